What follows belongs to an exercise in optimizing a design on an open flow for small area, a short achievable clock period and few clock cycles; a production flow would make more cautious choices. At most, simulation tests tie the RTL to the original design; equivalence was not proved. Runs are listed by start time; runs that overlapped did not see each other's results, and the first one shown may already differ from the original design. Not every run is shown, and edits may drop behaviour that the tests do not exercise. Function not checked in runs 3 to 6, 9 and 12 to 14: the RTL went through the layout flow alone. Power is estimated from default activity; no workload was simulated.

File: flow/constraint.sdc
create_clock -name core_clock -period 8.0 [get_ports {clk_i}]
set_input_delay 1.6000 -clock core_clock [delete_from_list [all_inputs] [get_ports {clk_i}]]
set_output_delay 1.6000 -clock core_clock [all_outputs]
set_load 0.01 [all_outputs]
File: flow/run.sh
#!/bin/bash
# synth_recipe.tcl (not shown) runs the flow's synth.tcl, then flattens the netlist and writes it again
# the make line also repeats each setting of config.mk as NAME=value (left out here)
make -C /OpenROAD-flow-scripts/flow DESIGN_CONFIG=/design/flow/config.mk WORK_HOME=/design/flow/orfs CLKGATE_MAP_FILE= SYNTH_SCRIPT=/design/flow/synth_recipe.tcl finish
File: flow/config.mk
export PLATFORM = sky130hd
export DESIGN_NAME = integer_to_padded_ascii
export DESIGN_NICKNAME = integer_to_padded_ascii
export VERILOG_FILES = /design/flow/design.v
export SDC_FILE = /design/flow/constraint.sdc
export NUM_CORES = 4
export LEC_CHECK = 0
export CAP_MARGIN = 20
export CORE_MARGIN = 2
export CORE_UTILIZATION = 40
export SLEW_MARGIN = 20
File: flow/design.v
`timescale 1ns / 1ps
`default_nettype none
package itap_pkg;
  localparam int VALUE_W     = 64;
  localparam int FUNC_W      = 3;
  localparam int WIDTH_W     = 6;
  localparam int PREC_W      = 7;
  localparam int CH_W        = 8;
  localparam int IN_TDATA_W  = 88;
  localparam int IN_TUSER_W  = 4;
  localparam int OUT_TDATA_W = 8;
  localparam int DEF_MAX_FIELD  = 62;
  localparam int DEF_VALUE_BITS = 64;
  typedef enum logic [FUNC_W-1:0] {
    FN_SDEC = 3'd0,
    FN_UDEC = 3'd1,
    FN_HEXL = 3'd2,
    FN_HEXU = 3'd3,
    FN_PTR  = 3'd4
  } itap_func_e;
  localparam logic [CH_W-1:0] CH_SPACE   = 8'h20;
  localparam logic [CH_W-1:0] CH_PLUS    = 8'h2b;
  localparam logic [CH_W-1:0] CH_MINUS   = 8'h2d;
  localparam logic [CH_W-1:0] CH_ZERO    = 8'h30;
  localparam logic [CH_W-1:0] CH_X       = 8'h78;
  localparam logic [CH_W-1:0] CH_LOWER_A = 8'h61;
  localparam logic [CH_W-1:0] CH_UPPER_A = 8'h41;
  typedef struct packed {
    logic clear;
    logic shift;
  } itap_row_ctrl_t;
endpackage
`default_nettype wire
`timescale 1ns / 1ps
`default_nettype none
module itap_bcd_cell (
  input  logic                   clk_i,
  input  logic                   rst_ni,
  input  itap_pkg::itap_row_ctrl_t ctrl_i,
  input  logic                   carry_i,
  output logic                   carry_o,
  output logic [3:0]             digit_o
);
  logic [3:0] digit_q;
  logic [3:0] adj;
  assign adj     = (digit_q >= 4'd5) ? (digit_q + 4'd3) : digit_q;
  assign carry_o = adj[3];
  assign digit_o = digit_q;
  always_ff @(posedge clk_i or negedge rst_ni) begin
    if (!rst_ni) begin
      digit_q <= 4'd0;
    end else if (ctrl_i.clear) begin
      digit_q <= 4'd0;
    end else if (ctrl_i.shift) begin
      digit_q <= {adj[2:0], carry_i};
    end
  end
endmodule
`default_nettype wire
`timescale 1ns / 1ps
`default_nettype none
module itap_bcd_row #(
  parameter int NDIG = 20
) (
  input  logic                     clk_i,
  input  logic                     rst_ni,
  input  itap_pkg::itap_row_ctrl_t ctrl_i,
  input  logic                     bit_i,
  output logic [NDIG*4-1:0]        digits_o,
  output logic                     ovf_o
);
  logic [NDIG:0] carry;
  assign carry[0] = bit_i;
  assign ovf_o    = carry[NDIG];
  for (genvar k = 0; k < NDIG; k++) begin : g_cell
    itap_bcd_cell u_cell (
      .clk_i   (clk_i),
      .rst_ni  (rst_ni),
      .ctrl_i  (ctrl_i),
      .carry_i (carry[k]),
      .carry_o (carry[k+1]),
      .digit_o (digits_o[k*4 +: 4])
    );
  end
endmodule
`default_nettype wire
`timescale 1ns / 1ps
`default_nettype none
import itap_pkg::*;
module integer_to_padded_ascii #(
  parameter int MAX_FIELD  = itap_pkg::DEF_MAX_FIELD,
  parameter int VALUE_BITS = itap_pkg::DEF_VALUE_BITS
) (
  input  logic                             clk_i,
  input  logic                             rst_ni,
  input  logic                             s_axis_tvalid,
  output logic                             s_axis_tready,
  input  logic [itap_pkg::IN_TDATA_W-1:0]  s_axis_tdata,
  input  logic [itap_pkg::IN_TUSER_W-1:0]  s_axis_tuser,
  output logic                             m_axis_tvalid,
  input  logic                             m_axis_tready,
  output logic [itap_pkg::OUT_TDATA_W-1:0] m_axis_tdata,
  output logic                             m_axis_tlast
);
  localparam int NDIG  = (VALUE_BITS * 301) / 1000 + 1;
  localparam int NHEX  = (VALUE_BITS + 3) / 4;
  localparam int HEX_W = NHEX * 4;
  localparam int CNT_W = $clog2(MAX_FIELD + 1);
  localparam int ND_W  = $clog2(NDIG + 1);
  localparam int DG_W  = $clog2(NDIG);
  localparam int BC_W  = $clog2(VALUE_BITS);
  typedef enum logic [1:0] {
    S_IDLE,
    S_CONV,
    S_SIZE,
    S_EMIT
  } state_e;
  state_e                  state_q;
  itap_pkg::itap_func_e              func_q;
  logic                    neg_q, fplus_q, fspace_q, fzero_q, fprefix_q, pnone_q;
  logic [CNT_W-1:0]        width_q, precc_q;
  logic [VALUE_BITS-1:0]   sh_q;
  logic [BC_W-1:0]         bcnt_q;
  logic [CNT_W-1:0]        sp_cnt_q, zr_cnt_q;
  logic                    sign_pend_q, pfx0_pend_q, pfxx_pend_q;
  logic [CH_W-1:0]         sign_ch_q;
  logic [DG_W-1:0]         dg_idx_q;
  logic                    m_tvalid_q, m_last_q;
  logic [CH_W-1:0]         m_ch_q;
  logic [VALUE_W-1:0]      value_in;
  itap_pkg::itap_func_e              func_in;
  logic                    wide_in;
  logic [WIDTH_W-1:0]      width_in;
  logic [PREC_W-1:0]       prec_in;
  logic                    in_fire, is_dec_in, is_hex_in, use_wide;
  logic [VALUE_BITS-1:0]   mask, vm, val_ld;
  logic                    sbit, neg_in;
  logic [CNT_W-1:0]        width_sat, precc_in;
  assign value_in = s_axis_tdata[63:0];
  assign width_in = s_axis_tdata[73:68];
  assign prec_in  = s_axis_tdata[80:74];
  assign func_in  = itap_pkg::itap_func_e'(s_axis_tuser[2:0]);
  assign wide_in  = s_axis_tuser[3];
  assign s_axis_tready = (state_q == S_IDLE);
  assign in_fire       = s_axis_tvalid && s_axis_tready;
  assign is_dec_in     = (func_in == FN_SDEC) || (func_in == FN_UDEC);
  assign is_hex_in     = (func_in == FN_HEXL) || (func_in == FN_HEXU) || (func_in == FN_PTR);
  assign use_wide      = wide_in || (func_in == FN_PTR);
  assign mask          = use_wide ? {VALUE_BITS{1'b1}} : VALUE_BITS'(32'hffff_ffff);
  assign vm            = value_in[VALUE_BITS-1:0] & mask;
  assign sbit          = use_wide ? vm[VALUE_BITS-1] : vm[31];
  assign neg_in        = (func_in == FN_SDEC) && sbit;
  assign val_ld        = neg_in ? ((~vm + VALUE_BITS'(1)) & mask) : vm;
  assign width_sat = (width_in > WIDTH_W'(MAX_FIELD)) ? CNT_W'(MAX_FIELD) : CNT_W'(width_in);
  assign precc_in  = prec_in[PREC_W-1] ? '0 :
                     (prec_in[5:0] > 6'(MAX_FIELD)) ? CNT_W'(MAX_FIELD) : CNT_W'(prec_in[5:0]);
  itap_pkg::itap_row_ctrl_t          row_ctrl;
  logic [NDIG*4-1:0]       bcd_flat;
  logic                    row_ovf;
  assign row_ctrl.clear = in_fire;
  assign row_ctrl.shift = (state_q == S_CONV);
  itap_bcd_row #(
    .NDIG (NDIG)
  ) u_row (
    .clk_i    (clk_i),
    .rst_ni   (rst_ni),
    .ctrl_i   (row_ctrl),
    .bit_i    (sh_q[VALUE_BITS-1]),
    .digits_o (bcd_flat),
    .ovf_o    (row_ovf)
  );
  logic                    is_dec;
  logic [HEX_W-1:0]        hexv;
  logic [3:0]              src [NDIG];
  logic [ND_W-1:0]         nd;
  assign is_dec = (func_q == FN_SDEC) || (func_q == FN_UDEC);
  assign hexv   = HEX_W'(sh_q);
  for (genvar k = 0; k < NDIG; k++) begin : g_src
    if (k < NHEX) begin : g_both
      assign src[k] = is_dec ? bcd_flat[k*4 +: 4] : hexv[k*4 +: 4];
    end else begin : g_dec
      assign src[k] = is_dec ? bcd_flat[k*4 +: 4] : 4'd0;
    end
  end
  always_comb begin
    nd = ND_W'(1);
    for (int k = 0; k < NDIG; k++) begin
      if (src[k] != 4'd0) begin
        nd = ND_W'(k + 1);
      end
    end
  end
  function automatic logic signed [7:0] clamp0(input logic signed [7:0] a);
    clamp0 = (a < 0) ? 8'sd0 : a;
  endfunction
  logic                    has_sign, has_pfx;
  logic [CH_W-1:0]         sign_ch;
  logic signed [7:0]       nd_s, w_s, p_s, len_s, mw_s, pad_s, sp_s;
  assign has_sign = is_dec && (neg_q || fplus_q || fspace_q);
  assign has_pfx  = !is_dec && (fprefix_q || (func_q == FN_PTR));
  assign sign_ch  = neg_q ? CH_MINUS : (fplus_q ? CH_PLUS : CH_SPACE);
  always_comb begin
    nd_s  = $signed(8'(nd));
    w_s   = $signed(8'(width_q));
    p_s   = $signed(8'(precc_q));
    len_s = nd_s + $signed(8'(has_sign));
    mw_s  = (p_s > w_s) ? p_s : w_s;
    if (is_dec) begin
      pad_s = clamp0(w_s - len_s);
      sp_s  = clamp0(pad_s - clamp0(p_s - len_s));
      if (fzero_q && pnone_q) begin
        sp_s = 8'sd0;
      end
    end else begin
      pad_s = clamp0(mw_s - nd_s);
      if (has_pfx) begin
        pad_s = clamp0(pad_s - 8'sd2);
      end
      if (!pnone_q) begin
        sp_s = clamp0(pad_s - clamp0(p_s - nd_s));
      end else begin
        sp_s = fzero_q ? 8'sd0 : pad_s;
      end
    end
  end
  logic                    emit_go, emit_last, emit_digit;
  logic [3:0]              dval;
  logic [CH_W-1:0]         dig_ch, emit_ch;
  assign emit_go = (state_q == S_EMIT) && (!m_tvalid_q || m_axis_tready);
  assign dval    = src[dg_idx_q];
  assign dig_ch  = (is_dec || dval < 4'd10) ? (CH_ZERO + CH_W'(dval)) :
                   (((func_q == FN_HEXU) ? CH_UPPER_A : CH_LOWER_A) + CH_W'(dval) - 8'd10);
  always_comb begin
    emit_digit = 1'b0;
    priority if (sp_cnt_q != '0) begin
      emit_ch = CH_SPACE;
    end else if (sign_pend_q) begin
      emit_ch = sign_ch_q;
    end else if (pfx0_pend_q) begin
      emit_ch = CH_ZERO;
    end else if (pfxx_pend_q) begin
      emit_ch = CH_X;
    end else if (zr_cnt_q != '0) begin
      emit_ch = CH_ZERO;
    end else begin
      emit_ch    = dig_ch;
      emit_digit = 1'b1;
    end
  end
  assign emit_last = emit_digit && (dg_idx_q == '0);
  always_ff @(posedge clk_i or negedge rst_ni) begin
    if (!rst_ni) begin
      state_q     <= S_IDLE;
      func_q      <= FN_SDEC;
      neg_q       <= 1'b0;
      fplus_q     <= 1'b0;
      fspace_q    <= 1'b0;
      fzero_q     <= 1'b0;
      fprefix_q   <= 1'b0;
      pnone_q     <= 1'b0;
      width_q     <= '0;
      precc_q     <= '0;
      sh_q        <= '0;
      bcnt_q      <= '0;
      sp_cnt_q    <= '0;
      zr_cnt_q    <= '0;
      sign_pend_q <= 1'b0;
      pfx0_pend_q <= 1'b0;
      pfxx_pend_q <= 1'b0;
      sign_ch_q   <= '0;
      dg_idx_q    <= '0;
      m_tvalid_q  <= 1'b0;
      m_last_q    <= 1'b0;
      m_ch_q      <= '0;
    end else begin
      if (m_tvalid_q && m_axis_tready && !emit_go) begin
        m_tvalid_q <= 1'b0;
      end
      unique case (state_q)
        S_IDLE: begin
          if (in_fire) begin
            func_q    <= func_in;
            neg_q     <= neg_in;
            fplus_q   <= s_axis_tdata[64];
            fspace_q  <= s_axis_tdata[65];
            fzero_q   <= s_axis_tdata[66];
            fprefix_q <= s_axis_tdata[67];
            pnone_q   <= (prec_in == {PREC_W{1'b1}});
            width_q   <= width_sat;
            precc_q   <= precc_in;
            sh_q      <= val_ld;
            bcnt_q    <= BC_W'(VALUE_BITS - 1);
            if (is_dec_in) begin
              state_q <= S_CONV;
            end else if (is_hex_in) begin
              state_q <= S_SIZE;
            end
          end
        end
        S_CONV: begin
          sh_q <= sh_q << 1;
          if (bcnt_q == '0) begin
            state_q <= S_SIZE;
          end else begin
            bcnt_q <= bcnt_q - BC_W'(1);
          end
        end
        S_SIZE: begin
          sp_cnt_q    <= CNT_W'(sp_s);
          zr_cnt_q    <= CNT_W'(pad_s - sp_s);
          sign_pend_q <= has_sign;
          sign_ch_q   <= sign_ch;
          pfx0_pend_q <= has_pfx;
          pfxx_pend_q <= has_pfx;
          dg_idx_q    <= DG_W'(nd - ND_W'(1));
          state_q     <= S_EMIT;
        end
        S_EMIT: begin
          if (emit_go) begin
            m_tvalid_q <= 1'b1;
            m_ch_q     <= emit_ch;
            m_last_q   <= emit_last;
            priority if (sp_cnt_q != '0) begin
              sp_cnt_q <= sp_cnt_q - CNT_W'(1);
            end else if (sign_pend_q) begin
              sign_pend_q <= 1'b0;
            end else if (pfx0_pend_q) begin
              pfx0_pend_q <= 1'b0;
            end else if (pfxx_pend_q) begin
              pfxx_pend_q <= 1'b0;
            end else if (zr_cnt_q != '0) begin
              zr_cnt_q <= zr_cnt_q - CNT_W'(1);
            end else if (dg_idx_q != '0) begin
              dg_idx_q <= dg_idx_q - DG_W'(1);
            end else begin
              state_q <= S_IDLE;
            end
          end
        end
      endcase
    end
  end
  assign m_axis_tvalid = m_tvalid_q;
  assign m_axis_tdata  = m_ch_q;
  assign m_axis_tlast  = m_last_q;
endmodule
`default_nettype wire
==> results of run 1 <==
cells by family after synthesis:
logic type	after synthesis	synth area share (%)
buffers and inverters	207	5.00
DFF	206	30.7
adders and majority gates	112	8.65
muxes	71	4.32
other	2	0.0447
xor gates and xnor gates	112	5.83
AOI/OAI and AO/OA	632	22.7
and+or+nand+nor	778	22.8
critical path: cells and delay by family (launching register included):
| kind | cells | cell delay (ps) |
|---|---|---|
| AOI/OAI and AO/OA | 23 | 3690 |
| adders and majority gates | 5 | 1220 |
| buffers and inverters | 4 | 500 |
| DFF | 1 | 400 |
| muxes | 1 | 220 |
| and+or+nand+nor | 9 | 1470 |
repair_timing:
item                                    4_1_cts  5_1_grt
gates cloned                                  0        1
gates resized for setup                       6       34
setup buffers                                 0        5
pin swaps                                     0        7
endpoints found under the setup margin        1        2
registers in the layout, indices dropped and copies added (netlist names), 2 cells and up:
register                     flops
precc_q                          6
zr_cnt_q                         6
width_q                          6
func_q                           3
m_ch_q                           7
dg_idx_q                         5
sign_ch_q                        4
state_q                          2
sh_q                            64
sp_cnt_q                         6
bcnt_q                           6
u_row.g_cell.u_cell.digit_q     80
synth_stat cells, drive strengths merged (33+ instances only):
cell    number  area, µm²
inv        100        375
ha         105       1310
o21ai      199        996
dfrtp      206       5150
mux2i       62        621
o22ai       33        206
nor4        43        275
nand2      208        781
clkbuf      77        289
nor3        41        210
nor2       235        885
nand3       52        260
xor2        61        534
a21oi      222       1120
xnor2       51        447
nand2b      36        225
through the flow:
| step | total power [mW] | utilization, % | instance area, µm² | setup TNS [ps] | setup slack, ps |
|---|---|---|---|---|---|
| final | 2.50 | 47.9 | 20000 | 0 | 347 |
| after global routing | 2.60 | 47.9 | 20000 | -20.0 | -20.0 |
| after CTS | 2.52 | 47.3 | 19800 | 0 | 8.14 |
| after detailed placement | 1.36 | 45.2 | 18900 | -96.5 | -96.5 |
| after global placement | 1.35 | 45.2 | 18900 | 0 | 41.4 |
| after floorplan | 1.22 | - | 16800 | 0 | 417 |
final cells by class:
class / count / area [µm²]
fill: 4058 / 21800
multi-input combinational: 1708 / 11100
sequential: 206 / 5160
timing repair buffer: 210 / 1880
clock buffer: 39 / 761
tap: 539 / 674
inverter: 100 / 375
clock inverter: 8 / 71.3
routing by layer:
| metal | wire length, µm | vias to the layer above |
|---|---|---|
| li1 | - | 7881 |
| met4 | 1410 | 0 |
| met1 | 23600 | 8009 |
| met3 | 2450 | 85 |
| met5 | 0 | - |
| met2 | 26800 | 396 |
power by group through the flow:
stage	clock network [mW]	logic (mW)	registers, mW
final	1.16	0.260	1.08
after global routing	1.23	0.290	1.08
after CTS	1.18	0.257	1.08
after detailed placement	0	0.256	1.10
after global placement	0	0.250	1.10
after floorplan	0	0.126	1.10
worst paths after layout:
path | slack [ps] | endpoint | from | cells after the start
setup / recovery | 350 | zr_cnt_q[5] | u_row.g_cell[2].u_cell.digit_q[3] | 42
setup reg to reg | 350 | zr_cnt_q[5] | u_row.g_cell[2].u_cell.digit_q[3] | 42
hold reg to reg | 450 | sign_ch_q[5] | sign_ch_q[5] | 2
min in group asynchronous | 1120 | precc_q[2] | rst_ni | 1
hold / removal | 450 | sign_ch_q[5] | sign_ch_q[5] | 2
max in group asynchronous | 5580 | neg_q | rst_ni | 2
==> tab_implementation.tex, run 1 <==
\begin{tabular}{lr}
\hline
Metric & Value \\
\hline
\multicolumn{2}{l}{\textbf{Floorplanning}} \\
\quad Area of the die & 43700 µm² \\
\quad Die X-Extent & 209 µm \\
\quad Std-Cell Core Area & 41800 µm² \\
\quad Num ports & 107 \\
\quad Die span in y & 209 µm \\
\quad Initial Utilization & 40.3\% \\
\quad Core Rows & 75 \\
\multicolumn{2}{l}{\textbf{Clock network}} \\
\quad Clock transition at the registers of the reported paths & 60 ps \\
\quad Clock tree from TritonCTS & done \\
\quad Num CTS Buffers & 26 \\
\quad Quantity of hold-fixing buffers added after cts & 0 \\
\quad Maximum clock path buffer count & 3 \\
\quad CTS H-tree lvls & 1 \\
\quad Clock insertion delay at the later pin of the skew report & 560 ps \\
\quad Clk sink count & 206 \\
\quad CTS Root Cell & clkbuf\_16 \\
\multicolumn{2}{l}{\textbf{Power and ir drop}} \\
\quad Clock network power share & 46.4\% \\
\quad Share of total power in sequential cells & 43.2\% \\
\quad IR Drop Worst-Case VDD & 0.169 mV \\
\quad Cell leakage power & 8.45 nW \\
\quad Combinational share of power & 10.4\% \\
\quad PD cells & 125 nW/µm² \\
\quad Net switching power figure & 637 µW \\
\quad Switching part of the total power & 25.5\% \\
\quad Cell-internal power & 1.87 mW \\
\multicolumn{2}{l}{\textbf{Global route}} \\
\quad Met1 Use GR & 32.0\% \\
\quad Grt met2 use & 42.1\% \\
\quad Combined global-route utilization of all metal layers & 24.2\% \\
\quad Gr ovfl total & 0 \\
\quad Global-route track usage on met3 & 2.51\% \\
\quad Initial antenna violation count & 0 \\
\quad Layer carrying the most global-route usage & met2 \\
\quad Largest net degree at the start of global routing & 108 \\
\quad Global-route wire length before repair & 85200 µm \\
\quad Vias in the first global route & 15700 \\
\multicolumn{2}{l}{\textbf{Logic synthesis}} \\
\quad Sequential fraction of the synthesis area & 30.7\% \\
\quad Yosys warning count & 3 \\
\quad Async set or reset register ratio after synthesis & 100\% \\
\quad Flip-flop and latch count after synthesis & 206 \\
\quad Most frequently used flop master after synthesis & dfrtp\_1 \\
\quad Number of flops mapped to enable cells by yosys & 0 \\
\quad Post-synthesis area per instance & 7.93 µm² \\
\quad Synthesized instance count & 2120 \\
\quad Post-synthesis cell type count & 90 \\
\quad Cell area after synthesis & 16800 µm² \\
\multicolumn{2}{l}{\textbf{Routing}} \\
\quad Number of DRC violations after detailed-routing iteration 0 & 1177 \\
\quad Total vias in the final route & 16400 \\
\quad Number of iterations in the first detailed-routing pass & 5 \\
\quad DRT antenna net count & 0 \\
\quad Via-to-Cell Ratio & 5.83 \\
\quad Post-Route WL & 54300 µm \\
\quad Number of remaining DRC errors & 0 \\
\quad Routed length per placed instance & 19.3 µm \\
\multicolumn{2}{l}{\textbf{Critical path}} \\
\quad Critical path data arrival time & 8080 ps \\
\quad Critical path start-end classification & flop to flop \\
\quad Largest stage delay on the critical path & 400 ps \\
\quad Worst setup EP type & flop \\
\quad Highest fanout seen on the critical path & 4 \\
\quad Sort of element at the start of the critical path & flop \\
\quad Worst EP required & 8430 ps \\
\quad Slowest cell on the critical path & dfrtp\_1 \\
\multicolumn{2}{l}{\textbf{Timing}} \\
\quad Final-layout worst hold slack & 450 ps \\
\quad Total of endpoints with negative setup slack in the final report & 0 \\
\quad Share of the clock period used by the worst path & 95.7\% \\
\quad Worst-margin pin slew & 963 ps \\
\quad Max frequency & 131 MHz \\
\quad Slew headroom & 35.8\% \\
\quad Min Tclk post-route & 7650 ps \\
\quad Final Hold Fails & 0 \\
\quad Max Transition Viols Final & 0 \\
\quad Final worst clock skew & 25.3 ps \\
\multicolumn{2}{l}{\textbf{Final layout}} \\
\quad Net count reported at finish & 2460 \\
\quad Number of diodes added for antenna fixing & 0 \\
\quad Most frequent cells in the layout & 234 x nor2\_1, 219 x a21oi\_1, 208 x nand2\_1 \\
\quad Most common cell after layout, fill and taps aside & nor2\_1 \\
\quad Fraction of layout cells with a size suffix above 1 & 9.95\% \\
\quad Synth-to-Final Area Change & 18.8\% \\
\quad Final Instance Count excl. Fillers & 2810 \\
\multicolumn{2}{l}{\textbf{Run}} \\
\quad Max-capacitance violation count & 0 \\
\multicolumn{2}{l}{\textbf{Placed design}} \\
\quad Number of cells in the design after placement & 2757 \\
\quad Port Buffer Count & 98 \\
\quad Detail Placement HPWL & 40700 µm \\
\quad RD Place Congestion & 0.920 \\
\multicolumn{2}{l}{\textbf{Outcome}} \\
\quad Result of the run & finished clean \\
\multicolumn{2}{l}{\textbf{Hold path}} \\
\quad Kind of path behind the tightest hold check & flop to flop \\
\hline
\end{tabular}
Testbench counts, summed over its fixed seeds: cycles 64,853.
==> run 2, diff against run 1 <==
==> flow/design.v (replaced) <==
`timescale 1ns / 1ps
`default_nettype none
package itap_pkg;
  localparam int VALUE_W     = 64;
  localparam int FUNC_W      = 3;
  localparam int WIDTH_W     = 6;
  localparam int PREC_W      = 7;
  localparam int CH_W        = 8;
  localparam int IN_TDATA_W  = 88;
  localparam int IN_TUSER_W  = 4;
  localparam int OUT_TDATA_W = 8;
  localparam int DEF_MAX_FIELD  = 62;
  localparam int DEF_VALUE_BITS = 64;
  typedef enum logic [FUNC_W-1:0] {
    FN_SDEC = 3'd0,
    FN_UDEC = 3'd1,
    FN_HEXL = 3'd2,
    FN_HEXU = 3'd3,
    FN_PTR  = 3'd4
  } itap_func_e;
  localparam logic [CH_W-1:0] CH_SPACE   = 8'h20;
  localparam logic [CH_W-1:0] CH_PLUS    = 8'h2b;
  localparam logic [CH_W-1:0] CH_MINUS   = 8'h2d;
  localparam logic [CH_W-1:0] CH_ZERO    = 8'h30;
  localparam logic [CH_W-1:0] CH_X       = 8'h78;
  localparam logic [CH_W-1:0] CH_LOWER_A = 8'h61;
  localparam logic [CH_W-1:0] CH_UPPER_A = 8'h41;
  typedef struct packed {
    logic clear;
    logic shift;
  } itap_row_ctrl_t;
endpackage
`default_nettype wire
`timescale 1ns / 1ps
`default_nettype none
module itap_bcd_cell (
  input  logic       en_i,
  input  logic [3:0] d_i,
  output logic [3:0] d_o
);
  assign d_o = (en_i && (d_i >= 4'd5)) ? (d_i + 4'd3) : d_i;
endmodule
`default_nettype wire
`timescale 1ns / 1ps
`default_nettype none
module itap_bcd_row #(
  parameter int NDIG = 20,
  parameter int W    = (NDIG - 1) * 4 + 1
) (
  input  logic         dec_i,
  input  logic [W-1:0] acc_i,
  input  logic [3:0]   nib_i,
  output logic [W-1:0] acc_o
);
  logic [NDIG*4-1:0] lay [5];
  assign lay[0] = (NDIG*4)'(acc_i);
  for (genvar l = 0; l < 4; l++) begin : g_layer
    logic [NDIG*4-1:0] adj;
    for (genvar j = 0; j < NDIG; j++) begin : g_dig
      itap_bcd_cell u_cell (
        .en_i (dec_i),
        .d_i  (lay[l][j*4 +: 4]),
        .d_o  (adj[j*4 +: 4])
      );
    end
    assign lay[l+1] = (NDIG*4)'({adj[W-2:0], nib_i[3-l]});
  end
  assign acc_o = lay[4][W-1:0];
endmodule
`default_nettype wire
`timescale 1ns / 1ps
`default_nettype none
import itap_pkg::*;
module integer_to_padded_ascii #(
  parameter int MAX_FIELD  = itap_pkg::DEF_MAX_FIELD,
  parameter int VALUE_BITS = itap_pkg::DEF_VALUE_BITS
) (
  input  logic                             clk_i,
  input  logic                             rst_ni,
  input  logic                             s_axis_tvalid,
  output logic                             s_axis_tready,
  input  logic [itap_pkg::IN_TDATA_W-1:0]  s_axis_tdata,
  input  logic [itap_pkg::IN_TUSER_W-1:0]  s_axis_tuser,
  output logic                             m_axis_tvalid,
  input  logic                             m_axis_tready,
  output logic [itap_pkg::OUT_TDATA_W-1:0] m_axis_tdata,
  output logic                             m_axis_tlast
);
  localparam int NDIG  = 20;
  localparam int ACC_W = (NDIG - 1) * 4 + 1;
  logic [63:0] v;
  logic [2:0]  fn;
  logic        wide_in, isdec_in, ishex_in, sgn_in, neg_in;
  assign v        = s_axis_tdata[63:0];
  assign fn       = s_axis_tuser[2:0];
  assign wide_in  = s_axis_tuser[3] || (fn == 3'd4);
  assign isdec_in = (fn == 3'd0) || (fn == 3'd1);
  assign ishex_in = (fn == 3'd2) || (fn == 3'd3) || (fn == 3'd4);
  assign sgn_in   = wide_in ? v[63] : v[31];
  assign neg_in   = (fn == 3'd0) && sgn_in;
  logic [15:0] nz, nf, fp, fneg;
  always_comb begin
    for (int g = 0; g < 16; g++) begin
      nz[g] = |v[g*4 +: 4];
      nf[g] = ~&v[g*4 +: 4];
    end
    for (int g = 0; g < 16; g++) begin
      fp[g] = nz[g] && ((g < 8) || wide_in);
    end
    fneg[0] = 1'b0;
    for (int g = 1; g < 16; g++) begin
      fneg[g] = ((g < 8) || wide_in) &&
                (nf[g-1] || (((g == 15) || (g == 7 && !wide_in)) && nf[g]));
    end
  end
  logic [3:0] hp_in, hn_in, lz_in;
  always_comb begin
    hp_in = 4'd0;
    hn_in = 4'd0;
    for (int g = 0; g < 16; g++) begin
      if (fp[g])   hp_in = 4'(g);
      if (fneg[g]) hn_in = 4'(g);
    end
    lz_in = 4'd0;
    for (int g = 15; g >= 0; g--) begin
      if (nz[g]) lz_in = 4'(g);
    end
  end
  typedef enum logic [1:0] {Q_IDLE, Q_FETCH, Q_FDONE, Q_UNDEF} q_state_e;
  q_state_e   q_st, q_st_n;
  logic       q_neg, q_isdec, q_first, q_first_n, qs, qs_n;
  logic [3:0] q_hp, q_hn, q_lz, q_g, q_g_n;
  logic       tready_q, tready_n, accept;
  logic       f_valid, f_valid_n, f_first, f_last;
  logic [3:0] f_nib;
  logic       f_first_n_w;
  logic [3:0] idx, nib, mag;
  logic       fetch, consume, c_start;
  assign accept = tready_q && s_axis_tvalid;
  assign idx    = q_first ? (q_neg ? q_hn : q_hp) : q_g;
  assign nib    = v[idx*4 +: 4];
  assign mag    = q_neg ? (~nib + 4'((idx <= q_lz) ? 1 : 0)) : nib;
  assign fetch  = (q_st == Q_FETCH) && (!f_valid || consume);
  assign f_first_n_w = fetch ? q_first : f_first;
  typedef enum logic [1:0] {C_IDLE, C_RUN, C_SIZE, C_DONE} c_state_e;
  c_state_e          c_st, c_st_n;
  logic [ACC_W-1:0]  acc, acc_in, acc_nx;
  logic              c_isdec;
  logic [4:0]        c_ndm1;
  logic              handoff;
  logic [5:0]        s_wc, s_pc;
  logic              s_pnone, s_zero, s_neg, s_plus, s_upper;
  logic [1:0]        s_pre;
  assign c_start = f_valid && f_first && ((c_st == C_IDLE) || handoff);
  assign consume = c_start || (c_st == C_RUN);
  assign acc_in  = c_start ? '0 : acc;
  itap_bcd_row #(
    .NDIG (NDIG)
  ) u_row (
    .dec_i (c_start ? q_isdec : c_isdec),
    .acc_i (acc_in),
    .nib_i (f_nib),
    .acc_o (acc_nx)
  );
  logic [4:0] ndm1_nx;
  always_comb begin
    ndm1_nx = 5'd0;
    for (int j = 0; j < NDIG; j++) begin
      if (j < NDIG - 1) begin
        if (acc[j*4 +: 4] != 4'd0) ndm1_nx = 5'(j);
      end else begin
        if (acc[ACC_W-1]) ndm1_nx = 5'(j);
      end
    end
  end
  logic [ACC_W-1:0] e_buf;
  logic             e_busy, e_isdec, e_upper, e_neg, e_plus;
  logic [5:0]       e_pos, e_am1;
  logic [4:0]       e_ndm1;
  logic [1:0]       e_pre;
  logic             o_valid, o_last;
  logic [7:0]       o_ch;
  logic             adv, e_take, emit;
  assign adv     = !o_valid || m_axis_tready;
  assign e_take  = !e_busy || (adv && (e_pos == 6'd0));
  assign handoff = (c_st == C_DONE) && e_take;
  assign emit    = e_busy && adv;
  logic [6:0] lm1, mm1, zm1, tm1, am1;
  logic [6:0] wc7, pc7;
  always_comb begin
    wc7 = {1'b0, s_wc};
    pc7 = {1'b0, s_pc};
    lm1 = 7'(c_ndm1) + 7'(s_pre);
    if (c_isdec) begin
      mm1 = wc7;
      if (s_zero && s_pnone) zm1 = wc7;
      else                   zm1 = (pc7 < wc7) ? pc7 : wc7;
    end else begin
      mm1 = (pc7 > wc7) ? pc7 : wc7;
      if (s_pnone) zm1 = s_zero ? 7'd64 : 7'd0;
      else         zm1 = pc7 + 7'(s_pre);
    end
    tm1 = (mm1 > lm1 + 7'd1) ? mm1 - 7'd1 : lm1;
    am1 = (zm1 > lm1 + 7'd1) ? zm1 - 7'd1 : lm1;
  end
  logic       sp, pfx, zr;
  logic [3:0] dval;
  logic [7:0] dch, ch;
  logic [3:0] ebd [NDIG];
  always_comb begin
    for (int j = 0; j < NDIG - 1; j++) ebd[j] = e_buf[j*4 +: 4];
    ebd[NDIG-1] = {3'b000, e_buf[ACC_W-1]};
  end
  assign dval = ebd[e_pos[4:0]];
  assign sp   = e_pos > e_am1;
  assign pfx  = e_pre != 2'd0;
  assign zr   = e_pos > {1'b0, e_ndm1};
  assign dch  = (e_isdec || dval < 4'd10) ? {4'h3, dval} :
                {(e_upper ? 4'h4 : 4'h6), dval - 4'd9};
  always_comb begin
    if (sp)               ch = CH_SPACE;
    else if (pfx) begin
      if (e_isdec)        ch = e_neg ? CH_MINUS : (e_plus ? CH_PLUS : CH_SPACE);
      else                ch = e_pre[1] ? CH_ZERO : CH_X;
    end
    else if (zr)          ch = CH_ZERO;
    else                  ch = dch;
  end
  always_comb begin
    q_st_n    = q_st;
    q_g_n     = q_g;
    q_first_n = q_first;
    qs_n      = qs;
    f_valid_n = f_valid;
    if (consume) f_valid_n = 1'b0;
    if (fetch) begin
      f_valid_n = 1'b1;
      q_first_n = 1'b0;
      q_g_n     = idx - 4'd1;
      if (idx == 4'd0) q_st_n = Q_FDONE;
    end
    if (c_start) qs_n = 1'b1;
    case (q_st)
      Q_IDLE: begin
        if (s_axis_tvalid) begin
          q_first_n = 1'b1;
          if (isdec_in || ishex_in) q_st_n = Q_FETCH;
          else                      q_st_n = Q_UNDEF;
        end
      end
      default: ;
    endcase
    if (accept) begin
      q_st_n = Q_IDLE;
      qs_n   = 1'b0;
    end
    tready_n = (q_st_n == Q_UNDEF) ||
               (((q_st_n == Q_FDONE) || ((q_st_n == Q_FETCH) && !q_first_n && (q_g_n == 4'd0))) &&
                (qs_n || (f_valid_n && f_first_n_w && (c_st_n == C_IDLE))));
  end
  always_comb begin
    c_st_n = c_st;
    case (c_st)
      C_RUN:  if (f_last) c_st_n = C_SIZE;
      C_SIZE: c_st_n = C_DONE;
      C_DONE: if (handoff) c_st_n = C_IDLE;
      default: ;
    endcase
    if (c_start) c_st_n = f_last ? C_SIZE : C_RUN;
  end
  always_ff @(posedge clk_i or negedge rst_ni) begin
    if (!rst_ni) begin
      q_st     <= Q_IDLE;
      q_first  <= 1'b0;
      qs       <= 1'b0;
      tready_q <= 1'b0;
      f_valid  <= 1'b0;
      c_st     <= C_IDLE;
      e_busy   <= 1'b0;
      o_valid  <= 1'b0;
    end else begin
      q_st     <= q_st_n;
      q_first  <= q_first_n;
      qs       <= qs_n;
      tready_q <= tready_n;
      f_valid  <= f_valid_n;
      c_st     <= c_st_n;
      if (adv) o_valid <= e_busy;
      if (emit && (e_pos == 6'd0)) e_busy <= 1'b0;
      if (handoff) e_busy <= 1'b1;
    end
  end
  always_ff @(posedge clk_i) begin
    if ((q_st == Q_IDLE) && s_axis_tvalid) begin
      q_neg   <= neg_in;
      q_isdec <= isdec_in;
      q_hp    <= hp_in;
      q_hn    <= hn_in;
      q_lz    <= lz_in;
    end
    q_g <= q_g_n;
    if (fetch) begin
      f_nib   <= mag;
      f_first <= q_first;
      f_last  <= (idx == 4'd0);
    end
    if (consume) acc <= acc_nx;
    if (c_start) begin
      c_isdec <= q_isdec;
      s_neg   <= q_neg;
      s_plus  <= s_axis_tdata[64];
      s_zero  <= s_axis_tdata[66];
      s_upper <= (fn == 3'd3);
      s_wc    <= (s_axis_tdata[73:68] == 6'd63) ? 6'd62 : s_axis_tdata[73:68];
      s_pnone <= (s_axis_tdata[80:74] == 7'h7f);
      s_pc    <= s_axis_tdata[80] ? 6'd0 :
                 ((s_axis_tdata[79:74] == 6'd63) ? 6'd62 : s_axis_tdata[79:74]);
      if (isdec_in) s_pre <= {1'b0, q_neg || s_axis_tdata[64] || s_axis_tdata[65]};
      else          s_pre <= (s_axis_tdata[67] || (fn == 3'd4)) ? 2'd2 : 2'd0;
    end
    if (c_st == C_SIZE) c_ndm1 <= ndm1_nx;
    if (emit && pfx && !sp) e_pre <= e_pre - 2'd1;
    if (emit) e_pos <= e_pos - 6'd1;
    if (handoff) begin
      e_buf   <= acc;
      e_pos   <= tm1[5:0];
      e_am1   <= am1[5:0];
      e_ndm1  <= c_ndm1;
      e_pre   <= s_pre;
      e_isdec <= c_isdec;
      e_upper <= s_upper;
      e_neg   <= s_neg;
      e_plus  <= s_plus;
    end
    if (adv && e_busy) begin
      o_ch   <= ch;
      o_last <= (e_pos == 6'd0);
    end
  end
  assign s_axis_tready = tready_q;
  assign m_axis_tvalid = o_valid;
  assign m_axis_tdata  = o_ch;
  assign m_axis_tlast  = o_last;
endmodule
`default_nettype wire
==> run 2 against run 1 <==
Compared with the run above: setup slack improved by 1100 ps; clock skew fell by 13 ps; fmax up 17%; sequential share of layout area up 3.5 points; highest routed layer unchanged.
==> tab_implementation.tex, run 2 <==
\begin{tabular}{lr}
\hline
Metric & Value \\
\hline
\multicolumn{2}{l}{\textbf{Global route}} \\
\quad Vias in the first global route & 19100 (was 15700) \\
\quad Gr ovfl total & 0 (unchanged) \\
\quad Global-route wire length before repair & 104000 µm (was 85200 µm) \\
\quad Largest net degree at the start of global routing & 127 (was 108) \\
\quad Combined global-route utilization of all metal layers & 22.6\% (was 24.2\%) \\
\quad Initial antenna violation count & 0 (unchanged) \\
\multicolumn{2}{l}{\textbf{Floorplanning}} \\
\quad Area of the die & 56900 µm² (was 43700 µm²) \\
\quad Die X-Extent & 238 µm (was 209 µm) \\
\quad Initial Utilization & 40.6\% (was 40.3\%) \\
\quad Num ports & 107 (unchanged) \\
\quad Core Rows & 85 (was 75) \\
\quad Std-Cell Core Area & 54100 µm² (was 41800 µm²) \\
\quad Die span in y & 238 µm (was 209 µm) \\
\multicolumn{2}{l}{\textbf{Timing}} \\
\quad Total of endpoints with negative setup slack in the final report & 0 (unchanged) \\
\quad Final Hold Fails & 0 (unchanged) \\
\quad Setup TNS & 0 ps (unchanged) \\
\quad Worst-margin pin slew & 1150 ps (was 963 ps) \\
\quad Min Tclk post-route & 6560 ps (was 7650 ps) \\
\quad RSZ-0062 raised after global routing & false \\
\quad Max Transition Viols Final & 0 (unchanged) \\
\quad Final worst clock skew & 12.4 ps (was 25.3 ps) \\
\quad Max frequency & 152 MHz (was 131 MHz) \\
\quad Slew headroom & 22.6\% (was 35.8\%) \\
\quad Share of the clock period used by the worst path & 82.0\% (was 95.7\%) \\
\multicolumn{2}{l}{\textbf{Logic synthesis}} \\
\quad Sequential fraction of the synthesis area & 32.8\% (was 30.7\%) \\
\quad Yosys warning count & 5 (was 3) \\
\quad Yosys top cell by area & edfxtp\_1 (was dfrtp\_1) \\
\quad Most frequently used flop master after synthesis & edfxtp\_1 (was dfrtp\_1) \\
\quad Flip-flop and latch count after synthesis & 244 (was 206) \\
\quad Post-synthesis cell type count & 116 (was 90) \\
\quad Cell area after synthesis & 22000 µm² (was 16800 µm²) \\
\quad Async set or reset register ratio after synthesis & 4.10\% (was 100\%) \\
\quad Post-synthesis area per instance & 8.67 µm² (was 7.93 µm²) \\
\quad Top cells by area, synth & edfxtp\_1 31\%, ha\_1 5.5\%, o21ai\_0 5.3\% (was dfrtp\_1 31\%, ha\_1 7.8\%, a21oi\_1 6.5\%) \\
\quad Synthesized instance count & 2535 (was 2120) \\
\quad Leading cell types by count after synthesis & 249 x nand2\_1, 231 x o21ai\_0, 228 x edfxtp\_1 (was 234 x nor2\_1, 220 x a21oi\_1, 208 x nand2\_1) \\
\quad Top-area cell type share of the netlist area & 31.1\% (was 30.7\%) \\
\quad Number of flops mapped to enable cells by yosys & 228 (was 0) \\
\quad Most frequent cell after synthesis & nand2\_1 (was nor2\_1) \\
\multicolumn{2}{l}{\textbf{Routing}} \\
\quad Post-Route WL & 65700 µm (was 54300 µm) \\
\quad Total vias in the final route & 20300 (was 16400) \\
\quad Number of DRC violations after detailed-routing iteration 0 & 1660 (was 1177) \\
\quad Via-to-Cell Ratio & 6.15 (was 5.83) \\
\quad Routed length per placed instance & 19.9 µm (was 19.3 µm) \\
\quad Number of remaining DRC errors & 0 (unchanged) \\
\quad DRT antenna net count & 0 (unchanged) \\
\quad Number of iterations in the first detailed-routing pass & 6 (was 5) \\
\multicolumn{2}{l}{\textbf{Final layout}} \\
\quad Most common cell after layout, fill and taps aside & nand2\_1 (was nor2\_1) \\
\quad Biggest registers after layout & acc (77), e\_buf (77), o\_ch (7) (was u\_row.g\_cell.u\_cell.digit\_q (80), sh\_q (64), m\_ch\_q (7)) \\
\quad Most frequent cells in the layout & 249 x nand2\_1, 230 x o21ai\_0, 228 x edfxtp\_1 (was 234 x nor2\_1, 219 x a21oi\_1, 208 x nand2\_1) \\
\quad Number of diodes added for antenna fixing & 0 (unchanged) \\
\quad Net count reported at finish & 2771 (was 2460) \\
\quad Fraction of layout cells with a size suffix above 1 & 8.54\% (was 9.95\%) \\
\quad Synth-to-Final Area Change & 11.9\% (was 18.8\%) \\
\multicolumn{2}{l}{\textbf{Critical path}} \\
\quad Critical path data arrival time & 6890 ps (was 8080 ps) \\
\quad Worst EP required & 8330 ps (was 8430 ps) \\
\quad Largest stage delay on the critical path & 390 ps (was 400 ps) \\
\quad Worst setup EP type & flop (unchanged) \\
\quad Cell occurring most often along the worst timing path & ha\_1 \\
\quad Cell family with the largest share of critical-path delay & compound AO/OA/AOI/OAI gates (unchanged) \\
\quad Buffers \& Inverters on Critical Path & 2 (was 4) \\
\quad Slowest cell on the critical path & clkdlybuf4s50\_1 (was dfrtp\_1) \\
\quad Sort of element at the start of the critical path & input pin (was flop) \\
\quad Critical path start-end classification & input pin to flop (was flop to flop) \\
\quad Highest fanout seen on the critical path & 17 (was 4) \\
\multicolumn{2}{l}{\textbf{Clock network}} \\
\quad CTS H-tree lvls & 1 (unchanged) \\
\quad CTS Root Cell & clkbuf\_16 (unchanged) \\
\quad Num CTS Buffers & 29 (was 26) \\
\quad Clock insertion delay at the later pin of the skew report & 590 ps (was 560 ps) \\
\quad Post-CTS setup repair buffer count & 0 (unchanged) \\
\quad Quantity of hold-fixing buffers added after cts & 0 (unchanged) \\
\quad Clock transition at the registers of the reported paths & 70 ps (was 60 ps) \\
\quad Maximum clock path buffer count & 3 (unchanged) \\
\quad Quantity of gates resized following cts & 0 (was 6) \\
\quad Clock tree from TritonCTS & done (unchanged) \\
\quad Clk sink count & 244 (was 206) \\
\multicolumn{2}{l}{\textbf{Hold path}} \\
\quad Kind of path behind the tightest hold check & flop to flop (unchanged) \\
\multicolumn{2}{l}{\textbf{Run}} \\
\quad Max-capacitance violation count & 0 (unchanged) \\
\multicolumn{2}{l}{\textbf{Placed design}} \\
\quad RD Place Congestion & 0.899 (was 0.920) \\
\quad Port Buffer Count & 98 (unchanged) \\
\quad Detail Placement HPWL & 47000 µm (was 40700 µm) \\
\multicolumn{2}{l}{\textbf{Outcome}} \\
\quad Result of the run & finished clean (unchanged) \\
\hline
\end{tabular}
-- run 2: changes by cell type in the layout (fill, tap and decap cells not counted), moves of 27 or more --
cell / delta
edfxtp_1: +228
dfrtp_1: -195
buf_4: -78
a21oi_1: -71
o21ai_0: +45
nand2_1: +41
nor2b_1: +31
o211ai_1: +30
nor2_1: -28
xor2_1: -27
-- run 2: per-layer routing --
metal  part of all wire [%]  vias up  track usage (%)
met5                      0        -                0
met4                    2.5        0             6.29
met3                    6.5      103             2.89
met2                     46      683             37.1
met1                     45     9749             31.2
li1                       -     9722                -
-- run 2: path summary, 6_finish.rpt --
path,cells past startpoint,from,slack (ps),end
hold / removal,0,f_nib[0],430,acc[0]
setup / recovery,26,m_axis_tready,1440,acc[2]
setup reg to reg,27,e_pos[0],1450,acc[2]
hold reg to reg,0,f_nib[0],430,acc[0]
max in group asynchronous,1,rst_ni,6300,f_valid
min in group asynchronous,1,rst_ni,1360,q_first
-- run 2: area by class of cell --
cell class | count | area [µm²]
clock buffer | 33 | 741
clock inverter | 21 | 287
fill | 5109 | 29500
inverter | 117 | 442
multi-input combinational | 2053 | 13800
sequential | 244 | 7220
tap | 696 | 871
timing repair buffer | 132 | 1270
-- run 2: worst reg2reg max path, delay by kind of cell (launching register included) --
kind,cells,cell delay [ps]
adder cells (fa/ha/maj),5,1540
AO/OA/AOI/OAI,7,1370
multiplexers,1,120
buffers and inverters,2,480
AND/OR/NAND/NOR,9,1380
flip-flops,1,480
XOR/XNOR,3,920
-- run 2: kinds of logic after synthesis --
logic type / after synthesis / share of synthesized area (%)
adders and majority gates: 101 / 5.79
AOI/OAI and AO/OA: 856 / 26.2
muxes: 118 / 6.36
xor gates and xnor gates: 118 / 5.18
buffers and inverters: 238 / 4.66
DFF: 244 / 32.8
and+or+nand+nor: 858 / 18.9
other: 2 / 0.0342
-- run 2: per-stage QoR --
step	worst slack, ps	hold WS [ps]	util, %	area, µm²	instances
finish	1440	432	45.4	24600	3296
global placement	1130	415	43.5	23500	3241
detailed placement	872	414	43.5	23600	3242
CTS	1390	437	45.4	24600	3296
floorplan	1100	400	-	22000	2535
global route	901	452	45.4	24600	3296
Testbench counts for the RTL of run 2, summed over its fixed seeds: cycles 14,023.
Power of run 2 is not shown: default switching activity piles up to over one toggle a cycle in this logic, so the estimate is an artifact.
==> run 3, diff against run 2 <==
--- a/flow/design.v
+++ b/flow/design.v
@@ -34,11 +34,13 @@
 `timescale 1ns / 1ps
 `default_nettype none
 module itap_bcd_cell (
-  input  logic       en_i,
   input  logic [3:0] d_i,
   output logic [3:0] d_o
 );
-  assign d_o = (en_i && (d_i >= 4'd5)) ? (d_i + 4'd3) : d_i;
+  assign d_o[3] = d_i[3] | (d_i[2] & (d_i[1] | d_i[0]));
+  assign d_o[2] = (d_i[2] & ~d_i[1] & ~d_i[0]) | (d_i[3] & d_i[0]);
+  assign d_o[1] = d_i[3] ? ~d_i[0] : (d_i[1] & (~d_i[2] | d_i[0]));
+  assign d_o[0] = d_i[3] ? ~d_i[0] : (d_i[2] ? (d_i[1] & ~d_i[0]) : d_i[0]);
 endmodule
 `default_nettype wire
 `timescale 1ns / 1ps
@@ -47,7 +49,6 @@
   parameter int NDIG = 20,
   parameter int W    = (NDIG - 1) * 4 + 1
 ) (
-  input  logic         dec_i,
   input  logic [W-1:0] acc_i,
   input  logic [3:0]   nib_i,
   output logic [W-1:0] acc_o
@@ -58,9 +59,8 @@
     logic [NDIG*4-1:0] adj;
     for (genvar j = 0; j < NDIG; j++) begin : g_dig
       itap_bcd_cell u_cell (
-        .en_i (dec_i),
-        .d_i  (lay[l][j*4 +: 4]),
-        .d_o  (adj[j*4 +: 4])
+        .d_i (lay[l][j*4 +: 4]),
+        .d_o (adj[j*4 +: 4])
       );
     end
     assign lay[l+1] = (NDIG*4)'({adj[W-2:0], nib_i[3-l]});
@@ -144,7 +144,7 @@
   assign f_first_n_w = fetch ? q_first : f_first;
   typedef enum logic [1:0] {C_IDLE, C_RUN, C_SIZE, C_DONE} c_state_e;
   c_state_e          c_st, c_st_n;
-  logic [ACC_W-1:0]  acc, acc_in, acc_nx;
+  logic [ACC_W-1:0]  acc, acc_dd, acc_nx;
   logic              c_isdec;
   logic [4:0]        c_ndm1;
   logic              handoff;
@@ -153,15 +153,24 @@
   logic [1:0]        s_pre;
   assign c_start = f_valid && f_first && ((c_st == C_IDLE) || handoff);
   assign consume = c_start || (c_st == C_RUN);
-  assign acc_in  = c_start ? '0 : acc;
   itap_bcd_row #(
     .NDIG (NDIG)
   ) u_row (
-    .dec_i (c_start ? q_isdec : c_isdec),
-    .acc_i (acc_in),
+    .acc_i (acc),
     .nib_i (f_nib),
-    .acc_o (acc_nx)
+    .acc_o (acc_dd)
   );
+  always_comb begin
+    if (c_start) begin
+      acc_nx = '0;
+      if (q_isdec && (f_nib >= 4'd10)) acc_nx[7:0] = {4'd1, f_nib - 4'd10};
+      else                             acc_nx[3:0] = f_nib;
+    end else if (c_isdec) begin
+      acc_nx = acc_dd;
+    end else begin
+      acc_nx = {acc[ACC_W-5:0], f_nib};
+    end
+  end
   logic [4:0] ndm1_nx;
   always_comb begin
     ndm1_nx = 5'd0;
--- a/flow/config.mk
+++ b/flow/config.mk
@@ -5,6 +5,7 @@
 export SDC_FILE = /design/flow/constraint.sdc
 export NUM_CORES = 4
 export LEC_CHECK = 0
+export ABC_AREA = 1
 export CAP_MARGIN = 20
 export CORE_MARGIN = 2
 export CORE_UTILIZATION = 40
==> run 3 against run 2 <==
Compared with the run above: largest cell class unchanged; critical path depth is 8 lower; die area is 15% lower; core utilization is 0.91 points higher; first-iteration DRC count is 18% lower; setup slack better by 2300 ps; non-clock buffer count is 27 lower; register-to-register slack better by 2900 ps; design area is 14% lower.
==> tab_implementation.tex, run 3 <==
\begin{tabular}{lr}
\hline
Metric & Value \\
\hline
\multicolumn{2}{l}{\textbf{Placed design}} \\
\quad Detail Placement HPWL & 36600 µm (was 47000 µm) \\
\quad Standard cell area after detailed placement & 20100 µm² (was 23600 µm²) \\
\quad Port Buffer Count & 98 (unchanged) \\
\quad RD Place Congestion & 0.879 (was 0.899) \\
\multicolumn{2}{l}{\textbf{Logic synthesis}} \\
\quad Yosys warning count & 5 (unchanged) \\
\quad Leading cell types by count after synthesis & 830 x nand2\_1, 330 x inv\_1, 266 x nor2\_1 (was 249 x nand2\_1, 231 x o21ai\_0, 228 x edfxtp\_1) \\
\quad Sequential fraction of the synthesis area & 39.0\% (was 32.8\%) \\
\quad Top cells by area, synth & edfxtp\_1 37\%, nand2\_1 17\%, inv\_1 6.7\% (was edfxtp\_1 31\%, ha\_1 5.5\%, o21ai\_0 5.3\%) \\
\quad Post-synthesis cell type count & 57 (was 116) \\
\quad Cell area after synthesis & 18500 µm² (was 22000 µm²) \\
\quad Most frequently used flop master after synthesis & edfxtp\_1 (unchanged) \\
\quad Flip-flop and latch count after synthesis & 244 (unchanged) \\
\quad Async set or reset register ratio after synthesis & 4.10\% (unchanged) \\
\quad Number of flops mapped to enable cells by yosys & 229 (was 228) \\
\quad Top-area cell type share of the netlist area & 37.1\% (was 31.1\%) \\
\quad Synthesized instance count & 2650 (was 2535) \\
\quad Post-synthesis area per instance & 7.00 µm² (was 8.67 µm²) \\
\quad Most frequent cell after synthesis & nand2\_1 (unchanged) \\
\quad Yosys top cell by area & edfxtp\_1 (unchanged) \\
\multicolumn{2}{l}{\textbf{Outcome}} \\
\quad Result of the run & finished clean (unchanged) \\
\multicolumn{2}{l}{\textbf{Timing}} \\
\quad Slew headroom & 37.3\% (was 22.6\%) \\
\quad Worst-margin pin slew & 930 ps (was 1150 ps) \\
\quad Max frequency & 233 MHz (was 152 MHz) \\
\quad Total of endpoints with negative setup slack in the final report & 0 (unchanged) \\
\quad Final worst clock skew & 14.0 ps (was 12.4 ps) \\
\quad Final Hold Fails & 0 (unchanged) \\
\quad Max Transition Viols Final & 0 (unchanged) \\
\quad RSZ-0062 raised after global routing & false (unchanged) \\
\quad Setup TNS & 0 ps (unchanged) \\
\quad Share of the clock period used by the worst path & 53.6\% (was 82.0\%) \\
\quad Min Tclk post-route & 4290 ps (was 6560 ps) \\
\multicolumn{2}{l}{\textbf{Clock network}} \\
\quad Quantity of hold-fixing buffers added after cts & 0 (unchanged) \\
\quad Quantity of gates resized following cts & 0 (unchanged) \\
\quad Post-CTS setup repair buffer count & 0 (unchanged) \\
\quad Num CTS Buffers & 28 (was 29) \\
\quad CTS H-tree lvls & 1 (unchanged) \\
\quad Maximum clock path buffer count & 3 (unchanged) \\
\quad Clk sink count & 244 (unchanged) \\
\quad Clock insertion delay at the later pin of the skew report & 550 ps (was 590 ps) \\
\quad CTS Root Cell & clkbuf\_16 (unchanged) \\
\quad Clock tree from TritonCTS & done (unchanged) \\
\quad Clock transition at the registers of the reported paths & 60 ps (was 70 ps) \\
\multicolumn{2}{l}{\textbf{Final layout}} \\
\quad Net count reported at finish & 2888 (was 2771) \\
\quad Synth-to-Final Area Change & 13.9\% (was 11.9\%) \\
\quad Number of diodes added for antenna fixing & 0 (unchanged) \\
\quad Count of fill cells added during filler insertion & 4460 (was 5109) \\
\quad Post-route design area & 21100 µm² (was 24600 µm²) \\
\quad Fraction of layout cells with a size suffix above 1 & 6.88\% (was 8.54\%) \\
\quad Most common cell after layout, fill and taps aside & nand2\_1 (unchanged) \\
\quad Most frequent cells in the layout & 828 x nand2\_1, 328 x inv\_1, 266 x nor2\_1 (was 249 x nand2\_1, 230 x o21ai\_0, 228 x edfxtp\_1) \\
\quad Biggest registers after layout & acc (77), e\_buf (77), o\_ch (7) (unchanged) \\
\multicolumn{2}{l}{\textbf{Routing}} \\
\quad Number of iterations in the first detailed-routing pass & 7 (was 6) \\
\quad Post-Route WL & 48300 µm (was 65700 µm) \\
\quad Routed length per placed instance & 14.4 µm (was 19.9 µm) \\
\quad Number of DRC violations after detailed-routing iteration 0 & 1365 (was 1660) \\
\quad Total vias in the final route & 17600 (was 20300) \\
\quad Number of remaining DRC errors & 0 (unchanged) \\
\quad Via-to-Cell Ratio & 5.24 (was 6.15) \\
\quad DRT antenna net count & 0 (unchanged) \\
\multicolumn{2}{l}{\textbf{Global route}} \\
\quad Global-route wire length before repair & 79200 µm (was 104000 µm) \\
\quad Gr ovfl total & 0 (unchanged) \\
\quad Vias in the first global route & 16300 (was 19100) \\
\quad Initial antenna violation count & 0 (unchanged) \\
\quad Largest net degree at the start of global routing & 82 (was 127) \\
\quad Combined global-route utilization of all metal layers & 20.0\% (was 22.6\%) \\
\multicolumn{2}{l}{\textbf{Critical path}} \\
\quad Sort of element at the start of the critical path & input pin (unchanged) \\
\quad Worst EP required & 8420 ps (was 8330 ps) \\
\quad Critical path data arrival time & 4710 ps (was 6890 ps) \\
\quad Worst setup EP type & flop (unchanged) \\
\quad Highest fanout seen on the critical path & 64 (was 17) \\
\quad Critical path start-end classification & input pin to flop (unchanged) \\
\multicolumn{2}{l}{\textbf{Power and ir drop}} \\
\quad Cell leakage power & 9.46 nW \\
\quad IR Drop Worst-Case VDD & 0.163 mV \\
\quad PD cells & 172 nW/µm² \\
\multicolumn{2}{l}{\textbf{Hold path}} \\
\quad Kind of path behind the tightest hold check & flop to flop (unchanged) \\
\multicolumn{2}{l}{\textbf{Floorplanning}} \\
\quad Die span in y & 219 µm (was 238 µm) \\
\quad Area of the die & 48100 µm² (was 56900 µm²) \\
\quad Std-Cell Core Area & 45600 µm² (was 54100 µm²) \\
\quad Die X-Extent & 219 µm (was 238 µm) \\
\quad Num ports & 107 (unchanged) \\
\quad Initial Utilization & 40.7\% (was 40.6\%) \\
\quad Core Rows & 78 (was 85) \\
\multicolumn{2}{l}{\textbf{Run}} \\
\quad Max-capacitance violation count & 0 (unchanged) \\
\hline
\end{tabular}
run 3: final timing paths:
path,from,end,slack (ps),cells after the start
hold / removal,s_plus,e_plus,430,0
setup / recovery,m_axis_tready,tready_q,3710,18
max in group asynchronous,rst_ni,q_st[1],6260,1
setup reg to reg,s_pc[4],e_pos[2],4390,17
min in group asynchronous,rst_ni,q_first,1400,1
hold reg to reg,s_plus,e_plus,430,0
run 3: per-stage QoR:
step | worst slack, ps | hold slack (ps) | utilization [%] | power, mW | cells
2_1_floorplan | 3140 | 400 | - | 2.02 | 2650
3_3_place_gp | 3200 | 402 | 44.2 | 2.27 | 3308
3_5_place_dp | 3190 | 426 | 44.2 | 2.28 | 3308
4_1_cts | 3750 | 440 | 46.3 | 3.66 | 3360
5_1_grt | 3410 | 443 | 46.3 | 3.78 | 3360
6_report | 3710 | 432 | 46.3 | 3.63 | 3360
run 3: logic make-up (layout without fill, tap and decap cells):
kind of cell / after synthesis / in the layout / share of synthesized area [%]
AOI/OAI and AO/OA: 481 / 481 / 15.2
and+or+nand+nor: 1431 / 1431 / 32.5
adders and majority gates: 54 / 54 / 3.72
xor gates and xnor gates: 14 / 14 / 0.661
DFF: 244 / 244 / 39.0
other: 2 / 2 / 0.0405
buffers and inverters: 424 / 534 / 8.87
run 3: where the power goes:
group / switching [mW] / internal (mW) / total (mW)
sequential: 0.0545 / 1.44 / 1.50
combinational: 0.489 / 0.279 / 0.768
clock: 0.525 / 0.840 / 1.37
run 3: worst max-delay path, stage by stage:
cell             delay, ps
clkdlybuf4s50_1        390
inv_1                   50
nand2_1                100
nand4_1                120
nand2_1                 70
nand2_1                330
nand2_1                150
nand2_2                100
buf_4                  560
nand3_1                420
nand2_2                280
inv_2                  120
nand2_1                 80
nand2_1                 70
nand2_1                 60
nand2_1                 50
nor2_1                 110
a21oi_1                 50
run 3: routing by layer:
| layer | GRT usage, % | vias up | wire, µm |
|---|---|---|---|
| li1 | - | 8973 | - |
| met1 | 28.1 | 8146 | 22700 |
| met2 | 33.7 | 437 | 22700 |
| met3 | 1.80 | 43 | 2270 |
| met4 | 3.74 | 0 | 594 |
| met5 | 0 | - | 0 |
run 3: final cells by class:
cell class                 instances  area [µm²]  share of cell area (%)
multi-input combinational       1982        9690                    45.9
sequential                       244        7230                    34.2
clock inverter                    20         275                    1.30
inverter                         377        1430                    6.76
clock buffer                      32         716                    3.39
timing repair buffer             105        1030                    4.89
tap                              600         751                    3.55
==> run 4, diff against run 3 <==
--- a/flow/design.v
+++ b/flow/design.v
@@ -128,20 +128,20 @@
   end
   typedef enum logic [1:0] {Q_IDLE, Q_FETCH, Q_FDONE, Q_UNDEF} q_state_e;
   q_state_e   q_st, q_st_n;
-  logic       q_neg, q_isdec, q_first, q_first_n, qs, qs_n;
+  logic       q_neg, q_hex, q_hex_n, q_first, q_first_n, qs, qs_n;
   logic [3:0] q_hp, q_hn, q_lz, q_g, q_g_n;
-  logic       tready_q, tready_n, accept;
-  logic       f_valid, f_valid_n, f_first, f_last;
+  logic       tready_q, tready_n, accept, prep;
+  logic       f_valid, f_valid_n, f_first, f_first_n, f_last;
   logic [3:0] f_nib;
-  logic       f_first_n_w;
   logic [3:0] idx, nib, mag;
-  logic       fetch, consume, c_start;
+  logic       fetch, consume, q_ready, q_ready_n, c_start;
   assign accept = tready_q && s_axis_tvalid;
+  assign prep   = (q_st == Q_IDLE) && s_axis_tvalid;
   assign idx    = q_first ? (q_neg ? q_hn : q_hp) : q_g;
   assign nib    = v[idx*4 +: 4];
   assign mag    = q_neg ? (~nib + 4'((idx <= q_lz) ? 1 : 0)) : nib;
   assign fetch  = (q_st == Q_FETCH) && (!f_valid || consume);
-  assign f_first_n_w = fetch ? q_first : f_first;
+  assign q_ready = !qs && ((f_valid && f_first) || ((q_st == Q_FDONE) && q_hex));
   typedef enum logic [1:0] {C_IDLE, C_RUN, C_SIZE, C_DONE} c_state_e;
   c_state_e          c_st, c_st_n;
   logic [ACC_W-1:0]  acc, acc_dd, acc_nx;
@@ -151,8 +151,8 @@
   logic [5:0]        s_wc, s_pc;
   logic              s_pnone, s_zero, s_neg, s_plus, s_upper;
   logic [1:0]        s_pre;
-  assign c_start = f_valid && f_first && ((c_st == C_IDLE) || handoff);
-  assign consume = c_start || (c_st == C_RUN);
+  assign c_start = q_ready && ((c_st == C_IDLE) || handoff);
+  assign consume = (c_start && !q_hex) || (c_st == C_RUN);
   itap_bcd_row #(
     .NDIG (NDIG)
   ) u_row (
@@ -161,14 +161,17 @@
     .acc_o (acc_dd)
   );
   always_comb begin
+    acc_nx = acc_dd;
     if (c_start) begin
       acc_nx = '0;
-      if (q_isdec && (f_nib >= 4'd10)) acc_nx[7:0] = {4'd1, f_nib - 4'd10};
-      else                             acc_nx[3:0] = f_nib;
-    end else if (c_isdec) begin
-      acc_nx = acc_dd;
-    end else begin
-      acc_nx = {acc[ACC_W-5:0], f_nib};
+      if (q_hex) begin
+        acc_nx[31:0]  = v[31:0];
+        acc_nx[63:32] = wide_in ? v[63:32] : 32'd0;
+      end else if (f_nib >= 4'd10) begin
+        acc_nx[7:0] = {4'd1, f_nib - 4'd10};
+      end else begin
+        acc_nx[3:0] = f_nib;
+      end
     end
   end
   logic [4:0] ndm1_nx;
@@ -187,13 +190,13 @@
   logic [5:0]       e_pos, e_am1;
   logic [4:0]       e_ndm1;
   logic [1:0]       e_pre;
-  logic             o_valid, o_last;
-  logic [7:0]       o_ch;
-  logic             adv, e_take, emit;
-  assign adv     = !o_valid || m_axis_tready;
-  assign e_take  = !e_busy || (adv && (e_pos == 6'd0));
+  logic             o_valid, o_last, k_valid, k_last;
+  logic [7:0]       o_ch, k_ch;
+  logic             o_free, e_take, emit;
+  assign o_free  = !o_valid || m_axis_tready;
+  assign emit    = e_busy && !k_valid;
+  assign e_take  = !e_busy || (!k_valid && (e_pos == 6'd0));
   assign handoff = (c_st == C_DONE) && e_take;
-  assign emit    = e_busy && adv;
   logic [6:0] lm1, mm1, zm1, tm1, am1;
   logic [6:0] wc7, pc7;
   always_comb begin
@@ -236,86 +239,96 @@
     else                  ch = dch;
   end
   always_comb begin
+    c_st_n = c_st;
+    case (c_st)
+      C_RUN:  if (f_last) c_st_n = C_SIZE;
+      C_SIZE: c_st_n = C_DONE;
+      C_DONE: if (handoff) c_st_n = C_IDLE;
+      default: ;
+    endcase
+    if (c_start) c_st_n = (q_hex || f_last) ? C_SIZE : C_RUN;
+  end
+  always_comb begin
     q_st_n    = q_st;
     q_g_n     = q_g;
     q_first_n = q_first;
+    q_hex_n   = q_hex;
     qs_n      = qs;
     f_valid_n = f_valid;
+    f_first_n = f_first;
     if (consume) f_valid_n = 1'b0;
     if (fetch) begin
       f_valid_n = 1'b1;
+      f_first_n = q_first;
       q_first_n = 1'b0;
       q_g_n     = idx - 4'd1;
       if (idx == 4'd0) q_st_n = Q_FDONE;
     end
     if (c_start) qs_n = 1'b1;
-    case (q_st)
-      Q_IDLE: begin
-        if (s_axis_tvalid) begin
-          q_first_n = 1'b1;
-          if (isdec_in || ishex_in) q_st_n = Q_FETCH;
-          else                      q_st_n = Q_UNDEF;
-        end
-      end
-      default: ;
-    endcase
+    if (prep) begin
+      q_first_n = 1'b1;
+      q_hex_n   = ishex_in;
+      if (isdec_in)      q_st_n = Q_FETCH;
+      else if (ishex_in) q_st_n = Q_FDONE;
+      else               q_st_n = Q_UNDEF;
+    end
     if (accept) begin
       q_st_n = Q_IDLE;
       qs_n   = 1'b0;
     end
-    tready_n = (q_st_n == Q_UNDEF) ||
-               (((q_st_n == Q_FDONE) || ((q_st_n == Q_FETCH) && !q_first_n && (q_g_n == 4'd0))) &&
-                (qs_n || (f_valid_n && f_first_n_w && (c_st_n == C_IDLE))));
-  end
-  always_comb begin
-    c_st_n = c_st;
-    case (c_st)
-      C_RUN:  if (f_last) c_st_n = C_SIZE;
-      C_SIZE: c_st_n = C_DONE;
-      C_DONE: if (handoff) c_st_n = C_IDLE;
-      default: ;
-    endcase
-    if (c_start) c_st_n = f_last ? C_SIZE : C_RUN;
+    q_ready_n = !qs_n && ((f_valid_n && f_first_n) || ((q_st_n == Q_FDONE) && q_hex_n));
+    tready_n  = (q_st_n == Q_UNDEF) ||
+                (((q_st_n == Q_FDONE) ||
+                  ((q_st_n == Q_FETCH) && !q_first_n && (q_g_n == 4'd0))) &&
+                 (qs_n || (q_ready_n && (c_st_n == C_IDLE))));
   end
   always_ff @(posedge clk_i or negedge rst_ni) begin
     if (!rst_ni) begin
       q_st     <= Q_IDLE;
       q_first  <= 1'b0;
+      q_hex    <= 1'b0;
       qs       <= 1'b0;
       tready_q <= 1'b0;
       f_valid  <= 1'b0;
+      f_first  <= 1'b0;
       c_st     <= C_IDLE;
       e_busy   <= 1'b0;
       o_valid  <= 1'b0;
+      k_valid  <= 1'b0;
     end else begin
       q_st     <= q_st_n;
       q_first  <= q_first_n;
+      q_hex    <= q_hex_n;
       qs       <= qs_n;
       tready_q <= tready_n;
       f_valid  <= f_valid_n;
+      f_first  <= f_first_n;
       c_st     <= c_st_n;
-      if (adv) o_valid <= e_busy;
+      if (o_free) begin
+        o_valid <= k_valid || emit;
+        k_valid <= 1'b0;
+      end else if (emit) begin
+        k_valid <= 1'b1;
+      end
       if (emit && (e_pos == 6'd0)) e_busy <= 1'b0;
       if (handoff) e_busy <= 1'b1;
     end
   end
   always_ff @(posedge clk_i) begin
-    if ((q_st == Q_IDLE) && s_axis_tvalid) begin
-      q_neg   <= neg_in;
-      q_isdec <= isdec_in;
-      q_hp    <= hp_in;
-      q_hn    <= hn_in;
-      q_lz    <= lz_in;
+    if (prep) begin
+      q_neg <= neg_in;
+      q_hp  <= hp_in;
+      q_hn  <= hn_in;
+      q_lz  <= lz_in;
     end
     q_g <= q_g_n;
     if (fetch) begin
-      f_nib   <= mag;
-      f_first <= q_first;
-      f_last  <= (idx == 4'd0);
+      f_nib  <= mag;
+      f_last <= (idx == 4'd0);
     end
-    if (consume) acc <= acc_nx;
+    if (c_start || (c_st == C_RUN)) acc <= acc_nx;
     if (c_start) begin
-      c_isdec <= q_isdec;
+      c_isdec <= isdec_in;
       s_neg   <= q_neg;
       s_plus  <= s_axis_tdata[64];
       s_zero  <= s_axis_tdata[66];
@@ -341,9 +354,13 @@
       e_neg   <= s_neg;
       e_plus  <= s_plus;
     end
-    if (adv && e_busy) begin
-      o_ch   <= ch;
-      o_last <= (e_pos == 6'd0);
+    if (o_free) begin
+      o_ch   <= k_valid ? k_ch : ch;
+      o_last <= k_valid ? k_last : (e_pos == 6'd0);
+    end
+    if (emit) begin
+      k_ch   <= ch;
+      k_last <= (e_pos == 6'd0);
     end
   end
   assign s_axis_tready = tready_q;
==> run 4 against run 3 <==
Compared with the run above: via count up 1.6%; combinational power grew 63%; setup slack worse by 510 ps; design area decreased by 0.38%; synthesized cell count up 0.26%; critical endpoint is now acc[40]; largest cell class unchanged.
==> tab_implementation.tex, run 4 <==
\begin{tabular}{lr}
\hline
Metric & Value \\
\hline
\multicolumn{2}{l}{\textbf{Timing}} \\
\quad Min Tclk post-route & 4790 ps (was 4290 ps) \\
\quad Worst path setup slack after routing & 3210 ps (was 3710 ps) \\
\quad Final Hold Fails & 0 (unchanged) \\
\quad Share of the clock period used by the worst path & 59.9\% (was 53.6\%) \\
\quad Final-layout worst hold slack & 440 ps (was 432 ps) \\
\quad RSZ-0062 raised after global routing & false (unchanged) \\
\quad Worst-margin pin slew & 1180 ps (was 930 ps) \\
\quad Slew headroom & 21.6\% (was 37.3\%) \\
\quad Max frequency & 209 MHz (was 233 MHz) \\
\quad Setup TNS & 0 ps (unchanged) \\
\quad Max Transition Viols Final & 0 (unchanged) \\
\quad Total of endpoints with negative setup slack in the final report & 0 (unchanged) \\
\quad Final worst clock skew & 18.4 ps (was 14.0 ps) \\
\multicolumn{2}{l}{\textbf{Placed design}} \\
\quad RD Place Congestion & 0.950 (was 0.879) \\
\quad Port Buffer Count & 98 (unchanged) \\
\quad Standard cell area after detailed placement & 20100 µm² (about the same) \\
\quad Detail Placement HPWL & 43900 µm (was 36600 µm) \\
\quad Pre-CTS setup slack & 3180 ps (was 3190 ps) \\
\multicolumn{2}{l}{\textbf{Clock network}} \\
\quad Num CTS Buffers & 30 (was 28) \\
\quad Clock insertion delay at the later pin of the skew report & 570 ps (was 550 ps) \\
\quad Quantity of gates resized following cts & 0 (unchanged) \\
\quad Clock transition at the registers of the reported paths & 60 ps (about the same) \\
\quad Clock tree from TritonCTS & done (unchanged) \\
\quad CTS Root Cell & clkbuf\_16 (unchanged) \\
\quad Post-CTS setup repair buffer count & 0 (unchanged) \\
\quad CTS H-tree lvls & 1 (unchanged) \\
\quad Clk sink count & 253 (was 244) \\
\quad Maximum clock path buffer count & 3 (unchanged) \\
\quad Quantity of hold-fixing buffers added after cts & 0 (unchanged) \\
\multicolumn{2}{l}{\textbf{Critical path}} \\
\quad Worst reg-to-reg path cell count & 14 (was 17) \\
\quad Critical path data arrival time & 5180 ps (was 4710 ps) \\
\quad Setup crit start & e\_pos[3] (was m\_axis\_tready) \\
\quad Endpoint of the worst register-to-register path & acc[40] (was e\_pos[2]) \\
\quad Startpoint of the most critical register-to-register path & e\_pos[3] (was s\_pc[4]) \\
\quad Critical path start-end classification & flop to flop (was input pin to flop) \\
\quad Worst setup EP type & flop (unchanged) \\
\quad Sort of element at the start of the critical path & flop (was input pin) \\
\quad Highest fanout seen on the critical path & 39 (was 64) \\
\quad Worst EP required & 8390 ps (was 8420 ps) \\
\quad Register-to-register path setup slack & 3210 ps (was 4390 ps) \\
\multicolumn{2}{l}{\textbf{Logic synthesis}} \\
\quad Flip-flop and latch count after synthesis & 253 (was 244) \\
\quad Most frequently used flop master after synthesis & edfxtp\_1 (unchanged) \\
\quad Leading cell types by count after synthesis & 900 x nand2\_1, 382 x inv\_1, 280 x nor2\_1 (was 830 x nand2\_1, 330 x inv\_1, 266 x nor2\_1) \\
\quad Top cells by area, synth & edfxtp\_1 38\%, nand2\_1 18\%, inv\_1 7.8\% (was edfxtp\_1 37\%, nand2\_1 17\%, inv\_1 6.7\%) \\
\quad Most frequent cell after synthesis & nand2\_1 (unchanged) \\
\quad Number of flops mapped to enable cells by yosys & 236 (was 229) \\
\quad Synthesized instance count & 2657 (was 2650) \\
\quad Yosys top cell by area & edfxtp\_1 (unchanged) \\
\quad Yosys warning count & 5 (unchanged) \\
\quad Async set or reset register ratio after synthesis & 5.14\% (was 4.10\%) \\
\quad Post-synthesis area per instance & 6.94 µm² (was 7.00 µm²) \\
\quad Cell area after synthesis & 18500 µm² (about the same) \\
\quad Post-synthesis cell type count & 58 (was 57) \\
\quad Top-area cell type share of the netlist area & 38.4\% (was 37.1\%) \\
\quad Sequential fraction of the synthesis area & 40.6\% (was 39.0\%) \\
\multicolumn{2}{l}{\textbf{Outcome}} \\
\quad Result of the run & finished clean (unchanged) \\
\multicolumn{2}{l}{\textbf{Hold path}} \\
\quad Worst min-delay path startpoint & s\_plus (unchanged) \\
\quad End point of the most critical hold path & e\_plus (unchanged) \\
\quad Kind of path behind the tightest hold check & flop to flop (unchanged) \\
\quad Worst Hold Path Cells & 0 (unchanged) \\
\multicolumn{2}{l}{\textbf{Global route}} \\
\quad Largest net degree at the start of global routing & 78 (was 82) \\
\quad Vias in the first global route & 16800 (was 16300) \\
\quad Initial antenna violation count & 0 (unchanged) \\
\quad Combined global-route utilization of all metal layers & 23.3\% (was 20.0\%) \\
\quad Gr ovfl total & 0 (unchanged) \\
\quad Global-route wire length before repair & 87500 µm (was 79200 µm) \\
\multicolumn{2}{l}{\textbf{Final layout}} \\
\quad Net count reported at finish & 2908 (was 2888) \\
\quad Biggest registers after layout & acc (77), e\_buf (77) (was acc (77), e\_buf (77), o\_ch (7)) \\
\quad Most frequent cells in the layout & 899 x nand2\_1, 381 x inv\_1, 280 x nor2\_1 (was 828 x nand2\_1, 328 x inv\_1, 266 x nor2\_1) \\
\quad Count of fill cells added during filler insertion & 4550 (was 4460) \\
\quad Post-route design area & 21000 µm² (was 21100 µm²) \\
\quad Fraction of layout cells with a size suffix above 1 & 3.92\% (was 6.88\%) \\
\quad Most common cell after layout, fill and taps aside & nand2\_1 (unchanged) \\
\quad Synth-to-Final Area Change & 14.0\% (was 13.9\%) \\
\multicolumn{2}{l}{\textbf{Power and ir drop}} \\
\quad IR Drop Worst-Case VDD & 0.186 mV (was 0.163 mV) \\
\quad Switching part of the total power & 34.3\% (was 29.5\%) \\
\quad Cell-internal power & 2.77 mW (was 2.56 mW) \\
\quad Share of total power in sequential cells & 38.5\% (was 41.2\%) \\
\quad Combinational share of power & 29.5\% (was 21.2\%) \\
\quad Sum of internal, switching and leakage power & 4.22 mW (was 3.63 mW) \\
\quad Net switching power figure & 1.45 mW (was 1.07 mW) \\
\quad PD cells & 200 nW/µm² (was 172 nW/µm²) \\
\quad Clock network power share & 32.0\% (was 37.6\%) \\
\quad Cell leakage power & 9.68 nW (was 9.46 nW) \\
\multicolumn{2}{l}{\textbf{Floorplanning}} \\
\quad Die X-Extent & 219 µm (about the same) \\
\quad Num ports & 107 (unchanged) \\
\quad Std-Cell Core Area & 45500 µm² (was 45600 µm²) \\
\quad Area of the die & 47900 µm² (was 48100 µm²) \\
\quad Initial Utilization & 40.6\% (was 40.7\%) \\
\quad Die span in y & 219 µm (about the same) \\
\quad Core Rows & 78 (unchanged) \\
\multicolumn{2}{l}{\textbf{Run}} \\
\quad Max-capacitance violation count & 0 (unchanged) \\
\multicolumn{2}{l}{\textbf{Routing}} \\
\quad Number of remaining DRC errors & 0 (unchanged) \\
\quad Post-Route WL & 56200 µm (was 48300 µm) \\
\quad Routed length per placed instance & 16.6 µm (was 14.4 µm) \\
\quad Number of DRC violations after detailed-routing iteration 0 & 1466 (was 1365) \\
\quad Number of iterations in the first detailed-routing pass & 5 (was 7) \\
\quad Via-to-Cell Ratio & 5.29 (was 5.24) \\
\quad DRT antenna net count & 0 (unchanged) \\
\quad Total vias in the final route & 17900 (was 17600) \\
\hline
\end{tabular}
run 4: changes by cell type after synthesis, moves of 22 or more:
cell | before | now
a21oi_1 | 156 | 134
inv_1 | 330 | 382
inv_2 | 40 | 10
nand2_1 | 830 | 900
nand3_1 | 205 | 140
o21ai_0 | 144 | 189
run 4: logic make-up after synthesis:
group / count (synthesis) / share of synthesized area [%]
adder cells (fa/ha/maj): 54 / 3.74
XOR/XNOR: 14 / 0.665
AO/OA/AOI/OAI: 475 / 14.3
AND/OR/NAND/NOR: 1427 / 31.6
buffers and inverters: 432 / 8.99
other: 2 / 0.0407
flip-flops: 253 / 40.6
run 4: final cells by class:
class | instances | area, µm² | share of cell area [%]
flip-flops and latches | 253 | 7490 | 35.6
multi-input cells | 1972 | 9320 | 44.3
repair buffers | 107 | 1050 | 4.98
clock buffers | 43 | 821 | 3.90
well taps | 600 | 751 | 3.57
inverters | 394 | 1480 | 7.03
clock inverters | 11 | 125 | 0.595
diodes | 1 | 2.50 | 0.0119
run 4: metrics by stage:
step	utilization (%)	instances
2_1_floorplan	-	2657
3_3_place_gp	44.2	3326
3_5_place_dp	44.2	3326
4_1_cts	46.2	3380
5_1_grt	46.3	3380
6_report	46.3	3381
run 4: critical path, stage by stage, from the launching register on:
cell      delay (ps)
edfxtp_1         550
nor2_2           520
nand4_1          300
nand2_1          160
nand2_1           60
buf_4            200
nand2_2          100
nand2_2           40
buf_4            320
nor2_4           140
buf_4            280
inv_2            190
nor2_1           730
inv_1            650
o22ai_1          340
run 4: worst max-delay path by stage:
stage               end
6_report        acc[40]
5_1_grt         acc[42]
4_1_cts         acc[35]
3_5_place_dp    acc[35]
3_3_place_gp    acc[34]
2_1_floorplan  e_pos[3]
run 4: power by group through the flow:
stage / sequential (mW) / clock [mW] / combinational [mW]
4_1_cts: 1.62 / 1.38 / 1.23
3_5_place_dp: 1.65 / 0 / 1.22
6_report: 1.62 / 1.35 / 1.25
2_1_floorplan: 1.62 / 0 / 0.888
3_3_place_gp: 1.65 / 0 / 1.19
5_1_grt: 1.63 / 1.42 / 1.40
run 4: metal layers:
layer	routed length (µm)	part of all wire, %	track usage, %
met1	24500	44	30.3
met2	26800	48	40.4
met3	3430	6.1	3.28
met4	1510	2.7	6.28
met5	0	0	0
==> run 5, diff against run 4 <==
--- a/flow/config.mk
+++ b/flow/config.mk
@@ -9,4 +9,5 @@
 export CAP_MARGIN = 20
 export CORE_MARGIN = 2
 export CORE_UTILIZATION = 40
+export SETUP_SLACK_MARGIN = 4.5
 export SLEW_MARGIN = 20
==> run 5 against run 4 <==
Compared with the run above: final cell count grew 1.3%; core utilization grew 1.3 points; design area grew 2.7%; global-route usage grew 0.42 points; non-clock buffer count grew 37; critical path depth shrank 5; combinational power grew 3%; power grew 2.4%.
==> tab_implementation.tex, run 5 <==
\begin{tabular}{lr}
\hline
Metric & Value \\
\hline
\multicolumn{2}{l}{\textbf{Outcome}} \\
\quad Result of the run & finished clean (unchanged) \\
\multicolumn{2}{l}{\textbf{Final layout}} \\
\quad Most frequent cells in the layout & 893 x nand2\_1, 372 x inv\_1, 275 x nor2\_1 (was 899 x nand2\_1, 381 x inv\_1, 280 x nor2\_1) \\
\quad Multi-input combinational cell area & 9560 µm² (was 9320 µm²) \\
\quad Fraction of layout cells with a size suffix above 1 & 6.87\% (was 3.92\%) \\
\quad Most common cell after layout, fill and taps aside & nand2\_1 (unchanged) \\
\quad Net count reported at finish & 2950 (was 2908) \\
\quad Synth-to-Final Area Change & 17.2\% (was 14.0\%) \\
\quad Count of fill cells added during filler insertion & 4561 (was 4550) \\
\quad Number of diodes added for antenna fixing & 0 (was 1) \\
\quad Biggest registers after layout & acc (77), e\_buf (77) (unchanged) \\
\quad Area used by sequential logic in the layout & 7490 µm² (unchanged) \\
\multicolumn{2}{l}{\textbf{Timing}} \\
\quad Final Hold Fails & 0 (unchanged) \\
\quad Slew headroom & 9.58\% (was 21.6\%) \\
\quad Max Transition Viols Final & 0 (unchanged) \\
\quad RSZ-0062 raised after global routing & true (was false) \\
\quad Share of the clock period used by the worst path & 42.5\% (was 59.9\%) \\
\quad Final worst clock skew & 26.5 ps (was 18.4 ps) \\
\quad Min Tclk post-route & 3400 ps (was 4790 ps) \\
\quad Final-layout worst hold slack & 443 ps (was 440 ps) \\
\quad Total of endpoints with negative setup slack in the final report & 0 (unchanged) \\
\quad Max frequency & 294 MHz (was 209 MHz) \\
\quad Setup TNS & 0 ps (unchanged) \\
\quad Worst-margin pin slew & 1360 ps (was 1180 ps) \\
\multicolumn{2}{l}{\textbf{Floorplanning}} \\
\quad Core Rows & 78 (unchanged) \\
\quad Num ports & 107 (unchanged) \\
\quad Area of the die & 47900 µm² (unchanged) \\
\quad Die span in y & 219 µm (unchanged) \\
\quad Die X-Extent & 219 µm (unchanged) \\
\quad Initial Utilization & 40.6\% (unchanged) \\
\quad Std-Cell Core Area & 45500 µm² (unchanged) \\
\multicolumn{2}{l}{\textbf{Power and ir drop}} \\
\quad Clock network power share & 32.6\% (was 32.0\%) \\
\quad Cell leakage power & 9.92 nW (was 9.68 nW) \\
\quad Cell-internal power & 2.82 mW (was 2.77 mW) \\
\quad IR Drop Worst-Case VDD & 0.189 mV (was 0.186 mV) \\
\quad Combinational share of power & 29.9\% (was 29.5\%) \\
\quad PD cells & 200 nW/µm² (about the same) \\
\quad Net switching power figure & 1.50 mW (was 1.45 mW) \\
\quad Switching part of the total power & 34.7\% (was 34.3\%) \\
\quad Share of total power in sequential cells & 37.5\% (was 38.5\%) \\
\multicolumn{2}{l}{\textbf{Global route}} \\
\quad Gr ovfl total & 0 (unchanged) \\
\quad Combined global-route utilization of all metal layers & 23.7\% (was 23.3\%) \\
\quad Vias in the first global route & 17100 (was 16800) \\
\quad Initial antenna violation count & 0 (unchanged) \\
\quad Largest net degree at the start of global routing & 62 (was 78) \\
\quad Global-route wire length before repair & 88600 µm (was 87500 µm) \\
\multicolumn{2}{l}{\textbf{Routing}} \\
\quad DRT antenna net count & 0 (unchanged) \\
\quad Total vias in the final route & 18200 (was 17900) \\
\quad Routed length per placed instance & 17.0 µm (was 16.6 µm) \\
\quad Post-Route WL & 58400 µm (was 56200 µm) \\
\quad Number of DRC violations after detailed-routing iteration 0 & 1490 (was 1466) \\
\quad Number of remaining DRC errors & 0 (unchanged) \\
\quad Via-to-Cell Ratio & 5.32 (was 5.29) \\
\quad Number of iterations in the first detailed-routing pass & 6 (was 5) \\
\multicolumn{2}{l}{\textbf{Clock network}} \\
\quad Num CTS Buffers & 30 (unchanged) \\
\quad Clock tree from TritonCTS & done (unchanged) \\
\quad Maximum clock path buffer count & 3 (unchanged) \\
\quad Clock insertion delay at the later pin of the skew report & 590 ps (was 570 ps) \\
\quad CTS Root Cell & clkbuf\_16 (unchanged) \\
\quad Clk sink count & 253 (unchanged) \\
\quad Quantity of hold-fixing buffers added after cts & 0 (unchanged) \\
\quad CTS H-tree lvls & 1 (unchanged) \\
\quad Clock transition at the registers of the reported paths & 60 ps (about the same) \\
\multicolumn{2}{l}{\textbf{Logic synthesis}} \\
\quad Top-area cell type share of the netlist area & 38.4\% (unchanged) \\
\quad Flip-flop and latch count after synthesis & 253 (unchanged) \\
\quad Post-synthesis area per instance & 6.94 µm² (unchanged) \\
\quad Yosys warning count & 5 (unchanged) \\
\quad Most frequent cell after synthesis & nand2\_1 (unchanged) \\
\quad Yosys top cell by area & edfxtp\_1 (unchanged) \\
\quad Number of flops mapped to enable cells by yosys & 236 (unchanged) \\
\quad Async set or reset register ratio after synthesis & 5.14\% (unchanged) \\
\quad Post-synthesis cell type count & 58 (unchanged) \\
\quad Leading cell types by count after synthesis & 900 x nand2\_1, 382 x inv\_1, 280 x nor2\_1 (unchanged) \\
\quad Synthesized instance count & 2657 (unchanged) \\
\quad Most frequently used flop master after synthesis & edfxtp\_1 (unchanged) \\
\quad Top cells by area, synth & edfxtp\_1 38\%, nand2\_1 18\%, inv\_1 7.8\% (unchanged) \\
\quad Cell area after synthesis & 18500 µm² (unchanged) \\
\quad Sequential fraction of the synthesis area & 40.6\% (unchanged) \\
\multicolumn{2}{l}{\textbf{Run}} \\
\quad Max-capacitance violation count & 0 (unchanged) \\
\multicolumn{2}{l}{\textbf{Placed design}} \\
\quad Detail Placement HPWL & 44400 µm (was 43900 µm) \\
\quad Port Buffer Count & 98 (unchanged) \\
\quad RD Place Congestion & 0.965 (was 0.950) \\
\multicolumn{2}{l}{\textbf{Critical path}} \\
\quad Largest stage delay on the critical path & 850 ps (was 730 ps) \\
\quad Worst setup EP type & flop (unchanged) \\
\quad Worst EP required & 8340 ps (was 8390 ps) \\
\quad Buffers \& Inverters on Critical Path & 3 (was 5) \\
\quad Sort of element at the start of the critical path & input pin (was flop) \\
\quad Critical path start-end classification & input pin to flop (was flop to flop) \\
\quad Crit path cell chain & clkdlybuf4s50\_1, nor4\_1, inv\_1, nor2\_1, inv\_1, a21oi\_1, o21ai\_0, nand3\_1, a21oi\_1 (was nor2\_2, nand4\_1, nand2\_1, nand2\_1, buf\_4, nand2\_2, nand2\_2, buf\_4, nor2\_4, buf\_4, inv\_2, nor2\_1, inv\_1, o22ai\_1) \\
\quad Critical path data arrival time & 3740 ps (was 5180 ps) \\
\quad Highest fanout seen on the critical path & 4 (was 39) \\
\quad Slowest cell on the critical path & nor4\_1 (was nor2\_1) \\
\quad Cell family with the largest share of critical-path delay & simple AND/OR/NAND/NOR gates (unchanged) \\
\multicolumn{2}{l}{\textbf{Hold path}} \\
\quad Kind of path behind the tightest hold check & flop to flop (unchanged) \\
\hline
\end{tabular}
[run 5: timing repair]
action                                  4_1_cts  5_1_grt
gates resized for setup                      28       38
pin swaps                                     4       11
setup buffers                                13       24
endpoints found under the setup margin      227      118
gates cloned                                  2        3
[run 5: cell type report]
type	instances	share of cell area, %
repair buffers	144	6.17
repair inverters	1	0.0347
flip-flops and latches	253	34.7
clock inverters	16	0.816
clock buffers	40	3.74
inverters	394	6.92
well taps	600	3.47
multi-input cells	1976	44.2
[run 5: kinds of logic (layout without fill, tap and decap cells)]
| group | Yosys count | count (layout) | synth area share [%] |
|---|---|---|---|
| adders and majority gates | 54 | 54 | 3.74 |
| xor gates and xnor gates | 14 | 14 | 0.665 |
| buffers and inverters | 432 | 595 | 8.99 |
| other | 2 | 2 | 0.0407 |
| and+or+nand+nor | 1427 | 1431 | 31.6 |
| DFF | 253 | 253 | 40.6 |
| AOI/OAI and AO/OA | 475 | 475 | 14.3 |
[run 5: path summary, 6_finish.rpt]
kind / startpoint / endpoint / slack [ps] / depth (start not counted)
hold / removal: s_plus / e_plus / 440 / 0
setup / recovery: s_axis_tdata[59] / q_lz[1] / 4600 / 9
setup reg to reg: s_pre[0] / e_pos[3] / 4630 / 13
max in group asynchronous: rst_ni / e_busy / 6070 / 1
min in group asynchronous: rst_ni / q_first / 1460 / 1
hold reg to reg: s_plus / e_plus / 440 / 0
[run 5: metrics by stage]
step | utilization [%] | instances | power, mW | cell area (µm²) | setup slack, ps
global placement | 44.2 | 3326 | 2.85 | 20100 | 2470
global route | 47.5 | 3424 | 4.56 | 21600 | 4450
finish | 47.5 | 3424 | 4.32 | 21600 | 4600
floorplan | - | 2657 | 2.51 | 18500 | 4500
CTS | 46.8 | 3397 | 4.30 | 21300 | 4510
detailed placement | 44.2 | 3326 | 2.88 | 20100 | 2480
[run 5: metal layers]
layer	track usage, %	vias to the layer above	routed length (µm)
li1	-	9015	-
met1	30.6	8486	25300
met2	39.7	567	27000
met3	3.20	142	3300
met4	10.2	0	2790
met5	0	-	0
[run 5: power groups by stage]
stage                     logic, mW  registers [mW]  clock network, mW
after global placement         1.20            1.65                  0
final                          1.29            1.62               1.41
after global routing           1.46            1.63               1.47
after floorplan               0.888            1.62                  0
after detailed placement       1.23            1.65                  0
after CTS                      1.26            1.62               1.42
[run 5: worst register-to-register path, stage by stage, from the launching register on]
cell and delay [ps]:
edfxtp_1 430, ha_2 220, fa_2 660, nand2_1 120
nor2_4 170, a31oi_2 140, ha_1 330, and3_4 200
nand2_1 80, a32oi_4 290, buf_4 180, nand3_1 80
o211ai_1 120, nand2_1 90
==> run 6, diff against run 5 <==
--- a/flow/design.v
+++ b/flow/design.v
@@ -25,22 +25,42 @@
   localparam logic [CH_W-1:0] CH_X       = 8'h78;
   localparam logic [CH_W-1:0] CH_LOWER_A = 8'h61;
   localparam logic [CH_W-1:0] CH_UPPER_A = 8'h41;
-  typedef struct packed {
-    logic clear;
-    logic shift;
-  } itap_row_ctrl_t;
 endpackage
 `default_nettype wire
 `timescale 1ns / 1ps
 `default_nettype none
 module itap_bcd_cell (
   input  logic [3:0] d_i,
-  output logic [3:0] d_o
+  output logic [2:0] q_o,
+  output logic       c_o
 );
-  assign d_o[3] = d_i[3] | (d_i[2] & (d_i[1] | d_i[0]));
-  assign d_o[2] = (d_i[2] & ~d_i[1] & ~d_i[0]) | (d_i[3] & d_i[0]);
-  assign d_o[1] = d_i[3] ? ~d_i[0] : (d_i[1] & (~d_i[2] | d_i[0]));
-  assign d_o[0] = d_i[3] ? ~d_i[0] : (d_i[2] ? (d_i[1] & ~d_i[0]) : d_i[0]);
+  logic [2:0] c;
+  logic       b, co;
+  logic [2:0] n;
+  assign c = d_i[3:1];
+  assign b = d_i[0];
+  logic _00_;
+  logic _01_;
+  logic _02_;
+  logic _03_;
+  logic _04_;
+  logic _05_;
+  logic _06_;
+  logic _07_;
+  assign _07_ = b | ~c[1];
+  assign _00_ = ~(c[0] | _07_);
+  assign _01_ = ~(c[2] | _00_);
+  assign n[2] = c[2] ? b : _00_;
+  assign _02_ = ~(c[0] & _07_);
+  assign n[1] = ~(_01_ & _02_);
+  assign _03_ = b & ~c[1];
+  assign _04_ = ~(c[2] | _03_);
+  assign n[0] = ~(_07_ & _04_);
+  assign _05_ = b | c[0];
+  assign _06_ = c[1] & _05_;
+  assign co = c[2] | _06_;
+  assign q_o = n;
+  assign c_o = co;
 endmodule
 `default_nettype wire
 `timescale 1ns / 1ps
@@ -56,14 +76,23 @@
   logic [NDIG*4-1:0] lay [5];
   assign lay[0] = (NDIG*4)'(acc_i);
   for (genvar l = 0; l < 4; l++) begin : g_layer
-    logic [NDIG*4-1:0] adj;
-    for (genvar j = 0; j < NDIG; j++) begin : g_dig
+    logic [NDIG-1:0]   cy;
+    logic [NDIG*4-1:0] nx;
+    for (genvar j = 0; j < NDIG - 1; j++) begin : g_dig
       itap_bcd_cell u_cell (
         .d_i (lay[l][j*4 +: 4]),
-        .d_o (adj[j*4 +: 4])
+        .q_o (nx[j*4+1 +: 3]),
+        .c_o (cy[j])
       );
+      if (j == 0) begin : g_lsb
+        assign nx[j*4] = nib_i[3-l];
+      end else begin : g_mid
+        assign nx[j*4] = cy[j-1];
+      end
     end
-    assign lay[l+1] = (NDIG*4)'({adj[W-2:0], nib_i[3-l]});
+    assign nx[NDIG*4-1:(NDIG-1)*4] = {3'b000, cy[NDIG-2]};
+    assign cy[NDIG-1] = 1'b0;
+    assign lay[l+1] = nx;
   end
   assign acc_o = lay[4][W-1:0];
 endmodule
@@ -86,6 +115,26 @@
   output logic [itap_pkg::OUT_TDATA_W-1:0] m_axis_tdata,
   output logic                             m_axis_tlast
 );
+  function automatic logic [2:0] enc_q(input logic [2:0] q);
+    case (q)
+      3'd0: enc_q = 3'd0;
+      3'd1: enc_q = 3'd1;
+      3'd2: enc_q = 3'd2;
+      3'd3: enc_q = 3'd3;
+      3'd4: enc_q = 3'd7;
+      default: enc_q = 3'd0;
+    endcase
+  endfunction
+  function automatic logic [2:0] dec_q(input logic [2:0] c);
+    case (c)
+      3'd0: dec_q = 3'd0;
+      3'd1: dec_q = 3'd1;
+      3'd2: dec_q = 3'd2;
+      3'd3: dec_q = 3'd3;
+      3'd7: dec_q = 3'd4;
+      default: dec_q = 3'd0;
+    endcase
+  endfunction
   localparam int NDIG  = 20;
   localparam int ACC_W = (NDIG - 1) * 4 + 1;
   logic [63:0] v;
@@ -151,7 +200,8 @@
   logic [5:0]        s_wc, s_pc;
   logic              s_pnone, s_zero, s_neg, s_plus, s_upper;
   logic [1:0]        s_pre;
-  assign c_start = q_ready && ((c_st == C_IDLE) || handoff);
+  logic       c_start_q, handoff_q, c_start_n, handoff_n, e_last, e_last_n;
+  assign c_start = c_start_q;
   assign consume = (c_start && !q_hex) || (c_st == C_RUN);
   itap_bcd_row #(
     .NDIG (NDIG)
@@ -160,6 +210,8 @@
     .nib_i (f_nib),
     .acc_o (acc_dd)
   );
+  logic [3:0] dmod;
+  assign dmod = (f_nib >= 4'd10) ? f_nib - 4'd10 : f_nib;
   always_comb begin
     acc_nx = acc_dd;
     if (c_start) begin
@@ -167,10 +219,9 @@
       if (q_hex) begin
         acc_nx[31:0]  = v[31:0];
         acc_nx[63:32] = wide_in ? v[63:32] : 32'd0;
-      end else if (f_nib >= 4'd10) begin
-        acc_nx[7:0] = {4'd1, f_nib - 4'd10};
       end else begin
-        acc_nx[3:0] = f_nib;
+        acc_nx[3:0] = {enc_q(dmod[3:1]), dmod[0]};
+        acc_nx[4]   = (f_nib >= 4'd10);
       end
     end
   end
@@ -195,8 +246,7 @@
   logic             o_free, e_take, emit;
   assign o_free  = !o_valid || m_axis_tready;
   assign emit    = e_busy && !k_valid;
-  assign e_take  = !e_busy || (!k_valid && (e_pos == 6'd0));
-  assign handoff = (c_st == C_DONE) && e_take;
+  assign handoff = handoff_q;
   logic [6:0] lm1, mm1, zm1, tm1, am1;
   logic [6:0] wc7, pc7;
   always_comb begin
@@ -227,8 +277,8 @@
   assign sp   = e_pos > e_am1;
   assign pfx  = e_pre != 2'd0;
   assign zr   = e_pos > {1'b0, e_ndm1};
-  assign dch  = (e_isdec || dval < 4'd10) ? {4'h3, dval} :
-                {(e_upper ? 4'h4 : 4'h6), dval - 4'd9};
+  assign dch  = e_isdec ? {4'h3, dec_q(dval[3:1]), dval[0]} :
+                (dval < 4'd10) ? {4'h3, dval} : {(e_upper ? 4'h4 : 4'h6), dval - 4'd9};
   always_comb begin
     if (sp)               ch = CH_SPACE;
     else if (pfx) begin
@@ -238,6 +288,16 @@
     else if (zr)          ch = CH_ZERO;
     else                  ch = dch;
   end
+  logic e_busy_n, k_valid_n, tm1_is0;
+  always_comb begin
+    tm1_is0   = (c_ndm1 == 5'd0) && (s_pre == 2'd0) && (mm1 <= 7'd1);
+    e_busy_n  = e_busy;
+    if (emit && e_last) e_busy_n = 1'b0;
+    if (handoff)        e_busy_n = 1'b1;
+    k_valid_n = o_free ? 1'b0 : (emit ? 1'b1 : k_valid);
+    e_last_n  = handoff ? tm1_is0 : (emit ? (e_pos == 6'd1) : e_last);
+    handoff_n = (c_st_n == C_DONE) && (!e_busy_n || (!k_valid_n && e_last_n));
+  end
   always_comb begin
     c_st_n = c_st;
     case (c_st)
@@ -277,6 +337,7 @@
       qs_n   = 1'b0;
     end
     q_ready_n = !qs_n && ((f_valid_n && f_first_n) || ((q_st_n == Q_FDONE) && q_hex_n));
+    c_start_n = q_ready_n && ((c_st_n == C_IDLE) || handoff_n);
     tready_n  = (q_st_n == Q_UNDEF) ||
                 (((q_st_n == Q_FDONE) ||
                   ((q_st_n == Q_FETCH) && !q_first_n && (q_g_n == 4'd0))) &&
@@ -293,6 +354,9 @@
       f_first  <= 1'b0;
       c_st     <= C_IDLE;
       e_busy   <= 1'b0;
+      e_last   <= 1'b0;
+      c_start_q <= 1'b0;
+      handoff_q <= 1'b0;
       o_valid  <= 1'b0;
       k_valid  <= 1'b0;
     end else begin
@@ -310,8 +374,10 @@
       end else if (emit) begin
         k_valid <= 1'b1;
       end
-      if (emit && (e_pos == 6'd0)) e_busy <= 1'b0;
-      if (handoff) e_busy <= 1'b1;
+      e_busy    <= e_busy_n;
+      e_last    <= e_last_n;
+      c_start_q <= c_start_n;
+      handoff_q <= handoff_n;
     end
   end
   always_ff @(posedge clk_i) begin
@@ -356,11 +422,11 @@
     end
     if (o_free) begin
       o_ch   <= k_valid ? k_ch : ch;
-      o_last <= k_valid ? k_last : (e_pos == 6'd0);
+      o_last <= k_valid ? k_last : e_last;
     end
     if (emit) begin
       k_ch   <= ch;
-      k_last <= (e_pos == 6'd0);
+      k_last <= e_last;
     end
   end
   assign s_axis_tready = tready_q;
--- a/flow/config.mk
+++ b/flow/config.mk
@@ -9,5 +9,5 @@
 export CAP_MARGIN = 20
 export CORE_MARGIN = 2
 export CORE_UTILIZATION = 40
-export SETUP_SLACK_MARGIN = 4.5
+export SETUP_SLACK_MARGIN = 5.0
 export SLEW_MARGIN = 20
==> run 6 against run 5 <==
Compared with the run above: via count down 6.1%; setup slack improved by 120 ps; hold slack got worse by 17 ps; critical path type is now flop to flop; critical endpoint is now e_pos[5]; highest routed layer unchanged.
==> tab_implementation.tex, run 6 <==
\begin{tabular}{lr}
\hline
Metric & Value \\
\hline
\multicolumn{2}{l}{\textbf{Logic synthesis}} \\
\quad Number of flops mapped to enable cells by yosys & 236 (unchanged) \\
\quad Share of synthesized cell area in and, or, nand and nor gates & 29.9\% (was 31.6\%) \\
\quad Compound-gate portion of the synthesized area & 13.8\% (was 14.3\%) \\
\quad Yosys warning count & 5 (unchanged) \\
\quad Top cells by area, synth & edfxtp\_1 40\%, nand2\_1 15\%, inv\_1 8.3\% (was edfxtp\_1 38\%, nand2\_1 18\%, inv\_1 7.8\%) \\
\quad Main combinational cell family by area after synthesis & simple AND/OR/NAND/NOR gates (unchanged) \\
\quad Post-synthesis cell type count & 62 (was 58) \\
\quad Post-synthesis area per instance & 7.18 µm² (was 6.94 µm²) \\
\quad Async set or reset register ratio after synthesis & 6.25\% (was 5.14\%) \\
\quad Cell area after synthesis & 17900 µm² (was 18500 µm²) \\
\quad Most frequently used flop master after synthesis & edfxtp\_1 (unchanged) \\
\quad Mux cell area share after synthesis & 0\% (unchanged) \\
\quad Yosys top cell by area & edfxtp\_1 (unchanged) \\
\quad Synthesized instance count & 2493 (was 2657) \\
\quad Fraction of the mapped netlist area in adder cells & 3.93\% (was 3.74\%) \\
\quad Sequential fraction of the synthesis area & 42.3\% (was 40.6\%) \\
\quad Xor-xnor portion of the synthesized cell area & 0.587\% (was 0.664\%) \\
\quad Leading cell types by count after synthesis & 730 x nand2\_1, 395 x inv\_1, 288 x nor2\_1 (was 900 x nand2\_1, 382 x inv\_1, 280 x nor2\_1) \\
\quad Most frequent cell after synthesis & nand2\_1 (unchanged) \\
\quad Top-area cell type share of the netlist area & 39.6\% (was 38.4\%) \\
\quad Flip-flop and latch count after synthesis & 256 (was 253) \\
\multicolumn{2}{l}{\textbf{Final layout}} \\
\quad Post-route design area & 22100 µm² (was 21600 µm²) \\
\quad Net count reported at finish & 2833 (was 2950) \\
\quad Fraction of layout cells with a size suffix above 1 & 11.7\% (was 6.87\%) \\
\quad Biggest registers after layout & acc (77), e\_buf (77) (unchanged) \\
\quad Most common cell after layout, fill and taps aside & nand2\_1 (unchanged) \\
\quad Number of diodes added for antenna fixing & 0 (unchanged) \\
\quad Synth-to-Final Area Change & 23.3\% (was 17.2\%) \\
\quad Most frequent cells in the layout & 714 x nand2\_1, 368 x inv\_1, 277 x nor2\_1 (was 893 x nand2\_1, 372 x inv\_1, 275 x nor2\_1) \\
\multicolumn{2}{l}{\textbf{Critical path}} \\
\quad Sort of element at the start of the critical path & flop (was input pin) \\
\quad Critical path start-end classification & flop to flop (was input pin to flop) \\
\quad Highest fanout seen on the critical path & 6 (was 4) \\
\quad Worst EP required & 8300 ps (was 8340 ps) \\
\quad Critical path data arrival time & 3570 ps (was 3740 ps) \\
\quad Worst setup EP type & flop (unchanged) \\
\multicolumn{2}{l}{\textbf{Clock network}} \\
\quad CTS H-tree lvls & 1 (unchanged) \\
\quad Clk sink count & 256 (was 253) \\
\quad Quantity of hold-fixing buffers added after cts & 0 (unchanged) \\
\quad CTS Root Cell & clkbuf\_16 (unchanged) \\
\quad Clock tree from TritonCTS & done (unchanged) \\
\quad Clock transition at the registers of the reported paths & 60 ps (about the same) \\
\quad Maximum clock path buffer count & 3 (unchanged) \\
\quad Num CTS Buffers & 31 (was 30) \\
\quad Clock insertion delay at the later pin of the skew report & 580 ps (was 590 ps) \\
\multicolumn{2}{l}{\textbf{Global route}} \\
\quad Initial antenna violation count & 0 (unchanged) \\
\quad Global-route wire length before repair & 82100 µm (was 88600 µm) \\
\quad Combined global-route utilization of all metal layers & 22.0\% (was 23.7\%) \\
\quad Vias in the first global route & 16000 (was 17100) \\
\quad Gr ovfl total & 0 (unchanged) \\
\quad Largest net degree at the start of global routing & 67 (was 62) \\
\multicolumn{2}{l}{\textbf{Routing}} \\
\quad Number of remaining DRC errors & 0 (unchanged) \\
\quad Total vias in the final route & 17100 (was 18200) \\
\quad Post-Route WL & 53100 µm (was 58400 µm) \\
\quad Via-to-Cell Ratio & 5.18 (was 5.32) \\
\quad DRT antenna net count & 0 (unchanged) \\
\quad Number of DRC violations after detailed-routing iteration 0 & 1404 (was 1490) \\
\quad Routed length per placed instance & 16.1 µm (was 17.0 µm) \\
\quad Number of iterations in the first detailed-routing pass & 6 (unchanged) \\
\multicolumn{2}{l}{\textbf{Timing}} \\
\quad Min Tclk post-route & 3270 ps (was 3400 ps) \\
\quad Final worst clock skew & 16.0 ps (was 26.5 ps) \\
\quad Max frequency & 306 MHz (was 294 MHz) \\
\quad RSZ-0062 raised after global routing & true (unchanged) \\
\quad Setup TNS & 0 ps (unchanged) \\
\quad Worst path setup slack after routing & 4730 ps (was 4600 ps) \\
\quad Final-layout worst hold slack & 427 ps (was 443 ps) \\
\quad Max Transition Viols Final & 0 (unchanged) \\
\quad Slew headroom & 37.3\% (was 9.58\%) \\
\quad Share of the clock period used by the worst path & 40.9\% (was 42.5\%) \\
\quad Total of endpoints with negative setup slack in the final report & 0 (unchanged) \\
\quad Worst-margin pin slew & 940 ps (was 1360 ps) \\
\quad Final Hold Fails & 0 (unchanged) \\
\multicolumn{2}{l}{\textbf{Floorplanning}} \\
\quad Area of the die & 46500 µm² (was 47900 µm²) \\
\quad Die span in y & 216 µm (was 219 µm) \\
\quad Num ports & 107 (unchanged) \\
\quad Die X-Extent & 216 µm (was 219 µm) \\
\quad Core Rows & 77 (was 78) \\
\quad Initial Utilization & 40.5\% (was 40.6\%) \\
\quad Std-Cell Core Area & 44200 µm² (was 45500 µm²) \\
\multicolumn{2}{l}{\textbf{Placed design}} \\
\quad Standard cell area after detailed placement & 19600 µm² (was 20100 µm²) \\
\quad Detail Placement HPWL & 40500 µm (was 44400 µm) \\
\quad RD Place Congestion & 0.936 (was 0.965) \\
\quad Port Buffer Count & 98 (unchanged) \\
\quad Pre-CTS setup slack & 3990 ps (was 2480 ps) \\
\multicolumn{2}{l}{\textbf{Outcome}} \\
\quad Result of the run & finished clean (unchanged) \\
\multicolumn{2}{l}{\textbf{Run}} \\
\quad Max-capacitance violation count & 0 (unchanged) \\
\multicolumn{2}{l}{\textbf{Hold path}} \\
\quad Kind of path behind the tightest hold check & flop to flop (unchanged) \\
\hline
\end{tabular}
-- run 6: cell count changes after synthesis, sizes merged, moves of 7 or more --
cell,previous run,this run
nand2,917,738
nor4,17,25
nor3,15,37
clkbuf,14,26
inv,392,402
nand3,144,125
nor2,293,300
o22ai,29,8
buf,24,15
-- run 6: path summary, 6_finish.rpt --
kind,cells past startpoint,from,slack (ps),endpoint
worst max-delay path,12,s_pre[0],4730,e_pos[5]
max in group asynchronous,1,rst_ni,5820,handoff_q
worst min register to register,0,s_neg,430,e_neg
worst min-delay path,0,s_neg,430,e_neg
worst max register to register,12,s_pre[0],4730,e_pos[5]
min in group asynchronous,1,rst_ni,1530,c_st[0]
-- run 6: worst max-delay path, stage by stage (launching register included) --
cell,delay (ps)
edfxtp_1,470
ha_2,230
fa_2,600
ha_4,180
nand3_4,80
xor2_2,150
ha_1,310
and3_4,220
nand2_4,60
a32oi_4,330
inv_4,110
a21oi_4,170
a22oi_1,90
-- run 6: per-layer routing --
metal | global-route usage (%) | up-vias | wire length (µm)
met2 | 38.0 | 519 | 24900
met5 | 0 | - | 0
met1 | 29.1 | 7898 | 23100
met4 | 6.46 | 0 | 1620
li1 | - | 8582 | -
met3 | 2.57 | 98 | 3490
-- run 6: layout make-up --
| type | instances | area [µm²] |
|---|---|---|
| Fill cell | 4160 | 22100 |
| Multi-Input combinational cell | 1792 | 9400 |
| Sequential cell | 256 | 7570 |
| Timing Repair Buffer | 197 | 1860 |
| Inverter | 404 | 1540 |
| Clock buffer | 39 | 806 |
| Tap cell | 592 | 741 |
| Clock inverter | 19 | 164 |
-- run 6: logic make-up (layout without fill, tap and decap cells) --
family / Yosys count / in the layout
buffers and inverters: 445 / 659
AND/OR/NAND/NOR: 1277 / 1277
AO/OA/AOI/OAI: 446 / 446
flip-flops: 256 / 256
adder cells (fa/ha/maj): 55 / 55
other: 2 / 2
XOR/XNOR: 12 / 12
-- run 6: per-stage QoR --
stage,std cells,util [%]
floorplan,2493,-
global placement,3154,44.4
detailed placement,3154,44.4
CTS,3241,47.8
global route,3299,49.9
finish,3299,49.9
-- run 6: timing repair --
item	4_1_cts	5_1_grt
cloned	0	0
resized for setup	95	150
setup buffers	29	58
setup endpoints to repair	47	52
pin swaps	35	55
Power of run 6 is not shown: the default activity estimate is doubtful for this run.
==> run 7, diff against run 6 <==
--- a/flow/design.v
+++ b/flow/design.v
@@ -247,23 +247,25 @@
   assign o_free  = !o_valid || m_axis_tready;
   assign emit    = e_busy && !k_valid;
   assign handoff = handoff_q;
-  logic [6:0] lm1, mm1, zm1, tm1, am1;
-  logic [6:0] wc7, pc7;
+  logic [5:0] lm1_nx, mm1_nx, zm1_nx, c_lm1, c_mm1, c_zm1, tm1, am1;
+  logic [6:0] wc7, pc7, mm, zm;
   always_comb begin
     wc7 = {1'b0, s_wc};
     pc7 = {1'b0, s_pc};
-    lm1 = 7'(c_ndm1) + 7'(s_pre);
+    lm1_nx = 6'(ndm1_nx) + 6'(s_pre);
     if (c_isdec) begin
-      mm1 = wc7;
-      if (s_zero && s_pnone) zm1 = wc7;
-      else                   zm1 = (pc7 < wc7) ? pc7 : wc7;
+      mm = wc7;
+      if (s_zero && s_pnone) zm = wc7;
+      else                   zm = (pc7 < wc7) ? pc7 : wc7;
     end else begin
-      mm1 = (pc7 > wc7) ? pc7 : wc7;
-      if (s_pnone) zm1 = s_zero ? 7'd64 : 7'd0;
-      else         zm1 = pc7 + 7'(s_pre);
-    end
-    tm1 = (mm1 > lm1 + 7'd1) ? mm1 - 7'd1 : lm1;
-    am1 = (zm1 > lm1 + 7'd1) ? zm1 - 7'd1 : lm1;
+      mm = (pc7 > wc7) ? pc7 : wc7;
+      if (s_pnone) zm = s_zero ? 7'd64 : 7'd0;
+      else         zm = pc7 + 7'(s_pre);
+    end
+    mm1_nx = (mm == 7'd0) ? 6'd0 : 6'(mm - 7'd1);
+    zm1_nx = (zm == 7'd0) ? 6'd0 : 6'(zm - 7'd1);
+    tm1 = (c_mm1 > c_lm1) ? c_mm1 : c_lm1;
+    am1 = (c_zm1 > c_lm1) ? c_zm1 : c_lm1;
   end
   logic       sp, pfx, zr;
   logic [3:0] dval;
@@ -290,7 +292,7 @@
   end
   logic e_busy_n, k_valid_n, tm1_is0;
   always_comb begin
-    tm1_is0   = (c_ndm1 == 5'd0) && (s_pre == 2'd0) && (mm1 <= 7'd1);
+    tm1_is0   = (c_lm1 == 6'd0) && (c_mm1 == 6'd0);
     e_busy_n  = e_busy;
     if (emit && e_last) e_busy_n = 1'b0;
     if (handoff)        e_busy_n = 1'b1;
@@ -406,13 +408,18 @@
       if (isdec_in) s_pre <= {1'b0, q_neg || s_axis_tdata[64] || s_axis_tdata[65]};
       else          s_pre <= (s_axis_tdata[67] || (fn == 3'd4)) ? 2'd2 : 2'd0;
     end
-    if (c_st == C_SIZE) c_ndm1 <= ndm1_nx;
+    if (c_st == C_SIZE) begin
+      c_ndm1 <= ndm1_nx;
+      c_lm1  <= lm1_nx;
+      c_mm1  <= mm1_nx;
+      c_zm1  <= zm1_nx;
+    end
     if (emit && pfx && !sp) e_pre <= e_pre - 2'd1;
     if (emit) e_pos <= e_pos - 6'd1;
     if (handoff) begin
       e_buf   <= acc;
-      e_pos   <= tm1[5:0];
-      e_am1   <= am1[5:0];
+      e_pos   <= tm1;
+      e_am1   <= am1;
       e_ndm1  <= c_ndm1;
       e_pre   <= s_pre;
       e_isdec <= c_isdec;
--- a/flow/config.mk
+++ b/flow/config.mk
@@ -9,5 +9,5 @@
 export CAP_MARGIN = 20
 export CORE_MARGIN = 2
 export CORE_UTILIZATION = 40
-export SETUP_SLACK_MARGIN = 5.0
+export SETUP_SLACK_MARGIN = 5
 export SLEW_MARGIN = 20
==> run 7 against run 6 <==
Compared with the run above: clock skew fell by 4.5 ps; setup slack improved by 310 ps; first-iteration DRC count barely moved; design area fell by 0.35%; critical endpoint is now f_nib[1]; routed wire length rose by 0.58%; die area rose by 1.6%; final cell count fell by 0.27%; highest routed layer unchanged; flip-flop and latch count rose by 18.
==> tab_implementation.tex, run 7 <==
\begin{tabular}{lr}
\hline
Metric & Value \\
\hline
\multicolumn{2}{l}{\textbf{Floorplanning}} \\
\quad Die X-Extent & 217 µm (was 216 µm) \\
\quad Num ports & 107 (unchanged) \\
\quad Area of the die & 47200 µm² (was 46500 µm²) \\
\quad Core Rows & 78 (was 77) \\
\quad Initial Utilization & 40.3\% (was 40.5\%) \\
\quad Die span in y & 217 µm (was 216 µm) \\
\quad Std-Cell Core Area & 45200 µm² (was 44200 µm²) \\
\multicolumn{2}{l}{\textbf{Final layout}} \\
\quad Net count reported at finish & 2816 (was 2833) \\
\quad Biggest registers after layout & acc (77), e\_buf (77) (unchanged) \\
\quad Most frequent cells in the layout & 674 x nand2\_1, 403 x inv\_1, 280 x nor2\_1 (was 714 x nand2\_1, 368 x inv\_1, 277 x nor2\_1) \\
\quad Synth-to-Final Area Change & 20.9\% (was 23.3\%) \\
\quad Final Instance Count excl. Fillers & 3290 (was 3299) \\
\quad Most common cell after layout, fill and taps aside & nand2\_1 (unchanged) \\
\quad Number of diodes added for antenna fixing & 0 (unchanged) \\
\quad Post-route design area & 22000 µm² (was 22100 µm²) \\
\quad Count of fill cells added during filler insertion & 4326 (was 4160) \\
\quad Fraction of layout cells with a size suffix above 1 & 9.00\% (was 11.7\%) \\
\multicolumn{2}{l}{\textbf{Clock network}} \\
\quad CTS H-tree lvls & 1 (unchanged) \\
\quad Clock transition at the registers of the reported paths & 60 ps (about the same) \\
\quad CTS Root Cell & clkbuf\_16 (unchanged) \\
\quad Maximum clock path buffer count & 3 (unchanged) \\
\quad Num CTS Buffers & 30 (was 31) \\
\quad Clock insertion delay at the later pin of the skew report & 570 ps (was 580 ps) \\
\quad Clock tree from TritonCTS & done (unchanged) \\
\quad Clk sink count & 274 (was 256) \\
\multicolumn{2}{l}{\textbf{Hold path}} \\
\quad End point of the most critical hold path & e\_ndm1[0] (was e\_neg) \\
\quad Kind of path behind the tightest hold check & flop to flop (unchanged) \\
\quad Worst Hold Path Cells & 0 (unchanged) \\
\quad Worst min-delay path startpoint & c\_ndm1[0] (was s\_neg) \\
\multicolumn{2}{l}{\textbf{Placed design}} \\
\quad RD Place Congestion & 0.900 (was 0.936) \\
\quad Port Buffer Count & 98 (unchanged) \\
\quad Number of cells in the design after placement & 3168 (was 3154) \\
\quad Detail Placement HPWL & 40800 µm (was 40500 µm) \\
\quad Pre-CTS setup slack & 3570 ps (was 3990 ps) \\
\quad Standard cell area after detailed placement & 19900 µm² (was 19600 µm²) \\
\multicolumn{2}{l}{\textbf{Routing}} \\
\quad Number of iterations in the first detailed-routing pass & 6 (unchanged) \\
\quad DRT antenna net count & 0 (unchanged) \\
\quad Post-Route WL & 53400 µm (was 53100 µm) \\
\quad Number of remaining DRC errors & 0 (unchanged) \\
\quad Routed length per placed instance & 16.2 µm (was 16.1 µm) \\
\quad Total vias in the final route & 17100 (about the same) \\
\quad Number of DRC violations after detailed-routing iteration 0 & 1403 (was 1404) \\
\quad Via-to-Cell Ratio & 5.20 (was 5.18) \\
\multicolumn{2}{l}{\textbf{Logic synthesis}} \\
\quad Leading cell types by count after synthesis & 686 x nand2\_1, 422 x inv\_1, 297 x nor2\_1 (was 730 x nand2\_1, 395 x inv\_1, 288 x nor2\_1) \\
\quad Most frequent cell after synthesis & nand2\_1 (unchanged) \\
\quad Compound-gate portion of the synthesized area & 13.8\% (about the same) \\
\quad Sequential fraction of the synthesis area & 44.5\% (was 42.3\%) \\
\quad Most frequently used flop master after synthesis & edfxtp\_1 (unchanged) \\
\quad Fraction of the mapped netlist area in adder cells & 3.73\% (was 3.93\%) \\
\quad Post-synthesis cell type count & 53 (was 62) \\
\quad Flip-flop and latch count after synthesis & 274 (was 256) \\
\quad Post-synthesis area per instance & 7.28 µm² (was 7.18 µm²) \\
\quad Yosys warning count & 5 (unchanged) \\
\quad Top cells by area, synth & edfxtp\_1 42\%, nand2\_1 14\%, inv\_1 8.7\% (was edfxtp\_1 40\%, nand2\_1 15\%, inv\_1 8.3\%) \\
\quad Cell area after synthesis & 18200 µm² (was 17900 µm²) \\
\quad Synthesized instance count & 2499 (was 2493) \\
\quad Share of synthesized cell area in and, or, nand and nor gates & 27.8\% (was 29.9\%) \\
\quad Main combinational cell family by area after synthesis & simple AND/OR/NAND/NOR gates (unchanged) \\
\quad Async set or reset register ratio after synthesis & 5.84\% (was 6.25\%) \\
\quad Top-area cell type share of the netlist area & 41.9\% (was 39.6\%) \\
\quad Number of flops mapped to enable cells by yosys & 254 (was 236) \\
\quad Yosys top cell by area & edfxtp\_1 (unchanged) \\
\quad Mux cell area share after synthesis & 0\% (unchanged) \\
\quad Xor-xnor portion of the synthesized cell area & 0.289\% (was 0.587\%) \\
\multicolumn{2}{l}{\textbf{Critical path}} \\
\quad Worst EP required & 8300 ps (about the same) \\
\quad Worst reg-to-reg path cell count & 14 (was 12) \\
\quad Buffers \& Inverters on Critical Path & 2 (was 1) \\
\quad Critical path data arrival time & 3270 ps (was 3570 ps) \\
\quad Cell occurring most often along the worst timing path & nand2\_1 \\
\quad Slowest cell on the critical path & dlygate4sd2\_1 (was fa\_2) \\
\quad Startpoint of the most critical register-to-register path & q\_neg (was s\_pre[0]) \\
\quad Register-to-register path setup slack & 5080 ps (was 4730 ps) \\
\quad Worst setup EP type & flop (unchanged) \\
\quad Critical path start-end classification & input pin to flop (was flop to flop) \\
\quad Cell family with the largest share of critical-path delay & adder cells (unchanged) \\
\quad Largest stage delay on the critical path & 320 ps (was 600 ps) \\
\quad Endpoint of the worst register-to-register path & f\_nib[1] (was e\_pos[5]) \\
\quad Crit path cell chain & dlygate4sd2\_1, inv\_1, a31oi\_1, o221ai\_1, nand3\_1, nand2\_1, ha\_2, ha\_1, nand2\_1, o21ai\_1 (was ha\_2, fa\_2, ha\_4, nand3\_4, xor2\_2, ha\_1, and3\_4, nand2\_4, a32oi\_4, inv\_4, a21oi\_4, a22oi\_1) \\
\quad Highest fanout seen on the critical path & 3 (was 6) \\
\quad Sort of element at the start of the critical path & input pin (was flop) \\
\multicolumn{2}{l}{\textbf{Timing}} \\
\quad Worst-margin pin slew & 761 ps (was 940 ps) \\
\quad Min Tclk post-route & 2960 ps (was 3270 ps) \\
\quad RSZ-0062 raised after global routing & true (unchanged) \\
\quad Total of endpoints with negative setup slack in the final report & 0 (unchanged) \\
\quad Setup TNS & 0 ps (unchanged) \\
\quad Share of the clock period used by the worst path & 37.0\% (was 40.9\%) \\
\quad Worst path setup slack after routing & 5040 ps (was 4730 ps) \\
\quad Final Hold Fails & 0 (unchanged) \\
\quad Final worst clock skew & 11.6 ps (was 16.0 ps) \\
\quad Slew headroom & 49.3\% (was 37.3\%) \\
\quad Max Transition Viols Final & 0 (unchanged) \\
\quad Max frequency & 338 MHz (was 306 MHz) \\
\multicolumn{2}{l}{\textbf{Global route}} \\
\quad Initial antenna violation count & 2 (was 0) \\
\quad Combined global-route utilization of all metal layers & 21.9\% (was 22.0\%) \\
\quad Largest net degree at the start of global routing & 70 (was 67) \\
\quad Vias in the first global route & 16100 (was 16000) \\
\quad Global-route wire length before repair & 81800 µm (was 82100 µm) \\
\quad Gr ovfl total & 0 (unchanged) \\
\multicolumn{2}{l}{\textbf{Run}} \\
\quad Max-capacitance violation count & 0 (unchanged) \\
\multicolumn{2}{l}{\textbf{Outcome}} \\
\quad Result of the run & finished clean (unchanged) \\
\hline
\end{tabular}
==> run 7: kinds of logic (layout without fill, tap and decap cells) <==
group                    Yosys count  after routing
AO/OA/AOI/OAI                    462            462
XOR/XNOR                           6              6
adder cells (fa/ha/maj)           53             53
buffers and inverters            470            660
flip-flops                       274            274
other                              1              2
AND/OR/NAND/NOR                 1233           1233
==> run 7: layout make-up <==
class | count | area (µm²) | area share (%)
flip-flops and latches | 274 | 8120 | 36.9
repair buffers | 174 | 1640 | 7.46
clock buffers | 36 | 815 | 3.70
repair inverters | 1 | 7.51 | 0.0341
well taps | 600 | 751 | 3.41
inverters | 430 | 1640 | 7.44
multi-input cells | 1756 | 8830 | 40.1
clock inverters | 19 | 206 | 0.938
==> run 7: worst max-delay path by stage <==
stage | from | to | slack [ps] | cells past startpoint
CTS | s_axis_tdata[56] | f_nib[2] | 4960 | 10
finish | s_axis_tdata[36] | f_nib[1] | 5040 | 10
global route | e_pos[1] | o_ch[2] | 4970 | 21
global placement | s_axis_tuser[2] | acc[39] | 3690 | 7
detailed placement | s_axis_tuser[2] | acc[40] | 3570 | 7
floorplan | s_axis_tvalid | tready_q | 5020 | 14
==> run 7: repair_timing <==
item / CTS / global route
pin swaps: 8 / 24
cloned: 0 / 1
endpoints found under the setup margin: 134 / 109
setup buffers: 22 / 44
hold buffers: 0 / 0
gates resized for setup: 73 / 124
==> run 7: worst register-to-register path, stage by stage (launching register included) <==
cell        delay, ps
edfxtp_1          440
buf_6             190
nand2_1            80
nand2_1           120
a21oi_4           210
buf_8             170
clkinvlp_4        200
a31oi_1           200
o221ai_1          170
nand3_1           160
nand2_1           110
ha_2              190
ha_1              260
nand2_1            60
o21ai_1            90
==> run 7: routing by layer <==
metal  track usage, %  part of all wire, %  up-vias
met5                0                    0        -
met4             7.72                  3.0        0
met3             3.28                  6.4       98
met2             36.4                   47      503
met1             29.1                   44     7921
li1                 -                    -     8573
==> run 7: stage by stage <==
step | hold WS [ps] | utilization (%)
floorplan | 400 | -
global placement | 402 | 44.0
detailed placement | 405 | 44.0
CTS | 419 | 47.0
global route | 419 | 48.7
finish | 419 | 48.7
Testbench counts for the RTL of run 7, summed over its fixed seeds: cycles 13,131.
Power of run 7 is not shown: the default activity estimate is doubtful for this run.
==> run 8, diff against run 7 <==
==> flow/flow/run.sh (new file) <==
#!/bin/bash
# The standard layout (standard.sh, unchanged synthesis) with two
# changes to how the layout is optimised: the port buffers are plain
# buf_2 cells instead of the delay-cell default, and timing repair aims for a
# larger setup margin. Each make run logs to a file of its own here.
set -euo pipefail
export BUFFER_PORTS_ARGS="-buffer_cell sky130_fd_sc_hd__buf_2"
export SETUP_SLACK_MARGIN="${FLOW_SETUP_MARGIN:-5.3}"
bash standard.sh synth > make_synth.log 2>&1
bash standard.sh finish > make_finish.log 2>&1
==> flow/standard.sh (new file) <==
#!/bin/bash
# synth_recipe.tcl (not shown) runs the flow's synth.tcl, then flattens the netlist and writes it again
# the make line also repeats each setting of config.mk as NAME=value (left out here)
make -C /OpenROAD-flow-scripts/flow DESIGN_CONFIG=/design/flow/config.mk WORK_HOME=/design/flow/orfs CLKGATE_MAP_FILE= SYNTH_SCRIPT=/design/flow/synth_recipe.tcl "${@:-finish}"
--- a/flow/config.mk
+++ b/flow/config.mk
@@ -9,5 +9,4 @@
 export CAP_MARGIN = 20
 export CORE_MARGIN = 2
 export CORE_UTILIZATION = 40
-export SETUP_SLACK_MARGIN = 5
 export SLEW_MARGIN = 20
removed: flow/run.sh
==> run 8 against run 7 <==
Compared with the run above: synthesized cell count did not move; flip-flop and latch count did not move; still clean; via count rose by 2.7%; setup slack improved by 140 ps.
==> tab_implementation.tex, run 8 <==
\begin{tabular}{lr}
\hline
Metric & Value \\
\hline
\multicolumn{2}{l}{\textbf{Outcome}} \\
\quad Result of the run & finished clean (unchanged) \\
\multicolumn{2}{l}{\textbf{Placed design}} \\
\quad Port Buffer Count & 98 (unchanged) \\
\quad RD Place Congestion & 0.919 (was 0.900) \\
\quad Detail Placement HPWL & 40800 µm (about the same) \\
\multicolumn{2}{l}{\textbf{Hold path}} \\
\quad Worst Hold Path Cells & 0 (unchanged) \\
\quad Kind of path behind the tightest hold check & flop to flop (unchanged) \\
\multicolumn{2}{l}{\textbf{Logic synthesis}} \\
\quad Cell area after synthesis & 18200 µm² (unchanged) \\
\quad Post-synthesis cell type count & 53 (unchanged) \\
\quad Main combinational cell family by area after synthesis & simple AND/OR/NAND/NOR gates (unchanged) \\
\quad Xor-xnor portion of the synthesized cell area & 0.289\% (unchanged) \\
\quad Most frequent cell after synthesis & nand2\_1 (unchanged) \\
\quad Share of synthesized cell area in and, or, nand and nor gates & 27.8\% (unchanged) \\
\quad Post-synthesis area per instance & 7.28 µm² (unchanged) \\
\quad Yosys warning count & 5 (unchanged) \\
\quad Top cells by area, synth & edfxtp\_1 42\%, nand2\_1 14\%, inv\_1 8.7\% (unchanged) \\
\quad Flip-flop and latch count after synthesis & 274 (unchanged) \\
\quad Sequential fraction of the synthesis area & 44.5\% (unchanged) \\
\quad Synthesized instance count & 2499 (unchanged) \\
\quad Mux cell area share after synthesis & 0\% (unchanged) \\
\quad Top-area cell type share of the netlist area & 41.9\% (unchanged) \\
\quad Yosys top cell by area & edfxtp\_1 (unchanged) \\
\quad Async set or reset register ratio after synthesis & 5.84\% (unchanged) \\
\quad Most frequently used flop master after synthesis & edfxtp\_1 (unchanged) \\
\quad Leading cell types by count after synthesis & 686 x nand2\_1, 422 x inv\_1, 297 x nor2\_1 (unchanged) \\
\quad Fraction of the mapped netlist area in adder cells & 3.73\% (unchanged) \\
\quad Number of flops mapped to enable cells by yosys & 254 (unchanged) \\
\quad Compound-gate portion of the synthesized area & 13.8\% (unchanged) \\
\multicolumn{2}{l}{\textbf{Routing}} \\
\quad Routed length per placed instance & 16.5 µm (was 16.2 µm) \\
\quad Total vias in the final route & 17600 (was 17100) \\
\quad Via-to-Cell Ratio & 5.24 (was 5.20) \\
\quad Number of remaining DRC errors & 0 (unchanged) \\
\quad Post-Route WL & 55100 µm (was 53400 µm) \\
\quad DRT antenna net count & 0 (unchanged) \\
\quad Number of DRC violations after detailed-routing iteration 0 & 1570 (was 1403) \\
\quad Number of iterations in the first detailed-routing pass & 5 (was 6) \\
\multicolumn{2}{l}{\textbf{Clock network}} \\
\quad Clk sink count & 274 (unchanged) \\
\quad CTS Root Cell & clkbuf\_16 (unchanged) \\
\quad Num CTS Buffers & 31 (was 30) \\
\quad Clock transition at the registers of the reported paths & 70 ps (was 60 ps) \\
\quad Quantity of hold-fixing buffers added after cts & 0 (unchanged) \\
\quad Maximum clock path buffer count & 3 (unchanged) \\
\quad Clock tree from TritonCTS & done (unchanged) \\
\quad Clock insertion delay at the later pin of the skew report & 580 ps (was 570 ps) \\
\quad CTS H-tree lvls & 1 (unchanged) \\
\multicolumn{2}{l}{\textbf{Timing}} \\
\quad Slew headroom & 37.5\% (was 49.3\%) \\
\quad Setup TNS & 0 ps (unchanged) \\
\quad Final Hold Fails & 0 (unchanged) \\
\quad RSZ-0062 raised after global routing & true (unchanged) \\
\quad Total of endpoints with negative setup slack in the final report & 0 (unchanged) \\
\quad Max frequency & 355 MHz (was 338 MHz) \\
\quad Final worst clock skew & 21.9 ps (was 11.6 ps) \\
\quad Worst-margin pin slew & 938 ps (was 761 ps) \\
\quad Max Transition Viols Final & 0 (unchanged) \\
\quad Share of the clock period used by the worst path & 35.2\% (was 37.0\%) \\
\quad Min Tclk post-route & 2820 ps (was 2960 ps) \\
\multicolumn{2}{l}{\textbf{Critical path}} \\
\quad Worst EP required & 8330 ps (was 8300 ps) \\
\quad Highest fanout seen on the critical path & 2 (was 3) \\
\quad Sort of element at the start of the critical path & flop (was input pin) \\
\quad Worst reg-to-reg path cell count & 24 (was 14) \\
\quad Critical path start-end classification & flop to flop (was input pin to flop) \\
\quad Critical path data arrival time & 3150 ps (was 3270 ps) \\
\quad Worst setup EP type & flop (unchanged) \\
\multicolumn{2}{l}{\textbf{Final layout}} \\
\quad Synth-to-Final Area Change & 23.7\% (was 20.9\%) \\
\quad Most common cell after layout, fill and taps aside & nand2\_1 (unchanged) \\
\quad Biggest registers after layout & acc (77), e\_buf (77) (unchanged) \\
\quad Fraction of layout cells with a size suffix above 1 & 18.3\% (was 9.00\%) \\
\quad Most frequent cells in the layout & 650 x nand2\_1, 384 x inv\_1, 258 x nor2\_1 (was 674 x nand2\_1, 403 x inv\_1, 280 x nor2\_1) \\
\quad Net count reported at finish & 2878 (was 2816) \\
\multicolumn{2}{l}{\textbf{Global route}} \\
\quad Vias in the first global route & 16400 (was 16100) \\
\quad Combined global-route utilization of all metal layers & 22.4\% (was 21.9\%) \\
\quad Largest net degree at the start of global routing & 78 (was 70) \\
\quad Gr ovfl total & 0 (unchanged) \\
\quad Initial antenna violation count & 2 (unchanged) \\
\quad Global-route wire length before repair & 83900 µm (was 81800 µm) \\
\multicolumn{2}{l}{\textbf{Floorplanning}} \\
\quad Initial Utilization & 40.3\% (unchanged) \\
\quad Die span in y & 217 µm (unchanged) \\
\quad Num ports & 107 (unchanged) \\
\quad Area of the die & 47200 µm² (unchanged) \\
\quad Die X-Extent & 217 µm (unchanged) \\
\quad Core Rows & 78 (unchanged) \\
\quad Std-Cell Core Area & 45200 µm² (unchanged) \\
\multicolumn{2}{l}{\textbf{Run}} \\
\quad Max-capacitance violation count & 0 (unchanged) \\
\hline
\end{tabular}
## run 8: worst paths after layout
path / start / slack [ps] / endpoint
min in group asynchronous: rst_ni / 930 / tready_q
worst min register to register: s_neg / 420 / e_neg
max in group asynchronous: rst_ni / 6760 / handoff_q
worst max register to register: acc[5] / 5180 / c_lm1[2]
worst max-delay path: acc[5] / 5180 / c_lm1[2]
worst min-delay path: s_neg / 420 / e_neg
## run 8: kinds of logic after synthesis
group                      after synthesis
and+or+nand+nor                       1233
AOI/OAI and AO/OA                      462
adders and majority gates               53
xor gates and xnor gates                 6
buffers and inverters                  470
DFF                                    274
other                                    1
## run 8: area by class of cell
| type | count | area [µm²] |
|---|---|---|
| timing repair buffer | 234 | 1660 |
| fill | 4263 | 22700 |
| clock buffer | 36 | 795 |
| inverter | 430 | 1700 |
| timing repair inverter | 1 | 7.51 |
| antenna | 1 | 2.50 |
| clock inverter | 18 | 254 |
| tap | 600 | 751 |
| multi-input combinational | 1757 | 9240 |
| sequential | 274 | 8120 |
## run 8: per-stage QoR
| step | hold slack, ps | std cells | area, µm² | worst slack, ps | utilization, % |
|---|---|---|---|---|---|
| after floorplan | 400 | 2500 | 18500 | 5160 | - |
| after global placement | 404 | 3167 | 19600 | 4500 | 43.4 |
| after detailed placement | 407 | 3167 | 19600 | 4490 | 43.4 |
| after CTS | 421 | 3283 | 21400 | 5180 | 47.4 |
| after global routing | 436 | 3350 | 22500 | 4980 | 49.8 |
| final | 420 | 3351 | 22500 | 5180 | 49.8 |
## run 8: timing repair
| action | in CTS | in global routing |
|---|---|---|
| setup endpoints to repair | 141 | 105 |
| resized for setup | 99 | 171 |
| setup buffers | 61 | 64 |
| pin swaps | 26 | 61 |
| cloned | 1 | 3 |
## run 8: metal layers
metal	vias up	wire [µm]	GRT usage, %
met5	-	0	0
met1	8223	24100	30.1
met4	0	1550	6.92
met2	532	25900	37.4
li1	8713	-	-
met3	96	3580	3.49
## run 8: critical path, stage by stage (launching register included)
cell and delay, ps:
edfxtp_1 430, nor2_2 160, nand2_1 70, nand2_1 70
nand2_1 70, nand2_1 60, nand2_1 50, nand2_1 60
nand2_1 50, nand2_1 50, nand2_1 50, nand2_1 70
nand2_2 60, nand2_2 70, nand2_2 50, nand2_1 50
nand2_1 70, nand2_1 70, nand2_1 60, nand2_1 80
nand2_2 100, ha_4 190, fa_2 370, xnor2_1 160
inv_1 50
Power of run 8 is not shown: the default activity estimate is doubtful for this run.
==> run 9, diff against run 8 <==
--- a/flow/design.v
+++ b/flow/design.v
@@ -197,8 +197,7 @@
   logic              c_isdec;
   logic [4:0]        c_ndm1;
   logic              handoff;
-  logic [5:0]        s_wc, s_pc;
-  logic              s_pnone, s_zero, s_neg, s_plus, s_upper;
+  logic              s_neg, s_plus, s_upper;
   logic [1:0]        s_pre;
   logic       c_start_q, handoff_q, c_start_n, handoff_n, e_last, e_last_n;
   assign c_start = c_start_q;
@@ -247,23 +246,30 @@
   assign o_free  = !o_valid || m_axis_tready;
   assign emit    = e_busy && !k_valid;
   assign handoff = handoff_q;
-  logic [5:0] lm1_nx, mm1_nx, zm1_nx, c_lm1, c_mm1, c_zm1, tm1, am1;
-  logic [6:0] wc7, pc7, mm, zm;
-  always_comb begin
-    wc7 = {1'b0, s_wc};
-    pc7 = {1'b0, s_pc};
-    lm1_nx = 6'(ndm1_nx) + 6'(s_pre);
-    if (c_isdec) begin
-      mm = wc7;
-      if (s_zero && s_pnone) zm = wc7;
-      else                   zm = (pc7 < wc7) ? pc7 : wc7;
+  logic [5:0] lm1_nx, mm1_in, zm1_in, c_lm1, c_mm1, c_zm1, tm1, am1;
+  logic [5:0] w_in, p_in, wm1_in, pm1_in, pp1_in;
+  logic       pnone_in, zero_in, pfx2_in;
+  always_comb begin
+    w_in     = s_axis_tdata[73:68];
+    p_in     = s_axis_tdata[79:74];
+    pnone_in = (s_axis_tdata[80:74] == 7'h7f);
+    zero_in  = s_axis_tdata[66];
+    pfx2_in  = s_axis_tdata[67] || (fn == 3'd4);
+    wm1_in = (w_in == 6'd63) ? 6'd61 : ((w_in == 6'd0) ? 6'd0 : w_in - 6'd1);
+    pm1_in = s_axis_tdata[80] ? 6'd0 :
+             ((p_in == 6'd63) ? 6'd61 : ((p_in == 6'd0) ? 6'd0 : p_in - 6'd1));
+    pp1_in = s_axis_tdata[80] ? 6'd1 : ((p_in == 6'd63) ? 6'd63 : p_in + 6'd1);
+    if (isdec_in) begin
+      mm1_in = wm1_in;
+      if (zero_in && pnone_in) zm1_in = wm1_in;
+      else                     zm1_in = (pm1_in < wm1_in) ? pm1_in : wm1_in;
     end else begin
-      mm = (pc7 > wc7) ? pc7 : wc7;
-      if (s_pnone) zm = s_zero ? 7'd64 : 7'd0;
-      else         zm = pc7 + 7'(s_pre);
+      mm1_in = (pm1_in > wm1_in) ? pm1_in : wm1_in;
+      if (pnone_in)     zm1_in = zero_in ? 6'd63 : 6'd0;
+      else if (pfx2_in) zm1_in = pp1_in;
+      else              zm1_in = pm1_in;
     end
-    mm1_nx = (mm == 7'd0) ? 6'd0 : 6'(mm - 7'd1);
-    zm1_nx = (zm == 7'd0) ? 6'd0 : 6'(zm - 7'd1);
+    lm1_nx = 6'(ndm1_nx) + 6'(s_pre);
     tm1 = (c_mm1 > c_lm1) ? c_mm1 : c_lm1;
     am1 = (c_zm1 > c_lm1) ? c_zm1 : c_lm1;
   end
@@ -399,20 +405,15 @@
       c_isdec <= isdec_in;
       s_neg   <= q_neg;
       s_plus  <= s_axis_tdata[64];
-      s_zero  <= s_axis_tdata[66];
       s_upper <= (fn == 3'd3);
-      s_wc    <= (s_axis_tdata[73:68] == 6'd63) ? 6'd62 : s_axis_tdata[73:68];
-      s_pnone <= (s_axis_tdata[80:74] == 7'h7f);
-      s_pc    <= s_axis_tdata[80] ? 6'd0 :
-                 ((s_axis_tdata[79:74] == 6'd63) ? 6'd62 : s_axis_tdata[79:74]);
+      c_mm1   <= mm1_in;
+      c_zm1   <= zm1_in;
       if (isdec_in) s_pre <= {1'b0, q_neg || s_axis_tdata[64] || s_axis_tdata[65]};
       else          s_pre <= (s_axis_tdata[67] || (fn == 3'd4)) ? 2'd2 : 2'd0;
     end
     if (c_st == C_SIZE) begin
       c_ndm1 <= ndm1_nx;
       c_lm1  <= lm1_nx;
-      c_mm1  <= mm1_nx;
-      c_zm1  <= zm1_nx;
     end
     if (emit && pfx && !sp) e_pre <= e_pre - 2'd1;
     if (emit) e_pos <= e_pos - 6'd1;
--- a/flow/flow/run.sh
+++ b/flow/flow/run.sh
@@ -5,6 +5,6 @@
 # larger setup margin. Each make run logs to a file of its own here.
 set -euo pipefail
 export BUFFER_PORTS_ARGS="-buffer_cell sky130_fd_sc_hd__buf_2"
-export SETUP_SLACK_MARGIN="${FLOW_SETUP_MARGIN:-5.3}"
+export SETUP_SLACK_MARGIN="${FLOW_SETUP_MARGIN:-5.0}"
 bash standard.sh synth > make_synth.log 2>&1
 bash standard.sh finish > make_finish.log 2>&1
==> run 9 against run 8 <==
Compared with the run above: largest cell class unchanged; area after synthesis fell by 2.7%; first-iteration DRC count fell by 21%; die area fell by 2.6%; global-route usage rose by 0.064 points; setup slack got worse by 690 ps.
==> tab_implementation.tex, run 9 <==
\begin{tabular}{lr}
\hline
Metric & Value \\
\hline
\multicolumn{2}{l}{\textbf{Outcome}} \\
\quad Result of the run & finished clean (unchanged) \\
\multicolumn{2}{l}{\textbf{Timing}} \\
\quad Setup TNS & 0 ps (unchanged) \\
\quad Max Transition Viols Final & 0 (unchanged) \\
\quad Min Tclk post-route & 3500 ps (was 2820 ps) \\
\quad Final worst clock skew & 14.4 ps (was 21.9 ps) \\
\quad RSZ-0062 raised after global routing & true (unchanged) \\
\quad Total of endpoints with negative setup slack in the final report & 0 (unchanged) \\
\quad Max frequency & 285 MHz (was 355 MHz) \\
\quad Slew headroom & 28.8\% (was 37.5\%) \\
\quad Worst-margin pin slew & 1070 ps (was 938 ps) \\
\quad Share of the clock period used by the worst path & 43.8\% (was 35.2\%) \\
\quad Worst path setup slack after routing & 4500 ps (was 5180 ps) \\
\quad Final Hold Fails & 0 (unchanged) \\
\multicolumn{2}{l}{\textbf{Routing}} \\
\quad Number of remaining DRC errors & 0 (unchanged) \\
\quad Uppermost metal layer occupied by signal nets & met5 (was met4) \\
\quad Routed length per placed instance & 16.3 µm (was 16.5 µm) \\
\quad DRT antenna net count & 0 (unchanged) \\
\quad Number of iterations in the first detailed-routing pass & 6 (was 5) \\
\quad DRT met1 WL & 23000 µm (was 24100 µm) \\
\quad Detail Route met3 WL & 2920 µm (was 3580 µm) \\
\quad Post-Route WL & 52800 µm (was 55100 µm) \\
\quad Via-to-Cell Ratio & 5.21 (was 5.24) \\
\quad Met2 wire length & 25000 µm (was 25900 µm) \\
\quad Total vias in the final route & 16900 (was 17600) \\
\quad Number of DRC violations after detailed-routing iteration 0 & 1248 (was 1570) \\
\multicolumn{2}{l}{\textbf{Hold path}} \\
\quad Kind of path behind the tightest hold check & flop to flop (unchanged) \\
\multicolumn{2}{l}{\textbf{Clock network}} \\
\quad Quantity of hold-fixing buffers added after cts & 0 (unchanged) \\
\quad CTS H-tree lvls & 2 (was 1) \\
\quad Clk sink count & 260 (was 274) \\
\quad Clock insertion delay at the later pin of the skew report & 540 ps (was 580 ps) \\
\quad Num CTS Buffers & 34 (was 31) \\
\quad CTS Root Cell & clkbuf\_16 (unchanged) \\
\quad Maximum clock path buffer count & 3 (unchanged) \\
\quad Clock transition at the registers of the reported paths & 60 ps (was 70 ps) \\
\quad Clock tree from TritonCTS & done (unchanged) \\
\multicolumn{2}{l}{\textbf{Placed design}} \\
\quad Detail Placement HPWL & 40000 µm (was 40800 µm) \\
\quad Number of cells in the design after placement & 3116 (was 3167) \\
\quad Pre-CTS setup slack & 3280 ps (was 4490 ps) \\
\quad Port Buffer Count & 98 (unchanged) \\
\quad RD Place Congestion & 0.895 (was 0.919) \\
\multicolumn{2}{l}{\textbf{Logic synthesis}} \\
\quad Async set or reset register ratio after synthesis & 6.15\% (was 5.84\%) \\
\quad Synthesized instance count & 2449 (was 2499) \\
\quad Cell area after synthesis & 17700 µm² (was 18200 µm²) \\
\quad Flip-flop and latch count after synthesis & 260 (was 274) \\
\quad Sequential fraction of the synthesis area & 43.4\% (was 44.5\%) \\
\quad Yosys warning count & 5 (unchanged) \\
\quad Top cells by area, synth & edfxtp\_1 41\%, nand2\_1 14\%, inv\_1 8.2\% (was edfxtp\_1 42\%, nand2\_1 14\%, inv\_1 8.7\%) \\
\quad Leading cell types by count after synthesis & 676 x nand2\_1, 385 x inv\_1, 311 x nor2\_1 (was 686 x nand2\_1, 422 x inv\_1, 297 x nor2\_1) \\
\quad Most frequently used flop master after synthesis & edfxtp\_1 (unchanged) \\
\quad Top-area cell type share of the netlist area & 40.7\% (was 41.9\%) \\
\quad Most frequent cell after synthesis & nand2\_1 (unchanged) \\
\quad Number of flops mapped to enable cells by yosys & 240 (was 254) \\
\quad Post-synthesis cell type count & 60 (was 53) \\
\quad Yosys top cell by area & edfxtp\_1 (unchanged) \\
\quad Post-synthesis area per instance & 7.24 µm² (was 7.28 µm²) \\
\multicolumn{2}{l}{\textbf{Run}} \\
\quad Max-capacitance violation count & 0 (unchanged) \\
\multicolumn{2}{l}{\textbf{Global route}} \\
\quad Gr ovfl total & 0 (unchanged) \\
\quad Vias in the first global route & 15900 (was 16400) \\
\quad Initial antenna violation count & 3 (was 2) \\
\quad Largest net degree at the start of global routing & 76 (was 78) \\
\quad Combined global-route utilization of all metal layers & 22.5\% (was 22.4\%) \\
\quad Global-route wire length before repair & 82000 µm (was 83900 µm) \\
\multicolumn{2}{l}{\textbf{Final layout}} \\
\quad Biggest registers after layout & acc (77), e\_buf (77) (unchanged) \\
\quad Fin util & 48.2\% (was 49.8\%) \\
\quad Count of fill cells added during filler insertion & 4310 (was 4263) \\
\quad Fraction of layout cells with a size suffix above 1 & 14.4\% (was 18.3\%) \\
\quad Most frequent cells in the layout & 657 x nand2\_1, 361 x inv\_1, 285 x nor2\_1 (was 650 x nand2\_1, 384 x inv\_1, 258 x nor2\_1) \\
\quad Synth-to-Final Area Change & 19.5\% (was 23.7\%) \\
\quad Most common cell after layout, fill and taps aside & nand2\_1 (unchanged) \\
\quad Final Instance Count excl. Fillers & 3250 (was 3351) \\
\quad Net count reported at finish & 2782 (was 2878) \\
\multicolumn{2}{l}{\textbf{Floorplanning}} \\
\quad Die X-Extent & 214 µm (was 217 µm) \\
\quad Initial Utilization & 40.3\% (about the same) \\
\quad Core Rows & 77 (was 78) \\
\quad Die span in y & 214 µm (was 217 µm) \\
\quad Area of the die & 46000 µm² (was 47200 µm²) \\
\quad Std-Cell Core Area & 43900 µm² (was 45200 µm²) \\
\quad Num ports & 107 (unchanged) \\
\multicolumn{2}{l}{\textbf{Critical path}} \\
\quad Worst setup EP type & flop (unchanged) \\
\quad Highest fanout seen on the critical path & 4 (was 2) \\
\quad Worst EP required & 8280 ps (was 8330 ps) \\
\quad Sort of element at the start of the critical path & input pin (was flop) \\
\quad Critical path start-end classification & input pin to flop (was flop to flop) \\
\quad Critical path data arrival time & 3790 ps (was 3150 ps) \\
\hline
\end{tabular}
run 9: metrics by stage:
stage	hold WS [ps]	cell area, µm²
3_3_place_gp	401	19000
3_5_place_dp	405	19000
5_1_grt	428	21200
2_1_floorplan	400	17800
4_1_cts	417	20500
6_report	416	21200
run 9: cells by family (layout without fill, tap and decap cells):
logic type      after synthesis  in the layout  share of synthesized area, %
other cells                   1              4                        0.0212
buf+inv                     425            631                          9.10
flops                       260            260                          43.4
simple gates               1228           1228                          28.6
xor+xnor                     10             10                         0.494
fa+ha+maj                    53             53                          3.78
compound gates              472            472                          14.6
run 9: routing by layer:
| layer | track usage [%] | vias up |
|---|---|---|
| met2 | 37.9 | 507 |
| li1 | - | 8502 |
| met4 | 8.75 | 2 |
| met5 | 0 | - |
| met3 | 3.67 | 104 |
| met1 | 29.0 | 7813 |
run 9: final cells by class:
type / count / area [µm²] / area share [%]
diodes: 2 / 5.00 / 0.0236
clock buffers: 47 / 961 / 4.54
clock inverters: 12 / 144 / 0.680
inverters: 392 / 1510 / 7.12
multi-input cells: 1765 / 8940 / 42.2
flip-flops and latches: 260 / 7690 / 36.3
well taps: 592 / 741 / 3.50
repair buffers: 179 / 1170 / 5.55
repair inverters: 1 / 7.51 / 0.0355
run 9: worst paths after layout:
path | from | to | slack, ps | cells after the start
min | c_ndm1[0] | e_ndm1[0] | 420 | 0
max reg2reg | q_neg | f_nib[1] | 5110 | 12
min in group asynchronous | rst_ni | tready_q | 1020 | 1
max | s_axis_tdata[74] | c_mm1[2] | 4500 | 18
max in group asynchronous | rst_ni | handoff_q | 6590 | 1
min reg2reg | c_ndm1[0] | e_ndm1[0] | 420 | 0
run 9: critical path, cell delays in order:
cell	delay, ps
buf_8	80
ha_4	140
nand2_4	50
nor2_4	110
inv_2	60
nor2_4	90
inv_2	50
nor2_4	130
inv_2	80
o22ai_4	200
ha_4	180
nand2_4	50
nor2_4	90
o21ai_2	60
o211a_4	170
a311oi_4	370
buf_4	200
o21ai_1	50
run 9: timing repair:
action	in CTS	in global routing
setup endpoints to repair	54	59
pin swaps	25	33
setup buffers	35	37
cloned	1	0
gates resized for setup	62	99
Power of run 9 is not shown: the default activity estimate is doubtful for this run.
==> run 10, diff against run 9 <==
==> flow/design.v: back to that of run 7 <==
--- a/flow/flow/run.sh
+++ b/flow/flow/run.sh
@@ -5,6 +5,6 @@
 # larger setup margin. Each make run logs to a file of its own here.
 set -euo pipefail
 export BUFFER_PORTS_ARGS="-buffer_cell sky130_fd_sc_hd__buf_2"
-export SETUP_SLACK_MARGIN="${FLOW_SETUP_MARGIN:-5.0}"
+export SETUP_SLACK_MARGIN="${FLOW_SETUP_MARGIN:-4.7}"
 bash standard.sh synth > make_synth.log 2>&1
 bash standard.sh finish > make_finish.log 2>&1
==> run 10 against run 9 <==
Compared with the run above: final cell count decreased by 0.49%; hold slack improved by 1.7 ps; sequential share of layout area grew 3.1 points; register-to-register slack got worse by 260 ps; setup slack better by 360 ps; critical path depth fell by 2; fmax grew 11%; core utilization down 2.6 points.
==> tab_implementation.tex, run 10 <==
\begin{tabular}{lr}
\hline
Metric & Value \\
\hline
\multicolumn{2}{l}{\textbf{Logic synthesis}} \\
\quad Top cells by area, synth & edfxtp\_1 42\%, nand2\_1 14\%, inv\_1 8.7\% (was edfxtp\_1 41\%, nand2\_1 14\%, inv\_1 8.2\%) \\
\quad Most frequently used flop master after synthesis & edfxtp\_1 (unchanged) \\
\quad Top-area cell type share of the netlist area & 41.9\% (was 40.7\%) \\
\quad Most frequent cell after synthesis & nand2\_1 (unchanged) \\
\quad Leading cell types by count after synthesis & 686 x nand2\_1, 422 x inv\_1, 297 x nor2\_1 (was 676 x nand2\_1, 385 x inv\_1, 311 x nor2\_1) \\
\quad Yosys top cell by area & edfxtp\_1 (unchanged) \\
\quad Flip-flop and latch count after synthesis & 274 (was 260) \\
\quad Post-synthesis area per instance & 7.28 µm² (was 7.24 µm²) \\
\quad Synthesized instance count & 2499 (was 2449) \\
\quad Cell area after synthesis & 18200 µm² (was 17700 µm²) \\
\quad Async set or reset register ratio after synthesis & 5.84\% (was 6.15\%) \\
\quad Yosys warning count & 5 (unchanged) \\
\quad Number of flops mapped to enable cells by yosys & 254 (was 240) \\
\quad Post-synthesis cell type count & 53 (was 60) \\
\quad Sequential fraction of the synthesis area & 44.5\% (was 43.4\%) \\
\multicolumn{2}{l}{\textbf{Timing}} \\
\quad Share of the clock period used by the worst path & 39.4\% (was 43.8\%) \\
\quad Final worst clock skew & 10.7 ps (was 14.4 ps) \\
\quad RSZ-0062 raised after global routing & true (unchanged) \\
\quad Slew headroom & 26.3\% (was 28.8\%) \\
\quad Min Tclk post-route & 3150 ps (was 3500 ps) \\
\quad Total of endpoints with negative setup slack in the final report & 0 (unchanged) \\
\quad Final-layout worst hold slack & 418 ps (was 416 ps) \\
\quad Setup TNS & 0 ps (unchanged) \\
\quad Max frequency & 318 MHz (was 285 MHz) \\
\quad Max Transition Viols Final & 0 (unchanged) \\
\quad Final Hold Fails & 0 (unchanged) \\
\quad Worst-margin pin slew & 1110 ps (was 1070 ps) \\
\multicolumn{2}{l}{\textbf{Critical path}} \\
\quad Critical path data arrival time & 3460 ps (was 3790 ps) \\
\quad Endpoint of the worst register-to-register path & f\_nib[1] (unchanged) \\
\quad Worst EP required & 8310 ps (was 8280 ps) \\
\quad Buffers \& Inverters on Critical Path & 4 (was 5) \\
\quad Cell family with the largest share of critical-path delay & adder cells (was compound AO/OA/AOI/OAI gates) \\
\quad Highest fanout seen on the critical path & 19 (was 4) \\
\quad Critical path start-end classification & flop to flop (was input pin to flop) \\
\quad Worst setup EP type & flop (unchanged) \\
\quad Largest stage delay on the critical path & 460 ps (was 370 ps) \\
\quad Crit path cell chain & buf\_4, nand2\_1, nand2\_1, a21oi\_2, buf\_6, inv\_2, ha\_1, inv\_1, nor2\_1, o211ai\_1, nand2\_1, nand2\_1, ha\_1, ha\_1, nand2\_1, o21ai\_0 (was buf\_8, ha\_4, nand2\_4, nor2\_4, inv\_2, nor2\_4, inv\_2, nor2\_4, inv\_2, o22ai\_4, ha\_4, nand2\_4, nor2\_4, o21ai\_2, o211a\_4, a311oi\_4, buf\_4, o21ai\_1) \\
\quad Cell occurring most often along the worst timing path & nand2\_1 (was nor2\_4) \\
\quad Slowest cell on the critical path & edfxtp\_1 (was a311oi\_4) \\
\quad Register-to-register path setup slack & 4850 ps (was 5110 ps) \\
\quad Worst reg-to-reg path cell count & 16 (was 12) \\
\quad Startpoint of the most critical register-to-register path & q\_neg (unchanged) \\
\quad Sort of element at the start of the critical path & flop (was input pin) \\
\multicolumn{2}{l}{\textbf{Floorplanning}} \\
\quad Num ports & 107 (unchanged) \\
\quad Die X-Extent & 217 µm (was 214 µm) \\
\quad Area of the die & 47200 µm² (was 46000 µm²) \\
\quad Std-Cell Core Area & 45200 µm² (was 43900 µm²) \\
\quad Initial Utilization & 40.3\% (about the same) \\
\quad Die span in y & 217 µm (was 214 µm) \\
\quad Core Rows & 78 (was 77) \\
\multicolumn{2}{l}{\textbf{Clock network}} \\
\quad Clock tree from TritonCTS & done (unchanged) \\
\quad CTS Root Cell & clkbuf\_16 (unchanged) \\
\quad CTS H-tree lvls & 1 (was 2) \\
\quad Clock transition at the registers of the reported paths & 60 ps (about the same) \\
\quad Clk sink count & 274 (was 260) \\
\quad Maximum clock path buffer count & 3 (unchanged) \\
\quad Num CTS Buffers & 30 (was 34) \\
\quad Clock insertion delay at the later pin of the skew report & 570 ps (was 540 ps) \\
\multicolumn{2}{l}{\textbf{Final layout}} \\
\quad Biggest registers after layout & acc (77), e\_buf (77) (unchanged) \\
\quad Fraction of layout cells with a size suffix above 1 & 8.01\% (was 14.4\%) \\
\quad Net count reported at finish & 2758 (was 2782) \\
\quad Most frequent cells in the layout & 683 x nand2\_1, 419 x inv\_1, 290 x nor2\_1 (was 657 x nand2\_1, 361 x inv\_1, 285 x nor2\_1) \\
\quad Most common cell after layout, fill and taps aside & nand2\_1 (unchanged) \\
\quad Synth-to-Final Area Change & 13.1\% (was 19.5\%) \\
\multicolumn{2}{l}{\textbf{Routing}} \\
\quad Total vias in the final route & 16700 (was 16900) \\
\quad Number of iterations in the first detailed-routing pass & 6 (unchanged) \\
\quad Routed length per placed instance & 16.0 µm (was 16.3 µm) \\
\quad DRT antenna net count & 0 (unchanged) \\
\quad Post-Route WL & 51600 µm (was 52800 µm) \\
\quad Number of DRC violations after detailed-routing iteration 0 & 1221 (was 1248) \\
\quad Number of remaining DRC errors & 0 (unchanged) \\
\quad Via-to-Cell Ratio & 5.17 (was 5.21) \\
\multicolumn{2}{l}{\textbf{Hold path}} \\
\quad Kind of path behind the tightest hold check & flop to flop (unchanged) \\
\quad Worst min-delay path startpoint & s\_neg (was c\_ndm1[0]) \\
\quad End point of the most critical hold path & e\_neg (was e\_ndm1[0]) \\
\quad Worst Hold Path Cells & 0 (unchanged) \\
\multicolumn{2}{l}{\textbf{Global route}} \\
\quad Combined global-route utilization of all metal layers & 21.5\% (was 22.5\%) \\
\quad Global-route wire length before repair & 80800 µm (was 82000 µm) \\
\quad Initial antenna violation count & 1 (was 3) \\
\quad Largest net degree at the start of global routing & 78 (was 76) \\
\quad Vias in the first global route & 15800 (was 15900) \\
\quad Gr ovfl total & 0 (unchanged) \\
\multicolumn{2}{l}{\textbf{Outcome}} \\
\quad Result of the run & finished clean (unchanged) \\
\multicolumn{2}{l}{\textbf{Placed design}} \\
\quad Port Buffer Count & 98 (unchanged) \\
\quad Detail Placement HPWL & 40300 µm (was 40000 µm) \\
\quad RD Place Congestion & 0.928 (was 0.895) \\
\multicolumn{2}{l}{\textbf{Run}} \\
\quad Max-capacitance violation count & 0 (unchanged) \\
\hline
\end{tabular}
[run 10: cell count changes after synthesis, moves of 14 or more]
cell      before  now
a21oi_1      152  124
edfxtp_1     240  254
inv_1        385  422
nor2_1       311  297
nor3_1        28   48
o21ai_0      214  235
[run 10: layout make-up]
class / instances / area (µm²)
diodes: 1 / 2.50
clock buffers: 36 / 805
clock inverters: 20 / 258
fillers: 4434 / 24600
inverters: 430 / 1630
multi-input cells: 1756 / 8390
flip-flops and latches: 274 / 8110
well taps: 600 / 751
repair buffers: 116 / 633
repair inverters: 1 / 7.51
[run 10: timing repair]
action	4_1_cts	5_1_grt
pin swaps	0	1
endpoints found under the setup margin	36	23
hold buffers	0	0
gates cloned	0	1
gates resized for setup	4	24
setup buffers	1	6
hold endpoints to repair	0	0
[run 10: worst max path at each step]
stage | from | end | depth (start not counted)
3_5_place_dp | s_axis_tuser[2] | acc[35] | 8
4_1_cts | q_neg | f_nib[1] | 13
2_1_floorplan | s_axis_tuser[2] | q_hn[0] | 13
3_3_place_gp | s_axis_tuser[1] | acc[39] | 7
6_report | q_neg | f_nib[1] | 16
5_1_grt | e_pos[0] | o_ch[2] | 20
[run 10: cell families (layout without fill, tap and decap cells)]
| kind of cell | count (synthesis) | count (layout) | share of synthesized area [%] |
|---|---|---|---|
| adder cells (fa/ha/maj) | 53 | 53 | 3.73 |
| XOR/XNOR | 6 | 6 | 0.289 |
| buffers and inverters | 470 | 603 | 9.82 |
| AO/OA/AOI/OAI | 462 | 462 | 13.8 |
| AND/OR/NAND/NOR | 1233 | 1233 | 27.8 |
| other | 1 | 3 | 0.0206 |
| flip-flops | 274 | 274 | 44.5 |
[run 10: through the flow]
stage	std cells	utilization [%]	setup slack [ps]	cell area, µm²
CTS	3226	45.3	4730	20500
finish	3234	45.6	4850	20600
global placement	3169	42.9	3380	19400
global route	3233	45.5	4590	20600
floorplan	2500	-	4910	18200
detailed placement	3169	42.9	3310	19400
[run 10: metal layers]
layer  GRT usage, %  share of wire [%]  vias to the layer above
li1               -                  -                     8454
met1           28.7                 45                     7721
met2           36.1                 46                      464
met3           2.50                5.5                       96
met4           7.58                3.3                        0
met5              0                  0                        -
Testbench counts for the RTL of run 10, summed over its fixed seeds: cycles 13,131.
Power of run 10 is not shown: the default activity estimate is doubtful for this run.
==> run 11, diff against run 10 <==
--- a/flow/flow/run.sh
+++ b/flow/flow/run.sh
@@ -5,6 +5,6 @@
 # larger setup margin. Each make run logs to a file of its own here.
 set -euo pipefail
 export BUFFER_PORTS_ARGS="-buffer_cell sky130_fd_sc_hd__buf_2"
-export SETUP_SLACK_MARGIN="${FLOW_SETUP_MARGIN:-4.7}"
+export SETUP_SLACK_MARGIN="${FLOW_SETUP_MARGIN:-5.0}"
 bash standard.sh synth > make_synth.log 2>&1
 bash standard.sh finish > make_finish.log 2>&1
--- a/flow/config.mk
+++ b/flow/config.mk
@@ -8,5 +8,6 @@
 export ABC_AREA = 1
 export CAP_MARGIN = 20
 export CORE_MARGIN = 2
-export CORE_UTILIZATION = 40
+export CORE_UTILIZATION = 60
+export PLACE_DENSITY = 0.7
 export SLEW_MARGIN = 20
==> run 11 against run 10 <==
Compared with the run above: area after synthesis did not move; non-clock buffer count is 44 higher; hold slack better by 1.1 ps; sequential share of layout area shrank 0.45 points; critical path type unchanged; design area grew 1.2%; critical path depth up 8; clock skew rose by 3.7 ps; flip-flop and latch count is the same.
==> tab_implementation.tex, run 11 <==
\begin{tabular}{lr}
\hline
Metric & Value \\
\hline
\multicolumn{2}{l}{\textbf{Outcome}} \\
\quad Result of the run & finished clean (unchanged) \\
\multicolumn{2}{l}{\textbf{Timing}} \\
\quad Min Tclk post-route & 2930 ps (was 3150 ps) \\
\quad Final Hold Fails & 0 (unchanged) \\
\quad Total of endpoints with negative setup slack in the final report & 0 (unchanged) \\
\quad Slew headroom & 27.8\% (was 26.3\%) \\
\quad RSZ-0062 raised after global routing & true (unchanged) \\
\quad Setup TNS & 0 ps (unchanged) \\
\quad Final worst clock skew & 14.4 ps (was 10.7 ps) \\
\quad Worst-margin pin slew & 1080 ps (was 1110 ps) \\
\quad Share of the clock period used by the worst path & 36.6\% (was 39.4\%) \\
\quad Max Transition Viols Final & 0 (unchanged) \\
\quad Max frequency & 341 MHz (was 318 MHz) \\
\multicolumn{2}{l}{\textbf{Critical path}} \\
\quad Cell family with the largest share of critical-path delay & simple AND/OR/NAND/NOR gates (was adder cells) \\
\quad Critical path data arrival time & 3220 ps (was 3460 ps) \\
\quad Critical path start-end classification & flop to flop (unchanged) \\
\quad Buffers \& Inverters on Critical Path & 0 (was 4) \\
\quad Largest stage delay on the critical path & 460 ps (about the same) \\
\quad Worst reg-to-reg path cell count & 24 (was 16) \\
\quad Worst EP required & 8280 ps (was 8310 ps) \\
\quad Crit path cell chain & nor2\_2, nand2\_1, nand2\_1, nand2\_1, nand2\_1, nand2\_1, nand2\_1, nand2\_1, nand2\_1, nand2\_1, nand2\_1, nand2\_2, nand2\_2, nand2\_2, nand2\_2, nand2\_2, nand2\_1, nand2\_1, nand2\_1, nand2\_2, ha\_4, fa\_2, nand2\_2, o21bai\_1 (was buf\_4, nand2\_1, nand2\_1, a21oi\_2, buf\_6, inv\_2, ha\_1, inv\_1, nor2\_1, o211ai\_1, nand2\_1, nand2\_1, ha\_1, ha\_1, nand2\_1, o21ai\_0) \\
\quad Worst setup EP type & flop (unchanged) \\
\quad Cell occurring most often along the worst timing path & nand2\_1 (unchanged) \\
\quad Register-to-register path setup slack & 5070 ps (was 4850 ps) \\
\quad Slowest cell on the critical path & edfxtp\_1 (unchanged) \\
\quad Endpoint of the worst register-to-register path & c\_lm1[4] (was f\_nib[1]) \\
\quad Startpoint of the most critical register-to-register path & acc[4] (was q\_neg) \\
\quad Highest fanout seen on the critical path & 5 (was 19) \\
\quad Sort of element at the start of the critical path & flop (unchanged) \\
\multicolumn{2}{l}{\textbf{Clock network}} \\
\quad CTS Root Cell & clkbuf\_16 (unchanged) \\
\quad Clock transition at the registers of the reported paths & 70 ps (was 60 ps) \\
\quad Maximum clock path buffer count & 3 (unchanged) \\
\quad CTS H-tree lvls & 1 (unchanged) \\
\quad Quantity of hold-fixing buffers added after cts & 0 (unchanged) \\
\quad Clk sink count & 274 (unchanged) \\
\quad Clock tree from TritonCTS & done (unchanged) \\
\quad Num CTS Buffers & 29 (was 30) \\
\quad Clock insertion delay at the later pin of the skew report & 570 ps (about the same) \\
\multicolumn{2}{l}{\textbf{Global route}} \\
\quad Initial antenna violation count & 1 (unchanged) \\
\quad Combined global-route utilization of all metal layers & 31.4\% (was 21.5\%) \\
\quad Global-route wire length before repair & 78500 µm (was 80800 µm) \\
\quad Largest net degree at the start of global routing & 78 (unchanged) \\
\quad Gr ovfl total & 0 (unchanged) \\
\quad Vias in the first global route & 15500 (was 15800) \\
\multicolumn{2}{l}{\textbf{Floorplanning}} \\
\quad Die X-Extent & 178 µm (was 217 µm) \\
\quad Num ports & 107 (unchanged) \\
\quad Core Rows & 63 (was 78) \\
\quad Std-Cell Core Area & 29800 µm² (was 45200 µm²) \\
\quad Area of the die & 31700 µm² (was 47200 µm²) \\
\quad Die span in y & 178 µm (was 217 µm) \\
\quad Initial Utilization & 61.1\% (was 40.3\%) \\
\multicolumn{2}{l}{\textbf{Logic synthesis}} \\
\quad Cell area after synthesis & 18200 µm² (unchanged) \\
\quad Yosys top cell by area & edfxtp\_1 (unchanged) \\
\quad Post-synthesis area per instance & 7.28 µm² (unchanged) \\
\quad Number of flops mapped to enable cells by yosys & 254 (unchanged) \\
\quad Leading cell types by count after synthesis & 686 x nand2\_1, 422 x inv\_1, 297 x nor2\_1 (unchanged) \\
\quad Yosys warning count & 5 (unchanged) \\
\quad Sequential fraction of the synthesis area & 44.5\% (unchanged) \\
\quad Synthesized instance count & 2499 (unchanged) \\
\quad Flip-flop and latch count after synthesis & 274 (unchanged) \\
\quad Post-synthesis cell type count & 53 (unchanged) \\
\quad Top-area cell type share of the netlist area & 41.9\% (unchanged) \\
\quad Most frequent cell after synthesis & nand2\_1 (unchanged) \\
\quad Most frequently used flop master after synthesis & edfxtp\_1 (unchanged) \\
\quad Async set or reset register ratio after synthesis & 5.84\% (unchanged) \\
\quad Top cells by area, synth & edfxtp\_1 42\%, nand2\_1 14\%, inv\_1 8.7\% (unchanged) \\
\multicolumn{2}{l}{\textbf{Routing}} \\
\quad Via-to-Cell Ratio & 5.67 (was 5.17) \\
\quad DRT antenna net count & 0 (unchanged) \\
\quad Number of remaining DRC errors & 0 (unchanged) \\
\quad Routed length per placed instance & 16.6 µm (was 16.0 µm) \\
\quad Post-Route WL & 50900 µm (was 51600 µm) \\
\quad Number of DRC violations after detailed-routing iteration 0 & 1690 (was 1221) \\
\quad Number of iterations in the first detailed-routing pass & 6 (unchanged) \\
\quad Total vias in the final route & 17400 (was 16700) \\
\multicolumn{2}{l}{\textbf{Final layout}} \\
\quad Most common cell after layout, fill and taps aside & nand2\_1 (unchanged) \\
\quad Post-route design area & 20800 µm² (was 20600 µm²) \\
\quad Fraction of layout cells with a size suffix above 1 & 11.1\% (was 8.01\%) \\
\quad Net count reported at finish & 2803 (was 2758) \\
\quad Count of fill cells added during filler insertion & 2468 (was 4434) \\
\quad Most frequent cells in the layout & 669 x nand2\_1, 415 x inv\_1, 278 x nor2\_1 (was 683 x nand2\_1, 419 x inv\_1, 290 x nor2\_1) \\
\quad Fin util & 69.9\% (was 45.6\%) \\
\quad Synth-to-Final Area Change & 14.4\% (was 13.1\%) \\
\quad Biggest registers after layout & acc (77), e\_buf (77) (unchanged) \\
\quad Number of diodes added for antenna fixing & 0 (was 1) \\
\quad Area used by sequential logic in the layout & 8120 µm² (was 8110 µm²) \\
\quad Multi-input combinational cell area & 8600 µm² (was 8390 µm²) \\
\quad Final Instance Count excl. Fillers & 3066 (was 3234) \\
\multicolumn{2}{l}{\textbf{Hold path}} \\
\quad Kind of path behind the tightest hold check & flop to flop (unchanged) \\
\quad End point of the most critical hold path & e\_ndm1[0] (was e\_neg) \\
\quad Worst Hold Path Cells & 0 (unchanged) \\
\quad Worst min-delay path startpoint & c\_ndm1[0] (was s\_neg) \\
\multicolumn{2}{l}{\textbf{Run}} \\
\quad Max-capacitance violation count & 0 (unchanged) \\
\multicolumn{2}{l}{\textbf{Placed design}} \\
\quad Number of cells in the design after placement & 2955 (was 3169) \\
\quad Detail Placement HPWL & 38000 µm (was 40300 µm) \\
\quad Standard cell area after detailed placement & 19100 µm² (was 19400 µm²) \\
\quad Port Buffer Count & 98 (unchanged) \\
\quad RD Place Congestion & 0.959 (was 0.928) \\
\hline
\end{tabular}
==> run 11: cell count changes in the layout (fill, tap and decap cells not counted), sizes merged <==
cell,delta
clkbuf,+7
clkinvlp,+3
diode,-1
clkinv,-7
buf,+42
nand3,+1
inv,+1
bufinv,-4
==> run 11: per-stage QoR <==
stage	worst slack, ps	hold slack, ps
global placement	4220	403
floorplan	5020	400
CTS	4950	418
finish	5070	419
detailed placement	4110	405
global route	4910	434
==> run 11: how the worst max path moves through the flow <==
stage,slack (ps),depth (start not counted),to,start
2_1_floorplan,5020,14,tready_q,s_axis_tvalid
3_3_place_gp,4220,7,acc[55],s_axis_tuser[1]
3_5_place_dp,4110,7,acc[39],s_axis_tuser[1]
4_1_cts,4950,14,f_nib[1],q_first
5_1_grt,4910,24,c_lm1[2],acc[4]
6_report,5070,24,c_lm1[4],acc[4]
==> run 11: cell type report <==
type	instances	area share (%)
Multi-Input combinational cell	1757	41.3
Sequential cell	274	39.0
Inverter	430	7.86
Clock buffer	41	3.95
Clock inverter	12	0.655
Timing Repair inverter	2	0.0481
Tap cell	390	2.34
Timing Repair Buffer	160	4.88
==> run 11: cells by family after synthesis <==
family          Yosys count  share of synthesized area [%]
buf+inv                 470                           9.82
flops                   274                           44.5
fa+ha+maj                53                           3.73
simple gates           1233                           27.8
other cells               1                         0.0206
xor+xnor                  6                          0.289
compound gates          462                           13.8
==> run 11: worst register-to-register path, stage by stage, from the launching register on <==
cell	delay, ps
edfxtp_1	460
nor2_2	200
nand2_1	70
nand2_1	60
nand2_1	60
nand2_1	60
nand2_1	60
nand2_1	60
nand2_1	70
nand2_1	60
nand2_1	50
nand2_1	70
nand2_2	60
nand2_2	60
nand2_2	60
nand2_2	70
nand2_2	50
nand2_1	60
nand2_1	60
nand2_1	80
nand2_2	100
ha_4	180
fa_2	390
nand2_2	90
o21bai_1	80
==> run 11: repair_timing <==
action / CTS / global route
setup buffers: 5 / 47
pin swaps: 0 / 11
cloned: 1 / 5
resized for setup: 11 / 82
endpoints found under the setup margin: 31 / 124
==> run 11: routing by layer <==
layer | part of all wire [%] | track usage [%] | vias up
li1 | - | - | 8548
met1 | 44 | 45.3 | 7971
met2 | 45 | 51.6 | 754
met3 | 8.0 | 3.22 | 99
met4 | 2.6 | 7.08 | 2
met5 | 0.024 | 0 | -
Power of run 11 is not shown: the default activity estimate is doubtful for this run.
==> run 12, diff against run 11 <==
--- a/flow/design.v
+++ b/flow/design.v
@@ -162,13 +162,13 @@
                 (nf[g-1] || (((g == 15) || (g == 7 && !wide_in)) && nf[g]));
     end
   end
-  logic [3:0] hp_in, hn_in, lz_in;
+  logic [3:0] h_in, lz_in;
+  logic [15:0] fh;
   always_comb begin
-    hp_in = 4'd0;
-    hn_in = 4'd0;
+    fh   = neg_in ? fneg : fp;
+    h_in = 4'd0;
     for (int g = 0; g < 16; g++) begin
-      if (fp[g])   hp_in = 4'(g);
-      if (fneg[g]) hn_in = 4'(g);
+      if (fh[g]) h_in = 4'(g);
     end
     lz_in = 4'd0;
     for (int g = 15; g >= 0; g--) begin
@@ -178,7 +178,7 @@
   typedef enum logic [1:0] {Q_IDLE, Q_FETCH, Q_FDONE, Q_UNDEF} q_state_e;
   q_state_e   q_st, q_st_n;
   logic       q_neg, q_hex, q_hex_n, q_first, q_first_n, qs, qs_n;
-  logic [3:0] q_hp, q_hn, q_lz, q_g, q_g_n;
+  logic [3:0] q_lz, q_g, q_g_n;
   logic       tready_q, tready_n, accept, prep;
   logic       f_valid, f_valid_n, f_first, f_first_n, f_last;
   logic [3:0] f_nib;
@@ -186,7 +186,7 @@
   logic       fetch, consume, q_ready, q_ready_n, c_start;
   assign accept = tready_q && s_axis_tvalid;
   assign prep   = (q_st == Q_IDLE) && s_axis_tvalid;
-  assign idx    = q_first ? (q_neg ? q_hn : q_hp) : q_g;
+  assign idx    = q_g;
   assign nib    = v[idx*4 +: 4];
   assign mag    = q_neg ? (~nib + 4'((idx <= q_lz) ? 1 : 0)) : nib;
   assign fetch  = (q_st == Q_FETCH) && (!f_valid || consume);
@@ -329,6 +329,7 @@
     if (c_start) qs_n = 1'b1;
     if (prep) begin
       q_first_n = 1'b1;
+      q_g_n     = h_in;
       q_hex_n   = ishex_in;
       if (isdec_in)      q_st_n = Q_FETCH;
       else if (ishex_in) q_st_n = Q_FDONE;
@@ -385,8 +386,6 @@
   always_ff @(posedge clk_i) begin
     if (prep) begin
       q_neg <= neg_in;
-      q_hp  <= hp_in;
-      q_hn  <= hn_in;
       q_lz  <= lz_in;
     end
     q_g <= q_g_n;
--- a/flow/config.mk
+++ b/flow/config.mk
@@ -8,6 +8,5 @@
 export ABC_AREA = 1
 export CAP_MARGIN = 20
 export CORE_MARGIN = 2
-export CORE_UTILIZATION = 60
-export PLACE_DENSITY = 0.7
+export CORE_UTILIZATION = 40
 export SLEW_MARGIN = 20
==> run 12 against run 11 <==
Compared with the run above: still clean on timing, DRC and antenna; via count fell by 5.6%; flip-flop and latch count fell by 8; sequential share of layout area fell by 0.83 points.
==> tab_implementation.tex, run 12 <==
\begin{tabular}{lr}
\hline
Metric & Value \\
\hline
\multicolumn{2}{l}{\textbf{Routing}} \\
\quad Total vias in the final route & 16400 (was 17400) \\
\quad Post-Route WL & 50800 µm (was 50900 µm) \\
\quad Routed length per placed instance & 16.4 µm (was 16.6 µm) \\
\quad Number of DRC violations after detailed-routing iteration 0 & 1218 (was 1690) \\
\quad Via-to-Cell Ratio & 5.30 (was 5.67) \\
\quad Number of iterations in the first detailed-routing pass & 5 (was 6) \\
\quad DRT antenna net count & 0 (unchanged) \\
\quad Number of remaining DRC errors & 0 (unchanged) \\
\multicolumn{2}{l}{\textbf{Logic synthesis}} \\
\quad Async set or reset register ratio after synthesis & 6.02\% (was 5.84\%) \\
\quad Cell area after synthesis & 17700 µm² (was 18200 µm²) \\
\quad Yosys top cell by area & edfxtp\_1 (unchanged) \\
\quad Post-synthesis cell type count & 70 (was 53) \\
\quad Flip-flop and latch count after synthesis & 266 (was 274) \\
\quad Most frequent cell after synthesis & nand2\_1 (unchanged) \\
\quad Number of flops mapped to enable cells by yosys & 246 (was 254) \\
\quad Main combinational cell family by area after synthesis & simple AND/OR/NAND/NOR gates (unchanged) \\
\quad Xor-xnor portion of the synthesized cell area & 0.395\% (was 0.289\%) \\
\quad Most frequently used flop master after synthesis & edfxtp\_1 (unchanged) \\
\quad Leading cell types by count after synthesis & 472 x nand2\_1, 407 x inv\_1, 275 x nor2\_1 (was 686 x nand2\_1, 422 x inv\_1, 297 x nor2\_1) \\
\quad Compound-gate portion of the synthesized area & 17.2\% (was 13.8\%) \\
\quad Top-area cell type share of the netlist area & 41.7\% (was 41.9\%) \\
\quad Sequential fraction of the synthesis area & 44.4\% (was 44.5\%) \\
\quad Top cells by area, synth & edfxtp\_1 42\%, nand2\_1 10\%, inv\_1 8.6\% (was edfxtp\_1 42\%, nand2\_1 14\%, inv\_1 8.7\%) \\
\quad Share of synthesized cell area in and, or, nand and nor gates & 24.4\% (was 27.8\%) \\
\quad Post-synthesis area per instance & 7.61 µm² (was 7.28 µm²) \\
\quad Mux cell area share after synthesis & 0.0564\% (was 0\%) \\
\quad Fraction of the mapped netlist area in adder cells & 3.82\% (was 3.73\%) \\
\quad Yosys warning count & 5 (unchanged) \\
\quad Synthesized instance count & 2332 (was 2499) \\
\multicolumn{2}{l}{\textbf{Timing}} \\
\quad RSZ-0062 raised after global routing & true (unchanged) \\
\quad Final Hold Fails & 0 (unchanged) \\
\quad Share of the clock period used by the worst path & 38.4\% (was 36.6\%) \\
\quad Worst-margin pin slew & 968 ps (was 1080 ps) \\
\quad Min Tclk post-route & 3080 ps (was 2930 ps) \\
\quad Worst path setup slack after routing & 4920 ps (was 5070 ps) \\
\quad Max frequency & 325 MHz (was 341 MHz) \\
\quad Total of endpoints with negative setup slack in the final report & 0 (unchanged) \\
\quad Slew headroom & 35.5\% (was 27.8\%) \\
\quad Max Transition Viols Final & 0 (unchanged) \\
\quad Setup TNS & 0 ps (unchanged) \\
\quad Final worst clock skew & 14.4 ps (about the same) \\
\multicolumn{2}{l}{\textbf{Final layout}} \\
\quad Synth-to-Final Area Change & 16.4\% (was 14.4\%) \\
\quad Most common cell after layout, fill and taps aside & nand2\_1 (unchanged) \\
\quad Post-route design area & 20600 µm² (was 20800 µm²) \\
\quad Fraction of layout cells with a size suffix above 1 & 12.6\% (was 11.1\%) \\
\quad Biggest registers after layout & acc (77), e\_buf (77) (unchanged) \\
\quad Net count reported at finish & 2625 (was 2803) \\
\quad Most frequent cells in the layout & 456 x nand2\_1, 391 x inv\_1, 269 x nor2\_1 (was 669 x nand2\_1, 415 x inv\_1, 278 x nor2\_1) \\
\quad Fin util & 46.9\% (was 69.9\%) \\
\multicolumn{2}{l}{\textbf{Critical path}} \\
\quad Cell family with the largest share of critical-path delay & simple AND/OR/NAND/NOR gates (unchanged) \\
\quad Worst EP required & 8450 ps (was 8280 ps) \\
\quad Setup crit start & s\_axis\_tdata[63] (was acc[4]) \\
\quad Crit path cell chain & buf\_2, clkinvlp\_4, nand2\_8, nand3\_4, clkinv\_4, nand4\_1, o21ai\_2, nand2\_1, a21oi\_1, nor2\_1, nor2\_1, a2bb2oi\_2, nor2\_1, nand2\_1, nand2\_1 (was nor2\_2, nand2\_1, nand2\_1, nand2\_1, nand2\_1, nand2\_1, nand2\_1, nand2\_1, nand2\_1, nand2\_1, nand2\_1, nand2\_2, nand2\_2, nand2\_2, nand2\_2, nand2\_2, nand2\_1, nand2\_1, nand2\_1, nand2\_2, ha\_4, fa\_2, nand2\_2, o21bai\_1) \\
\quad Slowest cell on the critical path & clkinvlp\_4 (was edfxtp\_1) \\
\quad Largest stage delay on the critical path & 210 ps (was 460 ps) \\
\quad Buffers \& Inverters on Critical Path & 3 (was 0) \\
\quad Highest fanout seen on the critical path & 8 (was 5) \\
\quad Critical path start-end classification & input pin to flop (was flop to flop) \\
\quad Sort of element at the start of the critical path & input pin (was flop) \\
\quad Worst setup EP type & flop (unchanged) \\
\quad Startpoint of the most critical register-to-register path & acc[9] (was acc[4]) \\
\quad Critical path data arrival time & 3520 ps (was 3220 ps) \\
\multicolumn{2}{l}{\textbf{Floorplanning}} \\
\quad Die span in y & 215 µm (was 178 µm) \\
\quad Core Rows & 77 (was 63) \\
\quad Std-Cell Core Area & 44000 µm² (was 29800 µm²) \\
\quad Num ports & 107 (unchanged) \\
\quad Initial Utilization & 40.3\% (was 61.1\%) \\
\quad Die X-Extent & 215 µm (was 178 µm) \\
\quad Area of the die & 46000 µm² (was 31700 µm²) \\
\multicolumn{2}{l}{\textbf{Global route}} \\
\quad Vias in the first global route & 15500 (about the same) \\
\quad Initial antenna violation count & 1 (unchanged) \\
\quad Global-route wire length before repair & 79000 µm (was 78500 µm) \\
\quad Largest net degree at the start of global routing & 69 (was 78) \\
\quad Gr ovfl total & 0 (unchanged) \\
\quad Combined global-route utilization of all metal layers & 21.4\% (was 31.4\%) \\
\multicolumn{2}{l}{\textbf{Placed design}} \\
\quad RD Place Congestion & 0.888 (was 0.959) \\
\quad Standard cell area after detailed placement & 18900 µm² (was 19100 µm²) \\
\quad Detail Placement HPWL & 38900 µm (was 38000 µm) \\
\quad Pre-CTS setup slack & 4050 ps (was 4110 ps) \\
\quad Port Buffer Count & 98 (unchanged) \\
\multicolumn{2}{l}{\textbf{Outcome}} \\
\quad Result of the run & finished clean (unchanged) \\
\multicolumn{2}{l}{\textbf{Hold path}} \\
\quad Kind of path behind the tightest hold check & flop to flop (unchanged) \\
\quad Worst min-delay path startpoint & c\_ndm1[2] (was c\_ndm1[0]) \\
\multicolumn{2}{l}{\textbf{Clock network}} \\
\quad CTS Root Cell & clkbuf\_16 (unchanged) \\
\quad Clk sink count & 266 (was 274) \\
\quad Clock tree from TritonCTS & done (unchanged) \\
\quad Clock insertion delay at the later pin of the skew report & 570 ps (about the same) \\
\quad Maximum clock path buffer count & 3 (unchanged) \\
\quad Clock transition at the registers of the reported paths & 60 ps (was 70 ps) \\
\quad Num CTS Buffers & 30 (was 29) \\
\quad CTS H-tree lvls & 1 (unchanged) \\
\multicolumn{2}{l}{\textbf{Run}} \\
\quad Max-capacitance violation count & 0 (unchanged) \\
\hline
\end{tabular}
[run 12: cell types whose count changed in the layout (fill, tap and decap cells not counted), sizes merged, moves of 7 or more]
cell	before	now
o2bb2ai	1	8
nor2	300	284
inv	425	410
nand2	690	482
o22ai	9	18
a21oi	125	197
a21o	12	5
edfxtp	254	246
nand3	121	105
buf	158	148
o21ai	263	238
[run 12: final timing paths]
| check | slack (ps) | cells after the start | end |
|---|---|---|---|
| setup / recovery | 4920 | 15 | tready_q |
| hold / removal | 420 | 0 | e_ndm1[2] |
| setup reg to reg | 4960 | 20 | c_lm1[3] |
| hold reg to reg | 420 | 0 | e_ndm1[2] |
| max in group asynchronous | 6620 | 1 | c_start_q |
| min in group asynchronous | 990 | 1 | k_valid |
[run 12: final cells by class]
class	instances	area (µm²)
Timing Repair inverter	2	8.76
Inverter	414	1580
Multi-Input combinational cell	1614	8520
Sequential cell	266	7870
Antenna cell	3	7.51
Fill cell	4279	23400
Clock buffer	37	798
Clock inverter	17	205
Tap cell	592	741
Timing Repair Buffer	148	921
[run 12: repair_timing]
action                                  in CTS  in global routing
gates cloned                                 2                  1
setup buffers                               20                 24
resized for setup                           48                 72
hold buffers                                 0                  0
pin swaps                                   19                 24
endpoints found under the setup margin      14                 37
hold endpoints to repair                     0                  0
[run 12: metrics by stage]
stage	hold WS, ps	std cells
final	419	3093
after CTS	418	3065
after detailed placement	405	2989
after floorplan	400	2333
after global routing	417	3090
after global placement	404	2989
[run 12: kinds of logic (layout without fill, tap and decap cells)]
| logic type | count (synthesis) | after routing |
|---|---|---|
| adders and majority gates | 53 | 53 |
| buffers and inverters | 454 | 618 |
| and+or+nand+nor | 1003 | 1004 |
| muxes | 1 | 1 |
| other | 1 | 5 |
| xor gates and xnor gates | 8 | 8 |
| AOI/OAI and AO/OA | 546 | 546 |
| DFF | 266 | 266 |
[run 12: routing by layer]
metal  vias up  routed length, µm  track usage (%)
li1       8163                  -                -
met1      7577              21500             28.1
met2       562              23900             36.3
met3       103               3620             2.88
met4         0               1770             7.62
met5         -                  0                0
Power of run 12 is not shown: the default activity estimate is doubtful for this run.
==> run 13, diff against run 12 <==
--- a/flow/config.mk
+++ b/flow/config.mk
@@ -9,4 +9,6 @@
 export CAP_MARGIN = 20
 export CORE_MARGIN = 2
 export CORE_UTILIZATION = 40
+export CTS_BUF_LIST = sky130_fd_sc_hd__clkbuf_4 sky130_fd_sc_hd__clkbuf_8
+export CTS_CLUSTER_SIZE = 20
 export SLEW_MARGIN = 20
==> run 13 against run 12 <==
Compared with the run above: non-clock buffer count is 5 higher; register-to-register slack worse by 40 ps; still clean on timing, DRC and antenna; final cell count is 1.1% higher; clock-buffer cell count is 36 higher; highest routed layer unchanged.
==> tab_implementation.tex, run 13 <==
\begin{tabular}{lr}
\hline
Metric & Value \\
\hline
\multicolumn{2}{l}{\textbf{Timing}} \\
\quad Worst path setup slack after routing & 4880 ps (was 4920 ps) \\
\quad Final worst clock skew & 31.7 ps (was 14.4 ps) \\
\quad Slew headroom & 34.2\% (was 35.5\%) \\
\quad Worst-margin pin slew & 986 ps (was 968 ps) \\
\quad Share of the clock period used by the worst path & 39.0\% (was 38.4\%) \\
\quad Max frequency & 321 MHz (was 325 MHz) \\
\quad RSZ-0062 raised after global routing & true (unchanged) \\
\quad Total of endpoints with negative setup slack in the final report & 0 (unchanged) \\
\quad Max Transition Viols Final & 0 (unchanged) \\
\quad Setup TNS & 0 ps (unchanged) \\
\quad Final Hold Fails & 0 (unchanged) \\
\quad Min Tclk post-route & 3120 ps (was 3080 ps) \\
\multicolumn{2}{l}{\textbf{Critical path}} \\
\quad Largest stage delay on the critical path & 260 ps (was 210 ps) \\
\quad Cell occurring most often along the worst timing path & nand2\_1 \\
\quad Register-to-register path setup slack & 4920 ps (was 4960 ps) \\
\quad Sort of element at the start of the critical path & input pin (unchanged) \\
\quad Buffers \& Inverters on Critical Path & 3 (unchanged) \\
\quad Critical path depth & 15 (unchanged) \\
\quad Crit path cell chain & buf\_2, clkinvlp\_4, nand2\_8, nand3\_4, buf\_4, o21ai\_0, nand2\_1, nor2\_1, nand2\_1, nand2\_1, o21ai\_2, nand3\_1, nor2\_1, nand2\_1, nand2\_1 (was buf\_2, clkinvlp\_4, nand2\_8, nand3\_4, clkinv\_4, nand4\_1, o21ai\_2, nand2\_1, a21oi\_1, nor2\_1, nor2\_1, a2bb2oi\_2, nor2\_1, nand2\_1, nand2\_1) \\
\quad Highest fanout seen on the critical path & 8 (unchanged) \\
\quad Slowest cell on the critical path & clkinvlp\_4 (unchanged) \\
\quad Worst reg-to-reg path cell count & 23 (was 20) \\
\quad Worst EP required & 8480 ps (was 8450 ps) \\
\quad Cell family with the largest share of critical-path delay & simple AND/OR/NAND/NOR gates (unchanged) \\
\quad Critical path data arrival time & 3600 ps (was 3520 ps) \\
\quad Worst setup EP type & flop (unchanged) \\
\quad Critical path start-end classification & input pin to flop (unchanged) \\
\multicolumn{2}{l}{\textbf{Run}} \\
\quad Max-capacitance violation count & 0 (unchanged) \\
\multicolumn{2}{l}{\textbf{Global route}} \\
\quad Combined global-route utilization of all metal layers & 21.6\% (was 21.4\%) \\
\quad Largest net degree at the start of global routing & 69 (unchanged) \\
\quad Global-route wire length before repair & 79300 µm (was 79000 µm) \\
\quad Vias in the first global route & 15600 (was 15500) \\
\quad Gr ovfl total & 0 (unchanged) \\
\quad Initial antenna violation count & 0 (was 1) \\
\multicolumn{2}{l}{\textbf{Clock network}} \\
\quad Clock tree from TritonCTS & done (unchanged) \\
\quad CTS H-tree lvls & 2 (was 1) \\
\quad CTS Root Cell & clkbuf\_8 (was clkbuf\_16) \\
\quad Quantity of hold-fixing buffers added after cts & 0 (unchanged) \\
\quad Clock transition at the registers of the reported paths & 50 ps (was 60 ps) \\
\quad Clk sink count & 266 (unchanged) \\
\quad Clock insertion delay at the later pin of the skew report & 600 ps (was 570 ps) \\
\quad Num CTS Buffers & 48 (was 30) \\
\quad Maximum clock path buffer count & 3 (unchanged) \\
\multicolumn{2}{l}{\textbf{Logic synthesis}} \\
\quad Cell area after synthesis & 17700 µm² (unchanged) \\
\quad Top-area cell type share of the netlist area & 41.7\% (unchanged) \\
\quad Most frequently used flop master after synthesis & edfxtp\_1 (unchanged) \\
\quad Top cells by area, synth & edfxtp\_1 42\%, nand2\_1 10\%, inv\_1 8.6\% (unchanged) \\
\quad Post-synthesis cell type count & 70 (unchanged) \\
\quad Leading cell types by count after synthesis & 472 x nand2\_1, 407 x inv\_1, 275 x nor2\_1 (unchanged) \\
\quad Number of flops mapped to enable cells by yosys & 246 (unchanged) \\
\quad Async set or reset register ratio after synthesis & 6.02\% (unchanged) \\
\quad Synthesized instance count & 2332 (unchanged) \\
\quad Flip-flop and latch count after synthesis & 266 (unchanged) \\
\quad Most frequent cell after synthesis & nand2\_1 (unchanged) \\
\quad Yosys top cell by area & edfxtp\_1 (unchanged) \\
\quad Yosys warning count & 5 (unchanged) \\
\quad Sequential fraction of the synthesis area & 44.4\% (unchanged) \\
\quad Post-synthesis area per instance & 7.61 µm² (unchanged) \\
\multicolumn{2}{l}{\textbf{Routing}} \\
\quad Number of iterations in the first detailed-routing pass & 6 (was 5) \\
\quad DRT met1 WL & 22400 µm (was 21500 µm) \\
\quad DRT antenna net count & 0 (unchanged) \\
\quad Routed length per placed instance & 16.4 µm (about the same) \\
\quad Uppermost metal layer occupied by signal nets & met4 (unchanged) \\
\quad Met2 wire length & 24000 µm (was 23900 µm) \\
\quad Total vias in the final route & 16500 (was 16400) \\
\quad Number of DRC violations after detailed-routing iteration 0 & 1218 (unchanged) \\
\quad Via-to-Cell Ratio & 5.27 (was 5.30) \\
\quad Detail Route met3 WL & 3110 µm (was 3620 µm) \\
\quad Number of remaining DRC errors & 0 (unchanged) \\
\quad Post-Route WL & 51200 µm (was 50800 µm) \\
\multicolumn{2}{l}{\textbf{Final layout}} \\
\quad Fraction of layout cells with a size suffix above 1 & 14.0\% (was 12.6\%) \\
\quad Most frequent cells in the layout & 457 x nand2\_1, 393 x inv\_1, 269 x nor2\_1 (was 456 x nand2\_1, 391 x inv\_1, 269 x nor2\_1) \\
\quad Synth-to-Final Area Change & 16.3\% (was 16.4\%) \\
\quad Area used by sequential logic in the layout & 7870 µm² (unchanged) \\
\quad Multi-input combinational cell area & 8490 µm² (was 8520 µm²) \\
\quad Most common cell after layout, fill and taps aside & nand2\_1 (unchanged) \\
\quad Number of diodes added for antenna fixing & 0 (was 3) \\
\quad Biggest registers after layout & acc (77), e\_buf (77) (unchanged) \\
\quad Count of fill cells added during filler insertion & 4307 (was 4279) \\
\quad Net count reported at finish & 2648 (was 2625) \\
\multicolumn{2}{l}{\textbf{Hold path}} \\
\quad Worst Hold Path Cells & 0 (unchanged) \\
\quad Kind of path behind the tightest hold check & flop to flop (unchanged) \\
\multicolumn{2}{l}{\textbf{Placed design}} \\
\quad Detail Placement HPWL & 38900 µm (unchanged) \\
\quad RD Place Congestion & 0.888 (unchanged) \\
\quad Pre-CTS setup slack & 4050 ps (unchanged) \\
\quad Port Buffer Count & 98 (unchanged) \\
\multicolumn{2}{l}{\textbf{Floorplanning}} \\
\quad Die span in y & 215 µm (unchanged) \\
\quad Area of the die & 46000 µm² (unchanged) \\
\quad Die X-Extent & 215 µm (unchanged) \\
\quad Std-Cell Core Area & 44000 µm² (unchanged) \\
\quad Num ports & 107 (unchanged) \\
\quad Initial Utilization & 40.3\% (unchanged) \\
\quad Core Rows & 77 (unchanged) \\
\multicolumn{2}{l}{\textbf{Outcome}} \\
\quad Result of the run & finished clean (unchanged) \\
\hline
\end{tabular}
[run 13: changes by cell type in the layout (fill, tap and decap cells not counted), moves of 3 or more]
cell | previous run | this run
inv_2 | 17 | 14
buf_4 | 46 | 51
clkbuf_8 | 0 | 55
bufinv_16 | 5 | 1
clkbuf_4 | 0 | 18
diode_2 | 3 | 0
o21ai_0 | 209 | 206
clkbuf_16 | 31 | 0
clkbuf_1 | 6 | 0
[run 13: stage by stage]
stage	hold WS [ps]	utilization, %	cells	cell area (µm²)
floorplan	400	-	2333	17800
detailed placement	405	42.9	2989	18900
global route	422	46.8	3126	20600
CTS	419	45.8	3098	20200
finish	416	46.8	3126	20600
global placement	404	42.9	2989	18900
[run 13: metal layers]
layer,GRT usage (%),up-vias
met3,3.90,118
li1,-,8202
met5,0,-
met2,36.1,509
met1,27.9,7634
met4,8.43,0
[run 13: repair_timing]
item,in CTS,in global routing
pin swaps,7,27
cloned,1,2
resized for setup,33,88
hold endpoints to repair,0,0
setup buffers,23,26
setup endpoints to repair,13,39
[run 13: area by class of cell]
| type | instances | area share [%] |
|---|---|---|
| Clock inverter | 12 | 0.376 |
| Clock buffer | 73 | 4.33 |
| Timing Repair Buffer | 153 | 4.65 |
| Sequential cell | 266 | 38.2 |
| Timing Repair inverter | 2 | 0.0485 |
| Multi-Input combinational cell | 1614 | 41.2 |
| Tap cell | 592 | 3.59 |
| Inverter | 414 | 7.66 |
[run 13: cell families after synthesis]
group                      Yosys count  share of synthesized area [%]
buffers and inverters              454                           9.74
DFF                                266                           44.4
AOI/OAI and AO/OA                  546                           17.2
muxes                                1                         0.0564
other                                1                         0.0211
adders and majority gates           53                           3.82
and+or+nand+nor                   1003                           24.4
xor gates and xnor gates             8                          0.395
[run 13: worst paths after layout]
| kind | from | to |
|---|---|---|
| hold reg to reg | c_ndm1[2] | e_ndm1[2] |
| setup / recovery | s_axis_tdata[63] | tready_q |
| setup reg to reg | acc[8] | c_lm1[1] |
| hold / removal | c_ndm1[2] | e_ndm1[2] |
| max in group asynchronous | rst_ni | handoff_q |
| min in group asynchronous | rst_ni | o_valid |
Power of run 13 is not shown: the default activity estimate is doubtful for this run.
==> run 14, diff against run 13 <==
--- a/flow/design.v
+++ b/flow/design.v
@@ -178,7 +178,7 @@
   typedef enum logic [1:0] {Q_IDLE, Q_FETCH, Q_FDONE, Q_UNDEF} q_state_e;
   q_state_e   q_st, q_st_n;
   logic       q_neg, q_hex, q_hex_n, q_first, q_first_n, qs, qs_n;
-  logic [3:0] q_lz, q_g, q_g_n;
+  logic [3:0] q_lz, q_g, q_g_n, q_g_f;
   logic       tready_q, tready_n, accept, prep;
   logic       f_valid, f_valid_n, f_first, f_first_n, f_last;
   logic [3:0] f_nib;
@@ -327,6 +327,7 @@
       if (idx == 4'd0) q_st_n = Q_FDONE;
     end
     if (c_start) qs_n = 1'b1;
+    q_g_f = q_g_n;
     if (prep) begin
       q_first_n = 1'b1;
       q_g_n     = h_in;
@@ -343,7 +344,7 @@
     c_start_n = q_ready_n && ((c_st_n == C_IDLE) || handoff_n);
     tready_n  = (q_st_n == Q_UNDEF) ||
                 (((q_st_n == Q_FDONE) ||
-                  ((q_st_n == Q_FETCH) && !q_first_n && (q_g_n == 4'd0))) &&
+                  ((q_st_n == Q_FETCH) && !q_first_n && (q_g_f == 4'd0))) &&
                  (qs_n || (q_ready_n && (c_st_n == C_IDLE))));
   end
   always_ff @(posedge clk_i or negedge rst_ni) begin
--- a/flow/config.mk
+++ b/flow/config.mk
@@ -9,6 +9,4 @@
 export CAP_MARGIN = 20
 export CORE_MARGIN = 2
 export CORE_UTILIZATION = 40
-export CTS_BUF_LIST = sky130_fd_sc_hd__clkbuf_4 sky130_fd_sc_hd__clkbuf_8
-export CTS_CLUSTER_SIZE = 20
 export SLEW_MARGIN = 20
==> run 14 against run 13 <==
Compared with the run above: hold slack got worse by 3.7 ps; non-clock buffer count decreased by 8; flip-flop and latch count unchanged; global-route usage fell by 0.18 points; fmax is 4.8% higher; synthesized cell count is 1.7% higher; core utilization grew 0.69 points; setup slack improved by 140 ps; routed wire length is 1.9% lower.
==> tab_implementation.tex, run 14 <==
\begin{tabular}{lr}
\hline
Metric & Value \\
\hline
\multicolumn{2}{l}{\textbf{Routing}} \\
\quad Number of DRC violations after detailed-routing iteration 0 & 1231 (was 1218) \\
\quad Via-to-Cell Ratio & 5.22 (was 5.27) \\
\quad Number of remaining DRC errors & 0 (unchanged) \\
\quad Post-Route WL & 50300 µm (was 51200 µm) \\
\quad DRT antenna net count & 0 (unchanged) \\
\quad Number of iterations in the first detailed-routing pass & 5 (was 6) \\
\quad Routed length per placed instance & 16.1 µm (was 16.4 µm) \\
\quad Total vias in the final route & 16300 (was 16500) \\
\multicolumn{2}{l}{\textbf{Final layout}} \\
\quad Most frequent cells in the layout & 506 x nand2\_1, 412 x inv\_1, 262 x nor2\_1 (was 457 x nand2\_1, 393 x inv\_1, 269 x nor2\_1) \\
\quad Multi-input combinational cell area & 8510 µm² (was 8490 µm²) \\
\quad Most common cell after layout, fill and taps aside & nand2\_1 (unchanged) \\
\quad Area used by sequential logic in the layout & 7870 µm² (unchanged) \\
\quad Final Instance Count excl. Fillers & 3131 (was 3126) \\
\quad Net count reported at finish & 2662 (was 2648) \\
\quad Synth-to-Final Area Change & 18.1\% (was 16.3\%) \\
\quad Fraction of layout cells with a size suffix above 1 & 12.8\% (was 14.0\%) \\
\quad Count of fill cells added during filler insertion & 4338 (was 4307) \\
\quad Biggest registers after layout & acc (77), e\_buf (77) (unchanged) \\
\multicolumn{2}{l}{\textbf{Floorplanning}} \\
\quad Die X-Extent & 214 µm (was 215 µm) \\
\quad Num ports & 107 (unchanged) \\
\quad Initial Utilization & 40.2\% (was 40.3\%) \\
\quad Die span in y & 214 µm (was 215 µm) \\
\quad Area of the die & 45900 µm² (was 46000 µm²) \\
\quad Core Rows & 77 (unchanged) \\
\quad Std-Cell Core Area & 43900 µm² (was 44000 µm²) \\
\multicolumn{2}{l}{\textbf{Logic synthesis}} \\
\quad Most frequent cell after synthesis & nand2\_1 (unchanged) \\
\quad Post-synthesis cell type count & 57 (was 70) \\
\quad Top-area cell type share of the netlist area & 41.8\% (was 41.7\%) \\
\quad Yosys warning count & 5 (unchanged) \\
\quad Flip-flop and latch count after synthesis & 266 (unchanged) \\
\quad Sequential fraction of the synthesis area & 44.5\% (was 44.4\%) \\
\quad Async set or reset register ratio after synthesis & 6.02\% (unchanged) \\
\quad Leading cell types by count after synthesis & 525 x nand2\_1, 424 x inv\_1, 276 x nor2\_1 (was 472 x nand2\_1, 407 x inv\_1, 275 x nor2\_1) \\
\quad Top cells by area, synth & edfxtp\_1 42\%, nand2\_1 11\%, inv\_1 9.0\% (was edfxtp\_1 42\%, nand2\_1 10\%, inv\_1 8.6\%) \\
\quad Cell area after synthesis & 17700 µm² (about the same) \\
\quad Most frequently used flop master after synthesis & edfxtp\_1 (unchanged) \\
\quad Post-synthesis area per instance & 7.46 µm² (was 7.61 µm²) \\
\quad Synthesized instance count & 2371 (was 2332) \\
\quad Number of flops mapped to enable cells by yosys & 246 (unchanged) \\
\quad Yosys top cell by area & edfxtp\_1 (unchanged) \\
\multicolumn{2}{l}{\textbf{Global route}} \\
\quad Gr ovfl total & 0 (unchanged) \\
\quad Largest net degree at the start of global routing & 82 (was 69) \\
\quad Combined global-route utilization of all metal layers & 21.4\% (was 21.6\%) \\
\quad Global-route wire length before repair & 79000 µm (was 79300 µm) \\
\quad Initial antenna violation count & 1 (was 0) \\
\quad Vias in the first global route & 15500 (was 15600) \\
\multicolumn{2}{l}{\textbf{Critical path}} \\
\quad Worst setup EP type & flop (unchanged) \\
\quad Critical path data arrival time & 3270 ps (was 3600 ps) \\
\quad Critical path start-end classification & flop to flop (was input pin to flop) \\
\quad Endpoint of the worst register-to-register path & c\_lm1[1] (unchanged) \\
\quad Worst EP required & 8290 ps (was 8480 ps) \\
\quad Startpoint of the most critical register-to-register path & acc[8] (unchanged) \\
\quad Register-to-register path setup slack & 5020 ps (was 4920 ps) \\
\quad Highest fanout seen on the critical path & 2 (was 8) \\
\quad Sort of element at the start of the critical path & flop (was input pin) \\
\quad Worst reg-to-reg path cell count & 23 (unchanged) \\
\multicolumn{2}{l}{\textbf{Hold path}} \\
\quad Worst min-delay path startpoint & s\_upper (was c\_ndm1[2]) \\
\quad End point of the most critical hold path & e\_upper (was e\_ndm1[2]) \\
\quad Kind of path behind the tightest hold check & flop to flop (unchanged) \\
\quad Worst Hold Path Cells & 0 (unchanged) \\
\multicolumn{2}{l}{\textbf{Timing}} \\
\quad RSZ-0062 raised after global routing & true (unchanged) \\
\quad Final worst clock skew & 22.8 ps (was 31.7 ps) \\
\quad Total of endpoints with negative setup slack in the final report & 0 (unchanged) \\
\quad Final Hold Fails & 0 (unchanged) \\
\quad Setup TNS & 0 ps (unchanged) \\
\quad Max Transition Viols Final & 0 (unchanged) \\
\quad Slew headroom & 33.2\% (was 34.2\%) \\
\quad Share of the clock period used by the worst path & 37.2\% (was 39.0\%) \\
\quad Min Tclk post-route & 2980 ps (was 3120 ps) \\
\quad Worst-margin pin slew & 1000 ps (was 986 ps) \\
\quad Final-layout worst hold slack & 412 ps (was 416 ps) \\
\quad Max frequency & 336 MHz (was 321 MHz) \\
\multicolumn{2}{l}{\textbf{Placed design}} \\
\quad Number of cells in the design after placement & 3029 (was 2989) \\
\quad Detail Placement HPWL & 38400 µm (was 38900 µm) \\
\quad RD Place Congestion & 0.930 (was 0.888) \\
\quad Port Buffer Count & 98 (unchanged) \\
\multicolumn{2}{l}{\textbf{Run}} \\
\quad Max-capacitance violation count & 0 (unchanged) \\
\multicolumn{2}{l}{\textbf{Clock network}} \\
\quad Clock insertion delay at the later pin of the skew report & 550 ps (was 600 ps) \\
\quad Clock transition at the registers of the reported paths & 60 ps (was 50 ps) \\
\quad CTS H-tree lvls & 2 (unchanged) \\
\quad Clk sink count & 266 (unchanged) \\
\quad CTS Root Cell & clkbuf\_16 (was clkbuf\_8) \\
\quad Num CTS Buffers & 34 (was 48) \\
\quad Maximum clock path buffer count & 3 (unchanged) \\
\quad Clock tree from TritonCTS & done (unchanged) \\
\multicolumn{2}{l}{\textbf{Outcome}} \\
\quad Result of the run & finished clean (unchanged) \\
\hline
\end{tabular}
## run 14: worst max path at each step
stage | from | end | slack (ps) | depth (start not counted)
3_5_place_dp | s_axis_tuser[1] | q_g[0] | 4360 | 16
5_1_grt | acc[8] | c_lm1[1] | 4860 | 23
2_1_floorplan | s_axis_tuser[1] | q_g[0] | 5010 | 19
3_3_place_gp | s_axis_tuser[1] | q_g[0] | 4380 | 16
4_1_cts | acc[8] | c_lm1[4] | 5000 | 23
6_report | acc[8] | c_lm1[1] | 5020 | 23
## run 14: timing repair
| item | CTS | global route |
|---|---|---|
| resized for setup | 30 | 94 |
| pin swaps | 7 | 44 |
| setup endpoints to repair | 29 | 68 |
| hold endpoints to repair | 0 | 0 |
| setup buffers | 17 | 22 |
| hold buffers | 0 | 0 |
| cloned | 1 | 0 |
## run 14: logic make-up after synthesis
family	Yosys count	synth area share [%]
AO/OA/AOI/OAI	539	16.8
XOR/XNOR	7	0.347
adder cells (fa/ha/maj)	53	3.84
buffers and inverters	473	10.1
flip-flops	266	44.5
other	1	0.0212
AND/OR/NAND/NOR	1032	24.3
## run 14: per-layer routing
layer	vias up	wire, µm	track usage (%)	share of wire (%)
li1	8222	-	-	-
met2	477	23200	35.6	46
met1	7544	22400	28.3	45
met5	-	0	0	0
met4	0	1770	8.19	3.5
met3	91	2880	3.23	5.7
## run 14: metrics by stage
stage | setup WS (ps) | util (%) | cell area [µm²]
after floorplan | 5010 | - | 17800
after global placement | 4380 | 43.1 | 18900
after detailed placement | 4360 | 43.1 | 18900
after CTS | 5000 | 46.4 | 20400
after global routing | 4860 | 47.5 | 20900
final | 5020 | 47.5 | 20900
## run 14: area by class of cell
| type | instances | area share, % |
|---|---|---|
| repair buffers | 145 | 4.29 |
| clock inverters | 18 | 1.49 |
| inverters | 432 | 7.86 |
| clock buffers | 43 | 4.33 |
| well taps | 592 | 3.55 |
| multi-input cells | 1634 | 40.8 |
| diodes | 1 | 0.0120 |
| flip-flops and latches | 266 | 37.7 |
## run 14: worst max-delay path: stages (launching register included)
cell and delay, ps:
edfxtp_1 470, inv_2 120, nand2_2 70, nor3_4 150, o21ai_2 100, a21oi_2 150, o21bai_1 90, nand2_1 90
nand2_1 60, nand2_1 70, nand2_1 50, nand2_1 60, nand2_1 50, nand2_1 70, nand2_1 60, nand2_2 90
nand2_2 60, nand2_2 70, nand2_2 60, nand2_4 80, ha_4 130, inv_2 30, fa_2 510, inv_1 30
Power of run 14 is not shown: the default activity estimate is doubtful for this run.
==> run 15, diff against run 14 <==
--- a/flow/design.v
+++ b/flow/design.v
@@ -162,13 +162,13 @@
                 (nf[g-1] || (((g == 15) || (g == 7 && !wide_in)) && nf[g]));
     end
   end
-  logic [3:0] h_in, lz_in;
-  logic [15:0] fh;
+  logic [3:0] hp_in, hn_in, lz_in;
   always_comb begin
-    fh   = neg_in ? fneg : fp;
-    h_in = 4'd0;
+    hp_in = 4'd0;
+    hn_in = 4'd0;
     for (int g = 0; g < 16; g++) begin
-      if (fh[g]) h_in = 4'(g);
+      if (fp[g])   hp_in = 4'(g);
+      if (fneg[g]) hn_in = 4'(g);
     end
     lz_in = 4'd0;
     for (int g = 15; g >= 0; g--) begin
@@ -178,7 +178,7 @@
   typedef enum logic [1:0] {Q_IDLE, Q_FETCH, Q_FDONE, Q_UNDEF} q_state_e;
   q_state_e   q_st, q_st_n;
   logic       q_neg, q_hex, q_hex_n, q_first, q_first_n, qs, qs_n;
-  logic [3:0] q_lz, q_g, q_g_n, q_g_f;
+  logic [3:0] q_hp, q_hn, q_lz, q_g, q_g_n;
   logic       tready_q, tready_n, accept, prep;
   logic       f_valid, f_valid_n, f_first, f_first_n, f_last;
   logic [3:0] f_nib;
@@ -186,7 +186,7 @@
   logic       fetch, consume, q_ready, q_ready_n, c_start;
   assign accept = tready_q && s_axis_tvalid;
   assign prep   = (q_st == Q_IDLE) && s_axis_tvalid;
-  assign idx    = q_g;
+  assign idx    = q_first ? (q_neg ? q_hn : q_hp) : q_g;
   assign nib    = v[idx*4 +: 4];
   assign mag    = q_neg ? (~nib + 4'((idx <= q_lz) ? 1 : 0)) : nib;
   assign fetch  = (q_st == Q_FETCH) && (!f_valid || consume);
@@ -327,10 +327,8 @@
       if (idx == 4'd0) q_st_n = Q_FDONE;
     end
     if (c_start) qs_n = 1'b1;
-    q_g_f = q_g_n;
     if (prep) begin
       q_first_n = 1'b1;
-      q_g_n     = h_in;
       q_hex_n   = ishex_in;
       if (isdec_in)      q_st_n = Q_FETCH;
       else if (ishex_in) q_st_n = Q_FDONE;
@@ -344,7 +342,7 @@
     c_start_n = q_ready_n && ((c_st_n == C_IDLE) || handoff_n);
     tready_n  = (q_st_n == Q_UNDEF) ||
                 (((q_st_n == Q_FDONE) ||
-                  ((q_st_n == Q_FETCH) && !q_first_n && (q_g_f == 4'd0))) &&
+                  ((q_st_n == Q_FETCH) && !q_first_n && (q_g_n == 4'd0))) &&
                  (qs_n || (q_ready_n && (c_st_n == C_IDLE))));
   end
   always_ff @(posedge clk_i or negedge rst_ni) begin
@@ -387,6 +385,8 @@
   always_ff @(posedge clk_i) begin
     if (prep) begin
       q_neg <= neg_in;
+      q_hp  <= hp_in;
+      q_hn  <= hn_in;
       q_lz  <= lz_in;
     end
     q_g <= q_g_n;
==> run 15 against run 14 <==
Compared with the run above: still clean; sequential share of layout area increased by 0.57 points; first-iteration DRC count is 15% higher; design area up 1.6%; largest cell class unchanged; highest routed layer unchanged.
==> tab_implementation.tex, run 15 <==
\begin{tabular}{lr}
\hline
Metric & Value \\
\hline
\multicolumn{2}{l}{\textbf{Timing}} \\
\quad Share of the clock period used by the worst path & 36.7\% (was 37.2\%) \\
\quad Max Transition Viols Final & 0 (unchanged) \\
\quad Final worst clock skew & 19.2 ps (was 22.8 ps) \\
\quad Setup TNS & 0 ps (unchanged) \\
\quad Worst-margin pin slew & 811 ps (was 1000 ps) \\
\quad Final Hold Fails & 0 (unchanged) \\
\quad Slew headroom & 45.9\% (was 33.2\%) \\
\quad Max frequency & 340 MHz (was 336 MHz) \\
\quad Min Tclk post-route & 2940 ps (was 2980 ps) \\
\quad RSZ-0062 raised after global routing & true (unchanged) \\
\quad Total of endpoints with negative setup slack in the final report & 0 (unchanged) \\
\multicolumn{2}{l}{\textbf{Routing}} \\
\quad Number of remaining DRC errors & 0 (unchanged) \\
\quad Number of iterations in the first detailed-routing pass & 6 (was 5) \\
\quad Number of DRC violations after detailed-routing iteration 0 & 1416 (was 1231) \\
\quad Total vias in the final route & 17000 (was 16300) \\
\quad Post-Route WL & 52900 µm (was 50300 µm) \\
\quad DRT antenna net count & 0 (unchanged) \\
\quad Via-to-Cell Ratio & 5.17 (was 5.22) \\
\quad Routed length per placed instance & 16.1 µm (about the same) \\
\multicolumn{2}{l}{\textbf{Critical path}} \\
\quad Critical path start-end classification & flop to flop (unchanged) \\
\quad Buffers \& Inverters on Critical Path & 3 (unchanged) \\
\quad Worst reg-to-reg path cell count & 14 (was 23) \\
\quad Worst EP required & 8310 ps (was 8290 ps) \\
\quad Cell family with the largest share of critical-path delay & buffers and inverters (was simple AND/OR/NAND/NOR gates) \\
\quad Startpoint of the most critical register-to-register path & q\_neg (was acc[8]) \\
\quad Largest stage delay on the critical path & 460 ps (was 510 ps) \\
\quad Sort of element at the start of the critical path & flop (unchanged) \\
\quad Worst setup EP type & flop (unchanged) \\
\quad Cell occurring most often along the worst timing path & nand2\_1 (unchanged) \\
\quad Crit path cell chain & buf\_4, nand2\_1, nand2\_1, a21oi\_1, buf\_4, clkinvlp\_4, a31oi\_1, o221ai\_1, nand3\_1, nand2\_1, ha\_1, ha\_1, nand2\_1, o21ai\_0 (was inv\_2, nand2\_2, nor3\_4, o21ai\_2, a21oi\_2, o21bai\_1, nand2\_1, nand2\_1, nand2\_1, nand2\_1, nand2\_1, nand2\_1, nand2\_1, nand2\_1, nand2\_2, nand2\_2, nand2\_2, nand2\_2, nand2\_4, ha\_4, inv\_2, fa\_2, inv\_1) \\
\quad Slowest cell on the critical path & edfxtp\_1 (was fa\_2) \\
\quad Endpoint of the worst register-to-register path & f\_nib[1] (was c\_lm1[1]) \\
\quad Critical path data arrival time & 3250 ps (was 3270 ps) \\
\quad Highest fanout seen on the critical path & 12 (was 2) \\
\quad Register-to-register path setup slack & 5060 ps (was 5020 ps) \\
\multicolumn{2}{l}{\textbf{Outcome}} \\
\quad Result of the run & finished clean (unchanged) \\
\multicolumn{2}{l}{\textbf{Global route}} \\
\quad Largest net degree at the start of global routing & 55 (was 82) \\
\quad Initial antenna violation count & 1 (unchanged) \\
\quad Vias in the first global route & 15800 (was 15500) \\
\quad Global-route wire length before repair & 81400 µm (was 79000 µm) \\
\quad Gr ovfl total & 0 (unchanged) \\
\quad Combined global-route utilization of all metal layers & 21.7\% (was 21.4\%) \\
\multicolumn{2}{l}{\textbf{Logic synthesis}} \\
\quad Number of flops mapped to enable cells by yosys & 254 (was 246) \\
\quad Flip-flop and latch count after synthesis & 274 (was 266) \\
\quad Synthesized instance count & 2499 (was 2371) \\
\quad Post-synthesis cell type count & 53 (was 57) \\
\quad Most frequent cell after synthesis & nand2\_1 (unchanged) \\
\quad Top cells by area, synth & edfxtp\_1 42\%, nand2\_1 14\%, inv\_1 8.7\% (was edfxtp\_1 42\%, nand2\_1 11\%, inv\_1 9.0\%) \\
\quad Post-synthesis area per instance & 7.28 µm² (was 7.46 µm²) \\
\quad Yosys warning count & 5 (unchanged) \\
\quad Top-area cell type share of the netlist area & 41.9\% (was 41.8\%) \\
\quad Leading cell types by count after synthesis & 686 x nand2\_1, 422 x inv\_1, 297 x nor2\_1 (was 525 x nand2\_1, 424 x inv\_1, 276 x nor2\_1) \\
\quad Sequential fraction of the synthesis area & 44.5\% (about the same) \\
\quad Cell area after synthesis & 18200 µm² (was 17700 µm²) \\
\quad Most frequently used flop master after synthesis & edfxtp\_1 (unchanged) \\
\quad Yosys top cell by area & edfxtp\_1 (unchanged) \\
\quad Async set or reset register ratio after synthesis & 5.84\% (was 6.02\%) \\
\multicolumn{2}{l}{\textbf{Final layout}} \\
\quad Biggest registers after layout & acc (77), e\_buf (77) (unchanged) \\
\quad Count of fill cells added during filler insertion & 4411 (was 4338) \\
\quad Most common cell after layout, fill and taps aside & nand2\_1 (unchanged) \\
\quad Net count reported at finish & 2818 (was 2662) \\
\quad Synth-to-Final Area Change & 16.5\% (was 18.1\%) \\
\quad Fraction of layout cells with a size suffix above 1 & 11.8\% (was 12.8\%) \\
\quad Most frequent cells in the layout & 671 x nand2\_1, 413 x inv\_1, 276 x nor2\_1 (was 506 x nand2\_1, 412 x inv\_1, 262 x nor2\_1) \\
\quad Number of diodes added for antenna fixing & 0 (was 1) \\
\multicolumn{2}{l}{\textbf{Floorplanning}} \\
\quad Initial Utilization & 40.3\% (was 40.2\%) \\
\quad Die span in y & 217 µm (was 214 µm) \\
\quad Die X-Extent & 217 µm (was 214 µm) \\
\quad Num ports & 107 (unchanged) \\
\quad Core Rows & 78 (was 77) \\
\quad Std-Cell Core Area & 45200 µm² (was 43900 µm²) \\
\quad Area of the die & 47200 µm² (was 45900 µm²) \\
\multicolumn{2}{l}{\textbf{Hold path}} \\
\quad Kind of path behind the tightest hold check & flop to flop (unchanged) \\
\quad Worst Hold Path Cells & 0 (unchanged) \\
\quad Worst min-delay path startpoint & c\_ndm1[4] (was s\_upper) \\
\quad End point of the most critical hold path & e\_ndm1[4] (was e\_upper) \\
\multicolumn{2}{l}{\textbf{Clock network}} \\
\quad Quantity of hold-fixing buffers added after cts & 0 (unchanged) \\
\quad Clock tree from TritonCTS & done (unchanged) \\
\quad CTS H-tree lvls & 1 (was 2) \\
\quad Clock transition at the registers of the reported paths & 60 ps (about the same) \\
\quad Num CTS Buffers & 31 (was 34) \\
\quad Clock insertion delay at the later pin of the skew report & 570 ps (was 550 ps) \\
\quad Maximum clock path buffer count & 3 (unchanged) \\
\quad CTS Root Cell & clkbuf\_16 (unchanged) \\
\quad Clk sink count & 274 (was 266) \\
\multicolumn{2}{l}{\textbf{Run}} \\
\quad Max-capacitance violation count & 0 (unchanged) \\
\multicolumn{2}{l}{\textbf{Placed design}} \\
\quad RD Place Congestion & 0.907 (was 0.930) \\
\quad Port Buffer Count & 98 (unchanged) \\
\quad Detail Placement HPWL & 40200 µm (was 38400 µm) \\
\hline
\end{tabular}
[run 15: cell families after synthesis]
group / after synthesis / synth area share [%]
and+or+nand+nor: 1233 / 27.8
xor gates and xnor gates: 6 / 0.289
AOI/OAI and AO/OA: 462 / 13.8
other: 1 / 0.0206
buffers and inverters: 470 / 9.82
adders and majority gates: 53 / 3.73
DFF: 274 / 44.5
[run 15: per-stage QoR]
stage               instance area, µm²  setup WS [ps]  utilization [%]  instances  hold slack, ps
floorplan                        18200           5020                -       2500             400
global placement                 19400           4010             42.9       3168             403
detailed placement               19400           3930             42.9       3168             409
CTS                              20500           5000             45.3       3234             421
global route                     21200           4970             46.9       3292             427
finish                           21200           5060             46.9       3292             421
[run 15: layout make-up]
class                   count  area, µm²  share of cell area, %
clock buffers              37        850                   4.01
repair buffers            172       1090                   5.14
clock inverters            19        119                  0.561
repair inverters            3       20.0                 0.0944
inverters                 430       1640                   7.73
multi-input cells        1757       8620                   40.6
flip-flops and latches    274       8120                   38.3
well taps                 600        751                   3.54
[run 15: metal layers]
metal	up-vias	GRT usage, %	wire (µm)
met1	7827	29.3	23800
li1	8573	-	-
met4	0	7.21	1740
met5	-	0	0
met3	98	2.66	3000
met2	522	36.1	24300
[run 15: worst register-to-register path, stage by stage (launching register included)]
cell	delay, ps
edfxtp_1	460
buf_4	200
nand2_1	70
nand2_1	110
a21oi_1	150
buf_4	240
clkinvlp_4	230
a31oi_1	180
o221ai_1	130
nand3_1	160
nand2_1	120
ha_1	220
ha_1	280
nand2_1	60
o21ai_0	70
[run 15: how the worst max path moves through the flow]
stage               startpoint        to  slack, ps  depth (start not counted)
6_report                 q_neg  f_nib[1]       5060                         14
5_1_grt                 acc[4]  c_lm1[2]       4970                         24
4_1_cts                  q_neg  f_nib[1]       5000                         14
3_5_place_dp   s_axis_tuser[1]   acc[61]       3930                          6
3_3_place_gp   s_axis_tuser[1]   acc[61]       4010                          6
2_1_floorplan    s_axis_tvalid  tready_q       5020                         14
[run 15: repair_timing]
item | 4_1_cts | 5_1_grt
resized for setup | 24 | 76
pin swaps | 1 | 14
endpoints found under the setup margin | 92 | 103
gates cloned | 3 | 3
setup buffers | 7 | 55
hold endpoints to repair | 0 | 0
Testbench counts for the RTL of run 15, summed over its fixed seeds: cycles 13,131.
Power of run 15 is not shown: the default activity estimate is doubtful for this run.
==> run 16, diff against run 15 <==
--- a/flow/design.v
+++ b/flow/design.v
@@ -162,13 +162,13 @@
                 (nf[g-1] || (((g == 15) || (g == 7 && !wide_in)) && nf[g]));
     end
   end
-  logic [3:0] hp_in, hn_in, lz_in;
+  logic [3:0] h_in, lz_in;
+  logic [15:0] fh;
   always_comb begin
-    hp_in = 4'd0;
-    hn_in = 4'd0;
+    fh   = neg_in ? fneg : fp;
+    h_in = 4'd0;
     for (int g = 0; g < 16; g++) begin
-      if (fp[g])   hp_in = 4'(g);
-      if (fneg[g]) hn_in = 4'(g);
+      if (fh[g]) h_in = 4'(g);
     end
     lz_in = 4'd0;
     for (int g = 15; g >= 0; g--) begin
@@ -178,7 +178,7 @@
   typedef enum logic [1:0] {Q_IDLE, Q_FETCH, Q_FDONE, Q_UNDEF} q_state_e;
   q_state_e   q_st, q_st_n;
   logic       q_neg, q_hex, q_hex_n, q_first, q_first_n, qs, qs_n;
-  logic [3:0] q_hp, q_hn, q_lz, q_g, q_g_n;
+  logic [3:0] q_lz, q_g, q_g_n, q_g_f;
   logic       tready_q, tready_n, accept, prep;
   logic       f_valid, f_valid_n, f_first, f_first_n, f_last;
   logic [3:0] f_nib;
@@ -186,7 +186,7 @@
   logic       fetch, consume, q_ready, q_ready_n, c_start;
   assign accept = tready_q && s_axis_tvalid;
   assign prep   = (q_st == Q_IDLE) && s_axis_tvalid;
-  assign idx    = q_first ? (q_neg ? q_hn : q_hp) : q_g;
+  assign idx    = q_g;
   assign nib    = v[idx*4 +: 4];
   assign mag    = q_neg ? (~nib + 4'((idx <= q_lz) ? 1 : 0)) : nib;
   assign fetch  = (q_st == Q_FETCH) && (!f_valid || consume);
@@ -247,7 +247,7 @@
   assign o_free  = !o_valid || m_axis_tready;
   assign emit    = e_busy && !k_valid;
   assign handoff = handoff_q;
-  logic [5:0] lm1_nx, mm1_nx, zm1_nx, c_lm1, c_mm1, c_zm1, tm1, am1;
+  logic [5:0] lm1_nx, mm1_nx, zm1_nx, c_lm1, tm1, am1;
   logic [6:0] wc7, pc7, mm, zm;
   always_comb begin
     wc7 = {1'b0, s_wc};
@@ -264,8 +264,8 @@
     end
     mm1_nx = (mm == 7'd0) ? 6'd0 : 6'(mm - 7'd1);
     zm1_nx = (zm == 7'd0) ? 6'd0 : 6'(zm - 7'd1);
-    tm1 = (c_mm1 > c_lm1) ? c_mm1 : c_lm1;
-    am1 = (c_zm1 > c_lm1) ? c_zm1 : c_lm1;
+    tm1 = (s_wc > c_lm1) ? s_wc : c_lm1;
+    am1 = (s_pc > c_lm1) ? s_pc : c_lm1;
   end
   logic       sp, pfx, zr;
   logic [3:0] dval;
@@ -292,7 +292,7 @@
   end
   logic e_busy_n, k_valid_n, tm1_is0;
   always_comb begin
-    tm1_is0   = (c_lm1 == 6'd0) && (c_mm1 == 6'd0);
+    tm1_is0   = (c_lm1 == 6'd0) && (s_wc == 6'd0);
     e_busy_n  = e_busy;
     if (emit && e_last) e_busy_n = 1'b0;
     if (handoff)        e_busy_n = 1'b1;
@@ -327,8 +327,10 @@
       if (idx == 4'd0) q_st_n = Q_FDONE;
     end
     if (c_start) qs_n = 1'b1;
+    q_g_f = q_g_n;
     if (prep) begin
       q_first_n = 1'b1;
+      q_g_n     = h_in;
       q_hex_n   = ishex_in;
       if (isdec_in)      q_st_n = Q_FETCH;
       else if (ishex_in) q_st_n = Q_FDONE;
@@ -342,7 +344,7 @@
     c_start_n = q_ready_n && ((c_st_n == C_IDLE) || handoff_n);
     tready_n  = (q_st_n == Q_UNDEF) ||
                 (((q_st_n == Q_FDONE) ||
-                  ((q_st_n == Q_FETCH) && !q_first_n && (q_g_n == 4'd0))) &&
+                  ((q_st_n == Q_FETCH) && !q_first_n && (q_g_f == 4'd0))) &&
                  (qs_n || (q_ready_n && (c_st_n == C_IDLE))));
   end
   always_ff @(posedge clk_i or negedge rst_ni) begin
@@ -385,8 +387,6 @@
   always_ff @(posedge clk_i) begin
     if (prep) begin
       q_neg <= neg_in;
-      q_hp  <= hp_in;
-      q_hn  <= hn_in;
       q_lz  <= lz_in;
     end
     q_g <= q_g_n;
@@ -411,8 +411,8 @@
     if (c_st == C_SIZE) begin
       c_ndm1 <= ndm1_nx;
       c_lm1  <= lm1_nx;
-      c_mm1  <= mm1_nx;
-      c_zm1  <= zm1_nx;
+      s_wc   <= mm1_nx;
+      s_pc   <= zm1_nx;
     end
     if (emit && pfx && !sp) e_pre <= e_pre - 2'd1;
     if (emit) e_pos <= e_pos - 6'd1;
==> run 16 against run 15 <==
Compared with the run above: via count down 4.0%; largest cell class unchanged; clock skew down 5.3 ps; design area down 3.5%; fmax up 1.9%; area after synthesis down 4.2%; routed wire length down 5.3%; non-clock buffer count down 22; sequential share of layout area down 1.6 points; synthesized cell count down 5.4%; core utilization up 0.57 points; hold slack worse by 1.8 ps; critical path depth up 8.
==> tab_implementation.tex, run 16 <==
\begin{tabular}{lr}
\hline
Metric & Value \\
\hline
\multicolumn{2}{l}{\textbf{Outcome}} \\
\quad Result of the run & finished clean (unchanged) \\
\multicolumn{2}{l}{\textbf{Clock network}} \\
\quad Clk sink count & 254 (was 274) \\
\quad Quantity of hold-fixing buffers added after cts & 0 (unchanged) \\
\quad Maximum clock path buffer count & 3 (unchanged) \\
\quad Clock transition at the registers of the reported paths & 70 ps (was 60 ps) \\
\quad CTS Root Cell & clkbuf\_16 (unchanged) \\
\quad Clock insertion delay at the later pin of the skew report & 590 ps (was 570 ps) \\
\quad Num CTS Buffers & 31 (unchanged) \\
\quad Clock tree from TritonCTS & done (unchanged) \\
\quad CTS H-tree lvls & 1 (unchanged) \\
\multicolumn{2}{l}{\textbf{Routing}} \\
\quad Number of remaining DRC errors & 0 (unchanged) \\
\quad Uppermost metal layer occupied by signal nets & met4 (unchanged) \\
\quad DRT antenna net count & 0 (unchanged) \\
\quad Post-Route WL & 50100 µm (was 52900 µm) \\
\quad Routed length per placed instance & 16.0 µm (was 16.1 µm) \\
\quad Total vias in the final route & 16300 (was 17000) \\
\quad Via-to-Cell Ratio & 5.23 (was 5.17) \\
\quad Number of DRC violations after detailed-routing iteration 0 & 1152 (was 1416) \\
\quad Detail Route met3 WL & 2920 µm (was 3000 µm) \\
\quad Met2 wire length & 22900 µm (was 24300 µm) \\
\quad DRT met1 WL & 22400 µm (was 23800 µm) \\
\quad Number of iterations in the first detailed-routing pass & 5 (was 6) \\
\multicolumn{2}{l}{\textbf{Global route}} \\
\quad Combined global-route utilization of all metal layers & 21.9\% (was 21.7\%) \\
\quad Gr ovfl total & 0 (unchanged) \\
\quad Largest net degree at the start of global routing & 73 (was 55) \\
\quad Global-route wire length before repair & 78200 µm (was 81400 µm) \\
\quad Vias in the first global route & 15200 (was 15800) \\
\quad Initial antenna violation count & 1 (unchanged) \\
\multicolumn{2}{l}{\textbf{Critical path}} \\
\quad Highest fanout seen on the critical path & 2 (was 12) \\
\quad Sort of element at the start of the critical path & flop (unchanged) \\
\quad Worst setup EP type & flop (unchanged) \\
\quad Critical path data arrival time & 3200 ps (was 3250 ps) \\
\quad Critical path start-end classification & flop to flop (unchanged) \\
\quad Worst EP required & 8320 ps (was 8310 ps) \\
\multicolumn{2}{l}{\textbf{Logic synthesis}} \\
\quad Top-area cell type share of the netlist area & 40.3\% (was 41.9\%) \\
\quad Leading cell types by count after synthesis & 529 x nand2\_1, 404 x inv\_1, 283 x nor2\_1 (was 686 x nand2\_1, 422 x inv\_1, 297 x nor2\_1) \\
\quad Cell area after synthesis & 17400 µm² (was 18200 µm²) \\
\quad Number of flops mapped to enable cells by yosys & 234 (was 254) \\
\quad Most frequent cell after synthesis & nand2\_1 (unchanged) \\
\quad Sequential fraction of the synthesis area & 43.0\% (was 44.5\%) \\
\quad Most frequently used flop master after synthesis & edfxtp\_1 (unchanged) \\
\quad Top cells by area, synth & edfxtp\_1 40\%, nand2\_1 11\%, inv\_1 8.7\% (was edfxtp\_1 42\%, nand2\_1 14\%, inv\_1 8.7\%) \\
\quad Synthesized instance count & 2364 (was 2499) \\
\quad Yosys warning count & 5 (unchanged) \\
\quad Async set or reset register ratio after synthesis & 6.30\% (was 5.84\%) \\
\quad Post-synthesis area per instance & 7.38 µm² (was 7.28 µm²) \\
\quad Post-synthesis cell type count & 60 (was 53) \\
\quad Yosys top cell by area & edfxtp\_1 (unchanged) \\
\quad Flip-flop and latch count after synthesis & 254 (was 274) \\
\multicolumn{2}{l}{\textbf{Timing}} \\
\quad Slew headroom & 30.4\% (was 45.9\%) \\
\quad Final Hold Fails & 0 (unchanged) \\
\quad Max frequency & 347 MHz (was 340 MHz) \\
\quad Share of the clock period used by the worst path & 36.0\% (was 36.7\%) \\
\quad Worst-margin pin slew & 1040 ps (was 811 ps) \\
\quad Final-layout worst hold slack & 419 ps (was 421 ps) \\
\quad Total of endpoints with negative setup slack in the final report & 0 (unchanged) \\
\quad Setup TNS & 0 ps (unchanged) \\
\quad Final worst clock skew & 13.9 ps (was 19.2 ps) \\
\quad Min Tclk post-route & 2880 ps (was 2940 ps) \\
\quad RSZ-0062 raised after global routing & true (unchanged) \\
\quad Max Transition Viols Final & 0 (unchanged) \\
\multicolumn{2}{l}{\textbf{Final layout}} \\
\quad Most common cell after layout, fill and taps aside & nand2\_1 (unchanged) \\
\quad Fraction of layout cells with a size suffix above 1 & 12.7\% (was 11.8\%) \\
\quad Fin util & 47.5\% (was 46.9\%) \\
\quad Number of diodes added for antenna fixing & 0 (unchanged) \\
\quad Most frequent cells in the layout & 514 x nand2\_1, 398 x inv\_1, 268 x nor2\_1 (was 671 x nand2\_1, 413 x inv\_1, 276 x nor2\_1) \\
\quad Post-route design area & 20500 µm² (was 21200 µm²) \\
\quad Count of fill cells added during filler insertion & 4177 (was 4411) \\
\quad Biggest registers after layout & acc (77), e\_buf (77) (unchanged) \\
\quad Synth-to-Final Area Change & 17.3\% (was 16.5\%) \\
\quad Net count reported at finish & 2663 (was 2818) \\
\multicolumn{2}{l}{\textbf{Floorplanning}} \\
\quad Die X-Extent & 213 µm (was 217 µm) \\
\quad Num ports & 107 (unchanged) \\
\quad Std-Cell Core Area & 43100 µm² (was 45200 µm²) \\
\quad Die span in y & 213 µm (was 217 µm) \\
\quad Initial Utilization & 40.5\% (was 40.3\%) \\
\quad Area of the die & 45300 µm² (was 47200 µm²) \\
\quad Core Rows & 76 (was 78) \\
\multicolumn{2}{l}{\textbf{Placed design}} \\
\quad Port Buffer Count & 98 (unchanged) \\
\quad Detail Placement HPWL & 38600 µm (was 40200 µm) \\
\quad RD Place Congestion & 0.877 (was 0.907) \\
\quad Standard cell area after detailed placement & 18600 µm² (was 19400 µm²) \\
\multicolumn{2}{l}{\textbf{Run}} \\
\quad Max-capacitance violation count & 0 (unchanged) \\
\multicolumn{2}{l}{\textbf{Hold path}} \\
\quad Kind of path behind the tightest hold check & flop to flop (unchanged) \\
\hline
\end{tabular}
run 16: critical path: stages, from the launching register on:
cell,delay (ps)
edfxtp_1,430
or2_4,250
o21ai_2,130
nand2_2,80
nand3_2,70
nand3_2,60
nand2_1,60
nand2_1,60
nand2_1,60
nand2_1,50
nand2_1,50
nand2_1,50
nand2_1,80
nand2_2,60
nand2_2,60
nand2_2,50
nand2_1,60
nand2_1,50
nand2_1,70
nand2_2,90
ha_4,180
fa_2,380
xor2_1,170
run 16: final cells by class:
type	instances	area (µm²)	area share, %
clock inverter	24	365	1.79
inverter	422	1610	7.85
clock buffer	33	783	3.83
tap	585	732	3.58
multi-input combinational	1655	8550	41.8
sequential	254	7510	36.7
timing repair buffer	150	903	4.42
run 16: cells by family (layout without fill, tap and decap cells):
| kind of cell | count (synthesis) | in the layout | share of synthesized area [%] |
|---|---|---|---|
| other | 1 | 2 | 0.0215 |
| buffers and inverters | 457 | 629 | 9.90 |
| flip-flops | 254 | 254 | 43.0 |
| XOR/XNOR | 13 | 13 | 0.653 |
| AO/OA/AOI/OAI | 521 | 521 | 16.7 |
| AND/OR/NAND/NOR | 1065 | 1066 | 25.8 |
| adder cells (fa/ha/maj) | 53 | 53 | 3.89 |
run 16: repair_timing:
action	CTS	global route
resized for setup	19	77
setup buffers	6	37
setup endpoints to repair	24	46
gates cloned	0	1
pin swaps	1	14
run 16: worst paths after layout:
path / start / end / slack, ps / depth (start not counted)
min in group asynchronous: rst_ni / o_valid / 930 / 1
setup / recovery: acc[6] / c_lm1[2] / 5120 / 22
hold / removal: c_ndm1[0] / e_ndm1[0] / 420 / 0
max in group asynchronous: rst_ni / handoff_q / 6760 / 1
setup reg to reg: acc[6] / c_lm1[2] / 5120 / 22
hold reg to reg: c_ndm1[0] / e_ndm1[0] / 420 / 0
run 16: per-stage QoR:
step                      cells  worst slack (ps)
after floorplan            2365              5000
after global placement     3022              4020
after detailed placement   3022              3960
after CTS                  3085              5000
after global routing       3123              4920
final                      3123              5120
run 16: routing by layer:
metal / track usage [%] / vias up
met1: 30.2 / 7561
li1: - / 8208
met5: 0 / -
met3: 2.62 / 99
met4: 7.60 / 0
met2: 35.8 / 472
Testbench counts for the RTL of run 16, summed over its fixed seeds: cycles 13,131.
Power of run 16 is not shown: the default activity estimate is doubtful for this run.
==> run 17, diff against run 16 <==
--- a/flow/config.mk
+++ b/flow/config.mk
@@ -9,4 +9,6 @@
 export CAP_MARGIN = 20
 export CORE_MARGIN = 2
 export CORE_UTILIZATION = 40
+export CTS_CLUSTER_DIAMETER = 100
+export CTS_CLUSTER_SIZE = 30
 export SLEW_MARGIN = 20
==> run 17 against run 16 <==
Compared with the run above: still clean on timing, DRC and antenna; routed wire length shrank 1.3%; hold slack improved by 13 ps; die area unchanged; non-clock buffer count is 8 higher; area after synthesis stayed put; final cell count decreased by 0.90%; flip-flop and latch count did not move; register-to-register slack barely moved; clock skew grew 21 ps; via count is 0.88% lower; setup slack lost 52 ps; critical endpoint is now q_g[0].
==> tab_implementation.tex, run 17 <==
\begin{tabular}{lr}
\hline
Metric & Value \\
\hline
\multicolumn{2}{l}{\textbf{Critical path}} \\
\quad Sort of element at the start of the critical path & input pin (was flop) \\
\quad Worst EP required & 8430 ps (was 8320 ps) \\
\quad Worst reg-to-reg path cell count & 22 (unchanged) \\
\quad Capture point of the worst path & q\_g[0] (was c\_lm1[2]) \\
\quad Startpoint of the most critical register-to-register path & acc[6] (unchanged) \\
\quad Endpoint of the worst register-to-register path & c\_lm1[2] (unchanged) \\
\quad Critical path data arrival time & 3360 ps (was 3200 ps) \\
\quad Slowest cell on the critical path & or2\_4 (was edfxtp\_1) \\
\quad Critical path start-end classification & input pin to flop (was flop to flop) \\
\quad Register-to-register path setup slack & 5120 ps (about the same) \\
\quad Worst setup EP type & flop (unchanged) \\
\quad Crit path cell chain & buf\_6, nor2\_4, nand2\_4, nand2\_4, nand2\_4, nand3\_4, clkinv\_8, or2\_4, o21ai\_2, inv\_1, nand2\_1, nand2\_1, nand2\_1, nand2\_1, nand2\_1, nand2\_1, nand2\_1, nand2\_1, nand2\_1, a21oi\_1 (was or2\_4, o21ai\_2, nand2\_2, nand3\_2, nand3\_2, nand2\_1, nand2\_1, nand2\_1, nand2\_1, nand2\_1, nand2\_1, nand2\_1, nand2\_2, nand2\_2, nand2\_2, nand2\_1, nand2\_1, nand2\_1, nand2\_2, ha\_4, fa\_2, xor2\_1) \\
\quad Cell occurring most often along the worst timing path & nand2\_1 (unchanged) \\
\quad Setup crit start & s\_axis\_tuser[0] (was acc[6]) \\
\quad Highest fanout seen on the critical path & 8 (was 2) \\
\quad Largest stage delay on the critical path & 230 ps (was 430 ps) \\
\multicolumn{2}{l}{\textbf{Final layout}} \\
\quad Synth-to-Final Area Change & 13.8\% (was 17.3\%) \\
\quad Multi-input combinational cell area & 8570 µm² (was 8550 µm²) \\
\quad Net count reported at finish & 2653 (was 2663) \\
\quad Most common cell after layout, fill and taps aside & nand2\_1 (unchanged) \\
\quad Count of fill cells added during filler insertion & 4232 (was 4177) \\
\quad Biggest registers after layout & acc (77), e\_buf (77) (unchanged) \\
\quad Final Instance Count excl. Fillers & 3095 (was 3123) \\
\quad Fraction of layout cells with a size suffix above 1 & 12.1\% (was 12.7\%) \\
\quad Number of diodes added for antenna fixing & 0 (unchanged) \\
\quad Fin util & 46.1\% (was 47.5\%) \\
\quad Most frequent cells in the layout & 514 x nand2\_1, 396 x inv\_1, 268 x nor2\_1 (was 514 x nand2\_1, 398 x inv\_1, 268 x nor2\_1) \\
\quad Area used by sequential logic in the layout & 7510 µm² (unchanged) \\
\multicolumn{2}{l}{\textbf{Floorplanning}} \\
\quad Die X-Extent & 213 µm (unchanged) \\
\quad Initial Utilization & 40.5\% (unchanged) \\
\quad Core Rows & 76 (unchanged) \\
\quad Area of the die & 45300 µm² (unchanged) \\
\quad Die span in y & 213 µm (unchanged) \\
\quad Num ports & 107 (unchanged) \\
\quad Std-Cell Core Area & 43100 µm² (unchanged) \\
\multicolumn{2}{l}{\textbf{Timing}} \\
\quad Worst-margin pin slew & 1050 ps (was 1040 ps) \\
\quad Total of endpoints with negative setup slack in the final report & 0 (unchanged) \\
\quad Final worst clock skew & 35.3 ps (was 13.9 ps) \\
\quad Min Tclk post-route & 2930 ps (was 2880 ps) \\
\quad Worst path setup slack after routing & 5070 ps (was 5120 ps) \\
\quad Max frequency & 341 MHz (was 347 MHz) \\
\quad Setup TNS & 0 ps (unchanged) \\
\quad Slew headroom & 30.0\% (was 30.4\%) \\
\quad Final Hold Fails & 0 (unchanged) \\
\quad Share of the clock period used by the worst path & 36.7\% (was 36.0\%) \\
\quad RSZ-0062 raised after global routing & true (unchanged) \\
\quad Max Transition Viols Final & 0 (unchanged) \\
\multicolumn{2}{l}{\textbf{Logic synthesis}} \\
\quad Most frequent cell after synthesis & nand2\_1 (unchanged) \\
\quad Async set or reset register ratio after synthesis & 6.30\% (unchanged) \\
\quad Top cells by area, synth & edfxtp\_1 40\%, nand2\_1 11\%, inv\_1 8.7\% (unchanged) \\
\quad Post-synthesis area per instance & 7.38 µm² (unchanged) \\
\quad Number of flops mapped to enable cells by yosys & 234 (unchanged) \\
\quad Yosys warning count & 5 (unchanged) \\
\quad Sequential fraction of the synthesis area & 43.0\% (unchanged) \\
\quad Synthesized instance count & 2364 (unchanged) \\
\quad Leading cell types by count after synthesis & 529 x nand2\_1, 404 x inv\_1, 283 x nor2\_1 (unchanged) \\
\quad Yosys top cell by area & edfxtp\_1 (unchanged) \\
\quad Cell area after synthesis & 17400 µm² (unchanged) \\
\quad Top-area cell type share of the netlist area & 40.3\% (unchanged) \\
\quad Flip-flop and latch count after synthesis & 254 (unchanged) \\
\quad Post-synthesis cell type count & 60 (unchanged) \\
\quad Most frequently used flop master after synthesis & edfxtp\_1 (unchanged) \\
\multicolumn{2}{l}{\textbf{Hold path}} \\
\quad Kind of path behind the tightest hold check & flop to flop (unchanged) \\
\multicolumn{2}{l}{\textbf{Clock network}} \\
\quad Clk sink count & 254 (unchanged) \\
\quad CTS Root Cell & clkbuf\_16 (unchanged) \\
\quad Maximum clock path buffer count & 3 (unchanged) \\
\quad Clock tree from TritonCTS & done (unchanged) \\
\quad Num CTS Buffers & 13 (was 31) \\
\quad Clock insertion delay at the later pin of the skew report & 520 ps (was 590 ps) \\
\quad CTS H-tree lvls & 1 (unchanged) \\
\quad Clock transition at the registers of the reported paths & 110 ps (was 70 ps) \\
\multicolumn{2}{l}{\textbf{Routing}} \\
\quad Routed length per placed instance & 16.0 µm (about the same) \\
\quad Number of iterations in the first detailed-routing pass & 6 (was 5) \\
\quad Number of DRC violations after detailed-routing iteration 0 & 1159 (was 1152) \\
\quad Post-Route WL & 49400 µm (was 50100 µm) \\
\quad DRT antenna net count & 0 (unchanged) \\
\quad Met2 wire length & 22700 µm (was 22900 µm) \\
\quad Via-to-Cell Ratio & 5.23 (about the same) \\
\quad Total vias in the final route & 16200 (was 16300) \\
\quad Detail Route met3 WL & 2560 µm (was 2920 µm) \\
\quad Number of remaining DRC errors & 0 (unchanged) \\
\quad Uppermost metal layer occupied by signal nets & met4 (unchanged) \\
\quad DRT met1 WL & 22700 µm (was 22400 µm) \\
\multicolumn{2}{l}{\textbf{Global route}} \\
\quad Largest net degree at the start of global routing & 73 (unchanged) \\
\quad Global-route wire length before repair & 77300 µm (was 78200 µm) \\
\quad Initial antenna violation count & 1 (unchanged) \\
\quad Gr ovfl total & 0 (unchanged) \\
\quad Combined global-route utilization of all metal layers & 21.6\% (was 21.9\%) \\
\quad Vias in the first global route & 15000 (was 15200) \\
\multicolumn{2}{l}{\textbf{Placed design}} \\
\quad RD Place Congestion & 0.877 (unchanged) \\
\quad Port Buffer Count & 98 (unchanged) \\
\quad Number of cells in the design after placement & 3022 (unchanged) \\
\quad Detail Placement HPWL & 38600 µm (unchanged) \\
\quad Pre-CTS setup slack & 3960 ps (unchanged) \\
\multicolumn{2}{l}{\textbf{Run}} \\
\quad Max-capacitance violation count & 0 (unchanged) \\
\multicolumn{2}{l}{\textbf{Outcome}} \\
\quad Result of the run & finished clean (unchanged) \\
\hline
\end{tabular}
run 17: cells by family after synthesis:
kind of cell,Yosys count,share of synthesized area [%]
other,1,0.0215
XOR/XNOR,13,0.653
AO/OA/AOI/OAI,521,16.7
AND/OR/NAND/NOR,1065,25.8
flip-flops,254,43.0
adder cells (fa/ha/maj),53,3.89
buffers and inverters,457,9.90
run 17: worst min-delay path by stage:
| stage | start | depth (start not counted) | end | slack (ps) |
|---|---|---|---|---|
| 2_1_floorplan | c_ndm1[0] | 0 | e_ndm1[0] | 400 |
| 3_3_place_gp | s_upper | 0 | e_upper | 400 |
| 3_5_place_dp | c_ndm1[0] | 0 | e_ndm1[0] | 410 |
| 5_1_grt | s_neg | 0 | e_neg | 440 |
| 4_1_cts | c_ndm1[0] | 0 | e_ndm1[0] | 430 |
| 6_report | c_ndm1[0] | 0 | e_ndm1[0] | 430 |
run 17: layout make-up:
type | instances | area share (%)
Timing Repair Buffer | 158 | 5.09
Multi-Input combinational cell | 1655 | 43.2
Clock buffer | 15 | 1.68
Clock inverter | 6 | 0.460
Inverter | 422 | 8.07
Tap cell | 585 | 3.69
Sequential cell | 254 | 37.9
run 17: metrics by stage:
stage	cell area [µm²]	hold slack (ps)
floorplan	17500	400
global placement	18600	403
detailed placement	18600	407
CTS	19200	432
global route	19900	440
finish	19900	431
run 17: worst max-delay path: cells and delay by family:
family          cells  cell delay (ps)
compound gates      2              110
buf+inv             3              270
simple gates       15             1380
run 17: timing repair:
item | CTS | global route
gates cloned | 1 | 0
resized for setup | 21 | 85
setup buffers | 5 | 46
pin swaps | 1 | 17
setup endpoints to repair | 39 | 59
hold buffers | 0 | 0
run 17: per-layer routing:
metal  vias up  global-route usage [%]
li1       8168                       -
met1      7508                    30.4
met2       449                    35.6
met3        71                    1.79
met4         0                    6.17
met5         -                       0
Power of run 17 is not shown: the default activity estimate is doubtful for this run.
==> run 18, diff against run 17 <==
--- a/flow/config.mk
+++ b/flow/config.mk
@@ -9,6 +9,6 @@
 export CAP_MARGIN = 20
 export CORE_MARGIN = 2
 export CORE_UTILIZATION = 40
-export CTS_CLUSTER_DIAMETER = 100
-export CTS_CLUSTER_SIZE = 30
+export CTS_CLUSTER_DIAMETER = 80
+export CTS_CLUSTER_SIZE = 22
 export SLEW_MARGIN = 20
==> run 18 against run 17 <==
Compared with the run above: critical endpoint unchanged; critical path type unchanged; via count rose by 0.35%; flip-flop and latch count stayed put; still clean on timing, DRC and antenna; global-route usage rose by 0.13 points; sequential share of layout area is 0.31 points lower; synthesized cell count did not move; design area increased by 0.83%; core utilization rose by 0.38 points; highest routed layer unchanged; setup slack worse by 6.6 ps; clock-buffer cell count increased by 6; final cell count increased by 0.13%; die area unchanged; non-clock buffer count shrank 7.
==> tab_implementation.tex, run 18 <==
\begin{tabular}{lr}
\hline
Metric & Value \\
\hline
\multicolumn{2}{l}{\textbf{Routing}} \\
\quad Total vias in the final route & 16300 (was 16200) \\
\quad Number of DRC violations after detailed-routing iteration 0 & 1093 (was 1159) \\
\quad Via-to-Cell Ratio & 5.24 (was 5.23) \\
\quad Routed length per placed instance & 16.1 µm (was 16.0 µm) \\
\quad DRT antenna net count & 0 (unchanged) \\
\quad Number of remaining DRC errors & 0 (unchanged) \\
\quad Post-Route WL & 49800 µm (was 49400 µm) \\
\quad Number of iterations in the first detailed-routing pass & 5 (was 6) \\
\multicolumn{2}{l}{\textbf{Final layout}} \\
\quad Number of diodes added for antenna fixing & 0 (unchanged) \\
\quad Synth-to-Final Area Change & 14.8\% (was 13.8\%) \\
\quad Most common cell after layout, fill and taps aside & nand2\_1 (unchanged) \\
\quad Net count reported at finish & 2652 (was 2653) \\
\quad Biggest registers after layout & acc (77), e\_buf (77) (unchanged) \\
\quad Count of fill cells added during filler insertion & 4220 (was 4232) \\
\quad Fraction of layout cells with a size suffix above 1 & 12.2\% (was 12.1\%) \\
\quad Area used by sequential logic in the layout & 7510 µm² (unchanged) \\
\quad Multi-input combinational cell area & 8570 µm² (about the same) \\
\quad Most frequent cells in the layout & 513 x nand2\_1, 398 x inv\_1, 265 x nor2\_1 (was 514 x nand2\_1, 396 x inv\_1, 268 x nor2\_1) \\
\multicolumn{2}{l}{\textbf{Floorplanning}} \\
\quad Initial Utilization & 40.5\% (unchanged) \\
\quad Num ports & 107 (unchanged) \\
\quad Die span in y & 213 µm (unchanged) \\
\quad Core Rows & 76 (unchanged) \\
\quad Area of the die & 45300 µm² (unchanged) \\
\quad Std-Cell Core Area & 43100 µm² (unchanged) \\
\quad Die X-Extent & 213 µm (unchanged) \\
\multicolumn{2}{l}{\textbf{Timing}} \\
\quad Max frequency & 340 MHz (was 341 MHz) \\
\quad Final worst clock skew & 23.4 ps (was 35.3 ps) \\
\quad Slew headroom & 29.9\% (was 30.0\%) \\
\quad Share of the clock period used by the worst path & 36.8\% (was 36.7\%) \\
\quad Worst-margin pin slew & 1050 ps (about the same) \\
\quad Min Tclk post-route & 2940 ps (was 2930 ps) \\
\quad Max Transition Viols Final & 0 (unchanged) \\
\quad Total of endpoints with negative setup slack in the final report & 0 (unchanged) \\
\quad Final Hold Fails & 0 (unchanged) \\
\quad RSZ-0062 raised after global routing & true (unchanged) \\
\quad Setup TNS & 0 ps (unchanged) \\
\multicolumn{2}{l}{\textbf{Logic synthesis}} \\
\quad Yosys top cell by area & edfxtp\_1 (unchanged) \\
\quad Most frequent cell after synthesis & nand2\_1 (unchanged) \\
\quad Flip-flop and latch count after synthesis & 254 (unchanged) \\
\quad Top-area cell type share of the netlist area & 40.3\% (unchanged) \\
\quad Post-synthesis area per instance & 7.38 µm² (unchanged) \\
\quad Leading cell types by count after synthesis & 529 x nand2\_1, 404 x inv\_1, 283 x nor2\_1 (unchanged) \\
\quad Cell area after synthesis & 17400 µm² (unchanged) \\
\quad Sequential fraction of the synthesis area & 43.0\% (unchanged) \\
\quad Most frequently used flop master after synthesis & edfxtp\_1 (unchanged) \\
\quad Async set or reset register ratio after synthesis & 6.30\% (unchanged) \\
\quad Top cells by area, synth & edfxtp\_1 40\%, nand2\_1 11\%, inv\_1 8.7\% (unchanged) \\
\quad Post-synthesis cell type count & 60 (unchanged) \\
\quad Synthesized instance count & 2364 (unchanged) \\
\quad Yosys warning count & 5 (unchanged) \\
\quad Number of flops mapped to enable cells by yosys & 234 (unchanged) \\
\multicolumn{2}{l}{\textbf{Clock network}} \\
\quad Clock insertion delay at the later pin of the skew report & 520 ps (about the same) \\
\quad Clock transition at the registers of the reported paths & 90 ps (was 110 ps) \\
\quad Maximum clock path buffer count & 3 (unchanged) \\
\quad Clk sink count & 254 (unchanged) \\
\quad Num CTS Buffers & 19 (was 13) \\
\quad Clock tree from TritonCTS & done (unchanged) \\
\quad CTS H-tree lvls & 1 (unchanged) \\
\quad CTS Root Cell & clkbuf\_16 (unchanged) \\
\multicolumn{2}{l}{\textbf{Critical path}} \\
\quad Sort of element at the start of the critical path & input pin (unchanged) \\
\quad Highest fanout seen on the critical path & 8 (unchanged) \\
\quad Critical path data arrival time & 3350 ps (was 3360 ps) \\
\quad Worst setup EP type & flop (unchanged) \\
\quad Worst EP required & 8410 ps (was 8430 ps) \\
\quad Critical path start-end classification & input pin to flop (unchanged) \\
\multicolumn{2}{l}{\textbf{Hold path}} \\
\quad Kind of path behind the tightest hold check & flop to flop (unchanged) \\
\multicolumn{2}{l}{\textbf{Global route}} \\
\quad Largest net degree at the start of global routing & 73 (unchanged) \\
\quad Global-route wire length before repair & 77700 µm (was 77300 µm) \\
\quad Combined global-route utilization of all metal layers & 21.7\% (was 21.6\%) \\
\quad Initial antenna violation count & 1 (unchanged) \\
\quad Gr ovfl total & 0 (unchanged) \\
\quad Vias in the first global route & 15100 (was 15000) \\
\multicolumn{2}{l}{\textbf{Placed design}} \\
\quad RD Place Congestion & 0.877 (unchanged) \\
\quad Detail Placement HPWL & 38600 µm (unchanged) \\
\quad Port Buffer Count & 98 (unchanged) \\
\multicolumn{2}{l}{\textbf{Run}} \\
\quad Max-capacitance violation count & 0 (unchanged) \\
\multicolumn{2}{l}{\textbf{Outcome}} \\
\quad Result of the run & finished clean (unchanged) \\
\hline
\end{tabular}
## run 18: timing repair
action,4_1_cts,5_1_grt
pin swaps,1,22
setup buffers,6,38
setup endpoints to repair,40,59
gates cloned,1,0
resized for setup,21,91
hold buffers,0,0
## run 18: metal layers
layer	vias to the layer above	GRT usage [%]	wire length (µm)
met5	-	0	0
met4	0	6.15	1190
met3	56	1.60	2500
met2	411	35.9	23300
met1	7608	30.7	22800
li1	8178	-	-
## run 18: cell type report
type	instances	area share, %
multi-input combinational	1655	42.8
sequential	254	37.5
inverter	422	8.00
timing repair buffer	151	4.76
tap	585	3.66
clock buffer	21	2.41
clock inverter	11	0.813
## run 18: worst max-delay path, cell delays in order
cell and delay (ps):
buf_6 110, nor2_4 120, nand2_4 100, nand2_4 120
nand2_4 80, nand3_4 190, clkinv_8 100, or2_4 230
o21ai_2 60, inv_1 60, nand2_1 60, nand2_1 60
nand2_1 60, nand2_1 50, nand2_1 60, nand2_1 50
nand2_1 60, nand2_1 50, nand2_1 70, a21oi_1 50
## run 18: final timing paths
kind	from	endpoint	slack, ps	cells after the start
worst max-delay path	s_axis_tuser[0]	q_g[0]	5060	20
worst min-delay path	s_neg	e_neg	420	0
worst max register to register	acc[6]	c_lm1[2]	5120	22
min in group asynchronous	rst_ni	e_last	990	1
max in group asynchronous	rst_ni	handoff_q	6690	1
worst min register to register	s_neg	e_neg	420	0
## run 18: per-stage QoR
step	cells	setup WS, ps	hold slack [ps]	cell area [µm²]	util (%)
global route	3099	4920	423	20000	46.5
detailed placement	3022	3960	407	18600	43.3
CTS	3061	5000	420	19400	45.1
floorplan	2365	5000	400	17500	-
global placement	3022	4020	403	18600	43.3
finish	3099	5060	422	20000	46.5
## run 18: kinds of logic (layout without fill, tap and decap cells)
family	count (synthesis)	after routing	share of synthesized area (%)
AOI/OAI and AO/OA	521	521	16.7
other	1	2	0.0215
DFF	254	254	43.0
adders and majority gates	53	53	3.89
and+or+nand+nor	1065	1066	25.8
buffers and inverters	457	605	9.90
xor gates and xnor gates	13	13	0.653
Power of run 18 is not shown: the default activity estimate is doubtful for this run.
==> run 19, diff against run 18 <==
--- a/flow/config.mk
+++ b/flow/config.mk
@@ -9,6 +9,6 @@
 export CAP_MARGIN = 20
 export CORE_MARGIN = 2
 export CORE_UTILIZATION = 40
-export CTS_CLUSTER_DIAMETER = 80
-export CTS_CLUSTER_SIZE = 22
+export CTS_CLUSTER_DIAMETER = 70
+export CTS_CLUSTER_SIZE = 30
 export SLEW_MARGIN = 20
==> run 19 against run 18 <==
Compared with the run above: critical path type unchanged; critical endpoint unchanged; clock-buffer cell count up 5; area after synthesis is the same; sequential share of layout area fell by 0.42 points; critical path depth unchanged; design area is 1.1% higher; clock skew down 9.9 ps.
==> tab_implementation.tex, run 19 <==
\begin{tabular}{lr}
\hline
Metric & Value \\
\hline
\multicolumn{2}{l}{\textbf{Critical path}} \\
\quad Startpoint of the most critical register-to-register path & acc[6] (unchanged) \\
\quad Endpoint of the worst register-to-register path & c\_lm1[2] (unchanged) \\
\quad Critical path start-end classification & input pin to flop (unchanged) \\
\quad Worst EP required & 8450 ps (was 8410 ps) \\
\quad Worst setup EP type & flop (unchanged) \\
\quad Register-to-register path setup slack & 5130 ps (was 5120 ps) \\
\quad Worst reg-to-reg path cell count & 22 (unchanged) \\
\quad Critical path data arrival time & 3380 ps (was 3350 ps) \\
\quad Capture point of the worst path & q\_g[0] (unchanged) \\
\quad Highest fanout seen on the critical path & 8 (unchanged) \\
\quad Setup crit start & s\_axis\_tuser[0] (unchanged) \\
\quad Sort of element at the start of the critical path & input pin (unchanged) \\
\multicolumn{2}{l}{\textbf{Floorplanning}} \\
\quad Core Rows & 76 (unchanged) \\
\quad Std-Cell Core Area & 43100 µm² (unchanged) \\
\quad Initial Utilization & 40.5\% (unchanged) \\
\quad Num ports & 107 (unchanged) \\
\quad Die X-Extent & 213 µm (unchanged) \\
\quad Area of the die & 45300 µm² (unchanged) \\
\quad Die span in y & 213 µm (unchanged) \\
\multicolumn{2}{l}{\textbf{Final layout}} \\
\quad Fin util & 47.0\% (was 46.5\%) \\
\quad Most common cell after layout, fill and taps aside & nand2\_1 (unchanged) \\
\quad Fraction of layout cells with a size suffix above 1 & 12.8\% (was 12.2\%) \\
\quad Synth-to-Final Area Change & 16.1\% (was 14.8\%) \\
\quad Final Instance Count excl. Fillers & 3113 (was 3099) \\
\quad Post-route design area & 20200 µm² (was 20000 µm²) \\
\quad Most frequent cells in the layout & 514 x nand2\_1, 398 x inv\_1, 266 x nor2\_1 (was 513 x nand2\_1, 398 x inv\_1, 265 x nor2\_1) \\
\quad Area used by sequential logic in the layout & 7510 µm² (unchanged) \\
\quad Biggest registers after layout & acc (77), e\_buf (77) (unchanged) \\
\quad Multi-input combinational cell area & 8580 µm² (was 8570 µm²) \\
\quad Number of diodes added for antenna fixing & 0 (unchanged) \\
\quad Count of fill cells added during filler insertion & 4194 (was 4220) \\
\quad Net count reported at finish & 2659 (was 2652) \\
\multicolumn{2}{l}{\textbf{Clock network}} \\
\quad Clock insertion delay at the later pin of the skew report & 560 ps (was 520 ps) \\
\quad Clock transition at the registers of the reported paths & 80 ps (was 90 ps) \\
\quad Maximum clock path buffer count & 3 (unchanged) \\
\quad Num CTS Buffers & 24 (was 19) \\
\quad CTS H-tree lvls & 1 (unchanged) \\
\quad Clk sink count & 254 (unchanged) \\
\quad CTS Root Cell & clkbuf\_16 (unchanged) \\
\quad Clock tree from TritonCTS & done (unchanged) \\
\quad Quantity of hold-fixing buffers added after cts & 0 (unchanged) \\
\multicolumn{2}{l}{\textbf{Placed design}} \\
\quad Port Buffer Count & 98 (unchanged) \\
\quad Detail Placement HPWL & 38600 µm (unchanged) \\
\quad Number of cells in the design after placement & 3022 (unchanged) \\
\quad RD Place Congestion & 0.877 (unchanged) \\
\quad Standard cell area after detailed placement & 18600 µm² (unchanged) \\
\multicolumn{2}{l}{\textbf{Logic synthesis}} \\
\quad Leading cell types by count after synthesis & 529 x nand2\_1, 404 x inv\_1, 283 x nor2\_1 (unchanged) \\
\quad Top-area cell type share of the netlist area & 40.3\% (unchanged) \\
\quad Most frequently used flop master after synthesis & edfxtp\_1 (unchanged) \\
\quad Async set or reset register ratio after synthesis & 6.30\% (unchanged) \\
\quad Yosys top cell by area & edfxtp\_1 (unchanged) \\
\quad Number of flops mapped to enable cells by yosys & 234 (unchanged) \\
\quad Synthesized instance count & 2364 (unchanged) \\
\quad Post-synthesis cell type count & 60 (unchanged) \\
\quad Flip-flop and latch count after synthesis & 254 (unchanged) \\
\quad Post-synthesis area per instance & 7.38 µm² (unchanged) \\
\quad Yosys warning count & 5 (unchanged) \\
\quad Most frequent cell after synthesis & nand2\_1 (unchanged) \\
\quad Top cells by area, synth & edfxtp\_1 40\%, nand2\_1 11\%, inv\_1 8.7\% (unchanged) \\
\quad Cell area after synthesis & 17400 µm² (unchanged) \\
\quad Sequential fraction of the synthesis area & 43.0\% (unchanged) \\
\multicolumn{2}{l}{\textbf{Hold path}} \\
\quad Kind of path behind the tightest hold check & flop to flop (unchanged) \\
\multicolumn{2}{l}{\textbf{Run}} \\
\quad Max-capacitance violation count & 0 (unchanged) \\
\multicolumn{2}{l}{\textbf{Outcome}} \\
\quad Result of the run & finished clean (unchanged) \\
\multicolumn{2}{l}{\textbf{Timing}} \\
\quad Final Hold Fails & 0 (unchanged) \\
\quad Min Tclk post-route & 2930 ps (was 2940 ps) \\
\quad Max Transition Viols Final & 0 (unchanged) \\
\quad Share of the clock period used by the worst path & 36.6\% (was 36.8\%) \\
\quad Setup TNS & 0 ps (unchanged) \\
\quad Max frequency & 342 MHz (was 340 MHz) \\
\quad Total of endpoints with negative setup slack in the final report & 0 (unchanged) \\
\quad RSZ-0062 raised after global routing & true (unchanged) \\
\quad Final worst clock skew & 13.5 ps (was 23.4 ps) \\
\quad Slew headroom & 30.1\% (was 29.9\%) \\
\quad Worst-margin pin slew & 1050 ps (about the same) \\
\multicolumn{2}{l}{\textbf{Global route}} \\
\quad Largest net degree at the start of global routing & 73 (unchanged) \\
\quad Vias in the first global route & 15100 (about the same) \\
\quad Global-route wire length before repair & 78000 µm (was 77700 µm) \\
\quad Combined global-route utilization of all metal layers & 21.9\% (was 21.7\%) \\
\quad Gr ovfl total & 0 (unchanged) \\
\quad Initial antenna violation count & 1 (unchanged) \\
\multicolumn{2}{l}{\textbf{Routing}} \\
\quad Via-to-Cell Ratio & 5.24 (about the same) \\
\quad DRT met1 WL & 23000 µm (was 22800 µm) \\
\quad Met2 wire length & 23000 µm (was 23300 µm) \\
\quad DRT antenna net count & 0 (unchanged) \\
\quad Number of remaining DRC errors & 0 (unchanged) \\
\quad Number of iterations in the first detailed-routing pass & 5 (unchanged) \\
\quad Uppermost metal layer occupied by signal nets & met4 (unchanged) \\
\quad Number of DRC violations after detailed-routing iteration 0 & 1048 (was 1093) \\
\quad Routed length per placed instance & 16.1 µm (about the same) \\
\quad Detail Route met3 WL & 2540 µm (was 2500 µm) \\
\quad Post-Route WL & 50000 µm (was 49800 µm) \\
\quad Total vias in the final route & 16300 (about the same) \\
\hline
\end{tabular}
## run 19: cell counts after synthesis
No cell type changed its count.
## run 19: cell families after synthesis
kind of cell,synth area share [%]
and+or+nand+nor,25.8
AOI/OAI and AO/OA,16.7
buffers and inverters,9.90
DFF,43.0
adders and majority gates,3.89
xor gates and xnor gates,0.653
other,0.0215
## run 19: cell type report
type	count	share of cell area (%)
clock inverters	18	1.13
well taps	585	3.62
repair buffers	153	4.74
inverters	422	7.91
flip-flops and latches	254	37.1
clock buffers	26	3.11
multi-input cells	1655	42.4
## run 19: timing repair
action                     CTS  global route
pin swaps                    1            19
gates cloned                 1             0
setup buffers                4            42
gates resized for setup     20            82
setup endpoints to repair   26            52
## run 19: worst min path at each step
stage	from	cells past startpoint	slack (ps)	end
4_1_cts	s_neg	0	420	e_neg
5_1_grt	s_neg	0	430	e_neg
3_5_place_dp	c_ndm1[0]	0	410	e_ndm1[0]
2_1_floorplan	c_ndm1[0]	0	400	e_ndm1[0]
6_report	c_ndm1[0]	0	430	e_ndm1[0]
3_3_place_gp	s_upper	0	400	e_upper
## run 19: worst max-delay path, cell delays in order
cell and delay [ps]:
buf_4 140, nor2_4 130, nand2_4 100, nand2_4 120, nand2_4 70, nand3_4 190
clkinv_8 90, or2_4 230, o21ai_2 70, inv_1 70, nand2_1 70, nand2_1 60
nand2_1 60, nand2_1 50, nand2_1 60, nand2_1 50, nand2_1 60, nand2_1 50
nand2_1 60, a21oi_1 50
## run 19: routing by layer
layer	GRT usage, %	vias to the layer above
met5	0	-
met4	6.90	0
met3	2.13	80
met2	35.6	456
met1	30.7	7573
li1	-	8204
## run 19: per-stage QoR
| step | hold WS, ps | worst slack [ps] |
|---|---|---|
| after global placement | 403 | 4020 |
| after CTS | 418 | 5000 |
| after floorplan | 400 | 5000 |
| after detailed placement | 407 | 3960 |
| final | 427 | 5070 |
| after global routing | 432 | 4940 |
Power of run 19 is not shown: the default activity estimate is doubtful for this run.
==> run 20, diff against run 19 <==
--- a/flow/config.mk
+++ b/flow/config.mk
@@ -9,6 +9,5 @@
 export CAP_MARGIN = 20
 export CORE_MARGIN = 2
 export CORE_UTILIZATION = 40
-export CTS_CLUSTER_DIAMETER = 70
-export CTS_CLUSTER_SIZE = 30
 export SLEW_MARGIN = 20
+export TNS_END_PERCENT = 5
==> run 20 against run 19 <==
Compared with the run above: highest routed layer unchanged; final cell count down 0.35%; die area stayed put; via count down 0.29%; design area decreased by 1.3%; synthesized cell count is the same; clock skew shrank 5.7 ps.
==> tab_implementation.tex, run 20 <==
\begin{tabular}{lr}
\hline
Metric & Value \\
\hline
\multicolumn{2}{l}{\textbf{Outcome}} \\
\quad Result of the run & finished clean (unchanged) \\
\multicolumn{2}{l}{\textbf{Run}} \\
\quad Max-capacitance violation count & 0 (unchanged) \\
\multicolumn{2}{l}{\textbf{Placed design}} \\
\quad Number of cells in the design after placement & 3023 (was 3022) \\
\quad Pre-CTS setup slack & 3560 ps (was 3960 ps) \\
\quad Detail Placement HPWL & 38600 µm (about the same) \\
\quad RD Place Congestion & 0.884 (was 0.877) \\
\quad Port Buffer Count & 98 (unchanged) \\
\multicolumn{2}{l}{\textbf{Logic synthesis}} \\
\quad Number of flops mapped to enable cells by yosys & 234 (unchanged) \\
\quad Post-synthesis cell type count & 60 (unchanged) \\
\quad Yosys top cell by area & edfxtp\_1 (unchanged) \\
\quad Synthesized instance count & 2364 (unchanged) \\
\quad Yosys warning count & 5 (unchanged) \\
\quad Top cells by area, synth & edfxtp\_1 40\%, nand2\_1 11\%, inv\_1 8.7\% (unchanged) \\
\quad Most frequently used flop master after synthesis & edfxtp\_1 (unchanged) \\
\quad Leading cell types by count after synthesis & 529 x nand2\_1, 404 x inv\_1, 283 x nor2\_1 (unchanged) \\
\quad Flip-flop and latch count after synthesis & 254 (unchanged) \\
\quad Most frequent cell after synthesis & nand2\_1 (unchanged) \\
\quad Cell area after synthesis & 17400 µm² (unchanged) \\
\quad Post-synthesis area per instance & 7.38 µm² (unchanged) \\
\quad Async set or reset register ratio after synthesis & 6.30\% (unchanged) \\
\quad Sequential fraction of the synthesis area & 43.0\% (unchanged) \\
\quad Top-area cell type share of the netlist area & 40.3\% (unchanged) \\
\multicolumn{2}{l}{\textbf{Timing}} \\
\quad Setup TNS & 0 ps (unchanged) \\
\quad Total of endpoints with negative setup slack in the final report & 0 (unchanged) \\
\quad Slew headroom & 37.9\% (was 30.1\%) \\
\quad Worst-margin pin slew & 932 ps (was 1050 ps) \\
\quad Final Hold Fails & 0 (unchanged) \\
\quad Final worst clock skew & 7.79 ps (was 13.5 ps) \\
\quad Worst path setup slack after routing & 5020 ps (was 5070 ps) \\
\quad Share of the clock period used by the worst path & 37.3\% (was 36.6\%) \\
\quad Max Transition Viols Final & 0 (unchanged) \\
\quad Min Tclk post-route & 2980 ps (was 2930 ps) \\
\quad Max frequency & 336 MHz (was 342 MHz) \\
\quad RSZ-0062 raised after global routing & true (unchanged) \\
\multicolumn{2}{l}{\textbf{Routing}} \\
\quad Total vias in the final route & 16300 (about the same) \\
\quad Via-to-Cell Ratio & 5.24 (about the same) \\
\quad Routed length per placed instance & 16.0 µm (was 16.1 µm) \\
\quad Number of iterations in the first detailed-routing pass & 8 (was 5) \\
\quad Number of remaining DRC errors & 0 (unchanged) \\
\quad DRT antenna net count & 0 (unchanged) \\
\quad Post-Route WL & 49600 µm (was 50000 µm) \\
\quad Number of DRC violations after detailed-routing iteration 0 & 1152 (was 1048) \\
\multicolumn{2}{l}{\textbf{Critical path}} \\
\quad Critical path data arrival time & 3280 ps (was 3380 ps) \\
\quad Worst EP required & 8300 ps (was 8450 ps) \\
\quad Slowest cell on the critical path & edfxtp\_1 (was or2\_4) \\
\quad Cell family with the largest share of critical-path delay & simple AND/OR/NAND/NOR gates (unchanged) \\
\quad Cell occurring most often along the worst timing path & nand2\_1 (unchanged) \\
\quad Startpoint of the most critical register-to-register path & acc[6] (unchanged) \\
\quad Critical path start-end classification & flop to flop (was input pin to flop) \\
\quad Register-to-register path setup slack & 5020 ps (was 5130 ps) \\
\quad Worst reg-to-reg path cell count & 23 (was 22) \\
\quad Highest fanout seen on the critical path & 2 (was 8) \\
\quad Sort of element at the start of the critical path & flop (was input pin) \\
\quad Buffers \& Inverters on Critical Path & 0 (was 3) \\
\quad Largest stage delay on the critical path & 420 ps (was 230 ps) \\
\quad Crit path cell chain & or2\_4, o21ai\_2, nand2\_1, nand3\_1, nand3\_1, nand2\_1, nand2\_1, nand2\_1, nand2\_1, nand2\_1, nand2\_1, nand2\_1, nand2\_2, nand2\_1, nand2\_1, nand2\_1, nand2\_1, nand2\_1, nand2\_2, ha\_4, fa\_2, o21ai\_1, nand3\_1 (was buf\_4, nor2\_4, nand2\_4, nand2\_4, nand2\_4, nand3\_4, clkinv\_8, or2\_4, o21ai\_2, inv\_1, nand2\_1, nand2\_1, nand2\_1, nand2\_1, nand2\_1, nand2\_1, nand2\_1, nand2\_1, nand2\_1, a21oi\_1) \\
\quad Endpoint of the worst register-to-register path & c\_lm1[4] (was c\_lm1[2]) \\
\quad Setup crit start & acc[6] (was s\_axis\_tuser[0]) \\
\quad Worst setup EP type & flop (unchanged) \\
\multicolumn{2}{l}{\textbf{Final layout}} \\
\quad Area used by sequential logic in the layout & 7510 µm² (about the same) \\
\quad Most common cell after layout, fill and taps aside & nand2\_1 (unchanged) \\
\quad Fin util & 46.4\% (was 47.0\%) \\
\quad Number of diodes added for antenna fixing & 0 (unchanged) \\
\quad Count of fill cells added during filler insertion & 4277 (was 4194) \\
\quad Synth-to-Final Area Change & 14.5\% (was 16.1\%) \\
\quad Net count reported at finish & 2643 (was 2659) \\
\quad Multi-input combinational cell area & 8400 µm² (was 8580 µm²) \\
\quad Fraction of layout cells with a size suffix above 1 & 10.6\% (was 12.8\%) \\
\quad Most frequent cells in the layout & 520 x nand2\_1, 401 x inv\_1, 276 x nor2\_1 (was 514 x nand2\_1, 398 x inv\_1, 266 x nor2\_1) \\
\quad Biggest registers after layout & acc (77), e\_buf (77) (unchanged) \\
\quad Final Instance Count excl. Fillers & 3102 (was 3113) \\
\multicolumn{2}{l}{\textbf{Floorplanning}} \\
\quad Die X-Extent & 213 µm (unchanged) \\
\quad Area of the die & 45300 µm² (unchanged) \\
\quad Std-Cell Core Area & 43100 µm² (unchanged) \\
\quad Core Rows & 76 (unchanged) \\
\quad Num ports & 107 (unchanged) \\
\quad Die span in y & 213 µm (unchanged) \\
\quad Initial Utilization & 40.5\% (unchanged) \\
\multicolumn{2}{l}{\textbf{Global route}} \\
\quad Global-route wire length before repair & 78100 µm (was 78000 µm) \\
\quad Combined global-route utilization of all metal layers & 21.8\% (was 21.9\%) \\
\quad Largest net degree at the start of global routing & 72 (was 73) \\
\quad Vias in the first global route & 15300 (was 15100) \\
\quad Initial antenna violation count & 0 (was 1) \\
\quad Gr ovfl total & 0 (unchanged) \\
\multicolumn{2}{l}{\textbf{Clock network}} \\
\quad Maximum clock path buffer count & 3 (unchanged) \\
\quad Clock insertion delay at the later pin of the skew report & 570 ps (was 560 ps) \\
\quad CTS Root Cell & clkbuf\_16 (unchanged) \\
\quad Clk sink count & 254 (unchanged) \\
\quad Clock transition at the registers of the reported paths & 60 ps (was 80 ps) \\
\quad Clock tree from TritonCTS & done (unchanged) \\
\quad CTS H-tree lvls & 1 (unchanged) \\
\quad Num CTS Buffers & 30 (was 24) \\
\multicolumn{2}{l}{\textbf{Hold path}} \\
\quad Worst Hold Path Cells & 0 (unchanged) \\
\quad End point of the most critical hold path & e\_ndm1[0] (unchanged) \\
\quad Worst min-delay path startpoint & c\_ndm1[0] (unchanged) \\
\quad Kind of path behind the tightest hold check & flop to flop (unchanged) \\
\hline
\end{tabular}
[run 20: worst max-delay path by stage]
stage / slack, ps / endpoint / cells after the start
floorplan: 4680 / acc[0] / 4
global placement: 3600 / q_g[0] / 20
detailed placement: 3560 / q_g[0] / 20
CTS: 4880 / c_lm1[3] / 26
global route: 4840 / o_ch[2] / 16
finish: 5020 / c_lm1[4] / 23
[run 20: cells by family (layout without fill, tap and decap cells)]
group,Yosys count,after routing,synth area share [%]
flops,254,254,43.0
fa+ha+maj,53,53,3.89
simple gates,1065,1065,25.8
buf+inv,457,609,9.90
other cells,1,2,0.0215
xor+xnor,13,13,0.653
compound gates,521,521,16.7
[run 20: worst reg2reg max path: stages, from the launching register on]
cell and delay (ps):
edfxtp_1 420, or2_4 280, o21ai_2 120, nand2_1 90
nand3_1 90, nand3_1 100, nand2_1 80, nand2_1 60
nand2_1 60, nand2_1 50, nand2_1 50, nand2_1 40
nand2_1 80, nand2_2 70, nand2_1 70, nand2_1 60
nand2_1 60, nand2_1 50, nand2_1 70, nand2_2 100
ha_4 180, fa_2 370, o21ai_1 90, nand3_1 80
[run 20: metal layers]
metal	GRT usage (%)	vias up	part of all wire [%]
met5	0	-	0
met4	8.63	0	3.5
met3	2.37	102	5.9
met2	35.6	483	45
met1	29.8	7495	45
li1	-	8185	-
[run 20: area by class of cell]
class	count	area share (%)
tap	585	3.66
multi-input combinational	1654	42.0
sequential	254	37.6
inverter	422	7.97
timing repair buffer	132	3.88
clock inverter	19	0.846
clock buffer	36	3.98
[run 20: timing repair]
item                                    4_1_cts  5_1_grt
setup buffers                                 4       20
hold buffers                                  0        0
endpoints found under the setup margin      106       55
resized for setup                            14       49
pin swaps                                     0       13
[run 20: through the flow]
step           instance area (µm²)  hold WS [ps]
2_1_floorplan                17400           400
3_3_place_gp                 18600           403
3_5_place_dp                 18600           406
4_1_cts                      19700           420
5_1_grt                      20000           439
6_report                     20000           418
Power of run 20 is not shown: the default activity estimate is doubtful for this run.
==> run 21, diff against run 20 <==
--- a/flow/config.mk
+++ b/flow/config.mk
@@ -10,4 +10,4 @@
 export CORE_MARGIN = 2
 export CORE_UTILIZATION = 40
 export SLEW_MARGIN = 20
-export TNS_END_PERCENT = 5
+export TNS_END_PERCENT = 30
==> run 21 against run 20 <==
Compared with the run above: critical path depth is 13 lower; register-to-register slack better by 30 ps; clock skew is 26 ps higher; global-route usage is 0.18 points lower; synthesized cell count stayed put; sequential share of layout area is 0.10 points lower; clock-buffer cell count is 2 lower; critical endpoint is now acc[59].
==> tab_implementation.tex, run 21 <==
\begin{tabular}{lr}
\hline
Metric & Value \\
\hline
\multicolumn{2}{l}{\textbf{Outcome}} \\
\quad Result of the run & finished clean (unchanged) \\
\multicolumn{2}{l}{\textbf{Logic synthesis}} \\
\quad Async set or reset register ratio after synthesis & 6.30\% (unchanged) \\
\quad Most frequent cell after synthesis & nand2\_1 (unchanged) \\
\quad Yosys warning count & 5 (unchanged) \\
\quad Top cells by area, synth & edfxtp\_1 40\%, nand2\_1 11\%, inv\_1 8.7\% (unchanged) \\
\quad Post-synthesis area per instance & 7.38 µm² (unchanged) \\
\quad Number of flops mapped to enable cells by yosys & 234 (unchanged) \\
\quad Flip-flop and latch count after synthesis & 254 (unchanged) \\
\quad Synthesized instance count & 2364 (unchanged) \\
\quad Most frequently used flop master after synthesis & edfxtp\_1 (unchanged) \\
\quad Leading cell types by count after synthesis & 529 x nand2\_1, 404 x inv\_1, 283 x nor2\_1 (unchanged) \\
\quad Yosys top cell by area & edfxtp\_1 (unchanged) \\
\quad Sequential fraction of the synthesis area & 43.0\% (unchanged) \\
\quad Top-area cell type share of the netlist area & 40.3\% (unchanged) \\
\quad Cell area after synthesis & 17400 µm² (unchanged) \\
\quad Post-synthesis cell type count & 60 (unchanged) \\
\multicolumn{2}{l}{\textbf{Critical path}} \\
\quad Capture point of the worst path & acc[59] (was c\_lm1[4]) \\
\quad Register-to-register path setup slack & 5050 ps (was 5020 ps) \\
\quad Critical path start-end classification & input pin to flop (was flop to flop) \\
\quad Worst setup EP type & flop (unchanged) \\
\quad Cell family with the largest share of critical-path delay & buffers and inverters (was simple AND/OR/NAND/NOR gates) \\
\quad Worst reg-to-reg path cell count & 22 (was 23) \\
\quad Critical path depth & 10 (was 23) \\
\quad Setup crit start & s\_axis\_tuser[1] (was acc[6]) \\
\quad Buffers \& Inverters on Critical Path & 5 (was 0) \\
\quad Endpoint of the worst register-to-register path & c\_lm1[2] (was c\_lm1[4]) \\
\quad Crit path cell chain & buf\_2, nor2\_2, nand2\_4, nand2\_4, buf\_4, inv\_1, nor2\_1, buf\_4, clkinvlp\_2, o22ai\_1 (was or2\_4, o21ai\_2, nand2\_1, nand3\_1, nand3\_1, nand2\_1, nand2\_1, nand2\_1, nand2\_1, nand2\_1, nand2\_1, nand2\_1, nand2\_2, nand2\_1, nand2\_1, nand2\_1, nand2\_1, nand2\_1, nand2\_2, ha\_4, fa\_2, o21ai\_1, nand3\_1) \\
\quad Sort of element at the start of the critical path & input pin (was flop) \\
\quad Startpoint of the most critical register-to-register path & acc[7] (was acc[6]) \\
\quad Critical path data arrival time & 3490 ps (was 3280 ps) \\
\quad Worst EP required & 8380 ps (was 8300 ps) \\
\quad Slowest cell on the critical path & clkinvlp\_2 (was edfxtp\_1) \\
\quad Largest stage delay on the critical path & 470 ps (was 420 ps) \\
\quad Highest fanout seen on the critical path & 13 (was 2) \\
\multicolumn{2}{l}{\textbf{Final layout}} \\
\quad Biggest registers after layout & acc (77), e\_buf (77) (unchanged) \\
\quad Synth-to-Final Area Change & 14.8\% (was 14.5\%) \\
\quad Count of fill cells added during filler insertion & 4201 (was 4277) \\
\quad Most common cell after layout, fill and taps aside & nand2\_1 (unchanged) \\
\quad Post-route design area & 20000 µm² (about the same) \\
\quad Number of diodes added for antenna fixing & 0 (unchanged) \\
\quad Net count reported at finish & 2646 (was 2643) \\
\quad Fin util & 46.5\% (was 46.4\%) \\
\quad Fraction of layout cells with a size suffix above 1 & 11.7\% (was 10.6\%) \\
\quad Most frequent cells in the layout & 516 x nand2\_1, 396 x inv\_1, 268 x nor2\_1 (was 520 x nand2\_1, 401 x inv\_1, 276 x nor2\_1) \\
\multicolumn{2}{l}{\textbf{Timing}} \\
\quad Setup TNS & 0 ps (unchanged) \\
\quad Min Tclk post-route & 3110 ps (was 2980 ps) \\
\quad Max Transition Viols Final & 0 (unchanged) \\
\quad Final worst clock skew & 34.0 ps (was 7.79 ps) \\
\quad Slew headroom & 37.9\% (about the same) \\
\quad RSZ-0062 raised after global routing & true (unchanged) \\
\quad Max frequency & 322 MHz (was 336 MHz) \\
\quad Share of the clock period used by the worst path & 38.8\% (was 37.3\%) \\
\quad Final Hold Fails & 0 (unchanged) \\
\quad Worst-margin pin slew & 931 ps (was 932 ps) \\
\quad Total of endpoints with negative setup slack in the final report & 0 (unchanged) \\
\quad Worst path setup slack after routing & 4890 ps (was 5020 ps) \\
\multicolumn{2}{l}{\textbf{Clock network}} \\
\quad Clk sink count & 254 (unchanged) \\
\quad Clock insertion delay at the later pin of the skew report & 580 ps (was 570 ps) \\
\quad Quantity of hold-fixing buffers added after cts & 0 (unchanged) \\
\quad CTS Root Cell & clkbuf\_16 (unchanged) \\
\quad CTS H-tree lvls & 1 (unchanged) \\
\quad Maximum clock path buffer count & 3 (unchanged) \\
\quad Clock transition at the registers of the reported paths & 60 ps (about the same) \\
\quad Num CTS Buffers & 29 (was 30) \\
\quad Clock tree from TritonCTS & done (unchanged) \\
\multicolumn{2}{l}{\textbf{Global route}} \\
\quad Global-route wire length before repair & 77700 µm (was 78100 µm) \\
\quad Combined global-route utilization of all metal layers & 21.6\% (was 21.8\%) \\
\quad Initial antenna violation count & 0 (unchanged) \\
\quad Gr ovfl total & 0 (unchanged) \\
\quad Vias in the first global route & 15300 (about the same) \\
\quad Largest net degree at the start of global routing & 75 (was 72) \\
\multicolumn{2}{l}{\textbf{Routing}} \\
\quad Total vias in the final route & 16400 (was 16300) \\
\quad DRT antenna net count & 0 (unchanged) \\
\quad Number of DRC violations after detailed-routing iteration 0 & 1013 (was 1152) \\
\quad Post-Route WL & 50000 µm (was 49600 µm) \\
\quad Number of iterations in the first detailed-routing pass & 5 (was 8) \\
\quad Number of remaining DRC errors & 0 (unchanged) \\
\quad Via-to-Cell Ratio & 5.27 (was 5.24) \\
\quad Routed length per placed instance & 16.1 µm (was 16.0 µm) \\
\multicolumn{2}{l}{\textbf{Placed design}} \\
\quad Detail Placement HPWL & 38600 µm (about the same) \\
\quad Pre-CTS setup slack & 3560 ps (about the same) \\
\quad Port Buffer Count & 98 (unchanged) \\
\quad RD Place Congestion & 0.871 (was 0.884) \\
\quad Standard cell area after detailed placement & 18600 µm² (unchanged) \\
\multicolumn{2}{l}{\textbf{Floorplanning}} \\
\quad Core Rows & 76 (unchanged) \\
\quad Die span in y & 213 µm (unchanged) \\
\quad Num ports & 107 (unchanged) \\
\quad Area of the die & 45300 µm² (unchanged) \\
\quad Die X-Extent & 213 µm (unchanged) \\
\quad Initial Utilization & 40.5\% (unchanged) \\
\quad Std-Cell Core Area & 43100 µm² (unchanged) \\
\multicolumn{2}{l}{\textbf{Hold path}} \\
\quad Kind of path behind the tightest hold check & flop to flop (unchanged) \\
\multicolumn{2}{l}{\textbf{Run}} \\
\quad Max-capacitance violation count & 0 (unchanged) \\
\hline
\end{tabular}
-- run 21: cell type report --
cell class / instances / area (µm²) / area share, %
clock buffers: 34 / 744 / 3.72
clock inverters: 20 / 164 / 0.818
inverters: 422 / 1600 / 7.97
multi-input cells: 1654 / 8500 / 42.4
flip-flops and latches: 254 / 7510 / 37.5
well taps: 585 / 732 / 3.66
repair buffers: 135 / 772 / 3.86
repair inverters: 1 / 5.00 / 0.0250
-- run 21: worst min-delay path by stage --
stage / from / to / slack [ps] / depth (start not counted)
after floorplan: c_ndm1[0] / e_ndm1[0] / 400 / 0
after global placement: c_ndm1[3] / e_ndm1[3] / 400 / 0
after detailed placement: s_neg / e_neg / 410 / 0
after CTS: s_neg / e_neg / 420 / 0
after global routing: c_ndm1[4] / e_ndm1[4] / 420 / 0
final: c_ndm1[4] / e_ndm1[4] / 420 / 0
-- run 21: metal layers --
metal	track usage (%)	up-vias	wire length, µm
li1	-	8196	-
met1	29.4	7542	22500
met2	35.6	531	23000
met3	2.43	84	2970
met4	8.03	0	1480
met5	0	-	0
-- run 21: cell families after synthesis --
kind of cell	synth area share, %
compound gates	16.7
xor+xnor	0.653
fa+ha+maj	3.89
buf+inv	9.90
flops	43.0
other cells	0.0215
simple gates	25.8
-- run 21: through the flow --
| stage | instances | hold slack (ps) |
|---|---|---|
| detailed placement | 3023 | 406 |
| CTS | 3087 | 420 |
| floorplan | 2365 | 400 |
| global route | 3105 | 423 |
| finish | 3105 | 420 |
| global placement | 3023 | 401 |
-- run 21: worst register-to-register path, stage by stage, from the launching register on --
cell and delay [ps]:
edfxtp_1 420, or2_4 270, o21ai_2 130, nand2_1 100, nand3_2 90, nand3_2 70, nand2_1 70, nand2_1 50
nand2_1 60, nand2_1 50, nand2_1 60, nand2_1 40, nand2_1 70, nand2_2 70, nand2_2 70, nand2_2 50
nand2_1 60, nand2_1 60, nand2_1 70, nand2_2 90, ha_4 180, fa_2 380, xor2_1 180
-- run 21: what timing repair did --
action | in CTS | in global routing
setup endpoints to repair | 102 | 108
setup buffers | 10 | 17
pin swaps | 4 | 9
cloned | 0 | 1
resized for setup | 28 | 63
Power of run 21 is not shown: the default activity estimate is doubtful for this run.
==> run 22, diff against run 21 <==
==> flow/flow/run.sh (replaced) <==
#!/bin/bash
# The standard layout (standard.sh, its synthesis unchanged) with two
# changes to how the layout is optimised: the port buffers are plain buf_2
# cells instead of the delay-cell buffers the standard flow picks, and timing
# repair aims for a 5 ns setup margin (period 3 ns at the 8 ns clock). Each
# make run logs to a file of its own here.
set -euo pipefail
export BUFFER_PORTS_ARGS="-buffer_cell sky130_fd_sc_hd__buf_2"
export SETUP_SLACK_MARGIN="${FLOW_SETUP_MARGIN:-5.0}"
bash standard.sh synth > make_synth.log 2>&1
bash standard.sh finish > make_finish.log 2>&1
--- a/flow/config.mk
+++ b/flow/config.mk
@@ -10,4 +10,3 @@
 export CORE_MARGIN = 2
 export CORE_UTILIZATION = 40
 export SLEW_MARGIN = 20
-export TNS_END_PERCENT = 30
==> run 22 against run 21 <==
Compared with the run above: core utilization increased by 1.0 points; die area is the same; first-iteration DRC count up 14%; critical endpoint is now c_lm1[2]; hold slack worse by 1.6 ps; critical path type is now flop to flop; still clean on timing, DRC and antenna; via count hardly changed; routed wire length grew 0.22%; largest cell class unchanged; fmax up 7.8%; setup slack improved by 220 ps.
==> tab_implementation.tex, run 22 <==
\begin{tabular}{lr}
\hline
Metric & Value \\
\hline
\multicolumn{2}{l}{\textbf{Critical path}} \\
\quad Startpoint of the most critical register-to-register path & acc[6] (was acc[7]) \\
\quad Endpoint of the worst register-to-register path & c\_lm1[2] (unchanged) \\
\quad Worst EP required & 8320 ps (was 8380 ps) \\
\quad Largest stage delay on the critical path & 430 ps (was 470 ps) \\
\quad Critical path depth & 22 (was 10) \\
\quad Sort of element at the start of the critical path & flop (was input pin) \\
\quad Cell occurring most often along the worst timing path & nand2\_1 \\
\quad Highest fanout seen on the critical path & 2 (was 13) \\
\quad Slowest cell on the critical path & edfxtp\_1 (was clkinvlp\_2) \\
\quad Register-to-register path setup slack & 5120 ps (was 5050 ps) \\
\quad Worst setup EP type & flop (unchanged) \\
\quad Critical path start-end classification & flop to flop (was input pin to flop) \\
\quad Buffers \& Inverters on Critical Path & 0 (was 5) \\
\quad Cell family with the largest share of critical-path delay & simple AND/OR/NAND/NOR gates (was buffers and inverters) \\
\quad Crit path cell chain & or2\_4, o21ai\_2, nand2\_2, nand3\_2, nand3\_2, nand2\_1, nand2\_1, nand2\_1, nand2\_1, nand2\_1, nand2\_1, nand2\_1, nand2\_2, nand2\_2, nand2\_2, nand2\_1, nand2\_1, nand2\_1, nand2\_2, ha\_4, fa\_2, xor2\_1 (was buf\_2, nor2\_2, nand2\_4, nand2\_4, buf\_4, inv\_1, nor2\_1, buf\_4, clkinvlp\_2, o22ai\_1) \\
\quad Capture point of the worst path & c\_lm1[2] (was acc[59]) \\
\quad Worst reg-to-reg path cell count & 22 (unchanged) \\
\quad Setup crit start & acc[6] (was s\_axis\_tuser[1]) \\
\quad Critical path data arrival time & 3200 ps (was 3490 ps) \\
\multicolumn{2}{l}{\textbf{Logic synthesis}} \\
\quad Top cells by area, synth & edfxtp\_1 40\%, nand2\_1 11\%, inv\_1 8.7\% (unchanged) \\
\quad Main combinational cell family by area after synthesis & simple AND/OR/NAND/NOR gates (unchanged) \\
\quad Synthesized instance count & 2364 (unchanged) \\
\quad Xor-xnor portion of the synthesized cell area & 0.653\% (unchanged) \\
\quad Cell area after synthesis & 17400 µm² (unchanged) \\
\quad Sequential fraction of the synthesis area & 43.0\% (unchanged) \\
\quad Yosys warning count & 5 (unchanged) \\
\quad Number of flops mapped to enable cells by yosys & 234 (unchanged) \\
\quad Post-synthesis area per instance & 7.38 µm² (unchanged) \\
\quad Most frequent cell after synthesis & nand2\_1 (unchanged) \\
\quad Share of synthesized cell area in and, or, nand and nor gates & 25.8\% (unchanged) \\
\quad Mux cell area share after synthesis & 0\% (unchanged) \\
\quad Leading cell types by count after synthesis & 529 x nand2\_1, 404 x inv\_1, 283 x nor2\_1 (unchanged) \\
\quad Fraction of the mapped netlist area in adder cells & 3.89\% (unchanged) \\
\quad Post-synthesis cell type count & 60 (unchanged) \\
\quad Top-area cell type share of the netlist area & 40.3\% (unchanged) \\
\quad Most frequently used flop master after synthesis & edfxtp\_1 (unchanged) \\
\quad Compound-gate portion of the synthesized area & 16.7\% (unchanged) \\
\quad Async set or reset register ratio after synthesis & 6.30\% (unchanged) \\
\quad Flip-flop and latch count after synthesis & 254 (unchanged) \\
\quad Yosys top cell by area & edfxtp\_1 (unchanged) \\
\multicolumn{2}{l}{\textbf{Timing}} \\
\quad Max Transition Viols Final & 0 (unchanged) \\
\quad Final Hold Fails & 0 (unchanged) \\
\quad RSZ-0062 raised after global routing & true (unchanged) \\
\quad Setup TNS & 0 ps (unchanged) \\
\quad Slew headroom & 30.4\% (was 37.9\%) \\
\quad Min Tclk post-route & 2880 ps (was 3110 ps) \\
\quad Total of endpoints with negative setup slack in the final report & 0 (unchanged) \\
\quad Worst-margin pin slew & 1040 ps (was 931 ps) \\
\quad Share of the clock period used by the worst path & 36.0\% (was 38.8\%) \\
\quad Final worst clock skew & 13.9 ps (was 34.0 ps) \\
\quad Max frequency & 347 MHz (was 322 MHz) \\
\multicolumn{2}{l}{\textbf{Global route}} \\
\quad Combined global-route utilization of all metal layers & 21.9\% (was 21.6\%) \\
\quad Gr ovfl total & 0 (unchanged) \\
\quad Global-route track usage on met3 & 2.62\% (was 2.43\%) \\
\quad Vias in the first global route & 15200 (was 15300) \\
\quad Largest net degree at the start of global routing & 73 (was 75) \\
\quad Met1 Use GR & 30.2\% (was 29.4\%) \\
\quad Initial antenna violation count & 1 (was 0) \\
\quad Grt met2 use & 35.8\% (was 35.6\%) \\
\quad Layer carrying the most global-route usage & met2 (unchanged) \\
\quad Global-route wire length before repair & 78200 µm (was 77700 µm) \\
\multicolumn{2}{l}{\textbf{Routing}} \\
\quad Routed length per placed instance & 16.0 µm (was 16.1 µm) \\
\quad Via-to-Cell Ratio & 5.23 (was 5.27) \\
\quad Number of DRC violations after detailed-routing iteration 0 & 1152 (was 1013) \\
\quad Total vias in the final route & 16300 (was 16400) \\
\quad DRT antenna net count & 0 (unchanged) \\
\quad Number of remaining DRC errors & 0 (unchanged) \\
\quad Number of iterations in the first detailed-routing pass & 5 (unchanged) \\
\quad Post-Route WL & 50100 µm (was 50000 µm) \\
\multicolumn{2}{l}{\textbf{Clock network}} \\
\quad Clock transition at the registers of the reported paths & 70 ps (was 60 ps) \\
\quad CTS H-tree lvls & 1 (unchanged) \\
\quad Clock insertion delay at the later pin of the skew report & 590 ps (was 580 ps) \\
\quad Clk sink count & 254 (unchanged) \\
\quad Quantity of hold-fixing buffers added after cts & 0 (unchanged) \\
\quad Num CTS Buffers & 31 (was 29) \\
\quad Clock tree from TritonCTS & done (unchanged) \\
\quad Maximum clock path buffer count & 3 (unchanged) \\
\quad CTS Root Cell & clkbuf\_16 (unchanged) \\
\multicolumn{2}{l}{\textbf{Final layout}} \\
\quad Synth-to-Final Area Change & 17.3\% (was 14.8\%) \\
\quad Most common cell after layout, fill and taps aside & nand2\_1 (unchanged) \\
\quad Fraction of layout cells with a size suffix above 1 & 12.7\% (was 11.7\%) \\
\quad Net count reported at finish & 2663 (was 2646) \\
\quad Number of diodes added for antenna fixing & 0 (unchanged) \\
\quad Most frequent cells in the layout & 514 x nand2\_1, 398 x inv\_1, 268 x nor2\_1 (was 516 x nand2\_1, 396 x inv\_1, 268 x nor2\_1) \\
\quad Biggest registers after layout & acc (77), e\_buf (77) (unchanged) \\
\quad Count of fill cells added during filler insertion & 4177 (was 4201) \\
\multicolumn{2}{l}{\textbf{Hold path}} \\
\quad Kind of path behind the tightest hold check & flop to flop (unchanged) \\
\quad Worst Hold Path Cells & 0 (unchanged) \\
\multicolumn{2}{l}{\textbf{Floorplanning}} \\
\quad Core Rows & 76 (unchanged) \\
\quad Num ports & 107 (unchanged) \\
\quad Initial Utilization & 40.5\% (unchanged) \\
\quad Die span in y & 213 µm (unchanged) \\
\quad Area of the die & 45300 µm² (unchanged) \\
\quad Die X-Extent & 213 µm (unchanged) \\
\quad Std-Cell Core Area & 43100 µm² (unchanged) \\
\multicolumn{2}{l}{\textbf{Placed design}} \\
\quad Detail Placement HPWL & 38600 µm (about the same) \\
\quad Port Buffer Count & 98 (unchanged) \\
\quad RD Place Congestion & 0.877 (was 0.871) \\
\multicolumn{2}{l}{\textbf{Run}} \\
\quad Max-capacitance violation count & 0 (unchanged) \\
\multicolumn{2}{l}{\textbf{Outcome}} \\
\quad Result of the run & finished clean (unchanged) \\
\hline
\end{tabular}
==> run 22: cell counts after synthesis <==
No cell type changed its count.
==> run 22: worst min path at each step <==
stage,startpoint,endpoint
after floorplan,c_ndm1[0],e_ndm1[0]
after global placement,s_upper,e_upper
after detailed placement,c_ndm1[0],e_ndm1[0]
after CTS,c_ndm1[0],e_ndm1[0]
after global routing,s_neg,e_neg
final,c_ndm1[0],e_ndm1[0]
==> run 22: cell families after synthesis <==
logic type                 count (synthesis)
other                                      1
xor gates and xnor gates                  13
AOI/OAI and AO/OA                        521
adders and majority gates                 53
buffers and inverters                    457
and+or+nand+nor                         1065
DFF                                      254
==> run 22: per-stage QoR <==
| step | utilization, % | setup slack, ps | cell area (µm²) | hold slack [ps] | std cells |
|---|---|---|---|---|---|
| floorplan | - | 5000 | 17500 | 400 | 2365 |
| global placement | 43.3 | 4020 | 18600 | 403 | 3022 |
| detailed placement | 43.3 | 3960 | 18600 | 407 | 3022 |
| CTS | 46.2 | 5000 | 19900 | 420 | 3085 |
| global route | 47.5 | 4920 | 20500 | 422 | 3123 |
| finish | 47.5 | 5120 | 20500 | 419 | 3123 |
==> run 22: what timing repair did <==
item                       in CTS  in global routing
gates resized for setup        19                 77
setup buffers                   6                 37
pin swaps                       1                 14
gates cloned                    0                  1
hold endpoints to repair        0                  0
setup endpoints to repair      24                 46
==> run 22: layout make-up <==
type / count / area [µm²] / share of cell area [%]
clock buffer: 33 / 783 / 3.83
clock inverter: 24 / 365 / 1.79
inverter: 422 / 1610 / 7.85
multi-input combinational: 1655 / 8550 / 41.8
sequential: 254 / 7510 / 36.7
tap: 585 / 732 / 3.58
timing repair buffer: 150 / 903 / 4.42
==> run 22: layer usage <==
layer	share of wire [%]	vias to the layer above
met4	3.6	0
met1	45	7561
li1	-	8208
met5	0	-
met3	5.8	99
met2	46	472
Power of run 22 is not shown: the default activity estimate is doubtful for this run.

afterwards: timing with drivers on the ports:
In the flow no input, the clock included, has a driving cell. The finished layouts below were timed again as built, in two steps.
Step 1 assumes that a clkbuf_16 drives the clock port and a buf_2 every other input.
Step 2 adds t to the input delays and takes it off the output delays; t is the mean of the earliest and latest rising clock arrival at the registers after step 1. Input paths then give back, and output paths get back, about the clock's delay inside the block.
Slacks: ideal ports / drivers / drivers and shift; pairs: ideal ports / drivers.
run	shift t [ns]	setup slack, ns	clock arrival spread, ns	worst register clock-pin slew, ns	pins driven straight from the clock port
run 1	0.599	0.347 / 0.347 / 0.347	0.026 / 0.026	0.06 / 0.06	1
run 2	0.638	1.441 / 1.449 / 0.835	0.013 / 0.012	0.07 / 0.07	1
run 3	0.593	3.714 / 3.741 / 3.149	0.017 / 0.017	0.06 / 0.06	1
run 4	0.617	3.208 / 3.208 / 3.162	0.019 / 0.019	0.06 / 0.06	1
run 5	0.626	4.602 / 4.625 / 4.006	0.028 / 0.028	0.07 / 0.07	1
run 6	0.629	4.727 / 4.727 / 4.488	0.016 / 0.017	0.07 / 0.07	1
run 7	0.623	5.037 / 5.067 / 4.451	0.013 / 0.013	0.06 / 0.06	1
run 8	0.622	5.181 / 5.181 / 4.694	0.023 / 0.024	0.07 / 0.07	1
run 9	0.587	4.495 / 4.499 / 3.911	0.015 / 0.015	0.06 / 0.06	1
run 10	0.617	4.851 / 4.851 / 4.292	0.012 / 0.012	0.06 / 0.06	1
run 11	0.619	5.068 / 5.068 / 4.488	0.015 / 0.015	0.07 / 0.07	1
run 12	0.619	4.924 / 4.947 / 4.327	0.015 / 0.015	0.06 / 0.06	1
run 13	0.635	4.883 / 4.912 / 4.277	0.032 / 0.032	0.06 / 0.06	1
run 14	0.583	5.025 / 5.025 / 4.557	0.025 / 0.025	0.06 / 0.06	1
run 15	0.623	5.062 / 5.062 / 4.514	0.020 / 0.020	0.06 / 0.06	1
run 16	0.638	5.117 / 5.117 / 4.520	0.014 / 0.014	0.07 / 0.07	1
run 17	0.560	5.066 / 5.090 / 4.530	0.036 / 0.036	0.12 / 0.12	1
run 18	0.568	5.059 / 5.084 / 4.517	0.025 / 0.025	0.09 / 0.09	1
run 19	0.603	5.073 / 5.105 / 4.502	0.016 / 0.015	0.08 / 0.08	1
run 20	0.611	5.019 / 5.019 / 4.493	0.011 / 0.011	0.06 / 0.06	1
run 21	0.617	4.893 / 4.926 / 4.309	0.037 / 0.038	0.07 / 0.07	1
run 22	0.638	5.117 / 5.117 / 4.520	0.014 / 0.014	0.07 / 0.07	1
After both steps setup and hold are still met in every run listed.
